Source: an optimization exercise on an open RTL-to-GDS flow (aim: small area, a short achievable clock period and few clock cycles per item). Production flows keep margins and buffers that such runs may drop. At most, simulation tests tie the RTL to the original design; equivalence was not proved. The runs stand in the order in which they began. Some may have run side by side, so a run need not build on the results above it, and the first need not be the original design. Some runs may be left out. An edit can pass the tests and still lose a function that they never use. For run 1, only the layout was checked, not whether the RTL still works.

$ cat design/flow/design.v
package quant_pkg;
	localparam int COEF_W = 12;
	localparam int DIVISOR_W = 8;
	localparam int COEFS_PER_ROW = 8;
	localparam int ROWS_PER_BLOCK = 8;
	localparam int ROW_IDX_W = 3;
	localparam int ROW_W = COEF_W * COEFS_PER_ROW;
	localparam int DIVROW_W = DIVISOR_W * COEFS_PER_ROW;
	localparam int BEAT_W = ROW_W + 1;
	localparam logic [ROW_IDX_W-1:0] LAST_ROW = ROW_IDX_W'(ROWS_PER_BLOCK - 1);
endpackage
`timescale 1ns/1ps
module qlane0 (input logic [2:0] r, input logic [11:0] x, output logic [8:0] q);
	logic [14:0] m;
	logic [26:0] a;
	assign m[0] = (r == 3'd0) | (r == 3'd6) | (r == 3'd7);
	assign m[1] = (r == 3'd0) | (r == 3'd2) | (r == 3'd3);
	assign m[2] = (r == 3'd1) | (r == 3'd2) | (r == 3'd3) | (r == 3'd6);
	assign m[3] = (r == 3'd0) | (r == 3'd1) | (r == 3'd2) | (r == 3'd3) | (r == 3'd5) | (r == 3'd7);
	assign m[4] = (r == 3'd0) | (r == 3'd2) | (r == 3'd3) | (r == 3'd7);
	assign m[5] = (r == 3'd0) | (r == 3'd4) | (r == 3'd5) | (r == 3'd6) | (r == 3'd7);
	assign m[6] = (r == 3'd0) | (r == 3'd1) | (r == 3'd4) | (r == 3'd6);
	assign m[7] = (r == 3'd0) | (r == 3'd4) | (r == 3'd5) | (r == 3'd6);
	assign m[8] = (r == 3'd0) | (r == 3'd1) | (r == 3'd2) | (r == 3'd3);
	assign m[9] = (r == 3'd0) | (r == 3'd5) | (r == 3'd7);
	assign m[10] = (r == 3'd0) | (r == 3'd1) | (r == 3'd6) | (r == 3'd7);
	assign m[11] = (r == 3'd0) | (r == 3'd2) | (r == 3'd3) | (r == 3'd4) | (r == 3'd5) | (r == 3'd7);
	assign m[12] = (r == 3'd0) | (r == 3'd1) | (r == 3'd4) | (r == 3'd6);
	assign m[13] = (r == 3'd0) | (r == 3'd4) | (r == 3'd5);
	assign m[14] = (r == 3'd1) | (r == 3'd2) | (r == 3'd3);
	assign a[0] = 1'b0;
	assign a[1] = 1'b0;
	assign a[2] = 1'b0;
	assign a[3] = 1'b0;
	assign a[4] = 1'b0;
	assign a[5] = 1'b0;
	assign a[6] = 1'b0;
	assign a[7] = 1'b0;
	assign a[8] = 1'b0;
	assign a[9] = 1'b0;
	assign a[10] = ({x[11], r} == 4'd1) | ({x[11], r} == 4'd2) | ({x[11], r} == 4'd3) | ({x[11], r} == 4'd4) | ({x[11], r} == 4'd6) | ({x[11], r} == 4'd8) | ({x[11], r} == 4'd9) | ({x[11], r} == 4'd14);
	assign a[11] = ({x[11], r} == 4'd8) | ({x[11], r} == 4'd10) | ({x[11], r} == 4'd11) | ({x[11], r} == 4'd15);
	assign a[12] = ({x[11], r} == 4'd1) | ({x[11], r} == 4'd6) | ({x[11], r} == 4'd7) | ({x[11], r} == 4'd8) | ({x[11], r} == 4'd9) | ({x[11], r} == 4'd10) | ({x[11], r} == 4'd11) | ({x[11], r} == 4'd14) | ({x[11], r} == 4'd15);
	assign a[13] = ({x[11], r} == 4'd4) | ({x[11], r} == 4'd5) | ({x[11], r} == 4'd8) | ({x[11], r} == 4'd12) | ({x[11], r} == 4'd13) | ({x[11], r} == 4'd15);
	assign a[14] = ({x[11], r} == 4'd0) | ({x[11], r} == 4'd1) | ({x[11], r} == 4'd2) | ({x[11], r} == 4'd3) | ({x[11], r} == 4'd8) | ({x[11], r} == 4'd9) | ({x[11], r} == 4'd10) | ({x[11], r} == 4'd11) | ({x[11], r} == 4'd12) | ({x[11], r} == 4'd14);
	assign a[15] = ({x[11], r} == 4'd8) | ({x[11], r} == 4'd10) | ({x[11], r} == 4'd11) | ({x[11], r} == 4'd12) | ({x[11], r} == 4'd13) | ({x[11], r} == 4'd14);
	assign a[16] = ({x[11], r} == 4'd8) | ({x[11], r} == 4'd9);
	assign a[17] = ({x[11], r} == 4'd8) | ({x[11], r} == 4'd10) | ({x[11], r} == 4'd11) | ({x[11], r} == 4'd13) | ({x[11], r} == 4'd15);
	assign a[18] = ({x[11], r} == 4'd12) | ({x[11], r} == 4'd13) | ({x[11], r} == 4'd14);
	assign a[19] = ({x[11], r} == 4'd9) | ({x[11], r} == 4'd10) | ({x[11], r} == 4'd11) | ({x[11], r} == 4'd12) | ({x[11], r} == 4'd13) | ({x[11], r} == 4'd14);
	assign a[20] = ({x[11], r} == 4'd9) | ({x[11], r} == 4'd10) | ({x[11], r} == 4'd11) | ({x[11], r} == 4'd12) | ({x[11], r} == 4'd14) | ({x[11], r} == 4'd15);
	assign a[21] = ({x[11], r} == 4'd10) | ({x[11], r} == 4'd11) | ({x[11], r} == 4'd12) | ({x[11], r} == 4'd13);
	assign a[22] = ({x[11], r} == 4'd9) | ({x[11], r} == 4'd14);
	assign a[23] = ({x[11], r} == 4'd10) | ({x[11], r} == 4'd11) | ({x[11], r} == 4'd13) | ({x[11], r} == 4'd15);
	assign a[24] = ({x[11], r} == 4'd9) | ({x[11], r} == 4'd10) | ({x[11], r} == 4'd11) | ({x[11], r} == 4'd14) | ({x[11], r} == 4'd15);
	assign a[25] = ({x[11], r} == 4'd8) | ({x[11], r} == 4'd12) | ({x[11], r} == 4'd13) | ({x[11], r} == 4'd14) | ({x[11], r} == 4'd15);
	assign a[26] = ({x[11], r} == 4'd8) | ({x[11], r} == 4'd9) | ({x[11], r} == 4'd10) | ({x[11], r} == 4'd11) | ({x[11], r} == 4'd12) | ({x[11], r} == 4'd13) | ({x[11], r} == 4'd14) | ({x[11], r} == 4'd15);
	wire l0_1 = a[10] ^ (x[0] & m[10]) ^ (x[1] & m[9]);
	wire l0_2 = (a[10] & (x[0] & m[10])) | (a[10] & (x[1] & m[9])) | ((x[0] & m[10]) & (x[1] & m[9]));
	wire l0_3 = (x[2] & m[8]) ^ (x[3] & m[7]);
	wire l0_4 = (x[2] & m[8]) & (x[3] & m[7]);
	wire l0_5 = a[11] ^ (x[0] & m[11]) ^ (x[1] & m[10]);
	wire l0_6 = (a[11] & (x[0] & m[11])) | (a[11] & (x[1] & m[10])) | ((x[0] & m[11]) & (x[1] & m[10]));
	wire l0_7 = (x[2] & m[9]) ^ (x[3] & m[8]) ^ (x[4] & m[7]);
	wire l0_8 = ((x[2] & m[9]) & (x[3] & m[8])) | ((x[2] & m[9]) & (x[4] & m[7])) | ((x[3] & m[8]) & (x[4] & m[7]));
	wire l0_9 = (x[5] & m[6]) ^ (x[6] & m[5]);
	wire l0_10 = (x[5] & m[6]) & (x[6] & m[5]);
	wire l0_11 = a[12] ^ (x[0] & m[12]) ^ (x[1] & m[11]);
	wire l0_12 = (a[12] & (x[0] & m[12])) | (a[12] & (x[1] & m[11])) | ((x[0] & m[12]) & (x[1] & m[11]));
	wire l0_13 = (x[2] & m[10]) ^ (x[3] & m[9]) ^ (x[4] & m[8]);
	wire l0_14 = ((x[2] & m[10]) & (x[3] & m[9])) | ((x[2] & m[10]) & (x[4] & m[8])) | ((x[3] & m[9]) & (x[4] & m[8]));
	wire l0_15 = (x[5] & m[7]) ^ (x[6] & m[6]) ^ (x[7] & m[5]);
	wire l0_16 = ((x[5] & m[7]) & (x[6] & m[6])) | ((x[5] & m[7]) & (x[7] & m[5])) | ((x[6] & m[6]) & (x[7] & m[5]));
	wire l0_17 = a[13] ^ (x[0] & m[13]) ^ (x[1] & m[12]);
	wire l0_18 = (a[13] & (x[0] & m[13])) | (a[13] & (x[1] & m[12])) | ((x[0] & m[13]) & (x[1] & m[12]));
	wire l0_19 = (x[2] & m[11]) ^ (x[3] & m[10]) ^ (x[4] & m[9]);
	wire l0_20 = ((x[2] & m[11]) & (x[3] & m[10])) | ((x[2] & m[11]) & (x[4] & m[9])) | ((x[3] & m[10]) & (x[4] & m[9]));
	wire l0_21 = (x[5] & m[8]) ^ (x[6] & m[7]) ^ (x[7] & m[6]);
	wire l0_22 = ((x[5] & m[8]) & (x[6] & m[7])) | ((x[5] & m[8]) & (x[7] & m[6])) | ((x[6] & m[7]) & (x[7] & m[6]));
	wire l0_23 = a[14] ^ (x[0] & m[14]) ^ (x[1] & m[13]);
	wire l0_24 = (a[14] & (x[0] & m[14])) | (a[14] & (x[1] & m[13])) | ((x[0] & m[14]) & (x[1] & m[13]));
	wire l0_25 = (x[2] & m[12]) ^ (x[3] & m[11]) ^ (x[4] & m[10]);
	wire l0_26 = ((x[2] & m[12]) & (x[3] & m[11])) | ((x[2] & m[12]) & (x[4] & m[10])) | ((x[3] & m[11]) & (x[4] & m[10]));
	wire l0_27 = (x[5] & m[9]) ^ (x[6] & m[8]) ^ (x[7] & m[7]);
	wire l0_28 = ((x[5] & m[9]) & (x[6] & m[8])) | ((x[5] & m[9]) & (x[7] & m[7])) | ((x[6] & m[8]) & (x[7] & m[7]));
	wire l0_29 = a[15] ^ (x[1] & m[14]) ^ (x[2] & m[13]);
	wire l0_30 = (a[15] & (x[1] & m[14])) | (a[15] & (x[2] & m[13])) | ((x[1] & m[14]) & (x[2] & m[13]));
	wire l0_31 = (x[3] & m[12]) ^ (x[4] & m[11]) ^ (x[5] & m[10]);
	wire l0_32 = ((x[3] & m[12]) & (x[4] & m[11])) | ((x[3] & m[12]) & (x[5] & m[10])) | ((x[4] & m[11]) & (x[5] & m[10]));
	wire l0_33 = (x[6] & m[9]) ^ (x[7] & m[8]);
	wire l0_34 = (x[6] & m[9]) & (x[7] & m[8]);
	wire l0_35 = a[16] ^ (x[2] & m[14]) ^ (x[3] & m[13]);
	wire l0_36 = (a[16] & (x[2] & m[14])) | (a[16] & (x[3] & m[13])) | ((x[2] & m[14]) & (x[3] & m[13]));
	wire l0_37 = (x[4] & m[12]) ^ (x[5] & m[11]) ^ (x[6] & m[10]);
	wire l0_38 = ((x[4] & m[12]) & (x[5] & m[11])) | ((x[4] & m[12]) & (x[6] & m[10])) | ((x[5] & m[11]) & (x[6] & m[10]));
	wire l0_39 = a[17] ^ (x[3] & m[14]) ^ (x[4] & m[13]);
	wire l0_40 = (a[17] & (x[3] & m[14])) | (a[17] & (x[4] & m[13])) | ((x[3] & m[14]) & (x[4] & m[13]));
	wire l0_41 = (x[4] & m[6]) ^ (x[5] & m[5]) ^ (x[6] & m[4]);
	wire l0_42 = ((x[4] & m[6]) & (x[5] & m[5])) | ((x[4] & m[6]) & (x[6] & m[4])) | ((x[5] & m[5]) & (x[6] & m[4]));
	wire l0_43 = (x[7] & m[3]) ^ (x[8] & m[2]);
	wire l0_44 = (x[7] & m[3]) & (x[8] & m[2]);
	wire l0_45 = (x[7] & m[4]) ^ (x[8] & m[3]) ^ (x[9] & m[2]);
	wire l0_46 = ((x[7] & m[4]) & (x[8] & m[3])) | ((x[7] & m[4]) & (x[9] & m[2])) | ((x[8] & m[3]) & (x[9] & m[2]));
	wire l0_47 = (x[10] & m[1]) ^ l0_9 ^ l0_7;
	wire l0_48 = ((x[10] & m[1]) & l0_9) | ((x[10] & m[1]) & l0_7) | (l0_9 & l0_7);
	wire l0_49 = l0_5 ^ l0_4;
	wire l0_50 = l0_5 & l0_4;
	wire l0_51 = (x[8] & m[4]) ^ (x[9] & m[3]) ^ (x[10] & m[2]);
	wire l0_52 = ((x[8] & m[4]) & (x[9] & m[3])) | ((x[8] & m[4]) & (x[10] & m[2])) | ((x[9] & m[3]) & (x[10] & m[2]));
	wire l0_53 = l0_15 ^ l0_13 ^ l0_11;
	wire l0_54 = (l0_15 & l0_13) | (l0_15 & l0_11) | (l0_13 & l0_11);
	wire l0_55 = l0_10 ^ l0_8 ^ l0_6;
	wire l0_56 = (l0_10 & l0_8) | (l0_10 & l0_6) | (l0_8 & l0_6);
	wire l0_57 = (x[8] & m[5]) ^ (x[9] & m[4]) ^ (x[10] & m[3]);
	wire l0_58 = ((x[8] & m[5]) & (x[9] & m[4])) | ((x[8] & m[5]) & (x[10] & m[3])) | ((x[9] & m[4]) & (x[10] & m[3]));
	wire l0_59 = l0_21 ^ l0_19 ^ l0_17;
	wire l0_60 = (l0_21 & l0_19) | (l0_21 & l0_17) | (l0_19 & l0_17);
	wire l0_61 = l0_16 ^ l0_14 ^ l0_12;
	wire l0_62 = (l0_16 & l0_14) | (l0_16 & l0_12) | (l0_14 & l0_12);
	wire l0_63 = (x[8] & m[6]) ^ (x[9] & m[5]) ^ (x[10] & m[4]);
	wire l0_64 = ((x[8] & m[6]) & (x[9] & m[5])) | ((x[8] & m[6]) & (x[10] & m[4])) | ((x[9] & m[5]) & (x[10] & m[4]));
	wire l0_65 = l0_27 ^ l0_25 ^ l0_23;
	wire l0_66 = (l0_27 & l0_25) | (l0_27 & l0_23) | (l0_25 & l0_23);
	wire l0_67 = l0_22 ^ l0_20 ^ l0_18;
	wire l0_68 = (l0_22 & l0_20) | (l0_22 & l0_18) | (l0_20 & l0_18);
	wire l0_69 = (x[8] & m[7]) ^ (x[9] & m[6]) ^ (x[10] & m[5]);
	wire l0_70 = ((x[8] & m[7]) & (x[9] & m[6])) | ((x[8] & m[7]) & (x[10] & m[5])) | ((x[9] & m[6]) & (x[10] & m[5]));
	wire l0_71 = l0_33 ^ l0_31 ^ l0_29;
	wire l0_72 = (l0_33 & l0_31) | (l0_33 & l0_29) | (l0_31 & l0_29);
	wire l0_73 = l0_28 ^ l0_26 ^ l0_24;
	wire l0_74 = (l0_28 & l0_26) | (l0_28 & l0_24) | (l0_26 & l0_24);
	wire l0_75 = (x[7] & m[9]) ^ (x[8] & m[8]) ^ (x[9] & m[7]);
	wire l0_76 = ((x[7] & m[9]) & (x[8] & m[8])) | ((x[7] & m[9]) & (x[9] & m[7])) | ((x[8] & m[8]) & (x[9] & m[7]));
	wire l0_77 = (x[10] & m[6]) ^ l0_37 ^ l0_35;
	wire l0_78 = ((x[10] & m[6]) & l0_37) | ((x[10] & m[6]) & l0_35) | (l0_37 & l0_35);
	wire l0_79 = l0_34 ^ l0_32 ^ l0_30;
	wire l0_80 = (l0_34 & l0_32) | (l0_34 & l0_30) | (l0_32 & l0_30);
	wire l0_81 = (x[5] & m[12]) ^ (x[6] & m[11]) ^ (x[7] & m[10]);
	wire l0_82 = ((x[5] & m[12]) & (x[6] & m[11])) | ((x[5] & m[12]) & (x[7] & m[10])) | ((x[6] & m[11]) & (x[7] & m[10]));
	wire l0_83 = (x[8] & m[9]) ^ (x[9] & m[8]) ^ (x[10] & m[7]);
	wire l0_84 = ((x[8] & m[9]) & (x[9] & m[8])) | ((x[8] & m[9]) & (x[10] & m[7])) | ((x[9] & m[8]) & (x[10] & m[7]));
	wire l0_85 = l0_39 ^ l0_38 ^ l0_36;
	wire l0_86 = (l0_39 & l0_38) | (l0_39 & l0_36) | (l0_38 & l0_36);
	wire l0_87 = a[18] ^ (x[4] & m[14]) ^ (x[5] & m[13]);
	wire l0_88 = (a[18] & (x[4] & m[14])) | (a[18] & (x[5] & m[13])) | ((x[4] & m[14]) & (x[5] & m[13]));
	wire l0_89 = (x[6] & m[12]) ^ (x[7] & m[11]) ^ (x[8] & m[10]);
	wire l0_90 = ((x[6] & m[12]) & (x[7] & m[11])) | ((x[6] & m[12]) & (x[8] & m[10])) | ((x[7] & m[11]) & (x[8] & m[10]));
	wire l0_91 = (x[9] & m[9]) ^ (x[10] & m[8]) ^ l0_40;
	wire l0_92 = ((x[9] & m[9]) & (x[10] & m[8])) | ((x[9] & m[9]) & l0_40) | ((x[10] & m[8]) & l0_40);
	wire l0_93 = a[19] ^ (x[5] & m[14]) ^ (x[6] & m[13]);
	wire l0_94 = (a[19] & (x[5] & m[14])) | (a[19] & (x[6] & m[13])) | ((x[5] & m[14]) & (x[6] & m[13]));
	wire l0_95 = (x[7] & m[12]) ^ (x[8] & m[11]) ^ (x[9] & m[10]);
	wire l0_96 = ((x[7] & m[12]) & (x[8] & m[11])) | ((x[7] & m[12]) & (x[9] & m[10])) | ((x[8] & m[11]) & (x[9] & m[10]));
	wire l0_97 = a[20] ^ (x[6] & m[14]) ^ (x[7] & m[13]);
	wire l0_98 = (a[20] & (x[6] & m[14])) | (a[20] & (x[7] & m[13])) | ((x[6] & m[14]) & (x[7] & m[13]));
	wire l0_99 = (x[9] & m[1]) ^ (x[10] & m[0]) ^ l0_3;
	wire l0_100 = ((x[9] & m[1]) & (x[10] & m[0])) | ((x[9] & m[1]) & l0_3) | ((x[10] & m[0]) & l0_3);
	wire l0_101 = l0_2 ^ l0_49 ^ l0_47;
	wire l0_102 = (l0_2 & l0_49) | (l0_2 & l0_47) | (l0_49 & l0_47);
	wire l0_103 = l0_45 ^ l0_44;
	wire l0_104 = l0_45 & l0_44;
	wire l0_105 = l0_55 ^ l0_53 ^ l0_51;
	wire l0_106 = (l0_55 & l0_53) | (l0_55 & l0_51) | (l0_53 & l0_51);
	wire l0_107 = l0_50 ^ l0_48 ^ l0_46;
	wire l0_108 = (l0_50 & l0_48) | (l0_50 & l0_46) | (l0_48 & l0_46);
	wire l0_109 = l0_61 ^ l0_59 ^ l0_57;
	wire l0_110 = (l0_61 & l0_59) | (l0_61 & l0_57) | (l0_59 & l0_57);
	wire l0_111 = l0_56 ^ l0_54 ^ l0_52;
	wire l0_112 = (l0_56 & l0_54) | (l0_56 & l0_52) | (l0_54 & l0_52);
	wire l0_113 = l0_67 ^ l0_65 ^ l0_63;
	wire l0_114 = (l0_67 & l0_65) | (l0_67 & l0_63) | (l0_65 & l0_63);
	wire l0_115 = l0_62 ^ l0_60 ^ l0_58;
	wire l0_116 = (l0_62 & l0_60) | (l0_62 & l0_58) | (l0_60 & l0_58);
	wire l0_117 = l0_73 ^ l0_71 ^ l0_69;
	wire l0_118 = (l0_73 & l0_71) | (l0_73 & l0_69) | (l0_71 & l0_69);
	wire l0_119 = l0_68 ^ l0_66 ^ l0_64;
	wire l0_120 = (l0_68 & l0_66) | (l0_68 & l0_64) | (l0_66 & l0_64);
	wire l0_121 = l0_79 ^ l0_77 ^ l0_75;
	wire l0_122 = (l0_79 & l0_77) | (l0_79 & l0_75) | (l0_77 & l0_75);
	wire l0_123 = l0_74 ^ l0_72 ^ l0_70;
	wire l0_124 = (l0_74 & l0_72) | (l0_74 & l0_70) | (l0_72 & l0_70);
	wire l0_125 = l0_85 ^ l0_83 ^ l0_81;
	wire l0_126 = (l0_85 & l0_83) | (l0_85 & l0_81) | (l0_83 & l0_81);
	wire l0_127 = l0_80 ^ l0_78 ^ l0_76;
	wire l0_128 = (l0_80 & l0_78) | (l0_80 & l0_76) | (l0_78 & l0_76);
	wire l0_129 = l0_91 ^ l0_89 ^ l0_87;
	wire l0_130 = (l0_91 & l0_89) | (l0_91 & l0_87) | (l0_89 & l0_87);
	wire l0_131 = l0_86 ^ l0_84 ^ l0_82;
	wire l0_132 = (l0_86 & l0_84) | (l0_86 & l0_82) | (l0_84 & l0_82);
	wire l0_133 = (x[10] & m[9]) ^ l0_95 ^ l0_93;
	wire l0_134 = ((x[10] & m[9]) & l0_95) | ((x[10] & m[9]) & l0_93) | (l0_95 & l0_93);
	wire l0_135 = l0_92 ^ l0_90 ^ l0_88;
	wire l0_136 = (l0_92 & l0_90) | (l0_92 & l0_88) | (l0_90 & l0_88);
	wire l0_137 = (x[8] & m[12]) ^ (x[9] & m[11]) ^ (x[10] & m[10]);
	wire l0_138 = ((x[8] & m[12]) & (x[9] & m[11])) | ((x[8] & m[12]) & (x[10] & m[10])) | ((x[9] & m[11]) & (x[10] & m[10]));
	wire l0_139 = l0_97 ^ l0_96 ^ l0_94;
	wire l0_140 = (l0_97 & l0_96) | (l0_97 & l0_94) | (l0_96 & l0_94);
	wire l0_141 = a[21] ^ (x[7] & m[14]) ^ (x[8] & m[13]);
	wire l0_142 = (a[21] & (x[7] & m[14])) | (a[21] & (x[8] & m[13])) | ((x[7] & m[14]) & (x[8] & m[13]));
	wire l0_143 = (x[9] & m[12]) ^ (x[10] & m[11]) ^ l0_98;
	wire l0_144 = ((x[9] & m[12]) & (x[10] & m[11])) | ((x[9] & m[12]) & l0_98) | ((x[10] & m[11]) & l0_98);
	wire l0_145 = a[22] ^ (x[8] & m[14]) ^ (x[9] & m[13]);
	wire l0_146 = (a[22] & (x[8] & m[14])) | (a[22] & (x[9] & m[13])) | ((x[8] & m[14]) & (x[9] & m[13]));
	wire l0_147 = l0_1 ^ l0_43;
	wire l0_148 = l0_1 & l0_43;
	wire l0_149 = l0_42 ^ l0_103 ^ l0_101;
	wire l0_150 = (l0_42 & l0_103) | (l0_42 & l0_101) | (l0_103 & l0_101);
	wire l0_151 = l0_107 ^ l0_105 ^ l0_104;
	wire l0_152 = (l0_107 & l0_105) | (l0_107 & l0_104) | (l0_105 & l0_104);
	wire l0_153 = l0_111 ^ l0_109 ^ l0_108;
	wire l0_154 = (l0_111 & l0_109) | (l0_111 & l0_108) | (l0_109 & l0_108);
	wire l0_155 = l0_115 ^ l0_113 ^ l0_112;
	wire l0_156 = (l0_115 & l0_113) | (l0_115 & l0_112) | (l0_113 & l0_112);
	wire l0_157 = l0_119 ^ l0_117 ^ l0_116;
	wire l0_158 = (l0_119 & l0_117) | (l0_119 & l0_116) | (l0_117 & l0_116);
	wire l0_159 = l0_123 ^ l0_121 ^ l0_120;
	wire l0_160 = (l0_123 & l0_121) | (l0_123 & l0_120) | (l0_121 & l0_120);
	wire l0_161 = l0_127 ^ l0_125 ^ l0_124;
	wire l0_162 = (l0_127 & l0_125) | (l0_127 & l0_124) | (l0_125 & l0_124);
	wire l0_163 = l0_131 ^ l0_129 ^ l0_128;
	wire l0_164 = (l0_131 & l0_129) | (l0_131 & l0_128) | (l0_129 & l0_128);
	wire l0_165 = l0_135 ^ l0_133 ^ l0_132;
	wire l0_166 = (l0_135 & l0_133) | (l0_135 & l0_132) | (l0_133 & l0_132);
	wire l0_167 = l0_139 ^ l0_137 ^ l0_136;
	wire l0_168 = (l0_139 & l0_137) | (l0_139 & l0_136) | (l0_137 & l0_136);
	wire l0_169 = l0_143 ^ l0_141 ^ l0_140;
	wire l0_170 = (l0_143 & l0_141) | (l0_143 & l0_140) | (l0_141 & l0_140);
	wire l0_171 = (x[10] & m[12]) ^ l0_145 ^ l0_144;
	wire l0_172 = ((x[10] & m[12]) & l0_145) | ((x[10] & m[12]) & l0_144) | (l0_145 & l0_144);
	wire l0_173 = a[23] ^ (x[9] & m[14]) ^ (x[10] & m[13]);
	wire l0_174 = (a[23] & (x[9] & m[14])) | (a[23] & (x[10] & m[13])) | ((x[9] & m[14]) & (x[10] & m[13]));
	wire l0_175 = l0_41 ^ l0_99;
	wire l0_176 = l0_41 & l0_99;
	wire l0_177 = l0_100 ^ l0_149 ^ l0_148;
	wire l0_178 = (l0_100 & l0_149) | (l0_100 & l0_148) | (l0_149 & l0_148);
	wire l0_179 = l0_102 ^ l0_151 ^ l0_150;
	wire l0_180 = (l0_102 & l0_151) | (l0_102 & l0_150) | (l0_151 & l0_150);
	wire l0_181 = l0_106 ^ l0_153 ^ l0_152;
	wire l0_182 = (l0_106 & l0_153) | (l0_106 & l0_152) | (l0_153 & l0_152);
	wire l0_183 = l0_110 ^ l0_155 ^ l0_154;
	wire l0_184 = (l0_110 & l0_155) | (l0_110 & l0_154) | (l0_155 & l0_154);
	wire l0_185 = l0_114 ^ l0_157 ^ l0_156;
	wire l0_186 = (l0_114 & l0_157) | (l0_114 & l0_156) | (l0_157 & l0_156);
	wire l0_187 = l0_118 ^ l0_159 ^ l0_158;
	wire l0_188 = (l0_118 & l0_159) | (l0_118 & l0_158) | (l0_159 & l0_158);
	wire l0_189 = l0_122 ^ l0_161 ^ l0_160;
	wire l0_190 = (l0_122 & l0_161) | (l0_122 & l0_160) | (l0_161 & l0_160);
	wire l0_191 = l0_126 ^ l0_163 ^ l0_162;
	wire l0_192 = (l0_126 & l0_163) | (l0_126 & l0_162) | (l0_163 & l0_162);
	wire l0_193 = l0_130 ^ l0_165 ^ l0_164;
	wire l0_194 = (l0_130 & l0_165) | (l0_130 & l0_164) | (l0_165 & l0_164);
	wire l0_195 = l0_134 ^ l0_167 ^ l0_166;
	wire l0_196 = (l0_134 & l0_167) | (l0_134 & l0_166) | (l0_167 & l0_166);
	wire l0_197 = l0_138 ^ l0_169 ^ l0_168;
	wire l0_198 = (l0_138 & l0_169) | (l0_138 & l0_168) | (l0_169 & l0_168);
	wire l0_199 = l0_142 ^ l0_171 ^ l0_170;
	wire l0_200 = (l0_142 & l0_171) | (l0_142 & l0_170) | (l0_171 & l0_170);
	wire l0_201 = l0_146 ^ l0_173 ^ l0_172;
	wire l0_202 = (l0_146 & l0_173) | (l0_146 & l0_172) | (l0_173 & l0_172);
	wire l0_203 = a[24] ^ (x[10] & m[14]) ^ l0_174;
	wire l0_204 = (a[24] & (x[10] & m[14])) | (a[24] & l0_174) | ((x[10] & m[14]) & l0_174);
	wire [26:0] ra = {a[26], l0_204, l0_202, l0_200, l0_198, l0_196, l0_194, l0_192, l0_190, l0_188, l0_186, l0_184, l0_182, l0_180, l0_178, l0_176, l0_175, 1'b0, 1'b0, 1'b0, 1'b0, 1'b0, 1'b0, 1'b0, 1'b0, 1'b0, 1'b0};
	wire [26:0] rb = {1'b0, a[25], l0_203, l0_201, l0_199, l0_197, l0_195, l0_193, l0_191, l0_189, l0_187, l0_185, l0_183, l0_181, l0_179, l0_177, l0_147, 1'b0, 1'b0, 1'b0, 1'b0, 1'b0, 1'b0, 1'b0, 1'b0, 1'b0, 1'b0};
	wire [26:0] t = ra + rb;
	assign q = t[26:18];
endmodule
module qlane1 (input logic [2:0] r, input logic [11:0] x, output logic [8:0] q);
	logic [13:0] m;
	logic [25:0] a;
	assign m[0] = (r == 3'd0) | (r == 3'd2) | (r == 3'd7);
	assign m[1] = (r == 3'd0) | (r == 3'd1) | (r == 3'd2);
	assign m[2] = (r == 3'd0) | (r == 3'd1) | (r == 3'd2) | (r == 3'd3) | (r == 3'd4);
	assign m[3] = (r == 3'd2) | (r == 3'd3);
	assign m[4] = (r == 3'd2) | (r == 3'd3) | (r == 3'd7);
	assign m[5] = (r == 3'd1) | (r == 3'd5);
	assign m[6] = (r == 3'd2) | (r == 3'd4);
	assign m[7] = (r == 3'd0) | (r == 3'd1) | (r == 3'd5) | (r == 3'd7);
	assign m[8] = (r == 3'd2) | (r == 3'd4) | (r == 3'd7);
	assign m[9] = (r == 3'd0) | (r == 3'd1) | (r == 3'd2) | (r == 3'd3) | (r == 3'd4) | (r == 3'd5);
	assign m[10] = (r == 3'd0) | (r == 3'd2) | (r == 3'd3) | (r == 3'd4) | (r == 3'd5) | (r == 3'd7);
	assign m[11] = (r == 3'd0) | (r == 3'd1) | (r == 3'd3) | (r == 3'd5) | (r == 3'd6);
	assign m[12] = (r == 3'd3) | (r == 3'd4);
	assign m[13] = (r == 3'd0) | (r == 3'd1) | (r == 3'd2);
	assign a[0] = 1'b0;
	assign a[1] = 1'b0;
	assign a[2] = 1'b0;
	assign a[3] = 1'b0;
	assign a[4] = 1'b0;
	assign a[5] = 1'b0;
	assign a[6] = 1'b0;
	assign a[7] = 1'b0;
	assign a[8] = 1'b0;
	assign a[9] = ({x[11], r} == 4'd1) | ({x[11], r} == 4'd4) | ({x[11], r} == 4'd5) | ({x[11], r} == 4'd7) | ({x[11], r} == 4'd9);
	assign a[10] = ({x[11], r} == 4'd0) | ({x[11], r} == 4'd10);
	assign a[11] = ({x[11], r} == 4'd0) | ({x[11], r} == 4'd1) | ({x[11], r} == 4'd2) | ({x[11], r} == 4'd3) | ({x[11], r} == 4'd5) | ({x[11], r} == 4'd9) | ({x[11], r} == 4'd10) | ({x[11], r} == 4'd11) | ({x[11], r} == 4'd13) | ({x[11], r} == 4'd14) | ({x[11], r} == 4'd15);
	assign a[12] = ({x[11], r} == 4'd3) | ({x[11], r} == 4'd4) | ({x[11], r} == 4'd12) | ({x[11], r} == 4'd13) | ({x[11], r} == 4'd14) | ({x[11], r} == 4'd15);
	assign a[13] = ({x[11], r} == 4'd0) | ({x[11], r} == 4'd1) | ({x[11], r} == 4'd2) | ({x[11], r} == 4'd8) | ({x[11], r} == 4'd9) | ({x[11], r} == 4'd10) | ({x[11], r} == 4'd13) | ({x[11], r} == 4'd14) | ({x[11], r} == 4'd15);
	assign a[14] = ({x[11], r} == 4'd10) | ({x[11], r} == 4'd12) | ({x[11], r} == 4'd13) | ({x[11], r} == 4'd14) | ({x[11], r} == 4'd15);
	assign a[15] = ({x[11], r} == 4'd8) | ({x[11], r} == 4'd9) | ({x[11], r} == 4'd10) | ({x[11], r} == 4'd12) | ({x[11], r} == 4'd13) | ({x[11], r} == 4'd14);
	assign a[16] = ({x[11], r} == 4'd8) | ({x[11], r} == 4'd11) | ({x[11], r} == 4'd12) | ({x[11], r} == 4'd14) | ({x[11], r} == 4'd15);
	assign a[17] = ({x[11], r} == 4'd10) | ({x[11], r} == 4'd12);
	assign a[18] = ({x[11], r} == 4'd8) | ({x[11], r} == 4'd9) | ({x[11], r} == 4'd10) | ({x[11], r} == 4'd12) | ({x[11], r} == 4'd13) | ({x[11], r} == 4'd15);
	assign a[19] = ({x[11], r} == 4'd8) | ({x[11], r} == 4'd9) | ({x[11], r} == 4'd13);
	assign a[20] = ({x[11], r} == 4'd11) | ({x[11], r} == 4'd15);
	assign a[21] = ({x[11], r} == 4'd9);
	assign a[22] = ({x[11], r} == 4'd10) | ({x[11], r} == 4'd12) | ({x[11], r} == 4'd14) | ({x[11], r} == 4'd15);
	assign a[23] = ({x[11], r} == 4'd8) | ({x[11], r} == 4'd9) | ({x[11], r} == 4'd10) | ({x[11], r} == 4'd13) | ({x[11], r} == 4'd14) | ({x[11], r} == 4'd15);
	assign a[24] = ({x[11], r} == 4'd11) | ({x[11], r} == 4'd12) | ({x[11], r} == 4'd13) | ({x[11], r} == 4'd14) | ({x[11], r} == 4'd15);
	assign a[25] = ({x[11], r} == 4'd8) | ({x[11], r} == 4'd9) | ({x[11], r} == 4'd10) | ({x[11], r} == 4'd11) | ({x[11], r} == 4'd12) | ({x[11], r} == 4'd13) | ({x[11], r} == 4'd14) | ({x[11], r} == 4'd15);
	wire l1_1 = a[9] ^ (x[0] & m[9]) ^ (x[1] & m[8]);
	wire l1_2 = (a[9] & (x[0] & m[9])) | (a[9] & (x[1] & m[8])) | ((x[0] & m[9]) & (x[1] & m[8]));
	wire l1_3 = a[10] ^ (x[0] & m[10]) ^ (x[1] & m[9]);
	wire l1_4 = (a[10] & (x[0] & m[10])) | (a[10] & (x[1] & m[9])) | ((x[0] & m[10]) & (x[1] & m[9]));
	wire l1_5 = (x[2] & m[8]) ^ (x[3] & m[7]) ^ (x[4] & m[6]);
	wire l1_6 = ((x[2] & m[8]) & (x[3] & m[7])) | ((x[2] & m[8]) & (x[4] & m[6])) | ((x[3] & m[7]) & (x[4] & m[6]));
	wire l1_7 = a[11] ^ (x[0] & m[11]) ^ (x[1] & m[10]);
	wire l1_8 = (a[11] & (x[0] & m[11])) | (a[11] & (x[1] & m[10])) | ((x[0] & m[11]) & (x[1] & m[10]));
	wire l1_9 = (x[2] & m[9]) ^ (x[3] & m[8]) ^ (x[4] & m[7]);
	wire l1_10 = ((x[2] & m[9]) & (x[3] & m[8])) | ((x[2] & m[9]) & (x[4] & m[7])) | ((x[3] & m[8]) & (x[4] & m[7]));
	wire l1_11 = (x[5] & m[6]) ^ (x[6] & m[5]);
	wire l1_12 = (x[5] & m[6]) & (x[6] & m[5]);
	wire l1_13 = a[12] ^ (x[0] & m[12]) ^ (x[1] & m[11]);
	wire l1_14 = (a[12] & (x[0] & m[12])) | (a[12] & (x[1] & m[11])) | ((x[0] & m[12]) & (x[1] & m[11]));
	wire l1_15 = (x[2] & m[10]) ^ (x[3] & m[9]) ^ (x[4] & m[8]);
	wire l1_16 = ((x[2] & m[10]) & (x[3] & m[9])) | ((x[2] & m[10]) & (x[4] & m[8])) | ((x[3] & m[9]) & (x[4] & m[8]));
	wire l1_17 = (x[5] & m[7]) ^ (x[6] & m[6]) ^ (x[7] & m[5]);
	wire l1_18 = ((x[5] & m[7]) & (x[6] & m[6])) | ((x[5] & m[7]) & (x[7] & m[5])) | ((x[6] & m[6]) & (x[7] & m[5]));
	wire l1_19 = a[13] ^ (x[0] & m[13]) ^ (x[1] & m[12]);
	wire l1_20 = (a[13] & (x[0] & m[13])) | (a[13] & (x[1] & m[12])) | ((x[0] & m[13]) & (x[1] & m[12]));
	wire l1_21 = (x[2] & m[11]) ^ (x[3] & m[10]) ^ (x[4] & m[9]);
	wire l1_22 = ((x[2] & m[11]) & (x[3] & m[10])) | ((x[2] & m[11]) & (x[4] & m[9])) | ((x[3] & m[10]) & (x[4] & m[9]));
	wire l1_23 = (x[5] & m[8]) ^ (x[6] & m[7]) ^ (x[7] & m[6]);
	wire l1_24 = ((x[5] & m[8]) & (x[6] & m[7])) | ((x[5] & m[8]) & (x[7] & m[6])) | ((x[6] & m[7]) & (x[7] & m[6]));
	wire l1_25 = a[14] ^ (x[1] & m[13]) ^ (x[2] & m[12]);
	wire l1_26 = (a[14] & (x[1] & m[13])) | (a[14] & (x[2] & m[12])) | ((x[1] & m[13]) & (x[2] & m[12]));
	wire l1_27 = (x[3] & m[11]) ^ (x[4] & m[10]) ^ (x[5] & m[9]);
	wire l1_28 = ((x[3] & m[11]) & (x[4] & m[10])) | ((x[3] & m[11]) & (x[5] & m[9])) | ((x[4] & m[10]) & (x[5] & m[9]));
	wire l1_29 = (x[6] & m[8]) ^ (x[7] & m[7]);
	wire l1_30 = (x[6] & m[8]) & (x[7] & m[7]);
	wire l1_31 = a[15] ^ (x[2] & m[13]) ^ (x[3] & m[12]);
	wire l1_32 = (a[15] & (x[2] & m[13])) | (a[15] & (x[3] & m[12])) | ((x[2] & m[13]) & (x[3] & m[12]));
	wire l1_33 = (x[4] & m[11]) ^ (x[5] & m[10]) ^ (x[6] & m[9]);
	wire l1_34 = ((x[4] & m[11]) & (x[5] & m[10])) | ((x[4] & m[11]) & (x[6] & m[9])) | ((x[5] & m[10]) & (x[6] & m[9]));
	wire l1_35 = a[16] ^ (x[3] & m[13]) ^ (x[4] & m[12]);
	wire l1_36 = (a[16] & (x[3] & m[13])) | (a[16] & (x[4] & m[12])) | ((x[3] & m[13]) & (x[4] & m[12]));
	wire l1_37 = (x[2] & m[7]) ^ (x[3] & m[6]) ^ (x[4] & m[5]);
	wire l1_38 = ((x[2] & m[7]) & (x[3] & m[6])) | ((x[2] & m[7]) & (x[4] & m[5])) | ((x[3] & m[6]) & (x[4] & m[5]));
	wire l1_39 = (x[5] & m[4]) ^ (x[6] & m[3]);
	wire l1_40 = (x[5] & m[4]) & (x[6] & m[3]);
	wire l1_41 = (x[5] & m[5]) ^ (x[6] & m[4]) ^ (x[7] & m[3]);
	wire l1_42 = ((x[5] & m[5]) & (x[6] & m[4])) | ((x[5] & m[5]) & (x[7] & m[3])) | ((x[6] & m[4]) & (x[7] & m[3]));
	wire l1_43 = (x[8] & m[2]) ^ (x[9] & m[1]) ^ (x[10] & m[0]);
	wire l1_44 = ((x[8] & m[2]) & (x[9] & m[1])) | ((x[8] & m[2]) & (x[10] & m[0])) | ((x[9] & m[1]) & (x[10] & m[0]));
	wire l1_45 = l1_5 ^ l1_3;
	wire l1_46 = l1_5 & l1_3;
	wire l1_47 = (x[7] & m[4]) ^ (x[8] & m[3]) ^ (x[9] & m[2]);
	wire l1_48 = ((x[7] & m[4]) & (x[8] & m[3])) | ((x[7] & m[4]) & (x[9] & m[2])) | ((x[8] & m[3]) & (x[9] & m[2]));
	wire l1_49 = (x[10] & m[1]) ^ l1_11 ^ l1_9;
	wire l1_50 = ((x[10] & m[1]) & l1_11) | ((x[10] & m[1]) & l1_9) | (l1_11 & l1_9);
	wire l1_51 = l1_7 ^ l1_6 ^ l1_4;
	wire l1_52 = (l1_7 & l1_6) | (l1_7 & l1_4) | (l1_6 & l1_4);
	wire l1_53 = (x[8] & m[4]) ^ (x[9] & m[3]) ^ (x[10] & m[2]);
	wire l1_54 = ((x[8] & m[4]) & (x[9] & m[3])) | ((x[8] & m[4]) & (x[10] & m[2])) | ((x[9] & m[3]) & (x[10] & m[2]));
	wire l1_55 = l1_17 ^ l1_15 ^ l1_13;
	wire l1_56 = (l1_17 & l1_15) | (l1_17 & l1_13) | (l1_15 & l1_13);
	wire l1_57 = l1_12 ^ l1_10 ^ l1_8;
	wire l1_58 = (l1_12 & l1_10) | (l1_12 & l1_8) | (l1_10 & l1_8);
	wire l1_59 = (x[8] & m[5]) ^ (x[9] & m[4]) ^ (x[10] & m[3]);
	wire l1_60 = ((x[8] & m[5]) & (x[9] & m[4])) | ((x[8] & m[5]) & (x[10] & m[3])) | ((x[9] & m[4]) & (x[10] & m[3]));
	wire l1_61 = l1_23 ^ l1_21 ^ l1_19;
	wire l1_62 = (l1_23 & l1_21) | (l1_23 & l1_19) | (l1_21 & l1_19);
	wire l1_63 = l1_18 ^ l1_16 ^ l1_14;
	wire l1_64 = (l1_18 & l1_16) | (l1_18 & l1_14) | (l1_16 & l1_14);
	wire l1_65 = (x[8] & m[6]) ^ (x[9] & m[5]) ^ (x[10] & m[4]);
	wire l1_66 = ((x[8] & m[6]) & (x[9] & m[5])) | ((x[8] & m[6]) & (x[10] & m[4])) | ((x[9] & m[5]) & (x[10] & m[4]));
	wire l1_67 = l1_29 ^ l1_27 ^ l1_25;
	wire l1_68 = (l1_29 & l1_27) | (l1_29 & l1_25) | (l1_27 & l1_25);
	wire l1_69 = l1_24 ^ l1_22 ^ l1_20;
	wire l1_70 = (l1_24 & l1_22) | (l1_24 & l1_20) | (l1_22 & l1_20);
	wire l1_71 = (x[7] & m[8]) ^ (x[8] & m[7]) ^ (x[9] & m[6]);
	wire l1_72 = ((x[7] & m[8]) & (x[8] & m[7])) | ((x[7] & m[8]) & (x[9] & m[6])) | ((x[8] & m[7]) & (x[9] & m[6]));
	wire l1_73 = (x[10] & m[5]) ^ l1_33 ^ l1_31;
	wire l1_74 = ((x[10] & m[5]) & l1_33) | ((x[10] & m[5]) & l1_31) | (l1_33 & l1_31);
	wire l1_75 = l1_30 ^ l1_28 ^ l1_26;
	wire l1_76 = (l1_30 & l1_28) | (l1_30 & l1_26) | (l1_28 & l1_26);
	wire l1_77 = (x[5] & m[11]) ^ (x[6] & m[10]) ^ (x[7] & m[9]);
	wire l1_78 = ((x[5] & m[11]) & (x[6] & m[10])) | ((x[5] & m[11]) & (x[7] & m[9])) | ((x[6] & m[10]) & (x[7] & m[9]));
	wire l1_79 = (x[8] & m[8]) ^ (x[9] & m[7]) ^ (x[10] & m[6]);
	wire l1_80 = ((x[8] & m[8]) & (x[9] & m[7])) | ((x[8] & m[8]) & (x[10] & m[6])) | ((x[9] & m[7]) & (x[10] & m[6]));
	wire l1_81 = l1_35 ^ l1_34 ^ l1_32;
	wire l1_82 = (l1_35 & l1_34) | (l1_35 & l1_32) | (l1_34 & l1_32);
	wire l1_83 = a[17] ^ (x[4] & m[13]) ^ (x[5] & m[12]);
	wire l1_84 = (a[17] & (x[4] & m[13])) | (a[17] & (x[5] & m[12])) | ((x[4] & m[13]) & (x[5] & m[12]));
	wire l1_85 = (x[6] & m[11]) ^ (x[7] & m[10]) ^ (x[8] & m[9]);
	wire l1_86 = ((x[6] & m[11]) & (x[7] & m[10])) | ((x[6] & m[11]) & (x[8] & m[9])) | ((x[7] & m[10]) & (x[8] & m[9]));
	wire l1_87 = (x[9] & m[8]) ^ (x[10] & m[7]) ^ l1_36;
	wire l1_88 = ((x[9] & m[8]) & (x[10] & m[7])) | ((x[9] & m[8]) & l1_36) | ((x[10] & m[7]) & l1_36);
	wire l1_89 = a[18] ^ (x[5] & m[13]) ^ (x[6] & m[12]);
	wire l1_90 = (a[18] & (x[5] & m[13])) | (a[18] & (x[6] & m[12])) | ((x[5] & m[13]) & (x[6] & m[12]));
	wire l1_91 = (x[7] & m[11]) ^ (x[8] & m[10]) ^ (x[9] & m[9]);
	wire l1_92 = ((x[7] & m[11]) & (x[8] & m[10])) | ((x[7] & m[11]) & (x[9] & m[9])) | ((x[8] & m[10]) & (x[9] & m[9]));
	wire l1_93 = a[19] ^ (x[6] & m[13]) ^ (x[7] & m[12]);
	wire l1_94 = (a[19] & (x[6] & m[13])) | (a[19] & (x[7] & m[12])) | ((x[6] & m[13]) & (x[7] & m[12]));
	wire l1_95 = (x[7] & m[2]) ^ (x[8] & m[1]) ^ (x[9] & m[0]);
	wire l1_96 = ((x[7] & m[2]) & (x[8] & m[1])) | ((x[7] & m[2]) & (x[9] & m[0])) | ((x[8] & m[1]) & (x[9] & m[0]));
	wire l1_97 = l1_2 ^ l1_45 ^ l1_43;
	wire l1_98 = (l1_2 & l1_45) | (l1_2 & l1_43) | (l1_45 & l1_43);
	wire l1_99 = l1_41 ^ l1_40;
	wire l1_100 = l1_41 & l1_40;
	wire l1_101 = l1_51 ^ l1_49 ^ l1_47;
	wire l1_102 = (l1_51 & l1_49) | (l1_51 & l1_47) | (l1_49 & l1_47);
	wire l1_103 = l1_46 ^ l1_44 ^ l1_42;
	wire l1_104 = (l1_46 & l1_44) | (l1_46 & l1_42) | (l1_44 & l1_42);
	wire l1_105 = l1_57 ^ l1_55 ^ l1_53;
	wire l1_106 = (l1_57 & l1_55) | (l1_57 & l1_53) | (l1_55 & l1_53);
	wire l1_107 = l1_52 ^ l1_50 ^ l1_48;
	wire l1_108 = (l1_52 & l1_50) | (l1_52 & l1_48) | (l1_50 & l1_48);
	wire l1_109 = l1_63 ^ l1_61 ^ l1_59;
	wire l1_110 = (l1_63 & l1_61) | (l1_63 & l1_59) | (l1_61 & l1_59);
	wire l1_111 = l1_58 ^ l1_56 ^ l1_54;
	wire l1_112 = (l1_58 & l1_56) | (l1_58 & l1_54) | (l1_56 & l1_54);
	wire l1_113 = l1_69 ^ l1_67 ^ l1_65;
	wire l1_114 = (l1_69 & l1_67) | (l1_69 & l1_65) | (l1_67 & l1_65);
	wire l1_115 = l1_64 ^ l1_62 ^ l1_60;
	wire l1_116 = (l1_64 & l1_62) | (l1_64 & l1_60) | (l1_62 & l1_60);
	wire l1_117 = l1_75 ^ l1_73 ^ l1_71;
	wire l1_118 = (l1_75 & l1_73) | (l1_75 & l1_71) | (l1_73 & l1_71);
	wire l1_119 = l1_70 ^ l1_68 ^ l1_66;
	wire l1_120 = (l1_70 & l1_68) | (l1_70 & l1_66) | (l1_68 & l1_66);
	wire l1_121 = l1_81 ^ l1_79 ^ l1_77;
	wire l1_122 = (l1_81 & l1_79) | (l1_81 & l1_77) | (l1_79 & l1_77);
	wire l1_123 = l1_76 ^ l1_74 ^ l1_72;
	wire l1_124 = (l1_76 & l1_74) | (l1_76 & l1_72) | (l1_74 & l1_72);
	wire l1_125 = l1_87 ^ l1_85 ^ l1_83;
	wire l1_126 = (l1_87 & l1_85) | (l1_87 & l1_83) | (l1_85 & l1_83);
	wire l1_127 = l1_82 ^ l1_80 ^ l1_78;
	wire l1_128 = (l1_82 & l1_80) | (l1_82 & l1_78) | (l1_80 & l1_78);
	wire l1_129 = (x[10] & m[8]) ^ l1_91 ^ l1_89;
	wire l1_130 = ((x[10] & m[8]) & l1_91) | ((x[10] & m[8]) & l1_89) | (l1_91 & l1_89);
	wire l1_131 = l1_88 ^ l1_86 ^ l1_84;
	wire l1_132 = (l1_88 & l1_86) | (l1_88 & l1_84) | (l1_86 & l1_84);
	wire l1_133 = (x[8] & m[11]) ^ (x[9] & m[10]) ^ (x[10] & m[9]);
	wire l1_134 = ((x[8] & m[11]) & (x[9] & m[10])) | ((x[8] & m[11]) & (x[10] & m[9])) | ((x[9] & m[10]) & (x[10] & m[9]));
	wire l1_135 = l1_93 ^ l1_92 ^ l1_90;
	wire l1_136 = (l1_93 & l1_92) | (l1_93 & l1_90) | (l1_92 & l1_90);
	wire l1_137 = a[20] ^ (x[7] & m[13]) ^ (x[8] & m[12]);
	wire l1_138 = (a[20] & (x[7] & m[13])) | (a[20] & (x[8] & m[12])) | ((x[7] & m[13]) & (x[8] & m[12]));
	wire l1_139 = (x[9] & m[11]) ^ (x[10] & m[10]) ^ l1_94;
	wire l1_140 = ((x[9] & m[11]) & (x[10] & m[10])) | ((x[9] & m[11]) & l1_94) | ((x[10] & m[10]) & l1_94);
	wire l1_141 = a[21] ^ (x[8] & m[13]) ^ (x[9] & m[12]);
	wire l1_142 = (a[21] & (x[8] & m[13])) | (a[21] & (x[9] & m[12])) | ((x[8] & m[13]) & (x[9] & m[12]));
	wire l1_143 = l1_1 ^ l1_39;
	wire l1_144 = l1_1 & l1_39;
	wire l1_145 = l1_38 ^ l1_99 ^ l1_97;
	wire l1_146 = (l1_38 & l1_99) | (l1_38 & l1_97) | (l1_99 & l1_97);
	wire l1_147 = l1_103 ^ l1_101 ^ l1_100;
	wire l1_148 = (l1_103 & l1_101) | (l1_103 & l1_100) | (l1_101 & l1_100);
	wire l1_149 = l1_107 ^ l1_105 ^ l1_104;
	wire l1_150 = (l1_107 & l1_105) | (l1_107 & l1_104) | (l1_105 & l1_104);
	wire l1_151 = l1_111 ^ l1_109 ^ l1_108;
	wire l1_152 = (l1_111 & l1_109) | (l1_111 & l1_108) | (l1_109 & l1_108);
	wire l1_153 = l1_115 ^ l1_113 ^ l1_112;
	wire l1_154 = (l1_115 & l1_113) | (l1_115 & l1_112) | (l1_113 & l1_112);
	wire l1_155 = l1_119 ^ l1_117 ^ l1_116;
	wire l1_156 = (l1_119 & l1_117) | (l1_119 & l1_116) | (l1_117 & l1_116);
	wire l1_157 = l1_123 ^ l1_121 ^ l1_120;
	wire l1_158 = (l1_123 & l1_121) | (l1_123 & l1_120) | (l1_121 & l1_120);
	wire l1_159 = l1_127 ^ l1_125 ^ l1_124;
	wire l1_160 = (l1_127 & l1_125) | (l1_127 & l1_124) | (l1_125 & l1_124);
	wire l1_161 = l1_131 ^ l1_129 ^ l1_128;
	wire l1_162 = (l1_131 & l1_129) | (l1_131 & l1_128) | (l1_129 & l1_128);
	wire l1_163 = l1_135 ^ l1_133 ^ l1_132;
	wire l1_164 = (l1_135 & l1_133) | (l1_135 & l1_132) | (l1_133 & l1_132);
	wire l1_165 = l1_139 ^ l1_137 ^ l1_136;
	wire l1_166 = (l1_139 & l1_137) | (l1_139 & l1_136) | (l1_137 & l1_136);
	wire l1_167 = (x[10] & m[11]) ^ l1_141 ^ l1_140;
	wire l1_168 = ((x[10] & m[11]) & l1_141) | ((x[10] & m[11]) & l1_140) | (l1_141 & l1_140);
	wire l1_169 = a[22] ^ (x[9] & m[13]) ^ (x[10] & m[12]);
	wire l1_170 = (a[22] & (x[9] & m[13])) | (a[22] & (x[10] & m[12])) | ((x[9] & m[13]) & (x[10] & m[12]));
	wire l1_171 = l1_37 ^ l1_95;
	wire l1_172 = l1_37 & l1_95;
	wire l1_173 = l1_96 ^ l1_145 ^ l1_144;
	wire l1_174 = (l1_96 & l1_145) | (l1_96 & l1_144) | (l1_145 & l1_144);
	wire l1_175 = l1_98 ^ l1_147 ^ l1_146;
	wire l1_176 = (l1_98 & l1_147) | (l1_98 & l1_146) | (l1_147 & l1_146);
	wire l1_177 = l1_102 ^ l1_149 ^ l1_148;
	wire l1_178 = (l1_102 & l1_149) | (l1_102 & l1_148) | (l1_149 & l1_148);
	wire l1_179 = l1_106 ^ l1_151 ^ l1_150;
	wire l1_180 = (l1_106 & l1_151) | (l1_106 & l1_150) | (l1_151 & l1_150);
	wire l1_181 = l1_110 ^ l1_153 ^ l1_152;
	wire l1_182 = (l1_110 & l1_153) | (l1_110 & l1_152) | (l1_153 & l1_152);
	wire l1_183 = l1_114 ^ l1_155 ^ l1_154;
	wire l1_184 = (l1_114 & l1_155) | (l1_114 & l1_154) | (l1_155 & l1_154);
	wire l1_185 = l1_118 ^ l1_157 ^ l1_156;
	wire l1_186 = (l1_118 & l1_157) | (l1_118 & l1_156) | (l1_157 & l1_156);
	wire l1_187 = l1_122 ^ l1_159 ^ l1_158;
	wire l1_188 = (l1_122 & l1_159) | (l1_122 & l1_158) | (l1_159 & l1_158);
	wire l1_189 = l1_126 ^ l1_161 ^ l1_160;
	wire l1_190 = (l1_126 & l1_161) | (l1_126 & l1_160) | (l1_161 & l1_160);
	wire l1_191 = l1_130 ^ l1_163 ^ l1_162;
	wire l1_192 = (l1_130 & l1_163) | (l1_130 & l1_162) | (l1_163 & l1_162);
	wire l1_193 = l1_134 ^ l1_165 ^ l1_164;
	wire l1_194 = (l1_134 & l1_165) | (l1_134 & l1_164) | (l1_165 & l1_164);
	wire l1_195 = l1_138 ^ l1_167 ^ l1_166;
	wire l1_196 = (l1_138 & l1_167) | (l1_138 & l1_166) | (l1_167 & l1_166);
	wire l1_197 = l1_142 ^ l1_169 ^ l1_168;
	wire l1_198 = (l1_142 & l1_169) | (l1_142 & l1_168) | (l1_169 & l1_168);
	wire l1_199 = a[23] ^ (x[10] & m[13]) ^ l1_170;
	wire l1_200 = (a[23] & (x[10] & m[13])) | (a[23] & l1_170) | ((x[10] & m[13]) & l1_170);
	wire [25:0] ra = {a[25], l1_200, l1_198, l1_196, l1_194, l1_192, l1_190, l1_188, l1_186, l1_184, l1_182, l1_180, l1_178, l1_176, l1_174, l1_172, l1_171, 1'b0, 1'b0, 1'b0, 1'b0, 1'b0, 1'b0, 1'b0, 1'b0, 1'b0};
	wire [25:0] rb = {1'b0, a[24], l1_199, l1_197, l1_195, l1_193, l1_191, l1_189, l1_187, l1_185, l1_183, l1_181, l1_179, l1_177, l1_175, l1_173, l1_143, 1'b0, 1'b0, 1'b0, 1'b0, 1'b0, 1'b0, 1'b0, 1'b0, 1'b0};
	wire [25:0] t = ra + rb;
	assign q = t[25:17];
endmodule
module qlane2 (input logic [2:0] r, input logic [11:0] x, output logic [8:0] q);
	logic [13:0] m;
	logic [25:0] a;
	assign m[0] = 1'b0;
	assign m[1] = (r == 3'd4);
	assign m[2] = (r == 3'd3) | (r == 3'd4) | (r == 3'd7);
	assign m[3] = 1'b0;
	assign m[4] = (r == 3'd0) | (r == 3'd1) | (r == 3'd4) | (r == 3'd5) | (r == 3'd6);
	assign m[5] = (r == 3'd0) | (r == 3'd7);
	assign m[6] = (r == 3'd3) | (r == 3'd4) | (r == 3'd5) | (r == 3'd7);
	assign m[7] = (r == 3'd1) | (r == 3'd4) | (r == 3'd6);
	assign m[8] = (r == 3'd0) | (r == 3'd3) | (r == 3'd4) | (r == 3'd5) | (r == 3'd7);
	assign m[9] = (r == 3'd0) | (r == 3'd3) | (r == 3'd6);
	assign m[10] = (r == 3'd1) | (r == 3'd3) | (r == 3'd4) | (r == 3'd6) | (r == 3'd7);
	assign m[11] = (r == 3'd4) | (r == 3'd5);
	assign m[12] = (r == 3'd0) | (r == 3'd3);
	assign m[13] = (r == 3'd0) | (r == 3'd1) | (r == 3'd2);
	assign a[0] = 1'b0;
	assign a[1] = 1'b0;
	assign a[2] = 1'b0;
	assign a[3] = 1'b0;
	assign a[4] = 1'b0;
	assign a[5] = 1'b0;
	assign a[6] = 1'b0;
	assign a[7] = 1'b0;
	assign a[8] = ({x[11], r} == 4'd5);
	assign a[9] = ({x[11], r} == 4'd7);
	assign a[10] = ({x[11], r} == 4'd6) | ({x[11], r} == 4'd14);
	assign a[11] = ({x[11], r} == 4'd4) | ({x[11], r} == 4'd12) | ({x[11], r} == 4'd14);
	assign a[12] = ({x[11], r} == 4'd3) | ({x[11], r} == 4'd11) | ({x[11], r} == 4'd14);
	assign a[13] = ({x[11], r} == 4'd0) | ({x[11], r} == 4'd1) | ({x[11], r} == 4'd8) | ({x[11], r} == 4'd9) | ({x[11], r} == 4'd10) | ({x[11], r} == 4'd14) | ({x[11], r} == 4'd15);
	assign a[14] = ({x[11], r} == 4'd8) | ({x[11], r} == 4'd9) | ({x[11], r} == 4'd10) | ({x[11], r} == 4'd11) | ({x[11], r} == 4'd12) | ({x[11], r} == 4'd14) | ({x[11], r} == 4'd15);
	assign a[15] = ({x[11], r} == 4'd10) | ({x[11], r} == 4'd11) | ({x[11], r} == 4'd13) | ({x[11], r} == 4'd15);
	assign a[16] = ({x[11], r} == 4'd9) | ({x[11], r} == 4'd10) | ({x[11], r} == 4'd11) | ({x[11], r} == 4'd12) | ({x[11], r} == 4'd13) | ({x[11], r} == 4'd14);
	assign a[17] = ({x[11], r} == 4'd11) | ({x[11], r} == 4'd12) | ({x[11], r} == 4'd13) | ({x[11], r} == 4'd15);
	assign a[18] = ({x[11], r} == 4'd9) | ({x[11], r} == 4'd11) | ({x[11], r} == 4'd13) | ({x[11], r} == 4'd14) | ({x[11], r} == 4'd15);
	assign a[19] = ({x[11], r} == 4'd8) | ({x[11], r} == 4'd9) | ({x[11], r} == 4'd14);
	assign a[20] = ({x[11], r} == 4'd9) | ({x[11], r} == 4'd12) | ({x[11], r} == 4'd13) | ({x[11], r} == 4'd15);
	assign a[21] = ({x[11], r} == 4'd8) | ({x[11], r} == 4'd13);
	assign a[22] = ({x[11], r} == 4'd8) | ({x[11], r} == 4'd9) | ({x[11], r} == 4'd11) | ({x[11], r} == 4'd14) | ({x[11], r} == 4'd15);
	assign a[23] = ({x[11], r} == 4'd9) | ({x[11], r} == 4'd12) | ({x[11], r} == 4'd13) | ({x[11], r} == 4'd14) | ({x[11], r} == 4'd15);
	assign a[24] = ({x[11], r} == 4'd10) | ({x[11], r} == 4'd11) | ({x[11], r} == 4'd12) | ({x[11], r} == 4'd13) | ({x[11], r} == 4'd14) | ({x[11], r} == 4'd15);
	assign a[25] = ({x[11], r} == 4'd8) | ({x[11], r} == 4'd9) | ({x[11], r} == 4'd10) | ({x[11], r} == 4'd11) | ({x[11], r} == 4'd12) | ({x[11], r} == 4'd13) | ({x[11], r} == 4'd14) | ({x[11], r} == 4'd15);
	wire l2_1 = a[10] ^ (x[0] & m[10]);
	wire l2_2 = a[10] & (x[0] & m[10]);
	wire l2_3 = a[11] ^ (x[0] & m[11]) ^ (x[1] & m[10]);
	wire l2_4 = (a[11] & (x[0] & m[11])) | (a[11] & (x[1] & m[10])) | ((x[0] & m[11]) & (x[1] & m[10]));
	wire l2_5 = (x[2] & m[9]) ^ (x[3] & m[8]);
	wire l2_6 = (x[2] & m[9]) & (x[3] & m[8]);
	wire l2_7 = a[12] ^ (x[0] & m[12]) ^ (x[1] & m[11]);
	wire l2_8 = (a[12] & (x[0] & m[12])) | (a[12] & (x[1] & m[11])) | ((x[0] & m[12]) & (x[1] & m[11]));
	wire l2_9 = (x[2] & m[10]) ^ (x[3] & m[9]) ^ (x[4] & m[8]);
	wire l2_10 = ((x[2] & m[10]) & (x[3] & m[9])) | ((x[2] & m[10]) & (x[4] & m[8])) | ((x[3] & m[9]) & (x[4] & m[8]));
	wire l2_11 = a[13] ^ (x[0] & m[13]) ^ (x[1] & m[12]);
	wire l2_12 = (a[13] & (x[0] & m[13])) | (a[13] & (x[1] & m[12])) | ((x[0] & m[13]) & (x[1] & m[12]));
	wire l2_13 = (x[2] & m[11]) ^ (x[3] & m[10]) ^ (x[4] & m[9]);
	wire l2_14 = ((x[2] & m[11]) & (x[3] & m[10])) | ((x[2] & m[11]) & (x[4] & m[9])) | ((x[3] & m[10]) & (x[4] & m[9]));
	wire l2_15 = a[14] ^ (x[1] & m[13]) ^ (x[2] & m[12]);
	wire l2_16 = (a[14] & (x[1] & m[13])) | (a[14] & (x[2] & m[12])) | ((x[1] & m[13]) & (x[2] & m[12]));
	wire l2_17 = (x[3] & m[11]) ^ (x[4] & m[10]) ^ (x[5] & m[9]);
	wire l2_18 = ((x[3] & m[11]) & (x[4] & m[10])) | ((x[3] & m[11]) & (x[5] & m[9])) | ((x[4] & m[10]) & (x[5] & m[9]));
	wire l2_19 = a[15] ^ (x[2] & m[13]) ^ (x[3] & m[12]);
	wire l2_20 = (a[15] & (x[2] & m[13])) | (a[15] & (x[3] & m[12])) | ((x[2] & m[13]) & (x[3] & m[12]));
	wire l2_21 = (x[4] & m[11]) ^ (x[5] & m[10]);
	wire l2_22 = (x[4] & m[11]) & (x[5] & m[10]);
	wire l2_23 = a[16] ^ (x[3] & m[13]) ^ (x[4] & m[12]);
	wire l2_24 = (a[16] & (x[3] & m[13])) | (a[16] & (x[4] & m[12])) | ((x[3] & m[13]) & (x[4] & m[12]));
	wire l2_25 = a[8] ^ (x[0] & m[8]) ^ (x[1] & m[7]);
	wire l2_26 = (a[8] & (x[0] & m[8])) | (a[8] & (x[1] & m[7])) | ((x[0] & m[8]) & (x[1] & m[7]));
	wire l2_27 = a[9] ^ (x[0] & m[9]) ^ (x[1] & m[8]);
	wire l2_28 = (a[9] & (x[0] & m[9])) | (a[9] & (x[1] & m[8])) | ((x[0] & m[9]) & (x[1] & m[8]));
	wire l2_29 = (x[2] & m[7]) ^ (x[3] & m[6]) ^ (x[4] & m[5]);
	wire l2_30 = ((x[2] & m[7]) & (x[3] & m[6])) | ((x[2] & m[7]) & (x[4] & m[5])) | ((x[3] & m[6]) & (x[4] & m[5]));
	wire l2_31 = (x[1] & m[9]) ^ (x[2] & m[8]) ^ (x[3] & m[7]);
	wire l2_32 = ((x[1] & m[9]) & (x[2] & m[8])) | ((x[1] & m[9]) & (x[3] & m[7])) | ((x[2] & m[8]) & (x[3] & m[7]));
	wire l2_33 = (x[4] & m[6]) ^ (x[5] & m[5]) ^ (x[6] & m[4]);
	wire l2_34 = ((x[4] & m[6]) & (x[5] & m[5])) | ((x[4] & m[6]) & (x[6] & m[4])) | ((x[5] & m[5]) & (x[6] & m[4]));
	wire l2_35 = (x[8] & m[2]) ^ (x[9] & m[1]);
	wire l2_36 = (x[8] & m[2]) & (x[9] & m[1]);
	wire l2_37 = (x[4] & m[7]) ^ (x[5] & m[6]) ^ (x[6] & m[5]);
	wire l2_38 = ((x[4] & m[7]) & (x[5] & m[6])) | ((x[4] & m[7]) & (x[6] & m[5])) | ((x[5] & m[6]) & (x[6] & m[5]));
	wire l2_39 = (x[7] & m[4]) ^ (x[9] & m[2]) ^ (x[10] & m[1]);
	wire l2_40 = ((x[7] & m[4]) & (x[9] & m[2])) | ((x[7] & m[4]) & (x[10] & m[1])) | ((x[9] & m[2]) & (x[10] & m[1]));
	wire l2_41 = l2_5 ^ l2_3 ^ l2_2;
	wire l2_42 = (l2_5 & l2_3) | (l2_5 & l2_2) | (l2_3 & l2_2);
	wire l2_43 = (x[5] & m[7]) ^ (x[6] & m[6]) ^ (x[7] & m[5]);
	wire l2_44 = ((x[5] & m[7]) & (x[6] & m[6])) | ((x[5] & m[7]) & (x[7] & m[5])) | ((x[6] & m[6]) & (x[7] & m[5]));
	wire l2_45 = (x[8] & m[4]) ^ (x[10] & m[2]) ^ l2_9;
	wire l2_46 = ((x[8] & m[4]) & (x[10] & m[2])) | ((x[8] & m[4]) & l2_9) | ((x[10] & m[2]) & l2_9);
	wire l2_47 = l2_7 ^ l2_6 ^ l2_4;
	wire l2_48 = (l2_7 & l2_6) | (l2_7 & l2_4) | (l2_6 & l2_4);
	wire l2_49 = (x[5] & m[8]) ^ (x[6] & m[7]) ^ (x[7] & m[6]);
	wire l2_50 = ((x[5] & m[8]) & (x[6] & m[7])) | ((x[5] & m[8]) & (x[7] & m[6])) | ((x[6] & m[7]) & (x[7] & m[6]));
	wire l2_51 = (x[8] & m[5]) ^ (x[9] & m[4]) ^ l2_13;
	wire l2_52 = ((x[8] & m[5]) & (x[9] & m[4])) | ((x[8] & m[5]) & l2_13) | ((x[9] & m[4]) & l2_13);
	wire l2_53 = l2_11 ^ l2_10 ^ l2_8;
	wire l2_54 = (l2_11 & l2_10) | (l2_11 & l2_8) | (l2_10 & l2_8);
	wire l2_55 = (x[6] & m[8]) ^ (x[7] & m[7]) ^ (x[8] & m[6]);
	wire l2_56 = ((x[6] & m[8]) & (x[7] & m[7])) | ((x[6] & m[8]) & (x[8] & m[6])) | ((x[7] & m[7]) & (x[8] & m[6]));
	wire l2_57 = (x[9] & m[5]) ^ (x[10] & m[4]) ^ l2_17;
	wire l2_58 = ((x[9] & m[5]) & (x[10] & m[4])) | ((x[9] & m[5]) & l2_17) | ((x[10] & m[4]) & l2_17);
	wire l2_59 = l2_15 ^ l2_14 ^ l2_12;
	wire l2_60 = (l2_15 & l2_14) | (l2_15 & l2_12) | (l2_14 & l2_12);
	wire l2_61 = (x[6] & m[9]) ^ (x[7] & m[8]) ^ (x[8] & m[7]);
	wire l2_62 = ((x[6] & m[9]) & (x[7] & m[8])) | ((x[6] & m[9]) & (x[8] & m[7])) | ((x[7] & m[8]) & (x[8] & m[7]));
	wire l2_63 = (x[9] & m[6]) ^ (x[10] & m[5]) ^ l2_21;
	wire l2_64 = ((x[9] & m[6]) & (x[10] & m[5])) | ((x[9] & m[6]) & l2_21) | ((x[10] & m[5]) & l2_21);
	wire l2_65 = l2_19 ^ l2_18 ^ l2_16;
	wire l2_66 = (l2_19 & l2_18) | (l2_19 & l2_16) | (l2_18 & l2_16);
	wire l2_67 = (x[5] & m[11]) ^ (x[6] & m[10]) ^ (x[7] & m[9]);
	wire l2_68 = ((x[5] & m[11]) & (x[6] & m[10])) | ((x[5] & m[11]) & (x[7] & m[9])) | ((x[6] & m[10]) & (x[7] & m[9]));
	wire l2_69 = (x[8] & m[8]) ^ (x[9] & m[7]) ^ (x[10] & m[6]);
	wire l2_70 = ((x[8] & m[8]) & (x[9] & m[7])) | ((x[8] & m[8]) & (x[10] & m[6])) | ((x[9] & m[7]) & (x[10] & m[6]));
	wire l2_71 = l2_23 ^ l2_22 ^ l2_20;
	wire l2_72 = (l2_23 & l2_22) | (l2_23 & l2_20) | (l2_22 & l2_20);
	wire l2_73 = a[17] ^ (x[4] & m[13]) ^ (x[5] & m[12]);
	wire l2_74 = (a[17] & (x[4] & m[13])) | (a[17] & (x[5] & m[12])) | ((x[4] & m[13]) & (x[5] & m[12]));
	wire l2_75 = (x[6] & m[11]) ^ (x[7] & m[10]) ^ (x[8] & m[9]);
	wire l2_76 = ((x[6] & m[11]) & (x[7] & m[10])) | ((x[6] & m[11]) & (x[8] & m[9])) | ((x[7] & m[10]) & (x[8] & m[9]));
	wire l2_77 = (x[9] & m[8]) ^ (x[10] & m[7]) ^ l2_24;
	wire l2_78 = ((x[9] & m[8]) & (x[10] & m[7])) | ((x[9] & m[8]) & l2_24) | ((x[10] & m[7]) & l2_24);
	wire l2_79 = a[18] ^ (x[5] & m[13]) ^ (x[6] & m[12]);
	wire l2_80 = (a[18] & (x[5] & m[13])) | (a[18] & (x[6] & m[12])) | ((x[5] & m[13]) & (x[6] & m[12]));
	wire l2_81 = (x[7] & m[11]) ^ (x[8] & m[10]) ^ (x[9] & m[9]);
	wire l2_82 = ((x[7] & m[11]) & (x[8] & m[10])) | ((x[7] & m[11]) & (x[9] & m[9])) | ((x[8] & m[10]) & (x[9] & m[9]));
	wire l2_83 = a[19] ^ (x[6] & m[13]) ^ (x[7] & m[12]);
	wire l2_84 = (a[19] & (x[6] & m[13])) | (a[19] & (x[7] & m[12])) | ((x[6] & m[13]) & (x[7] & m[12]));
	wire l2_85 = (x[2] & m[6]) ^ (x[3] & m[5]) ^ (x[4] & m[4]);
	wire l2_86 = ((x[2] & m[6]) & (x[3] & m[5])) | ((x[2] & m[6]) & (x[4] & m[4])) | ((x[3] & m[5]) & (x[4] & m[4]));
	wire l2_87 = (x[5] & m[4]) ^ (x[7] & m[2]) ^ (x[8] & m[1]);
	wire l2_88 = ((x[5] & m[4]) & (x[7] & m[2])) | ((x[5] & m[4]) & (x[8] & m[1])) | ((x[7] & m[2]) & (x[8] & m[1]));
	wire l2_89 = l2_29 ^ l2_27;
	wire l2_90 = l2_29 & l2_27;
	wire l2_91 = l2_1 ^ l2_35 ^ l2_33;
	wire l2_92 = (l2_1 & l2_35) | (l2_1 & l2_33) | (l2_35 & l2_33);
	wire l2_93 = l2_31 ^ l2_30 ^ l2_28;
	wire l2_94 = (l2_31 & l2_30) | (l2_31 & l2_28) | (l2_30 & l2_28);
	wire l2_95 = l2_41 ^ l2_39 ^ l2_37;
	wire l2_96 = (l2_41 & l2_39) | (l2_41 & l2_37) | (l2_39 & l2_37);
	wire l2_97 = l2_36 ^ l2_34 ^ l2_32;
	wire l2_98 = (l2_36 & l2_34) | (l2_36 & l2_32) | (l2_34 & l2_32);
	wire l2_99 = l2_47 ^ l2_45 ^ l2_43;
	wire l2_100 = (l2_47 & l2_45) | (l2_47 & l2_43) | (l2_45 & l2_43);
	wire l2_101 = l2_42 ^ l2_40 ^ l2_38;
	wire l2_102 = (l2_42 & l2_40) | (l2_42 & l2_38) | (l2_40 & l2_38);
	wire l2_103 = l2_53 ^ l2_51 ^ l2_49;
	wire l2_104 = (l2_53 & l2_51) | (l2_53 & l2_49) | (l2_51 & l2_49);
	wire l2_105 = l2_48 ^ l2_46 ^ l2_44;
	wire l2_106 = (l2_48 & l2_46) | (l2_48 & l2_44) | (l2_46 & l2_44);
	wire l2_107 = l2_59 ^ l2_57 ^ l2_55;
	wire l2_108 = (l2_59 & l2_57) | (l2_59 & l2_55) | (l2_57 & l2_55);
	wire l2_109 = l2_54 ^ l2_52 ^ l2_50;
	wire l2_110 = (l2_54 & l2_52) | (l2_54 & l2_50) | (l2_52 & l2_50);
	wire l2_111 = l2_65 ^ l2_63 ^ l2_61;
	wire l2_112 = (l2_65 & l2_63) | (l2_65 & l2_61) | (l2_63 & l2_61);
	wire l2_113 = l2_60 ^ l2_58 ^ l2_56;
	wire l2_114 = (l2_60 & l2_58) | (l2_60 & l2_56) | (l2_58 & l2_56);
	wire l2_115 = l2_71 ^ l2_69 ^ l2_67;
	wire l2_116 = (l2_71 & l2_69) | (l2_71 & l2_67) | (l2_69 & l2_67);
	wire l2_117 = l2_66 ^ l2_64 ^ l2_62;
	wire l2_118 = (l2_66 & l2_64) | (l2_66 & l2_62) | (l2_64 & l2_62);
	wire l2_119 = l2_77 ^ l2_75 ^ l2_73;
	wire l2_120 = (l2_77 & l2_75) | (l2_77 & l2_73) | (l2_75 & l2_73);
	wire l2_121 = l2_72 ^ l2_70 ^ l2_68;
	wire l2_122 = (l2_72 & l2_70) | (l2_72 & l2_68) | (l2_70 & l2_68);
	wire l2_123 = (x[10] & m[8]) ^ l2_81 ^ l2_79;
	wire l2_124 = ((x[10] & m[8]) & l2_81) | ((x[10] & m[8]) & l2_79) | (l2_81 & l2_79);
	wire l2_125 = l2_78 ^ l2_76 ^ l2_74;
	wire l2_126 = (l2_78 & l2_76) | (l2_78 & l2_74) | (l2_76 & l2_74);
	wire l2_127 = (x[8] & m[11]) ^ (x[9] & m[10]) ^ (x[10] & m[9]);
	wire l2_128 = ((x[8] & m[11]) & (x[9] & m[10])) | ((x[8] & m[11]) & (x[10] & m[9])) | ((x[9] & m[10]) & (x[10] & m[9]));
	wire l2_129 = l2_83 ^ l2_82 ^ l2_80;
	wire l2_130 = (l2_83 & l2_82) | (l2_83 & l2_80) | (l2_82 & l2_80);
	wire l2_131 = a[20] ^ (x[7] & m[13]) ^ (x[8] & m[12]);
	wire l2_132 = (a[20] & (x[7] & m[13])) | (a[20] & (x[8] & m[12])) | ((x[7] & m[13]) & (x[8] & m[12]));
	wire l2_133 = (x[9] & m[11]) ^ (x[10] & m[10]) ^ l2_84;
	wire l2_134 = ((x[9] & m[11]) & (x[10] & m[10])) | ((x[9] & m[11]) & l2_84) | ((x[10] & m[10]) & l2_84);
	wire l2_135 = a[21] ^ (x[8] & m[13]) ^ (x[9] & m[12]);
	wire l2_136 = (a[21] & (x[8] & m[13])) | (a[21] & (x[9] & m[12])) | ((x[8] & m[13]) & (x[9] & m[12]));
	wire l2_137 = (x[6] & m[2]) ^ (x[7] & m[1]);
	wire l2_138 = (x[6] & m[2]) & (x[7] & m[1]);
	wire l2_139 = l2_26 ^ l2_89 ^ l2_87;
	wire l2_140 = (l2_26 & l2_89) | (l2_26 & l2_87) | (l2_89 & l2_87);
	wire l2_141 = l2_93 ^ l2_91 ^ l2_90;
	wire l2_142 = (l2_93 & l2_91) | (l2_93 & l2_90) | (l2_91 & l2_90);
	wire l2_143 = l2_97 ^ l2_95 ^ l2_94;
	wire l2_144 = (l2_97 & l2_95) | (l2_97 & l2_94) | (l2_95 & l2_94);
	wire l2_145 = l2_101 ^ l2_99 ^ l2_98;
	wire l2_146 = (l2_101 & l2_99) | (l2_101 & l2_98) | (l2_99 & l2_98);
	wire l2_147 = l2_105 ^ l2_103 ^ l2_102;
	wire l2_148 = (l2_105 & l2_103) | (l2_105 & l2_102) | (l2_103 & l2_102);
	wire l2_149 = l2_109 ^ l2_107 ^ l2_106;
	wire l2_150 = (l2_109 & l2_107) | (l2_109 & l2_106) | (l2_107 & l2_106);
	wire l2_151 = l2_113 ^ l2_111 ^ l2_110;
	wire l2_152 = (l2_113 & l2_111) | (l2_113 & l2_110) | (l2_111 & l2_110);
	wire l2_153 = l2_117 ^ l2_115 ^ l2_114;
	wire l2_154 = (l2_117 & l2_115) | (l2_117 & l2_114) | (l2_115 & l2_114);
	wire l2_155 = l2_121 ^ l2_119 ^ l2_118;
	wire l2_156 = (l2_121 & l2_119) | (l2_121 & l2_118) | (l2_119 & l2_118);
	wire l2_157 = l2_125 ^ l2_123 ^ l2_122;
	wire l2_158 = (l2_125 & l2_123) | (l2_125 & l2_122) | (l2_123 & l2_122);
	wire l2_159 = l2_129 ^ l2_127 ^ l2_126;
	wire l2_160 = (l2_129 & l2_127) | (l2_129 & l2_126) | (l2_127 & l2_126);
	wire l2_161 = l2_133 ^ l2_131 ^ l2_130;
	wire l2_162 = (l2_133 & l2_131) | (l2_133 & l2_130) | (l2_131 & l2_130);
	wire l2_163 = (x[10] & m[11]) ^ l2_135 ^ l2_134;
	wire l2_164 = ((x[10] & m[11]) & l2_135) | ((x[10] & m[11]) & l2_134) | (l2_135 & l2_134);
	wire l2_165 = a[22] ^ (x[9] & m[13]) ^ (x[10] & m[12]);
	wire l2_166 = (a[22] & (x[9] & m[13])) | (a[22] & (x[10] & m[12])) | ((x[9] & m[13]) & (x[10] & m[12]));
	wire l2_167 = l2_25 ^ l2_85;
	wire l2_168 = l2_25 & l2_85;
	wire l2_169 = l2_86 ^ l2_139 ^ l2_138;
	wire l2_170 = (l2_86 & l2_139) | (l2_86 & l2_138) | (l2_139 & l2_138);
	wire l2_171 = l2_88 ^ l2_141 ^ l2_140;
	wire l2_172 = (l2_88 & l2_141) | (l2_88 & l2_140) | (l2_141 & l2_140);
	wire l2_173 = l2_92 ^ l2_143 ^ l2_142;
	wire l2_174 = (l2_92 & l2_143) | (l2_92 & l2_142) | (l2_143 & l2_142);
	wire l2_175 = l2_96 ^ l2_145 ^ l2_144;
	wire l2_176 = (l2_96 & l2_145) | (l2_96 & l2_144) | (l2_145 & l2_144);
	wire l2_177 = l2_100 ^ l2_147 ^ l2_146;
	wire l2_178 = (l2_100 & l2_147) | (l2_100 & l2_146) | (l2_147 & l2_146);
	wire l2_179 = l2_104 ^ l2_149 ^ l2_148;
	wire l2_180 = (l2_104 & l2_149) | (l2_104 & l2_148) | (l2_149 & l2_148);
	wire l2_181 = l2_108 ^ l2_151 ^ l2_150;
	wire l2_182 = (l2_108 & l2_151) | (l2_108 & l2_150) | (l2_151 & l2_150);
	wire l2_183 = l2_112 ^ l2_153 ^ l2_152;
	wire l2_184 = (l2_112 & l2_153) | (l2_112 & l2_152) | (l2_153 & l2_152);
	wire l2_185 = l2_116 ^ l2_155 ^ l2_154;
	wire l2_186 = (l2_116 & l2_155) | (l2_116 & l2_154) | (l2_155 & l2_154);
	wire l2_187 = l2_120 ^ l2_157 ^ l2_156;
	wire l2_188 = (l2_120 & l2_157) | (l2_120 & l2_156) | (l2_157 & l2_156);
	wire l2_189 = l2_124 ^ l2_159 ^ l2_158;
	wire l2_190 = (l2_124 & l2_159) | (l2_124 & l2_158) | (l2_159 & l2_158);
	wire l2_191 = l2_128 ^ l2_161 ^ l2_160;
	wire l2_192 = (l2_128 & l2_161) | (l2_128 & l2_160) | (l2_161 & l2_160);
	wire l2_193 = l2_132 ^ l2_163 ^ l2_162;
	wire l2_194 = (l2_132 & l2_163) | (l2_132 & l2_162) | (l2_163 & l2_162);
	wire l2_195 = l2_136 ^ l2_165 ^ l2_164;
	wire l2_196 = (l2_136 & l2_165) | (l2_136 & l2_164) | (l2_165 & l2_164);
	wire l2_197 = a[23] ^ (x[10] & m[13]) ^ l2_166;
	wire l2_198 = (a[23] & (x[10] & m[13])) | (a[23] & l2_166) | ((x[10] & m[13]) & l2_166);
	wire [25:0] ra = {a[25], l2_198, l2_196, l2_194, l2_192, l2_190, l2_188, l2_186, l2_184, l2_182, l2_180, l2_178, l2_176, l2_174, l2_172, l2_170, l2_168, l2_167, 1'b0, 1'b0, 1'b0, 1'b0, 1'b0, 1'b0, 1'b0, 1'b0};
	wire [25:0] rb = {1'b0, a[24], l2_197, l2_195, l2_193, l2_191, l2_189, l2_187, l2_185, l2_183, l2_181, l2_179, l2_177, l2_175, l2_173, l2_171, l2_169, l2_137, 1'b0, 1'b0, 1'b0, 1'b0, 1'b0, 1'b0, 1'b0, 1'b0};
	wire [25:0] t = ra + rb;
	assign q = t[25:17];
endmodule
module qlane3 (input logic [2:0] r, input logic [11:0] x, output logic [8:0] q);
	logic [11:0] m;
	logic [24:0] a;
	assign m[0] = (r == 3'd0) | (r == 3'd3) | (r == 3'd6) | (r == 3'd7);
	assign m[1] = (r == 3'd0) | (r == 3'd2) | (r == 3'd3) | (r == 3'd4);
	assign m[2] = (r == 3'd0) | (r == 3'd7);
	assign m[3] = (r == 3'd0) | (r == 3'd1) | (r == 3'd2) | (r == 3'd7);
	assign m[4] = (r == 3'd0) | (r == 3'd1) | (r == 3'd3) | (r == 3'd4) | (r == 3'd6) | (r == 3'd7);
	assign m[5] = (r == 3'd0) | (r == 3'd1) | (r == 3'd2) | (r == 3'd6);
	assign m[6] = (r == 3'd0) | (r == 3'd1) | (r == 3'd3) | (r == 3'd6);
	assign m[7] = (r == 3'd0) | (r == 3'd2) | (r == 3'd3) | (r == 3'd4) | (r == 3'd6) | (r == 3'd7);
	assign m[8] = (r == 3'd0) | (r == 3'd1);
	assign m[9] = (r == 3'd0) | (r == 3'd2) | (r == 3'd6) | (r == 3'd7);
	assign m[10] = (r == 3'd0) | (r == 3'd1) | (r == 3'd4) | (r == 3'd5);
	assign m[11] = (r == 3'd0) | (r == 3'd1) | (r == 3'd2) | (r == 3'd3);
	assign a[0] = 1'b0;
	assign a[1] = 1'b0;
	assign a[2] = 1'b0;
	assign a[3] = 1'b0;
	assign a[4] = 1'b0;
	assign a[5] = 1'b0;
	assign a[6] = 1'b0;
	assign a[7] = ({x[11], r} == 4'd7);
	assign a[8] = ({x[11], r} == 4'd6) | ({x[11], r} == 4'd15);
	assign a[9] = ({x[11], r} == 4'd6) | ({x[11], r} == 4'd14);
	assign a[10] = ({x[11], r} == 4'd1) | ({x[11], r} == 4'd4) | ({x[11], r} == 4'd8) | ({x[11], r} == 4'd9) | ({x[11], r} == 4'd12) | ({x[11], r} == 4'd13) | ({x[11], r} == 4'd14);
	assign a[11] = ({x[11], r} == 4'd1) | ({x[11], r} == 4'd2) | ({x[11], r} == 4'd3) | ({x[11], r} == 4'd8) | ({x[11], r} == 4'd10) | ({x[11], r} == 4'd12) | ({x[11], r} == 4'd13) | ({x[11], r} == 4'd15);
	assign a[12] = ({x[11], r} == 4'd0) | ({x[11], r} == 4'd8) | ({x[11], r} == 4'd9) | ({x[11], r} == 4'd13) | ({x[11], r} == 4'd14) | ({x[11], r} == 4'd15);
	assign a[13] = ({x[11], r} == 4'd8) | ({x[11], r} == 4'd9) | ({x[11], r} == 4'd10) | ({x[11], r} == 4'd11) | ({x[11], r} == 4'd12) | ({x[11], r} == 4'd13) | ({x[11], r} == 4'd14);
	assign a[14] = ({x[11], r} == 4'd8) | ({x[11], r} == 4'd11) | ({x[11], r} == 4'd12) | ({x[11], r} == 4'd13) | ({x[11], r} == 4'd14);
	assign a[15] = ({x[11], r} == 4'd8) | ({x[11], r} == 4'd10) | ({x[11], r} == 4'd13);
	assign a[16] = ({x[11], r} == 4'd9) | ({x[11], r} == 4'd10) | ({x[11], r} == 4'd14);
	assign a[17] = ({x[11], r} == 4'd10) | ({x[11], r} == 4'd11);
	assign a[18] = ({x[11], r} == 4'd9) | ({x[11], r} == 4'd12) | ({x[11], r} == 4'd15);
	assign a[19] = ({x[11], r} == 4'd10) | ({x[11], r} == 4'd11) | ({x[11], r} == 4'd12) | ({x[11], r} == 4'd14) | ({x[11], r} == 4'd15);
	assign a[20] = ({x[11], r} == 4'd9) | ({x[11], r} == 4'd11) | ({x[11], r} == 4'd12);
	assign a[21] = ({x[11], r} == 4'd10) | ({x[11], r} == 4'd11) | ({x[11], r} == 4'd13) | ({x[11], r} == 4'd14) | ({x[11], r} == 4'd15);
	assign a[22] = ({x[11], r} == 4'd12) | ({x[11], r} == 4'd13) | ({x[11], r} == 4'd14) | ({x[11], r} == 4'd15);
	assign a[23] = ({x[11], r} == 4'd8) | ({x[11], r} == 4'd9) | ({x[11], r} == 4'd10) | ({x[11], r} == 4'd11) | ({x[11], r} == 4'd12) | ({x[11], r} == 4'd13) | ({x[11], r} == 4'd14) | ({x[11], r} == 4'd15);
	assign a[24] = ({x[11], r} == 4'd8) | ({x[11], r} == 4'd9) | ({x[11], r} == 4'd10) | ({x[11], r} == 4'd11) | ({x[11], r} == 4'd12) | ({x[11], r} == 4'd13) | ({x[11], r} == 4'd14) | ({x[11], r} == 4'd15);
	wire l3_1 = a[8] ^ (x[0] & m[8]);
	wire l3_2 = a[8] & (x[0] & m[8]);
	wire l3_3 = a[9] ^ (x[0] & m[9]) ^ (x[1] & m[8]);
	wire l3_4 = (a[9] & (x[0] & m[9])) | (a[9] & (x[1] & m[8])) | ((x[0] & m[9]) & (x[1] & m[8]));
	wire l3_5 = (x[2] & m[7]) ^ (x[3] & m[6]);
	wire l3_6 = (x[2] & m[7]) & (x[3] & m[6]);
	wire l3_7 = a[10] ^ (x[0] & m[10]) ^ (x[1] & m[9]);
	wire l3_8 = (a[10] & (x[0] & m[10])) | (a[10] & (x[1] & m[9])) | ((x[0] & m[10]) & (x[1] & m[9]));
	wire l3_9 = (x[2] & m[8]) ^ (x[3] & m[7]) ^ (x[4] & m[6]);
	wire l3_10 = ((x[2] & m[8]) & (x[3] & m[7])) | ((x[2] & m[8]) & (x[4] & m[6])) | ((x[3] & m[7]) & (x[4] & m[6]));
	wire l3_11 = (x[5] & m[5]) ^ (x[6] & m[4]);
	wire l3_12 = (x[5] & m[5]) & (x[6] & m[4]);
	wire l3_13 = a[11] ^ (x[0] & m[11]) ^ (x[1] & m[10]);
	wire l3_14 = (a[11] & (x[0] & m[11])) | (a[11] & (x[1] & m[10])) | ((x[0] & m[11]) & (x[1] & m[10]));
	wire l3_15 = (x[2] & m[9]) ^ (x[3] & m[8]) ^ (x[4] & m[7]);
	wire l3_16 = ((x[2] & m[9]) & (x[3] & m[8])) | ((x[2] & m[9]) & (x[4] & m[7])) | ((x[3] & m[8]) & (x[4] & m[7]));
	wire l3_17 = (x[5] & m[6]) ^ (x[6] & m[5]) ^ (x[7] & m[4]);
	wire l3_18 = ((x[5] & m[6]) & (x[6] & m[5])) | ((x[5] & m[6]) & (x[7] & m[4])) | ((x[6] & m[5]) & (x[7] & m[4]));
	wire l3_19 = a[12] ^ (x[1] & m[11]) ^ (x[2] & m[10]);
	wire l3_20 = (a[12] & (x[1] & m[11])) | (a[12] & (x[2] & m[10])) | ((x[1] & m[11]) & (x[2] & m[10]));
	wire l3_21 = (x[3] & m[9]) ^ (x[4] & m[8]) ^ (x[5] & m[7]);
	wire l3_22 = ((x[3] & m[9]) & (x[4] & m[8])) | ((x[3] & m[9]) & (x[5] & m[7])) | ((x[4] & m[8]) & (x[5] & m[7]));
	wire l3_23 = (x[6] & m[6]) ^ (x[7] & m[5]);
	wire l3_24 = (x[6] & m[6]) & (x[7] & m[5]);
	wire l3_25 = a[13] ^ (x[2] & m[11]) ^ (x[3] & m[10]);
	wire l3_26 = (a[13] & (x[2] & m[11])) | (a[13] & (x[3] & m[10])) | ((x[2] & m[11]) & (x[3] & m[10]));
	wire l3_27 = (x[4] & m[9]) ^ (x[5] & m[8]) ^ (x[6] & m[7]);
	wire l3_28 = ((x[4] & m[9]) & (x[5] & m[8])) | ((x[4] & m[9]) & (x[6] & m[7])) | ((x[5] & m[8]) & (x[6] & m[7]));
	wire l3_29 = a[14] ^ (x[3] & m[11]) ^ (x[4] & m[10]);
	wire l3_30 = (a[14] & (x[3] & m[11])) | (a[14] & (x[4] & m[10])) | ((x[3] & m[11]) & (x[4] & m[10]));
	wire l3_31 = a[7] ^ (x[0] & m[7]) ^ (x[1] & m[6]);
	wire l3_32 = (a[7] & (x[0] & m[7])) | (a[7] & (x[1] & m[6])) | ((x[0] & m[7]) & (x[1] & m[6]));
	wire l3_33 = (x[2] & m[5]) ^ (x[3] & m[4]);
	wire l3_34 = (x[2] & m[5]) & (x[3] & m[4]);
	wire l3_35 = (x[1] & m[7]) ^ (x[2] & m[6]) ^ (x[3] & m[5]);
	wire l3_36 = ((x[1] & m[7]) & (x[2] & m[6])) | ((x[1] & m[7]) & (x[3] & m[5])) | ((x[2] & m[6]) & (x[3] & m[5]));
	wire l3_37 = (x[4] & m[4]) ^ (x[5] & m[3]) ^ (x[6] & m[2]);
	wire l3_38 = ((x[4] & m[4]) & (x[5] & m[3])) | ((x[4] & m[4]) & (x[6] & m[2])) | ((x[5] & m[3]) & (x[6] & m[2]));
	wire l3_39 = (x[7] & m[1]) ^ (x[8] & m[0]);
	wire l3_40 = (x[7] & m[1]) & (x[8] & m[0]);
	wire l3_41 = (x[4] & m[5]) ^ (x[5] & m[4]) ^ (x[6] & m[3]);
	wire l3_42 = ((x[4] & m[5]) & (x[5] & m[4])) | ((x[4] & m[5]) & (x[6] & m[3])) | ((x[5] & m[4]) & (x[6] & m[3]));
	wire l3_43 = (x[7] & m[2]) ^ (x[8] & m[1]) ^ (x[9] & m[0]);
	wire l3_44 = ((x[7] & m[2]) & (x[8] & m[1])) | ((x[7] & m[2]) & (x[9] & m[0])) | ((x[8] & m[1]) & (x[9] & m[0]));
	wire l3_45 = l3_5 ^ l3_3 ^ l3_2;
	wire l3_46 = (l3_5 & l3_3) | (l3_5 & l3_2) | (l3_3 & l3_2);
	wire l3_47 = (x[7] & m[3]) ^ (x[8] & m[2]) ^ (x[9] & m[1]);
	wire l3_48 = ((x[7] & m[3]) & (x[8] & m[2])) | ((x[7] & m[3]) & (x[9] & m[1])) | ((x[8] & m[2]) & (x[9] & m[1]));
	wire l3_49 = (x[10] & m[0]) ^ l3_11 ^ l3_9;
	wire l3_50 = ((x[10] & m[0]) & l3_11) | ((x[10] & m[0]) & l3_9) | (l3_11 & l3_9);
	wire l3_51 = l3_7 ^ l3_6 ^ l3_4;
	wire l3_52 = (l3_7 & l3_6) | (l3_7 & l3_4) | (l3_6 & l3_4);
	wire l3_53 = (x[8] & m[3]) ^ (x[9] & m[2]) ^ (x[10] & m[1]);
	wire l3_54 = ((x[8] & m[3]) & (x[9] & m[2])) | ((x[8] & m[3]) & (x[10] & m[1])) | ((x[9] & m[2]) & (x[10] & m[1]));
	wire l3_55 = l3_17 ^ l3_15 ^ l3_13;
	wire l3_56 = (l3_17 & l3_15) | (l3_17 & l3_13) | (l3_15 & l3_13);
	wire l3_57 = l3_12 ^ l3_10 ^ l3_8;
	wire l3_58 = (l3_12 & l3_10) | (l3_12 & l3_8) | (l3_10 & l3_8);
	wire l3_59 = (x[8] & m[4]) ^ (x[9] & m[3]) ^ (x[10] & m[2]);
	wire l3_60 = ((x[8] & m[4]) & (x[9] & m[3])) | ((x[8] & m[4]) & (x[10] & m[2])) | ((x[9] & m[3]) & (x[10] & m[2]));
	wire l3_61 = l3_23 ^ l3_21 ^ l3_19;
	wire l3_62 = (l3_23 & l3_21) | (l3_23 & l3_19) | (l3_21 & l3_19);
	wire l3_63 = l3_18 ^ l3_16 ^ l3_14;
	wire l3_64 = (l3_18 & l3_16) | (l3_18 & l3_14) | (l3_16 & l3_14);
	wire l3_65 = (x[7] & m[6]) ^ (x[8] & m[5]) ^ (x[9] & m[4]);
	wire l3_66 = ((x[7] & m[6]) & (x[8] & m[5])) | ((x[7] & m[6]) & (x[9] & m[4])) | ((x[8] & m[5]) & (x[9] & m[4]));
	wire l3_67 = (x[10] & m[3]) ^ l3_27 ^ l3_25;
	wire l3_68 = ((x[10] & m[3]) & l3_27) | ((x[10] & m[3]) & l3_25) | (l3_27 & l3_25);
	wire l3_69 = l3_24 ^ l3_22 ^ l3_20;
	wire l3_70 = (l3_24 & l3_22) | (l3_24 & l3_20) | (l3_22 & l3_20);
	wire l3_71 = (x[5] & m[9]) ^ (x[6] & m[8]) ^ (x[7] & m[7]);
	wire l3_72 = ((x[5] & m[9]) & (x[6] & m[8])) | ((x[5] & m[9]) & (x[7] & m[7])) | ((x[6] & m[8]) & (x[7] & m[7]));
	wire l3_73 = (x[8] & m[6]) ^ (x[9] & m[5]) ^ (x[10] & m[4]);
	wire l3_74 = ((x[8] & m[6]) & (x[9] & m[5])) | ((x[8] & m[6]) & (x[10] & m[4])) | ((x[9] & m[5]) & (x[10] & m[4]));
	wire l3_75 = l3_29 ^ l3_28 ^ l3_26;
	wire l3_76 = (l3_29 & l3_28) | (l3_29 & l3_26) | (l3_28 & l3_26);
	wire l3_77 = a[15] ^ (x[4] & m[11]) ^ (x[5] & m[10]);
	wire l3_78 = (a[15] & (x[4] & m[11])) | (a[15] & (x[5] & m[10])) | ((x[4] & m[11]) & (x[5] & m[10]));
	wire l3_79 = (x[6] & m[9]) ^ (x[7] & m[8]) ^ (x[8] & m[7]);
	wire l3_80 = ((x[6] & m[9]) & (x[7] & m[8])) | ((x[6] & m[9]) & (x[8] & m[7])) | ((x[7] & m[8]) & (x[8] & m[7]));
	wire l3_81 = (x[9] & m[6]) ^ (x[10] & m[5]) ^ l3_30;
	wire l3_82 = ((x[9] & m[6]) & (x[10] & m[5])) | ((x[9] & m[6]) & l3_30) | ((x[10] & m[5]) & l3_30);
	wire l3_83 = a[16] ^ (x[5] & m[11]) ^ (x[6] & m[10]);
	wire l3_84 = (a[16] & (x[5] & m[11])) | (a[16] & (x[6] & m[10])) | ((x[5] & m[11]) & (x[6] & m[10]));
	wire l3_85 = (x[7] & m[9]) ^ (x[8] & m[8]) ^ (x[9] & m[7]);
	wire l3_86 = ((x[7] & m[9]) & (x[8] & m[8])) | ((x[7] & m[9]) & (x[9] & m[7])) | ((x[8] & m[8]) & (x[9] & m[7]));
	wire l3_87 = a[17] ^ (x[6] & m[11]) ^ (x[7] & m[10]);
	wire l3_88 = (a[17] & (x[6] & m[11])) | (a[17] & (x[7] & m[10])) | ((x[6] & m[11]) & (x[7] & m[10]));
	wire l3_89 = (x[4] & m[3]) ^ (x[5] & m[2]) ^ (x[6] & m[1]);
	wire l3_90 = ((x[4] & m[3]) & (x[5] & m[2])) | ((x[4] & m[3]) & (x[6] & m[1])) | ((x[5] & m[2]) & (x[6] & m[1]));
	wire l3_91 = l3_1 ^ l3_39 ^ l3_37;
	wire l3_92 = (l3_1 & l3_39) | (l3_1 & l3_37) | (l3_39 & l3_37);
	wire l3_93 = l3_35 ^ l3_34;
	wire l3_94 = l3_35 & l3_34;
	wire l3_95 = l3_45 ^ l3_43 ^ l3_41;
	wire l3_96 = (l3_45 & l3_43) | (l3_45 & l3_41) | (l3_43 & l3_41);
	wire l3_97 = l3_40 ^ l3_38 ^ l3_36;
	wire l3_98 = (l3_40 & l3_38) | (l3_40 & l3_36) | (l3_38 & l3_36);
	wire l3_99 = l3_51 ^ l3_49 ^ l3_47;
	wire l3_100 = (l3_51 & l3_49) | (l3_51 & l3_47) | (l3_49 & l3_47);
	wire l3_101 = l3_46 ^ l3_44 ^ l3_42;
	wire l3_102 = (l3_46 & l3_44) | (l3_46 & l3_42) | (l3_44 & l3_42);
	wire l3_103 = l3_57 ^ l3_55 ^ l3_53;
	wire l3_104 = (l3_57 & l3_55) | (l3_57 & l3_53) | (l3_55 & l3_53);
	wire l3_105 = l3_52 ^ l3_50 ^ l3_48;
	wire l3_106 = (l3_52 & l3_50) | (l3_52 & l3_48) | (l3_50 & l3_48);
	wire l3_107 = l3_63 ^ l3_61 ^ l3_59;
	wire l3_108 = (l3_63 & l3_61) | (l3_63 & l3_59) | (l3_61 & l3_59);
	wire l3_109 = l3_58 ^ l3_56 ^ l3_54;
	wire l3_110 = (l3_58 & l3_56) | (l3_58 & l3_54) | (l3_56 & l3_54);
	wire l3_111 = l3_69 ^ l3_67 ^ l3_65;
	wire l3_112 = (l3_69 & l3_67) | (l3_69 & l3_65) | (l3_67 & l3_65);
	wire l3_113 = l3_64 ^ l3_62 ^ l3_60;
	wire l3_114 = (l3_64 & l3_62) | (l3_64 & l3_60) | (l3_62 & l3_60);
	wire l3_115 = l3_75 ^ l3_73 ^ l3_71;
	wire l3_116 = (l3_75 & l3_73) | (l3_75 & l3_71) | (l3_73 & l3_71);
	wire l3_117 = l3_70 ^ l3_68 ^ l3_66;
	wire l3_118 = (l3_70 & l3_68) | (l3_70 & l3_66) | (l3_68 & l3_66);
	wire l3_119 = l3_81 ^ l3_79 ^ l3_77;
	wire l3_120 = (l3_81 & l3_79) | (l3_81 & l3_77) | (l3_79 & l3_77);
	wire l3_121 = l3_76 ^ l3_74 ^ l3_72;
	wire l3_122 = (l3_76 & l3_74) | (l3_76 & l3_72) | (l3_74 & l3_72);
	wire l3_123 = (x[10] & m[6]) ^ l3_85 ^ l3_83;
	wire l3_124 = ((x[10] & m[6]) & l3_85) | ((x[10] & m[6]) & l3_83) | (l3_85 & l3_83);
	wire l3_125 = l3_82 ^ l3_80 ^ l3_78;
	wire l3_126 = (l3_82 & l3_80) | (l3_82 & l3_78) | (l3_80 & l3_78);
	wire l3_127 = (x[8] & m[9]) ^ (x[9] & m[8]) ^ (x[10] & m[7]);
	wire l3_128 = ((x[8] & m[9]) & (x[9] & m[8])) | ((x[8] & m[9]) & (x[10] & m[7])) | ((x[9] & m[8]) & (x[10] & m[7]));
	wire l3_129 = l3_87 ^ l3_86 ^ l3_84;
	wire l3_130 = (l3_87 & l3_86) | (l3_87 & l3_84) | (l3_86 & l3_84);
	wire l3_131 = a[18] ^ (x[7] & m[11]) ^ (x[8] & m[10]);
	wire l3_132 = (a[18] & (x[7] & m[11])) | (a[18] & (x[8] & m[10])) | ((x[7] & m[11]) & (x[8] & m[10]));
	wire l3_133 = (x[9] & m[9]) ^ (x[10] & m[8]) ^ l3_88;
	wire l3_134 = ((x[9] & m[9]) & (x[10] & m[8])) | ((x[9] & m[9]) & l3_88) | ((x[10] & m[8]) & l3_88);
	wire l3_135 = a[19] ^ (x[8] & m[11]) ^ (x[9] & m[10]);
	wire l3_136 = (a[19] & (x[8] & m[11])) | (a[19] & (x[9] & m[10])) | ((x[8] & m[11]) & (x[9] & m[10]));
	wire l3_137 = (x[7] & m[0]) ^ l3_33;
	wire l3_138 = (x[7] & m[0]) & l3_33;
	wire l3_139 = l3_32 ^ l3_93 ^ l3_91;
	wire l3_140 = (l3_32 & l3_93) | (l3_32 & l3_91) | (l3_93 & l3_91);
	wire l3_141 = l3_97 ^ l3_95 ^ l3_94;
	wire l3_142 = (l3_97 & l3_95) | (l3_97 & l3_94) | (l3_95 & l3_94);
	wire l3_143 = l3_101 ^ l3_99 ^ l3_98;
	wire l3_144 = (l3_101 & l3_99) | (l3_101 & l3_98) | (l3_99 & l3_98);
	wire l3_145 = l3_105 ^ l3_103 ^ l3_102;
	wire l3_146 = (l3_105 & l3_103) | (l3_105 & l3_102) | (l3_103 & l3_102);
	wire l3_147 = l3_109 ^ l3_107 ^ l3_106;
	wire l3_148 = (l3_109 & l3_107) | (l3_109 & l3_106) | (l3_107 & l3_106);
	wire l3_149 = l3_113 ^ l3_111 ^ l3_110;
	wire l3_150 = (l3_113 & l3_111) | (l3_113 & l3_110) | (l3_111 & l3_110);
	wire l3_151 = l3_117 ^ l3_115 ^ l3_114;
	wire l3_152 = (l3_117 & l3_115) | (l3_117 & l3_114) | (l3_115 & l3_114);
	wire l3_153 = l3_121 ^ l3_119 ^ l3_118;
	wire l3_154 = (l3_121 & l3_119) | (l3_121 & l3_118) | (l3_119 & l3_118);
	wire l3_155 = l3_125 ^ l3_123 ^ l3_122;
	wire l3_156 = (l3_125 & l3_123) | (l3_125 & l3_122) | (l3_123 & l3_122);
	wire l3_157 = l3_129 ^ l3_127 ^ l3_126;
	wire l3_158 = (l3_129 & l3_127) | (l3_129 & l3_126) | (l3_127 & l3_126);
	wire l3_159 = l3_133 ^ l3_131 ^ l3_130;
	wire l3_160 = (l3_133 & l3_131) | (l3_133 & l3_130) | (l3_131 & l3_130);
	wire l3_161 = (x[10] & m[9]) ^ l3_135 ^ l3_134;
	wire l3_162 = ((x[10] & m[9]) & l3_135) | ((x[10] & m[9]) & l3_134) | (l3_135 & l3_134);
	wire l3_163 = a[20] ^ (x[9] & m[11]) ^ (x[10] & m[10]);
	wire l3_164 = (a[20] & (x[9] & m[11])) | (a[20] & (x[10] & m[10])) | ((x[9] & m[11]) & (x[10] & m[10]));
	wire l3_165 = l3_31 ^ l3_89;
	wire l3_166 = l3_31 & l3_89;
	wire l3_167 = l3_90 ^ l3_139 ^ l3_138;
	wire l3_168 = (l3_90 & l3_139) | (l3_90 & l3_138) | (l3_139 & l3_138);
	wire l3_169 = l3_92 ^ l3_141 ^ l3_140;
	wire l3_170 = (l3_92 & l3_141) | (l3_92 & l3_140) | (l3_141 & l3_140);
	wire l3_171 = l3_96 ^ l3_143 ^ l3_142;
	wire l3_172 = (l3_96 & l3_143) | (l3_96 & l3_142) | (l3_143 & l3_142);
	wire l3_173 = l3_100 ^ l3_145 ^ l3_144;
	wire l3_174 = (l3_100 & l3_145) | (l3_100 & l3_144) | (l3_145 & l3_144);
	wire l3_175 = l3_104 ^ l3_147 ^ l3_146;
	wire l3_176 = (l3_104 & l3_147) | (l3_104 & l3_146) | (l3_147 & l3_146);
	wire l3_177 = l3_108 ^ l3_149 ^ l3_148;
	wire l3_178 = (l3_108 & l3_149) | (l3_108 & l3_148) | (l3_149 & l3_148);
	wire l3_179 = l3_112 ^ l3_151 ^ l3_150;
	wire l3_180 = (l3_112 & l3_151) | (l3_112 & l3_150) | (l3_151 & l3_150);
	wire l3_181 = l3_116 ^ l3_153 ^ l3_152;
	wire l3_182 = (l3_116 & l3_153) | (l3_116 & l3_152) | (l3_153 & l3_152);
	wire l3_183 = l3_120 ^ l3_155 ^ l3_154;
	wire l3_184 = (l3_120 & l3_155) | (l3_120 & l3_154) | (l3_155 & l3_154);
	wire l3_185 = l3_124 ^ l3_157 ^ l3_156;
	wire l3_186 = (l3_124 & l3_157) | (l3_124 & l3_156) | (l3_157 & l3_156);
	wire l3_187 = l3_128 ^ l3_159 ^ l3_158;
	wire l3_188 = (l3_128 & l3_159) | (l3_128 & l3_158) | (l3_159 & l3_158);
	wire l3_189 = l3_132 ^ l3_161 ^ l3_160;
	wire l3_190 = (l3_132 & l3_161) | (l3_132 & l3_160) | (l3_161 & l3_160);
	wire l3_191 = l3_136 ^ l3_163 ^ l3_162;
	wire l3_192 = (l3_136 & l3_163) | (l3_136 & l3_162) | (l3_163 & l3_162);
	wire l3_193 = a[21] ^ (x[10] & m[11]) ^ l3_164;
	wire l3_194 = (a[21] & (x[10] & m[11])) | (a[21] & l3_164) | ((x[10] & m[11]) & l3_164);
	wire [24:0] ra = {a[24], a[23], l3_194, l3_192, l3_190, l3_188, l3_186, l3_184, l3_182, l3_180, l3_178, l3_176, l3_174, l3_172, l3_170, l3_168, l3_166, l3_165, 1'b0, 1'b0, 1'b0, 1'b0, 1'b0, 1'b0, 1'b0};
	wire [24:0] rb = {1'b0, 1'b0, a[22], l3_193, l3_191, l3_189, l3_187, l3_185, l3_183, l3_181, l3_179, l3_177, l3_175, l3_173, l3_171, l3_169, l3_167, l3_137, 1'b0, 1'b0, 1'b0, 1'b0, 1'b0, 1'b0, 1'b0};
	wire [24:0] t = ra + rb;
	assign q = t[24:16];
endmodule
module qlane4 (input logic [2:0] r, input logic [11:0] x, output logic [8:0] q);
	logic [14:0] m;
	logic [27:0] a;
	assign m[0] = (r == 3'd1) | (r == 3'd6);
	assign m[1] = 1'b0;
	assign m[2] = (r == 3'd0) | (r == 3'd1) | (r == 3'd3) | (r == 3'd4);
	assign m[3] = (r == 3'd0) | (r == 3'd1) | (r == 3'd4) | (r == 3'd5) | (r == 3'd7);
	assign m[4] = (r == 3'd1) | (r == 3'd2) | (r == 3'd4);
	assign m[5] = (r == 3'd1) | (r == 3'd2) | (r == 3'd3) | (r == 3'd6);
	assign m[6] = (r == 3'd0) | (r == 3'd5) | (r == 3'd6) | (r == 3'd7);
	assign m[7] = (r == 3'd1) | (r == 3'd6);
	assign m[8] = (r == 3'd0) | (r == 3'd2) | (r == 3'd5) | (r == 3'd6);
	assign m[9] = (r == 3'd1) | (r == 3'd2) | (r == 3'd4) | (r == 3'd6) | (r == 3'd7);
	assign m[10] = (r == 3'd0) | (r == 3'd1) | (r == 3'd4);
	assign m[11] = (r == 3'd1) | (r == 3'd3) | (r == 3'd4) | (r == 3'd5);
	assign m[12] = (r == 3'd0) | (r == 3'd2) | (r == 3'd4) | (r == 3'd5) | (r == 3'd6) | (r == 3'd7);
	assign m[13] = (r == 3'd2) | (r == 3'd3);
	assign m[14] = (r == 3'd0) | (r == 3'd1);
	assign a[0] = 1'b0;
	assign a[1] = 1'b0;
	assign a[2] = 1'b0;
	assign a[3] = 1'b0;
	assign a[4] = 1'b0;
	assign a[5] = 1'b0;
	assign a[6] = 1'b0;
	assign a[7] = 1'b0;
	assign a[8] = 1'b0;
	assign a[9] = 1'b0;
	assign a[10] = ({x[11], r} == 4'd0) | ({x[11], r} == 4'd8) | ({x[11], r} == 4'd9) | ({x[11], r} == 4'd11) | ({x[11], r} == 4'd12);
	assign a[11] = ({x[11], r} == 4'd3) | ({x[11], r} == 4'd6) | ({x[11], r} == 4'd9) | ({x[11], r} == 4'd11) | ({x[11], r} == 4'd12);
	assign a[12] = ({x[11], r} == 4'd0) | ({x[11], r} == 4'd1) | ({x[11], r} == 4'd5) | ({x[11], r} == 4'd6) | ({x[11], r} == 4'd7) | ({x[11], r} == 4'd8) | ({x[11], r} == 4'd9) | ({x[11], r} == 4'd11) | ({x[11], r} == 4'd13) | ({x[11], r} == 4'd14) | ({x[11], r} == 4'd15);
	assign a[13] = ({x[11], r} == 4'd2) | ({x[11], r} == 4'd3) | ({x[11], r} == 4'd4) | ({x[11], r} == 4'd10) | ({x[11], r} == 4'd11) | ({x[11], r} == 4'd13) | ({x[11], r} == 4'd14) | ({x[11], r} == 4'd15);
	assign a[14] = ({x[11], r} == 4'd0) | ({x[11], r} == 4'd1) | ({x[11], r} == 4'd8) | ({x[11], r} == 4'd9) | ({x[11], r} == 4'd10) | ({x[11], r} == 4'd14);
	assign a[15] = ({x[11], r} == 4'd9) | ({x[11], r} == 4'd11) | ({x[11], r} == 4'd13) | ({x[11], r} == 4'd14) | ({x[11], r} == 4'd15);
	assign a[16] = ({x[11], r} == 4'd8) | ({x[11], r} == 4'd9) | ({x[11], r} == 4'd12) | ({x[11], r} == 4'd13) | ({x[11], r} == 4'd15);
	assign a[17] = ({x[11], r} == 4'd10) | ({x[11], r} == 4'd11) | ({x[11], r} == 4'd12);
	assign a[18] = ({x[11], r} == 4'd8) | ({x[11], r} == 4'd10) | ({x[11], r} == 4'd11) | ({x[11], r} == 4'd12) | ({x[11], r} == 4'd13) | ({x[11], r} == 4'd15);
	assign a[19] = ({x[11], r} == 4'd8) | ({x[11], r} == 4'd10) | ({x[11], r} == 4'd13) | ({x[11], r} == 4'd14);
	assign a[20] = ({x[11], r} == 4'd8) | ({x[11], r} == 4'd9) | ({x[11], r} == 4'd12) | ({x[11], r} == 4'd13) | ({x[11], r} == 4'd15);
	assign a[21] = ({x[11], r} == 4'd10) | ({x[11], r} == 4'd13) | ({x[11], r} == 4'd14) | ({x[11], r} == 4'd15);
	assign a[22] = ({x[11], r} == 4'd8) | ({x[11], r} == 4'd10) | ({x[11], r} == 4'd11) | ({x[11], r} == 4'd14) | ({x[11], r} == 4'd15);
	assign a[23] = ({x[11], r} == 4'd9) | ({x[11], r} == 4'd11);
	assign a[24] = ({x[11], r} == 4'd8) | ({x[11], r} == 4'd9) | ({x[11], r} == 4'd12) | ({x[11], r} == 4'd13) | ({x[11], r} == 4'd14) | ({x[11], r} == 4'd15);
	assign a[25] = ({x[11], r} == 4'd10) | ({x[11], r} == 4'd11) | ({x[11], r} == 4'd12) | ({x[11], r} == 4'd13) | ({x[11], r} == 4'd14) | ({x[11], r} == 4'd15);
	assign a[26] = ({x[11], r} == 4'd8) | ({x[11], r} == 4'd9) | ({x[11], r} == 4'd10) | ({x[11], r} == 4'd11) | ({x[11], r} == 4'd12) | ({x[11], r} == 4'd13) | ({x[11], r} == 4'd14) | ({x[11], r} == 4'd15);
	assign a[27] = ({x[11], r} == 4'd8) | ({x[11], r} == 4'd9) | ({x[11], r} == 4'd10) | ({x[11], r} == 4'd11) | ({x[11], r} == 4'd12) | ({x[11], r} == 4'd13) | ({x[11], r} == 4'd14) | ({x[11], r} == 4'd15);
	wire l4_1 = a[10] ^ (x[0] & m[10]) ^ (x[1] & m[9]);
	wire l4_2 = (a[10] & (x[0] & m[10])) | (a[10] & (x[1] & m[9])) | ((x[0] & m[10]) & (x[1] & m[9]));
	wire l4_3 = a[11] ^ (x[0] & m[11]) ^ (x[1] & m[10]);
	wire l4_4 = (a[11] & (x[0] & m[11])) | (a[11] & (x[1] & m[10])) | ((x[0] & m[11]) & (x[1] & m[10]));
	wire l4_5 = (x[2] & m[9]) ^ (x[3] & m[8]);
	wire l4_6 = (x[2] & m[9]) & (x[3] & m[8]);
	wire l4_7 = a[12] ^ (x[0] & m[12]) ^ (x[1] & m[11]);
	wire l4_8 = (a[12] & (x[0] & m[12])) | (a[12] & (x[1] & m[11])) | ((x[0] & m[12]) & (x[1] & m[11]));
	wire l4_9 = (x[2] & m[10]) ^ (x[3] & m[9]) ^ (x[4] & m[8]);
	wire l4_10 = ((x[2] & m[10]) & (x[3] & m[9])) | ((x[2] & m[10]) & (x[4] & m[8])) | ((x[3] & m[9]) & (x[4] & m[8]));
	wire l4_11 = (x[5] & m[7]) ^ (x[6] & m[6]);
	wire l4_12 = (x[5] & m[7]) & (x[6] & m[6]);
	wire l4_13 = a[13] ^ (x[0] & m[13]) ^ (x[1] & m[12]);
	wire l4_14 = (a[13] & (x[0] & m[13])) | (a[13] & (x[1] & m[12])) | ((x[0] & m[13]) & (x[1] & m[12]));
	wire l4_15 = (x[2] & m[11]) ^ (x[3] & m[10]) ^ (x[4] & m[9]);
	wire l4_16 = ((x[2] & m[11]) & (x[3] & m[10])) | ((x[2] & m[11]) & (x[4] & m[9])) | ((x[3] & m[10]) & (x[4] & m[9]));
	wire l4_17 = (x[5] & m[8]) ^ (x[6] & m[7]) ^ (x[7] & m[6]);
	wire l4_18 = ((x[5] & m[8]) & (x[6] & m[7])) | ((x[5] & m[8]) & (x[7] & m[6])) | ((x[6] & m[7]) & (x[7] & m[6]));
	wire l4_19 = a[14] ^ (x[0] & m[14]) ^ (x[1] & m[13]);
	wire l4_20 = (a[14] & (x[0] & m[14])) | (a[14] & (x[1] & m[13])) | ((x[0] & m[14]) & (x[1] & m[13]));
	wire l4_21 = (x[2] & m[12]) ^ (x[3] & m[11]) ^ (x[4] & m[10]);
	wire l4_22 = ((x[2] & m[12]) & (x[3] & m[11])) | ((x[2] & m[12]) & (x[4] & m[10])) | ((x[3] & m[11]) & (x[4] & m[10]));
	wire l4_23 = (x[5] & m[9]) ^ (x[6] & m[8]) ^ (x[7] & m[7]);
	wire l4_24 = ((x[5] & m[9]) & (x[6] & m[8])) | ((x[5] & m[9]) & (x[7] & m[7])) | ((x[6] & m[8]) & (x[7] & m[7]));
	wire l4_25 = a[15] ^ (x[1] & m[14]) ^ (x[2] & m[13]);
	wire l4_26 = (a[15] & (x[1] & m[14])) | (a[15] & (x[2] & m[13])) | ((x[1] & m[14]) & (x[2] & m[13]));
	wire l4_27 = (x[3] & m[12]) ^ (x[4] & m[11]) ^ (x[5] & m[10]);
	wire l4_28 = ((x[3] & m[12]) & (x[4] & m[11])) | ((x[3] & m[12]) & (x[5] & m[10])) | ((x[4] & m[11]) & (x[5] & m[10]));
	wire l4_29 = (x[6] & m[9]) ^ (x[7] & m[8]);
	wire l4_30 = (x[6] & m[9]) & (x[7] & m[8]);
	wire l4_31 = a[16] ^ (x[2] & m[14]) ^ (x[3] & m[13]);
	wire l4_32 = (a[16] & (x[2] & m[14])) | (a[16] & (x[3] & m[13])) | ((x[2] & m[14]) & (x[3] & m[13]));
	wire l4_33 = (x[4] & m[12]) ^ (x[5] & m[11]) ^ (x[6] & m[10]);
	wire l4_34 = ((x[4] & m[12]) & (x[5] & m[11])) | ((x[4] & m[12]) & (x[6] & m[10])) | ((x[5] & m[11]) & (x[6] & m[10]));
	wire l4_35 = a[17] ^ (x[3] & m[14]) ^ (x[4] & m[13]);
	wire l4_36 = (a[17] & (x[3] & m[14])) | (a[17] & (x[4] & m[13])) | ((x[3] & m[14]) & (x[4] & m[13]));
	wire l4_37 = (x[2] & m[8]) ^ (x[3] & m[7]) ^ (x[4] & m[6]);
	wire l4_38 = ((x[2] & m[8]) & (x[3] & m[7])) | ((x[2] & m[8]) & (x[4] & m[6])) | ((x[3] & m[7]) & (x[4] & m[6]));
	wire l4_39 = (x[5] & m[5]) ^ (x[6] & m[4]);
	wire l4_40 = (x[5] & m[5]) & (x[6] & m[4]);
	wire l4_41 = (x[4] & m[7]) ^ (x[5] & m[6]) ^ (x[6] & m[5]);
	wire l4_42 = ((x[4] & m[7]) & (x[5] & m[6])) | ((x[4] & m[7]) & (x[6] & m[5])) | ((x[5] & m[6]) & (x[6] & m[5]));
	wire l4_43 = (x[7] & m[4]) ^ (x[8] & m[3]) ^ (x[9] & m[2]);
	wire l4_44 = ((x[7] & m[4]) & (x[8] & m[3])) | ((x[7] & m[4]) & (x[9] & m[2])) | ((x[8] & m[3]) & (x[9] & m[2]));
	wire l4_45 = l4_5 ^ l4_3;
	wire l4_46 = l4_5 & l4_3;
	wire l4_47 = (x[7] & m[5]) ^ (x[8] & m[4]) ^ (x[9] & m[3]);
	wire l4_48 = ((x[7] & m[5]) & (x[8] & m[4])) | ((x[7] & m[5]) & (x[9] & m[3])) | ((x[8] & m[4]) & (x[9] & m[3]));
	wire l4_49 = (x[10] & m[2]) ^ l4_11 ^ l4_9;
	wire l4_50 = ((x[10] & m[2]) & l4_11) | ((x[10] & m[2]) & l4_9) | (l4_11 & l4_9);
	wire l4_51 = l4_7 ^ l4_6 ^ l4_4;
	wire l4_52 = (l4_7 & l4_6) | (l4_7 & l4_4) | (l4_6 & l4_4);
	wire l4_53 = (x[8] & m[5]) ^ (x[9] & m[4]) ^ (x[10] & m[3]);
	wire l4_54 = ((x[8] & m[5]) & (x[9] & m[4])) | ((x[8] & m[5]) & (x[10] & m[3])) | ((x[9] & m[4]) & (x[10] & m[3]));
	wire l4_55 = l4_17 ^ l4_15 ^ l4_13;
	wire l4_56 = (l4_17 & l4_15) | (l4_17 & l4_13) | (l4_15 & l4_13);
	wire l4_57 = l4_12 ^ l4_10 ^ l4_8;
	wire l4_58 = (l4_12 & l4_10) | (l4_12 & l4_8) | (l4_10 & l4_8);
	wire l4_59 = (x[8] & m[6]) ^ (x[9] & m[5]) ^ (x[10] & m[4]);
	wire l4_60 = ((x[8] & m[6]) & (x[9] & m[5])) | ((x[8] & m[6]) & (x[10] & m[4])) | ((x[9] & m[5]) & (x[10] & m[4]));
	wire l4_61 = l4_23 ^ l4_21 ^ l4_19;
	wire l4_62 = (l4_23 & l4_21) | (l4_23 & l4_19) | (l4_21 & l4_19);
	wire l4_63 = l4_18 ^ l4_16 ^ l4_14;
	wire l4_64 = (l4_18 & l4_16) | (l4_18 & l4_14) | (l4_16 & l4_14);
	wire l4_65 = (x[8] & m[7]) ^ (x[9] & m[6]) ^ (x[10] & m[5]);
	wire l4_66 = ((x[8] & m[7]) & (x[9] & m[6])) | ((x[8] & m[7]) & (x[10] & m[5])) | ((x[9] & m[6]) & (x[10] & m[5]));
	wire l4_67 = l4_29 ^ l4_27 ^ l4_25;
	wire l4_68 = (l4_29 & l4_27) | (l4_29 & l4_25) | (l4_27 & l4_25);
	wire l4_69 = l4_24 ^ l4_22 ^ l4_20;
	wire l4_70 = (l4_24 & l4_22) | (l4_24 & l4_20) | (l4_22 & l4_20);
	wire l4_71 = (x[7] & m[9]) ^ (x[8] & m[8]) ^ (x[9] & m[7]);
	wire l4_72 = ((x[7] & m[9]) & (x[8] & m[8])) | ((x[7] & m[9]) & (x[9] & m[7])) | ((x[8] & m[8]) & (x[9] & m[7]));
	wire l4_73 = (x[10] & m[6]) ^ l4_33 ^ l4_31;
	wire l4_74 = ((x[10] & m[6]) & l4_33) | ((x[10] & m[6]) & l4_31) | (l4_33 & l4_31);
	wire l4_75 = l4_30 ^ l4_28 ^ l4_26;
	wire l4_76 = (l4_30 & l4_28) | (l4_30 & l4_26) | (l4_28 & l4_26);
	wire l4_77 = (x[5] & m[12]) ^ (x[6] & m[11]) ^ (x[7] & m[10]);
	wire l4_78 = ((x[5] & m[12]) & (x[6] & m[11])) | ((x[5] & m[12]) & (x[7] & m[10])) | ((x[6] & m[11]) & (x[7] & m[10]));
	wire l4_79 = (x[8] & m[9]) ^ (x[9] & m[8]) ^ (x[10] & m[7]);
	wire l4_80 = ((x[8] & m[9]) & (x[9] & m[8])) | ((x[8] & m[9]) & (x[10] & m[7])) | ((x[9] & m[8]) & (x[10] & m[7]));
	wire l4_81 = l4_35 ^ l4_34 ^ l4_32;
	wire l4_82 = (l4_35 & l4_34) | (l4_35 & l4_32) | (l4_34 & l4_32);
	wire l4_83 = a[18] ^ (x[4] & m[14]) ^ (x[5] & m[13]);
	wire l4_84 = (a[18] & (x[4] & m[14])) | (a[18] & (x[5] & m[13])) | ((x[4] & m[14]) & (x[5] & m[13]));
	wire l4_85 = (x[6] & m[12]) ^ (x[7] & m[11]) ^ (x[8] & m[10]);
	wire l4_86 = ((x[6] & m[12]) & (x[7] & m[11])) | ((x[6] & m[12]) & (x[8] & m[10])) | ((x[7] & m[11]) & (x[8] & m[10]));
	wire l4_87 = (x[9] & m[9]) ^ (x[10] & m[8]) ^ l4_36;
	wire l4_88 = ((x[9] & m[9]) & (x[10] & m[8])) | ((x[9] & m[9]) & l4_36) | ((x[10] & m[8]) & l4_36);
	wire l4_89 = a[19] ^ (x[5] & m[14]) ^ (x[6] & m[13]);
	wire l4_90 = (a[19] & (x[5] & m[14])) | (a[19] & (x[6] & m[13])) | ((x[5] & m[14]) & (x[6] & m[13]));
	wire l4_91 = (x[7] & m[12]) ^ (x[8] & m[11]) ^ (x[9] & m[10]);
	wire l4_92 = ((x[7] & m[12]) & (x[8] & m[11])) | ((x[7] & m[12]) & (x[9] & m[10])) | ((x[8] & m[11]) & (x[9] & m[10]));
	wire l4_93 = a[20] ^ (x[6] & m[14]) ^ (x[7] & m[13]);
	wire l4_94 = (a[20] & (x[6] & m[14])) | (a[20] & (x[7] & m[13])) | ((x[6] & m[14]) & (x[7] & m[13]));
	wire l4_95 = (x[7] & m[3]) ^ (x[8] & m[2]) ^ (x[10] & m[0]);
	wire l4_96 = ((x[7] & m[3]) & (x[8] & m[2])) | ((x[7] & m[3]) & (x[10] & m[0])) | ((x[8] & m[2]) & (x[10] & m[0]));
	wire l4_97 = l4_2 ^ l4_45 ^ l4_43;
	wire l4_98 = (l4_2 & l4_45) | (l4_2 & l4_43) | (l4_45 & l4_43);
	wire l4_99 = l4_41 ^ l4_40;
	wire l4_100 = l4_41 & l4_40;
	wire l4_101 = l4_51 ^ l4_49 ^ l4_47;
	wire l4_102 = (l4_51 & l4_49) | (l4_51 & l4_47) | (l4_49 & l4_47);
	wire l4_103 = l4_46 ^ l4_44 ^ l4_42;
	wire l4_104 = (l4_46 & l4_44) | (l4_46 & l4_42) | (l4_44 & l4_42);
	wire l4_105 = l4_57 ^ l4_55 ^ l4_53;
	wire l4_106 = (l4_57 & l4_55) | (l4_57 & l4_53) | (l4_55 & l4_53);
	wire l4_107 = l4_52 ^ l4_50 ^ l4_48;
	wire l4_108 = (l4_52 & l4_50) | (l4_52 & l4_48) | (l4_50 & l4_48);
	wire l4_109 = l4_63 ^ l4_61 ^ l4_59;
	wire l4_110 = (l4_63 & l4_61) | (l4_63 & l4_59) | (l4_61 & l4_59);
	wire l4_111 = l4_58 ^ l4_56 ^ l4_54;
	wire l4_112 = (l4_58 & l4_56) | (l4_58 & l4_54) | (l4_56 & l4_54);
	wire l4_113 = l4_69 ^ l4_67 ^ l4_65;
	wire l4_114 = (l4_69 & l4_67) | (l4_69 & l4_65) | (l4_67 & l4_65);
	wire l4_115 = l4_64 ^ l4_62 ^ l4_60;
	wire l4_116 = (l4_64 & l4_62) | (l4_64 & l4_60) | (l4_62 & l4_60);
	wire l4_117 = l4_75 ^ l4_73 ^ l4_71;
	wire l4_118 = (l4_75 & l4_73) | (l4_75 & l4_71) | (l4_73 & l4_71);
	wire l4_119 = l4_70 ^ l4_68 ^ l4_66;
	wire l4_120 = (l4_70 & l4_68) | (l4_70 & l4_66) | (l4_68 & l4_66);
	wire l4_121 = l4_81 ^ l4_79 ^ l4_77;
	wire l4_122 = (l4_81 & l4_79) | (l4_81 & l4_77) | (l4_79 & l4_77);
	wire l4_123 = l4_76 ^ l4_74 ^ l4_72;
	wire l4_124 = (l4_76 & l4_74) | (l4_76 & l4_72) | (l4_74 & l4_72);
	wire l4_125 = l4_87 ^ l4_85 ^ l4_83;
	wire l4_126 = (l4_87 & l4_85) | (l4_87 & l4_83) | (l4_85 & l4_83);
	wire l4_127 = l4_82 ^ l4_80 ^ l4_78;
	wire l4_128 = (l4_82 & l4_80) | (l4_82 & l4_78) | (l4_80 & l4_78);
	wire l4_129 = (x[10] & m[9]) ^ l4_91 ^ l4_89;
	wire l4_130 = ((x[10] & m[9]) & l4_91) | ((x[10] & m[9]) & l4_89) | (l4_91 & l4_89);
	wire l4_131 = l4_88 ^ l4_86 ^ l4_84;
	wire l4_132 = (l4_88 & l4_86) | (l4_88 & l4_84) | (l4_86 & l4_84);
	wire l4_133 = (x[8] & m[12]) ^ (x[9] & m[11]) ^ (x[10] & m[10]);
	wire l4_134 = ((x[8] & m[12]) & (x[9] & m[11])) | ((x[8] & m[12]) & (x[10] & m[10])) | ((x[9] & m[11]) & (x[10] & m[10]));
	wire l4_135 = l4_93 ^ l4_92 ^ l4_90;
	wire l4_136 = (l4_93 & l4_92) | (l4_93 & l4_90) | (l4_92 & l4_90);
	wire l4_137 = a[21] ^ (x[7] & m[14]) ^ (x[8] & m[13]);
	wire l4_138 = (a[21] & (x[7] & m[14])) | (a[21] & (x[8] & m[13])) | ((x[7] & m[14]) & (x[8] & m[13]));
	wire l4_139 = (x[9] & m[12]) ^ (x[10] & m[11]) ^ l4_94;
	wire l4_140 = ((x[9] & m[12]) & (x[10] & m[11])) | ((x[9] & m[12]) & l4_94) | ((x[10] & m[11]) & l4_94);
	wire l4_141 = a[22] ^ (x[8] & m[14]) ^ (x[9] & m[13]);
	wire l4_142 = (a[22] & (x[8] & m[14])) | (a[22] & (x[9] & m[13])) | ((x[8] & m[14]) & (x[9] & m[13]));
	wire l4_143 = l4_1 ^ l4_39;
	wire l4_144 = l4_1 & l4_39;
	wire l4_145 = l4_38 ^ l4_99 ^ l4_97;
	wire l4_146 = (l4_38 & l4_99) | (l4_38 & l4_97) | (l4_99 & l4_97);
	wire l4_147 = l4_103 ^ l4_101 ^ l4_100;
	wire l4_148 = (l4_103 & l4_101) | (l4_103 & l4_100) | (l4_101 & l4_100);
	wire l4_149 = l4_107 ^ l4_105 ^ l4_104;
	wire l4_150 = (l4_107 & l4_105) | (l4_107 & l4_104) | (l4_105 & l4_104);
	wire l4_151 = l4_111 ^ l4_109 ^ l4_108;
	wire l4_152 = (l4_111 & l4_109) | (l4_111 & l4_108) | (l4_109 & l4_108);
	wire l4_153 = l4_115 ^ l4_113 ^ l4_112;
	wire l4_154 = (l4_115 & l4_113) | (l4_115 & l4_112) | (l4_113 & l4_112);
	wire l4_155 = l4_119 ^ l4_117 ^ l4_116;
	wire l4_156 = (l4_119 & l4_117) | (l4_119 & l4_116) | (l4_117 & l4_116);
	wire l4_157 = l4_123 ^ l4_121 ^ l4_120;
	wire l4_158 = (l4_123 & l4_121) | (l4_123 & l4_120) | (l4_121 & l4_120);
	wire l4_159 = l4_127 ^ l4_125 ^ l4_124;
	wire l4_160 = (l4_127 & l4_125) | (l4_127 & l4_124) | (l4_125 & l4_124);
	wire l4_161 = l4_131 ^ l4_129 ^ l4_128;
	wire l4_162 = (l4_131 & l4_129) | (l4_131 & l4_128) | (l4_129 & l4_128);
	wire l4_163 = l4_135 ^ l4_133 ^ l4_132;
	wire l4_164 = (l4_135 & l4_133) | (l4_135 & l4_132) | (l4_133 & l4_132);
	wire l4_165 = l4_139 ^ l4_137 ^ l4_136;
	wire l4_166 = (l4_139 & l4_137) | (l4_139 & l4_136) | (l4_137 & l4_136);
	wire l4_167 = (x[10] & m[12]) ^ l4_141 ^ l4_140;
	wire l4_168 = ((x[10] & m[12]) & l4_141) | ((x[10] & m[12]) & l4_140) | (l4_141 & l4_140);
	wire l4_169 = a[23] ^ (x[9] & m[14]) ^ (x[10] & m[13]);
	wire l4_170 = (a[23] & (x[9] & m[14])) | (a[23] & (x[10] & m[13])) | ((x[9] & m[14]) & (x[10] & m[13]));
	wire l4_171 = l4_37 ^ l4_95;
	wire l4_172 = l4_37 & l4_95;
	wire l4_173 = l4_96 ^ l4_145 ^ l4_144;
	wire l4_174 = (l4_96 & l4_145) | (l4_96 & l4_144) | (l4_145 & l4_144);
	wire l4_175 = l4_98 ^ l4_147 ^ l4_146;
	wire l4_176 = (l4_98 & l4_147) | (l4_98 & l4_146) | (l4_147 & l4_146);
	wire l4_177 = l4_102 ^ l4_149 ^ l4_148;
	wire l4_178 = (l4_102 & l4_149) | (l4_102 & l4_148) | (l4_149 & l4_148);
	wire l4_179 = l4_106 ^ l4_151 ^ l4_150;
	wire l4_180 = (l4_106 & l4_151) | (l4_106 & l4_150) | (l4_151 & l4_150);
	wire l4_181 = l4_110 ^ l4_153 ^ l4_152;
	wire l4_182 = (l4_110 & l4_153) | (l4_110 & l4_152) | (l4_153 & l4_152);
	wire l4_183 = l4_114 ^ l4_155 ^ l4_154;
	wire l4_184 = (l4_114 & l4_155) | (l4_114 & l4_154) | (l4_155 & l4_154);
	wire l4_185 = l4_118 ^ l4_157 ^ l4_156;
	wire l4_186 = (l4_118 & l4_157) | (l4_118 & l4_156) | (l4_157 & l4_156);
	wire l4_187 = l4_122 ^ l4_159 ^ l4_158;
	wire l4_188 = (l4_122 & l4_159) | (l4_122 & l4_158) | (l4_159 & l4_158);
	wire l4_189 = l4_126 ^ l4_161 ^ l4_160;
	wire l4_190 = (l4_126 & l4_161) | (l4_126 & l4_160) | (l4_161 & l4_160);
	wire l4_191 = l4_130 ^ l4_163 ^ l4_162;
	wire l4_192 = (l4_130 & l4_163) | (l4_130 & l4_162) | (l4_163 & l4_162);
	wire l4_193 = l4_134 ^ l4_165 ^ l4_164;
	wire l4_194 = (l4_134 & l4_165) | (l4_134 & l4_164) | (l4_165 & l4_164);
	wire l4_195 = l4_138 ^ l4_167 ^ l4_166;
	wire l4_196 = (l4_138 & l4_167) | (l4_138 & l4_166) | (l4_167 & l4_166);
	wire l4_197 = l4_142 ^ l4_169 ^ l4_168;
	wire l4_198 = (l4_142 & l4_169) | (l4_142 & l4_168) | (l4_169 & l4_168);
	wire l4_199 = a[24] ^ (x[10] & m[14]) ^ l4_170;
	wire l4_200 = (a[24] & (x[10] & m[14])) | (a[24] & l4_170) | ((x[10] & m[14]) & l4_170);
	wire [27:0] ra = {a[27], a[26], l4_200, l4_198, l4_196, l4_194, l4_192, l4_190, l4_188, l4_186, l4_184, l4_182, l4_180, l4_178, l4_176, l4_174, l4_172, l4_171, 1'b0, 1'b0, 1'b0, 1'b0, 1'b0, 1'b0, 1'b0, 1'b0, 1'b0, 1'b0};
	wire [27:0] rb = {1'b0, 1'b0, a[25], l4_199, l4_197, l4_195, l4_193, l4_191, l4_189, l4_187, l4_185, l4_183, l4_181, l4_179, l4_177, l4_175, l4_173, l4_143, 1'b0, 1'b0, 1'b0, 1'b0, 1'b0, 1'b0, 1'b0, 1'b0, 1'b0, 1'b0};
	wire [27:0] t = ra + rb;
	assign q = t[27:19];
endmodule
module qlane5 (input logic [2:0] r, input logic [11:0] x, output logic [8:0] q);
	logic [13:0] m;
	logic [27:0] a;
	assign m[0] = (r == 3'd1) | (r == 3'd4);
	assign m[1] = 1'b0;
	assign m[2] = (r == 3'd1) | (r == 3'd2) | (r == 3'd6) | (r == 3'd7);
	assign m[3] = (r == 3'd1) | (r == 3'd2) | (r == 3'd3) | (r == 3'd4) | (r == 3'd6) | (r == 3'd7);
	assign m[4] = (r == 3'd0) | (r == 3'd5) | (r == 3'd7);
	assign m[5] = (r == 3'd0) | (r == 3'd2) | (r == 3'd5) | (r == 3'd6) | (r == 3'd7);
	assign m[6] = (r == 3'd1) | (r == 3'd2) | (r == 3'd4) | (r == 3'd6) | (r == 3'd7);
	assign m[7] = (r == 3'd2) | (r == 3'd3) | (r == 3'd4) | (r == 3'd5) | (r == 3'd6);
	assign m[8] = (r == 3'd0) | (r == 3'd1) | (r == 3'd2) | (r == 3'd3) | (r == 3'd5);
	assign m[9] = (r == 3'd0) | (r == 3'd1) | (r == 3'd2) | (r == 3'd3) | (r == 3'd4) | (r == 3'd5);
	assign m[10] = (r == 3'd3) | (r == 3'd7);
	assign m[11] = 1'b0;
	assign m[12] = (r == 3'd0) | (r == 3'd3) | (r == 3'd4) | (r == 3'd5) | (r == 3'd6) | (r == 3'd7);
	assign m[13] = (r == 3'd0) | (r == 3'd1) | (r == 3'd2);
	assign a[0] = 1'b0;
	assign a[1] = 1'b0;
	assign a[2] = 1'b0;
	assign a[3] = 1'b0;
	assign a[4] = 1'b0;
	assign a[5] = 1'b0;
	assign a[6] = 1'b0;
	assign a[7] = 1'b0;
	assign a[8] = 1'b0;
	assign a[9] = 1'b0;
	assign a[10] = ({x[11], r} == 4'd1) | ({x[11], r} == 4'd4) | ({x[11], r} == 4'd6) | ({x[11], r} == 4'd7) | ({x[11], r} == 4'd9) | ({x[11], r} == 4'd13) | ({x[11], r} == 4'd15);
	assign a[11] = ({x[11], r} == 4'd3) | ({x[11], r} == 4'd7) | ({x[11], r} == 4'd14);
	assign a[12] = ({x[11], r} == 4'd3) | ({x[11], r} == 4'd4) | ({x[11], r} == 4'd5) | ({x[11], r} == 4'd6) | ({x[11], r} == 4'd10) | ({x[11], r} == 4'd11) | ({x[11], r} == 4'd12) | ({x[11], r} == 4'd13) | ({x[11], r} == 4'd14);
	assign a[13] = ({x[11], r} == 4'd0) | ({x[11], r} == 4'd1) | ({x[11], r} == 4'd2) | ({x[11], r} == 4'd8) | ({x[11], r} == 4'd11) | ({x[11], r} == 4'd12) | ({x[11], r} == 4'd13) | ({x[11], r} == 4'd15);
	assign a[14] = ({x[11], r} == 4'd8) | ({x[11], r} == 4'd13);
	assign a[15] = ({x[11], r} == 4'd9) | ({x[11], r} == 4'd10) | ({x[11], r} == 4'd11) | ({x[11], r} == 4'd12) | ({x[11], r} == 4'd14);
	assign a[16] = ({x[11], r} == 4'd9) | ({x[11], r} == 4'd11) | ({x[11], r} == 4'd12);
	assign a[17] = ({x[11], r} == 4'd8) | ({x[11], r} == 4'd11) | ({x[11], r} == 4'd13);
	assign a[18] = ({x[11], r} == 4'd8) | ({x[11], r} == 4'd9) | ({x[11], r} == 4'd15);
	assign a[19] = ({x[11], r} == 4'd8) | ({x[11], r} == 4'd9) | ({x[11], r} == 4'd10) | ({x[11], r} == 4'd11) | ({x[11], r} == 4'd13);
	assign a[20] = ({x[11], r} == 4'd12);
	assign a[21] = ({x[11], r} == 4'd8) | ({x[11], r} == 4'd9) | ({x[11], r} == 4'd10) | ({x[11], r} == 4'd12) | ({x[11], r} == 4'd13) | ({x[11], r} == 4'd15);
	assign a[22] = ({x[11], r} == 4'd8) | ({x[11], r} == 4'd9) | ({x[11], r} == 4'd10) | ({x[11], r} == 4'd11) | ({x[11], r} == 4'd12) | ({x[11], r} == 4'd13) | ({x[11], r} == 4'd15);
	assign a[23] = ({x[11], r} == 4'd9) | ({x[11], r} == 4'd10) | ({x[11], r} == 4'd14);
	assign a[24] = ({x[11], r} == 4'd11) | ({x[11], r} == 4'd12) | ({x[11], r} == 4'd13) | ({x[11], r} == 4'd14) | ({x[11], r} == 4'd15);
	assign a[25] = ({x[11], r} == 4'd8) | ({x[11], r} == 4'd9) | ({x[11], r} == 4'd10) | ({x[11], r} == 4'd11) | ({x[11], r} == 4'd12) | ({x[11], r} == 4'd13) | ({x[11], r} == 4'd14) | ({x[11], r} == 4'd15);
	assign a[26] = ({x[11], r} == 4'd8) | ({x[11], r} == 4'd9) | ({x[11], r} == 4'd10) | ({x[11], r} == 4'd11) | ({x[11], r} == 4'd12) | ({x[11], r} == 4'd13) | ({x[11], r} == 4'd14) | ({x[11], r} == 4'd15);
	assign a[27] = ({x[11], r} == 4'd8) | ({x[11], r} == 4'd9) | ({x[11], r} == 4'd10) | ({x[11], r} == 4'd11) | ({x[11], r} == 4'd12) | ({x[11], r} == 4'd13) | ({x[11], r} == 4'd14) | ({x[11], r} == 4'd15);
	wire l5_1 = a[10] ^ (x[0] & m[10]) ^ (x[1] & m[9]);
	wire l5_2 = (a[10] & (x[0] & m[10])) | (a[10] & (x[1] & m[9])) | ((x[0] & m[10]) & (x[1] & m[9]));
	wire l5_3 = a[11] ^ (x[1] & m[10]) ^ (x[2] & m[9]);
	wire l5_4 = (a[11] & (x[1] & m[10])) | (a[11] & (x[2] & m[9])) | ((x[1] & m[10]) & (x[2] & m[9]));
	wire l5_5 = a[12] ^ (x[0] & m[12]) ^ (x[2] & m[10]);
	wire l5_6 = (a[12] & (x[0] & m[12])) | (a[12] & (x[2] & m[10])) | ((x[0] & m[12]) & (x[2] & m[10]));
	wire l5_7 = (x[3] & m[9]) ^ (x[4] & m[8]);
	wire l5_8 = (x[3] & m[9]) & (x[4] & m[8]);
	wire l5_9 = a[13] ^ (x[0] & m[13]) ^ (x[1] & m[12]);
	wire l5_10 = (a[13] & (x[0] & m[13])) | (a[13] & (x[1] & m[12])) | ((x[0] & m[13]) & (x[1] & m[12]));
	wire l5_11 = (x[3] & m[10]) ^ (x[4] & m[9]) ^ (x[5] & m[8]);
	wire l5_12 = ((x[3] & m[10]) & (x[4] & m[9])) | ((x[3] & m[10]) & (x[5] & m[8])) | ((x[4] & m[9]) & (x[5] & m[8]));
	wire l5_13 = a[14] ^ (x[1] & m[13]) ^ (x[2] & m[12]);
	wire l5_14 = (a[14] & (x[1] & m[13])) | (a[14] & (x[2] & m[12])) | ((x[1] & m[13]) & (x[2] & m[12]));
	wire l5_15 = (x[4] & m[10]) ^ (x[5] & m[9]);
	wire l5_16 = (x[4] & m[10]) & (x[5] & m[9]);
	wire l5_17 = a[15] ^ (x[2] & m[13]) ^ (x[3] & m[12]);
	wire l5_18 = (a[15] & (x[2] & m[13])) | (a[15] & (x[3] & m[12])) | ((x[2] & m[13]) & (x[3] & m[12]));
	wire l5_19 = (x[2] & m[8]) ^ (x[3] & m[7]) ^ (x[4] & m[6]);
	wire l5_20 = ((x[2] & m[8]) & (x[3] & m[7])) | ((x[2] & m[8]) & (x[4] & m[6])) | ((x[3] & m[7]) & (x[4] & m[6]));
	wire l5_21 = (x[5] & m[5]) ^ (x[6] & m[4]);
	wire l5_22 = (x[5] & m[5]) & (x[6] & m[4]);
	wire l5_23 = (x[3] & m[8]) ^ (x[4] & m[7]) ^ (x[5] & m[6]);
	wire l5_24 = ((x[3] & m[8]) & (x[4] & m[7])) | ((x[3] & m[8]) & (x[5] & m[6])) | ((x[4] & m[7]) & (x[5] & m[6]));
	wire l5_25 = (x[6] & m[5]) ^ (x[7] & m[4]) ^ (x[8] & m[3]);
	wire l5_26 = ((x[6] & m[5]) & (x[7] & m[4])) | ((x[6] & m[5]) & (x[8] & m[3])) | ((x[7] & m[4]) & (x[8] & m[3]));
	wire l5_27 = (x[9] & m[2]) ^ l5_3;
	wire l5_28 = (x[9] & m[2]) & l5_3;
	wire l5_29 = (x[5] & m[7]) ^ (x[6] & m[6]) ^ (x[7] & m[5]);
	wire l5_30 = ((x[5] & m[7]) & (x[6] & m[6])) | ((x[5] & m[7]) & (x[7] & m[5])) | ((x[6] & m[6]) & (x[7] & m[5]));
	wire l5_31 = (x[8] & m[4]) ^ (x[9] & m[3]) ^ (x[10] & m[2]);
	wire l5_32 = ((x[8] & m[4]) & (x[9] & m[3])) | ((x[8] & m[4]) & (x[10] & m[2])) | ((x[9] & m[3]) & (x[10] & m[2]));
	wire l5_33 = l5_7 ^ l5_5 ^ l5_4;
	wire l5_34 = (l5_7 & l5_5) | (l5_7 & l5_4) | (l5_5 & l5_4);
	wire l5_35 = (x[6] & m[7]) ^ (x[7] & m[6]) ^ (x[8] & m[5]);
	wire l5_36 = ((x[6] & m[7]) & (x[7] & m[6])) | ((x[6] & m[7]) & (x[8] & m[5])) | ((x[7] & m[6]) & (x[8] & m[5]));
	wire l5_37 = (x[9] & m[4]) ^ (x[10] & m[3]) ^ l5_11;
	wire l5_38 = ((x[9] & m[4]) & (x[10] & m[3])) | ((x[9] & m[4]) & l5_11) | ((x[10] & m[3]) & l5_11);
	wire l5_39 = l5_9 ^ l5_8 ^ l5_6;
	wire l5_40 = (l5_9 & l5_8) | (l5_9 & l5_6) | (l5_8 & l5_6);
	wire l5_41 = (x[6] & m[8]) ^ (x[7] & m[7]) ^ (x[8] & m[6]);
	wire l5_42 = ((x[6] & m[8]) & (x[7] & m[7])) | ((x[6] & m[8]) & (x[8] & m[6])) | ((x[7] & m[7]) & (x[8] & m[6]));
	wire l5_43 = (x[9] & m[5]) ^ (x[10] & m[4]) ^ l5_15;
	wire l5_44 = ((x[9] & m[5]) & (x[10] & m[4])) | ((x[9] & m[5]) & l5_15) | ((x[10] & m[4]) & l5_15);
	wire l5_45 = l5_13 ^ l5_12 ^ l5_10;
	wire l5_46 = (l5_13 & l5_12) | (l5_13 & l5_10) | (l5_12 & l5_10);
	wire l5_47 = (x[5] & m[10]) ^ (x[6] & m[9]) ^ (x[7] & m[8]);
	wire l5_48 = ((x[5] & m[10]) & (x[6] & m[9])) | ((x[5] & m[10]) & (x[7] & m[8])) | ((x[6] & m[9]) & (x[7] & m[8]));
	wire l5_49 = (x[8] & m[7]) ^ (x[9] & m[6]) ^ (x[10] & m[5]);
	wire l5_50 = ((x[8] & m[7]) & (x[9] & m[6])) | ((x[8] & m[7]) & (x[10] & m[5])) | ((x[9] & m[6]) & (x[10] & m[5]));
	wire l5_51 = l5_17 ^ l5_16 ^ l5_14;
	wire l5_52 = (l5_17 & l5_16) | (l5_17 & l5_14) | (l5_16 & l5_14);
	wire l5_53 = a[16] ^ (x[3] & m[13]) ^ (x[4] & m[12]);
	wire l5_54 = (a[16] & (x[3] & m[13])) | (a[16] & (x[4] & m[12])) | ((x[3] & m[13]) & (x[4] & m[12]));
	wire l5_55 = (x[6] & m[10]) ^ (x[7] & m[9]) ^ (x[8] & m[8]);
	wire l5_56 = ((x[6] & m[10]) & (x[7] & m[9])) | ((x[6] & m[10]) & (x[8] & m[8])) | ((x[7] & m[9]) & (x[8] & m[8]));
	wire l5_57 = (x[9] & m[7]) ^ (x[10] & m[6]) ^ l5_18;
	wire l5_58 = ((x[9] & m[7]) & (x[10] & m[6])) | ((x[9] & m[7]) & l5_18) | ((x[10] & m[6]) & l5_18);
	wire l5_59 = a[17] ^ (x[4] & m[13]) ^ (x[5] & m[12]);
	wire l5_60 = (a[17] & (x[4] & m[13])) | (a[17] & (x[5] & m[12])) | ((x[4] & m[13]) & (x[5] & m[12]));
	wire l5_61 = (x[7] & m[10]) ^ (x[8] & m[9]) ^ (x[9] & m[8]);
	wire l5_62 = ((x[7] & m[10]) & (x[8] & m[9])) | ((x[7] & m[10]) & (x[9] & m[8])) | ((x[8] & m[9]) & (x[9] & m[8]));
	wire l5_63 = a[18] ^ (x[5] & m[13]) ^ (x[6] & m[12]);
	wire l5_64 = (a[18] & (x[5] & m[13])) | (a[18] & (x[6] & m[12])) | ((x[5] & m[13]) & (x[6] & m[12]));
	wire l5_65 = (x[7] & m[3]) ^ (x[8] & m[2]) ^ (x[10] & m[0]);
	wire l5_66 = ((x[7] & m[3]) & (x[8] & m[2])) | ((x[7] & m[3]) & (x[10] & m[0])) | ((x[8] & m[2]) & (x[10] & m[0]));
	wire l5_67 = l5_2 ^ l5_27 ^ l5_25;
	wire l5_68 = (l5_2 & l5_27) | (l5_2 & l5_25) | (l5_27 & l5_25);
	wire l5_69 = l5_23 ^ l5_22;
	wire l5_70 = l5_23 & l5_22;
	wire l5_71 = l5_33 ^ l5_31 ^ l5_29;
	wire l5_72 = (l5_33 & l5_31) | (l5_33 & l5_29) | (l5_31 & l5_29);
	wire l5_73 = l5_28 ^ l5_26 ^ l5_24;
	wire l5_74 = (l5_28 & l5_26) | (l5_28 & l5_24) | (l5_26 & l5_24);
	wire l5_75 = l5_39 ^ l5_37 ^ l5_35;
	wire l5_76 = (l5_39 & l5_37) | (l5_39 & l5_35) | (l5_37 & l5_35);
	wire l5_77 = l5_34 ^ l5_32 ^ l5_30;
	wire l5_78 = (l5_34 & l5_32) | (l5_34 & l5_30) | (l5_32 & l5_30);
	wire l5_79 = l5_45 ^ l5_43 ^ l5_41;
	wire l5_80 = (l5_45 & l5_43) | (l5_45 & l5_41) | (l5_43 & l5_41);
	wire l5_81 = l5_40 ^ l5_38 ^ l5_36;
	wire l5_82 = (l5_40 & l5_38) | (l5_40 & l5_36) | (l5_38 & l5_36);
	wire l5_83 = l5_51 ^ l5_49 ^ l5_47;
	wire l5_84 = (l5_51 & l5_49) | (l5_51 & l5_47) | (l5_49 & l5_47);
	wire l5_85 = l5_46 ^ l5_44 ^ l5_42;
	wire l5_86 = (l5_46 & l5_44) | (l5_46 & l5_42) | (l5_44 & l5_42);
	wire l5_87 = l5_57 ^ l5_55 ^ l5_53;
	wire l5_88 = (l5_57 & l5_55) | (l5_57 & l5_53) | (l5_55 & l5_53);
	wire l5_89 = l5_52 ^ l5_50 ^ l5_48;
	wire l5_90 = (l5_52 & l5_50) | (l5_52 & l5_48) | (l5_50 & l5_48);
	wire l5_91 = (x[10] & m[7]) ^ l5_61 ^ l5_59;
	wire l5_92 = ((x[10] & m[7]) & l5_61) | ((x[10] & m[7]) & l5_59) | (l5_61 & l5_59);
	wire l5_93 = l5_58 ^ l5_56 ^ l5_54;
	wire l5_94 = (l5_58 & l5_56) | (l5_58 & l5_54) | (l5_56 & l5_54);
	wire l5_95 = (x[8] & m[10]) ^ (x[9] & m[9]) ^ (x[10] & m[8]);
	wire l5_96 = ((x[8] & m[10]) & (x[9] & m[9])) | ((x[8] & m[10]) & (x[10] & m[8])) | ((x[9] & m[9]) & (x[10] & m[8]));
	wire l5_97 = l5_63 ^ l5_62 ^ l5_60;
	wire l5_98 = (l5_63 & l5_62) | (l5_63 & l5_60) | (l5_62 & l5_60);
	wire l5_99 = a[19] ^ (x[6] & m[13]) ^ (x[7] & m[12]);
	wire l5_100 = (a[19] & (x[6] & m[13])) | (a[19] & (x[7] & m[12])) | ((x[6] & m[13]) & (x[7] & m[12]));
	wire l5_101 = (x[9] & m[10]) ^ (x[10] & m[9]) ^ l5_64;
	wire l5_102 = ((x[9] & m[10]) & (x[10] & m[9])) | ((x[9] & m[10]) & l5_64) | ((x[10] & m[9]) & l5_64);
	wire l5_103 = a[20] ^ (x[7] & m[13]) ^ (x[8] & m[12]);
	wire l5_104 = (a[20] & (x[7] & m[13])) | (a[20] & (x[8] & m[12])) | ((x[7] & m[13]) & (x[8] & m[12]));
	wire l5_105 = l5_1 ^ l5_21;
	wire l5_106 = l5_1 & l5_21;
	wire l5_107 = l5_20 ^ l5_69 ^ l5_67;
	wire l5_108 = (l5_20 & l5_69) | (l5_20 & l5_67) | (l5_69 & l5_67);
	wire l5_109 = l5_73 ^ l5_71 ^ l5_70;
	wire l5_110 = (l5_73 & l5_71) | (l5_73 & l5_70) | (l5_71 & l5_70);
	wire l5_111 = l5_77 ^ l5_75 ^ l5_74;
	wire l5_112 = (l5_77 & l5_75) | (l5_77 & l5_74) | (l5_75 & l5_74);
	wire l5_113 = l5_81 ^ l5_79 ^ l5_78;
	wire l5_114 = (l5_81 & l5_79) | (l5_81 & l5_78) | (l5_79 & l5_78);
	wire l5_115 = l5_85 ^ l5_83 ^ l5_82;
	wire l5_116 = (l5_85 & l5_83) | (l5_85 & l5_82) | (l5_83 & l5_82);
	wire l5_117 = l5_89 ^ l5_87 ^ l5_86;
	wire l5_118 = (l5_89 & l5_87) | (l5_89 & l5_86) | (l5_87 & l5_86);
	wire l5_119 = l5_93 ^ l5_91 ^ l5_90;
	wire l5_120 = (l5_93 & l5_91) | (l5_93 & l5_90) | (l5_91 & l5_90);
	wire l5_121 = l5_97 ^ l5_95 ^ l5_94;
	wire l5_122 = (l5_97 & l5_95) | (l5_97 & l5_94) | (l5_95 & l5_94);
	wire l5_123 = l5_101 ^ l5_99 ^ l5_98;
	wire l5_124 = (l5_101 & l5_99) | (l5_101 & l5_98) | (l5_99 & l5_98);
	wire l5_125 = (x[10] & m[10]) ^ l5_103 ^ l5_102;
	wire l5_126 = ((x[10] & m[10]) & l5_103) | ((x[10] & m[10]) & l5_102) | (l5_103 & l5_102);
	wire l5_127 = a[21] ^ (x[8] & m[13]) ^ (x[9] & m[12]);
	wire l5_128 = (a[21] & (x[8] & m[13])) | (a[21] & (x[9] & m[12])) | ((x[8] & m[13]) & (x[9] & m[12]));
	wire l5_129 = a[22] ^ (x[9] & m[13]);
	wire l5_130 = a[22] & (x[9] & m[13]);
	wire l5_131 = l5_19 ^ l5_65;
	wire l5_132 = l5_19 & l5_65;
	wire l5_133 = l5_66 ^ l5_107 ^ l5_106;
	wire l5_134 = (l5_66 & l5_107) | (l5_66 & l5_106) | (l5_107 & l5_106);
	wire l5_135 = l5_68 ^ l5_109 ^ l5_108;
	wire l5_136 = (l5_68 & l5_109) | (l5_68 & l5_108) | (l5_109 & l5_108);
	wire l5_137 = l5_72 ^ l5_111 ^ l5_110;
	wire l5_138 = (l5_72 & l5_111) | (l5_72 & l5_110) | (l5_111 & l5_110);
	wire l5_139 = l5_76 ^ l5_113 ^ l5_112;
	wire l5_140 = (l5_76 & l5_113) | (l5_76 & l5_112) | (l5_113 & l5_112);
	wire l5_141 = l5_80 ^ l5_115 ^ l5_114;
	wire l5_142 = (l5_80 & l5_115) | (l5_80 & l5_114) | (l5_115 & l5_114);
	wire l5_143 = l5_84 ^ l5_117 ^ l5_116;
	wire l5_144 = (l5_84 & l5_117) | (l5_84 & l5_116) | (l5_117 & l5_116);
	wire l5_145 = l5_88 ^ l5_119 ^ l5_118;
	wire l5_146 = (l5_88 & l5_119) | (l5_88 & l5_118) | (l5_119 & l5_118);
	wire l5_147 = l5_92 ^ l5_121 ^ l5_120;
	wire l5_148 = (l5_92 & l5_121) | (l5_92 & l5_120) | (l5_121 & l5_120);
	wire l5_149 = l5_96 ^ l5_123 ^ l5_122;
	wire l5_150 = (l5_96 & l5_123) | (l5_96 & l5_122) | (l5_123 & l5_122);
	wire l5_151 = l5_100 ^ l5_125 ^ l5_124;
	wire l5_152 = (l5_100 & l5_125) | (l5_100 & l5_124) | (l5_125 & l5_124);
	wire l5_153 = l5_104 ^ l5_127 ^ l5_126;
	wire l5_154 = (l5_104 & l5_127) | (l5_104 & l5_126) | (l5_127 & l5_126);
	wire l5_155 = (x[10] & m[12]) ^ l5_129 ^ l5_128;
	wire l5_156 = ((x[10] & m[12]) & l5_129) | ((x[10] & m[12]) & l5_128) | (l5_129 & l5_128);
	wire l5_157 = a[23] ^ (x[10] & m[13]) ^ l5_130;
	wire l5_158 = (a[23] & (x[10] & m[13])) | (a[23] & l5_130) | ((x[10] & m[13]) & l5_130);
	wire [27:0] ra = {a[27], a[26], a[25], l5_158, l5_156, l5_154, l5_152, l5_150, l5_148, l5_146, l5_144, l5_142, l5_140, l5_138, l5_136, l5_134, l5_132, l5_131, 1'b0, 1'b0, 1'b0, 1'b0, 1'b0, 1'b0, 1'b0, 1'b0, 1'b0, 1'b0};
	wire [27:0] rb = {1'b0, 1'b0, 1'b0, a[24], l5_157, l5_155, l5_153, l5_151, l5_149, l5_147, l5_145, l5_143, l5_141, l5_139, l5_137, l5_135, l5_133, l5_105, 1'b0, 1'b0, 1'b0, 1'b0, 1'b0, 1'b0, 1'b0, 1'b0, 1'b0, 1'b0};
	wire [27:0] t = ra + rb;
	assign q = t[27:19];
endmodule
module qlane6 (input logic [2:0] r, input logic [11:0] x, output logic [8:0] q);
	logic [12:0] m;
	logic [26:0] a;
	assign m[0] = (r == 3'd4) | (r == 3'd7);
	assign m[1] = (r == 3'd0) | (r == 3'd2);
	assign m[2] = (r == 3'd2) | (r == 3'd3);
	assign m[3] = (r == 3'd3) | (r == 3'd6);
	assign m[4] = (r == 3'd0) | (r == 3'd1) | (r == 3'd2) | (r == 3'd4) | (r == 3'd5) | (r == 3'd7);
	assign m[5] = (r == 3'd4) | (r == 3'd7);
	assign m[6] = (r == 3'd2) | (r == 3'd3) | (r == 3'd4) | (r == 3'd7);
	assign m[7] = (r == 3'd2) | (r == 3'd3) | (r == 3'd4) | (r == 3'd6) | (r == 3'd7);
	assign m[8] = (r == 3'd1) | (r == 3'd4) | (r == 3'd5) | (r == 3'd7);
	assign m[9] = (r == 3'd2);
	assign m[10] = (r == 3'd0) | (r == 3'd2) | (r == 3'd3);
	assign m[11] = (r == 3'd2) | (r == 3'd3) | (r == 3'd4) | (r == 3'd5) | (r == 3'd6) | (r == 3'd7);
	assign m[12] = (r == 3'd0) | (r == 3'd1);
	assign a[0] = 1'b0;
	assign a[1] = 1'b0;
	assign a[2] = 1'b0;
	assign a[3] = 1'b0;
	assign a[4] = 1'b0;
	assign a[5] = 1'b0;
	assign a[6] = 1'b0;
	assign a[7] = 1'b0;
	assign a[8] = 1'b0;
	assign a[9] = ({x[11], r} == 4'd4) | ({x[11], r} == 4'd5) | ({x[11], r} == 4'd7) | ({x[11], r} == 4'd8);
	assign a[10] = ({x[11], r} == 4'd0) | ({x[11], r} == 4'd8);
	assign a[11] = ({x[11], r} == 4'd3) | ({x[11], r} == 4'd4) | ({x[11], r} == 4'd6) | ({x[11], r} == 4'd7) | ({x[11], r} == 4'd8) | ({x[11], r} == 4'd10) | ({x[11], r} == 4'd11) | ({x[11], r} == 4'd12) | ({x[11], r} == 4'd14) | ({x[11], r} == 4'd15);
	assign a[12] = ({x[11], r} == 4'd0) | ({x[11], r} == 4'd1) | ({x[11], r} == 4'd2) | ({x[11], r} == 4'd8) | ({x[11], r} == 4'd9) | ({x[11], r} == 4'd11) | ({x[11], r} == 4'd12) | ({x[11], r} == 4'd14) | ({x[11], r} == 4'd15);
	assign a[13] = ({x[11], r} == 4'd9) | ({x[11], r} == 4'd12) | ({x[11], r} == 4'd14) | ({x[11], r} == 4'd15);
	assign a[14] = ({x[11], r} == 4'd8) | ({x[11], r} == 4'd9) | ({x[11], r} == 4'd10) | ({x[11], r} == 4'd12) | ({x[11], r} == 4'd15);
	assign a[15] = ({x[11], r} == 4'd11) | ({x[11], r} == 4'd13) | ({x[11], r} == 4'd14);
	assign a[16] = ({x[11], r} == 4'd8) | ({x[11], r} == 4'd9) | ({x[11], r} == 4'd10) | ({x[11], r} == 4'd11) | ({x[11], r} == 4'd13) | ({x[11], r} == 4'd14);
	assign a[17] = ({x[11], r} == 4'd8) | ({x[11], r} == 4'd9) | ({x[11], r} == 4'd13) | ({x[11], r} == 4'd14);
	assign a[18] = ({x[11], r} == 4'd10) | ({x[11], r} == 4'd11) | ({x[11], r} == 4'd12) | ({x[11], r} == 4'd14) | ({x[11], r} == 4'd15);
	assign a[19] = ({x[11], r} == 4'd9) | ({x[11], r} == 4'd10) | ({x[11], r} == 4'd11) | ({x[11], r} == 4'd13) | ({x[11], r} == 4'd14);
	assign a[20] = ({x[11], r} == 4'd9) | ({x[11], r} == 4'd11) | ({x[11], r} == 4'd12) | ({x[11], r} == 4'd13) | ({x[11], r} == 4'd14) | ({x[11], r} == 4'd15);
	assign a[21] = ({x[11], r} == 4'd8) | ({x[11], r} == 4'd9) | ({x[11], r} == 4'd12) | ({x[11], r} == 4'd13) | ({x[11], r} == 4'd14) | ({x[11], r} == 4'd15);
	assign a[22] = ({x[11], r} == 4'd8) | ({x[11], r} == 4'd9);
	assign a[23] = ({x[11], r} == 4'd10) | ({x[11], r} == 4'd11) | ({x[11], r} == 4'd12) | ({x[11], r} == 4'd13) | ({x[11], r} == 4'd14) | ({x[11], r} == 4'd15);
	assign a[24] = ({x[11], r} == 4'd8) | ({x[11], r} == 4'd9) | ({x[11], r} == 4'd10) | ({x[11], r} == 4'd11) | ({x[11], r} == 4'd12) | ({x[11], r} == 4'd13) | ({x[11], r} == 4'd14) | ({x[11], r} == 4'd15);
	assign a[25] = ({x[11], r} == 4'd8) | ({x[11], r} == 4'd9) | ({x[11], r} == 4'd10) | ({x[11], r} == 4'd11) | ({x[11], r} == 4'd12) | ({x[11], r} == 4'd13) | ({x[11], r} == 4'd14) | ({x[11], r} == 4'd15);
	assign a[26] = ({x[11], r} == 4'd8) | ({x[11], r} == 4'd9) | ({x[11], r} == 4'd10) | ({x[11], r} == 4'd11) | ({x[11], r} == 4'd12) | ({x[11], r} == 4'd13) | ({x[11], r} == 4'd14) | ({x[11], r} == 4'd15);
	wire l6_1 = a[9] ^ (x[0] & m[9]) ^ (x[1] & m[8]);
	wire l6_2 = (a[9] & (x[0] & m[9])) | (a[9] & (x[1] & m[8])) | ((x[0] & m[9]) & (x[1] & m[8]));
	wire l6_3 = a[10] ^ (x[0] & m[10]) ^ (x[1] & m[9]);
	wire l6_4 = (a[10] & (x[0] & m[10])) | (a[10] & (x[1] & m[9])) | ((x[0] & m[10]) & (x[1] & m[9]));
	wire l6_5 = (x[2] & m[8]) ^ (x[3] & m[7]) ^ (x[4] & m[6]);
	wire l6_6 = ((x[2] & m[8]) & (x[3] & m[7])) | ((x[2] & m[8]) & (x[4] & m[6])) | ((x[3] & m[7]) & (x[4] & m[6]));
	wire l6_7 = a[11] ^ (x[0] & m[11]) ^ (x[1] & m[10]);
	wire l6_8 = (a[11] & (x[0] & m[11])) | (a[11] & (x[1] & m[10])) | ((x[0] & m[11]) & (x[1] & m[10]));
	wire l6_9 = (x[2] & m[9]) ^ (x[3] & m[8]) ^ (x[4] & m[7]);
	wire l6_10 = ((x[2] & m[9]) & (x[3] & m[8])) | ((x[2] & m[9]) & (x[4] & m[7])) | ((x[3] & m[8]) & (x[4] & m[7]));
	wire l6_11 = (x[5] & m[6]) ^ (x[6] & m[5]);
	wire l6_12 = (x[5] & m[6]) & (x[6] & m[5]);
	wire l6_13 = a[12] ^ (x[0] & m[12]) ^ (x[1] & m[11]);
	wire l6_14 = (a[12] & (x[0] & m[12])) | (a[12] & (x[1] & m[11])) | ((x[0] & m[12]) & (x[1] & m[11]));
	wire l6_15 = (x[2] & m[10]) ^ (x[3] & m[9]) ^ (x[4] & m[8]);
	wire l6_16 = ((x[2] & m[10]) & (x[3] & m[9])) | ((x[2] & m[10]) & (x[4] & m[8])) | ((x[3] & m[9]) & (x[4] & m[8]));
	wire l6_17 = (x[5] & m[7]) ^ (x[6] & m[6]) ^ (x[7] & m[5]);
	wire l6_18 = ((x[5] & m[7]) & (x[6] & m[6])) | ((x[5] & m[7]) & (x[7] & m[5])) | ((x[6] & m[6]) & (x[7] & m[5]));
	wire l6_19 = a[13] ^ (x[1] & m[12]) ^ (x[2] & m[11]);
	wire l6_20 = (a[13] & (x[1] & m[12])) | (a[13] & (x[2] & m[11])) | ((x[1] & m[12]) & (x[2] & m[11]));
	wire l6_21 = (x[3] & m[10]) ^ (x[4] & m[9]) ^ (x[5] & m[8]);
	wire l6_22 = ((x[3] & m[10]) & (x[4] & m[9])) | ((x[3] & m[10]) & (x[5] & m[8])) | ((x[4] & m[9]) & (x[5] & m[8]));
	wire l6_23 = (x[6] & m[7]) ^ (x[7] & m[6]);
	wire l6_24 = (x[6] & m[7]) & (x[7] & m[6]);
	wire l6_25 = a[14] ^ (x[2] & m[12]) ^ (x[3] & m[11]);
	wire l6_26 = (a[14] & (x[2] & m[12])) | (a[14] & (x[3] & m[11])) | ((x[2] & m[12]) & (x[3] & m[11]));
	wire l6_27 = (x[4] & m[10]) ^ (x[5] & m[9]) ^ (x[6] & m[8]);
	wire l6_28 = ((x[4] & m[10]) & (x[5] & m[9])) | ((x[4] & m[10]) & (x[6] & m[8])) | ((x[5] & m[9]) & (x[6] & m[8]));
	wire l6_29 = a[15] ^ (x[3] & m[12]) ^ (x[4] & m[11]);
	wire l6_30 = (a[15] & (x[3] & m[12])) | (a[15] & (x[4] & m[11])) | ((x[3] & m[12]) & (x[4] & m[11]));
	wire l6_31 = (x[2] & m[7]) ^ (x[3] & m[6]) ^ (x[4] & m[5]);
	wire l6_32 = ((x[2] & m[7]) & (x[3] & m[6])) | ((x[2] & m[7]) & (x[4] & m[5])) | ((x[3] & m[6]) & (x[4] & m[5]));
	wire l6_33 = (x[5] & m[4]) ^ (x[6] & m[3]);
	wire l6_34 = (x[5] & m[4]) & (x[6] & m[3]);
	wire l6_35 = (x[5] & m[5]) ^ (x[6] & m[4]) ^ (x[7] & m[3]);
	wire l6_36 = ((x[5] & m[5]) & (x[6] & m[4])) | ((x[5] & m[5]) & (x[7] & m[3])) | ((x[6] & m[4]) & (x[7] & m[3]));
	wire l6_37 = (x[8] & m[2]) ^ (x[9] & m[1]) ^ (x[10] & m[0]);
	wire l6_38 = ((x[8] & m[2]) & (x[9] & m[1])) | ((x[8] & m[2]) & (x[10] & m[0])) | ((x[9] & m[1]) & (x[10] & m[0]));
	wire l6_39 = l6_5 ^ l6_3;
	wire l6_40 = l6_5 & l6_3;
	wire l6_41 = (x[7] & m[4]) ^ (x[8] & m[3]) ^ (x[9] & m[2]);
	wire l6_42 = ((x[7] & m[4]) & (x[8] & m[3])) | ((x[7] & m[4]) & (x[9] & m[2])) | ((x[8] & m[3]) & (x[9] & m[2]));
	wire l6_43 = (x[10] & m[1]) ^ l6_11 ^ l6_9;
	wire l6_44 = ((x[10] & m[1]) & l6_11) | ((x[10] & m[1]) & l6_9) | (l6_11 & l6_9);
	wire l6_45 = l6_7 ^ l6_6 ^ l6_4;
	wire l6_46 = (l6_7 & l6_6) | (l6_7 & l6_4) | (l6_6 & l6_4);
	wire l6_47 = (x[8] & m[4]) ^ (x[9] & m[3]) ^ (x[10] & m[2]);
	wire l6_48 = ((x[8] & m[4]) & (x[9] & m[3])) | ((x[8] & m[4]) & (x[10] & m[2])) | ((x[9] & m[3]) & (x[10] & m[2]));
	wire l6_49 = l6_17 ^ l6_15 ^ l6_13;
	wire l6_50 = (l6_17 & l6_15) | (l6_17 & l6_13) | (l6_15 & l6_13);
	wire l6_51 = l6_12 ^ l6_10 ^ l6_8;
	wire l6_52 = (l6_12 & l6_10) | (l6_12 & l6_8) | (l6_10 & l6_8);
	wire l6_53 = (x[8] & m[5]) ^ (x[9] & m[4]) ^ (x[10] & m[3]);
	wire l6_54 = ((x[8] & m[5]) & (x[9] & m[4])) | ((x[8] & m[5]) & (x[10] & m[3])) | ((x[9] & m[4]) & (x[10] & m[3]));
	wire l6_55 = l6_23 ^ l6_21 ^ l6_19;
	wire l6_56 = (l6_23 & l6_21) | (l6_23 & l6_19) | (l6_21 & l6_19);
	wire l6_57 = l6_18 ^ l6_16 ^ l6_14;
	wire l6_58 = (l6_18 & l6_16) | (l6_18 & l6_14) | (l6_16 & l6_14);
	wire l6_59 = (x[7] & m[7]) ^ (x[8] & m[6]) ^ (x[9] & m[5]);
	wire l6_60 = ((x[7] & m[7]) & (x[8] & m[6])) | ((x[7] & m[7]) & (x[9] & m[5])) | ((x[8] & m[6]) & (x[9] & m[5]));
	wire l6_61 = (x[10] & m[4]) ^ l6_27 ^ l6_25;
	wire l6_62 = ((x[10] & m[4]) & l6_27) | ((x[10] & m[4]) & l6_25) | (l6_27 & l6_25);
	wire l6_63 = l6_24 ^ l6_22 ^ l6_20;
	wire l6_64 = (l6_24 & l6_22) | (l6_24 & l6_20) | (l6_22 & l6_20);
	wire l6_65 = (x[5] & m[10]) ^ (x[6] & m[9]) ^ (x[7] & m[8]);
	wire l6_66 = ((x[5] & m[10]) & (x[6] & m[9])) | ((x[5] & m[10]) & (x[7] & m[8])) | ((x[6] & m[9]) & (x[7] & m[8]));
	wire l6_67 = (x[8] & m[7]) ^ (x[9] & m[6]) ^ (x[10] & m[5]);
	wire l6_68 = ((x[8] & m[7]) & (x[9] & m[6])) | ((x[8] & m[7]) & (x[10] & m[5])) | ((x[9] & m[6]) & (x[10] & m[5]));
	wire l6_69 = l6_29 ^ l6_28 ^ l6_26;
	wire l6_70 = (l6_29 & l6_28) | (l6_29 & l6_26) | (l6_28 & l6_26);
	wire l6_71 = a[16] ^ (x[4] & m[12]) ^ (x[5] & m[11]);
	wire l6_72 = (a[16] & (x[4] & m[12])) | (a[16] & (x[5] & m[11])) | ((x[4] & m[12]) & (x[5] & m[11]));
	wire l6_73 = (x[6] & m[10]) ^ (x[7] & m[9]) ^ (x[8] & m[8]);
	wire l6_74 = ((x[6] & m[10]) & (x[7] & m[9])) | ((x[6] & m[10]) & (x[8] & m[8])) | ((x[7] & m[9]) & (x[8] & m[8]));
	wire l6_75 = (x[9] & m[7]) ^ (x[10] & m[6]) ^ l6_30;
	wire l6_76 = ((x[9] & m[7]) & (x[10] & m[6])) | ((x[9] & m[7]) & l6_30) | ((x[10] & m[6]) & l6_30);
	wire l6_77 = a[17] ^ (x[5] & m[12]) ^ (x[6] & m[11]);
	wire l6_78 = (a[17] & (x[5] & m[12])) | (a[17] & (x[6] & m[11])) | ((x[5] & m[12]) & (x[6] & m[11]));
	wire l6_79 = (x[7] & m[10]) ^ (x[8] & m[9]) ^ (x[9] & m[8]);
	wire l6_80 = ((x[7] & m[10]) & (x[8] & m[9])) | ((x[7] & m[10]) & (x[9] & m[8])) | ((x[8] & m[9]) & (x[9] & m[8]));
	wire l6_81 = a[18] ^ (x[6] & m[12]) ^ (x[7] & m[11]);
	wire l6_82 = (a[18] & (x[6] & m[12])) | (a[18] & (x[7] & m[11])) | ((x[6] & m[12]) & (x[7] & m[11]));
	wire l6_83 = (x[7] & m[2]) ^ (x[8] & m[1]) ^ (x[9] & m[0]);
	wire l6_84 = ((x[7] & m[2]) & (x[8] & m[1])) | ((x[7] & m[2]) & (x[9] & m[0])) | ((x[8] & m[1]) & (x[9] & m[0]));
	wire l6_85 = l6_2 ^ l6_39 ^ l6_37;
	wire l6_86 = (l6_2 & l6_39) | (l6_2 & l6_37) | (l6_39 & l6_37);
	wire l6_87 = l6_35 ^ l6_34;
	wire l6_88 = l6_35 & l6_34;
	wire l6_89 = l6_45 ^ l6_43 ^ l6_41;
	wire l6_90 = (l6_45 & l6_43) | (l6_45 & l6_41) | (l6_43 & l6_41);
	wire l6_91 = l6_40 ^ l6_38 ^ l6_36;
	wire l6_92 = (l6_40 & l6_38) | (l6_40 & l6_36) | (l6_38 & l6_36);
	wire l6_93 = l6_51 ^ l6_49 ^ l6_47;
	wire l6_94 = (l6_51 & l6_49) | (l6_51 & l6_47) | (l6_49 & l6_47);
	wire l6_95 = l6_46 ^ l6_44 ^ l6_42;
	wire l6_96 = (l6_46 & l6_44) | (l6_46 & l6_42) | (l6_44 & l6_42);
	wire l6_97 = l6_57 ^ l6_55 ^ l6_53;
	wire l6_98 = (l6_57 & l6_55) | (l6_57 & l6_53) | (l6_55 & l6_53);
	wire l6_99 = l6_52 ^ l6_50 ^ l6_48;
	wire l6_100 = (l6_52 & l6_50) | (l6_52 & l6_48) | (l6_50 & l6_48);
	wire l6_101 = l6_63 ^ l6_61 ^ l6_59;
	wire l6_102 = (l6_63 & l6_61) | (l6_63 & l6_59) | (l6_61 & l6_59);
	wire l6_103 = l6_58 ^ l6_56 ^ l6_54;
	wire l6_104 = (l6_58 & l6_56) | (l6_58 & l6_54) | (l6_56 & l6_54);
	wire l6_105 = l6_69 ^ l6_67 ^ l6_65;
	wire l6_106 = (l6_69 & l6_67) | (l6_69 & l6_65) | (l6_67 & l6_65);
	wire l6_107 = l6_64 ^ l6_62 ^ l6_60;
	wire l6_108 = (l6_64 & l6_62) | (l6_64 & l6_60) | (l6_62 & l6_60);
	wire l6_109 = l6_75 ^ l6_73 ^ l6_71;
	wire l6_110 = (l6_75 & l6_73) | (l6_75 & l6_71) | (l6_73 & l6_71);
	wire l6_111 = l6_70 ^ l6_68 ^ l6_66;
	wire l6_112 = (l6_70 & l6_68) | (l6_70 & l6_66) | (l6_68 & l6_66);
	wire l6_113 = (x[10] & m[7]) ^ l6_79 ^ l6_77;
	wire l6_114 = ((x[10] & m[7]) & l6_79) | ((x[10] & m[7]) & l6_77) | (l6_79 & l6_77);
	wire l6_115 = l6_76 ^ l6_74 ^ l6_72;
	wire l6_116 = (l6_76 & l6_74) | (l6_76 & l6_72) | (l6_74 & l6_72);
	wire l6_117 = (x[8] & m[10]) ^ (x[9] & m[9]) ^ (x[10] & m[8]);
	wire l6_118 = ((x[8] & m[10]) & (x[9] & m[9])) | ((x[8] & m[10]) & (x[10] & m[8])) | ((x[9] & m[9]) & (x[10] & m[8]));
	wire l6_119 = l6_81 ^ l6_80 ^ l6_78;
	wire l6_120 = (l6_81 & l6_80) | (l6_81 & l6_78) | (l6_80 & l6_78);
	wire l6_121 = a[19] ^ (x[7] & m[12]) ^ (x[8] & m[11]);
	wire l6_122 = (a[19] & (x[7] & m[12])) | (a[19] & (x[8] & m[11])) | ((x[7] & m[12]) & (x[8] & m[11]));
	wire l6_123 = (x[9] & m[10]) ^ (x[10] & m[9]) ^ l6_82;
	wire l6_124 = ((x[9] & m[10]) & (x[10] & m[9])) | ((x[9] & m[10]) & l6_82) | ((x[10] & m[9]) & l6_82);
	wire l6_125 = a[20] ^ (x[8] & m[12]) ^ (x[9] & m[11]);
	wire l6_126 = (a[20] & (x[8] & m[12])) | (a[20] & (x[9] & m[11])) | ((x[8] & m[12]) & (x[9] & m[11]));
	wire l6_127 = l6_1 ^ l6_33;
	wire l6_128 = l6_1 & l6_33;
	wire l6_129 = l6_32 ^ l6_87 ^ l6_85;
	wire l6_130 = (l6_32 & l6_87) | (l6_32 & l6_85) | (l6_87 & l6_85);
	wire l6_131 = l6_91 ^ l6_89 ^ l6_88;
	wire l6_132 = (l6_91 & l6_89) | (l6_91 & l6_88) | (l6_89 & l6_88);
	wire l6_133 = l6_95 ^ l6_93 ^ l6_92;
	wire l6_134 = (l6_95 & l6_93) | (l6_95 & l6_92) | (l6_93 & l6_92);
	wire l6_135 = l6_99 ^ l6_97 ^ l6_96;
	wire l6_136 = (l6_99 & l6_97) | (l6_99 & l6_96) | (l6_97 & l6_96);
	wire l6_137 = l6_103 ^ l6_101 ^ l6_100;
	wire l6_138 = (l6_103 & l6_101) | (l6_103 & l6_100) | (l6_101 & l6_100);
	wire l6_139 = l6_107 ^ l6_105 ^ l6_104;
	wire l6_140 = (l6_107 & l6_105) | (l6_107 & l6_104) | (l6_105 & l6_104);
	wire l6_141 = l6_111 ^ l6_109 ^ l6_108;
	wire l6_142 = (l6_111 & l6_109) | (l6_111 & l6_108) | (l6_109 & l6_108);
	wire l6_143 = l6_115 ^ l6_113 ^ l6_112;
	wire l6_144 = (l6_115 & l6_113) | (l6_115 & l6_112) | (l6_113 & l6_112);
	wire l6_145 = l6_119 ^ l6_117 ^ l6_116;
	wire l6_146 = (l6_119 & l6_117) | (l6_119 & l6_116) | (l6_117 & l6_116);
	wire l6_147 = l6_123 ^ l6_121 ^ l6_120;
	wire l6_148 = (l6_123 & l6_121) | (l6_123 & l6_120) | (l6_121 & l6_120);
	wire l6_149 = (x[10] & m[10]) ^ l6_125 ^ l6_124;
	wire l6_150 = ((x[10] & m[10]) & l6_125) | ((x[10] & m[10]) & l6_124) | (l6_125 & l6_124);
	wire l6_151 = a[21] ^ (x[9] & m[12]) ^ (x[10] & m[11]);
	wire l6_152 = (a[21] & (x[9] & m[12])) | (a[21] & (x[10] & m[11])) | ((x[9] & m[12]) & (x[10] & m[11]));
	wire l6_153 = l6_31 ^ l6_83;
	wire l6_154 = l6_31 & l6_83;
	wire l6_155 = l6_84 ^ l6_129 ^ l6_128;
	wire l6_156 = (l6_84 & l6_129) | (l6_84 & l6_128) | (l6_129 & l6_128);
	wire l6_157 = l6_86 ^ l6_131 ^ l6_130;
	wire l6_158 = (l6_86 & l6_131) | (l6_86 & l6_130) | (l6_131 & l6_130);
	wire l6_159 = l6_90 ^ l6_133 ^ l6_132;
	wire l6_160 = (l6_90 & l6_133) | (l6_90 & l6_132) | (l6_133 & l6_132);
	wire l6_161 = l6_94 ^ l6_135 ^ l6_134;
	wire l6_162 = (l6_94 & l6_135) | (l6_94 & l6_134) | (l6_135 & l6_134);
	wire l6_163 = l6_98 ^ l6_137 ^ l6_136;
	wire l6_164 = (l6_98 & l6_137) | (l6_98 & l6_136) | (l6_137 & l6_136);
	wire l6_165 = l6_102 ^ l6_139 ^ l6_138;
	wire l6_166 = (l6_102 & l6_139) | (l6_102 & l6_138) | (l6_139 & l6_138);
	wire l6_167 = l6_106 ^ l6_141 ^ l6_140;
	wire l6_168 = (l6_106 & l6_141) | (l6_106 & l6_140) | (l6_141 & l6_140);
	wire l6_169 = l6_110 ^ l6_143 ^ l6_142;
	wire l6_170 = (l6_110 & l6_143) | (l6_110 & l6_142) | (l6_143 & l6_142);
	wire l6_171 = l6_114 ^ l6_145 ^ l6_144;
	wire l6_172 = (l6_114 & l6_145) | (l6_114 & l6_144) | (l6_145 & l6_144);
	wire l6_173 = l6_118 ^ l6_147 ^ l6_146;
	wire l6_174 = (l6_118 & l6_147) | (l6_118 & l6_146) | (l6_147 & l6_146);
	wire l6_175 = l6_122 ^ l6_149 ^ l6_148;
	wire l6_176 = (l6_122 & l6_149) | (l6_122 & l6_148) | (l6_149 & l6_148);
	wire l6_177 = l6_126 ^ l6_151 ^ l6_150;
	wire l6_178 = (l6_126 & l6_151) | (l6_126 & l6_150) | (l6_151 & l6_150);
	wire l6_179 = a[22] ^ (x[10] & m[12]) ^ l6_152;
	wire l6_180 = (a[22] & (x[10] & m[12])) | (a[22] & l6_152) | ((x[10] & m[12]) & l6_152);
	wire [26:0] ra = {a[26], a[25], a[24], l6_180, l6_178, l6_176, l6_174, l6_172, l6_170, l6_168, l6_166, l6_164, l6_162, l6_160, l6_158, l6_156, l6_154, l6_153, 1'b0, 1'b0, 1'b0, 1'b0, 1'b0, 1'b0, 1'b0, 1'b0, 1'b0};
	wire [26:0] rb = {1'b0, 1'b0, 1'b0, a[23], l6_179, l6_177, l6_175, l6_173, l6_171, l6_169, l6_167, l6_165, l6_163, l6_161, l6_159, l6_157, l6_155, l6_127, 1'b0, 1'b0, 1'b0, 1'b0, 1'b0, 1'b0, 1'b0, 1'b0, 1'b0};
	wire [26:0] t = ra + rb;
	assign q = t[26:18];
endmodule
module qlane7 (input logic [2:0] r, input logic [11:0] x, output logic [8:0] q);
	logic [13:0] m;
	logic [27:0] a;
	assign m[0] = (r == 3'd5);
	assign m[1] = 1'b0;
	assign m[2] = 1'b0;
	assign m[3] = (r == 3'd3) | (r == 3'd4) | (r == 3'd6);
	assign m[4] = (r == 3'd0) | (r == 3'd2) | (r == 3'd4) | (r == 3'd7);
	assign m[5] = (r == 3'd7);
	assign m[6] = (r == 3'd1) | (r == 3'd5) | (r == 3'd6);
	assign m[7] = (r == 3'd0) | (r == 3'd2) | (r == 3'd4) | (r == 3'd7);
	assign m[8] = (r == 3'd0) | (r == 3'd1) | (r == 3'd3);
	assign m[9] = (r == 3'd4) | (r == 3'd5);
	assign m[10] = (r == 3'd1) | (r == 3'd2) | (r == 3'd5) | (r == 3'd6) | (r == 3'd7);
	assign m[11] = (r == 3'd4);
	assign m[12] = (r == 3'd4) | (r == 3'd5) | (r == 3'd6) | (r == 3'd7);
	assign m[13] = (r == 3'd0) | (r == 3'd1) | (r == 3'd2) | (r == 3'd3);
	assign a[0] = 1'b0;
	assign a[1] = 1'b0;
	assign a[2] = 1'b0;
	assign a[3] = 1'b0;
	assign a[4] = 1'b0;
	assign a[5] = 1'b0;
	assign a[6] = 1'b0;
	assign a[7] = 1'b0;
	assign a[8] = 1'b0;
	assign a[9] = 1'b0;
	assign a[10] = ({x[11], r} == 4'd1) | ({x[11], r} == 4'd5) | ({x[11], r} == 4'd6);
	assign a[11] = ({x[11], r} == 4'd3) | ({x[11], r} == 4'd7) | ({x[11], r} == 4'd8) | ({x[11], r} == 4'd13);
	assign a[12] = ({x[11], r} == 4'd4) | ({x[11], r} == 4'd5) | ({x[11], r} == 4'd11) | ({x[11], r} == 4'd12);
	assign a[13] = ({x[11], r} == 4'd0) | ({x[11], r} == 4'd2) | ({x[11], r} == 4'd8) | ({x[11], r} == 4'd10) | ({x[11], r} == 4'd11) | ({x[11], r} == 4'd12) | ({x[11], r} == 4'd13);
	assign a[14] = ({x[11], r} == 4'd8) | ({x[11], r} == 4'd10) | ({x[11], r} == 4'd13) | ({x[11], r} == 4'd14);
	assign a[15] = ({x[11], r} == 4'd11) | ({x[11], r} == 4'd13) | ({x[11], r} == 4'd14) | ({x[11], r} == 4'd15);
	assign a[16] = ({x[11], r} == 4'd8) | ({x[11], r} == 4'd10) | ({x[11], r} == 4'd11) | ({x[11], r} == 4'd12) | ({x[11], r} == 4'd13) | ({x[11], r} == 4'd14);
	assign a[17] = ({x[11], r} == 4'd8) | ({x[11], r} == 4'd9) | ({x[11], r} == 4'd10) | ({x[11], r} == 4'd11) | ({x[11], r} == 4'd12) | ({x[11], r} == 4'd15);
	assign a[18] = ({x[11], r} == 4'd9) | ({x[11], r} == 4'd11) | ({x[11], r} == 4'd13) | ({x[11], r} == 4'd14);
	assign a[19] = ({x[11], r} == 4'd8) | ({x[11], r} == 4'd9) | ({x[11], r} == 4'd11);
	assign a[20] = ({x[11], r} == 4'd8) | ({x[11], r} == 4'd9) | ({x[11], r} == 4'd11) | ({x[11], r} == 4'd12) | ({x[11], r} == 4'd13);
	assign a[21] = ({x[11], r} == 4'd8) | ({x[11], r} == 4'd10) | ({x[11], r} == 4'd11) | ({x[11], r} == 4'd12) | ({x[11], r} == 4'd14) | ({x[11], r} == 4'd15);
	assign a[22] = ({x[11], r} == 4'd8) | ({x[11], r} == 4'd9) | ({x[11], r} == 4'd10) | ({x[11], r} == 4'd11) | ({x[11], r} == 4'd13) | ({x[11], r} == 4'd14) | ({x[11], r} == 4'd15);
	assign a[23] = ({x[11], r} == 4'd8) | ({x[11], r} == 4'd9) | ({x[11], r} == 4'd10) | ({x[11], r} == 4'd11);
	assign a[24] = ({x[11], r} == 4'd12) | ({x[11], r} == 4'd13) | ({x[11], r} == 4'd14) | ({x[11], r} == 4'd15);
	assign a[25] = ({x[11], r} == 4'd8) | ({x[11], r} == 4'd9) | ({x[11], r} == 4'd10) | ({x[11], r} == 4'd11) | ({x[11], r} == 4'd12) | ({x[11], r} == 4'd13) | ({x[11], r} == 4'd14) | ({x[11], r} == 4'd15);
	assign a[26] = ({x[11], r} == 4'd8) | ({x[11], r} == 4'd9) | ({x[11], r} == 4'd10) | ({x[11], r} == 4'd11) | ({x[11], r} == 4'd12) | ({x[11], r} == 4'd13) | ({x[11], r} == 4'd14) | ({x[11], r} == 4'd15);
	assign a[27] = ({x[11], r} == 4'd8) | ({x[11], r} == 4'd9) | ({x[11], r} == 4'd10) | ({x[11], r} == 4'd11) | ({x[11], r} == 4'd12) | ({x[11], r} == 4'd13) | ({x[11], r} == 4'd14) | ({x[11], r} == 4'd15);
	wire l7_1 = a[10] ^ (x[0] & m[10]);
	wire l7_2 = a[10] & (x[0] & m[10]);
	wire l7_3 = a[11] ^ (x[0] & m[11]) ^ (x[1] & m[10]);
	wire l7_4 = (a[11] & (x[0] & m[11])) | (a[11] & (x[1] & m[10])) | ((x[0] & m[11]) & (x[1] & m[10]));
	wire l7_5 = a[12] ^ (x[0] & m[12]) ^ (x[1] & m[11]);
	wire l7_6 = (a[12] & (x[0] & m[12])) | (a[12] & (x[1] & m[11])) | ((x[0] & m[12]) & (x[1] & m[11]));
	wire l7_7 = (x[2] & m[10]) ^ (x[3] & m[9]);
	wire l7_8 = (x[2] & m[10]) & (x[3] & m[9]);
	wire l7_9 = a[13] ^ (x[0] & m[13]) ^ (x[1] & m[12]);
	wire l7_10 = (a[13] & (x[0] & m[13])) | (a[13] & (x[1] & m[12])) | ((x[0] & m[13]) & (x[1] & m[12]));
	wire l7_11 = (x[2] & m[11]) ^ (x[3] & m[10]) ^ (x[4] & m[9]);
	wire l7_12 = ((x[2] & m[11]) & (x[3] & m[10])) | ((x[2] & m[11]) & (x[4] & m[9])) | ((x[3] & m[10]) & (x[4] & m[9]));
	wire l7_13 = (x[5] & m[8]) ^ (x[6] & m[7]);
	wire l7_14 = (x[5] & m[8]) & (x[6] & m[7]);
	wire l7_15 = a[14] ^ (x[1] & m[13]) ^ (x[2] & m[12]);
	wire l7_16 = (a[14] & (x[1] & m[13])) | (a[14] & (x[2] & m[12])) | ((x[1] & m[13]) & (x[2] & m[12]));
	wire l7_17 = (x[3] & m[11]) ^ (x[4] & m[10]) ^ (x[5] & m[9]);
	wire l7_18 = ((x[3] & m[11]) & (x[4] & m[10])) | ((x[3] & m[11]) & (x[5] & m[9])) | ((x[4] & m[10]) & (x[5] & m[9]));
	wire l7_19 = (x[6] & m[8]) ^ (x[7] & m[7]);
	wire l7_20 = (x[6] & m[8]) & (x[7] & m[7]);
	wire l7_21 = a[15] ^ (x[2] & m[13]) ^ (x[3] & m[12]);
	wire l7_22 = (a[15] & (x[2] & m[13])) | (a[15] & (x[3] & m[12])) | ((x[2] & m[13]) & (x[3] & m[12]));
	wire l7_23 = (x[4] & m[11]) ^ (x[5] & m[10]) ^ (x[6] & m[9]);
	wire l7_24 = ((x[4] & m[11]) & (x[5] & m[10])) | ((x[4] & m[11]) & (x[6] & m[9])) | ((x[5] & m[10]) & (x[6] & m[9]));
	wire l7_25 = a[16] ^ (x[3] & m[13]) ^ (x[4] & m[12]);
	wire l7_26 = (a[16] & (x[3] & m[13])) | (a[16] & (x[4] & m[12])) | ((x[3] & m[13]) & (x[4] & m[12]));
	wire l7_27 = (x[1] & m[9]) ^ (x[2] & m[8]) ^ (x[3] & m[7]);
	wire l7_28 = ((x[1] & m[9]) & (x[2] & m[8])) | ((x[1] & m[9]) & (x[3] & m[7])) | ((x[2] & m[8]) & (x[3] & m[7]));
	wire l7_29 = (x[4] & m[6]) ^ (x[5] & m[5]);
	wire l7_30 = (x[4] & m[6]) & (x[5] & m[5]);
	wire l7_31 = (x[2] & m[9]) ^ (x[3] & m[8]) ^ (x[4] & m[7]);
	wire l7_32 = ((x[2] & m[9]) & (x[3] & m[8])) | ((x[2] & m[9]) & (x[4] & m[7])) | ((x[3] & m[8]) & (x[4] & m[7]));
	wire l7_33 = (x[5] & m[6]) ^ (x[6] & m[5]) ^ (x[7] & m[4]);
	wire l7_34 = ((x[5] & m[6]) & (x[6] & m[5])) | ((x[5] & m[6]) & (x[7] & m[4])) | ((x[6] & m[5]) & (x[7] & m[4]));
	wire l7_35 = (x[8] & m[3]) ^ l7_3;
	wire l7_36 = (x[8] & m[3]) & l7_3;
	wire l7_37 = (x[4] & m[8]) ^ (x[5] & m[7]) ^ (x[6] & m[6]);
	wire l7_38 = ((x[4] & m[8]) & (x[5] & m[7])) | ((x[4] & m[8]) & (x[6] & m[6])) | ((x[5] & m[7]) & (x[6] & m[6]));
	wire l7_39 = (x[7] & m[5]) ^ (x[8] & m[4]) ^ (x[9] & m[3]);
	wire l7_40 = ((x[7] & m[5]) & (x[8] & m[4])) | ((x[7] & m[5]) & (x[9] & m[3])) | ((x[8] & m[4]) & (x[9] & m[3]));
	wire l7_41 = l7_7 ^ l7_5 ^ l7_4;
	wire l7_42 = (l7_7 & l7_5) | (l7_7 & l7_4) | (l7_5 & l7_4);
	wire l7_43 = (x[7] & m[6]) ^ (x[8] & m[5]) ^ (x[9] & m[4]);
	wire l7_44 = ((x[7] & m[6]) & (x[8] & m[5])) | ((x[7] & m[6]) & (x[9] & m[4])) | ((x[8] & m[5]) & (x[9] & m[4]));
	wire l7_45 = (x[10] & m[3]) ^ l7_13 ^ l7_11;
	wire l7_46 = ((x[10] & m[3]) & l7_13) | ((x[10] & m[3]) & l7_11) | (l7_13 & l7_11);
	wire l7_47 = l7_9 ^ l7_8 ^ l7_6;
	wire l7_48 = (l7_9 & l7_8) | (l7_9 & l7_6) | (l7_8 & l7_6);
	wire l7_49 = (x[8] & m[6]) ^ (x[9] & m[5]) ^ (x[10] & m[4]);
	wire l7_50 = ((x[8] & m[6]) & (x[9] & m[5])) | ((x[8] & m[6]) & (x[10] & m[4])) | ((x[9] & m[5]) & (x[10] & m[4]));
	wire l7_51 = l7_19 ^ l7_17 ^ l7_15;
	wire l7_52 = (l7_19 & l7_17) | (l7_19 & l7_15) | (l7_17 & l7_15);
	wire l7_53 = l7_14 ^ l7_12 ^ l7_10;
	wire l7_54 = (l7_14 & l7_12) | (l7_14 & l7_10) | (l7_12 & l7_10);
	wire l7_55 = (x[7] & m[8]) ^ (x[8] & m[7]) ^ (x[9] & m[6]);
	wire l7_56 = ((x[7] & m[8]) & (x[8] & m[7])) | ((x[7] & m[8]) & (x[9] & m[6])) | ((x[8] & m[7]) & (x[9] & m[6]));
	wire l7_57 = (x[10] & m[5]) ^ l7_23 ^ l7_21;
	wire l7_58 = ((x[10] & m[5]) & l7_23) | ((x[10] & m[5]) & l7_21) | (l7_23 & l7_21);
	wire l7_59 = l7_20 ^ l7_18 ^ l7_16;
	wire l7_60 = (l7_20 & l7_18) | (l7_20 & l7_16) | (l7_18 & l7_16);
	wire l7_61 = (x[5] & m[11]) ^ (x[6] & m[10]) ^ (x[7] & m[9]);
	wire l7_62 = ((x[5] & m[11]) & (x[6] & m[10])) | ((x[5] & m[11]) & (x[7] & m[9])) | ((x[6] & m[10]) & (x[7] & m[9]));
	wire l7_63 = (x[8] & m[8]) ^ (x[9] & m[7]) ^ (x[10] & m[6]);
	wire l7_64 = ((x[8] & m[8]) & (x[9] & m[7])) | ((x[8] & m[8]) & (x[10] & m[6])) | ((x[9] & m[7]) & (x[10] & m[6]));
	wire l7_65 = l7_25 ^ l7_24 ^ l7_22;
	wire l7_66 = (l7_25 & l7_24) | (l7_25 & l7_22) | (l7_24 & l7_22);
	wire l7_67 = a[17] ^ (x[4] & m[13]) ^ (x[5] & m[12]);
	wire l7_68 = (a[17] & (x[4] & m[13])) | (a[17] & (x[5] & m[12])) | ((x[4] & m[13]) & (x[5] & m[12]));
	wire l7_69 = (x[6] & m[11]) ^ (x[7] & m[10]) ^ (x[8] & m[9]);
	wire l7_70 = ((x[6] & m[11]) & (x[7] & m[10])) | ((x[6] & m[11]) & (x[8] & m[9])) | ((x[7] & m[10]) & (x[8] & m[9]));
	wire l7_71 = (x[9] & m[8]) ^ (x[10] & m[7]) ^ l7_26;
	wire l7_72 = ((x[9] & m[8]) & (x[10] & m[7])) | ((x[9] & m[8]) & l7_26) | ((x[10] & m[7]) & l7_26);
	wire l7_73 = a[18] ^ (x[5] & m[13]) ^ (x[6] & m[12]);
	wire l7_74 = (a[18] & (x[5] & m[13])) | (a[18] & (x[6] & m[12])) | ((x[5] & m[13]) & (x[6] & m[12]));
	wire l7_75 = (x[7] & m[11]) ^ (x[8] & m[10]) ^ (x[9] & m[9]);
	wire l7_76 = ((x[7] & m[11]) & (x[8] & m[10])) | ((x[7] & m[11]) & (x[9] & m[9])) | ((x[8] & m[10]) & (x[9] & m[9]));
	wire l7_77 = a[19] ^ (x[6] & m[13]) ^ (x[7] & m[12]);
	wire l7_78 = (a[19] & (x[6] & m[13])) | (a[19] & (x[7] & m[12])) | ((x[6] & m[13]) & (x[7] & m[12]));
	wire l7_79 = (x[6] & m[4]) ^ (x[7] & m[3]) ^ (x[10] & m[0]);
	wire l7_80 = ((x[6] & m[4]) & (x[7] & m[3])) | ((x[6] & m[4]) & (x[10] & m[0])) | ((x[7] & m[3]) & (x[10] & m[0]));
	wire l7_81 = l7_2 ^ l7_35 ^ l7_33;
	wire l7_82 = (l7_2 & l7_35) | (l7_2 & l7_33) | (l7_35 & l7_33);
	wire l7_83 = l7_31 ^ l7_30;
	wire l7_84 = l7_31 & l7_30;
	wire l7_85 = l7_41 ^ l7_39 ^ l7_37;
	wire l7_86 = (l7_41 & l7_39) | (l7_41 & l7_37) | (l7_39 & l7_37);
	wire l7_87 = l7_36 ^ l7_34 ^ l7_32;
	wire l7_88 = (l7_36 & l7_34) | (l7_36 & l7_32) | (l7_34 & l7_32);
	wire l7_89 = l7_47 ^ l7_45 ^ l7_43;
	wire l7_90 = (l7_47 & l7_45) | (l7_47 & l7_43) | (l7_45 & l7_43);
	wire l7_91 = l7_42 ^ l7_40 ^ l7_38;
	wire l7_92 = (l7_42 & l7_40) | (l7_42 & l7_38) | (l7_40 & l7_38);
	wire l7_93 = l7_53 ^ l7_51 ^ l7_49;
	wire l7_94 = (l7_53 & l7_51) | (l7_53 & l7_49) | (l7_51 & l7_49);
	wire l7_95 = l7_48 ^ l7_46 ^ l7_44;
	wire l7_96 = (l7_48 & l7_46) | (l7_48 & l7_44) | (l7_46 & l7_44);
	wire l7_97 = l7_59 ^ l7_57 ^ l7_55;
	wire l7_98 = (l7_59 & l7_57) | (l7_59 & l7_55) | (l7_57 & l7_55);
	wire l7_99 = l7_54 ^ l7_52 ^ l7_50;
	wire l7_100 = (l7_54 & l7_52) | (l7_54 & l7_50) | (l7_52 & l7_50);
	wire l7_101 = l7_65 ^ l7_63 ^ l7_61;
	wire l7_102 = (l7_65 & l7_63) | (l7_65 & l7_61) | (l7_63 & l7_61);
	wire l7_103 = l7_60 ^ l7_58 ^ l7_56;
	wire l7_104 = (l7_60 & l7_58) | (l7_60 & l7_56) | (l7_58 & l7_56);
	wire l7_105 = l7_71 ^ l7_69 ^ l7_67;
	wire l7_106 = (l7_71 & l7_69) | (l7_71 & l7_67) | (l7_69 & l7_67);
	wire l7_107 = l7_66 ^ l7_64 ^ l7_62;
	wire l7_108 = (l7_66 & l7_64) | (l7_66 & l7_62) | (l7_64 & l7_62);
	wire l7_109 = (x[10] & m[8]) ^ l7_75 ^ l7_73;
	wire l7_110 = ((x[10] & m[8]) & l7_75) | ((x[10] & m[8]) & l7_73) | (l7_75 & l7_73);
	wire l7_111 = l7_72 ^ l7_70 ^ l7_68;
	wire l7_112 = (l7_72 & l7_70) | (l7_72 & l7_68) | (l7_70 & l7_68);
	wire l7_113 = (x[8] & m[11]) ^ (x[9] & m[10]) ^ (x[10] & m[9]);
	wire l7_114 = ((x[8] & m[11]) & (x[9] & m[10])) | ((x[8] & m[11]) & (x[10] & m[9])) | ((x[9] & m[10]) & (x[10] & m[9]));
	wire l7_115 = l7_77 ^ l7_76 ^ l7_74;
	wire l7_116 = (l7_77 & l7_76) | (l7_77 & l7_74) | (l7_76 & l7_74);
	wire l7_117 = a[20] ^ (x[7] & m[13]) ^ (x[8] & m[12]);
	wire l7_118 = (a[20] & (x[7] & m[13])) | (a[20] & (x[8] & m[12])) | ((x[7] & m[13]) & (x[8] & m[12]));
	wire l7_119 = (x[9] & m[11]) ^ (x[10] & m[10]) ^ l7_78;
	wire l7_120 = ((x[9] & m[11]) & (x[10] & m[10])) | ((x[9] & m[11]) & l7_78) | ((x[10] & m[10]) & l7_78);
	wire l7_121 = a[21] ^ (x[8] & m[13]) ^ (x[9] & m[12]);
	wire l7_122 = (a[21] & (x[8] & m[13])) | (a[21] & (x[9] & m[12])) | ((x[8] & m[13]) & (x[9] & m[12]));
	wire l7_123 = l7_1 ^ l7_29;
	wire l7_124 = l7_1 & l7_29;
	wire l7_125 = l7_28 ^ l7_83 ^ l7_81;
	wire l7_126 = (l7_28 & l7_83) | (l7_28 & l7_81) | (l7_83 & l7_81);
	wire l7_127 = l7_87 ^ l7_85 ^ l7_84;
	wire l7_128 = (l7_87 & l7_85) | (l7_87 & l7_84) | (l7_85 & l7_84);
	wire l7_129 = l7_91 ^ l7_89 ^ l7_88;
	wire l7_130 = (l7_91 & l7_89) | (l7_91 & l7_88) | (l7_89 & l7_88);
	wire l7_131 = l7_95 ^ l7_93 ^ l7_92;
	wire l7_132 = (l7_95 & l7_93) | (l7_95 & l7_92) | (l7_93 & l7_92);
	wire l7_133 = l7_99 ^ l7_97 ^ l7_96;
	wire l7_134 = (l7_99 & l7_97) | (l7_99 & l7_96) | (l7_97 & l7_96);
	wire l7_135 = l7_103 ^ l7_101 ^ l7_100;
	wire l7_136 = (l7_103 & l7_101) | (l7_103 & l7_100) | (l7_101 & l7_100);
	wire l7_137 = l7_107 ^ l7_105 ^ l7_104;
	wire l7_138 = (l7_107 & l7_105) | (l7_107 & l7_104) | (l7_105 & l7_104);
	wire l7_139 = l7_111 ^ l7_109 ^ l7_108;
	wire l7_140 = (l7_111 & l7_109) | (l7_111 & l7_108) | (l7_109 & l7_108);
	wire l7_141 = l7_115 ^ l7_113 ^ l7_112;
	wire l7_142 = (l7_115 & l7_113) | (l7_115 & l7_112) | (l7_113 & l7_112);
	wire l7_143 = l7_119 ^ l7_117 ^ l7_116;
	wire l7_144 = (l7_119 & l7_117) | (l7_119 & l7_116) | (l7_117 & l7_116);
	wire l7_145 = (x[10] & m[11]) ^ l7_121 ^ l7_120;
	wire l7_146 = ((x[10] & m[11]) & l7_121) | ((x[10] & m[11]) & l7_120) | (l7_121 & l7_120);
	wire l7_147 = a[22] ^ (x[9] & m[13]) ^ (x[10] & m[12]);
	wire l7_148 = (a[22] & (x[9] & m[13])) | (a[22] & (x[10] & m[12])) | ((x[9] & m[13]) & (x[10] & m[12]));
	wire l7_149 = l7_27 ^ l7_79;
	wire l7_150 = l7_27 & l7_79;
	wire l7_151 = l7_80 ^ l7_125 ^ l7_124;
	wire l7_152 = (l7_80 & l7_125) | (l7_80 & l7_124) | (l7_125 & l7_124);
	wire l7_153 = l7_82 ^ l7_127 ^ l7_126;
	wire l7_154 = (l7_82 & l7_127) | (l7_82 & l7_126) | (l7_127 & l7_126);
	wire l7_155 = l7_86 ^ l7_129 ^ l7_128;
	wire l7_156 = (l7_86 & l7_129) | (l7_86 & l7_128) | (l7_129 & l7_128);
	wire l7_157 = l7_90 ^ l7_131 ^ l7_130;
	wire l7_158 = (l7_90 & l7_131) | (l7_90 & l7_130) | (l7_131 & l7_130);
	wire l7_159 = l7_94 ^ l7_133 ^ l7_132;
	wire l7_160 = (l7_94 & l7_133) | (l7_94 & l7_132) | (l7_133 & l7_132);
	wire l7_161 = l7_98 ^ l7_135 ^ l7_134;
	wire l7_162 = (l7_98 & l7_135) | (l7_98 & l7_134) | (l7_135 & l7_134);
	wire l7_163 = l7_102 ^ l7_137 ^ l7_136;
	wire l7_164 = (l7_102 & l7_137) | (l7_102 & l7_136) | (l7_137 & l7_136);
	wire l7_165 = l7_106 ^ l7_139 ^ l7_138;
	wire l7_166 = (l7_106 & l7_139) | (l7_106 & l7_138) | (l7_139 & l7_138);
	wire l7_167 = l7_110 ^ l7_141 ^ l7_140;
	wire l7_168 = (l7_110 & l7_141) | (l7_110 & l7_140) | (l7_141 & l7_140);
	wire l7_169 = l7_114 ^ l7_143 ^ l7_142;
	wire l7_170 = (l7_114 & l7_143) | (l7_114 & l7_142) | (l7_143 & l7_142);
	wire l7_171 = l7_118 ^ l7_145 ^ l7_144;
	wire l7_172 = (l7_118 & l7_145) | (l7_118 & l7_144) | (l7_145 & l7_144);
	wire l7_173 = l7_122 ^ l7_147 ^ l7_146;
	wire l7_174 = (l7_122 & l7_147) | (l7_122 & l7_146) | (l7_147 & l7_146);
	wire l7_175 = a[23] ^ (x[10] & m[13]) ^ l7_148;
	wire l7_176 = (a[23] & (x[10] & m[13])) | (a[23] & l7_148) | ((x[10] & m[13]) & l7_148);
	wire [27:0] ra = {a[27], a[26], a[25], l7_176, l7_174, l7_172, l7_170, l7_168, l7_166, l7_164, l7_162, l7_160, l7_158, l7_156, l7_154, l7_152, l7_150, l7_149, 1'b0, 1'b0, 1'b0, 1'b0, 1'b0, 1'b0, 1'b0, 1'b0, 1'b0, 1'b0};
	wire [27:0] rb = {1'b0, 1'b0, 1'b0, a[24], l7_175, l7_173, l7_171, l7_169, l7_167, l7_165, l7_163, l7_161, l7_159, l7_157, l7_155, l7_153, l7_151, l7_123, 1'b0, 1'b0, 1'b0, 1'b0, 1'b0, 1'b0, 1'b0, 1'b0, 1'b0, 1'b0};
	wire [27:0] t = ra + rb;
	assign q = t[27:19];
endmodule
`timescale 1ns/1ps
module block_quantizer (
	input  logic        clk,
	input  logic        arst_n,
	input  logic [95:0] in_row,
	input  logic        in_valid,
	output logic        in_ready,
	output logic [96:0] out_beat,
	output logic        out_valid,
	input  logic        out_ready
);
	logic go;
	logic c1, c2;
	logic push, pop;
	logic [2:0] row_cnt;
	assign go = !c2;
	assign in_ready = go;
	always_ff @(posedge clk or negedge arst_n)
	begin
		if (!arst_n)
			row_cnt <= '0;
		else if (in_valid && go)
			row_cnt <= row_cnt + 3'd1;
	end
	logic v0;
	logic [2:0] r0;
	logic [95:0] x0;
	always_ff @(posedge clk or negedge arst_n)
	begin
		if (!arst_n)
			v0 <= 1'b0;
		else if (go)
			v0 <= in_valid;
	end
	always_ff @(posedge clk)
	begin
		if (go)
		begin
			x0 <= in_row;
			r0 <= row_cnt;
		end
	end
	logic [8:0] q0;
	qlane0 i_lane0 (.r(r0), .x(x0[11:0]), .q(q0));
	logic [8:0] q1;
	qlane1 i_lane1 (.r(r0), .x(x0[23:12]), .q(q1));
	logic [8:0] q2;
	qlane2 i_lane2 (.r(r0), .x(x0[35:24]), .q(q2));
	logic [8:0] q3;
	qlane3 i_lane3 (.r(r0), .x(x0[47:36]), .q(q3));
	logic [8:0] q4;
	qlane4 i_lane4 (.r(r0), .x(x0[59:48]), .q(q4));
	logic [8:0] q5;
	qlane5 i_lane5 (.r(r0), .x(x0[71:60]), .q(q5));
	logic [8:0] q6;
	qlane6 i_lane6 (.r(r0), .x(x0[83:72]), .q(q6));
	logic [8:0] q7;
	qlane7 i_lane7 (.r(r0), .x(x0[95:84]), .q(q7));
	logic [64:0] res;
	assign res = {q7[6:0], q6[6:0], q5[6:0], q4[7:0], q3[7:0], q2[8:0], q1[8:0], q0[8:0], (r0 == 3'd7)};
	assign push = go && v0;
	assign pop = c1 && out_ready;
	logic [64:0] ob;
	logic [64:0] sk;
	always_ff @(posedge clk or negedge arst_n)
	begin
		if (!arst_n)
		begin
			c1 <= 1'b0;
			c2 <= 1'b0;
		end
		else
		begin
			c1 <= push || c2 || (c1 && !pop);
			c2 <= (c1 && push && !pop) || (c2 && !pop);
		end
	end
	always_ff @(posedge clk)
	begin
		if (out_ready || !c1)
			ob <= c2 ? sk : res;
		if (c1 && !c2)
			sk <= res;
	end
	assign out_valid = c1;
	assign out_beat = {{{5{ob[64]}}, ob[64:58]}, {{5{ob[57]}}, ob[57:51]}, {{5{ob[50]}}, ob[50:44]}, {{4{ob[43]}}, ob[43:36]}, {{4{ob[35]}}, ob[35:28]}, {{3{ob[27]}}, ob[27:19]}, {{3{ob[18]}}, ob[18:10]}, {{3{ob[9]}}, ob[9:1]}, ob[0]};
endmodule
$ cat design/flow/run.sh
#!/bin/bash
# synth_recipe.tcl (not shown) runs the flow's synth.tcl, then flattens the netlist and writes it again
# the make line also repeats each setting of config.mk as NAME=value (left out here)
make -C /OpenROAD-flow-scripts/flow DESIGN_CONFIG=/design/flow/config.mk WORK_HOME=/design/flow/orfs CLKGATE_MAP_FILE= SYNTH_SCRIPT=/design/flow/synth_recipe.tcl finish
$ cat design/flow/config.mk
export PLATFORM = sky130hd
export DESIGN_NAME = block_quantizer
export DESIGN_NICKNAME = block_quantizer
export VERILOG_FILES = /design/flow/design.v
export SDC_FILE = /design/flow/constraint.sdc
export NUM_CORES = 4
export LEC_CHECK = 0
export CAP_MARGIN = 20
export CORE_MARGIN = 2
export CORE_UTILIZATION = 40
export SLEW_MARGIN = 20
$ cat design/flow/constraint.sdc
create_clock -name core_clock -period 24.0 [get_ports {clk}]
set_input_delay 4.8000 -clock core_clock [delete_from_list [all_inputs] [get_ports {clk}]]
set_output_delay 4.8000 -clock core_clock [all_outputs]
set_load 0.01 [all_outputs]
==> metrics.md, run 1 <==
| Metric | Value |
|---|---|
| Synth area leader | fa_1 |
| Fin area | 39600 um2 |
| Total Nets Final | 4685 |
| Distinct cells, synth | 70 |
| GP Congestion | 0.911 |
| CTS buffer count | 31 |
| Delay-heaviest family, CP | adder cells |
| Row cnt | 109 |
| Die area | 91400 um2 |
| Max Cap Viol | 0 |
| Iter 0 DRT Violations | 1885 |
| Hold Slack | 0.515 ns |
| Clock Skew | 0.0310 ns |
| CP max stage delay | 0.68 ns |
| Fill cells | 8426 |
| WP buf/inv | 6 |
| Setup CP Type | flip-flop to flip-flop |
| CTS tree | built |
| Largest net degree at the start of global routing | 67 |
| Crit end category | flip-flop |
| TritonCTS Sinks | 235 |
| Avg Inst Size Synth | 9.83 um2 |
| CP max FO | 64 |
| Syn nets | 4599 |
| Worst-Skew Late Latency | 0.63 ns |
| Num ports | 199 |
| Vias in the first global route | 27500 |
| Port Buf Inserts | 198 |
| Wire per inst | 20.7 um |
| Global Route Usage Sum | 23.0% |
| Drt first pass iters | 7 |
| Initial antenna violation count | 2 |
| Area growth syn-to-layout | 11.3% |
| Asr flop ratio synth | 2.55% |
| CP Cell Sequence | buf_4, buf_4, nand2_1, buf_4, o22ai_2, a21oi_1, fa_1, inv_1, fa_1, fa_1, inv_1, fa_1, inv_1, fa_1, ha_1, a21o_1, a21o_1, a211oi_2, a211oi_1, a311oi_1, xnor2_1, mux2_2 |
| Initial core utilization | 40.4% |
| CTS HTree Levels | 1 |
| Synth Instances | 3621 |
| Share of layout cells above drive strength 1 | 4.37% |
| Synth top area cells | fa_1 (39%), edfxtp_1 (19%), inv_1 (8.1%), ha_1 (6.5%), and2_1 (4.9%) |
| Slowest cell on the critical path | nand2_1 |
| Sum of negative setup slack | 0 ns |
| Post-CTS Setup Bufs | 0 |
| Total gr overflow | 0 |
| Final min period | 8.61 ns |
| Sequential area share after synthesis | 19.7% |
| #FFs+latches synth | 235 |
| # hold bufs at CTS | 0 |
| Die W | 302 um |
| Post-cts resize count | 0 |
| Final setup violating endpoints | 0 |
| Routed vias/inst | 5.16 |
| Hpwl dp | 77.7 mm |
| R2r setup slk | 15.39 ns |
| Critical Path RT | 24.37 ns |
| Top cells by count, synth | inv_1 (768), fa_1 (692), nand2_1 (439) |
| Ys flop type | edfxtp_1 |
| Area share of the largest cell type after synthesis | 38.9% |
| First-pass GRT wire length | 161 mm |
| Diode count | 0 |
| Worst Setup Start Kind | flip-flop |
| Yosys synthesis warning count | 1 |
| Run status | timing/DRC/antenna clean |
| Die Y | 302 um |
| Vias | 25300 |
| Clock Tree Buf Depth | 3 |
| Reg clk slew, reported paths | 0.07 ns |
| Synthesized area | 35600 um2 |
| Worst Path Arrival | 8.98 ns |
| Count leader, synth | inv_1 |
| Most frequent CP cell | fa_1 |
| WL final | 101 mm |
| Post-synth EDFFs | 229 |
| Slew HR | 21.4% |
| Clk root buf | clkbuf_16 |
| Crit share post-route | 35.9% |
| Peak Freq | 116 MHz |
| Placed Area | 38600 um2 |
| Hold violation count in the final report | 0 |
| Antenna Nets Post-Route | 0 |
| Area of the core | 88200 um2 |
| Slew @ Worst Pin | 1.17 ns |
| Slew Viols, Final | 0 |
| RSZ-0062 raised after global routing | no |
| Worst hold path class | flip-flop to flip-flop |
| # DRC | 0 |
[final cells by class]
type                            instances  area, um2  area share (%)
Timing Repair Buffer                  238       2280            5.76
Multi-Input combinational cell       2428      24900            62.8
Sequential cell                       235       7030            17.7
Clock inverter                         22        255           0.644
Clock buffer                           36        795            2.00
Tap cell                             1165       1460            3.68
Inverter                              773       2910            7.34
[registers in the layout, summed over array words and instances (netlist names)]
signal	count
sk	65
c1	1
r0	3
c2	1
ob	65
v0	1
row_cnt	3
x0	96
[routing by layer]
layer / up-vias / GRT usage, % / part of all wire (%)
met4: 4 / 8.54 / 4.2
met1: 12900 / 31.2 / 43
met2: 928 / 36.5 / 45
met5: - / 0 / 0.023
met3: 201 / 4.75 / 7.9
li1: 11200 / - / -
[metrics by stage]
stage	setup WS, ns	std cells	utilization [%]
finish	15.39	4897	44.9
global route	14.99	4897	44.9
CTS	15.36	4897	44.9
detailed placement	15.38	4839	43.7
global placement	15.59	4839	43.7
floorplan	15.28	3621	-
[worst reg2reg max path: stages, from the launching register on]
cell,delay [ns]
edfxtp_1,0.61
buf_4,0.34
buf_4,0.65
nand2_1,0.73
buf_4,0.47
o22ai_2,0.64
a21oi_1,0.26
fa_1,0.58
inv_1,0.05
fa_1,0.41
fa_1,0.55
inv_1,0.06
fa_1,0.53
inv_1,0.05
fa_1,0.38
ha_1,0.32
a21o_1,0.18
a21o_1,0.18
a211oi_2,0.41
a211oi_1,0.20
a311oi_1,0.37
xnor2_1,0.12
mux2_2,0.28
[layout by cell type (no fill, tap or decap), types with 15 or more instances in the layout]
cell type	synthesis	routed
inv_1	768	767
o21ai_0	58	58
nor3_1	18	18
and2_1	278	278
and3_1	134	134
nor2b_1	89	88
mux2_2	42	42
buf_4	32	40
fa_1	692	692
a21o_1	35	35
nand3_1	22	22
clkbuf_16	0	31
xnor2_1	31	31
a21oi_1	94	94
edfxtp_1	229	229
clkdlybuf4s50_1	0	198
nor2_1	124	120
ha_1	186	186
a211oi_1	15	15
xor2_1	30	30
nand4_1	16	16
nand2_1	439	439
[worst paths after layout]
kind                                        from               end  depth (start not counted)
worst max-delay path             r0[2]$_DFFE_PN_  ob[64]$_DFFE_PP_                         22
worst min-delay path            sk[52]$_DFFE_PP_  ob[52]$_DFFE_PP_                          2
worst min register to register  sk[52]$_DFFE_PP_  ob[52]$_DFFE_PP_                          2
worst max register to register   r0[2]$_DFFE_PN_  ob[64]$_DFFE_PP_                         22
min in group asynchronous                 arst_n      c1$_DFF_PN0_                          1
max in group asynchronous                 arst_n      c2$_DFF_PN0_                          1
[cells by family (layout without fill, tap and decap cells)]
| kind of cell | Yosys count | after routing | share of synthesized area, % |
|---|---|---|---|
| AOI/OAI and AO/OA | 284 | 284 | 5.07 |
| xor gates and xnor gates | 61 | 61 | 1.50 |
| adders and majority gates | 878 | 878 | 45.4 |
| buffers and inverters | 958 | 1069 | 10.4 |
| DFF | 235 | 235 | 19.7 |
| muxes | 48 | 48 | 1.51 |
| and+or+nand+nor | 1157 | 1157 | 16.3 |
Power of run 1 is not shown: default switching activity piles up to over one toggle a cycle in this logic, so the estimate is an artifact.
==> inputs of run 2 (changes only) <==
--- a/design/flow/design.v
+++ b/design/flow/design.v
@@ -1922,11 +1922,13 @@
 	input  logic        out_ready
 );
 	logic go;
-	logic c1, c2;
+	logic c1, c2, e1;
+	logic rdy, ovl;
+	logic c1_n, c2_n;
 	logic push, pop;
 	logic [2:0] row_cnt;
 	assign go = !c2;
-	assign in_ready = go;
+	assign in_ready = rdy;
 	always_ff @(posedge clk or negedge arst_n)
 	begin
 		if (!arst_n)
@@ -1978,13 +1980,29 @@
 	begin
 		if (!arst_n)
 		begin
-			c1 <= 1'b0;
+			e1 <= 1'b1;
 			c2 <= 1'b0;
 		end
 		else
 		begin
-			c1 <= push || c2 || (c1 && !pop);
-			c2 <= (c1 && push && !pop) || (c2 && !pop);
+			e1 <= !c1_n;
+			c2 <= c2_n;
+		end
+	end
+	assign c1 = !e1;
+	assign c1_n = push || c2 || (c1 && !pop);
+	assign c2_n = (c1 && push && !pop) || (c2 && !pop);
+	always_ff @(posedge clk or negedge arst_n)
+	begin
+		if (!arst_n)
+		begin
+			rdy <= 1'b1;
+			ovl <= 1'b0;
+		end
+		else
+		begin
+			rdy <= !c2_n;
+			ovl <= c1_n;
 		end
 	end
 	always_ff @(posedge clk)
@@ -1994,6 +2012,6 @@
 		if (c1 && !c2)
 			sk <= res;
 	end
-	assign out_valid = c1;
+	assign out_valid = ovl;
 	assign out_beat = {{{5{ob[64]}}, ob[64:58]}, {{5{ob[57]}}, ob[57:51]}, {{5{ob[50]}}, ob[50:44]}, {{4{ob[43]}}, ob[43:36]}, {{4{ob[35]}}, ob[35:28]}, {{3{ob[27]}}, ob[27:19]}, {{3{ob[18]}}, ob[18:10]}, {{3{ob[9]}}, ob[9:1]}, ob[0]};
 endmodule
==> design/flow/flow/run.sh (new file) <==
#!/bin/bash
# The standard layout (standard synthesis included), with ORFS's
# repair_timing asked to leave extra setup slack so that the achieved
# period shrinks. Only the repair target changes; the SDC is the standard flow's.
set -e
cd "$(dirname "$0")/.."
echo "export SETUP_SLACK_MARGIN = ${MARGIN:-17.8}" >> config.mk
bash standard.sh > standard.log 2>&1
==> design/flow/standard.sh (new file) <==
#!/bin/bash
# synth_recipe.tcl (not shown) runs the flow's synth.tcl, then flattens the netlist and writes it again
# the make line also repeats each setting of config.mk as NAME=value (left out here)
make -C /OpenROAD-flow-scripts/flow DESIGN_CONFIG=/design/flow/config.mk WORK_HOME=/design/flow/orfs CLKGATE_MAP_FILE= SYNTH_SCRIPT=/design/flow/synth_recipe.tcl "${@:-finish}"
--- a/design/flow/config.mk
+++ b/design/flow/config.mk
@@ -9,3 +9,4 @@
 export CORE_MARGIN = 2
 export CORE_UTILIZATION = 40
 export SLEW_MARGIN = 20
+export SETUP_SLACK_MARGIN = 17.8
removed: design/flow/run.sh
==> run 2 against run 1 <==
  * Routed wire length grew 17%
  * First-iteration DRC count up 33%
  * Non-clock buffer count rose by 270
  * Utilization rose by 5.6 points
  * Count of clock-buffer cells in the layout stayed put
  * Area after synthesis increased by 1.4%
  * Highest routed layer unchanged
==> metrics.md, run 2 <==
| Metric | Value |
|---|---|
| Global Route Usage Sum | 25.1% (+2.2 points) |
| CTS buffer count | 30 (-3.2%) |
| CTS tree | built |
| Critical Path RT | 24.38 ns (about the same) |
| CTS HTree Levels | 1 (unchanged) |
| RSZ-0062 raised after global routing | yes |
| Most frequent cells in the layout | inv_1 (751), fa_1 (648), nand2_1 (404) |
| Largest regs | x0 (96), ob (65), sk (65) |
| Fin area | 45300 um2 (+14%) |
| Synth Instances | 3675 (+1.5%) |
| Reg with most FFs | x0 |
| Iter 0 DRT Violations | 2510 (+33%) |
| Slew @ Worst Pin | 1.19 ns (+0.0147 ns) |
| Worst-Skew Late Latency | 0.64 ns (about the same) |
| Worst Setup Start Kind | flip-flop |
| Vias in the first global route | 29900 (+8.5%) |
| Clock Tree Buf Depth | 3 (unchanged) |
| Clock Skew | 0.0311 ns (+0.000143 ns) |
| First-pass GRT wire length | 178 mm (+11%) |
| Run status | timing/DRC/antenna clean |
| Max Cap Viol | 0 (unchanged) |
| Setup CP Type | flip-flop to flip-flop |
| GP Congestion | 0.896 (-1.7%) |
| Initial core utilization | 40.2% (-0.14 points) |
| Synthesized area | 36100 um2 (+1.4%) |
| Slew HR | 20.5% (-0.88 points) |
| Asr flop ratio synth | 3.38% (+0.82 points) |
| CP max FO | 6 (-91%) |
| Die area | 92700 um2 (+1.3%) |
| Synth top area cells | fa_1 (38%), edfxtp_1 (19%), inv_1 (8.2%), and2_1 (6.9%), ha_1 (6.5%) |
| Syn nets | 4655 (+1.2%) |
| Final setup violating endpoints | 0 (unchanged) |
| Post-synth EDFFs | 229 (unchanged) |
| Vias | 27800 (+10%) |
| Area growth syn-to-layout | 25.5% |
| Final min period | 6.46 ns (-2.16 ns) |
| Die Y | 304 um (+0.67%) |
| Most frequent CP cell | fa_1 |
| #FFs+latches synth | 237 (+0.85%) |
| Yosys synthesis warning count | 1 (unchanged) |
| Largest net degree at the start of global routing | 75 (+12%) |
| Port Buf Inserts | 198 (unchanged) |
| Worst Path Arrival | 6.84 ns (-2.14 ns) |
| Initial antenna violation count | 6 (+4) |
| Area of the core | 89700 um2 (+1.7%) |
| # hold bufs at CTS | 0 (unchanged) |
| Crit end category | flip-flop |
| Num ports | 199 (unchanged) |
| Max reg flops | 96 (unchanged) |
| Row cnt | 110 (+0.92%) |
| Synth area leader | fa_1 |
| Total gr overflow | 0 (unchanged) |
| Count leader, synth | inv_1 |
| Crit share post-route | 26.9% (-9.0 points) |
| Distinct cells, synth | 81 (+16%) |
| Hpwl dp | 80.6 mm (+3.8%) |
| Avg Inst Size Synth | 9.82 um2 (-0.13%) |
| Hold Slack | 0.472 ns (-0.0432 ns) |
| Slowest cell on the critical path | fa_1 |
| Slew Viols, Final | 0 (unchanged) |
| Clk root buf | clkbuf_16 |
| Wire per inst | 22.6 um (+9.1%) |
| Ys flop type | edfxtp_1 |
| Share of layout cells above drive strength 1 | 20.7% (+16 points) |
| Antenna Nets Post-Route | 0 (unchanged) |
| Sum of negative setup slack | 0 ns (unchanged) |
| CP max stage delay | 0.57 ns (-0.11 ns) |
| Peak Freq | 155 MHz (+33%) |
| WL final | 118 mm (+17%) |
| Top cells by count, synth | inv_1 (786), fa_1 (692), nand2_1 (447) |
| Die W | 304 um (+0.67%) |
| Reg clk slew, reported paths | 0.07 ns (about the same) |
| Sequential area share after synthesis | 19.6% (-0.12 points) |
| # DRC | 0 (unchanged) |
| TritonCTS Sinks | 237 (+0.85%) |
| Area share of the largest cell type after synthesis | 38.4% (-0.52 points) |
| Hold violation count in the final report | 0 (unchanged) |
| Placed Area | 39200 um2 (+1.6%) |
| Routed vias/inst | 5.32 (+3.1%) |
| Worst hold path class | flip-flop to flip-flop |
| Drt first pass iters | 7 (unchanged) |
| Total Nets Final | 5016 (+7.1%) |
| Most common cell after layout, fill and taps aside | inv_1 |
[run 2: per-stage QoR]
step / instances / setup slack (ns) / util (%)
floorplan: 3675 / 17.62 / -
finish: 5231 / 17.54 / 50.5
CTS: 5142 / 17.62 / 48.3
global placement: 4894 / 16.23 / 43.7
detailed placement: 4894 / 16.13 / 43.7
global route: 5230 / 17.38 / 50.5
[run 2: worst paths after layout]
path / start / endpoint / slack [ns] / depth (start not counted)
worst max register to register: r0[1]$_DFFE_PN_ / ob[15]$_DFFE_PP_ / 17.54 / 26
worst min-delay path: row_cnt[2]$_DFFE_PN0P_ / r0[2]$_DFFE_PN_ / 0.47 / 0
worst max-delay path: r0[1]$_DFFE_PN_ / ob[15]$_DFFE_PP_ / 17.54 / 26
worst min register to register: row_cnt[2]$_DFFE_PN0P_ / r0[2]$_DFFE_PN_ / 0.47 / 0
min in group asynchronous: arst_n / ovl$_DFF_PN0_ / 4.45 / 1
max in group asynchronous: arst_n / e1$_DFF_PN1_ / 19.23 / 1
[run 2: critical path: cells and delay by family (launching register included)]
family                     cells  cell delay [ns]
AOI/OAI and AO/OA              5             0.91
buffers and inverters         10             1.13
adders and majority gates      7             3.01
muxes                          1             0.25
and+or+nand+nor                2             0.31
DFF                            1             0.41
xor gates and xnor gates       1             0.15
[run 2: cells by family after synthesis]
| family | count (synthesis) | share of synthesized area (%) |
|---|---|---|
| AND/OR/NAND/NOR | 1167 | 16.5 |
| multiplexers | 43 | 1.33 |
| flip-flops | 237 | 19.6 |
| AO/OA/AOI/OAI | 317 | 5.78 |
| adder cells (fa/ha/maj) | 880 | 44.9 |
| buffers and inverters | 974 | 10.5 |
| XOR/XNOR | 57 | 1.38 |
[run 2: final cells by class]
type / instances / area (um2)
fill: 8036 / 44400
timing repair buffer: 508 / 5000
antenna: 1 / 2.50
clock buffer: 36 / 793
tap: 1176 / 1470
clock inverter: 14 / 218
sequential: 237 / 7080
multi-input combinational: 2471 / 27700
inverter: 787 / 2990
timing repair inverter: 1 / 7.51
[run 2: layer usage]
metal	track usage [%]	vias to the layer above	share of wire [%]
met5	0	-	0.087
met4	10.6	6	5.3
li1	-	11900	-
met2	40.2	1424	45
met3	5.91	438	9.8
met1	32.8	14100	40
[run 2: timing repair]
action | 4_1_cts | 5_1_grt
setup buffers | 187 | 83
cloned | 11 | 5
endpoints found under the setup margin | 259 | 148
gates resized for setup | 526 | 295
pin swaps | 148 | 198
Testbench counts for the RTL of run 2, summed over its fixed seeds: cycles 8,208, rows 8,192.
Power of run 2 is left out for the same reason.
--- run 3: outline of the changes from run 2 ---
design/flow/design.v: 2017 -> 1757 lines; modules unchanged: 1
  qlane0: edited, 254 -> 190 lines
  qlane1: edited, 248 -> 198 lines, not shown
  qlane2: edited, 246 -> 219 lines, shown in part
  qlane3: edited, 239 -> 222 lines, not shown
  qlane4: edited, 251 -> 217 lines, not shown
  qlane5: edited, 208 -> 204 lines, not shown
  qlane6: edited, 228 -> 203 lines, not shown
  qlane7: edited, 226 -> 187 lines, not shown
==> module qlane0 as of run 3 <==
module qlane0 (input logic [2:0] r, input logic [11:0] x, output logic [8:0] q);
	logic [26:0] a;
	logic p0;
	assign p0 = (r == 3'd5) | (r == 3'd7);
	logic n0;
	assign n0 = (r == 3'd1) | (r == 3'd2) | (r == 3'd3) | (r == 3'd4) | (r == 3'd6);
	logic p3;
	assign p3 = (r == 3'd1);
	logic n3;
	assign n3 = (r == 3'd2) | (r == 3'd3) | (r == 3'd4) | (r == 3'd5) | (r == 3'd6) | (r == 3'd7);
	logic p4;
	assign p4 = (r == 3'd1);
	logic n4;
	assign n4 = (r == 3'd2) | (r == 3'd3) | (r == 3'd4) | (r == 3'd5) | (r == 3'd6);
	logic p6;
	assign p6 = (r == 3'd1) | (r == 3'd2) | (r == 3'd3) | (r == 3'd7);
	logic n6;
	assign n6 = (r == 3'd5);
	logic p8;
	assign p8 = (r == 3'd1) | (r == 3'd6);
	logic n8;
	assign n8 = (r == 3'd2) | (r == 3'd3) | (r == 3'd4) | (r == 3'd5);
	logic n9;
	assign n9 = (r == 3'd2) | (r == 3'd3) | (r == 3'd4) | (r == 3'd7);
	logic p10;
	assign p10 = (r == 3'd1) | (r == 3'd6);
	logic n10;
	assign n10 = (r == 3'd2) | (r == 3'd3) | (r == 3'd4) | (r == 3'd5);
	logic p12;
	assign p12 = (r == 3'd1) | (r == 3'd2) | (r == 3'd3) | (r == 3'd6) | (r == 3'd7);
	logic n12;
	assign n12 = (r == 3'd5);
	logic p14;
	assign p14 = (r == 3'd0) | (r == 3'd1) | (r == 3'd2) | (r == 3'd3) | (r == 3'd4) | (r == 3'd5);
	assign a[0] = 1'b0;
	assign a[1] = 1'b0;
	assign a[2] = 1'b0;
	assign a[3] = 1'b0;
	assign a[4] = 1'b0;
	assign a[5] = 1'b0;
	assign a[6] = 1'b0;
	assign a[7] = 1'b0;
	assign a[8] = 1'b0;
	assign a[9] = 1'b0;
	assign a[10] = ({x[11], r} == 4'd1) | ({x[11], r} == 4'd6);
	assign a[11] = ({x[11], r} == 4'd15);
	assign a[12] = ({x[11], r} == 4'd2) | ({x[11], r} == 4'd3) | ({x[11], r} == 4'd4) | ({x[11], r} == 4'd7) | ({x[11], r} == 4'd15);
	assign a[13] = ({x[11], r} == 4'd15);
	assign a[14] = ({x[11], r} == 4'd2) | ({x[11], r} == 4'd3) | ({x[11], r} == 4'd4) | ({x[11], r} == 4'd6) | ({x[11], r} == 4'd7) | ({x[11], r} == 4'd8) | ({x[11], r} == 4'd9) | ({x[11], r} == 4'd15);
	assign a[15] = ({x[11], r} == 4'd5) | ({x[11], r} == 4'd7) | ({x[11], r} == 4'd8) | ({x[11], r} == 4'd15);
	assign a[16] = ({x[11], r} == 4'd2) | ({x[11], r} == 4'd3) | ({x[11], r} == 4'd4) | ({x[11], r} == 4'd5) | ({x[11], r} == 4'd6) | ({x[11], r} == 4'd7) | ({x[11], r} == 4'd8) | ({x[11], r} == 4'd9) | ({x[11], r} == 4'd15);
	assign a[17] = ({x[11], r} == 4'd2) | ({x[11], r} == 4'd3) | ({x[11], r} == 4'd4) | ({x[11], r} == 4'd6) | ({x[11], r} == 4'd7) | ({x[11], r} == 4'd8) | ({x[11], r} == 4'd10) | ({x[11], r} == 4'd11);
	assign a[18] = ({x[11], r} == 4'd2) | ({x[11], r} == 4'd3) | ({x[11], r} == 4'd4) | ({x[11], r} == 4'd5) | ({x[11], r} == 4'd6) | ({x[11], r} == 4'd7) | ({x[11], r} == 4'd12) | ({x[11], r} == 4'd13) | ({x[11], r} == 4'd14);
	assign a[19] = ({x[11], r} == 4'd6) | ({x[11], r} == 4'd7) | ({x[11], r} == 4'd9) | ({x[11], r} == 4'd14);
	assign a[20] = ({x[11], r} == 4'd5) | ({x[11], r} == 4'd6) | ({x[11], r} == 4'd9) | ({x[11], r} == 4'd14);
	assign a[21] = ({x[11], r} == 4'd6) | ({x[11], r} == 4'd7);
	assign a[22] = ({x[11], r} == 4'd2) | ({x[11], r} == 4'd3) | ({x[11], r} == 4'd4) | ({x[11], r} == 4'd5) | ({x[11], r} == 4'd6) | ({x[11], r} == 4'd7) | ({x[11], r} == 4'd9) | ({x[11], r} == 4'd14);
	assign a[23] = ({x[11], r} == 4'd2) | ({x[11], r} == 4'd3) | ({x[11], r} == 4'd4) | ({x[11], r} == 4'd6) | ({x[11], r} == 4'd7) | ({x[11], r} == 4'd10) | ({x[11], r} == 4'd11) | ({x[11], r} == 4'd15);
	assign a[24] = ({x[11], r} == 4'd2) | ({x[11], r} == 4'd3) | ({x[11], r} == 4'd4) | ({x[11], r} == 4'd5) | ({x[11], r} == 4'd6) | ({x[11], r} == 4'd7) | ({x[11], r} == 4'd9) | ({x[11], r} == 4'd10) | ({x[11], r} == 4'd11) | ({x[11], r} == 4'd14) | ({x[11], r} == 4'd15);
	assign a[25] = ({x[11], r} == 4'd2) | ({x[11], r} == 4'd3) | ({x[11], r} == 4'd4) | ({x[11], r} == 4'd5) | ({x[11], r} == 4'd6) | ({x[11], r} == 4'd7) | ({x[11], r} == 4'd8) | ({x[11], r} == 4'd12) | ({x[11], r} == 4'd13) | ({x[11], r} == 4'd14) | ({x[11], r} == 4'd15);
	assign a[26] = ({x[11], r} == 4'd2) | ({x[11], r} == 4'd3) | ({x[11], r} == 4'd4) | ({x[11], r} == 4'd5) | ({x[11], r} == 4'd6) | ({x[11], r} == 4'd7) | ({x[11], r} == 4'd8) | ({x[11], r} == 4'd9) | ({x[11], r} == 4'd10) | ({x[11], r} == 4'd11) | ({x[11], r} == 4'd12) | ({x[11], r} == 4'd13) | ({x[11], r} == 4'd14) | ({x[11], r} == 4'd15);
	wire l0_1 = a[10] ^ (x[0] ? p10 : n10) ^ (~x[1] & n9);
	wire l0_2 = (a[10] & (x[0] ? p10 : n10)) | (a[10] & (~x[1] & n9)) | ((x[0] ? p10 : n10) & (~x[1] & n9));
	wire l0_3 = a[11] ^ (x[1] ? p10 : n10) ^ (~x[2] & n9);
	wire l0_4 = (a[11] & (x[1] ? p10 : n10)) | (a[11] & (~x[2] & n9)) | ((x[1] ? p10 : n10) & (~x[2] & n9));
	wire l0_5 = a[12] ^ (x[0] ? p12 : n12) ^ (x[2] ? p10 : n10);
	wire l0_6 = (a[12] & (x[0] ? p12 : n12)) | (a[12] & (x[2] ? p10 : n10)) | ((x[0] ? p12 : n12) & (x[2] ? p10 : n10));
	wire l0_7 = (~x[3] & n9) ^ (x[4] ? p8 : n8);
	wire l0_8 = (~x[3] & n9) & (x[4] ? p8 : n8);
	wire l0_9 = a[13] ^ (x[1] ? p12 : n12) ^ (x[3] ? p10 : n10);
	wire l0_10 = (a[13] & (x[1] ? p12 : n12)) | (a[13] & (x[3] ? p10 : n10)) | ((x[1] ? p12 : n12) & (x[3] ? p10 : n10));
	wire l0_11 = (~x[4] & n9) ^ (x[5] ? p8 : n8) ^ (x[7] ? p6 : n6);
	wire l0_12 = ((~x[4] & n9) & (x[5] ? p8 : n8)) | ((~x[4] & n9) & (x[7] ? p6 : n6)) | ((x[5] ? p8 : n8) & (x[7] ? p6 : n6));
	wire l0_13 = a[14] ^ (x[0] & p14) ^ (x[2] ? p12 : n12);
	wire l0_14 = (a[14] & (x[0] & p14)) | (a[14] & (x[2] ? p12 : n12)) | ((x[0] & p14) & (x[2] ? p12 : n12));
	wire l0_15 = (x[4] ? p10 : n10) ^ (~x[5] & n9) ^ (x[6] ? p8 : n8);
	wire l0_16 = ((x[4] ? p10 : n10) & (~x[5] & n9)) | ((x[4] ? p10 : n10) & (x[6] ? p8 : n8)) | ((~x[5] & n9) & (x[6] ? p8 : n8));
	wire l0_17 = a[15] ^ (x[1] & p14) ^ (x[3] ? p12 : n12);
	wire l0_18 = (a[15] & (x[1] & p14)) | (a[15] & (x[3] ? p12 : n12)) | ((x[1] & p14) & (x[3] ? p12 : n12));
	wire l0_19 = (x[5] ? p10 : n10) ^ (~x[6] & n9);
	wire l0_20 = (x[5] ? p10 : n10) & (~x[6] & n9);
	wire l0_21 = a[16] ^ (x[2] & p14) ^ (x[4] ? p12 : n12);
	wire l0_22 = (a[16] & (x[2] & p14)) | (a[16] & (x[4] ? p12 : n12)) | ((x[2] & p14) & (x[4] ? p12 : n12));
	wire l0_23 = (x[6] ? p10 : n10) ^ (~x[7] & n9);
	wire l0_24 = (x[6] ? p10 : n10) & (~x[7] & n9);
	wire l0_25 = a[17] ^ (x[3] & p14) ^ (x[5] ? p12 : n12);
	wire l0_26 = (a[17] & (x[3] & p14)) | (a[17] & (x[5] ? p12 : n12)) | ((x[3] & p14) & (x[5] ? p12 : n12));
	wire l0_27 = a[18] ^ (x[4] & p14);
	wire l0_28 = a[18] & (x[4] & p14);
	wire l0_29 = (x[2] ? p8 : n8) ^ (x[4] ? p6 : n6) ^ (x[6] ? p4 : n4);
	wire l0_30 = ((x[2] ? p8 : n8) & (x[4] ? p6 : n6)) | ((x[2] ? p8 : n8) & (x[6] ? p4 : n4)) | ((x[4] ? p6 : n6) & (x[6] ? p4 : n4));
	wire l0_31 = (x[3] ? p8 : n8) ^ (x[5] ? p6 : n6) ^ (x[7] ? p4 : n4);
	wire l0_32 = ((x[3] ? p8 : n8) & (x[5] ? p6 : n6)) | ((x[3] ? p8 : n8) & (x[7] ? p4 : n4)) | ((x[5] ? p6 : n6) & (x[7] ? p4 : n4));
	wire l0_33 = (x[8] ? p3 : n3) ^ l0_3;
	wire l0_34 = (x[8] ? p3 : n3) & l0_3;
	wire l0_35 = (x[6] ? p6 : n6) ^ (x[8] ? p4 : n4) ^ (x[9] ? p3 : n3);
	wire l0_36 = ((x[6] ? p6 : n6) & (x[8] ? p4 : n4)) | ((x[6] ? p6 : n6) & (x[9] ? p3 : n3)) | ((x[8] ? p4 : n4) & (x[9] ? p3 : n3));
	wire l0_37 = l0_7 ^ l0_5 ^ l0_4;
	wire l0_38 = (l0_7 & l0_5) | (l0_7 & l0_4) | (l0_5 & l0_4);
	wire l0_39 = (x[9] ? p4 : n4) ^ (x[10] ? p3 : n3) ^ l0_11;
	wire l0_40 = ((x[9] ? p4 : n4) & (x[10] ? p3 : n3)) | ((x[9] ? p4 : n4) & l0_11) | ((x[10] ? p3 : n3) & l0_11);
	wire l0_41 = l0_9 ^ l0_8 ^ l0_6;
	wire l0_42 = (l0_9 & l0_8) | (l0_9 & l0_6) | (l0_8 & l0_6);
	wire l0_43 = (x[8] ? p6 : n6) ^ (x[10] ? p4 : n4) ^ l0_15;
	wire l0_44 = ((x[8] ? p6 : n6) & (x[10] ? p4 : n4)) | ((x[8] ? p6 : n6) & l0_15) | ((x[10] ? p4 : n4) & l0_15);
	wire l0_45 = l0_13 ^ l0_12 ^ l0_10;
	wire l0_46 = (l0_13 & l0_12) | (l0_13 & l0_10) | (l0_12 & l0_10);
	wire l0_47 = (x[7] ? p8 : n8) ^ (x[9] ? p6 : n6) ^ l0_19;
	wire l0_48 = ((x[7] ? p8 : n8) & (x[9] ? p6 : n6)) | ((x[7] ? p8 : n8) & l0_19) | ((x[9] ? p6 : n6) & l0_19);
	wire l0_49 = l0_17 ^ l0_16 ^ l0_14;
	wire l0_50 = (l0_17 & l0_16) | (l0_17 & l0_14) | (l0_16 & l0_14);
	wire l0_51 = (x[8] ? p8 : n8) ^ (x[10] ? p6 : n6) ^ l0_23;
	wire l0_52 = ((x[8] ? p8 : n8) & (x[10] ? p6 : n6)) | ((x[8] ? p8 : n8) & l0_23) | ((x[10] ? p6 : n6) & l0_23);
	wire l0_53 = l0_21 ^ l0_20 ^ l0_18;
	wire l0_54 = (l0_21 & l0_20) | (l0_21 & l0_18) | (l0_20 & l0_18);
	wire l0_55 = (x[7] ? p10 : n10) ^ (~x[8] & n9) ^ (x[9] ? p8 : n8);
	wire l0_56 = ((x[7] ? p10 : n10) & (~x[8] & n9)) | ((x[7] ? p10 : n10) & (x[9] ? p8 : n8)) | ((~x[8] & n9) & (x[9] ? p8 : n8));
	wire l0_57 = l0_25 ^ l0_24 ^ l0_22;
	wire l0_58 = (l0_25 & l0_24) | (l0_25 & l0_22) | (l0_24 & l0_22);
	wire l0_59 = (x[6] ? p12 : n12) ^ (x[8] ? p10 : n10) ^ (~x[9] & n9);
	wire l0_60 = ((x[6] ? p12 : n12) & (x[8] ? p10 : n10)) | ((x[6] ? p12 : n12) & (~x[9] & n9)) | ((x[8] ? p10 : n10) & (~x[9] & n9));
	wire l0_61 = (x[10] ? p8 : n8) ^ l0_27 ^ l0_26;
	wire l0_62 = ((x[10] ? p8 : n8) & l0_27) | ((x[10] ? p8 : n8) & l0_26) | (l0_27 & l0_26);
	wire l0_63 = a[19] ^ (x[5] & p14) ^ (x[7] ? p12 : n12);
	wire l0_64 = (a[19] & (x[5] & p14)) | (a[19] & (x[7] ? p12 : n12)) | ((x[5] & p14) & (x[7] ? p12 : n12));
	wire l0_65 = (x[9] ? p10 : n10) ^ (~x[10] & n9) ^ l0_28;
	wire l0_66 = ((x[9] ? p10 : n10) & (~x[10] & n9)) | ((x[9] ? p10 : n10) & l0_28) | ((~x[10] & n9) & l0_28);
	wire l0_67 = a[20] ^ (x[6] & p14) ^ (x[8] ? p12 : n12);
	wire l0_68 = (a[20] & (x[6] & p14)) | (a[20] & (x[8] ? p12 : n12)) | ((x[6] & p14) & (x[8] ? p12 : n12));
	wire l0_69 = (x[7] ? p3 : n3) ^ (x[10] ? p0 : n0);
	wire l0_70 = (x[7] ? p3 : n3) & (x[10] ? p0 : n0);
	wire l0_71 = l0_2 ^ l0_33 ^ l0_31;
	wire l0_72 = (l0_2 & l0_33) | (l0_2 & l0_31) | (l0_33 & l0_31);
	wire l0_73 = l0_37 ^ l0_35 ^ l0_34;
	wire l0_74 = (l0_37 & l0_35) | (l0_37 & l0_34) | (l0_35 & l0_34);
	wire l0_75 = l0_41 ^ l0_39 ^ l0_38;
	wire l0_76 = (l0_41 & l0_39) | (l0_41 & l0_38) | (l0_39 & l0_38);
	wire l0_77 = l0_45 ^ l0_43 ^ l0_42;
	wire l0_78 = (l0_45 & l0_43) | (l0_45 & l0_42) | (l0_43 & l0_42);
	wire l0_79 = l0_49 ^ l0_47 ^ l0_46;
	wire l0_80 = (l0_49 & l0_47) | (l0_49 & l0_46) | (l0_47 & l0_46);
	wire l0_81 = l0_53 ^ l0_51 ^ l0_50;
	wire l0_82 = (l0_53 & l0_51) | (l0_53 & l0_50) | (l0_51 & l0_50);
	wire l0_83 = l0_57 ^ l0_55 ^ l0_54;
	wire l0_84 = (l0_57 & l0_55) | (l0_57 & l0_54) | (l0_55 & l0_54);
	wire l0_85 = l0_61 ^ l0_59 ^ l0_58;
	wire l0_86 = (l0_61 & l0_59) | (l0_61 & l0_58) | (l0_59 & l0_58);
	wire l0_87 = l0_65 ^ l0_63 ^ l0_62;
	wire l0_88 = (l0_65 & l0_63) | (l0_65 & l0_62) | (l0_63 & l0_62);
	wire l0_89 = (x[10] ? p10 : n10) ^ l0_67 ^ l0_66;
	wire l0_90 = ((x[10] ? p10 : n10) & l0_67) | ((x[10] ? p10 : n10) & l0_66) | (l0_67 & l0_66);
	wire l0_91 = a[21] ^ (x[7] & p14) ^ (x[9] ? p12 : n12);
	wire l0_92 = (a[21] & (x[7] & p14)) | (a[21] & (x[9] ? p12 : n12)) | ((x[7] & p14) & (x[9] ? p12 : n12));
	wire l0_93 = a[22] ^ (x[8] & p14);
	wire l0_94 = a[22] & (x[8] & p14);
	wire l0_95 = l0_1 ^ l0_29;
	wire l0_96 = l0_1 & l0_29;
	wire l0_97 = l0_30 ^ l0_71 ^ l0_70;
	wire l0_98 = (l0_30 & l0_71) | (l0_30 & l0_70) | (l0_71 & l0_70);
	wire l0_99 = l0_32 ^ l0_73 ^ l0_72;
	wire l0_100 = (l0_32 & l0_73) | (l0_32 & l0_72) | (l0_73 & l0_72);
	wire l0_101 = l0_36 ^ l0_75 ^ l0_74;
	wire l0_102 = (l0_36 & l0_75) | (l0_36 & l0_74) | (l0_75 & l0_74);
	wire l0_103 = l0_40 ^ l0_77 ^ l0_76;
	wire l0_104 = (l0_40 & l0_77) | (l0_40 & l0_76) | (l0_77 & l0_76);
	wire l0_105 = l0_44 ^ l0_79 ^ l0_78;
	wire l0_106 = (l0_44 & l0_79) | (l0_44 & l0_78) | (l0_79 & l0_78);
	wire l0_107 = l0_48 ^ l0_81 ^ l0_80;
	wire l0_108 = (l0_48 & l0_81) | (l0_48 & l0_80) | (l0_81 & l0_80);
	wire l0_109 = l0_52 ^ l0_83 ^ l0_82;
	wire l0_110 = (l0_52 & l0_83) | (l0_52 & l0_82) | (l0_83 & l0_82);
	wire l0_111 = l0_56 ^ l0_85 ^ l0_84;
	wire l0_112 = (l0_56 & l0_85) | (l0_56 & l0_84) | (l0_85 & l0_84);
	wire l0_113 = l0_60 ^ l0_87 ^ l0_86;
	wire l0_114 = (l0_60 & l0_87) | (l0_60 & l0_86) | (l0_87 & l0_86);
	wire l0_115 = l0_64 ^ l0_89 ^ l0_88;
	wire l0_116 = (l0_64 & l0_89) | (l0_64 & l0_88) | (l0_89 & l0_88);
	wire l0_117 = l0_68 ^ l0_91 ^ l0_90;
	wire l0_118 = (l0_68 & l0_91) | (l0_68 & l0_90) | (l0_91 & l0_90);
	wire l0_119 = (x[10] ? p12 : n12) ^ l0_93 ^ l0_92;
	wire l0_120 = ((x[10] ? p12 : n12) & l0_93) | ((x[10] ? p12 : n12) & l0_92) | (l0_93 & l0_92);
	wire l0_121 = a[23] ^ (x[9] & p14) ^ l0_94;
	wire l0_122 = (a[23] & (x[9] & p14)) | (a[23] & l0_94) | ((x[9] & p14) & l0_94);
	wire l0_123 = a[24] ^ (x[10] & p14);
	wire l0_124 = a[24] & (x[10] & p14);
	wire [26:0] ra = {a[26], l0_124, l0_122, l0_120, l0_118, l0_116, l0_114, l0_112, l0_110, l0_108, l0_106, l0_104, l0_102, l0_100, l0_98, l0_96, l0_95, 1'b0, 1'b0, 1'b0, 1'b0, 1'b0, 1'b0, 1'b0, 1'b0, 1'b0, 1'b0};
	wire [26:0] rb = {1'b0, a[25], l0_123, l0_121, l0_119, l0_117, l0_115, l0_113, l0_111, l0_109, l0_107, l0_105, l0_103, l0_101, l0_99, l0_97, l0_69, 1'b0, 1'b0, 1'b0, 1'b0, 1'b0, 1'b0, 1'b0, 1'b0, 1'b0, 1'b0};
	wire [26:0] t = ra + rb;
	assign q = t[26:18];
endmodule
==> module qlane2, changes in run 3, first 47 of 451 lines <==
@@ -1,20 +1,37 @@
 module qlane2 (input logic [2:0] r, input logic [11:0] x, output logic [8:0] q);
-	logic [13:0] m;
 	logic [25:0] a;
-	assign m[0] = 1'b0;
-	assign m[1] = (r == 3'd4);
-	assign m[2] = (r == 3'd3) | (r == 3'd4) | (r == 3'd7);
-	assign m[3] = 1'b0;
-	assign m[4] = (r == 3'd0) | (r == 3'd1) | (r == 3'd4) | (r == 3'd5) | (r == 3'd6);
-	assign m[5] = (r == 3'd0) | (r == 3'd7);
-	assign m[6] = (r == 3'd3) | (r == 3'd4) | (r == 3'd5) | (r == 3'd7);
-	assign m[7] = (r == 3'd1) | (r == 3'd4) | (r == 3'd6);
-	assign m[8] = (r == 3'd0) | (r == 3'd3) | (r == 3'd4) | (r == 3'd5) | (r == 3'd7);
-	assign m[9] = (r == 3'd0) | (r == 3'd3) | (r == 3'd6);
-	assign m[10] = (r == 3'd1) | (r == 3'd3) | (r == 3'd4) | (r == 3'd6) | (r == 3'd7);
-	assign m[11] = (r == 3'd4) | (r == 3'd5);
-	assign m[12] = (r == 3'd0) | (r == 3'd3);
-	assign m[13] = (r == 3'd0) | (r == 3'd1) | (r == 3'd2);
+	logic p1;
+	assign p1 = (r == 3'd1) | (r == 3'd3) | (r == 3'd4);
+	logic p2;
+	assign p2 = (r == 3'd0) | (r == 3'd3) | (r == 3'd4) | (r == 3'd7);
+	logic p4;
+	assign p4 = (r == 3'd5);
+	logic n4;
+	assign n4 = (r == 3'd0) | (r == 3'd1) | (r == 3'd4) | (r == 3'd6);
+	logic p5;
+	assign p5 = (r == 3'd7);
+	logic n5;
+	assign n5 = (r == 3'd1) | (r == 3'd4) | (r == 3'd6);
+	logic p6;
+	assign p6 = (r == 3'd0) | (r == 3'd3) | (r == 3'd5) | (r == 3'd7);
+	logic n6;
+	assign n6 = (r == 3'd1) | (r == 3'd6);
+	logic p8;
+	assign p8 = (r == 3'd1) | (r == 3'd3) | (r == 3'd6) | (r == 3'd7);
+	logic n8;
+	assign n8 = (r == 3'd0) | (r == 3'd5);
+	logic p9;
+	assign p9 = (r == 3'd3) | (r == 3'd6);
+	logic n9;
+	assign n9 = (r == 3'd4) | (r == 3'd5);
+	logic p10;
+	assign p10 = (r == 3'd0) | (r == 3'd1) | (r == 3'd3) | (r == 3'd6) | (r == 3'd7);
+	logic n10;
+	assign n10 = (r == 3'd5);
+	logic p12;
--- a/design/flow/flow/run.sh
+++ b/design/flow/flow/run.sh
@@ -4,5 +4,5 @@
 # period shrinks. Only the repair target changes; the SDC is the standard flow's.
 set -e
 cd "$(dirname "$0")/.."
-echo "export SETUP_SLACK_MARGIN = ${MARGIN:-17.8}" >> config.mk
+echo "export SETUP_SLACK_MARGIN = 17.8" >> config.mk
 bash standard.sh > standard.log 2>&1
==> run 3 against run 2 <==
  * Utilization decreased by 4.9 points
  * Worst hold slack improved by 0.024 ns
  * Setup slack better by 0.28 ns
  * Register-to-register slack better by 0.40 ns
  * Flip-flop and latch count unchanged
  * Sequential share of layout area is 2.6 points higher
  * Design area shrank 14%
  * Global-route usage decreased by 0.26 points
  * Still clean on timing, DRC and antenna
  * Routed wire length down 6.6%
  * Die area decreased by 5.2%
  * First-iteration DRC count rose by 14%
  * Non-clock buffer count down 221
==> metrics.md, run 3 <==
| Metric | Value |
|---|---|
| Hold violation count in the final report | 0 (unchanged) |
| CP startpoint | ob[64]$_DFFE_PP_ |
| Syn nets | 4666 (+0.24%) |
| Worst-Skew Late Latency | 0.60 ns (-0.04 ns) |
| Num ports | 199 (unchanged) |
| CP max FO | 4 (-2) |
| Iter 0 DRT Violations | 2853 (+14%) |
| Peak Freq | 162 MHz (+4.5%) |
| Vias | 28100 (+0.86%) |
| Max reg flops | 96 (unchanged) |
| Clock Skew | 0.0145 ns (-0.0167 ns) |
| Die area | 87900 um2 (-5.2%) |
| Most common cell after layout, fill and taps aside | inv_1 |
| Slew HR | 30.6% (+10 points) |
| TritonCTS Sinks | 237 (unchanged) |
| Area growth syn-to-layout | 13.3% |
| Sequential area share after synthesis | 20.7% (+1.1 points) |
| Routed vias/inst | 5.52 (+3.7%) |
| Synth Instances | 3899 (+6.1%) |
| Top cells by count, synth | inv_1 (602), fa_1 (480), nand2_1 (378) |
| Area share of and/or/nand/nor cells after synthesis | 13.4% (-3.1 points) |
| Total gr overflow | 0 (unchanged) |
| Area of the core | 85000 um2 (-5.3%) |
| Crit end category | primary output |
| Die W | 296 um (-2.6%) |
| Initial antenna violation count | 2 (-4) |
| Ys flop type | edfxtp_1 |
| Post-layout util | 45.6% (-4.9 points) |
| Asr flop ratio synth | 3.38% (unchanged) |
| CTS HTree Levels | 1 (unchanged) |
| Hpwl dp | 78.9 mm (-2.2%) |
| Synth area leader | fa_1 |
| Run status | timing/DRC/antenna clean |
| Area share of fa/ha/maj cells after synthesis | 35.0% (-9.9 points) |
| Xor-xnor portion of the synthesized cell area | 3.28% (+1.9 points) |
| Most frequent cells in the layout | inv_1 (599), fa_1 (480), nand2_1 (365) |
| CTS buffer count | 27 (-10%) |
| Clk root buf | clkbuf_16 |
| Worst Setup Start Kind | flip-flop |
| Die Y | 296 um (-2.6%) |
| Initial core utilization | 40.2% (about the same) |
| Reg clk slew, reported paths | 0.06 ns (about the same) |
| Distinct cells, synth | 78 (-3.7%) |
| WL final | 110 mm (-6.6%) |
| Port Buf Inserts | 198 (unchanged) |
| Count leader, synth | inv_1 |
| Area share of the largest cell type after synthesis | 28.1% (-10 points) |
| Synth top area cells | fa_1 (28%), edfxtp_1 (20%), ha_1 (6.8%), inv_1 (6.6%), a21oi_1 (4.2%) |
| Crit share post-route | 25.7% (-1.2 points) |
| Sum of negative setup slack | 0 ns (unchanged) |
| Slew Viols, Final | 0 (unchanged) |
| Total Nets Final | 4690 (-6.5%) |
| Largest regs | x0 (96), ob (65), sk (65) |
| RSZ-0062 raised after global routing | yes |
| CTS tree | built |
| #FFs+latches synth | 237 (unchanged) |
| Critical Path RT | 19.20 ns (-5.18 ns) |
| Main combinational cell family by area after synthesis | adder cells |
| Start of the worst register-to-register path | r0[1]$_DFFE_PN_ |
| Fill cells | 8252 (+2.7%) |
| First-pass GRT wire length | 167 mm (-6.4%) |
| Vias in the first global route | 27400 (-8.3%) |
| Row cnt | 107 (-2.7%) |
| # DRC | 0 (unchanged) |
| Largest net degree at the start of global routing | 80 (+6.7%) |
| Final min period | 6.18 ns (-0.277 ns) |
| Avg Inst Size Synth | 8.77 um2 (-11%) |
| Worst Path Arrival | 1.38 ns (-5.46 ns) |
| Slew @ Worst Pin | 1.04 ns (-0.149 ns) |
| Final setup violating endpoints | 0 (unchanged) |
| GP Congestion | 0.939 (+4.8%) |
| Clock Tree Buf Depth | 3 (unchanged) |
| Post-synthesis compound-gate area fraction | 15.0% (+9.2 points) |
| Synthesized area | 34200 um2 (-5.2%) |
| Yosys synthesis warning count | 1 (unchanged) |
| Hold path startpoint | row_cnt[2]$_DFFE_PN0P_ |
| Antenna Nets Post-Route | 0 (unchanged) |
| # hold bufs at CTS | 0 (unchanged) |
| Drt first pass iters | 8 (+1) |
| Reg with most FFs | x0 |
| Share of layout cells above drive strength 1 | 7.10% (-14 points) |
| Setup CP Type | flip-flop to primary output |
| Worst hold path class | flip-flop to flip-flop |
| Post-synth EDFFs | 229 (unchanged) |
| Global Route Usage Sum | 24.9% (-0.26 points) |
| Wire per inst | 21.7 um (-4.0%) |
| Post-synthesis mux area share | 2.33% (+1.0 points) |
| Max Cap Viol | 0 (unchanged) |
run 3: cell count changes after synthesis, sizes merged, moves of 30 or more:
cell / before / now
nor2b: 108 / 30
fa: 692 / 480
nand2: 447 / 378
xor2: 24 / 60
inv: 787 / 603
a21oi: 73 / 284
buf: 49 / 84
o211ai: 3 / 33
and2: 400 / 67
xnor2: 33 / 68
clkbuf: 138 / 209
nor2: 75 / 346
o21ai: 104 / 272
run 3: what timing repair did:
action,CTS,global route
setup buffers,17,6
gates cloned,10,6
pin swaps,1,6
setup endpoints to repair,263,109
gates resized for setup,196,112
run 3: kinds of logic (layout without fill, tap and decap cells):
group / count (synthesis) / after routing
muxes: 74 / 74
DFF: 237 / 237
buffers and inverters: 899 / 942
other: 0 / 1
adders and majority gates: 668 / 668
and+or+nand+nor: 1036 / 1036
xor gates and xnor gates: 128 / 128
AOI/OAI and AO/OA: 857 / 857
run 3: area by class of cell:
type                       count  area, um2  share of cell area (%)
antenna                        1       2.50                 0.00646
sequential                   237       7080                    18.3
timing repair buffer         287       3140                    8.11
multi-input combinational   2763      23900                    61.7
clock buffer                  33        698                    1.80
tap                         1144       1430                    3.69
timing repair inverter         1       5.00                  0.0129
clock inverter                15        174                   0.449
inverter                     606       2320                    5.98
run 3: metal layers:
layer  part of all wire (%)  track usage [%]
met3                    9.3             4.28
met2                     45             39.8
met4                    3.3             7.45
met1                     42             34.6
met5                      0                0
run 3: final timing paths:
path / endpoint / slack (ns) / cells past startpoint
max in group asynchronous: e1$_DFF_PN1_ / 19.19 / 1
min in group asynchronous: ovl$_DFF_PN0_ / 4.49 / 1
max: out_beat[94] / 17.82 / 3
min: r0[2]$_DFFE_PN_ / 0.50 / 0
min reg2reg: r0[2]$_DFFE_PN_ / 0.50 / 0
max reg2reg: ob[3]$_DFFE_PP_ / 17.94 / 21
run 3: critical path, stage by stage (launching register included):
cell and delay, ns:
edfxtp_1 0.42, buf_6 0.15, buf_6 0.11, buf_6 0.11
run 3: per-stage QoR:
stage	instances	hold WS [ns]	area, um2	setup WS, ns
final	5087	0.496	38800	17.82
after global placement	4999	0.475	36800	16.55
after CTS	5074	0.496	38300	17.72
after global routing	5086	0.511	38800	17.72
after floorplan	3899	0.440	34200	17.78
after detailed placement	4999	0.482	36800	16.41
Testbench counts for the RTL of run 3, summed over its fixed seeds: cycles 8,208, rows 8,192.
Power of run 3 is left out for the same reason.
==> inputs of run 4 (changes only) <==
--- a/design/flow/flow/run.sh
+++ b/design/flow/flow/run.sh
@@ -4,5 +4,5 @@
 # period shrinks. Only the repair target changes; the SDC is the standard flow's.
 set -e
 cd "$(dirname "$0")/.."
-echo "export SETUP_SLACK_MARGIN = 17.8" >> config.mk
+echo "export SETUP_SLACK_MARGIN = 17.0" >> config.mk
 bash standard.sh > standard.log 2>&1
--- a/design/flow/config.mk
+++ b/design/flow/config.mk
@@ -9,4 +9,4 @@
 export CORE_MARGIN = 2
 export CORE_UTILIZATION = 40
 export SLEW_MARGIN = 20
-export SETUP_SLACK_MARGIN = 17.8
+export SETUP_SLACK_MARGIN = 17.0
==> run 4 against run 3 <==
  * Highest routed layer unchanged
  * Critical path type is now flip-flop to flip-flop
  * Die area did not move
  * Synthesized cell count is the same
  * Via count down 1.5%
  * Critical path depth grew 18
  * Setup slack got worse by 0.62 ns
  * Design area decreased by 1.6%
  * Non-clock buffer count shrank 33
  * Flip-flop and latch count stayed put
  * Clock skew increased by 0.024 ns
  * Largest cell class unchanged
==> metrics.md, run 4 <==
| Metric | Value |
|---|---|
| Num ports | 199 (unchanged) |
| Clock Tree Buf Depth | 3 (unchanged) |
| Die area | 87900 um2 (unchanged) |
| Largest regs | x0 (96), ob (65), sk (65) |
| Crit end category | flip-flop |
| Clk root buf | clkbuf_16 |
| RSZ-0062 raised after global routing | yes |
| CP max FO | 60 (+56) |
| Share of layout cells above drive strength 1 | 5.18% (-1.9 points) |
| Die W | 296 um (unchanged) |
| Synthesized area | 34200 um2 (unchanged) |
| Count leader, synth | inv_1 |
| Area growth syn-to-layout | 11.5% |
| Hpwl dp | 78.3 mm (-0.72%) |
| Synth top area cells | fa_1 (28%), edfxtp_1 (20%), ha_1 (6.8%), inv_1 (6.6%), a21oi_1 (4.2%) |
| Diode count | 0 (-1) |
| Worst Path Arrival | 7.29 ns (+5.91 ns) |
| Avg Inst Size Synth | 8.77 um2 (unchanged) |
| GP Congestion | 0.956 (+1.9%) |
| Final setup violating endpoints | 0 (unchanged) |
| Area share of the largest cell type after synthesis | 28.1% (unchanged) |
| Ys flop type | edfxtp_1 |
| Wire per inst | 21.0 um (-3.0%) |
| Final min period | 6.80 ns (+0.620 ns) |
| Iter 0 DRT Violations | 2748 (-3.7%) |
| #FFs+latches synth | 237 (unchanged) |
| Vias | 27600 (-1.5%) |
| Fill cells | 8331 (+0.96%) |
| Hold violation count in the final report | 0 (unchanged) |
| Worst-Skew Late Latency | 0.65 ns (+0.05 ns) |
| Critical Path RT | 24.49 ns (+5.29 ns) |
| Max Cap Viol | 0 (unchanged) |
| Most frequent cells in the layout | inv_1 (599), fa_1 (480), nand2_1 (369) |
| Total gr overflow | 0 (unchanged) |
| Run status | timing/DRC/antenna clean |
| Final setup margin | 17.20 ns (-0.620 ns) |
| Initial antenna violation count | 0 (-2) |
| Sum of negative setup slack | 0 ns (unchanged) |
| Vias in the first global route | 27200 (-0.70%) |
| Slew Viols, Final | 0 (unchanged) |
| Global Route Usage Sum | 24.3% (-0.57 points) |
| Asr flop ratio synth | 3.38% (unchanged) |
| Post-layout util | 44.9% (-0.73 points) |
| Clock Skew | 0.0385 ns (+0.0240 ns) |
| Pre-CTS setup slack | 16.14 ns (-0.270 ns) |
| Post-synth EDFFs | 229 (unchanged) |
| Worst Setup Start Kind | flip-flop |
| Synth area leader | fa_1 |
| Reg clk slew, reported paths | 0.06 ns (about the same) |
| Slew HR | 36.0% (+5.3 points) |
| WL final | 106 mm (-3.5%) |
| Max reg flops | 96 (unchanged) |
| Total Nets Final | 4660 (-0.64%) |
| Initial core utilization | 40.2% (unchanged) |
| Most common cell after layout, fill and taps aside | inv_1 |
| Port Buf Inserts | 198 (unchanged) |
| First-pass GRT wire length | 164 mm (-1.3%) |
| Yosys synthesis warning count | 1 (unchanged) |
| Top cells by count, synth | inv_1 (602), fa_1 (480), nand2_1 (378) |
| CTS HTree Levels | 1 (unchanged) |
| Sequential area share after synthesis | 20.7% (unchanged) |
| Crit share post-route | 28.3% (+2.6 points) |
| Row cnt | 107 (unchanged) |
| CTS tree | built |
| Area of the core | 85000 um2 (unchanged) |
| Worst hold path class | flip-flop to flip-flop |
| TritonCTS Sinks | 237 (unchanged) |
| Routed vias/inst | 5.46 (-1.0%) |
| CTS buffer count | 31 (+15%) |
| Setup CP Type | flip-flop to flip-flop |
| Syn nets | 4666 (unchanged) |
| Slew @ Worst Pin | 0.958 ns (-0.0821 ns) |
| Die Y | 296 um (unchanged) |
| # hold bufs at CTS | 0 (unchanged) |
| Peak Freq | 147 MHz (-9.1%) |
| # DRC | 0 (unchanged) |
| Synth Instances | 3899 (unchanged) |
| Antenna Nets Post-Route | 0 (unchanged) |
| Drt first pass iters | 8 (unchanged) |
| Reg with most FFs | x0 |
| Largest net degree at the start of global routing | 77 (-3.8%) |
| Distinct cells, synth | 78 (unchanged) |
run 4: final cells by class:
class	count	area (um2)	area share [%]
multi-input cells	2763	23700	62.1
flip-flops and latches	237	7080	18.6
repair buffers	254	2600	6.81
inverters	606	2300	6.04
well taps	1144	1430	3.75
clock buffers	34	787	2.06
clock inverters	22	239	0.627
run 4: repair_timing:
item	4_1_cts	5_1_grt
setup buffers	0	1
gates cloned	2	1
hold endpoints to repair	0	0
endpoints found under the setup margin	108	68
resized for setup	26	33
run 4: cells by family after synthesis:
| family | synth area share [%] |
|---|---|
| buffers and inverters | 10.3 |
| adder cells (fa/ha/maj) | 35.0 |
| flip-flops | 20.7 |
| AND/OR/NAND/NOR | 13.4 |
| AO/OA/AOI/OAI | 15.0 |
| multiplexers | 2.33 |
| XOR/XNOR | 3.28 |
run 4: path summary, 6_finish.rpt:
check	start	end	slack, ns	cells after the start
max	r0[1]$_DFFE_PN_	ob[3]$_DFFE_PP_	17.20	21
min	row_cnt[2]$_DFFE_PN0P_	row_cnt[2]$_DFFE_PN0P_	0.47	1
max reg2reg	r0[1]$_DFFE_PN_	ob[3]$_DFFE_PP_	17.20	21
min reg2reg	row_cnt[2]$_DFFE_PN0P_	row_cnt[2]$_DFFE_PN0P_	0.47	1
max in group asynchronous	arst_n	rdy$_DFF_PN1_	19.25	1
min in group asynchronous	arst_n	v0$_DFFE_PN0N_	4.44	1
run 4: per-stage QoR:
| step | hold slack, ns | std cells | cell area [um2] |
|---|---|---|---|
| finish | 0.475 | 5060 | 38100 |
| global placement | 0.474 | 5000 | 36800 |
| global route | 0.500 | 5060 | 38100 |
| CTS | 0.486 | 5058 | 38000 |
| detailed placement | 0.474 | 5000 | 36800 |
| floorplan | 0.440 | 3899 | 34200 |
run 4: worst max-delay path, cell delays in order, from the launching register on:
cell,delay (ns)
edfxtp_1,0.58
clkinv_2,0.11
buf_8,0.38
buf_8,0.37
nor2_4,0.07
nand2_1,0.29
clkinvlp_4,0.38
nand2_1,0.26
inv_1,0.09
fa_1,0.52
fa_1,0.56
inv_1,0.06
fa_1,0.43
fa_1,0.48
inv_1,0.04
ha_1,0.30
a21o_1,0.19
a211o_1,0.38
o31ai_4,0.37
o21bai_2,0.14
or4b_1,0.48
nand3_1,0.13
run 4: layer usage:
| metal | vias to the layer above | routed length, um | GRT usage [%] |
|---|---|---|---|
| li1 | 12700 | - | - |
| met1 | 13600 | 46000 | 34.4 |
| met2 | 1179 | 48200 | 38.6 |
| met3 | 162 | 9390 | 4.33 |
| met4 | 0 | 2850 | 6.17 |
| met5 | - | 0 | 0 |
Power of run 4 is left out for the same reason.
==> inputs of run 5 (changes only) <==
==> design/flow/flow/run.sh (replaced) <==
#!/bin/bash
# The standard layout (standard synthesis included), with two changes:
#  - after synthesis, flow/polarity.py removes inverters around full adders
#    (full adders are self-dual, so inverting all three inputs inverts both
#    outputs); flip-flops and the function are unchanged;
#  - ORFS's repair_timing is asked to leave extra setup slack, so that the
#    achieved period shrinks. The SDC is the standard flow's.
set -e
cd "$(dirname "$0")/.."
W=$PWD
R=$W/orfs/results/sky130hd/block_quantizer/base
echo "export SETUP_SLACK_MARGIN = 17.8" >> config.mk
bash standard.sh $R/1_2_yosys.v > synth.log 2>&1
cp $R/1_2_yosys.v $W/1_2_yosys.standard.v
python3 flow/polarity.py $W/1_2_yosys.standard.v $R/1_2_yosys.v > polarity.log 2>&1
bash standard.sh > standard.log 2>&1
==> design/flow/flow/polarity.py (new file) <==
#!/usr/bin/env python3
"""Removes inverters around full adders in a Yosys gate netlist.

A full adder is self-dual: FA(~a, ~b, ~c) = (~sum, ~cout). Where a full
adder's inputs come through inverters, it is cheaper to feed it the
uninverted nets and take its outputs as inverted. This pass flips full
adders greedily while that removes more inverters than it adds. The
function of the netlist and its flip-flops are unchanged.

usage: polarity.py IN.v OUT.v
"""
import re, sys
src = open(sys.argv[1]).read()
cell_re = re.compile(r"  (sky130_fd_sc_hd__\w+) (\\\S+ |\S+) \(\n(.*?)\n  \);\n", re.S)
pin_re = re.compile(r'\.(\w+)\((.*?)\)(?:,|$)', re.M)
OUTS = {'X', 'Y', 'Q', 'Q_N', 'SUM', 'COUT', 'HI', 'LO'}
m = re.search(r'^module (\w+)\((.*?)\);', src, re.M | re.S)
ports = set(p.strip() for p in m.group(2).split(','))
first = cell_re.search(src)
head = src[:first.start()]
tail_idx = src.rfind('endmodule')
cells = {}
order = []
for cm in cell_re.finditer(src):
    typ, name, body = cm.group(1), cm.group(2), cm.group(3)
    pins = []
    for line in body.split('\n'):
        pm = re.match(r'\s*\.(\w+)\((.*)\),?\s*$', line)
        pins.append((pm.group(1), pm.group(2)))
    cells[name] = {'type': typ, 'pins': dict(pins), 'order': [p for p, _ in pins]}
    order.append(name)
# sanity: every cell parsed, nothing but whitespace between cells
assert len(order) == len(re.findall(r'^  sky130_fd_sc_hd__', src, re.M)), "unparsed cells"
assert cell_re.sub('', src[first.start():tail_idx]).strip() == '', "text between cells"
def is_port_net(n):
    base = n.strip().lstrip('\\').split('[')[0].strip()
    return base in ports
drv = {}
loads = {}
def add_pin(c, p, n):
    if p in OUTS:
        drv[n] = (c, p)
    else:
        loads.setdefault(n, set()).add((c, p))
def rm_pin(c, p, n):
    if p in OUTS:
        if drv.get(n) == (c, p): del drv[n]
    else:
        loads.get(n, set()).discard((c, p))
for c in order:
    for p, n in cells[c]['pins'].items():
        add_pin(c, p, n)
def is_inv(c):
    return c in cells and re.match(r'sky130_fd_sc_hd__(clk)?inv_\d+$', cells[c]['type'])
def setpin(c, p, n):
    old = cells[c]['pins'][p]
    rm_pin(c, p, old)
    cells[c]['pins'][p] = n
    add_pin(c, p, n)
newid = [0]
def newnet():
    newid[0] += 1
    return f"_pol{newid[0]}_"
newnets = []
def inv_of(n):
    """an existing inverter driven by n, if any"""
    for (c, p) in loads.get(n, ()):
        if is_inv(c):
            return cells[c]['pins']['Y']
    return None
def add_inv(a, y):
    newid[0] += 1
    name = f"_polinv{newid[0]}_"
    cells[name] = {'type': 'sky130_fd_sc_hd__inv_1', 'pins': {'A': a, 'Y': y}, 'order': ['A', 'Y']}
    order.append(name)
    add_pin(name, 'A', a); add_pin(name, 'Y', y)
    return name
def remove_cell(c):
    for p, n in cells[c]['pins'].items():
        rm_pin(c, p, n)
    del cells[c]
def gain(f):
    g = 0
    pins = cells[f]['pins']
    for p in ('A', 'B', 'CIN'):
        n = pins[p]
        d = drv.get(n)
        if d and is_inv(d[0]) and not is_port_net(n):
            # bypass; the inverter goes if f was its only load
            if len(loads.get(n, ())) == 1:
                g += 1
        else:
            if inv_of(n) is None:
                g -= 1
    for p in ('SUM', 'COUT'):
        n = pins[p]
        ls = loads.get(n, set())
        if is_port_net(n):
            g -= 1
            continue
        invs = [c for c, _ in ls if is_inv(c) and not is_port_net(cells[c]['pins']['Y'])]
        others = len(ls) - len(invs)
        g += len(invs)
        if others:
            g -= 1
    return g
def flip(f):
    pins = cells[f]['pins']
    for p in ('A', 'B', 'CIN'):
        n = pins[p]
        d = drv.get(n)
        if d and is_inv(d[0]) and not is_port_net(n):
            src_n = cells[d[0]]['pins']['A']
            setpin(f, p, src_n)
            if not loads.get(n):
                remove_cell(d[0])
        else:
            y = inv_of(n)
            if y is None:
                y = newnet(); newnets.append(y)
                add_inv(n, y)
            setpin(f, p, y)
    for p in ('SUM', 'COUT'):
        n = pins[p]
        nn = newnet(); newnets.append(nn)
        setpin(f, p, nn)          # f now drives ~n on nn
        ls = list(loads.get(n, set()))
        invs = [c for c, _ in ls if is_inv(c) and not is_port_net(cells[c]['pins']['Y'])]
        for ic in invs:
            y = cells[ic]['pins']['Y']
            for (lc, lp) in list(loads.get(y, set())):
                setpin(lc, lp, nn)
            remove_cell(ic)
        if loads.get(n) or is_port_net(n):
            add_inv(nn, n)
before = sum(1 for c in cells if is_inv(c))
for it in range(20):
    changed = 0
    for f in [c for c in order if c in cells and re.match(r'sky130_fd_sc_hd__fa_\d+$', cells[c]['type'])]:
        if gain(f) > 0:
            flip(f); changed += 1
    if not changed:
        break
after = sum(1 for c in cells if is_inv(c))
# drop inverters with no loads (not driving ports)
out = [head]
for n in newnets:
    out.append(f"  wire {n};\n")
for c in order:
    if c not in cells: continue
    cc = cells[c]
    body = ",\n".join(f"    .{p}({cc['pins'][p]})" for p in cc['order'])
    out.append(f"  {cc['type']} {c} (\n{body}\n  );\n")
out.append(src[tail_idx:])
open(sys.argv[2], 'w').write("".join(out))
print(f"inverters {before} -> {after}", file=sys.stderr)
--- a/design/flow/config.mk
+++ b/design/flow/config.mk
@@ -9,4 +9,4 @@
 export CORE_MARGIN = 2
 export CORE_UTILIZATION = 40
 export SLEW_MARGIN = 20
-export SETUP_SLACK_MARGIN = 17.0
+export SETUP_SLACK_MARGIN = 17.8
==> run 5 against run 4 <==
  * Still clean
  * Count of clock-buffer cells in the layout is 1 higher
  * Register-to-register slack better by 0.62 ns
  * Via count is 2.1% lower
  * Non-clock buffer count is 55 higher
  * Critical endpoint is now out_beat[81]
==> metrics.md, run 5 <==
| Metric | Value |
|---|---|
| Run status | timing/DRC/antenna clean |
| Vias in the first global route | 27000 (-0.57%) |
| Max Cap Viol | 0 (unchanged) |
| Worst-Skew Late Latency | 0.60 ns (-0.05 ns) |
| Max reg flops | 96 (unchanged) |
| Wire per inst | 22.9 um (+9.1%) |
| Clock Skew | 0.0177 ns (-0.0208 ns) |
| Setup CP Type | flip-flop to primary output |
| Iter 0 DRT Violations | 2663 (-3.1%) |
| Clock Tree Buf Depth | 3 (unchanged) |
| Critical Path RT | 19.20 ns (-5.29 ns) |
| Yosys synthesis warning count | 1 (unchanged) |
| Clk root buf | clkbuf_16 |
| Worst Path Arrival | 1.45 ns (-5.84 ns) |
| Diode count | 0 (unchanged) |
| First-pass GRT wire length | 164 mm (-0.54%) |
| GP Congestion | 0.910 (-4.8%) |
| Global Route Usage Sum | 24.9% (+0.61 points) |
| Vias | 27100 (-2.1%) |
| CP max FO | 3 (-95%) |
| Total Nets Final | 4369 (-6.2%) |
| CTS tree | built |
| Port Buf Inserts | 198 (unchanged) |
| Most frequent cells in the layout | fa_1 (480), nand2_1 (363), nor2_1 (326) |
| # DRC | 0 (unchanged) |
| Met3 Usage GRT | 3.38% (-0.95 points) |
| Sum of negative setup slack | 0 ns (unchanged) |
| FF/Latch Area | 7080 um2 (unchanged) |
| Area growth syn-to-layout | 15.1% |
| Synth Instances | 3549 (-9.0%) |
| Num ports | 199 (unchanged) |
| Hpwl dp | 75.7 mm (-3.4%) |
| Reg clk slew, reported paths | 0.06 ns (about the same) |
| CTS HTree Levels | 1 (unchanged) |
| CTS buffer count | 31 (unchanged) |
| Initial antenna violation count | 1 (+1) |
| WL final | 108 mm (+1.2%) |
| Die W | 291 um (-1.9%) |
| Peak Freq | 160 MHz (+8.7%) |
| Crit share post-route | 26.1% (-2.3 points) |
| Crit end category | primary output |
| Antenna Nets Post-Route | 0 (unchanged) |
| Synthesized area | 32900 um2 (-3.8%) |
| Die area | 84500 um2 (-3.8%) |
| Die Y | 291 um (-1.9%) |
| Most common cell after layout, fill and taps aside | fa_1 |
| Slew Viols, Final | 0 (unchanged) |
| TritonCTS Sinks | 237 (unchanged) |
| Slew @ Worst Pin | 0.854 ns (-0.104 ns) |
| Final min period | 6.25 ns (-0.547 ns) |
| Row cnt | 105 (-1.9%) |
| Initial core utilization | 40.3% (about the same) |
| Avg Inst Size Synth | 9.27 um2 (+5.6%) |
| Syn nets | 4316 (-7.5%) |
| Multi-input logic area | 24000 um2 (+1.2%) |
| Drt first pass iters | 6 (-2) |
| Largest regs | x0 (96), ob (65), sk (65) |
| Final setup violating endpoints | 0 (unchanged) |
| Reg with most FFs | x0 |
| RSZ-0062 raised after global routing | yes |
| Global route hottest layer | met2 |
| Met2 GRT Util | 40.9% (+2.4 points) |
| Routed vias/inst | 5.77 (+5.5%) |
| Worst Setup Start Kind | flip-flop |
| Area of the core | 81700 um2 (-3.9%) |
| Total gr overflow | 0 (unchanged) |
| Hold violation count in the final report | 0 (unchanged) |
| Share of layout cells above drive strength 1 | 8.91% (+3.7 points) |
| Worst hold path class | flip-flop to flip-flop |
| Largest net degree at the start of global routing | 76 (-1.3%) |
| GR Util met1 | 34.3% (-0.15 points) |
| Slew HR | 43.1% (+7.1 points) |
| Fill cells | 7771 (-6.7%) |
## run 5: cell count changes in the layout (fill, tap and decap cells not counted), sizes merged
| cell | delta |
|---|---|
| bufinv | +2 |
| clkinvlp | +3 |
| nor2 | +1 |
| inv | -351 |
| clkbuf | +8 |
| buf | +58 |
| dlygate4sd2 | +66 |
| bufbuf | +4 |
| clkdlybuf4s50 | -99 |
| clkinv | -3 |
| clkdlybuf4s15 | +19 |
## run 5: worst max-delay path, stage by stage, from the launching register on
cell and delay, ns:
edfxtp_1 0.46, buf_6 0.16, buf_4 0.12, buf_6 0.11
## run 5: stage by stage
stage	setup WS [ns]	area [um2]	hold slack [ns]	instances	util [%]
detailed placement	15.42	35400	0.484	4571	43.3
global placement	15.57	35400	0.459	4571	43.3
CTS	17.66	37200	0.499	4662	45.5
global route	17.64	37900	0.499	4694	46.3
floorplan	17.78	32900	0.440	3549	-
finish	17.75	37900	0.483	4694	46.3
## run 5: path summary, 6_finish.rpt
| kind | start | to | slack, ns | cells past startpoint |
|---|---|---|---|---|
| setup / recovery | ob[57]$_DFFE_PP_ | out_beat[81] | 17.75 | 3 |
| hold / removal | row_cnt[2]$_DFFE_PN0P_ | row_cnt[2]$_DFFE_PN0P_ | 0.48 | 1 |
| setup reg to reg | r0[2]$_DFFE_PN_ | ob[3]$_DFFE_PP_ | 17.82 | 20 |
| hold reg to reg | row_cnt[2]$_DFFE_PN0P_ | row_cnt[2]$_DFFE_PN0P_ | 0.48 | 1 |
| max in group asynchronous | arst_n | e1$_DFF_PN1_ | 19.21 | 1 |
| min in group asynchronous | arst_n | ovl$_DFF_PN0_ | 4.48 | 1 |
## run 5: per-layer routing
metal,up-vias,wire length (um),part of all wire [%]
met3,194,9090,8.4
met4,2,3540,3.3
li1,12200,-,-
met1,13400,44200,41
met2,1325,50800,47
met5,-,11,0.010
## run 5: final cells by class
cell class                 count  share of cell area [%]
clock inverter                20                   0.641
multi-input combinational   2764                    63.4
tap                         1070                    3.54
timing repair buffer         309                    8.83
sequential                   237                    18.7
inverter                     256                    2.75
timing repair inverter         3                  0.0661
clock buffer                  35                    2.12
## run 5: repair_timing
item,4_1_cts,5_1_grt
endpoints found under the setup margin,273,100
setup buffers,27,23
gates cloned,9,9
hold buffers,0,0
pin swaps,5,6
gates resized for setup,276,70
Power of run 5 is left out for the same reason.
==> inputs of run 6 (changes only) <==
--- a/design/flow/config.mk
+++ b/design/flow/config.mk
@@ -7,6 +7,6 @@
 export LEC_CHECK = 0
 export CAP_MARGIN = 20
 export CORE_MARGIN = 2
-export CORE_UTILIZATION = 40
+export CORE_UTILIZATION = 60
 export SLEW_MARGIN = 20
 export SETUP_SLACK_MARGIN = 17.8
==> run 6 against run 5 <==
  * Maximum frequency down 0.49%
  * Area after synthesis unchanged
  * Global-route usage up 13 points
  * Register-to-register slack better by 0.07 ns
  * Synthesized cell count unchanged
  * Sequential share of layout area up 0.51 points
  * Critical path type unchanged
  * Largest cell class unchanged
==> metrics.md, run 6 <==
| Metric | Value |
|---|---|
| Run status | timing/DRC/antenna clean |
| Initial antenna violation count | 4 (+3) |
| Vias in the first global route | 28000 (+3.8%) |
| Hold path startpoint | sk[10]$_DFFE_PP_ |
| CP max stage delay | 0.42 ns (-0.04 ns) |
| Clock Skew | 0.0189 ns (+0.00114 ns) |
| Syn nets | 4316 (unchanged) |
| Worst hold path class | flip-flop to flip-flop |
| Port Buf Inserts | 198 (unchanged) |
| Setup CP Type | flip-flop to primary output |
| Crit end category | primary output |
| Clk root buf | clkbuf_16 |
| Slowest cell on the critical path | edfxtp_1 |
| Wire per inst | 25.3 um (+10%) |
| Clock Tree Buf Depth | 3 (unchanged) |
| Worst-Skew Late Latency | 0.61 ns (about the same) |
| RSZ-0062 raised after global routing | yes |
| Vias | 28000 (+3.3%) |
| Sum of negative setup slack | 0 ns (unchanged) |
| Slew HR | 27.3% (-16 points) |
| Worst Setup Start Kind | flip-flop |
| CTS tree | built |
| Num ports | 199 (unchanged) |
| Total gr overflow | 0 (unchanged) |
| Critical Path RT | 19.20 ns (about the same) |
| Avg Inst Size Synth | 9.27 um2 (unchanged) |
| CP Cell Sequence | buf_6, buf_6, buf_6, buf_6 |
| Row cnt | 85 (-19%) |
| Total Nets Final | 4350 (-0.43%) |
| Hold violation count in the final report | 0 (unchanged) |
| Largest net degree at the start of global routing | 82 (+7.9%) |
| Share of layout cells above drive strength 1 | 7.77% (-1.1 points) |
| Global Route Usage Sum | 38.0% (+13 points) |
| Post-layout util | 68.2% (+22 points) |
| Synth Instances | 3549 (unchanged) |
| CTS HTree Levels | 1 (unchanged) |
| Final setup violating endpoints | 0 (unchanged) |
| Final min period | 6.28 ns (+0.0309 ns) |
| Routed vias/inst | 6.49 (+13%) |
| Iter 0 DRT Violations | 3491 (+31%) |
| Drt first pass iters | 8 (+2) |
| Worst Path Arrival | 1.48 ns (+0.03 ns) |
| Most frequent cells in the layout | fa_1 (480), nand2_1 (365), nor2_1 (328) |
| Most common cell after layout, fill and taps aside | fa_1 |
| Reg2reg end | ob[27]$_DFFE_PP_ |
| Slew Viols, Final | 0 (unchanged) |
| Die W | 238 um (-18%) |
| # hold bufs at CTS | 0 (unchanged) |
| Area of the core | 54000 um2 (-34%) |
| Area growth syn-to-layout | 12.0% |
| Start of the worst register-to-register path | r0[2]$_DFFE_PN_ |
| Pre-CTS setup slack | 16.71 ns (+1.29 ns) |
| CTS buffer count | 29 (-6.5%) |
| Yosys synthesis warning count | 1 (unchanged) |
| Synthesized area | 32900 um2 (unchanged) |
| Die Y | 238 um (-18%) |
| # DRC | 0 (unchanged) |
| Reg with most FFs | x0 |
| Max reg flops | 96 (unchanged) |
| GP Congestion | 1.01 (+11%) |
| Max Cap Viol | 0 (unchanged) |
| Die area | 56700 um2 (-33%) |
| Crit share post-route | 26.2% (+0.13 points) |
| Delay-heaviest family, CP | buffers and inverters |
| TritonCTS Sinks | 237 (unchanged) |
| Hold EP | ob[10]$_DFFE_PP_ |
| Peak Freq | 159 MHz (-0.49%) |
| WP buf/inv | 4 (+1) |
| R2R cell count | 20 (unchanged) |
| Largest regs | x0 (96), ob (65), sk (65) |
| Hpwl dp | 76.9 mm (+1.7%) |
| CP max FO | 2 (-1) |
| R2r setup slk | 17.89 ns (+0.07 ns) |
| Final setup margin | 17.72 ns (-0.0309 ns) |
| First-pass GRT wire length | 164 mm (+0.49%) |
| Initial core utilization | 60.9% (+21 points) |
| Most frequent CP cell | buf_6 |
| Antenna Nets Post-Route | 0 (unchanged) |
| CP startpoint | ob[27]$_DFFE_PP_ |
| Hold Path Stages | 2 (+1) |
| Reg clk slew, reported paths | 0.07 ns (about the same) |
| Slew @ Worst Pin | 1.09 ns (+0.236 ns) |
| WL final | 109 mm (+0.99%) |
-- run 6: worst max-delay path by stage --
stage / to / slack [ns] / cells past startpoint
3_3_place_gp: ob[13]$_DFFE_PP_ / 16.86 / 21
4_1_cts: out_beat[35] / 17.66 / 4
3_5_place_dp: ob[21]$_DFFE_PP_ / 16.71 / 21
6_report: out_beat[35] / 17.72 / 4
5_1_grt: out_beat[35] / 17.68 / 4
2_1_floorplan: ob[0]$_DFFE_PP_ / 17.78 / 2
-- run 6: layout make-up --
type                    instances  area [um2]
clock buffers                  33         741
multi-input cells            2763       23900
fillers                      4375       17200
diodes                          3        7.51
flip-flops and latches        237        7080
repair buffers                296        3150
well taps                     696         871
inverters                     256         978
clock inverters                20         141
-- run 6: per-stage QoR --
step / cell area (um2) / cells / hold slack [ns]
final: 36800 / 4304 / 0.525
after global routing: 36800 / 4302 / 0.545
after CTS: 36300 / 4279 / 0.511
after detailed placement: 35000 / 4206 / 0.495
after global placement: 35000 / 4206 / 0.479
after floorplan: 32900 / 3549 / 0.440
-- run 6: worst reg2reg max path: cells and delay by family, from the launching register on --
family	cells	cell delay, ns
adder cells (fa/ha/maj)	5	2.40
buffers and inverters	6	1.17
AO/OA/AOI/OAI	6	1.09
flip-flops	1	0.40
AND/OR/NAND/NOR	1	0.37
multiplexers	1	0.27
XOR/XNOR	1	0.17
-- run 6: routing by layer --
| layer | wire, um | share of wire [%] | track usage (%) | up-vias |
|---|---|---|---|---|
| met4 | 6270 | 5.8 | 18.4 | 6 |
| met3 | 12500 | 11 | 8.46 | 408 |
| met1 | 40200 | 37 | 49.7 | 13600 |
| li1 | - | - | - | 12100 |
| met2 | 49700 | 46 | 60.3 | 1794 |
| met5 | 42 | 0.039 | 0 | - |
-- run 6: repair_timing --
action,in CTS,in global routing
setup buffers,13,15
hold endpoints to repair,0,0
gates resized for setup,202,75
gates cloned,7,6
endpoints found under the setup margin,223,85
pin swaps,2,4
Power of run 6 is left out for the same reason.
==> inputs of run 7 (changes only) <==
--- a/design/flow/config.mk
+++ b/design/flow/config.mk
@@ -7,6 +7,6 @@
 export LEC_CHECK = 0
 export CAP_MARGIN = 20
 export CORE_MARGIN = 2
-export CORE_UTILIZATION = 60
+export CORE_UTILIZATION = 70
 export SLEW_MARGIN = 20
 export SETUP_SLACK_MARGIN = 17.8
==> run 7 against run 6 <==
  * Register-to-register slack lost 0.08 ns
  * Flip-flop and latch count is the same
  * Routed wire length is essentially flat
  * Utilization grew 12 points
  * Worst hold slack lost 0.0096 ns
  * Via count grew 4.3%
  * Design area grew 0.53%
  * Critical path depth is the same
  * Sequential share of layout area shrank 0.10 points
  * Synthesized cell count is the same
  * Global-route usage grew 6.2 points
  * Die area shrank 14%
==> metrics.md, run 7 <==
| Metric | Value |
|---|---|
| CP Cell Sequence | buf_6, buf_6, buf_6, buf_6 |
| Largest regs | x0 (96), ob (65), sk (65) |
| Avg Inst Size Synth | 9.27 um2 (unchanged) |
| Slowest cell on the critical path | edfxtp_1 |
| Critical Path RT | 19.20 ns (about the same) |
| Vias | 29200 (+4.3%) |
| Vias in the first global route | 29300 (+4.5%) |
| Hold Path Stages | 0 (-2) |
| CTS HTree Levels | 1 (unchanged) |
| WL final | 109 mm (about the same) |
| Crit share post-route | 26.4% (+0.22 points) |
| Hold EP | r0[1]$_DFFE_PN_ |
| Reg2reg end | ob[7]$_DFFE_PP_ |
| Sum of negative setup slack | 0 ns (unchanged) |
| Share of layout cells above drive strength 1 | 8.33% (+0.57 points) |
| Clock Tree Buf Depth | 3 (unchanged) |
| Setup CP Type | flip-flop to primary output |
| Multi-input logic area | 24000 um2 (+0.33%) |
| First-pass GRT wire length | 164 mm (-0.36%) |
| Total Nets Final | 4359 (+0.21%) |
| Yosys synthesis warning count | 1 (unchanged) |
| Slew Viols, Final | 0 (unchanged) |
| Most frequent cells in the layout | fa_1 (480), nand2_1 (362), nor2_1 (328) |
| Largest net degree at the start of global routing | 105 (+28%) |
| Syn nets | 4316 (unchanged) |
| R2R cell count | 19 (-5.0%) |
| Worst Setup Start Kind | flip-flop |
| Slew HR | 25.0% (-2.4 points) |
| Hpwl dp | 73.5 mm (-4.4%) |
| Die W | 221 um (-7.3%) |
| Slew @ Worst Pin | 1.13 ns (+0.0358 ns) |
| Synth Instances | 3549 (unchanged) |
| Routed vias/inst | 6.91 (+6.4%) |
| Die area | 48700 um2 (-14%) |
| Worst-Skew Late Latency | 0.59 ns (-0.02 ns) |
| Wire per inst | 25.8 um (+2.0%) |
| CP max FO | 4 (+2) |
| # DRC | 0 (unchanged) |
| Delay-heaviest family, CP | buffers and inverters |
| Max Cap Viol | 0 (unchanged) |
| TritonCTS Sinks | 237 (unchanged) |
| Reg with most FFs | x0 |
| R2r setup slk | 17.81 ns (-0.08 ns) |
| Synthesized area | 32900 um2 (unchanged) |
| WP buf/inv | 4 (unchanged) |
| Most common cell after layout, fill and taps aside | fa_1 |
| Final setup violating endpoints | 0 (unchanged) |
| Crit end category | primary output |
| Peak Freq | 158 MHz (-0.84%) |
| Initial core utilization | 70.8% (+9.9 points) |
| Reg clk slew, reported paths | 0.06 ns (about the same) |
| CP max stage delay | 0.45 ns (+0.03 ns) |
| Antenna Nets Post-Route | 0 (unchanged) |
| CTS tree | built |
| Row cnt | 79 (-7.1%) |
| Port Buf Inserts | 198 (unchanged) |
| Hold violation count in the final report | 0 (unchanged) |
| Area growth syn-to-layout | 12.6% |
| Area of the core | 46500 um2 (-14%) |
| CTS buffer count | 26 (-10%) |
| Initial antenna violation count | 3 (-1) |
| Total gr overflow | 0 (unchanged) |
| FF/Latch Area | 7080 um2 (unchanged) |
| Most frequent CP cell | buf_6 |
| RSZ-0062 raised after global routing | yes |
| Num ports | 199 (unchanged) |
| Die Y | 221 um (-7.3%) |
| Worst Path Arrival | 1.54 ns (+0.06 ns) |
| Start of the worst register-to-register path | r0[2]$_DFFE_PN_ |
| Fill cells | 2997 (-31%) |
| Hold path startpoint | row_cnt[1]$_DFFE_PN0P_ |
| Clk root buf | clkbuf_16 |
| # hold bufs at CTS | 0 (unchanged) |
| Run status | timing/DRC/antenna clean |
| Max reg flops | 96 (unchanged) |
| Final min period | 6.34 ns (+0.0534 ns) |
| Clock Skew | 0.0333 ns (+0.0144 ns) |
| Drt first pass iters | 9 (+1) |
| GP Congestion | 1.03 (+1.4%) |
| Iter 0 DRT Violations | 4273 (+22%) |
| Worst hold path class | flip-flop to flip-flop |
| Global Route Usage Sum | 44.2% (+6.2 points) |
-- run 7: how the worst max path moves through the flow --
stage / startpoint / end / slack (ns) / cells past startpoint
after floorplan: out_ready / ob[0]$_DFFE_PP_ / 17.78 / 2
after global placement: r0[2]$_DFFE_PN_ / ob[21]$_DFFE_PP_ / 16.34 / 19
after detailed placement: r0[2]$_DFFE_PN_ / ob[39]$_DFFE_PP_ / 16.05 / 20
after CTS: ob[27]$_DFFE_PP_ / out_beat[35] / 17.66 / 4
after global routing: r0[2]$_DFFE_PN_ / ob[7]$_DFFE_PP_ / 17.65 / 19
final: ob[64]$_DFFE_PP_ / out_beat[95] / 17.66 / 4
-- run 7: through the flow --
stage / std cells / hold WS [ns] / util (%) / area (um2) / worst slack (ns)
global placement: 4108 / 0.498 / 74.9 / 34800 / 16.34
finish: 4221 / 0.516 / 79.7 / 37000 / 17.66
detailed placement: 4108 / 0.505 / 74.9 / 34800 / 16.05
global route: 4219 / 0.523 / 79.7 / 37000 / 17.65
CTS: 4192 / 0.517 / 78.4 / 36400 / 17.66
floorplan: 3549 / 0.440 / - / 32900 / 17.78
-- run 7: layout make-up --
class	count	share of cell area [%]
flip-flops and latches	237	19.1
clock inverters	18	0.382
diodes	2	0.0135
multi-input cells	2764	64.7
repair inverters	1	0.0203
repair buffers	306	9.16
clock buffers	30	1.85
well taps	607	2.05
inverters	256	2.74
-- run 7: per-layer routing --
layer	GRT usage (%)	wire, um
met4	25.6	7970
met3	10.7	14500
met5	0.808	26
met1	55.5	36900
met2	70.3	49400
-- run 7: timing repair --
item,in CTS,in global routing
cloned,12,8
pin swaps,3,6
setup buffers,24,19
gates resized for setup,237,85
setup endpoints to repair,266,109
Power of run 7 is left out for the same reason.
==> inputs of run 8 (changes only) <==
--- a/design/flow/config.mk
+++ b/design/flow/config.mk
@@ -5,8 +5,9 @@
 export SDC_FILE = /design/flow/constraint.sdc
 export NUM_CORES = 4
 export LEC_CHECK = 0
+export ABC_AREA = 1
 export CAP_MARGIN = 20
 export CORE_MARGIN = 2
-export CORE_UTILIZATION = 70
+export CORE_UTILIZATION = 60
 export SLEW_MARGIN = 20
 export SETUP_SLACK_MARGIN = 17.8
==> run 8 against run 7 <==
  * Still clean on timing, DRC and antenna
  * Flip-flop and latch count stayed put
  * Worst hold slack worse by 0.083 ns
  * Design area is 3.1% lower
==> metrics.md, run 8 <==
| Metric | Value |
|---|---|
| CTS buffer count | 27 (+3.8%) |
| Slowest cell on the critical path | edfxtp_1 |
| Area of the core | 52900 um2 (+14%) |
| Worst-Skew Late Latency | 0.61 ns (+0.02 ns) |
| Clk root buf | clkbuf_16 |
| TritonCTS Sinks | 237 (unchanged) |
| First-pass GRT wire length | 162 mm (-1.3%) |
| Drt first pass iters | 8 (-1) |
| Run status | timing/DRC/antenna clean |
| Worst Setup Start Kind | flip-flop |
| Reg clk slew, reported paths | 0.07 ns (about the same) |
| WL final | 104 mm (-4.5%) |
| Largest regs | x0 (96), ob (65), sk (65) |
| Hold path startpoint | v0$_DFFE_PN0N_ |
| WP buf/inv | 2 (-2) |
| Clock Tree Buf Depth | 3 (unchanged) |
| CP max stage delay | 0.41 ns (-0.04 ns) |
| Most common cell after layout, fill and taps aside | nand2_1 |
| Fin cells | 4735 (+12%) |
| Iter 0 DRT Violations | 3306 (-23%) |
| Avg Inst Size Synth | 8.31 um2 (-10%) |
| Antenna Nets Post-Route | 0 (unchanged) |
| Hold Slack | 0.432 ns (-0.0832 ns) |
| Slew @ Worst Pin | 1.22 ns (+0.0899 ns) |
| # DRC | 0 (unchanged) |
| Synthesized area | 32200 um2 (-2.1%) |
| Final setup violating endpoints | 0 (unchanged) |
| Hold violation count in the final report | 0 (unchanged) |
| Worst Path Arrival | 1.46 ns (-0.08 ns) |
| CP startpoint | ob[50]$_DFFE_PP_ |
| Die W | 236 um (+6.8%) |
| Routed vias/inst | 6.07 (-12%) |
| DP Cell Count | 4638 (+13%) |
| Max reg flops | 96 (unchanged) |
| Delay-heaviest family, CP | buffers and inverters |
| Wire per inst | 21.9 um (-15%) |
| # hold bufs at CTS | 0 (unchanged) |
| Total Nets Final | 4793 (+10%) |
| Share of layout cells above drive strength 1 | 5.16% (-3.2 points) |
| Sum of negative setup slack | 0 ns (unchanged) |
| CP max FO | 4 (unchanged) |
| Crit end category | primary output |
| Row cnt | 84 (+6.3%) |
| Slew Viols, Final | 0 (unchanged) |
| Port Buf Inserts | 198 (unchanged) |
| Peak Freq | 160 MHz (+1.2%) |
| Critical Path RT | 19.20 ns (about the same) |
| Initial antenna violation count | 0 (-3) |
| R2r setup slk | 17.97 ns (+0.16 ns) |
| CP Cell Sequence | buf_4, dlygate4sd2_1 |
| Hpwl dp | 80.3 mm (+9.1%) |
| Vias | 28800 (-1.4%) |
| Synth Instances | 3875 (+9.2%) |
| Initial core utilization | 60.9% (-9.9 points) |
| CTS HTree Levels | 1 (unchanged) |
| Area growth syn-to-layout | 11.4% |
| Die Y | 236 um (+6.8%) |
| Max Cap Viol | 0 (unchanged) |
| Die area | 55600 um2 (+14%) |
| Worst hold path class | flip-flop to flip-flop |
| CTS tree | built |
| Reg with most FFs | x0 |
| Final min period | 6.26 ns (-0.0761 ns) |
| Start of the worst register-to-register path | r0[0]$_DFFE_PN_ |
| Global Route Usage Sum | 37.5% (-6.8 points) |
| Most frequent cells in the layout | nand2_1 (958), inv_1 (502), fa_1 (480) |
| GP Congestion | 1.02 (-0.70%) |
| Multi-input logic area | 22500 um2 (-6.2%) |
| Syn nets | 4642 (+7.6%) |
| Fill cells | 4386 (+46%) |
| Slew HR | 18.9% (-6.1 points) |
| Crit share post-route | 26.1% (-0.32 points) |
| Setup CP Type | flip-flop to primary output |
| Diode count | 0 (-2) |
| Num ports | 199 (unchanged) |
| Largest net degree at the start of global routing | 72 (-31%) |
| Total gr overflow | 0 (unchanged) |
| Vias in the first global route | 29100 (-0.61%) |
| RSZ-0062 raised after global routing | yes |
| Yosys synthesis warning count | 1 (unchanged) |
| FF/Latch Area | 7080 um2 (unchanged) |
| Clock Skew | 0.0296 ns (-0.00369 ns) |
[run 8: cell count changes in the layout (fill, tap and decap cells not counted), sizes merged, moves of 29 or more]
| cell | previous run | this run |
|---|---|---|
| a21oi | 284 | 184 |
| and3 | 41 | 0 |
| nand2 | 378 | 975 |
| nand3b | 2 | 41 |
| nor3 | 38 | 9 |
| a21o | 49 | 7 |
| xnor2 | 68 | 2 |
| inv | 253 | 520 |
| mux2i | 30 | 0 |
| nor2b | 30 | 0 |
| o21ai | 272 | 419 |
| nand3 | 49 | 123 |
| mux2 | 44 | 0 |
| xor2 | 60 | 9 |
[run 8: path summary, 6_finish.rpt]
kind,depth (start not counted),to
min,1,e1$_DFF_PN1_
max reg2reg,20,sk[35]$_DFFE_PP_
min in group asynchronous,1,row_cnt[2]$_DFFE_PN0P_
max in group asynchronous,1,rdy$_DFF_PN1_
min reg2reg,1,e1$_DFF_PN1_
max,2,out_beat[67]
[run 8: area by class of cell]
type / count / area share, %
well taps: 688 / 2.40
multi-input cells: 2952 / 62.6
clock buffers: 38 / 2.29
repair inverters: 3 / 0.0488
inverters: 539 / 5.79
flip-flops and latches: 237 / 19.7
clock inverters: 12 / 0.279
repair buffers: 266 / 6.85
[run 8: repair_timing]
action | 4_1_cts | 5_1_grt
gates resized for setup | 150 | 50
hold endpoints to repair | 0 | 0
setup buffers | 23 | 20
gates cloned | 3 | 1
setup endpoints to repair | 261 | 127
pin swaps | 3 | 4
[run 8: routing by layer]
layer / GRT usage, % / share of wire, % / vias to the layer above
met1: 49.3 / 38 / 13800
met2: 60.3 / 46 / 1821
met3: 8.24 / 11 / 359
li1: - / - / 12800
met5: 0 / 0 / -
met4: 15.9 / 4.7 / 0
[run 8: stage by stage]
step	instance area [um2]	util [%]	setup WS (ns)
2_1_floorplan	32200	-	17.77
3_3_place_gp	34500	65.3	17.06
3_5_place_dp	34500	65.3	16.94
4_1_cts	35600	67.3	17.66
5_1_grt	35900	67.9	17.70
6_report	35900	67.9	17.74
Power of run 8 is left out for the same reason.
==> inputs of run 9 (changes only) <==
--- a/design/flow/design.v
+++ b/design/flow/design.v
@@ -1745,13 +1745,20 @@
 			ovl <= c1_n;
 		end
 	end
+	logic [7:0] obn;
 	always_ff @(posedge clk)
 	begin
 		if (out_ready || !c1)
+		begin
 			ob <= c2 ? sk : res;
+			obn <= ~(c2 ? sgn_sk : sgn_res);
+		end
 		if (c1 && !c2)
 			sk <= res;
 	end
 	assign out_valid = ovl;
-	assign out_beat = {{{5{ob[64]}}, ob[64:58]}, {{5{ob[57]}}, ob[57:51]}, {{5{ob[50]}}, ob[50:44]}, {{4{ob[43]}}, ob[43:36]}, {{4{ob[35]}}, ob[35:28]}, {{3{ob[27]}}, ob[27:19]}, {{3{ob[18]}}, ob[18:10]}, {{3{ob[9]}}, ob[9:1]}, ob[0]};
+	logic [7:0] sgn_sk, sgn_res;
+	assign sgn_sk = {sk[64], sk[57], sk[50], sk[43], sk[35], sk[27], sk[18], sk[9]};
+	assign sgn_res = {res[64], res[57], res[50], res[43], res[35], res[27], res[18], res[9]};
+	assign out_beat = {{{3{~obn[7]}}, {2{ob[64]}}, ob[64:58]}, {{3{~obn[6]}}, {2{ob[57]}}, ob[57:51]}, {{3{~obn[5]}}, {2{ob[50]}}, ob[50:44]}, {{2{~obn[4]}}, {2{ob[43]}}, ob[43:36]}, {{2{~obn[3]}}, {2{ob[35]}}, ob[35:28]}, {{2{~obn[2]}}, {1{ob[27]}}, ob[27:19]}, {{2{~obn[1]}}, {1{ob[18]}}, ob[18:10]}, {{2{~obn[0]}}, {1{ob[9]}}, ob[9:1]}, ob[0]};
 endmodule
==> run 9 against run 8 <==
  * Still clean
  * Design area up 1.5%
  * Cell count up 2.2%
  * Worst hold slack worse by 0.015 ns
  * Sequential share of layout area up 0.37 points
  * First-iteration DRC count down 6.7%
  * Via count down 0.36%
  * Synthesized cell count up 2.7%
  * Die area up 1.7%
  * Routed wire length down 2.8%
==> metrics.md, run 9 <==
| Metric | Value |
|---|---|
| Final min period | 6.41 ns (+0.145 ns) |
| Clk root buf | clkbuf_16 |
| Iter 0 DRT Violations | 3083 (-6.7%) |
| Synthesized area | 32800 um2 (+1.8%) |
| Run status | timing/DRC/antenna clean |
| Area growth syn-to-layout | 11.1% |
| Most common cell after layout, fill and taps aside | nand2_1 |
| Reg clk slew, reported paths | 0.06 ns (about the same) |
| Avg Inst Size Synth | 8.24 um2 (-0.91%) |
| Slew @ Worst Pin | 1.07 ns (-0.148 ns) |
| Die area | 56500 um2 (+1.7%) |
| Largest net degree at the start of global routing | 66 (-8.3%) |
| Slew Viols, Final | 0 (unchanged) |
| Max Cap Viol | 0 (unchanged) |
| CP max FO | 2 (-2) |
| Fin cells | 4837 (+2.2%) |
| Clock Skew | 0.0142 ns (-0.0154 ns) |
| Row cnt | 85 (+1.2%) |
| CP max stage delay | 0.68 ns (+0.27 ns) |
| Slowest cell on the critical path | edfxtp_1 |
| Vias in the first global route | 28100 (-3.5%) |
| Synth Instances | 3980 (+2.7%) |
| Hpwl dp | 78.4 mm (-2.4%) |
| DP Cell Count | 4751 (+2.4%) |
| # DRC | 0 (unchanged) |
| Total gr overflow | 0 (unchanged) |
| Most frequent CP cell | buf_6 |
| Max reg flops | 96 (unchanged) |
| RSZ-0062 raised after global routing | yes |
| # hold bufs at CTS | 0 (unchanged) |
| Reg with most FFs | x0 |
| CTS tree | built |
| First-pass GRT wire length | 157 mm (-2.9%) |
| Setup CP Type | flip-flop to primary output |
| CTS buffer count | 29 (+7.4%) |
| Clock Tree Buf Depth | 3 (unchanged) |
| CP Cell Sequence | inv_2, buf_6, buf_6 |
| Peak Freq | 156 MHz (-2.3%) |
| Antenna Nets Post-Route | 0 (unchanged) |
| Die W | 238 um (+0.87%) |
| Num ports | 199 (unchanged) |
| Drt first pass iters | 8 (unchanged) |
| Port Buf Inserts | 198 (unchanged) |
| Final setup violating endpoints | 0 (unchanged) |
| Share of layout cells above drive strength 1 | 4.93% (-0.24 points) |
| Die Y | 238 um (+0.87%) |
| Yosys synthesis warning count | 1 (unchanged) |
| Crit share post-route | 26.7% (+0.60 points) |
| Sum of negative setup slack | 0 ns (unchanged) |
| Worst hold path class | flip-flop to flip-flop |
| Syn nets | 4747 (+2.3%) |
| GP Congestion | 1.04 (+1.9%) |
| Slew HR | 28.8% (+9.9 points) |
| Crit end category | primary output |
| Initial antenna violation count | 2 (+2) |
| WL final | 101 mm (-2.8%) |
| Worst Setup Start Kind | flip-flop |
| Area of the core | 53900 um2 (+2.0%) |
| Worst-Skew Late Latency | 0.60 ns (about the same) |
| Worst Path Arrival | 1.61 ns (+0.15 ns) |
| Routed vias/inst | 5.92 (-2.5%) |
| TritonCTS Sinks | 245 (+3.4%) |
| Global Route Usage Sum | 36.2% (-1.3 points) |
| Critical Path RT | 19.20 ns (about the same) |
| Vias | 28600 (-0.36%) |
| Largest regs | x0 (96), ob (65), sk (65) |
| Initial core utilization | 60.8% (-0.13 points) |
| CTS HTree Levels | 1 (unchanged) |
| Wire per inst | 20.9 um (-4.9%) |
| Most frequent cells in the layout | nand2_1 (993), inv_1 (527), fa_1 (480) |
| Total Nets Final | 4888 (+2.0%) |
| Hold violation count in the final report | 0 (unchanged) |
[run 9: worst paths after layout]
| kind | startpoint | end | slack [ns] | cells past startpoint |
|---|---|---|---|---|
| worst max-delay path | obn[5]$_DFFE_PP_ | out_beat[72] | 17.59 | 3 |
| worst min-delay path | v0$_DFFE_PN0N_ | e1$_DFF_PN1_ | 0.42 | 1 |
| worst max register to register | r0[0]$_DFFE_PN_ | sk[55]$_DFFE_PP_ | 18.00 | 21 |
| worst min register to register | v0$_DFFE_PN0N_ | e1$_DFF_PN1_ | 0.42 | 1 |
| max in group asynchronous | arst_n | rdy$_DFF_PN1_ | 19.18 | 1 |
| min in group asynchronous | arst_n | row_cnt[1]$_DFFE_PN0P_ | 4.50 | 1 |
[run 9: what timing repair did]
item	CTS	global route
resized for setup	168	54
endpoints found under the setup margin	273	151
cloned	1	0
setup buffers	18	16
pin swaps	3	3
[run 9: layer usage]
layer  global-route usage [%]  wire, um  vias to the layer above
met5                        0        13                        -
met4                     15.5      5050                        2
met3                     8.55     11500                      316
met2                     54.2     43300                     1641
met1                     50.7     41100                    13600
li1                         -         -                    13100
[run 9: worst max-delay path, delay by kind of cell, from the launching register on]
kind,cells,cell delay [ns]
flip-flops,1,0.68
buffers and inverters,3,0.33
[run 9: layout make-up]
cell class / count / area [um2]
timing repair inverter: 1 / 7.51
fill: 4627 / 17500
inverter: 561 / 2140
tap: 696 / 871
clock buffer: 38 / 801
sequential: 245 / 7320
multi-input combinational: 3023 / 22800
clock inverter: 12 / 83.8
timing repair buffer: 260 / 2420
antenna: 1 / 2.50
[run 9: metrics by stage]
stage               area [um2]  hold WS, ns  worst slack, ns  utilization (%)
floorplan                32800        0.384            17.65                -
global placement         35100        0.406            16.82             65.2
detailed placement       35100        0.404            16.81             65.2
CTS                      36200        0.414            17.57             67.1
global route             36400        0.463            17.52             67.5
finish                   36400        0.417            17.59             67.5
Testbench counts for the RTL of run 9, summed over its fixed seeds: cycles 8,208, rows 8,192.
Power of run 9 is left out for the same reason.
==> inputs of run 10 (changes only) <==
--- a/design/flow/design.v
+++ b/design/flow/design.v
@@ -197,7 +197,101 @@
 	wire l0_124 = a[24] & (x[10] & p14);
 	wire [26:0] ra = {a[26], l0_124, l0_122, l0_120, l0_118, l0_116, l0_114, l0_112, l0_110, l0_108, l0_106, l0_104, l0_102, l0_100, l0_98, l0_96, l0_95, 1'b0, 1'b0, 1'b0, 1'b0, 1'b0, 1'b0, 1'b0, 1'b0, 1'b0, 1'b0};
 	wire [26:0] rb = {1'b0, a[25], l0_123, l0_121, l0_119, l0_117, l0_115, l0_113, l0_111, l0_109, l0_107, l0_105, l0_103, l0_101, l0_99, l0_97, l0_69, 1'b0, 1'b0, 1'b0, 1'b0, 1'b0, 1'b0, 1'b0, 1'b0, 1'b0, 1'b0};
-	wire [26:0] t = ra + rb;
+	wire [26:0] s_g = ra & rb;
+	wire [26:0] s_p = ra ^ rb;
+	wire s_G1 = s_g[1] | (s_p[1] & s_g[0]);
+	wire s_G2 = s_g[3] | (s_p[3] & s_g[2]);
+	wire s_P2 = s_p[3] & s_p[2];
+	wire s_G3 = s_g[5] | (s_p[5] & s_g[4]);
+	wire s_P3 = s_p[5] & s_p[4];
+	wire s_G4 = s_g[7] | (s_p[7] & s_g[6]);
+	wire s_P4 = s_p[7] & s_p[6];
+	wire s_G5 = s_g[9] | (s_p[9] & s_g[8]);
+	wire s_P5 = s_p[9] & s_p[8];
+	wire s_G6 = s_g[11] | (s_p[11] & s_g[10]);
+	wire s_P6 = s_p[11] & s_p[10];
+	wire s_G7 = s_g[13] | (s_p[13] & s_g[12]);
+	wire s_P7 = s_p[13] & s_p[12];
+	wire s_G8 = s_g[15] | (s_p[15] & s_g[14]);
+	wire s_P8 = s_p[15] & s_p[14];
+	wire s_G9 = s_g[17] | (s_p[17] & s_g[16]);
+	wire s_P9 = s_p[17] & s_p[16];
+	wire s_G10 = s_g[19] | (s_p[19] & s_g[18]);
+	wire s_P10 = s_p[19] & s_p[18];
+	wire s_G11 = s_g[21] | (s_p[21] & s_g[20]);
+	wire s_P11 = s_p[21] & s_p[20];
+	wire s_G12 = s_g[23] | (s_p[23] & s_g[22]);
+	wire s_P12 = s_p[23] & s_p[22];
+	wire s_G13 = s_g[25] | (s_p[25] & s_g[24]);
+	wire s_P13 = s_p[25] & s_p[24];
+	wire s_G14 = s_G2 | (s_P2 & s_G1);
+	wire s_G15 = s_G4 | (s_P4 & s_G3);
+	wire s_P15 = s_P4 & s_P3;
+	wire s_G16 = s_G6 | (s_P6 & s_G5);
+	wire s_P16 = s_P6 & s_P5;
+	wire s_G17 = s_G8 | (s_P8 & s_G7);
+	wire s_P17 = s_P8 & s_P7;
+	wire s_G18 = s_G10 | (s_P10 & s_G9);
+	wire s_P18 = s_P10 & s_P9;
+	wire s_G19 = s_G12 | (s_P12 & s_G11);
+	wire s_P19 = s_P12 & s_P11;
+	wire s_G20 = s_G15 | (s_P15 & s_G14);
+	wire s_G21 = s_G17 | (s_P17 & s_G16);
+	wire s_P21 = s_P17 & s_P16;
+	wire s_G22 = s_G19 | (s_P19 & s_G18);
+	wire s_P22 = s_P19 & s_P18;
+	wire s_G23 = s_G21 | (s_P21 & s_G20);
+	wire s_G24 = s_G22 | (s_P22 & s_G23);
+	wire s_G25 = s_G16 | (s_P16 & s_G20);
+	wire s_G26 = s_G18 | (s_P18 & s_G23);
+	wire s_G27 = s_G3 | (s_P3 & s_G14);
+	wire s_G28 = s_G5 | (s_P5 & s_G20);
+	wire s_G29 = s_G7 | (s_P7 & s_G25);
+	wire s_G30 = s_G9 | (s_P9 & s_G23);
+	wire s_G31 = s_G11 | (s_P11 & s_G26);
+	wire s_G32 = s_G13 | (s_P13 & s_G24);
+	wire s_G33 = s_g[2] | (s_p[2] & s_G1);
+	wire s_G34 = s_g[4] | (s_p[4] & s_G14);
+	wire s_G35 = s_g[6] | (s_p[6] & s_G27);
+	wire s_G36 = s_g[8] | (s_p[8] & s_G20);
+	wire s_G37 = s_g[10] | (s_p[10] & s_G28);
+	wire s_G38 = s_g[12] | (s_p[12] & s_G25);
+	wire s_G39 = s_g[14] | (s_p[14] & s_G29);
+	wire s_G40 = s_g[16] | (s_p[16] & s_G23);
+	wire s_G41 = s_g[18] | (s_p[18] & s_G30);
+	wire s_G42 = s_g[20] | (s_p[20] & s_G26);
+	wire s_G43 = s_g[22] | (s_p[22] & s_G31);
+	wire s_G44 = s_g[24] | (s_p[24] & s_G24);
+	wire s_G45 = s_g[26] | (s_p[26] & s_G32);
+	wire [26:0] s_t;
+	assign s_t[0] = 1'b0;
+	assign s_t[1] = 1'b0;
+	assign s_t[2] = 1'b0;
+	assign s_t[3] = 1'b0;
+	assign s_t[4] = 1'b0;
+	assign s_t[5] = 1'b0;
+	assign s_t[6] = 1'b0;
+	assign s_t[7] = 1'b0;
+	assign s_t[8] = 1'b0;
+	assign s_t[9] = 1'b0;
+	assign s_t[10] = 1'b0;
+	assign s_t[11] = 1'b0;
+	assign s_t[12] = 1'b0;
+	assign s_t[13] = 1'b0;
+	assign s_t[14] = 1'b0;
+	assign s_t[15] = 1'b0;
+	assign s_t[16] = 1'b0;
+	assign s_t[17] = 1'b0;
+	assign s_t[18] = (s_p[18] ^ s_G30);
+	assign s_t[19] = (s_p[19] ^ s_G41);
+	assign s_t[20] = (s_p[20] ^ s_G26);
+	assign s_t[21] = (s_p[21] ^ s_G42);
+	assign s_t[22] = (s_p[22] ^ s_G31);
+	assign s_t[23] = (s_p[23] ^ s_G43);
+	assign s_t[24] = (s_p[24] ^ s_G24);
+	assign s_t[25] = (s_p[25] ^ s_G44);
+	assign s_t[26] = (s_p[26] ^ s_G32);
+	wire [26:0] t = s_t;
 	assign q = t[26:18];
 endmodule
 module qlane1 (input logic [2:0] r, input logic [11:0] x, output logic [8:0] q);
@@ -395,7 +489,101 @@
 	wire l1_132 = a[24] & (x[10] & p14);
 	wire [26:0] ra = {a[26], l1_132, l1_130, l1_128, l1_126, l1_124, l1_122, l1_120, l1_118, l1_116, l1_114, l1_112, l1_110, l1_108, l1_106, l1_104, l1_103, 1'b0, 1'b0, 1'b0, 1'b0, 1'b0, 1'b0, 1'b0, 1'b0, 1'b0, 1'b0};
 	wire [26:0] rb = {1'b0, a[25], l1_131, l1_129, l1_127, l1_125, l1_123, l1_121, l1_119, l1_117, l1_115, l1_113, l1_111, l1_109, l1_107, l1_105, l1_77, 1'b0, 1'b0, 1'b0, 1'b0, 1'b0, 1'b0, 1'b0, 1'b0, 1'b0, 1'b0};
-	wire [26:0] t = ra + rb;
+	wire [26:0] s_g = ra & rb;
+	wire [26:0] s_p = ra ^ rb;
+	wire s_G1 = s_g[1] | (s_p[1] & s_g[0]);
+	wire s_G2 = s_g[3] | (s_p[3] & s_g[2]);
+	wire s_P2 = s_p[3] & s_p[2];
+	wire s_G3 = s_g[5] | (s_p[5] & s_g[4]);
+	wire s_P3 = s_p[5] & s_p[4];
+	wire s_G4 = s_g[7] | (s_p[7] & s_g[6]);
+	wire s_P4 = s_p[7] & s_p[6];
+	wire s_G5 = s_g[9] | (s_p[9] & s_g[8]);
+	wire s_P5 = s_p[9] & s_p[8];
+	wire s_G6 = s_g[11] | (s_p[11] & s_g[10]);
+	wire s_P6 = s_p[11] & s_p[10];
+	wire s_G7 = s_g[13] | (s_p[13] & s_g[12]);
+	wire s_P7 = s_p[13] & s_p[12];
+	wire s_G8 = s_g[15] | (s_p[15] & s_g[14]);
+	wire s_P8 = s_p[15] & s_p[14];
+	wire s_G9 = s_g[17] | (s_p[17] & s_g[16]);
+	wire s_P9 = s_p[17] & s_p[16];
+	wire s_G10 = s_g[19] | (s_p[19] & s_g[18]);
+	wire s_P10 = s_p[19] & s_p[18];
+	wire s_G11 = s_g[21] | (s_p[21] & s_g[20]);
+	wire s_P11 = s_p[21] & s_p[20];
+	wire s_G12 = s_g[23] | (s_p[23] & s_g[22]);
+	wire s_P12 = s_p[23] & s_p[22];
+	wire s_G13 = s_g[25] | (s_p[25] & s_g[24]);
+	wire s_P13 = s_p[25] & s_p[24];
+	wire s_G14 = s_G2 | (s_P2 & s_G1);
+	wire s_G15 = s_G4 | (s_P4 & s_G3);
+	wire s_P15 = s_P4 & s_P3;
+	wire s_G16 = s_G6 | (s_P6 & s_G5);
+	wire s_P16 = s_P6 & s_P5;
+	wire s_G17 = s_G8 | (s_P8 & s_G7);
+	wire s_P17 = s_P8 & s_P7;
+	wire s_G18 = s_G10 | (s_P10 & s_G9);
+	wire s_P18 = s_P10 & s_P9;
+	wire s_G19 = s_G12 | (s_P12 & s_G11);
+	wire s_P19 = s_P12 & s_P11;
+	wire s_G20 = s_G15 | (s_P15 & s_G14);
+	wire s_G21 = s_G17 | (s_P17 & s_G16);
+	wire s_P21 = s_P17 & s_P16;
+	wire s_G22 = s_G19 | (s_P19 & s_G18);
+	wire s_P22 = s_P19 & s_P18;
+	wire s_G23 = s_G21 | (s_P21 & s_G20);
+	wire s_G24 = s_G22 | (s_P22 & s_G23);
+	wire s_G25 = s_G16 | (s_P16 & s_G20);
+	wire s_G26 = s_G18 | (s_P18 & s_G23);
+	wire s_G27 = s_G3 | (s_P3 & s_G14);
+	wire s_G28 = s_G5 | (s_P5 & s_G20);
+	wire s_G29 = s_G7 | (s_P7 & s_G25);
+	wire s_G30 = s_G9 | (s_P9 & s_G23);
+	wire s_G31 = s_G11 | (s_P11 & s_G26);
+	wire s_G32 = s_G13 | (s_P13 & s_G24);
+	wire s_G33 = s_g[2] | (s_p[2] & s_G1);
+	wire s_G34 = s_g[4] | (s_p[4] & s_G14);
+	wire s_G35 = s_g[6] | (s_p[6] & s_G27);
+	wire s_G36 = s_g[8] | (s_p[8] & s_G20);
+	wire s_G37 = s_g[10] | (s_p[10] & s_G28);
+	wire s_G38 = s_g[12] | (s_p[12] & s_G25);
+	wire s_G39 = s_g[14] | (s_p[14] & s_G29);
+	wire s_G40 = s_g[16] | (s_p[16] & s_G23);
+	wire s_G41 = s_g[18] | (s_p[18] & s_G30);
+	wire s_G42 = s_g[20] | (s_p[20] & s_G26);
+	wire s_G43 = s_g[22] | (s_p[22] & s_G31);
+	wire s_G44 = s_g[24] | (s_p[24] & s_G24);
+	wire s_G45 = s_g[26] | (s_p[26] & s_G32);
+	wire [26:0] s_t;
+	assign s_t[0] = 1'b0;
+	assign s_t[1] = 1'b0;
+	assign s_t[2] = 1'b0;
+	assign s_t[3] = 1'b0;
+	assign s_t[4] = 1'b0;
+	assign s_t[5] = 1'b0;
+	assign s_t[6] = 1'b0;
+	assign s_t[7] = 1'b0;
+	assign s_t[8] = 1'b0;
+	assign s_t[9] = 1'b0;
+	assign s_t[10] = 1'b0;
+	assign s_t[11] = 1'b0;
+	assign s_t[12] = 1'b0;
+	assign s_t[13] = 1'b0;
+	assign s_t[14] = 1'b0;
+	assign s_t[15] = 1'b0;
+	assign s_t[16] = 1'b0;
+	assign s_t[17] = 1'b0;
+	assign s_t[18] = (s_p[18] ^ s_G30);
+	assign s_t[19] = (s_p[19] ^ s_G41);
+	assign s_t[20] = (s_p[20] ^ s_G26);
+	assign s_t[21] = (s_p[21] ^ s_G42);
+	assign s_t[22] = (s_p[22] ^ s_G31);
+	assign s_t[23] = (s_p[23] ^ s_G43);
+	assign s_t[24] = (s_p[24] ^ s_G24);
+	assign s_t[25] = (s_p[25] ^ s_G44);
+	assign s_t[26] = (s_p[26] ^ s_G32);
+	wire [26:0] t = s_t;
 	assign q = t[26:18];
 endmodule
 module qlane2 (input logic [2:0] r, input logic [11:0] x, output logic [8:0] q);
@@ -614,7 +802,99 @@
 	wire l2_154 = (a[23] & (x[10] & p13)) | (a[23] & l2_122) | ((x[10] & p13) & l2_122);
 	wire [25:0] ra = {a[25], l2_154, l2_152, l2_150, l2_148, l2_146, l2_144, l2_142, l2_140, l2_138, l2_136, l2_134, l2_132, l2_130, l2_128, l2_126, l2_124, l2_123, 1'b0, 1'b0, 1'b0, 1'b0, 1'b0, 1'b0, 1'b0, 1'b0};
 	wire [25:0] rb = {1'b0, a[24], l2_153, l2_151, l2_149, l2_147, l2_145, l2_143, l2_141, l2_139, l2_137, l2_135, l2_133, l2_131, l2_129, l2_127, l2_125, l2_93, 1'b0, 1'b0, 1'b0, 1'b0, 1'b0, 1'b0, 1'b0, 1'b0};
-	wire [25:0] t = ra + rb;
+	wire [25:0] s_g = ra & rb;
+	wire [25:0] s_p = ra ^ rb;
+	wire s_G1 = s_g[1] | (s_p[1] & s_g[0]);
+	wire s_G2 = s_g[3] | (s_p[3] & s_g[2]);
+	wire s_P2 = s_p[3] & s_p[2];
+	wire s_G3 = s_g[5] | (s_p[5] & s_g[4]);
+	wire s_P3 = s_p[5] & s_p[4];
+	wire s_G4 = s_g[7] | (s_p[7] & s_g[6]);
+	wire s_P4 = s_p[7] & s_p[6];
+	wire s_G5 = s_g[9] | (s_p[9] & s_g[8]);
+	wire s_P5 = s_p[9] & s_p[8];
+	wire s_G6 = s_g[11] | (s_p[11] & s_g[10]);
+	wire s_P6 = s_p[11] & s_p[10];
+	wire s_G7 = s_g[13] | (s_p[13] & s_g[12]);
+	wire s_P7 = s_p[13] & s_p[12];
+	wire s_G8 = s_g[15] | (s_p[15] & s_g[14]);
+	wire s_P8 = s_p[15] & s_p[14];
+	wire s_G9 = s_g[17] | (s_p[17] & s_g[16]);
+	wire s_P9 = s_p[17] & s_p[16];
+	wire s_G10 = s_g[19] | (s_p[19] & s_g[18]);
+	wire s_P10 = s_p[19] & s_p[18];
+	wire s_G11 = s_g[21] | (s_p[21] & s_g[20]);
+	wire s_P11 = s_p[21] & s_p[20];
+	wire s_G12 = s_g[23] | (s_p[23] & s_g[22]);
+	wire s_P12 = s_p[23] & s_p[22];
+	wire s_G13 = s_g[25] | (s_p[25] & s_g[24]);
+	wire s_P13 = s_p[25] & s_p[24];
+	wire s_G14 = s_G2 | (s_P2 & s_G1);
+	wire s_G15 = s_G4 | (s_P4 & s_G3);
+	wire s_P15 = s_P4 & s_P3;
+	wire s_G16 = s_G6 | (s_P6 & s_G5);
+	wire s_P16 = s_P6 & s_P5;
+	wire s_G17 = s_G8 | (s_P8 & s_G7);
+	wire s_P17 = s_P8 & s_P7;
+	wire s_G18 = s_G10 | (s_P10 & s_G9);
+	wire s_P18 = s_P10 & s_P9;
+	wire s_G19 = s_G12 | (s_P12 & s_G11);
+	wire s_P19 = s_P12 & s_P11;
+	wire s_G20 = s_G15 | (s_P15 & s_G14);
+	wire s_G21 = s_G17 | (s_P17 & s_G16);
+	wire s_P21 = s_P17 & s_P16;
+	wire s_G22 = s_G19 | (s_P19 & s_G18);
+	wire s_P22 = s_P19 & s_P18;
+	wire s_G23 = s_G21 | (s_P21 & s_G20);
+	wire s_G24 = s_G22 | (s_P22 & s_G23);
+	wire s_G25 = s_G16 | (s_P16 & s_G20);
+	wire s_G26 = s_G18 | (s_P18 & s_G23);
+	wire s_G27 = s_G3 | (s_P3 & s_G14);
+	wire s_G28 = s_G5 | (s_P5 & s_G20);
+	wire s_G29 = s_G7 | (s_P7 & s_G25);
+	wire s_G30 = s_G9 | (s_P9 & s_G23);
+	wire s_G31 = s_G11 | (s_P11 & s_G26);
+	wire s_G32 = s_G13 | (s_P13 & s_G24);
+	wire s_G33 = s_g[2] | (s_p[2] & s_G1);
+	wire s_G34 = s_g[4] | (s_p[4] & s_G14);
+	wire s_G35 = s_g[6] | (s_p[6] & s_G27);
+	wire s_G36 = s_g[8] | (s_p[8] & s_G20);
+	wire s_G37 = s_g[10] | (s_p[10] & s_G28);
+	wire s_G38 = s_g[12] | (s_p[12] & s_G25);
+	wire s_G39 = s_g[14] | (s_p[14] & s_G29);
+	wire s_G40 = s_g[16] | (s_p[16] & s_G23);
+	wire s_G41 = s_g[18] | (s_p[18] & s_G30);
+	wire s_G42 = s_g[20] | (s_p[20] & s_G26);
+	wire s_G43 = s_g[22] | (s_p[22] & s_G31);
+	wire s_G44 = s_g[24] | (s_p[24] & s_G24);
+	wire [25:0] s_t;
+	assign s_t[0] = 1'b0;
+	assign s_t[1] = 1'b0;
+	assign s_t[2] = 1'b0;
+	assign s_t[3] = 1'b0;
+	assign s_t[4] = 1'b0;
+	assign s_t[5] = 1'b0;
+	assign s_t[6] = 1'b0;
+	assign s_t[7] = 1'b0;
+	assign s_t[8] = 1'b0;
+	assign s_t[9] = 1'b0;
+	assign s_t[10] = 1'b0;
+	assign s_t[11] = 1'b0;
+	assign s_t[12] = 1'b0;
+	assign s_t[13] = 1'b0;
+	assign s_t[14] = 1'b0;
+	assign s_t[15] = 1'b0;
+	assign s_t[16] = 1'b0;
+	assign s_t[17] = (s_p[17] ^ s_G40);
+	assign s_t[18] = (s_p[18] ^ s_G30);
+	assign s_t[19] = (s_p[19] ^ s_G41);
+	assign s_t[20] = (s_p[20] ^ s_G26);
+	assign s_t[21] = (s_p[21] ^ s_G42);
+	assign s_t[22] = (s_p[22] ^ s_G31);
+	assign s_t[23] = (s_p[23] ^ s_G43);
+	assign s_t[24] = (s_p[24] ^ s_G24);
+	assign s_t[25] = (s_p[25] ^ s_G44);
+	wire [25:0] t = s_t;
 	assign q = t[25:17];
 endmodule
 module qlane3 (input logic [2:0] r, input logic [11:0] x, output logic [8:0] q);
@@ -836,7 +1116,101 @@
 	wire l3_152 = a[24] & (x[10] & p14);
 	wire [26:0] ra = {a[26], l3_152, l3_150, l3_148, l3_146, l3_144, l3_142, l3_140, l3_138, l3_136, l3_134, l3_132, l3_130, l3_128, l3_126, l3_124, l3_122, l3_121, 1'b0, 1'b0, 1'b0, 1'b0, 1'b0, 1'b0, 1'b0, 1'b0, 1'b0};
 	wire [26:0] rb = {1'b0, a[25], l3_151, l3_149, l3_147, l3_145, l3_143, l3_141, l3_139, l3_137, l3_135, l3_133, l3_131, l3_129, l3_127, l3_125, l3_123, l3_93, 1'b0, 1'b0, 1'b0, 1'b0, 1'b0, 1'b0, 1'b0, 1'b0, 1'b0};
-	wire [26:0] t = ra + rb;
+	wire [26:0] s_g = ra & rb;
+	wire [26:0] s_p = ra ^ rb;
+	wire s_G1 = s_g[1] | (s_p[1] & s_g[0]);
+	wire s_G2 = s_g[3] | (s_p[3] & s_g[2]);
+	wire s_P2 = s_p[3] & s_p[2];
+	wire s_G3 = s_g[5] | (s_p[5] & s_g[4]);
+	wire s_P3 = s_p[5] & s_p[4];
+	wire s_G4 = s_g[7] | (s_p[7] & s_g[6]);
+	wire s_P4 = s_p[7] & s_p[6];
+	wire s_G5 = s_g[9] | (s_p[9] & s_g[8]);
+	wire s_P5 = s_p[9] & s_p[8];
+	wire s_G6 = s_g[11] | (s_p[11] & s_g[10]);
+	wire s_P6 = s_p[11] & s_p[10];
+	wire s_G7 = s_g[13] | (s_p[13] & s_g[12]);
+	wire s_P7 = s_p[13] & s_p[12];
+	wire s_G8 = s_g[15] | (s_p[15] & s_g[14]);
+	wire s_P8 = s_p[15] & s_p[14];
+	wire s_G9 = s_g[17] | (s_p[17] & s_g[16]);
+	wire s_P9 = s_p[17] & s_p[16];
+	wire s_G10 = s_g[19] | (s_p[19] & s_g[18]);
+	wire s_P10 = s_p[19] & s_p[18];
+	wire s_G11 = s_g[21] | (s_p[21] & s_g[20]);
+	wire s_P11 = s_p[21] & s_p[20];
+	wire s_G12 = s_g[23] | (s_p[23] & s_g[22]);
+	wire s_P12 = s_p[23] & s_p[22];
+	wire s_G13 = s_g[25] | (s_p[25] & s_g[24]);
+	wire s_P13 = s_p[25] & s_p[24];
+	wire s_G14 = s_G2 | (s_P2 & s_G1);
+	wire s_G15 = s_G4 | (s_P4 & s_G3);
+	wire s_P15 = s_P4 & s_P3;
+	wire s_G16 = s_G6 | (s_P6 & s_G5);
+	wire s_P16 = s_P6 & s_P5;
+	wire s_G17 = s_G8 | (s_P8 & s_G7);
+	wire s_P17 = s_P8 & s_P7;
+	wire s_G18 = s_G10 | (s_P10 & s_G9);
+	wire s_P18 = s_P10 & s_P9;
+	wire s_G19 = s_G12 | (s_P12 & s_G11);
+	wire s_P19 = s_P12 & s_P11;
+	wire s_G20 = s_G15 | (s_P15 & s_G14);
+	wire s_G21 = s_G17 | (s_P17 & s_G16);
+	wire s_P21 = s_P17 & s_P16;
+	wire s_G22 = s_G19 | (s_P19 & s_G18);
+	wire s_P22 = s_P19 & s_P18;
+	wire s_G23 = s_G21 | (s_P21 & s_G20);
+	wire s_G24 = s_G22 | (s_P22 & s_G23);
+	wire s_G25 = s_G16 | (s_P16 & s_G20);
+	wire s_G26 = s_G18 | (s_P18 & s_G23);
+	wire s_G27 = s_G3 | (s_P3 & s_G14);
+	wire s_G28 = s_G5 | (s_P5 & s_G20);
+	wire s_G29 = s_G7 | (s_P7 & s_G25);
+	wire s_G30 = s_G9 | (s_P9 & s_G23);
+	wire s_G31 = s_G11 | (s_P11 & s_G26);
+	wire s_G32 = s_G13 | (s_P13 & s_G24);
+	wire s_G33 = s_g[2] | (s_p[2] & s_G1);
+	wire s_G34 = s_g[4] | (s_p[4] & s_G14);
+	wire s_G35 = s_g[6] | (s_p[6] & s_G27);
+	wire s_G36 = s_g[8] | (s_p[8] & s_G20);
+	wire s_G37 = s_g[10] | (s_p[10] & s_G28);
+	wire s_G38 = s_g[12] | (s_p[12] & s_G25);
+	wire s_G39 = s_g[14] | (s_p[14] & s_G29);
+	wire s_G40 = s_g[16] | (s_p[16] & s_G23);
+	wire s_G41 = s_g[18] | (s_p[18] & s_G30);
+	wire s_G42 = s_g[20] | (s_p[20] & s_G26);
+	wire s_G43 = s_g[22] | (s_p[22] & s_G31);
+	wire s_G44 = s_g[24] | (s_p[24] & s_G24);
+	wire s_G45 = s_g[26] | (s_p[26] & s_G32);
+	wire [26:0] s_t;
+	assign s_t[0] = 1'b0;
+	assign s_t[1] = 1'b0;
+	assign s_t[2] = 1'b0;
+	assign s_t[3] = 1'b0;
+	assign s_t[4] = 1'b0;
+	assign s_t[5] = 1'b0;
+	assign s_t[6] = 1'b0;
+	assign s_t[7] = 1'b0;
+	assign s_t[8] = 1'b0;
+	assign s_t[9] = 1'b0;
+	assign s_t[10] = 1'b0;
+	assign s_t[11] = 1'b0;
+	assign s_t[12] = 1'b0;
+	assign s_t[13] = 1'b0;
+	assign s_t[14] = 1'b0;
+	assign s_t[15] = 1'b0;
+	assign s_t[16] = 1'b0;
+	assign s_t[17] = 1'b0;
+	assign s_t[18] = (s_p[18] ^ s_G30);
+	assign s_t[19] = (s_p[19] ^ s_G41);
+	assign s_t[20] = (s_p[20] ^ s_G26);
+	assign s_t[21] = (s_p[21] ^ s_G42);
+	assign s_t[22] = (s_p[22] ^ s_G31);
+	assign s_t[23] = (s_p[23] ^ s_G43);
+	assign s_t[24] = (s_p[24] ^ s_G24);
+	assign s_t[25] = (s_p[25] ^ s_G44);
+	assign s_t[26] = (s_p[26] ^ s_G32);
+	wire [26:0] t = s_t;
 	assign q = t[26:18];
 endmodule
 module qlane4 (input logic [2:0] r, input logic [11:0] x, output logic [8:0] q);
@@ -1053,7 +1427,107 @@
 	wire l4_144 = a[24] & (x[10] & p14);
 	wire [27:0] ra = {a[27], a[26], l4_144, l4_142, l4_140, l4_138, l4_136, l4_134, l4_132, l4_130, l4_128, l4_126, l4_124, l4_122, l4_120, l4_118, l4_116, l4_115, 1'b0, 1'b0, 1'b0, 1'b0, 1'b0, 1'b0, 1'b0, 1'b0, 1'b0, 1'b0};
 	wire [27:0] rb = {1'b0, 1'b0, a[25], l4_143, l4_141, l4_139, l4_137, l4_135, l4_133, l4_131, l4_129, l4_127, l4_125, l4_123, l4_121, l4_119, l4_117, l4_89, 1'b0, 1'b0, 1'b0, 1'b0, 1'b0, 1'b0, 1'b0, 1'b0, 1'b0, 1'b0};
-	wire [27:0] t = ra + rb;
+	wire [27:0] s_g = ra & rb;
+	wire [27:0] s_p = ra ^ rb;
+	wire s_G1 = s_g[1] | (s_p[1] & s_g[0]);
+	wire s_G2 = s_g[3] | (s_p[3] & s_g[2]);
+	wire s_P2 = s_p[3] & s_p[2];
+	wire s_G3 = s_g[5] | (s_p[5] & s_g[4]);
+	wire s_P3 = s_p[5] & s_p[4];
+	wire s_G4 = s_g[7] | (s_p[7] & s_g[6]);
+	wire s_P4 = s_p[7] & s_p[6];
+	wire s_G5 = s_g[9] | (s_p[9] & s_g[8]);
+	wire s_P5 = s_p[9] & s_p[8];
+	wire s_G6 = s_g[11] | (s_p[11] & s_g[10]);
+	wire s_P6 = s_p[11] & s_p[10];
+	wire s_G7 = s_g[13] | (s_p[13] & s_g[12]);
+	wire s_P7 = s_p[13] & s_p[12];
+	wire s_G8 = s_g[15] | (s_p[15] & s_g[14]);
+	wire s_P8 = s_p[15] & s_p[14];
+	wire s_G9 = s_g[17] | (s_p[17] & s_g[16]);
+	wire s_P9 = s_p[17] & s_p[16];
+	wire s_G10 = s_g[19] | (s_p[19] & s_g[18]);
+	wire s_P10 = s_p[19] & s_p[18];
+	wire s_G11 = s_g[21] | (s_p[21] & s_g[20]);
+	wire s_P11 = s_p[21] & s_p[20];
+	wire s_G12 = s_g[23] | (s_p[23] & s_g[22]);
+	wire s_P12 = s_p[23] & s_p[22];
+	wire s_G13 = s_g[25] | (s_p[25] & s_g[24]);
+	wire s_P13 = s_p[25] & s_p[24];
+	wire s_G14 = s_g[27] | (s_p[27] & s_g[26]);
+	wire s_P14 = s_p[27] & s_p[26];
+	wire s_G15 = s_G2 | (s_P2 & s_G1);
+	wire s_G16 = s_G4 | (s_P4 & s_G3);
+	wire s_P16 = s_P4 & s_P3;
+	wire s_G17 = s_G6 | (s_P6 & s_G5);
+	wire s_P17 = s_P6 & s_P5;
+	wire s_G18 = s_G8 | (s_P8 & s_G7);
+	wire s_P18 = s_P8 & s_P7;
+	wire s_G19 = s_G10 | (s_P10 & s_G9);
+	wire s_P19 = s_P10 & s_P9;
+	wire s_G20 = s_G12 | (s_P12 & s_G11);
+	wire s_P20 = s_P12 & s_P11;
+	wire s_G21 = s_G14 | (s_P14 & s_G13);
+	wire s_P21 = s_P14 & s_P13;
+	wire s_G22 = s_G16 | (s_P16 & s_G15);
+	wire s_G23 = s_G18 | (s_P18 & s_G17);
+	wire s_P23 = s_P18 & s_P17;
+	wire s_G24 = s_G20 | (s_P20 & s_G19);
+	wire s_P24 = s_P20 & s_P19;
+	wire s_G25 = s_G23 | (s_P23 & s_G22);
+	wire s_G26 = s_G24 | (s_P24 & s_G25);
+	wire s_G27 = s_G17 | (s_P17 & s_G22);
+	wire s_G28 = s_G19 | (s_P19 & s_G25);
+	wire s_G29 = s_G21 | (s_P21 & s_G26);
+	wire s_G30 = s_G3 | (s_P3 & s_G15);
+	wire s_G31 = s_G5 | (s_P5 & s_G22);
+	wire s_G32 = s_G7 | (s_P7 & s_G27);
+	wire s_G33 = s_G9 | (s_P9 & s_G25);
+	wire s_G34 = s_G11 | (s_P11 & s_G28);
+	wire s_G35 = s_G13 | (s_P13 & s_G26);
+	wire s_G36 = s_g[2] | (s_p[2] & s_G1);
+	wire s_G37 = s_g[4] | (s_p[4] & s_G15);
+	wire s_G38 = s_g[6] | (s_p[6] & s_G30);
+	wire s_G39 = s_g[8] | (s_p[8] & s_G22);
+	wire s_G40 = s_g[10] | (s_p[10] & s_G31);
+	wire s_G41 = s_g[12] | (s_p[12] & s_G27);
+	wire s_G42 = s_g[14] | (s_p[14] & s_G32);
+	wire s_G43 = s_g[16] | (s_p[16] & s_G25);
+	wire s_G44 = s_g[18] | (s_p[18] & s_G33);
+	wire s_G45 = s_g[20] | (s_p[20] & s_G28);
+	wire s_G46 = s_g[22] | (s_p[22] & s_G34);
+	wire s_G47 = s_g[24] | (s_p[24] & s_G26);
+	wire s_G48 = s_g[26] | (s_p[26] & s_G35);
+	wire [27:0] s_t;
+	assign s_t[0] = 1'b0;
+	assign s_t[1] = 1'b0;
+	assign s_t[2] = 1'b0;
+	assign s_t[3] = 1'b0;
+	assign s_t[4] = 1'b0;
+	assign s_t[5] = 1'b0;
+	assign s_t[6] = 1'b0;
+	assign s_t[7] = 1'b0;
+	assign s_t[8] = 1'b0;
+	assign s_t[9] = 1'b0;
+	assign s_t[10] = 1'b0;
+	assign s_t[11] = 1'b0;
+	assign s_t[12] = 1'b0;
+	assign s_t[13] = 1'b0;
+	assign s_t[14] = 1'b0;
+	assign s_t[15] = 1'b0;
+	assign s_t[16] = 1'b0;
+	assign s_t[17] = 1'b0;
+	assign s_t[18] = 1'b0;
+	assign s_t[19] = (s_p[19] ^ s_G44);
+	assign s_t[20] = (s_p[20] ^ s_G28);
+	assign s_t[21] = (s_p[21] ^ s_G45);
+	assign s_t[22] = (s_p[22] ^ s_G34);
+	assign s_t[23] = (s_p[23] ^ s_G46);
+	assign s_t[24] = (s_p[24] ^ s_G26);
+	assign s_t[25] = (s_p[25] ^ s_G47);
+	assign s_t[26] = (s_p[26] ^ s_G35);
+	assign s_t[27] = (s_p[27] ^ s_G48);
+	wire [27:0] t = s_t;
 	assign q = t[27:19];
 endmodule
 module qlane5 (input logic [2:0] r, input logic [11:0] x, output logic [8:0] q);
@@ -1257,7 +1731,101 @@
 	wire l5_138 = (a[22] & (x[10] & p12)) | (a[22] & l5_110) | ((x[10] & p12) & l5_110);
 	wire [26:0] ra = {a[26], a[25], a[24], l5_138, l5_136, l5_134, l5_132, l5_130, l5_128, l5_126, l5_124, l5_122, l5_120, l5_118, l5_116, l5_114, l5_112, l5_111, 1'b0, 1'b0, 1'b0, 1'b0, 1'b0, 1'b0, 1'b0, 1'b0, 1'b0};
 	wire [26:0] rb = {1'b0, 1'b0, 1'b0, a[23], l5_137, l5_135, l5_133, l5_131, l5_129, l5_127, l5_125, l5_123, l5_121, l5_119, l5_117, l5_115, l5_113, l5_85, 1'b0, 1'b0, 1'b0, 1'b0, 1'b0, 1'b0, 1'b0, 1'b0, 1'b0};
-	wire [26:0] t = ra + rb;
+	wire [26:0] s_g = ra & rb;
+	wire [26:0] s_p = ra ^ rb;
+	wire s_G1 = s_g[1] | (s_p[1] & s_g[0]);
+	wire s_G2 = s_g[3] | (s_p[3] & s_g[2]);
+	wire s_P2 = s_p[3] & s_p[2];
+	wire s_G3 = s_g[5] | (s_p[5] & s_g[4]);
+	wire s_P3 = s_p[5] & s_p[4];
+	wire s_G4 = s_g[7] | (s_p[7] & s_g[6]);
+	wire s_P4 = s_p[7] & s_p[6];
+	wire s_G5 = s_g[9] | (s_p[9] & s_g[8]);
+	wire s_P5 = s_p[9] & s_p[8];
+	wire s_G6 = s_g[11] | (s_p[11] & s_g[10]);
+	wire s_P6 = s_p[11] & s_p[10];
+	wire s_G7 = s_g[13] | (s_p[13] & s_g[12]);
+	wire s_P7 = s_p[13] & s_p[12];
+	wire s_G8 = s_g[15] | (s_p[15] & s_g[14]);
+	wire s_P8 = s_p[15] & s_p[14];
+	wire s_G9 = s_g[17] | (s_p[17] & s_g[16]);
+	wire s_P9 = s_p[17] & s_p[16];
+	wire s_G10 = s_g[19] | (s_p[19] & s_g[18]);
+	wire s_P10 = s_p[19] & s_p[18];
+	wire s_G11 = s_g[21] | (s_p[21] & s_g[20]);
+	wire s_P11 = s_p[21] & s_p[20];
+	wire s_G12 = s_g[23] | (s_p[23] & s_g[22]);
+	wire s_P12 = s_p[23] & s_p[22];
+	wire s_G13 = s_g[25] | (s_p[25] & s_g[24]);
+	wire s_P13 = s_p[25] & s_p[24];
+	wire s_G14 = s_G2 | (s_P2 & s_G1);
+	wire s_G15 = s_G4 | (s_P4 & s_G3);
+	wire s_P15 = s_P4 & s_P3;
+	wire s_G16 = s_G6 | (s_P6 & s_G5);
+	wire s_P16 = s_P6 & s_P5;
+	wire s_G17 = s_G8 | (s_P8 & s_G7);
+	wire s_P17 = s_P8 & s_P7;
+	wire s_G18 = s_G10 | (s_P10 & s_G9);
+	wire s_P18 = s_P10 & s_P9;
+	wire s_G19 = s_G12 | (s_P12 & s_G11);
+	wire s_P19 = s_P12 & s_P11;
+	wire s_G20 = s_G15 | (s_P15 & s_G14);
+	wire s_G21 = s_G17 | (s_P17 & s_G16);
+	wire s_P21 = s_P17 & s_P16;
+	wire s_G22 = s_G19 | (s_P19 & s_G18);
+	wire s_P22 = s_P19 & s_P18;
+	wire s_G23 = s_G21 | (s_P21 & s_G20);
+	wire s_G24 = s_G22 | (s_P22 & s_G23);
+	wire s_G25 = s_G16 | (s_P16 & s_G20);
+	wire s_G26 = s_G18 | (s_P18 & s_G23);
+	wire s_G27 = s_G3 | (s_P3 & s_G14);
+	wire s_G28 = s_G5 | (s_P5 & s_G20);
+	wire s_G29 = s_G7 | (s_P7 & s_G25);
+	wire s_G30 = s_G9 | (s_P9 & s_G23);
+	wire s_G31 = s_G11 | (s_P11 & s_G26);
+	wire s_G32 = s_G13 | (s_P13 & s_G24);
+	wire s_G33 = s_g[2] | (s_p[2] & s_G1);
+	wire s_G34 = s_g[4] | (s_p[4] & s_G14);
+	wire s_G35 = s_g[6] | (s_p[6] & s_G27);
+	wire s_G36 = s_g[8] | (s_p[8] & s_G20);
+	wire s_G37 = s_g[10] | (s_p[10] & s_G28);
+	wire s_G38 = s_g[12] | (s_p[12] & s_G25);
+	wire s_G39 = s_g[14] | (s_p[14] & s_G29);
+	wire s_G40 = s_g[16] | (s_p[16] & s_G23);
+	wire s_G41 = s_g[18] | (s_p[18] & s_G30);
+	wire s_G42 = s_g[20] | (s_p[20] & s_G26);
+	wire s_G43 = s_g[22] | (s_p[22] & s_G31);
+	wire s_G44 = s_g[24] | (s_p[24] & s_G24);
+	wire s_G45 = s_g[26] | (s_p[26] & s_G32);
+	wire [26:0] s_t;
+	assign s_t[0] = 1'b0;
+	assign s_t[1] = 1'b0;
+	assign s_t[2] = 1'b0;
+	assign s_t[3] = 1'b0;
+	assign s_t[4] = 1'b0;
+	assign s_t[5] = 1'b0;
+	assign s_t[6] = 1'b0;
+	assign s_t[7] = 1'b0;
+	assign s_t[8] = 1'b0;
+	assign s_t[9] = 1'b0;
+	assign s_t[10] = 1'b0;
+	assign s_t[11] = 1'b0;
+	assign s_t[12] = 1'b0;
+	assign s_t[13] = 1'b0;
+	assign s_t[14] = 1'b0;
+	assign s_t[15] = 1'b0;
+	assign s_t[16] = 1'b0;
+	assign s_t[17] = 1'b0;
+	assign s_t[18] = (s_p[18] ^ s_G30);
+	assign s_t[19] = (s_p[19] ^ s_G41);
+	assign s_t[20] = (s_p[20] ^ s_G26);
+	assign s_t[21] = (s_p[21] ^ s_G42);
+	assign s_t[22] = (s_p[22] ^ s_G31);
+	assign s_t[23] = (s_p[23] ^ s_G43);
+	assign s_t[24] = (s_p[24] ^ s_G24);
+	assign s_t[25] = (s_p[25] ^ s_G44);
+	assign s_t[26] = (s_p[26] ^ s_G32);
+	wire [26:0] t = s_t;
 	assign q = t[26:18];
 endmodule
 module qlane6 (input logic [2:0] r, input logic [11:0] x, output logic [8:0] q);
@@ -1460,7 +2028,107 @@
 	wire l6_134 = a[23] & x[10];
 	wire [27:0] ra = {a[27], a[26], a[25], l6_134, l6_132, l6_130, l6_128, l6_126, l6_124, l6_122, l6_120, l6_118, l6_116, l6_114, l6_112, l6_110, l6_108, l6_107, 1'b0, 1'b0, 1'b0, 1'b0, 1'b0, 1'b0, 1'b0, 1'b0, 1'b0, 1'b0};
 	wire [27:0] rb = {1'b0, 1'b0, 1'b0, a[24], l6_133, l6_131, l6_129, l6_127, l6_125, l6_123, l6_121, l6_119, l6_117, l6_115, l6_113, l6_111, l6_109, l6_83, 1'b0, 1'b0, 1'b0, 1'b0, 1'b0, 1'b0, 1'b0, 1'b0, 1'b0, 1'b0};
-	wire [27:0] t = ra + rb;
+	wire [27:0] s_g = ra & rb;
+	wire [27:0] s_p = ra ^ rb;
+	wire s_G1 = s_g[1] | (s_p[1] & s_g[0]);
+	wire s_G2 = s_g[3] | (s_p[3] & s_g[2]);
+	wire s_P2 = s_p[3] & s_p[2];
+	wire s_G3 = s_g[5] | (s_p[5] & s_g[4]);
+	wire s_P3 = s_p[5] & s_p[4];
+	wire s_G4 = s_g[7] | (s_p[7] & s_g[6]);
+	wire s_P4 = s_p[7] & s_p[6];
+	wire s_G5 = s_g[9] | (s_p[9] & s_g[8]);
+	wire s_P5 = s_p[9] & s_p[8];
+	wire s_G6 = s_g[11] | (s_p[11] & s_g[10]);
+	wire s_P6 = s_p[11] & s_p[10];
+	wire s_G7 = s_g[13] | (s_p[13] & s_g[12]);
+	wire s_P7 = s_p[13] & s_p[12];
+	wire s_G8 = s_g[15] | (s_p[15] & s_g[14]);
+	wire s_P8 = s_p[15] & s_p[14];
+	wire s_G9 = s_g[17] | (s_p[17] & s_g[16]);
+	wire s_P9 = s_p[17] & s_p[16];
+	wire s_G10 = s_g[19] | (s_p[19] & s_g[18]);
+	wire s_P10 = s_p[19] & s_p[18];
+	wire s_G11 = s_g[21] | (s_p[21] & s_g[20]);
+	wire s_P11 = s_p[21] & s_p[20];
+	wire s_G12 = s_g[23] | (s_p[23] & s_g[22]);
+	wire s_P12 = s_p[23] & s_p[22];
+	wire s_G13 = s_g[25] | (s_p[25] & s_g[24]);
+	wire s_P13 = s_p[25] & s_p[24];
+	wire s_G14 = s_g[27] | (s_p[27] & s_g[26]);
+	wire s_P14 = s_p[27] & s_p[26];
+	wire s_G15 = s_G2 | (s_P2 & s_G1);
+	wire s_G16 = s_G4 | (s_P4 & s_G3);
+	wire s_P16 = s_P4 & s_P3;
+	wire s_G17 = s_G6 | (s_P6 & s_G5);
+	wire s_P17 = s_P6 & s_P5;
+	wire s_G18 = s_G8 | (s_P8 & s_G7);
+	wire s_P18 = s_P8 & s_P7;
+	wire s_G19 = s_G10 | (s_P10 & s_G9);
+	wire s_P19 = s_P10 & s_P9;
+	wire s_G20 = s_G12 | (s_P12 & s_G11);
+	wire s_P20 = s_P12 & s_P11;
+	wire s_G21 = s_G14 | (s_P14 & s_G13);
+	wire s_P21 = s_P14 & s_P13;
+	wire s_G22 = s_G16 | (s_P16 & s_G15);
+	wire s_G23 = s_G18 | (s_P18 & s_G17);
+	wire s_P23 = s_P18 & s_P17;
+	wire s_G24 = s_G20 | (s_P20 & s_G19);
+	wire s_P24 = s_P20 & s_P19;
+	wire s_G25 = s_G23 | (s_P23 & s_G22);
+	wire s_G26 = s_G24 | (s_P24 & s_G25);
+	wire s_G27 = s_G17 | (s_P17 & s_G22);
+	wire s_G28 = s_G19 | (s_P19 & s_G25);
+	wire s_G29 = s_G21 | (s_P21 & s_G26);
+	wire s_G30 = s_G3 | (s_P3 & s_G15);
+	wire s_G31 = s_G5 | (s_P5 & s_G22);
+	wire s_G32 = s_G7 | (s_P7 & s_G27);
+	wire s_G33 = s_G9 | (s_P9 & s_G25);
+	wire s_G34 = s_G11 | (s_P11 & s_G28);
+	wire s_G35 = s_G13 | (s_P13 & s_G26);
+	wire s_G36 = s_g[2] | (s_p[2] & s_G1);
+	wire s_G37 = s_g[4] | (s_p[4] & s_G15);
+	wire s_G38 = s_g[6] | (s_p[6] & s_G30);
+	wire s_G39 = s_g[8] | (s_p[8] & s_G22);
+	wire s_G40 = s_g[10] | (s_p[10] & s_G31);
+	wire s_G41 = s_g[12] | (s_p[12] & s_G27);
+	wire s_G42 = s_g[14] | (s_p[14] & s_G32);
+	wire s_G43 = s_g[16] | (s_p[16] & s_G25);
+	wire s_G44 = s_g[18] | (s_p[18] & s_G33);
+	wire s_G45 = s_g[20] | (s_p[20] & s_G28);
+	wire s_G46 = s_g[22] | (s_p[22] & s_G34);
+	wire s_G47 = s_g[24] | (s_p[24] & s_G26);
+	wire s_G48 = s_g[26] | (s_p[26] & s_G35);
+	wire [27:0] s_t;
+	assign s_t[0] = 1'b0;
+	assign s_t[1] = 1'b0;
+	assign s_t[2] = 1'b0;
+	assign s_t[3] = 1'b0;
+	assign s_t[4] = 1'b0;
+	assign s_t[5] = 1'b0;
+	assign s_t[6] = 1'b0;
+	assign s_t[7] = 1'b0;
+	assign s_t[8] = 1'b0;
+	assign s_t[9] = 1'b0;
+	assign s_t[10] = 1'b0;
+	assign s_t[11] = 1'b0;
+	assign s_t[12] = 1'b0;
+	assign s_t[13] = 1'b0;
+	assign s_t[14] = 1'b0;
+	assign s_t[15] = 1'b0;
+	assign s_t[16] = 1'b0;
+	assign s_t[17] = 1'b0;
+	assign s_t[18] = 1'b0;
+	assign s_t[19] = (s_p[19] ^ s_G44);
+	assign s_t[20] = (s_p[20] ^ s_G28);
+	assign s_t[21] = (s_p[21] ^ s_G45);
+	assign s_t[22] = (s_p[22] ^ s_G34);
+	assign s_t[23] = (s_p[23] ^ s_G46);
+	assign s_t[24] = (s_p[24] ^ s_G26);
+	assign s_t[25] = (s_p[25] ^ s_G47);
+	assign s_t[26] = (s_p[26] ^ s_G35);
+	assign s_t[27] = (s_p[27] ^ s_G48);
+	wire [27:0] t = s_t;
 	assign q = t[27:19];
 endmodule
 module qlane7 (input logic [2:0] r, input logic [11:0] x, output logic [8:0] q);
@@ -1647,7 +2315,107 @@
 	wire l7_120 = a[23] & x[10];
 	wire [27:0] ra = {a[27], a[26], a[25], l7_120, l7_118, l7_116, l7_114, l7_112, l7_110, l7_108, l7_106, l7_104, l7_102, l7_100, l7_98, l7_96, l7_94, l7_93, 1'b0, 1'b0, 1'b0, 1'b0, 1'b0, 1'b0, 1'b0, 1'b0, 1'b0, 1'b0};
 	wire [27:0] rb = {1'b0, 1'b0, 1'b0, a[24], l7_119, l7_117, l7_115, l7_113, l7_111, l7_109, l7_107, l7_105, l7_103, l7_101, l7_99, l7_97, l7_95, l7_69, 1'b0, 1'b0, 1'b0, 1'b0, 1'b0, 1'b0, 1'b0, 1'b0, 1'b0, 1'b0};
-	wire [27:0] t = ra + rb;
+	wire [27:0] s_g = ra & rb;
+	wire [27:0] s_p = ra ^ rb;
+	wire s_G1 = s_g[1] | (s_p[1] & s_g[0]);
+	wire s_G2 = s_g[3] | (s_p[3] & s_g[2]);
+	wire s_P2 = s_p[3] & s_p[2];
+	wire s_G3 = s_g[5] | (s_p[5] & s_g[4]);
+	wire s_P3 = s_p[5] & s_p[4];
+	wire s_G4 = s_g[7] | (s_p[7] & s_g[6]);
+	wire s_P4 = s_p[7] & s_p[6];
+	wire s_G5 = s_g[9] | (s_p[9] & s_g[8]);
+	wire s_P5 = s_p[9] & s_p[8];
+	wire s_G6 = s_g[11] | (s_p[11] & s_g[10]);
+	wire s_P6 = s_p[11] & s_p[10];
+	wire s_G7 = s_g[13] | (s_p[13] & s_g[12]);
+	wire s_P7 = s_p[13] & s_p[12];
+	wire s_G8 = s_g[15] | (s_p[15] & s_g[14]);
+	wire s_P8 = s_p[15] & s_p[14];
+	wire s_G9 = s_g[17] | (s_p[17] & s_g[16]);
+	wire s_P9 = s_p[17] & s_p[16];
+	wire s_G10 = s_g[19] | (s_p[19] & s_g[18]);
+	wire s_P10 = s_p[19] & s_p[18];
+	wire s_G11 = s_g[21] | (s_p[21] & s_g[20]);
+	wire s_P11 = s_p[21] & s_p[20];
+	wire s_G12 = s_g[23] | (s_p[23] & s_g[22]);
+	wire s_P12 = s_p[23] & s_p[22];
+	wire s_G13 = s_g[25] | (s_p[25] & s_g[24]);
+	wire s_P13 = s_p[25] & s_p[24];
+	wire s_G14 = s_g[27] | (s_p[27] & s_g[26]);
+	wire s_P14 = s_p[27] & s_p[26];
+	wire s_G15 = s_G2 | (s_P2 & s_G1);
+	wire s_G16 = s_G4 | (s_P4 & s_G3);
+	wire s_P16 = s_P4 & s_P3;
+	wire s_G17 = s_G6 | (s_P6 & s_G5);
+	wire s_P17 = s_P6 & s_P5;
+	wire s_G18 = s_G8 | (s_P8 & s_G7);
+	wire s_P18 = s_P8 & s_P7;
+	wire s_G19 = s_G10 | (s_P10 & s_G9);
+	wire s_P19 = s_P10 & s_P9;
+	wire s_G20 = s_G12 | (s_P12 & s_G11);
+	wire s_P20 = s_P12 & s_P11;
+	wire s_G21 = s_G14 | (s_P14 & s_G13);
+	wire s_P21 = s_P14 & s_P13;
+	wire s_G22 = s_G16 | (s_P16 & s_G15);
+	wire s_G23 = s_G18 | (s_P18 & s_G17);
+	wire s_P23 = s_P18 & s_P17;
+	wire s_G24 = s_G20 | (s_P20 & s_G19);
+	wire s_P24 = s_P20 & s_P19;
+	wire s_G25 = s_G23 | (s_P23 & s_G22);
+	wire s_G26 = s_G24 | (s_P24 & s_G25);
+	wire s_G27 = s_G17 | (s_P17 & s_G22);
+	wire s_G28 = s_G19 | (s_P19 & s_G25);
+	wire s_G29 = s_G21 | (s_P21 & s_G26);
+	wire s_G30 = s_G3 | (s_P3 & s_G15);
+	wire s_G31 = s_G5 | (s_P5 & s_G22);
+	wire s_G32 = s_G7 | (s_P7 & s_G27);
+	wire s_G33 = s_G9 | (s_P9 & s_G25);
+	wire s_G34 = s_G11 | (s_P11 & s_G28);
+	wire s_G35 = s_G13 | (s_P13 & s_G26);
+	wire s_G36 = s_g[2] | (s_p[2] & s_G1);
+	wire s_G37 = s_g[4] | (s_p[4] & s_G15);
+	wire s_G38 = s_g[6] | (s_p[6] & s_G30);
+	wire s_G39 = s_g[8] | (s_p[8] & s_G22);
+	wire s_G40 = s_g[10] | (s_p[10] & s_G31);
+	wire s_G41 = s_g[12] | (s_p[12] & s_G27);
+	wire s_G42 = s_g[14] | (s_p[14] & s_G32);
+	wire s_G43 = s_g[16] | (s_p[16] & s_G25);
+	wire s_G44 = s_g[18] | (s_p[18] & s_G33);
+	wire s_G45 = s_g[20] | (s_p[20] & s_G28);
+	wire s_G46 = s_g[22] | (s_p[22] & s_G34);
+	wire s_G47 = s_g[24] | (s_p[24] & s_G26);
+	wire s_G48 = s_g[26] | (s_p[26] & s_G35);
+	wire [27:0] s_t;
+	assign s_t[0] = 1'b0;
+	assign s_t[1] = 1'b0;
+	assign s_t[2] = 1'b0;
+	assign s_t[3] = 1'b0;
+	assign s_t[4] = 1'b0;
+	assign s_t[5] = 1'b0;
+	assign s_t[6] = 1'b0;
+	assign s_t[7] = 1'b0;
+	assign s_t[8] = 1'b0;
+	assign s_t[9] = 1'b0;
+	assign s_t[10] = 1'b0;
+	assign s_t[11] = 1'b0;
+	assign s_t[12] = 1'b0;
+	assign s_t[13] = 1'b0;
+	assign s_t[14] = 1'b0;
+	assign s_t[15] = 1'b0;
+	assign s_t[16] = 1'b0;
+	assign s_t[17] = 1'b0;
+	assign s_t[18] = 1'b0;
+	assign s_t[19] = (s_p[19] ^ s_G44);
+	assign s_t[20] = (s_p[20] ^ s_G28);
+	assign s_t[21] = (s_p[21] ^ s_G45);
+	assign s_t[22] = (s_p[22] ^ s_G34);
+	assign s_t[23] = (s_p[23] ^ s_G46);
+	assign s_t[24] = (s_p[24] ^ s_G26);
+	assign s_t[25] = (s_p[25] ^ s_G47);
+	assign s_t[26] = (s_p[26] ^ s_G35);
+	assign s_t[27] = (s_p[27] ^ s_G48);
+	wire [27:0] t = s_t;
 	assign q = t[27:19];
 endmodule
 `timescale 1ns/1ps
==> run 10 against run 9 <==
  * Still clean on timing, DRC and antenna
  * Routed wire length increased by 8.6%
  * Worst hold slack got worse by 0.0086 ns
  * Design area decreased by 0.92%
  * Cell count decreased by 10%
  * Maximum frequency increased by 3.2%
  * Flip-flop and latch count unchanged
  * Count of clock-buffer cells in the layout decreased by 6
  * Largest cell class unchanged
  * Highest routed layer is now met4
==> metrics.md, run 10 <==
| Metric | Value |
|---|---|
| Run status | timing/DRC/antenna clean |
| Critical Path RT | 19.20 ns (about the same) |
| Crit end category | primary output |
| Global Route Usage Sum | 42.1% (+6.0 points) |
| CTS tree | built |
| Most frequent cells in the layout | nand2_1 (762), inv_1 (496), fa_1 (494) |
| # hold bufs at CTS | 0 (unchanged) |
| Area of the core | 50000 um2 (-7.3%) |
| Max reg flops | 96 (unchanged) |
| Die W | 229 um (-3.8%) |
| Sum of negative setup slack | 0 ns (unchanged) |
| Total gr overflow | 0 (unchanged) |
| CP max FO | 2 (unchanged) |
| RSZ-0062 raised after global routing | yes |
| CTS buffer count | 28 (-3.4%) |
| Worst hold path class | flip-flop to flip-flop |
| Slowest cell on the critical path | edfxtp_1 |
| Total Nets Final | 4422 (-9.5%) |
| Iter 0 DRT Violations | 3505 (+14%) |
| Drt first pass iters | 9 (+1) |
| Reg with most FFs | x0 |
| GP Congestion | 1.02 (-2.0%) |
| Hold violation count in the final report | 0 (unchanged) |
| Worst Path Arrival | 1.40 ns (-0.21 ns) |
| Initial core utilization | 60.7% (-0.14 points) |
| Reg clk slew, reported paths | 0.08 ns (+0.02 ns) |
| Slew @ Worst Pin | 1.12 ns (+0.0497 ns) |
| Port Buf Inserts | 198 (unchanged) |
| Area growth syn-to-layout | 19.0% |
| Crit share post-route | 25.9% (-0.84 points) |
| Hold Slack | 0.409 ns (-0.00859 ns) |
| Die Y | 229 um (-3.8%) |
| Fill cells | 3788 (-18%) |
| Die area | 52300 um2 (-7.4%) |
| Clk root buf | clkbuf_16 |
| CTS HTree Levels | 1 (unchanged) |
| Largest net degree at the start of global routing | 95 (+44%) |
| Largest regs | x0 (96), ob (65), sk (65) |
| Peak Freq | 161 MHz (+3.2%) |
| First-pass GRT wire length | 164 mm (+4.7%) |
| Clock Tree Buf Depth | 3 (unchanged) |
| WL final | 110 mm (+8.6%) |
| Yosys synthesis warning count | 1 (unchanged) |
| Most common cell after layout, fill and taps aside | nand2_1 |
| Row cnt | 82 (-3.5%) |
| Hpwl dp | 80.2 mm (+2.4%) |
| Slew Viols, Final | 0 (unchanged) |
| Initial antenna violation count | 3 (+1) |
| Setup CP Type | flip-flop to primary output |
| Avg Inst Size Synth | 9.07 um2 (+10%) |
| Antenna Nets Post-Route | 0 (unchanged) |
| Max Cap Viol | 0 (unchanged) |
| Routed vias/inst | 6.10 (+3.0%) |
| CP Cell Sequence | inv_2, buf_6 |
| Vias in the first global route | 27200 (-3.2%) |
| Share of layout cells above drive strength 1 | 12.2% (+7.3 points) |
| TritonCTS Sinks | 245 (unchanged) |
| Wire per inst | 25.3 um (+21%) |
| Clock Skew | 0.0519 ns (+0.0378 ns) |
| Final min period | 6.20 ns (-0.201 ns) |
| Syn nets | 4133 (-13%) |
| Synth Instances | 3342 (-16%) |
| # DRC | 0 (unchanged) |
| Worst-Skew Late Latency | 0.62 ns (+0.02 ns) |
| Worst Setup Start Kind | flip-flop |
| CP max stage delay | 0.51 ns (-0.17 ns) |
| Num ports | 199 (unchanged) |
| Synthesized area | 30300 um2 (-7.5%) |
| Slew HR | 25.5% (-3.3 points) |
| Vias | 26400 (-7.8%) |
| Final setup violating endpoints | 0 (unchanged) |
-- run 10: through the flow --
stage                     cell area [um2]  cells  utilization (%)  setup slack [ns]
after floorplan                     30300   3342                -             17.65
after CTS                           35100   4254             70.2             17.70
after global routing                36100   4326             72.2             17.66
after detailed placement            32700   4107             65.5             16.08
final                               36100   4330             72.2             17.80
after global placement              32700   4107             65.5             16.35
-- run 10: cell type report --
type	count	area, um2	area share (%)
sequential	245	7320	20.3
timing repair buffer	390	3740	10.4
clock inverter	20	189	0.524
antenna	5	12.5	0.0347
tap	672	841	2.33
timing repair inverter	5	38.8	0.107
inverter	548	2260	6.27
clock buffer	32	737	2.04
multi-input combinational	2413	20900	58.0
-- run 10: metal layers --
layer / vias to the layer above / wire (um) / global-route usage, %
met2: 1941 / 49300 / 65.9
met4: 0 / 8000 / 24.2
met1: 12800 / 39000 / 54.3
met3: 543 / 13300 / 9.83
li1: 11200 / - / -
met5: - / 0 / 0
-- run 10: final timing paths --
kind | to | cells after the start | startpoint | slack (ns)
worst max-delay path | out_beat[35] | 2 | obn[2]$_DFFE_PP_ | 17.80
worst min-delay path | e1$_DFF_PN1_ | 1 | v0$_DFFE_PN0N_ | 0.41
worst max register to register | ob[25]$_DFFE_PP_ | 32 | r0[0]$_DFFE_PN_ | 17.81
worst min register to register | e1$_DFF_PN1_ | 1 | v0$_DFFE_PN0N_ | 0.41
max in group asynchronous | rdy$_DFF_PN1_ | 1 | arst_n | 19.18
min in group asynchronous | row_cnt[0]$_DFFE_PN0P_ | 1 | arst_n | 4.51
-- run 10: repair_timing --
item	4_1_cts	5_1_grt
setup buffers	82	67
pin swaps	33	85
gates resized for setup	291	149
gates cloned	13	4
hold endpoints to repair	0	0
setup endpoints to repair	278	107
-- run 10: critical path: cells and delay by family (launching register included) --
family	cells	cell delay [ns]
buffers and inverters	2	0.27
flip-flops	1	0.51
Testbench counts for the RTL of run 10, summed over its fixed seeds: cycles 8,208, rows 8,192.
Power of run 10 is left out for the same reason.
==> inputs of run 11 (changes only) <==
--- a/design/flow/design.v
+++ b/design/flow/design.v
@@ -2513,20 +2513,13 @@
 			ovl <= c1_n;
 		end
 	end
-	logic [7:0] obn;
 	always_ff @(posedge clk)
 	begin
 		if (out_ready || !c1)
-		begin
 			ob <= c2 ? sk : res;
-			obn <= ~(c2 ? sgn_sk : sgn_res);
-		end
 		if (c1 && !c2)
 			sk <= res;
 	end
 	assign out_valid = ovl;
-	logic [7:0] sgn_sk, sgn_res;
-	assign sgn_sk = {sk[64], sk[57], sk[50], sk[43], sk[35], sk[27], sk[18], sk[9]};
-	assign sgn_res = {res[64], res[57], res[50], res[43], res[35], res[27], res[18], res[9]};
-	assign out_beat = {{{3{~obn[7]}}, {2{ob[64]}}, ob[64:58]}, {{3{~obn[6]}}, {2{ob[57]}}, ob[57:51]}, {{3{~obn[5]}}, {2{ob[50]}}, ob[50:44]}, {{2{~obn[4]}}, {2{ob[43]}}, ob[43:36]}, {{2{~obn[3]}}, {2{ob[35]}}, ob[35:28]}, {{2{~obn[2]}}, {1{ob[27]}}, ob[27:19]}, {{2{~obn[1]}}, {1{ob[18]}}, ob[18:10]}, {{2{~obn[0]}}, {1{ob[9]}}, ob[9:1]}, ob[0]};
+	assign out_beat = {{5{ob[64]}}, ob[64:58], {5{ob[57]}}, ob[57:51], {5{ob[50]}}, ob[50:44], {4{ob[43]}}, ob[43:36], {4{ob[35]}}, ob[35:28], {3{ob[27]}}, ob[27:19], {3{ob[18]}}, ob[18:10], {3{ob[9]}}, ob[9:1], ob[0]};
 endmodule
==> run 11 against run 10 <==
  * Cell count shrank 2.5%
  * Largest cell class unchanged
  * Count of clock-buffer cells in the layout is 6 higher
  * Routed wire length fell by 5.8%
  * Still clean on timing, DRC and antenna
  * Flip-flop and latch count decreased by 8
  * Critical path depth up 1
==> metrics.md, run 11 <==
| Metric | Value |
|---|---|
| Run status | timing/DRC/antenna clean |
| Met3 Wirelength | 12.6 mm (-5.2%) |
| Critical Path Stages | 3 (+1) |
| Delay-heaviest family, CP | flip-flops |
| CTS buffer count | 27 (-3.6%) |
| Row cnt | 81 (-1.2%) |
| Routed vias/inst | 6.05 (-0.94%) |
| Pre-CTS setup slack | 16.80 ns (+0.722 ns) |
| CP Cell Sequence | buf_6, buf_6, buf_2 |
| Initial antenna violation count | 5 (+2) |
| RSZ-0062 raised after global routing | yes |
| Most frequent CP cell | buf_6 |
| Final min period | 6.23 ns (+0.0296 ns) |
| Setup CP Type | flip-flop to primary output |
| Met2 wire len | 46.4 mm (-6.0%) |
| Worst Setup Start Kind | flip-flop |
| Port Buf Inserts | 198 (unchanged) |
| Slowest cell on the critical path | edfxtp_1 |
| Hpwl dp | 77.9 mm (-2.9%) |
| Area of the core | 49100 um2 (-1.8%) |
| Crit share post-route | 26.0% (+0.12 points) |
| Iter 0 DRT Violations | 3419 (-2.5%) |
| Most frequent cells in the layout | nand2_1 (773), fa_1 (503), inv_1 (481) |
| Reg clk slew, reported paths | 0.06 ns (-0.02 ns) |
| CTS tree | built |
| Worst-Skew Late Latency | 0.60 ns (-0.02 ns) |
| Met1 wire length | 38.5 mm (-1.2%) |
| First-pass GRT wire length | 152 mm (-7.3%) |
| Peak Freq | 160 MHz (-0.47%) |
| Initial core utilization | 60.9% (+0.26 points) |
| Share of layout cells above drive strength 1 | 9.97% (-2.2 points) |
| Die Y | 227 um (-0.69%) |
| Fill cells | 3795 (+0.18%) |
| Die W | 227 um (-0.69%) |
| R2R cell count | 26 (-19%) |
| CTS HTree Levels | 1 (unchanged) |
| Largest regs | x0 (96), ob (65), sk (65) |
| Slew HR | 29.0% (+3.5 points) |
| Fin cells | 4223 (-2.5%) |
| Final setup margin | 17.77 ns (-0.0296 ns) |
| Hold violation count in the final report | 0 (unchanged) |
| Most common cell after layout, fill and taps aside | nand2_1 |
| Clock Tree Buf Depth | 3 (unchanged) |
| Vias in the first global route | 25600 (-5.8%) |
| Wire per inst | 24.4 um (-3.4%) |
| WL final | 103 mm (-5.8%) |
| DP Cell Count | 4052 (-1.3%) |
| Total Nets Final | 4330 (-2.1%) |
| Clock Skew | 0.0514 ns (-0.000554 ns) |
| Max reg flops | 96 (unchanged) |
| Global Route Usage Sum | 39.9% (-2.2 points) |
| Slew Viols, Final | 0 (unchanged) |
| Synth Instances | 3308 (-1.0%) |
| R2r setup slk | 17.88 ns (+0.07 ns) |
| Crit end category | primary output |
| Diode count | 0 (-5) |
| Vias | 25500 (-3.4%) |
| Max Cap Viol | 0 (unchanged) |
| Area growth syn-to-layout | 17.0% |
| WP buf/inv | 3 (+1) |
| Sum of negative setup slack | 0 ns (unchanged) |
| Antenna Nets Post-Route | 0 (unchanged) |
| Worst hold path class | flip-flop to flip-flop |
| Final setup violating endpoints | 0 (unchanged) |
| Slew @ Worst Pin | 1.07 ns (-0.0524 ns) |
| Total gr overflow | 0 (unchanged) |
| Yosys synthesis warning count | 1 (unchanged) |
| Syn nets | 4099 (-0.82%) |
| # DRC | 0 (unchanged) |
| CP max stage delay | 0.48 ns (-0.03 ns) |
| Synthesized area | 29900 um2 (-1.4%) |
| Worst Path Arrival | 1.43 ns (+0.03 ns) |
| Largest net degree at the start of global routing | 82 (-14%) |
| Critical Path RT | 19.20 ns (about the same) |
| CP startpoint | ob[27]$_DFFE_PP_ |
| CP endpoint | out_beat[35] |
| Num ports | 199 (unchanged) |
| Die area | 51600 um2 (-1.4%) |
| Reg with most FFs | x0 |
| Clk root buf | clkbuf_16 |
| Reg2reg end | ob[40]$_DFFE_PP_ |
| CP max FO | 3 (+1) |
| TritonCTS Sinks | 237 (-3.3%) |
| GP Congestion | 1.09 (+6.9%) |
| Avg Inst Size Synth | 9.03 um2 (-0.39%) |
| # hold bufs at CTS | 0 (unchanged) |
| Max layer used | met5 |
| Drt first pass iters | 13 (+4) |
| Start of the worst register-to-register path | r0[2]$_DFFE_PN_ |
run 11: worst min-delay path by stage:
stage,start,end,slack [ns],depth (start not counted)
final,v0$_DFFE_PN0N_,e1$_DFF_PN1_,0.41,1
after global placement,v0$_DFFE_PN0N_,e1$_DFF_PN1_,0.40,1
after floorplan,v0$_DFFE_PN0N_,e1$_DFF_PN1_,0.38,1
after CTS,v0$_DFFE_PN0N_,e1$_DFF_PN1_,0.41,1
after detailed placement,v0$_DFFE_PN0N_,e1$_DFF_PN1_,0.40,1
after global routing,v0$_DFFE_PN0N_,e1$_DFF_PN1_,0.43,1
run 11: area by class of cell:
cell class / instances / area (um2) / area share (%)
clock buffer: 38 / 779 / 2.23
clock inverter: 11 / 66.3 / 0.190
tap: 664 / 831 / 2.38
timing repair buffer: 343 / 3350 / 9.59
inverter: 523 / 2110 / 6.03
timing repair inverter: 4 / 31.3 / 0.0895
sequential: 237 / 7080 / 20.2
multi-input combinational: 2403 / 20700 / 59.2
run 11: per-stage QoR:
step / area [um2] / util [%] / hold slack, ns
finish: 35000 / 71.3 / 0.408
floorplan: 29900 / - / 0.384
global route: 35000 / 71.3 / 0.434
global placement: 32200 / 65.7 / 0.399
detailed placement: 32200 / 65.7 / 0.397
CTS: 33500 / 68.3 / 0.406
run 11: layer usage:
layer	vias to the layer above	global-route usage [%]
li1	10900	-
met1	12400	54.1
met2	1724	61.4
met3	431	9.81
met4	4	17.8
met5	-	0
run 11: what timing repair did:
| action | in CTS | in global routing |
|---|---|---|
| setup endpoints to repair | 268 | 127 |
| setup buffers | 26 | 85 |
| gates cloned | 1 | 10 |
| gates resized for setup | 210 | 198 |
| pin swaps | 6 | 55 |
Testbench counts for the RTL of run 11, summed over its fixed seeds: cycles 8,208, rows 8,192.
Power of run 11 is left out for the same reason.

[re-timing with driven ports]
How much do the figures lean on ideal ports? The routed layouts below were timed once more, with nothing changed but the port constraints.
Step 1 assumes that a clkbuf_16 drives the clock port and a buf_2 every other input.
Step 2, shift: input delay + t, output delay - t, t = (earliest + latest rising clock arrival at the registers) / 2. This alone moves slack from input paths to output paths.
Three values: no drivers, after step 1, after step 2; two values: the first two.
| run | shift t [ns] | setup slack, ns | worst setup path after step 2 | latest minus earliest clock arrival (ns) | cell pins on the clock port's net |
|---|---|---|---|---|---|
| run 1 | 0.677 | 15.386 / 15.386 / 15.386 | register to register | 0.031 / 0.031 | 1 |
| run 2 | 0.688 | 17.544 / 17.544 / 17.544 | register to register | 0.031 / 0.032 | 1 |
| run 3 | 0.659 | 17.820 / 17.751 / 17.338 | input to register | 0.015 / 0.015 | 1 |
| run 4 | 0.699 | 17.200 / 17.200 / 17.195 | input to register | 0.042 / 0.041 | 1 |
| run 5 | 0.662 | 17.747 / 17.682 / 17.454 | input to register | 0.022 / 0.022 | 1 |
| run 6 | 0.661 | 17.716 / 17.651 / 17.268 | input to register | 0.021 / 0.021 | 1 |
| run 7 | 0.638 | 17.663 / 17.601 / 17.489 | input to register | 0.034 / 0.034 | 1 |
| run 8 | 0.661 | 17.739 / 17.675 / 17.253 | input to register | 0.029 / 0.030 | 1 |
| run 9 | 0.657 | 17.595 / 17.532 / 17.386 | input to register | 0.017 / 0.017 | 1 |
| run 10 | 0.659 | 17.796 / 17.734 / 17.515 | input to register | 0.053 / 0.053 | 1 |
| run 11 | 0.637 | 17.766 / 17.701 / 17.301 | input to register | 0.051 / 0.051 | 1 |
After both steps setup and hold are still met in every run listed. The setup slack of run 8, which loses most, moves by -0.064 ns with the drivers and by -0.486 ns with both steps.
